This is an optimization exercise on Yosys and OpenROAD, whose aim is small area and a short achievable clock period, not a production implementation. At most, simulation tests tie the RTL to the original design; equivalence was not proved. Runs are listed by start time; runs that overlapped did not see each other's results, and the first one shown may already differ from the original design. Not every run is shown, and edits may drop behaviour that the tests do not exercise. No functional check of the RTL was part of runs 8, 12, 13, 15, 16, 20 to 24, 26, 27, 32 and 39.

<file path="design/flow/run.sh">
#!/bin/bash
# synth_recipe.tcl (not shown) runs the flow's synth.tcl, then flattens the netlist and writes it again
# the make line also repeats each setting of config.mk as NAME=value (left out here)
make -C /OpenROAD-flow-scripts/flow DESIGN_CONFIG=/design/flow/config.mk WORK_HOME=/design/flow/orfs CLKGATE_MAP_FILE= SYNTH_SCRIPT=/design/flow/synth_recipe.tcl finish
</file>
<file path="design/flow/config.mk">
export PLATFORM = sky130hd
export DESIGN_NAME = array_multiplier
export DESIGN_NICKNAME = array_multiplier
export VERILOG_FILES = /design/flow/design.v
export SDC_FILE = /design/flow/constraint.sdc
export NUM_CORES = 4
export LEC_CHECK = 0
export CAP_MARGIN = 20
export CORE_MARGIN = 2
export CORE_UTILIZATION = 40
export SLEW_MARGIN = 20
</file>
<file path="design/flow/constraint.sdc">
create_clock -name core_clock -period 6.0 [get_ports {clk}]
set_input_delay 1.2000 -clock core_clock [delete_from_list [all_inputs] [get_ports {clk}]]
set_output_delay 1.2000 -clock core_clock [all_outputs]
set_load 0.01 [all_outputs]
</file>
<file path="design/flow/design.v">
`default_nettype none
package mult_sizes_pkg;
	localparam int OPERAND_WIDTH = 16;
	localparam int PRODUCT_WIDTH = 2 * OPERAND_WIDTH;
	localparam int ROW_COUNT = OPERAND_WIDTH - 1;
	typedef logic [OPERAND_WIDTH-1:0] operand_t;
	typedef logic [PRODUCT_WIDTH-1:0] product_t;
endpackage
`default_nettype wire
`default_nettype none
package adder_cell_pkg;
	function automatic logic [1:0] half_add(
		input logic a,
		input logic b
	);
		logic s;
		logic c;
		s = a ^ b;
		c = a & b;
		half_add = {c, s};
	endfunction
	function automatic logic [1:0] full_add(
		input logic a,
		input logic b,
		input logic cin
	);
		logic s;
		logic c;
		s = a ^ b ^ cin;
		c = (a & b) | (cin & (a ^ b));  
		full_add = {c, s};
	endfunction
endpackage
`default_nettype wire
`default_nettype none
module operand_stage (
	input  logic                     clk,
	input  logic                     reset,
	input  logic                     in_valid,
	input  mult_sizes_pkg::operand_t x,
	input  mult_sizes_pkg::operand_t y,
	output logic                     stage_valid,
	output mult_sizes_pkg::operand_t x_out,
	output mult_sizes_pkg::operand_t y_rest,
	output mult_sizes_pkg::operand_t sum_row,
	output mult_sizes_pkg::operand_t carry_row,
	output mult_sizes_pkg::operand_t low_bits
);
	mult_sizes_pkg::operand_t pp_row;
	assign pp_row = x & {mult_sizes_pkg::OPERAND_WIDTH{y[0]}};
	assign carry_row = '0;
	always_ff @(posedge clk) begin
		if (reset) begin
			stage_valid <= 1'b0;
		end else begin
			stage_valid <= in_valid;
		end
	end
	always_ff @(posedge clk) begin
		x_out   <= x;
		y_rest  <= y >> 1;         
		sum_row <= pp_row;
		low_bits <= {pp_row[0], {(mult_sizes_pkg::OPERAND_WIDTH-1){1'b0}}};
	end
endmodule
`default_nettype wire
`default_nettype none
module csa_row_stage (
	input  logic                     clk,
	input  logic                     reset,
	input  logic                     in_valid,
	input  mult_sizes_pkg::operand_t x_in,
	input  mult_sizes_pkg::operand_t y_in,
	input  mult_sizes_pkg::operand_t sum_in,
	input  mult_sizes_pkg::operand_t carry_in,
	input  mult_sizes_pkg::operand_t low_in,
	output logic                     out_valid,
	output mult_sizes_pkg::operand_t x_out,
	output mult_sizes_pkg::operand_t y_out,
	output mult_sizes_pkg::operand_t sum_out,
	output mult_sizes_pkg::operand_t carry_out,
	output mult_sizes_pkg::operand_t low_out
);
	mult_sizes_pkg::operand_t pp_row;
	mult_sizes_pkg::operand_t sum_up;
	mult_sizes_pkg::operand_t sum_next;
	mult_sizes_pkg::operand_t carry_next;
	assign pp_row = x_in & {mult_sizes_pkg::OPERAND_WIDTH{y_in[0]}};
	assign sum_up = {1'b0, sum_in[mult_sizes_pkg::OPERAND_WIDTH-1:1]};
	always_comb begin
		for (int j = 0; j < mult_sizes_pkg::OPERAND_WIDTH; j++) begin
			{carry_next[j], sum_next[j]} = adder_cell_pkg::full_add(pp_row[j], sum_up[j], carry_in[j]);
		end
	end
	always_ff @(posedge clk) begin
		if (reset) begin
			out_valid <= 1'b0;
		end else begin
			out_valid <= in_valid;
		end
	end
	always_ff @(posedge clk) begin
		x_out     <= x_in;
		y_out     <= y_in >> 1;                                    
		sum_out   <= sum_next;
		carry_out <= carry_next;
		low_out   <= {sum_next[0], low_in[mult_sizes_pkg::OPERAND_WIDTH-1:1]};  
	end
endmodule
`default_nettype wire
`default_nettype none
module carry_propagate_stage (
	input  logic                     clk,
	input  logic                     reset,
	input  logic                     in_valid,
	input  mult_sizes_pkg::operand_t sum_in,
	input  mult_sizes_pkg::operand_t carry_in,
	input  mult_sizes_pkg::operand_t low_in,
	output logic                     product_valid,
	output mult_sizes_pkg::product_t product
);
	mult_sizes_pkg::operand_t                 upper;
	logic [mult_sizes_pkg::OPERAND_WIDTH-2:0] chain;
	always_comb begin
		{chain[0], upper[0]} = adder_cell_pkg::half_add(carry_in[0], sum_in[1]);
		for (int j = 1; j < mult_sizes_pkg::OPERAND_WIDTH - 1; j++) begin
			{chain[j], upper[j]} = adder_cell_pkg::full_add(carry_in[j], sum_in[j+1], chain[j-1]);
		end
		upper[mult_sizes_pkg::OPERAND_WIDTH-1] = chain[mult_sizes_pkg::OPERAND_WIDTH-2];  
	end
	always_ff @(posedge clk) begin
		if (reset) begin
			product_valid <= 1'b0;
		end else begin
			product_valid <= in_valid;
		end
	end
	always_ff @(posedge clk) begin
		product <= {upper, low_in};
	end
endmodule
`default_nettype wire
`default_nettype none
module array_multiplier (
	input  logic                     clk,
	input  logic                     reset,
	input  logic                     in_valid,
	input  mult_sizes_pkg::operand_t x,
	input  mult_sizes_pkg::operand_t y,
	output logic                     product_valid,
	output mult_sizes_pkg::product_t product
);
	logic     stage_valid [0:mult_sizes_pkg::ROW_COUNT];
	mult_sizes_pkg::operand_t x_pipe      [0:mult_sizes_pkg::ROW_COUNT];
	mult_sizes_pkg::operand_t y_rest      [0:mult_sizes_pkg::ROW_COUNT];
	mult_sizes_pkg::operand_t sum_row     [0:mult_sizes_pkg::ROW_COUNT];
	mult_sizes_pkg::operand_t carry_row   [0:mult_sizes_pkg::ROW_COUNT];
	mult_sizes_pkg::operand_t low_bits    [0:mult_sizes_pkg::ROW_COUNT];
	operand_stage operand_stage_i (
		.clk         (clk),
		.reset       (reset),
		.in_valid    (in_valid),
		.x           (x),
		.y           (y),
		.stage_valid (stage_valid[0]),
		.x_out       (x_pipe[0]),
		.y_rest      (y_rest[0]),
		.sum_row     (sum_row[0]),
		.carry_row   (carry_row[0]),
		.low_bits    (low_bits[0])
	);
	for (genvar i = 0; i < mult_sizes_pkg::ROW_COUNT; i++) begin : row_g
		csa_row_stage row_i (
			.clk       (clk),
			.reset     (reset),
			.in_valid  (stage_valid[i]),
			.x_in      (x_pipe[i]),
			.y_in      (y_rest[i]),
			.sum_in    (sum_row[i]),
			.carry_in  (carry_row[i]),
			.low_in    (low_bits[i]),
			.out_valid (stage_valid[i+1]),
			.x_out     (x_pipe[i+1]),
			.y_out     (y_rest[i+1]),
			.sum_out   (sum_row[i+1]),
			.carry_out (carry_row[i+1]),
			.low_out   (low_bits[i+1])
		);
	end
	carry_propagate_stage carry_propagate_stage_i (
		.clk           (clk),
		.reset         (reset),
		.in_valid      (stage_valid[mult_sizes_pkg::ROW_COUNT]),
		.sum_in        (sum_row[mult_sizes_pkg::ROW_COUNT]),
		.carry_in      (carry_row[mult_sizes_pkg::ROW_COUNT]),
		.low_in        (low_bits[mult_sizes_pkg::ROW_COUNT]),
		.product_valid (product_valid),
		.product       (product)
	);
endmodule
`default_nettype wire
</file>
==> impl_results.md, run 1 <==
- DRT antenna net count: 0
- Initial antenna violation count: 0
- Chip width: 264 µm
- DRT Wirelength: 26,900 µm
- Unrepaired setup endpoints after global routing: false
- Post-Syn Instances: 1,550
- Via count: 10,031
- Die area: 69,800 µm²
- First-pass GRT wire length: 49,500 µm
- CP arrival: 6260 ps
- Overflow after GRT: 0
- Most frequent cells in the layout: dfxtp_1 (1,010), fa_1 (217), and2_2 (180), clkbuf_16 (98), and2_1 (76)
- Crit path required time: 6570 ps
- Max Transition Viols Final: 0
- Worst-path clk slew: 60 ps
- DR vias/cell: 3.78
- Clock sink count: 1,010
- Worst r2r path cells: 19
- Max-cap violation count: 0
- Status: complete, no violations
- Post-layout min period: 5690 ps
- Final hold vios: 0
- Gpl congestion: 0.663
- CP startpoint kind: register
- F_max: 0.176 GHz
- Initial DRC count: 224
- Post-synth top area share: 0.747
- Hold Path Class: reg -> reg
- GRT Overall Usage: 0.0846
- NumNets Final: 1,974
- Crit. End Element: register
- Most common cell after layout, fill and taps aside: dfxtp_1
- Num ports: 68
- # port buffers: 67
- Num CTS Buffers: 97
- Slew @ Worst Pin: 483 ps
- Yosys warnings: 10
- Layout cell share with drive strength beyond 1: 0.195
- Clk_skew: 31.2 ps
- Residual DRC: 0
- Post-CTS Setup Bufs: 0
- Post-CTS Hold Buffers: 0
- Clk latency of the worst-skew pair: 640 ps
- Avg Cell Area, Syn: 17.5 µm²
- Slew headroom: 0.677
- Worst-path fanout max: 1
- Largest net degree at the start of global routing: 18
- Max Buffers Root-to-Sink: 3
- CP Class: reg -> reg
- H-tree level count: 3
- Flops & latches, synth: 1,010
- Final setup viols: 0
- Tcrit/Tclk final: 0.949
- Syn-to-layout area delta: 18.0%
- # diodes: 0
- Die height: 264 µm
- Vias in the first global route: 11,170
- Post-Syn Nets: 1,825
- Post-synthesis cell type count: 9
- Core Area: 67,000 µm²
- Routed length per placed instance: 10.1 µm
- Post_cts resized: 2
- Drt first pass iters: 4
- Final HPWL DP: 17,900 µm
- Top cell type by total area after synthesis: dfxtp_1
- Root Driver: clkbuf_16
- Seq/Total Area, Yosys: 0.747
- Worst hold stages: 0
- Row Count: 95
- Initial Util: 0.404
- CTS tree: done
- Top cells by area, synth: dfxtp_1 (75%), fa_1 (17%), and2_2 (5.0%)
- Hold WS: 314 ps
- Cell Area, Synth: 27,100 µm²
-- layer usage --
metal  part of all wire  wire length [µm]  track usage
met5                  0                 0            0
met4              0.030               807       0.0487
met3              0.059              1580       0.0291
met2               0.49             13100        0.139
met1               0.42             11400       0.0962
-- critical path, cell delays in order (launching register included) --
cell and delay (ps):
dfxtp_1 300, ha_1 200, fa_1 380, fa_2 360, fa_2 350, fa_1 390, fa_2 350, fa_2 350
fa_2 350, fa_2 350, fa_2 350, fa_1 380, fa_1 370, inv_1 80, fa_1 150, inv_1 50
fa_1 350, inv_1 70, fa_1 400, inv_1 60
-- state kept, by name, indices dropped and copies added (netlist names), 16 cells and up --
register / cells
row_g.row_i.x_out: 224
row_g.row_i.low_out: 120
row_g.row_i.carry_out: 225
row_g.row_i.sum_out: 240
operand_stage_i.x_out: 16
row_g.row_i.y_out: 105
operand_stage_i.sum_row: 16
carry_propagate_stage_i.product: 32
-- logic make-up after synthesis --
| kind of cell | Yosys count | synth area share |
|---|---|---|
| simple gates | 273 | 0.0716 |
| flops | 1010 | 0.747 |
| fa+ha+maj | 240 | 0.173 |
| buf+inv | 27 | 0.00846 |
-- synthesized netlist by cell type --
library cell	number
and2_2	180
dfxtp_1	1010
fa_1	224
ha_1	16
buf_6	17
nor2b_1	13
and2b_1	4
inv_1	10
and2_1	76
-- through the flow --
stage                     setup WS (ps)  TNS [ps]  area (µm²)  std cells  utilization
after floorplan                     219         0       27100       1550            -
after global placement             -166      -166       28600       2473        0.427
after detailed placement          -60.1     -60.1       28600       2473        0.427
after CTS                          18.3         0       31900       2654        0.476
after global routing               41.4         0       32000       2654        0.477
final                               309         0       32000       2654        0.477
-- path summary, 6_finish.rpt --
kind,from,to,slack [ps]
setup / recovery,row_g[14].row_i.carry_out[0],carry_propagate_stage_i.product[30],310
hold reg to reg,row_g[6].row_i.y_out[1],row_g[7].row_i.y_out[0],310
setup reg to reg,row_g[14].row_i.carry_out[0],carry_propagate_stage_i.product[30],310
hold / removal,row_g[6].row_i.y_out[1],row_g[7].row_i.y_out[0],310
-- cell type report --
type / instances / area [µm²]
clock buffer: 141 / 2840
clock inverter: 40 / 448
fill: 5765 / 35100
inverter: 10 / 37.5
multi-input combinational: 513 / 6640
sequential: 1010 / 20200
tap: 873 / 1090
timing repair buffer: 67 / 671
Power of run 1 is not shown: the default activity estimate is doubtful for this run.
==> run 2: too many edits to list; what changed since run 1 <==
design/flow/design.v: 201 -> 1344 lines; modules unchanged: 0
  array_multiplier: edited, 57 -> 1277 lines, shown in part
  mult_fa: new, 10 lines, not shown
  mult_xor: new, 7 lines
  mult_xnor: new, 7 lines
  mult_or: new, 7 lines
  removed: operand_stage, csa_row_stage, carry_propagate_stage
  code outside the modules changed too, not shown
==> module array_multiplier, changes in run 2, first 10 of 1318 lines <==
@@ -7,51 +7,1271 @@
 	output logic                     product_valid,
 	output mult_sizes_pkg::product_t product
 );
-	logic     stage_valid [0:mult_sizes_pkg::ROW_COUNT];
-	mult_sizes_pkg::operand_t x_pipe      [0:mult_sizes_pkg::ROW_COUNT];
-	mult_sizes_pkg::operand_t y_rest      [0:mult_sizes_pkg::ROW_COUNT];
-	mult_sizes_pkg::operand_t sum_row     [0:mult_sizes_pkg::ROW_COUNT];
-	mult_sizes_pkg::operand_t carry_row   [0:mult_sizes_pkg::ROW_COUNT];
-	mult_sizes_pkg::operand_t low_bits    [0:mult_sizes_pkg::ROW_COUNT];
==> module mult_xor as of run 2 <==
module mult_xor (
	input  logic a,
	input  logic b,
	output logic y
);
	assign y = a ^ b;
endmodule
==> module mult_xnor as of run 2 <==
module mult_xnor (
	input  logic a,
	input  logic b,
	output logic y
);
	assign y = ~(a ^ b);
endmodule
==> module mult_or as of run 2 <==
module mult_or (
	input  logic a,
	input  logic b,
	output logic y
);
	assign y = a | b;
endmodule
removed: design/flow/run.sh
==> design/flow/flow/run.sh (new file) <==
#!/bin/bash
# Layout flow: the standard ORFS flow (standard.sh, unchanged synthesis),
# with smaller port buffers and a clock tree built from clkbuf_8 without
# dummy loads. Each tool's output goes to a log file in this folder.
set -euo pipefail
export BUFFER_PORTS_ARGS="-buffer_cell sky130_fd_sc_hd__buf_1"
export CTS_ARGS="-sink_clustering_enable -repair_clock_nets -buf_list sky130_fd_sc_hd__clkbuf_8 -dont_use_dummy_load"
bash standard.sh finish > flow_make.log 2>&1
==> design/flow/standard.sh (new file) <==
#!/bin/bash
# synth_recipe.tcl (not shown) runs the flow's synth.tcl, then flattens the netlist and writes it again
# the make line also repeats each setting of config.mk as NAME=value (left out here)
make -C /OpenROAD-flow-scripts/flow DESIGN_CONFIG=/design/flow/config.mk WORK_HOME=/design/flow/orfs CLKGATE_MAP_FILE= SYNTH_SCRIPT=/design/flow/synth_recipe.tcl "${@:-finish}"
--- a/design/flow/config.mk
+++ b/design/flow/config.mk
@@ -8,4 +8,6 @@
 export CAP_MARGIN = 20
 export CORE_MARGIN = 2
 export CORE_UTILIZATION = 40
+export SETUP_SLACK_MARGIN = 3.0
 export SLEW_MARGIN = 20
+export SYNTH_HIERARCHICAL = 1
==> impl_results.md, run 2 <==
- Status: complete, no violations
- Routed length per placed instance: 18.1 µm
- Initial Util: 0.406
- Overflow after GRT: 0
- Crit. End Element: register
- CP max-delay cell: fa_2
- Chip width: 161 µm
- Yosys warnings: 7
- Core Area: 24,200 µm²
- Top cells by area, synth: fa_1 (40%), dfxtp_1 (33%), nand2_1 (9.8%)
- Flops & latches, synth: 160
- CTS tree: done
- R2R setup slack: 3110 ps
- Root Driver: clkbuf_8
- Num CTS Buffers: 17
- Worst hold stages: 0
- NumNets Final: 1,186
- Final HPWL DP: 16,200 µm
- Final hold vios: 0
- Slew headroom: 0.568
- Delay-heaviest family, CP: adder cells
- Max-cap violation count: 0
- Post-synthesis cell type count: 33
- Clock sink count: 160
- Number of synthesized flops with an enable pin: 0
- Post-CTS Hold Buffers: 0
- CP Class: in -> reg
- Cell Area, Synth: 9850 µm²
- Final setup viols: 0
- Post-Syn Instances: 863
- CP startpoint kind: input port
- Max Transition Viols Final: 0
- Residual DRC: 0
- Biggest register: product
- Hold Path Class: reg -> reg
- Max Buffers Root-to-Sink: 2
- Most common cell after layout, fill and taps aside: nand2_1
- Worst R2R End: r984
- Top cells by count, synth: nand2_1 (257), fa_1 (195), dfxtp_1 (160)
- Clk latency of the worst-skew pair: 480 ps
- DRT Wirelength: 22,600 µm
- Clk_skew: 60.3 ps
- Most common cell in the netlist: nand2_1
- Post-Syn Nets: 1,123
- Worst-path clk slew: 70 ps
- GRT Overall Usage: 0.181
- Hold_sp: r1070
- Cell mode on critical path: fa_2
- Initial antenna violation count: 0
- Avg Cell Area, Syn: 11.4 µm²
- Gpl congestion: 0.817
- Drt first pass iters: 5
- Worst r2r path cells: 8
- Crit path required time: 6370 ps
- DR vias/cell: 4.96
- DRT antenna net count: 0
- Layout cell share with drive strength beyond 1: 0.244
- Post-layout min period: 3010 ps
- Worst-path fanout max: 8
- Seq/Total Area, Yosys: 0.325
- # port buffers: 67
- H-tree level count: 4
- Die height: 161 µm
- Critical Path, Cell by Cell: buf_2 -> buf_12 -> nand2_4 -> fa_2 -> fa_2 -> fa_2 -> fa_2
- Row Count: 57
- First-pass GRT wire length: 35,800 µm
- Most frequent cells in the layout: nand2_1 (224), dfxtp_1 (159), fa_1 (104), fa_2 (91), xnor2_1 (45)
- Ys flop type: dfxtp_1
- Setup TNS: 0 ps
- Post-synth ARST share: 0
- Largest register FFs: 16
- Vias in the first global route: 6,719
- CP peak stage delay: 530 ps
- Slew @ Worst Pin: 644 ps
- Syn-to-layout area delta: 17.9%
- Tcrit/Tclk final: 0.501
- Die area: 25,900 µm²
- Num ports: 68
- F_max: 0.333 GHz
- Unrepaired setup endpoints after global routing: true
- Largest net degree at the start of global routing: 21
- # diodes: 0
- Hold WS: 319 ps
- Initial DRC count: 314
- Top cell type by total area after synthesis: fa_1
- Via count: 6,192
- R2r startpoint: r516
- Fill count: 2,227
- Buffer and inverter count on the worst path: 2
- Post-synth top area share: 0.396
- CP arrival: 3380 ps
- Hold EP: product[5]
## run 2: cell count changes in the layout (fill, tap and decap cells not counted), moves of 45 or more
| cell | delta |
|---|---|
| dfxtp_1 | -851 |
| nand2_1 | +224 |
| fa_1 | -113 |
| xnor2_1 | +45 |
| and2_1 | -64 |
| fa_2 | +84 |
| clkbuf_16 | -96 |
| clkdlybuf4s50_1 | -67 |
| and2_2 | -180 |
## run 2: worst max-delay path by stage
stage                     depth (start not counted)   from   end
final                                             7   x[9]  r521
after global routing                              8   x[5]  r818
after floorplan                                   8   y[2]  r885
after CTS                                         7   y[5]  r818
after global placement                            6  x[15]  r606
after detailed placement                          7   y[5]  r818
## run 2: per-module statistics from Yosys (local to each module, per instance)
module	cell area (µm²)	flops+latches	copies in the design	cells
mult_fa	20.0	0	195	1
mult_or	6.26	0	15	1
array_multiplier	5460	160	1	608
mult_xnor	8.76	0	45	1
## run 2: kinds of logic after synthesis
logic type,share of synthesized area
flops,0.325
other cells,0.000381
compound gates,0.0405
simple gates,0.135
fa+ha+maj,0.435
buf+inv,0.0244
xor+xnor,0.0400
## run 2: routing by layer
layer / global-route usage / part of all wire / wire (µm) / up-vias
li1: - / - / - / 2790
met5: 0 / 0 / 0 / -
met1: 0.243 / 0.45 / 10100 / 3159
met3: 0.0403 / 0.064 / 1450 / 29
met4: 0.0609 / 0.015 / 336 / 0
met2: 0.293 / 0.47 / 10700 / 214
## run 2: through the flow
| stage | worst slack (ps) | util | std cells | area (µm²) |
|---|---|---|---|---|
| CTS | 2970 | 0.464 | 1229 | 11300 |
| global placement | 1940 | 0.445 | 1204 | 10800 |
| detailed placement | 1890 | 0.445 | 1204 | 10800 |
| finish | 2990 | 0.479 | 1248 | 11600 |
| global route | 2970 | 0.479 | 1248 | 11600 |
| floorplan | 2640 | - | 863 | 11000 |
## run 2: final cells by class
cell class | instances | area [µm²] | area share
Clock buffer | 17 | 234 | 0.0201
Multi-Input combinational cell | 639 | 6900 | 0.594
Sequential cell | 160 | 3200 | 0.276
Tap cell | 324 | 405 | 0.0349
Timing Repair Buffer | 106 | 863 | 0.0743
Inverter | 2 | 7.51 | 0.000646
## run 2: what timing repair did
action / 4_1_cts / 5_1_grt
gates cloned: 0 / 2
pin swaps: 2 / 12
gates resized for setup: 115 / 45
setup buffers: 8 / 17
setup endpoints to repair: 98 / 20
Power of run 2 is not shown: the default activity estimate is doubtful for this run.
==> run 3: changes to the inputs <==
==> design/flow/run.sh (new file) <==
#!/bin/bash
# synth_recipe.tcl (not shown) runs the flow's synth.tcl, then flattens the netlist and writes it again
# the make line also repeats each setting of config.mk as NAME=value (left out here)
make -C /OpenROAD-flow-scripts/flow DESIGN_CONFIG=/design/flow/config.mk WORK_HOME=/design/flow/orfs CLKGATE_MAP_FILE= SYNTH_SCRIPT=/design/flow/synth_recipe.tcl finish
removed: design/flow/flow/run.sh
removed: design/flow/standard.sh
==> impl_results.md, run 3 <==
- Status: complete, no violations
- CP Class: in -> reg
- Final setup viols: 0
- Post-synthesis cell type count: 33
- Top cell type by total area after synthesis: fa_1
- CP max-delay cell: fa_2
- Post-synth top area share: 0.396
- Flops & latches, synth: 160
- Utilization after layout: 0.490
- Ys flop type: dfxtp_1
- Slew @ Worst Pin: 715 ps
- Num ports: 68
- # port buffers: 67
- CTS tree: done
- Slew headroom: 0.520
- Max-cap violation count: 0
- Most common cell in the netlist: nand2_1
- Top cells by count, synth: nand2_1 (257), fa_1 (195), dfxtp_1 (160)
- Gpl congestion: 0.832
- Crit path required time: 6370 ps
- Max Transition Viols Final: 0
- CP arrival: 3350 ps
- Final hold vios: 0
- Largest register FFs: 16
- Residual DRC: 0
- GRT Overall Usage: 0.184
- Drt first pass iters: 5
- Syn-to-layout area delta: 20.7%
- Initial Util: 0.406
- Max Buffers Root-to-Sink: 2
- Clk latency of the worst-skew pair: 430 ps
- Hold Path Class: reg -> reg
- Chip width: 161 µm
- CP startpoint kind: input port
- Critical Path, Cell by Cell: buf_4 -> nand2_1 -> fa_2 -> fa_2 -> fa_2 -> fa_2
- Row Count: 57
- Post-synth ARST share: 0
- DRT Wirelength: 22,100 µm
- Initial DRC count: 329
- Crit. End Element: register
- Unrepaired setup endpoints after global routing: true
- Die height: 161 µm
- Number of synthesized flops with an enable pin: 0
- Clock sink count: 160
- Finished Cell Area: 11,900 µm²
- Num CTS Buffers: 17
- Post-Syn Instances: 863
- Post-layout min period: 2980 ps
- Yosys warnings: 7
- Most frequent cells in the layout: nand2_1 (223), dfxtp_1 (157), fa_1 (106), fa_2 (89), xnor2_1 (45)
- Top cells by area, synth: fa_1 (40%), dfxtp_1 (33%), nand2_1 (9.8%)
- DRT antenna net count: 0
- Seq/Total Area, Yosys: 0.325
- Worst-path fanout max: 16
- DR vias/cell: 5.00
- H-tree level count: 4
- Die area: 25,900 µm²
- Routed length per placed instance: 18.1 µm
- Biggest register: product
- Layout cell share with drive strength beyond 1: 0.234
- Root Driver: clkbuf_16
- Setup TNS: 0 ps
- First-pass GRT wire length: 36,300 µm
- NumNets Final: 1,149
- # diodes: 0
- DP Area: 11,100 µm²
- Worst setup margin: 3020 ps
- Vias in the first global route: 6,673
- Overflow after GRT: 0
- Worst-path clk slew: 70 ps
- Core Area: 24,200 µm²
- Post-Syn Nets: 1,123
- Place WS: 1610 ps
- Cell Area, Synth: 9850 µm²
- Via count: 6,127
- Largest net degree at the start of global routing: 20
- Cell mode on critical path: fa_2
- Tcrit/Tclk final: 0.497
- F_max: 0.336 GHz
- Clk_skew: 15.0 ps
- Avg Cell Area, Syn: 11.4 µm²
- Most common cell after layout, fill and taps aside: nand2_1
- Initial antenna violation count: 0
- Post-CTS Hold Buffers: 0
- CP peak stage delay: 530 ps
- Final HPWL DP: 16,000 µm
-- run 3: cell counts after synthesis --
Identical to the previous run, type by type.
-- run 3: kinds of logic after synthesis --
group | share of synthesized area
AOI/OAI and AO/OA | 0.0405
buffers and inverters | 0.0244
DFF | 0.325
adders and majority gates | 0.435
other | 0.000381
and+or+nand+nor | 0.135
xor gates and xnor gates | 0.0400
-- run 3: Yosys stat by module, one instance, submodules excluded --
| module | flip-flops and latches | cell area, µm² | cells | copies in the design |
|---|---|---|---|---|
| mult_xnor | 0 | 8.76 | 1 | 45 |
| mult_or | 0 | 6.26 | 1 | 15 |
| mult_fa | 0 | 20.0 | 1 | 195 |
| array_multiplier | 160 | 5460 | 608 | 1 |
-- run 3: layout make-up --
class | instances | area (µm²)
fillers | 2188 | 12400
multi-input cells | 639 | 6890
flip-flops and latches | 160 | 3210
repair buffers | 69 | 736
clock buffers | 17 | 425
well taps | 324 | 405
clock inverters | 15 | 204
inverters | 2 | 7.51
-- run 3: worst paths after layout --
kind	startpoint	end	slack, ps	cells after the start
max	y[7]	r521	3020	6
min	r1070	product[5]	320	0
max reg2reg	r516	r932	3060	8
min reg2reg	r1070	product[5]	320	0
-- run 3: metal layers --
metal | share of wire | track usage
met1 | 0.43 | 0.250
met2 | 0.49 | 0.300
met3 | 0.069 | 0.0390
met4 | 0.012 | 0.0491
met5 | 0 | 0
-- run 3: what timing repair did --
item,in CTS,in global routing
setup buffers,1,1
pin swaps,2,6
endpoints found under the setup margin,113,24
resized for setup,214,44
-- run 3: critical path, delay by kind of cell --
kind                       cells  cell delay, ps
adders and majority gates      4            1750
buffers and inverters          1             240
and+or+nand+nor                1             130
-- run 3: stage by stage --
| stage | std cells | hold WS (ps) |
|---|---|---|
| final | 1226 | 323 |
| after detailed placement | 1192 | 312 |
| after global routing | 1226 | 334 |
| after floorplan | 863 | 310 |
| after global placement | 1192 | 311 |
| after CTS | 1225 | 330 |
Power of run 3 is not shown: the default activity estimate is doubtful for this run.
==> run 4: changes to the inputs <==
==> design/flow/flow/run.sh (new file) <==
#!/bin/bash
# Layout flow: the standard ORFS flow (standard.sh, unchanged synthesis),
# with smaller port buffers and a clock tree built from clkbuf_8 without
# dummy loads. Each tool's output goes to a log file in this folder.
set -euo pipefail
export BUFFER_PORTS_ARGS="-buffer_cell sky130_fd_sc_hd__buf_1"
export CTS_ARGS="-sink_clustering_enable -repair_clock_nets -buf_list sky130_fd_sc_hd__clkbuf_8 -dont_use_dummy_load"
bash standard.sh finish > flow_make.log 2>&1
==> design/flow/standard.sh (new file) <==
#!/bin/bash
# synth_recipe.tcl (not shown) runs the flow's synth.tcl, then flattens the netlist and writes it again
# the make line also repeats each setting of config.mk as NAME=value (left out here)
make -C /OpenROAD-flow-scripts/flow DESIGN_CONFIG=/design/flow/config.mk WORK_HOME=/design/flow/orfs CLKGATE_MAP_FILE= SYNTH_SCRIPT=/design/flow/synth_recipe.tcl "${@:-finish}"
--- a/design/flow/config.mk
+++ b/design/flow/config.mk
@@ -8,6 +8,6 @@
 export CAP_MARGIN = 20
 export CORE_MARGIN = 2
 export CORE_UTILIZATION = 40
-export SETUP_SLACK_MARGIN = 3.0
+export SETUP_SLACK_MARGIN = 2.6
 export SLEW_MARGIN = 20
 export SYNTH_HIERARCHICAL = 1
removed: design/flow/run.sh
==> impl_results.md, run 4 <==
- Status: complete, no violations
- Syn-to-layout area delta: 8.92%
- Residual DRC: 0
- Clk latency of the worst-skew pair: 470 ps
- First-pass GRT wire length: 36,000 µm
- Clock sink count: 160
- Num CTS Buffers: 17
- R2r startpoint: r516
- DRT antenna net count: 0
- GRT Max-Usage Layer: met2
- Unrepaired setup endpoints after global routing: true
- Ys flop type: dfxtp_1
- Slew @ Worst Pin: 701 ps
- Critical Path, Cell by Cell: clkdlybuf4s15_2 -> nand2_1 -> fa_1 -> fa_2 -> fa_1 -> fa_1
- Final HPWL DP: 16,100 µm
- Gpl congestion: 0.810
- Post-synth ARST share: 0
- Largest net degree at the start of global routing: 19
- Top cells by area, synth: fa_1 (40%), dfxtp_1 (33%), nand2_1 (9.8%)
- Most frequent cells in the layout: nand2_1 (257), fa_1 (183), dfxtp_1 (160), xnor2_1 (45), buf_1 (37)
- Crit path required time: 6310 ps
- Chip width: 161 µm
- Post-CTS Hold Buffers: 0
- Routed length per placed instance: 18.3 µm
- WP depth: 6
- # diodes: 0
- Worst r2r path cells: 8
- Max Buffers Root-to-Sink: 2
- Post-CTS Setup Bufs: 0
- CP arrival: 3660 ps
- CP max-delay cell: fa_1
- NumNets Final: 1,150
- Root Driver: clkbuf_8
- Buffer and inverter count on the worst path: 1
- Final hold vios: 0
- Most common cell after layout, fill and taps aside: nand2_1
- Met3 usage: 0.0364
- Seq/Total Area, Yosys: 0.325
- # port buffers: 67
- R2R setup slack: 2840 ps
- Post-route insts no fill: 1,212
- Clk_skew: 44.6 ps
- Crit. End Element: register
- Final setup viols: 0
- Num ports: 68
- Most common cell in the netlist: nand2_1
- Row Count: 57
- Flops & latches, synth: 160
- Cell mode on critical path: fa_1
- Setup TNS: 0 ps
- Post-Syn Instances: 863
- Initial antenna violation count: 1
- Core Area: 24,200 µm²
- Cell Area, Synth: 9850 µm²
- Max-cap violation count: 0
- GR Util met2: 0.292
- Post-layout min period: 3350 ps
- Die area: 25,900 µm²
- Post-Syn Nets: 1,123
- Hold Path Class: reg -> reg
- Layout cell share with drive strength beyond 1: 0.0777
- F_max: 0.299 GHz
- Worst R2R End: r984
- Worst-path clk slew: 100 ps
- Slew headroom: 0.532
- CP Class: in -> reg
- Number of synthesized flops with an enable pin: 0
- Avg Cell Area, Syn: 11.4 µm²
- CP startpoint kind: input port
- Critical path origin: y[6]
- Tcrit/Tclk final: 0.558
- Post-synthesis cell type count: 33
- DR vias/cell: 5.07
- Biggest register: product
- GRT Overall Usage: 0.182
- Delay-heaviest family, CP: adder cells
- Post-synth top area share: 0.396
- Yosys warnings: 7
- DRT Wirelength: 22,100 µm
- CTS tree: done
- Vias in the first global route: 6,631
- Via count: 6,141
- Top cell type by total area after synthesis: fa_1
- Top cells by count, synth: nand2_1 (257), fa_1 (195), dfxtp_1 (160)
- CP peak stage delay: 540 ps
- Crit path to: r521
- Max Transition Viols Final: 0
- Utilization after layout: 0.442
- Initial Util: 0.406
- H-tree level count: 4
- GR Util met1: 0.251
- Worst-path fanout max: 16
- Fill count: 2,303
- Overflow after GRT: 0
- Die height: 161 µm
- Largest register FFs: 16
- Initial DRC count: 454
- Drt first pass iters: 7
- Placed cells: 1,195
==> run 4: per-stage QoR <==
step | hold slack (ps) | cell area [µm²] | worst slack (ps)
after floorplan | 310 | 10200 | 2570
after global placement | 310 | 10300 | 1910
after detailed placement | 313 | 10300 | 1910
after CTS | 296 | 10800 | 2650
after global routing | 290 | 10700 | 2600
final | 297 | 10700 | 2650
==> run 4: worst min-delay path by stage <==
stage                     start    endpoint  slack (ps)  cells past startpoint
after floorplan           r1060  product[0]         310                      0
after global placement    r1060  product[0]         310                      0
after detailed placement  r1064  product[2]         310                      0
after CTS                 r1070  product[5]         300                      0
after global routing      r1070  product[5]         290                      0
final                     r1070  product[5]         300                      0
==> run 4: what timing repair did <==
item                       4_1_cts  5_1_grt
pin swaps                        0        0
gates resized for setup         54       10
setup endpoints to repair       28        7
==> run 4: cell families after synthesis <==
logic type / after synthesis / share of synthesized area
xor+xnor: 45 / 0.0400
other cells: 1 / 0.000381
simple gates: 316 / 0.135
flops: 160 / 0.325
buf+inv: 64 / 0.0244
fa+ha+maj: 225 / 0.435
compound gates: 52 / 0.0405
==> run 4: worst reg2reg max path: stages, from the launching register on <==
cell and delay (ps):
dfxtp_1 310, fa_1 430, fa_1 510, fa_1 420
ha_1 330, a21o_1 200, a311oi_1 520, nor2_1 140
a21o_1 200
==> run 4: metal layers <==
layer	vias up	routed length (µm)
met5	-	13
met4	2	316
met3	28	1370
met2	224	10700
met1	3175	9770
li1	2712	-
==> run 4: layout make-up <==
type	instances	area (µm²)	area share
inverter	2	7.51	0.000700
multi-input combinational	639	6430	0.600
tap	324	405	0.0378
timing repair buffer	70	442	0.0412
sequential	160	3200	0.299
clock buffer	17	234	0.0218
==> run 4: modules after synthesis (local to each module, per instance) <==
module            cells  cell area [µm²]
mult_or               1             6.26
array_multiplier    608             5460
mult_fa               1             20.0
mult_xnor             1             8.76
Power of run 4 is not shown: the default activity estimate is doubtful for this run.
==> run 5: changes to the inputs <==
--- a/design/flow/config.mk
+++ b/design/flow/config.mk
@@ -8,6 +8,6 @@
 export CAP_MARGIN = 20
 export CORE_MARGIN = 2
 export CORE_UTILIZATION = 40
-export SETUP_SLACK_MARGIN = 2.6
+export SETUP_SLACK_MARGIN = 2.4
 export SLEW_MARGIN = 20
 export SYNTH_HIERARCHICAL = 1
==> impl_results.md, run 5 <==
- Die height: 161 µm
- Setup TNS: 0 ps
- CP startpoint kind: input port
- GR Util met1: 0.255
- Critical Path, Cell by Cell: clkdlybuf4s15_1 -> nand2_1 -> fa_1 -> fa_1 -> fa_1 -> fa_1
- Die area: 25,900 µm²
- Initial DRC count: 374
- Initial antenna violation count: 0
- DRT antenna net count: 0
- Root Driver: clkbuf_8
- Worst-path fanout max: 16
- DRT Wirelength: 22,200 µm
- NumNets Final: 1,149
- Post-route insts no fill: 1,211
- Final setup viols: 0
- Placed cells: 1,194
- DR vias/cell: 5.07
- Routed length per placed instance: 18.4 µm
- Gpl congestion: 0.861
- F_max: 0.281 GHz
- Post-synth top area share: 0.396
- Drt first pass iters: 5
- Post-CTS Hold Buffers: 0
- Max Transition Viols Final: 0
- Complex-gate fraction of the synthesized area: 0.0405
- Met3 usage: 0.0460
- Post-Syn Instances: 863
- Yosys warnings: 7
- Post-layout min period: 3560 ps
- CP Class: in -> reg
- CTS tree: done
- Post-synth ARST share: 0
- Post-synthesis cell type count: 33
- # diodes: 0
- Num CTS Buffers: 17
- DP Area: 10,300 µm²
- Residual DRC: 0
- Vias in the first global route: 6,686
- GRT Max-Usage Layer: met2
- Most common cell in the netlist: nand2_1
- Fill count: 2,328
- Seq/Total Area, Yosys: 0.325
- Utilization after layout: 0.436
- Slew headroom: 0.482
- XOR/XNOR Fraction of Synth Area: 0.0400
- Core Area: 24,200 µm²
- Unrepaired setup endpoints after global routing: true
- Top cells by area, synth: fa_1 (40%), dfxtp_1 (33%), nand2_1 (9.8%)
- Slew @ Worst Pin: 777 ps
- Post-synthesis mux area share: 0
- Crit path required time: 6320 ps
- Worst-path clk slew: 90 ps
- Post-Syn Nets: 1,123
- Max-cap violation count: 0
- Adder-cell share of the synthesized area: 0.435
- Via count: 6,140
- Final HPWL DP: 16,300 µm
- Tcrit/Tclk final: 0.593
- Avg Cell Area, Syn: 11.4 µm²
- Buffer and inverter count on the worst path: 1
- Flops & latches, synth: 160
- Crit. End Element: register
- CP arrival: 3880 ps
- Max Buffers Root-to-Sink: 2
- Biggest register: product
- Finished Cell Area: 10,600 µm²
- Overflow after GRT: 0
- Layout cell share with drive strength beyond 1: 0.0609
- Largest register FFs: 16
- Hold Path Class: reg -> reg
- Cell Area, Synth: 9850 µm²
- Top cells by count, synth: nand2_1 (257), fa_1 (195), dfxtp_1 (160)
- Ys flop type: dfxtp_1
- Most common cell after layout, fill and taps aside: nand2_1
- Status: complete, no violations
- Final hold vios: 0
- H-tree level count: 4
- Syn-to-layout area delta: 7.45%
- Chip width: 161 µm
- GRT Overall Usage: 0.182
- Num ports: 68
- Delay-heaviest family, CP: adder cells
- # port buffers: 67
- CP peak stage delay: 650 ps
- Clk latency of the worst-skew pair: 460 ps
- Largest family of logic cells by synthesized area: adder cells
- Row Count: 57
- First-pass GRT wire length: 36,200 µm
- Initial Util: 0.406
- Number of synthesized flops with an enable pin: 0
- GR Util met2: 0.281
- Simple-Gate Fraction of Synth Area: 0.135
- Most frequent cells in the layout: nand2_1 (257), fa_1 (195), dfxtp_1 (160), xnor2_1 (45), buf_1 (37)
- Top cell type by total area after synthesis: fa_1
- Clock sink count: 160
- Post-CTS Setup Bufs: 0
- CP max-delay cell: clkdlybuf4s15_1
- Cell mode on critical path: fa_1
- Largest net degree at the start of global routing: 19
- Clk_skew: 41.2 ps
## run 5: per-layer routing
layer / wire, µm / vias up / share of wire
li1: - / 2712 / -
met1: 9690 / 3127 / 0.44
met2: 10300 / 266 / 0.47
met3: 1690 / 35 / 0.076
met4: 506 / 0 / 0.023
met5: 0 / - / 0
## run 5: worst paths after layout
kind              startpoint         end  slack [ps]  cells past startpoint
setup / recovery        y[2]        r606        2440                      6
hold reg to reg        r1064  product[2]         320                      0
hold / removal         r1064  product[2]         320                      0
setup reg to reg        r516        r984        2810                      8
## run 5: logic make-up after synthesis
family | after synthesis
xor gates and xnor gates | 45
and+or+nand+nor | 316
buffers and inverters | 64
DFF | 160
adders and majority gates | 225
AOI/OAI and AO/OA | 52
other | 1
## run 5: modules after synthesis (local to each module, per instance)
module	cells	area [µm²]
mult_or	1	6.26
array_multiplier	608	5460
mult_xnor	1	8.76
mult_fa	1	20.0
## run 5: cell type report
type                       count  area, µm²  area share
timing repair buffer          69        327      0.0309
sequential                   160       3200       0.303
inverter                       2       7.51    0.000710
tap                          324        405      0.0383
multi-input combinational    639       6400       0.605
clock buffer                  17        234      0.0221
## run 5: per-stage QoR
| stage | setup WS [ps] | hold slack, ps |
|---|---|---|
| 6_report | 2440 | 316 |
| 5_1_grt | 2380 | 326 |
| 2_1_floorplan | 2400 | 310 |
| 4_1_cts | 2390 | 318 |
| 3_5_place_dp | 1870 | 315 |
| 3_3_place_gp | 1870 | 310 |
## run 5: worst register-to-register path, cell delays in order (launching register included)
cell,delay (ps)
dfxtp_1,310
fa_1,430
fa_1,520
fa_1,420
ha_1,330
a21o_1,200
a311oi_1,550
nor2_1,130
a21o_1,190
## run 5: timing repair
item / 4_1_cts / 5_1_grt
gates cloned: 0 / 0
gates resized for setup: 5 / 53
setup endpoints to repair: 6 / 22
Power of run 5 is not shown: the default activity estimate is doubtful for this run.
==> run 6: changes to the inputs <==
--- a/design/flow/config.mk
+++ b/design/flow/config.mk
@@ -8,6 +8,5 @@
 export CAP_MARGIN = 20
 export CORE_MARGIN = 2
 export CORE_UTILIZATION = 40
-export SETUP_SLACK_MARGIN = 2.4
 export SLEW_MARGIN = 20
 export SYNTH_HIERARCHICAL = 1
==> impl_results.md, run 6 <==
- Most frequent cells in the layout: nand2_1 (257), fa_1 (195), dfxtp_1 (160), buf_1 (67), xnor2_1 (45)
- Residual DRC: 0
- Syn-to-layout area delta: 6.76%
- Chip width: 161 µm
- Status: complete, no violations
- Clk_skew: 36.2 ps
- Root Driver: clkbuf_8
- GRT Overall Usage: 0.176
- Post-synthesis cell type count: 33
- Final setup viols: 0
- Hold WS: 325 ps
- Clock sink count: 160
- Num ports: 68
- Setup TNS: 0 ps
- Unrepaired setup endpoints after global routing: false
- Most common cell in the netlist: nand2_1
- Max Buffers Root-to-Sink: 2
- Post-Syn Nets: 1,123
- Hold_sp: r1060
- Initial antenna violation count: 0
- Hold EP: product[0]
- DRT Wirelength: 21,500 µm
- F_max: 0.267 GHz
- Post-Syn Instances: 863
- Num CTS Buffers: 17
- CP peak stage delay: 710 ps
- Drt first pass iters: 5
- Worst R2R End: r984
- Hold Path Class: reg -> reg
- Worst r2r path cells: 8
- Flops & latches, synth: 160
- Post-CTS Hold Buffers: 0
- # port buffers: 67
- Number of synthesized flops with an enable pin: 0
- Layout cell share with drive strength beyond 1: 0.0282
- Initial DRC count: 381
- CP arrival: 4050 ps
- Initial Util: 0.406
- Top cell type by total area after synthesis: fa_1
- Core Area: 24,200 µm²
- Crit path required time: 6310 ps
- Slew headroom: 0.312
- CP max-delay cell: buf_1
- Vias in the first global route: 6,590
- Die height: 161 µm
- Die area: 25,900 µm²
- Post-CTS Setup Bufs: 0
- Post-synth ARST share: 0
- Worst-path fanout max: 16
- DRT antenna net count: 0
- Avg Cell Area, Syn: 11.4 µm²
- Worst-path clk slew: 60 ps
- # diodes: 0
- Biggest register: product
- Most common cell after layout, fill and taps aside: nand2_1
- Routed length per placed instance: 17.7 µm
- Overflow after GRT: 0
- First-pass GRT wire length: 35,200 µm
- Via count: 6,096
- Utilization after layout: 0.434
- Largest register FFs: 16
- Yosys warnings: 7
- Gpl congestion: 0.835
- Seq/Total Area, Yosys: 0.325
- Clk latency of the worst-skew pair: 450 ps
- Post_cts resized: 0
- Top cells by area, synth: fa_1 (40%), dfxtp_1 (33%), nand2_1 (9.8%)
- Final hold vios: 0
- Row Count: 57
- CTS tree: done
- Ys flop type: dfxtp_1
- Crit. End Element: register
- DR vias/cell: 5.04
- Cell mode on critical path: fa_1
- Largest net degree at the start of global routing: 18
- R2R setup slack: 2800 ps
- NumNets Final: 1,148
- CP Class: in -> reg
- Critical Path, Cell by Cell: buf_1 -> nand2_1 -> fa_1 -> fa_1 -> fa_1 -> ha_1 -> and3_1
- Post-synth top area share: 0.396
- Slew @ Worst Pin: 1030 ps
- Max-cap violation count: 0
- Cell Area, Synth: 9850 µm²
- Final HPWL DP: 16,000 µm
- Max Transition Viols Final: 0
- Post-layout min period: 3740 ps
- CP startpoint kind: input port
- Worst hold stages: 0
- H-tree level count: 4
- R2r startpoint: r516
- Top cells by count, synth: nand2_1 (257), fa_1 (195), dfxtp_1 (160)
- Tcrit/Tclk final: 0.624
run 6: cell counts after synthesis:
No cell type changed its count.
run 6: cell families after synthesis:
kind of cell / share of synthesized area
xor+xnor: 0.0400
buf+inv: 0.0244
flops: 0.325
compound gates: 0.0405
fa+ha+maj: 0.435
other cells: 0.000381
simple gates: 0.135
run 6: modules after synthesis (local to each module, per instance):
| module | cells inside | times used |
|---|---|---|
| mult_or | 1 | 15 |
| mult_xnor | 1 | 45 |
| array_multiplier | 608 | 1 |
| mult_fa | 1 | 195 |
run 6: critical path: cells and delay by family:
family        cells  cell delay, ps
simple gates      2             370
fa+ha+maj         4            1760
buf+inv           1             710
run 6: per-layer routing:
| metal | up-vias | GRT usage | part of all wire |
|---|---|---|---|
| met1 | 3139 | 0.244 | 0.44 |
| met3 | 16 | 0.0455 | 0.077 |
| li1 | 2712 | - | - |
| met2 | 229 | 0.280 | 0.47 |
| met4 | 0 | 0.0365 | 0.0099 |
| met5 | - | 0 | 0 |
run 6: how the worst max path moves through the flow:
| stage | startpoint | cells past startpoint | end | slack (ps) |
|---|---|---|---|---|
| 3_3_place_gp | x[5] | 7 | r885 | 1890 |
| 5_1_grt | x[5] | 7 | r885 | 2160 |
| 2_1_floorplan | y[6] | 7 | r521 | 2290 |
| 6_report | x[5] | 7 | r885 | 2260 |
| 3_5_place_dp | x[5] | 7 | r885 | 1850 |
| 4_1_cts | x[5] | 7 | r885 | 2300 |
run 6: cell type report:
cell class | instances | area, µm²
clock buffers | 17 | 234
multi-input cells | 639 | 6400
flip-flops and latches | 160 | 3200
fillers | 2368 | 13700
repair buffers | 68 | 259
inverters | 2 | 7.51
well taps | 324 | 405
run 6: per-stage QoR:
stage | cells | worst slack (ps) | instance area, µm²
3_3_place_gp | 1193 | 1890 | 10300
5_1_grt | 1210 | 2160 | 10500
2_1_floorplan | 863 | 2290 | 9850
3_5_place_dp | 1193 | 1850 | 10300
4_1_cts | 1210 | 2300 | 10500
6_report | 1210 | 2260 | 10500
Power of run 6 is not shown: the default activity estimate is doubtful for this run.
==> run 7: changes to the inputs <==
--- a/design/flow/config.mk
+++ b/design/flow/config.mk
@@ -8,5 +8,6 @@
 export CAP_MARGIN = 20
 export CORE_MARGIN = 2
 export CORE_UTILIZATION = 40
+export SETUP_SLACK_MARGIN = 2.8
 export SLEW_MARGIN = 20
 export SYNTH_HIERARCHICAL = 1
==> impl_results.md, run 7 <==
- Buffer and inverter count on the worst path: 1
- F_max: 0.311 GHz
- Initial antenna violation count: 0
- Cell mode on critical path: fa_2
- Num ports: 68
- Max Transition Viols Final: 0
- Drt first pass iters: 6
- Setup TNS: 0 ps
- Worst r2r path cells: 8
- Delay-heaviest family, CP: adder cells
- CP Class: in -> reg
- Vias in the first global route: 6,704
- Worst-path fanout max: 16
- # port buffers: 67
- CP startpoint kind: input port
- # diodes: 0
- Final HPWL DP: 15,800 µm
- WP depth: 6
- Via count: 6,001
- Critical Path, Cell by Cell: clkdlybuf4s15_2 -> nand2_1 -> fa_2 -> fa_2 -> fa_2 -> fa_2
- Final setup viols: 0
- Clk latency of the worst-skew pair: 450 ps
- Slew headroom: 0.542
- Slew @ Worst Pin: 685 ps
- Post-synth top area share: 0.396
- Post-CTS Setup Bufs: 0
- Core Area: 24,200 µm²
- Layout cell share with drive strength beyond 1: 0.137
- CP arrival: 3590 ps
- Seq/Total Area, Yosys: 0.325
- Crit path required time: 6370 ps
- Worst hold stages: 0
- H-tree level count: 4
- DRT Wirelength: 21,000 µm
- Max Buffers Root-to-Sink: 2
- Post-route insts no fill: 1,210
- Placed cells: 1,193
- Row Count: 57
- Post-synthesis cell type count: 33
- Top cells by count, synth: nand2_1 (257), fa_1 (195), dfxtp_1 (160)
- Top cell type by total area after synthesis: fa_1
- First-pass GRT wire length: 34,700 µm
- Post-Syn Nets: 1,123
- Number of synthesized flops with an enable pin: 0
- Largest net degree at the start of global routing: 17
- Initial Util: 0.406
- Post-layout min period: 3220 ps
- Cell Area, Synth: 9850 µm²
- Chip width: 161 µm
- Most frequent cells in the layout: nand2_1 (249), dfxtp_1 (160), fa_1 (142), fa_2 (53), xnor2_1 (45)
- Unrepaired setup endpoints after global routing: true
- DRT antenna net count: 0
- Die area: 25,900 µm²
- Die height: 161 µm
- Worst-path clk slew: 70 ps
- Post-Syn Instances: 863
- Largest register FFs: 16
- Crit. End Element: register
- Routed length per placed instance: 17.4 µm
- Flops & latches, synth: 160
- Hold Path Class: reg -> reg
- CP max-delay cell: fa_2
- Max-cap violation count: 0
- Final hold vios: 0
- Most common cell after layout, fill and taps aside: nand2_1
- Root Driver: clkbuf_8
- Clk_skew: 33.9 ps
- Residual DRC: 0
- Initial DRC count: 284
- Biggest register: product
- Gpl congestion: 0.850
- CP peak stage delay: 520 ps
- Avg Cell Area, Syn: 11.4 µm²
- Ys flop type: dfxtp_1
- Num CTS Buffers: 17
- CTS tree: done
- Tcrit/Tclk final: 0.536
- Top cells by area, synth: fa_1 (40%), dfxtp_1 (33%), nand2_1 (9.8%)
- Post-synth ARST share: 0
- GRT Overall Usage: 0.174
- Yosys warnings: 7
- Status: complete, no violations
- Most common cell in the netlist: nand2_1
- Overflow after GRT: 0
- Syn-to-layout area delta: 9.64%
- Clock sink count: 160
- DR vias/cell: 4.96
- NumNets Final: 1,148
-- run 7: timing repair --
| action | in CTS | in global routing |
|---|---|---|
| hold endpoints to repair | 0 | 0 |
| hold buffers | 0 | 0 |
| gates resized for setup | 74 | 24 |
| setup endpoints to repair | 53 | 20 |
-- run 7: final timing paths --
kind	to	from	slack, ps
min reg2reg	product[3]	r1066	330
max reg2reg	r984	r516	3020
max	r521	y[8]	2780
min	product[3]	r1066	330
-- run 7: cell type report --
type / count / area (µm²)
Fill cell: 2282 / 13500
Multi-Input combinational cell: 639 / 6590
Sequential cell: 160 / 3200
Tap cell: 324 / 405
Timing Repair Buffer: 68 / 359
Clock buffer: 17 / 234
Inverter: 2 / 7.51
-- run 7: through the flow --
step | instance area, µm² | util | setup slack (ps) | hold slack (ps)
2_1_floorplan | 10600 | - | 2640 | 310
3_3_place_gp | 10500 | 0.431 | 1970 | 311
3_5_place_dp | 10500 | 0.431 | 1950 | 315
4_1_cts | 10800 | 0.445 | 2800 | 331
5_1_grt | 10800 | 0.445 | 2730 | 335
6_report | 10800 | 0.445 | 2780 | 329
-- run 7: logic make-up (layout without fill, tap and decap cells) --
logic type	after synthesis	in the layout	share of synthesized area
other	1	1	0.000381
flip-flops	160	160	0.325
buffers and inverters	64	87	0.0244
adder cells (fa/ha/maj)	225	225	0.435
AND/OR/NAND/NOR	316	316	0.135
XOR/XNOR	45	45	0.0400
AO/OA/AOI/OAI	52	52	0.0405
-- run 7: worst register-to-register path, delay by kind of cell (launching register included) --
family | cells | cell delay, ps
AOI/OAI and AO/OA | 3 | 770
and+or+nand+nor | 1 | 110
adders and majority gates | 4 | 1710
DFF | 1 | 320
-- run 7: modules after synthesis, one instance, submodules excluded --
module            flip-flops and latches  copies in the design  area (µm²)  cells
array_multiplier                     160                     1        5460    608
mult_xnor                              0                    45        8.76      1
mult_fa                                0                   195        20.0      1
mult_or                                0                    15        6.26      1
-- run 7: metal layers --
layer  share of wire  GRT usage
met5               0          0
met4           0.012     0.0471
met3           0.092     0.0581
met2            0.47      0.279
met1            0.43      0.228
Power of run 7 is not shown: the default activity estimate is doubtful for this run.
--- run 8: outline of the changes from run 7 ---
design/flow/design.v: 1344 -> 1295 lines; modules unchanged: 4
  array_multiplier: edited, 1277 -> 1228 lines, shown in part
==> module array_multiplier, changes in run 8, first 124 of 1719 lines <==
@@ -7,150 +7,126 @@
 	output logic                     product_valid,
 	output mult_sizes_pkg::product_t product
 );
-	logic r325;
-	logic r326;
-	logic r327;
-	logic r330;
-	logic r331;
-	logic r348;
-	logic r349;
-	logic r350;
-	logic r371;
-	logic r372;
-	logic r373;
-	logic r396;
-	logic r397;
-	logic r398;
-	logic r421;
-	logic r422;
-	logic r423;
-	logic r426;
-	logic r427;
-	logic r452;
-	logic r453;
-	logic r454;
-	logic r457;
-	logic r484;
-	logic r485;
-	logic r486;
-	logic r489;
-	logic r516;
-	logic r517;
-	logic r518;
-	logic r521;
-	logic r546;
-	logic r547;
-	logic r548;
-	logic r551;
-	logic r552;
-	logic r575;
-	logic r576;
-	logic r577;
-	logic r580;
-	logic r581;
-	logic r604;
-	logic r605;
-	logic r606;
-	logic r627;
-	logic r628;
-	logic r629;
-	logic r632;
-	logic r649;
-	logic r650;
-	logic r651;
-	logic r654;
-	logic r669;
-	logic r670;
-	logic r671;
-	logic r674;
-	logic r689;
-	logic r690;
-	logic r703;
-	logic r704;
-	logic r705;
-	logic r716;
-	logic r717;
-	logic r718;
-	logic r727;
-	logic r728;
-	logic r729;
-	logic r759;
-	logic r760;
-	logic r799;
-	logic r802;
-	logic r803;
-	logic r817;
-	logic r818;
-	logic r819;
-	logic r821;
-	logic r843;
-	logic r844;
-	logic r851;
-	logic r855;
-	logic r877;
-	logic r878;
-	logic r885;
-	logic r886;
-	logic r888;
+	logic r922;
+	logic r923;
+	logic r924;
+	logic r925;
+	logic r926;
+	logic r927;
+	logic r928;
+	logic r929;
 	logic r930;
 	logic r931;
 	logic r932;
+	logic r933;
+	logic r934;
 	logic r935;
 	logic r936;
+	logic r937;
+	logic r938;
 	logic r939;
 	logic r940;
+	logic r941;
+	logic r942;
 	logic r943;
 	logic r944;
+	logic r945;
+	logic r946;
 	logic r947;
 	logic r948;
+	logic r949;
+	logic r950;
 	logic r951;
 	logic r952;
+	logic r953;
+	logic r954;
 	logic r955;
 	logic r956;
==> impl_results.md, run 8 <==
- Status: complete, no violations
- Crit. End Element: register
- Vias in the first global route: 6,580
- Clock sink count: 135
- CTS tree: done
- Ys flop type: dfxtp_1
- R2R setup slack: 2890 ps
- Row Count: 55
- GRT Overall Usage: 0.190
- Yosys warnings: 7
- Hold Path Class: reg -> reg
- CP arrival: 3500 ps
- Num ports: 68
- Core Area: 22,800 µm²
- Tcrit/Tclk final: 0.535
- DRT antenna net count: 0
- Setup TNS: 0 ps
- Critical Path, Cell by Cell: buf_4 -> buf_8 -> nand2_1 -> fa_1 -> fa_2 -> fa_2 -> fa_1
- Root Driver: clkbuf_8
- Largest net degree at the start of global routing: 18
- Gpl congestion: 0.848
- Crit path required time: 6300 ps
- Die area: 24,600 µm²
- Initial Util: 0.410
- Post-CTS Setup Bufs: 0
- Flops & latches, synth: 135
- Most common cell after layout, fill and taps aside: nand2_1
- Post-synthesis cell type count: 42
- Post-Syn Nets: 1,101
- Delay-heaviest family, CP: adder cells
- Top cells by area, synth: fa_1 (42%), dfxtp_1 (29%), nand2_1 (11%)
- Biggest register: product
- Chip width: 157 µm
- Number of synthesized flops with an enable pin: 0
- Post-layout min period: 3210 ps
- Most common cell in the netlist: nand2_1
- Max-cap violation count: 0
- Worst hold stages: 0
- Routed length per placed instance: 18.4 µm
- Final hold vios: 0
- Final setup viols: 0
- Post-synth top area share: 0.418
- Post-Syn Instances: 841
- CP max-delay cell: fa_2
- R2r startpoint: r944
- Max Buffers Root-to-Sink: 2
- Worst-path clk slew: 70 ps
- Post-synth ARST share: 0
- NumNets Final: 1,130
- DRT Wirelength: 21,800 µm
- Cell Area, Synth: 9350 µm²
- Placed cells: 1,164
- # port buffers: 67
- H-tree level count: 4
- WP depth: 7
- Initial DRC count: 360
- Worst r2r path cells: 9
- CP startpoint kind: input port
- # diodes: 0
- Via count: 6,045
- Drt first pass iters: 5
- Num CTS Buffers: 17
- Most frequent cells in the layout: nand2_1 (244), dfxtp_1 (134), fa_1 (121), fa_2 (74), xnor2_1 (45)
- Top cells by count, synth: nand2_1 (263), fa_1 (195), dfxtp_1 (135)
- CP Class: in -> reg
- Clk latency of the worst-skew pair: 460 ps
- CP peak stage delay: 550 ps
- Overflow after GRT: 0
- Largest register FFs: 15
- Hold_sp: r1041
- Hold EP: product[2]
- Syn-to-layout area delta: 11.8%
- Seq/Total Area, Yosys: 0.289
- First-pass GRT wire length: 35,000 µm
- Layout cell share with drive strength beyond 1: 0.189
- Avg Cell Area, Syn: 11.1 µm²
- Worst-path fanout max: 10
- Die height: 157 µm
- Residual DRC: 0
- Worst R2R End: r1016
- Final HPWL DP: 15,800 µm
- Initial antenna violation count: 0
- Max Transition Viols Final: 0
- F_max: 0.312 GHz
- DR vias/cell: 5.12
- Buffer and inverter count on the worst path: 2
- Unrepaired setup endpoints after global routing: true
- Clk_skew: 51.6 ps
- Post-route insts no fill: 1,181
- Post-CTS Hold Buffers: 0
- Top cell type by total area after synthesis: fa_1
## run 8: timing repair
item                                    in CTS  in global routing
pin swaps                                    1                  4
endpoints found under the setup margin      69                 18
resized for setup                          116                 26
## run 8: layout make-up
type	instances	area, µm²
Clock buffer	17	234
Multi-Input combinational cell	640	6700
Timing Repair Buffer	71	404
Tap cell	313	392
Inverter	5	18.8
Fill cell	2103	12300
Sequential cell	135	2700
## run 8: how the worst max path moves through the flow
| stage | end | slack [ps] | startpoint |
|---|---|---|---|
| 2_1_floorplan | r943 | 2560 | x[10] |
| 3_3_place_gp | r943 | 1850 | x[6] |
| 3_5_place_dp | r943 | 1820 | y[1] |
| 4_1_cts | r943 | 2770 | x[14] |
| 5_1_grt | r989 | 2760 | x[1] |
| 6_report | r940 | 2790 | y[6] |
## run 8: through the flow
step	utilization	area, µm²	hold WS (ps)	worst slack [ps]
3_5_place_dp	0.441	10100	314	1820
4_1_cts	0.456	10400	330	2770
2_1_floorplan	-	10200	310	2560
5_1_grt	0.459	10500	335	2760
3_3_place_gp	0.441	10100	311	1850
6_report	0.459	10500	327	2790
## run 8: logic make-up after synthesis
kind of cell	synth area share
AND/OR/NAND/NOR	0.136
adder cells (fa/ha/maj)	0.458
flip-flops	0.289
buffers and inverters	0.0269
AO/OA/AOI/OAI	0.0474
XOR/XNOR	0.0422
other	0.000401
## run 8: metal layers
| layer | global-route usage | up-vias | part of all wire |
|---|---|---|---|
| met1 | 0.261 | 3103 | 0.44 |
| li1 | - | 2645 | - |
| met2 | 0.298 | 272 | 0.46 |
| met5 | 0 | - | 0 |
| met3 | 0.0553 | 25 | 0.089 |
| met4 | 0.0467 | 0 | 0.013 |
## run 8: Yosys stat by module (local to each module, per instance)
module / copies in the design / cell area, µm²
array_multiplier: 1 / 4960
mult_fa: 195 / 20.0
mult_xnor: 45 / 8.76
mult_or: 15 / 6.26
Power of run 8 is not shown: the default activity estimate is doubtful for this run.
==> run 9: too many edits to list; what changed since run 8 <==
design/flow/design.v: 1295 -> 1323 lines; modules unchanged: 4
  array_multiplier: edited, 1228 -> 1256 lines, shown in part
==> module array_multiplier, changes in run 9, first 53 of 802 lines <==
@@ -125,8 +125,22 @@
 	logic r1037;
 	logic r1038;
 	logic r1039;
+	logic r1040;
 	logic r1041;
+	logic r1042;
 	logic r1043;
+	logic r1044;
+	logic r1045;
+	logic r1046;
+	logic r1047;
+	logic r1048;
+	logic r1049;
+	logic r1050;
+	logic r1051;
+	logic r1052;
+	logic r1053;
+	logic r1055;
+	logic r1057;
 	wire pp1 = ~(x[0] & y[0]);
 	wire pp2 = ~(x[1] & y[0]);
 	wire pp3 = ~(x[2] & y[0]);
@@ -444,8 +458,8 @@
 	wire s309, c310;
 	mult_fa u_s309 (.a(c294), .b(s305), .c(s307), .s(s309), .co(c310));
 	wire s311, c312;
-	mult_xnor u_s311 (.a(r922), .b(r923), .y(s311));
-	mult_or u_c312 (.a(r922), .b(r923), .y(c312));
+	mult_xnor u_s311 (.a(c296), .b(c298), .y(s311));
+	mult_or u_c312 (.a(c296), .b(c298), .y(c312));
 	wire s313, c314;
 	mult_fa u_s313 (.a(pp10), .b(pp25), .c(pp40), .s(s313), .co(c314));
 	wire s315, c316;
@@ -459,10 +473,10 @@
 	wire s323, c324;
 	mult_fa u_s323 (.a(s317), .b(c306), .c(s319), .s(s323), .co(c324));
 	wire s325, c326;
-	mult_fa u_s325 (.a(s321), .b(c308), .c(s323), .s(s325), .co(c326));
+	mult_fa u_s325 (.a(r922), .b(r923), .c(r924), .s(s325), .co(c326));
 	wire s327, c328;
-	mult_xnor u_s327 (.a(r924), .b(c312), .y(s327));
-	mult_or u_c328 (.a(r924), .b(c312), .y(c328));
+	mult_xnor u_s327 (.a(r925), .b(r926), .y(s327));
+	mult_or u_c328 (.a(r925), .b(r926), .y(c328));
 	wire s329, c330;
 	mult_fa u_s329 (.a(pp11), .b(pp26), .c(pp41), .s(s329), .co(c330));
 	wire s331, c332;
@@ -478,10 +492,10 @@
 	wire s341, c342;
 	mult_fa u_s341 (.a(c322), .b(s335), .c(s337), .s(s341), .co(c342));
 	wire s343, c344;
-	mult_fa u_s343 (.a(r925), .b(r926), .c(r927), .s(s343), .co(c344));
--- a/design/flow/config.mk
+++ b/design/flow/config.mk
@@ -8,6 +8,6 @@
 export CAP_MARGIN = 20
 export CORE_MARGIN = 2
 export CORE_UTILIZATION = 40
-export SETUP_SLACK_MARGIN = 2.8
+export SETUP_SLACK_MARGIN = 2.9
 export SLEW_MARGIN = 20
 export SYNTH_HIERARCHICAL = 1
==> impl_results.md, run 9 <==
- Seq/Total Area, Yosys: 0.314
- Critical path origin: y[12]
- Post-layout min period: 3070 ps
- Worst-path clk slew: 70 ps
- Setup TNS: 0 ps
- Cell Area, Synth: 9510 µm²
- Most common cell after layout, fill and taps aside: nand2_1
- Post-synth ARST share: 0
- CP peak stage delay: 520 ps
- Avg Cell Area, Syn: 11.4 µm²
- CP arrival: 3440 ps
- GRT Overall Usage: 0.178
- Layout cell share with drive strength beyond 1: 0.164
- Yosys warnings: 7
- Final setup viols: 0
- DR vias/cell: 4.94
- Chip width: 158 µm
- Vias in the first global route: 6,351
- Buffer and inverter count on the worst path: 1
- CP Class: in -> reg
- Post-Syn Instances: 837
- Max Buffers Root-to-Sink: 2
- Largest register FFs: 15
- DP Area: 10,200 µm²
- Num ports: 68
- DRT Wirelength: 20,400 µm
- Delay-heaviest family, CP: adder cells
- DRT antenna net count: 0
- Ys flop type: dfxtp_1
- Overflow after GRT: 0
- Place WS: 1930 ps
- Post-CTS Setup Bufs: 0
- Final HPWL DP: 15,100 µm
- Adder-cell share of the synthesized area: 0.450
- Core Area: 23,400 µm²
- Initial DRC count: 390
- Row Count: 56
- Root Driver: clkbuf_8
- Post-synthesis mux area share: 0
- Clk latency of the worst-skew pair: 450 ps
- Complex-gate fraction of the synthesized area: 0.0381
- Biggest register: product
- Routed length per placed instance: 17.3 µm
- Critical Path, Cell by Cell: buf_2 -> nand2_1 -> fa_1 -> fa_2 -> fa_2 -> fa_2
- Worst-path fanout max: 16
- CTS tree: done
- R2r startpoint: r949
- Clock sink count: 149
- Residual DRC: 0
- Number of synthesized flops with an enable pin: 0
- Gpl congestion: 0.853
- Worst setup margin: 2930 ps
- Drt first pass iters: 5
- Largest net degree at the start of global routing: 18
- F_max: 0.326 GHz
- Hold_sp: r1039
- NumNets Final: 1,124
- # port buffers: 67
- Most common cell in the netlist: nand2_1
- Simple-Gate Fraction of Synth Area: 0.130
- Top cells by count, synth: nand2_1 (257), fa_1 (195), dfxtp_1 (149)
- Syn-to-layout area delta: 10.7%
- Num CTS Buffers: 17
- Largest family of logic cells by synthesized area: adder cells
- Unrepaired setup endpoints after global routing: false
- H-tree level count: 4
- Hold Path Class: reg -> reg
- Post-synthesis cell type count: 35
- Post-Syn Nets: 1,097
- Max-cap violation count: 0
- Flops & latches, synth: 149
- Clk_skew: 30.6 ps
- Die area: 25,000 µm²
- R2R setup slack: 3190 ps
- Hold WS: 334 ps
- Tcrit/Tclk final: 0.511
- Initial Util: 0.406
- CP max-delay cell: fa_1
- Status: complete, no violations
- XOR/XNOR Fraction of Synth Area: 0.0414
- Crit. End Element: register
- # diodes: 0
- Die height: 158 µm
- Cell mode on critical path: fa_2
- Top cells by area, synth: fa_1 (41%), dfxtp_1 (31%), nand2_1 (10%)
- Max Transition Viols Final: 0
- Most frequent cells in the layout: nand2_1 (238), dfxtp_1 (149), fa_1 (133), fa_2 (62), xnor2_1 (45)
- Top cell type by total area after synthesis: fa_1
- First-pass GRT wire length: 33,400 µm
- Via count: 5,831
- Final hold vios: 0
- Crit path required time: 6380 ps
- Post-synth top area share: 0.410
- Finished Cell Area: 10,500 µm²
- Initial antenna violation count: 0
- CP startpoint kind: input port
run 9: modules after synthesis (local to each module, per instance):
module            cells inside  flip-flops and latches
mult_xnor                    1                       0
mult_or                      1                       0
array_multiplier           582                     149
mult_fa                      1                       0
run 9: path summary, 6_finish.rpt:
check / to / cells after the start
max reg2reg: r1022 / 8
min reg2reg: r1040 / 0
min: r1040 / 0
max: r982 / 6
run 9: cell families after synthesis:
group / after synthesis
AOI/OAI and AO/OA: 49
xor gates and xnor gates: 45
adders and majority gates: 225
buffers and inverters: 66
DFF: 149
other: 1
and+or+nand+nor: 302
run 9: per-stage QoR:
stage,cells,utilization
floorplan,837,-
global placement,1164,0.435
detailed placement,1164,0.435
CTS,1181,0.448
global route,1181,0.450
finish,1181,0.450
run 9: final cells by class:
| type | count | area (µm²) |
|---|---|---|
| Multi-Input combinational cell | 622 | 6520 |
| Fill cell | 2209 | 12900 |
| Tap cell | 319 | 399 |
| Inverter | 4 | 15.0 |
| Clock buffer | 17 | 234 |
| Timing Repair Buffer | 70 | 374 |
| Sequential cell | 149 | 2980 |
run 9: repair_timing:
item / CTS / global route
endpoints found under the setup margin: 70 / 16
resized for setup: 108 / 16
hold buffers: 0 / 0
run 9: metal layers:
metal  vias up  track usage  share of wire
met3        20       0.0485          0.075
met5         -            0              0
met4         0       0.0472          0.013
met1      3006        0.250           0.45
li1       2607            -              -
met2       198        0.274           0.46
Power of run 9 is not shown: the default activity estimate is doubtful for this run.
==> run 10: changes to the inputs <==
--- a/design/flow/config.mk
+++ b/design/flow/config.mk
@@ -8,6 +8,6 @@
 export CAP_MARGIN = 20
 export CORE_MARGIN = 2
 export CORE_UTILIZATION = 40
-export SETUP_SLACK_MARGIN = 2.9
+export SETUP_SLACK_MARGIN = 3.0
 export SLEW_MARGIN = 20
 export SYNTH_HIERARCHICAL = 1
==> impl_results.md, run 10 <==
- First-pass GRT wire length: 35,400 µm
- # port buffers: 67
- Post-synth ARST share: 0
- Most common cell in the netlist: nand2_1
- DRT antenna net count: 0
- CP Class: in -> reg
- Number of synthesized flops with an enable pin: 0
- H-tree level count: 4
- Initial antenna violation count: 0
- Flops & latches, synth: 149
- Biggest register: product
- Layout cell share with drive strength beyond 1: 0.207
- Setup TNS: 0 ps
- Tcrit/Tclk final: 0.501
- Max Transition Viols Final: 0
- F_max: 0.333 GHz
- Crit path required time: 6390 ps
- Clock sink count: 149
- # diodes: 0
- Worst setup margin: 2990 ps
- Top cell type by total area after synthesis: fa_1
- Initial DRC count: 315
- Crit. End Element: register
- CTS tree: done
- Chip width: 158 µm
- Max-cap violation count: 0
- Largest register FFs: 15
- Routed length per placed instance: 18.5 µm
- CP startpoint kind: input port
- Place WS: 1850 ps
- Crit path to: r948
- Die area: 25,000 µm²
- Final hold vios: 0
- Seq/Total Area, Yosys: 0.314
- GRT Overall Usage: 0.189
- R2r startpoint: r949
- Post-Syn Instances: 837
- Most frequent cells in the layout: nand2_1 (228), dfxtp_1 (148), fa_1 (115), fa_2 (80), xnor2_1 (44)
- Post-synth top area share: 0.410
- Ys flop type: dfxtp_1
- Vias in the first global route: 6,634
- Top cells by area, synth: fa_1 (41%), dfxtp_1 (31%), nand2_1 (10%)
- Row Count: 56
- Critical path origin: y[5]
- Post-route insts no fill: 1,184
- Via count: 5,917
- Post-synthesis cell type count: 35
- Most common cell after layout, fill and taps aside: nand2_1
- Post-Syn Nets: 1,097
- R2R setup slack: 3170 ps
- Die height: 158 µm
- Final setup viols: 0
- Num ports: 68
- NumNets Final: 1,127
- Hold Path Class: reg -> reg
- Post-layout min period: 3010 ps
- Clk latency of the worst-skew pair: 460 ps
- Num CTS Buffers: 17
- Overflow after GRT: 0
- Yosys warnings: 7
- Residual DRC: 0
- Status: complete, no violations
- Top cells by count, synth: nand2_1 (257), fa_1 (195), dfxtp_1 (149)
- Core Area: 23,400 µm²
- Clk_skew: 29.8 ps
- Worst-path clk slew: 70 ps
- Syn-to-layout area delta: 13.4%
- Unrepaired setup endpoints after global routing: false
- Max Buffers Root-to-Sink: 2
- Initial Util: 0.406
- Placed cells: 1,164
- Final HPWL DP: 15,400 µm
- Fill count: 2,188
- Cell Area, Synth: 9510 µm²
- Root Driver: clkbuf_8
- Worst-path fanout max: 6
- Gpl congestion: 0.814
- Drt first pass iters: 4
- CP arrival: 3390 ps
- DRT Wirelength: 21,800 µm
- Largest net degree at the start of global routing: 17
- DR vias/cell: 5.00
- Worst R2R End: r1022
- Avg Cell Area, Syn: 11.4 µm²
- Worst r2r path cells: 8
[run 10: cell counts after synthesis]
No cell type changed its count.
[run 10: worst max-delay path, stage by stage]
cell and delay (ps):
clkbuf_2 160, buf_12 150, buf_4 140, nand2_2 70
fa_2 400, fa_2 350, fa_2 390, fa_2 520
[run 10: per-module statistics from Yosys, one instance, submodules excluded]
module | area (µm²) | flops+latches
mult_or | 6.26 | 0
mult_xnor | 8.76 | 0
array_multiplier | 5120 | 149
mult_fa | 20.0 | 0
[run 10: logic make-up after synthesis]
group,Yosys count,synth area share
simple gates,302,0.130
xor+xnor,45,0.0414
other cells,1,0.000394
flops,149,0.314
buf+inv,66,0.0264
fa+ha+maj,225,0.450
compound gates,49,0.0381
[run 10: final cells by class]
class | instances | area, µm² | share of cell area
clock buffers | 17 | 234 | 0.0217
inverters | 4 | 15.0 | 0.00139
multi-input cells | 622 | 6650 | 0.616
flip-flops and latches | 149 | 2980 | 0.277
well taps | 319 | 399 | 0.0370
repair buffers | 73 | 509 | 0.0472
[run 10: per-stage QoR]
| stage | instance area, µm² | util | hold slack [ps] |
|---|---|---|---|
| 3_3_place_gp | 10300 | 0.440 | 312 |
| 4_1_cts | 10700 | 0.456 | 328 |
| 2_1_floorplan | 10600 | - | 310 |
| 6_report | 10800 | 0.461 | 326 |
| 5_1_grt | 10800 | 0.461 | 329 |
| 3_5_place_dp | 10300 | 0.440 | 315 |
[run 10: worst min-delay path by stage]
stage | startpoint | to | slack, ps | depth (start not counted)
floorplan | r1053 | product[1] | 310 | 0
global placement | r1039 | r1040 | 310 | 0
detailed placement | r1057 | product[3] | 320 | 0
CTS | r1055 | product[2] | 330 | 0
global route | r1055 | product[2] | 330 | 0
finish | r1055 | product[2] | 330 | 0
[run 10: metal layers]
layer,up-vias,share of wire,track usage
li1,2613,-,-
met1,3030,0.44,0.266
met2,255,0.45,0.285
met3,19,0.098,0.0558
met4,0,0.013,0.0549
met5,-,0,0
[run 10: what timing repair did]
action,4_1_cts,5_1_grt
setup buffers,0,2
hold buffers,0,0
endpoints found under the setup margin,81,16
cloned,0,1
pin swaps,0,2
gates resized for setup,145,23
Power of run 10 is not shown: the default activity estimate is doubtful for this run.
==> run 11: changes to the inputs <==
--- a/design/flow/config.mk
+++ b/design/flow/config.mk
@@ -8,6 +8,6 @@
 export CAP_MARGIN = 20
 export CORE_MARGIN = 2
 export CORE_UTILIZATION = 40
-export SETUP_SLACK_MARGIN = 3.0
+export SETUP_SLACK_MARGIN = 2.8
 export SLEW_MARGIN = 20
 export SYNTH_HIERARCHICAL = 1
==> impl_results.md, run 11 <==
- Status: complete, no violations
- Yosys warnings: 7
- DRT Wirelength: 21,300 µm
- Crit. End Element: register
- Clock sink count: 149
- Row Count: 56
- Final hold vios: 0
- Root Driver: clkbuf_8
- CTS tree: done
- Largest register FFs: 15
- Initial antenna violation count: 0
- DR vias/cell: 5.00
- Top cells by area, synth: fa_1 (41%), dfxtp_1 (31%), nand2_1 (10%)
- Clk latency of the worst-skew pair: 450 ps
- Top cells by count, synth: nand2_1 (257), fa_1 (195), dfxtp_1 (149)
- Post-Syn Nets: 1,097
- Place WS: 1910 ps
- Worst-path fanout max: 16
- Most frequent cells in the layout: nand2_1 (246), dfxtp_1 (149), fa_1 (140), fa_2 (55), xnor2_1 (45)
- Die height: 158 µm
- Max Buffers Root-to-Sink: 2
- Overflow after GRT: 0
- Layout cell share with drive strength beyond 1: 0.148
- Hold Path Class: reg -> reg
- Worst setup margin: 2860 ps
- Num ports: 68
- Post-synthesis cell type count: 35
- # port buffers: 67
- Setup TNS: 0 ps
- Worst-path clk slew: 60 ps
- Routed length per placed instance: 18.0 µm
- Drt first pass iters: 7
- Biggest register: product
- Residual DRC: 0
- Seq/Total Area, Yosys: 0.314
- CP peak stage delay: 410 ps
- Top cell type by total area after synthesis: fa_1
- Number of synthesized flops with an enable pin: 0
- Initial DRC count: 383
- Core Area: 23,400 µm²
- GR Util met2: 0.291
- Most common cell in the netlist: nand2_1
- CP arrival: 3460 ps
- CP max-delay cell: fa_2
- Met3 usage: 0.0485
- Most common cell after layout, fill and taps aside: nand2_1
- NumNets Final: 1,126
- Vias in the first global route: 6,512
- Final setup viols: 0
- Max-cap violation count: 0
- Area occupied by registers: 2980 µm²
- Avg Cell Area, Syn: 11.4 µm²
- Post-synth top area share: 0.410
- Buffer and inverter count on the worst path: 1
- Max Transition Viols Final: 0
- Initial Util: 0.406
- Unrepaired setup endpoints after global routing: false
- Tcrit/Tclk final: 0.524
- Die area: 25,000 µm²
- GRT Max-Usage Layer: met2
- DRT antenna net count: 0
- Chip width: 158 µm
- Num CTS Buffers: 17
- CP startpoint kind: input port
- Flops & latches, synth: 149
- # diodes: 0
- Syn-to-layout area delta: 9.70%
- Post-synth ARST share: 0
- Post-layout min period: 3140 ps
- Critical path origin: x[3]
- GRT Overall Usage: 0.185
- Post-Syn Instances: 837
- Fill count: 2,233
- Via count: 5,913
- F_max: 0.318 GHz
- Post-CTS Hold Buffers: 0
- GR Util met1: 0.256
- CP Class: in -> reg
- Gpl congestion: 0.859
- Clk_skew: 34.7 ps
- R2r startpoint: r949
- Largest net degree at the start of global routing: 17
- Combined area of the multi-input logic cells: 6460 µm²
- Hold_sp: r1053
- H-tree level count: 4
- Delay-heaviest family, CP: simple AND/OR/NAND/NOR gates
- Cell mode on critical path: or2_1
- First-pass GRT wire length: 34,400 µm
- Critical Path, Cell by Cell: buf_2 -> nand2_1 -> fa_2 -> fa_2 -> or2_1 -> or2_1 -> or2_1 -> or2_1
- Crit path required time: 6320 ps
- Cell Area, Synth: 9510 µm²
- Ys flop type: dfxtp_1
- Final HPWL DP: 15,300 µm
-- run 11: cell count changes in the layout (fill, tap and decap cells not counted), sizes merged --
cell    before  now
clkbuf      21   25
buf         69   64
-- run 11: area by class of cell --
cell class,count,area share
sequential,149,0.286
tap,319,0.0383
timing repair buffer,72,0.0331
clock buffer,17,0.0224
inverter,4,0.00144
multi-input combinational,622,0.619
-- run 11: per-layer routing --
layer | up-vias | part of all wire | wire (µm)
met4 | 0 | 0.0091 | 195
met2 | 242 | 0.46 | 9720
li1 | 2614 | - | -
met1 | 3042 | 0.44 | 9400
met3 | 15 | 0.094 | 2010
met5 | - | 0 | 0
-- run 11: modules after synthesis (local to each module, per instance) --
module	flops+latches	area [µm²]
array_multiplier	149	5120
mult_xnor	0	8.76
mult_fa	0	20.0
mult_or	0	6.26
-- run 11: through the flow --
stage,instances,instance area [µm²],hold slack [ps],util
global route,1183,10400,341,0.446
floorplan,837,10300,310,-
detailed placement,1166,10100,314,0.433
finish,1183,10400,340,0.446
global placement,1166,10100,313,0.433
CTS,1183,10500,339,0.448
-- run 11: worst paths after layout --
kind	end	slack [ps]	cells past startpoint
max reg2reg	r1022	3160	8
min	product[1]	340	0
max	r926	2860	8
min reg2reg	product[1]	340	0
-- run 11: timing repair --
item / 4_1_cts / 5_1_grt
setup buffers: 0 / 0
endpoints found under the setup margin: 59 / 17
gates resized for setup: 75 / 25
cloned: 0 / 0
-- run 11: cell families after synthesis --
kind of cell	count (synthesis)	synth area share
simple gates	302	0.130
fa+ha+maj	225	0.450
flops	149	0.314
buf+inv	66	0.0264
compound gates	49	0.0381
xor+xnor	45	0.0414
other cells	1	0.000394
Power of run 11 is not shown: the default activity estimate is doubtful for this run.
--- run 12: outline of the changes from run 11 ---
design/flow/design.v: 1323 -> 1293 lines; modules unchanged: 4
  array_multiplier: edited, 1256 -> 1226 lines, shown in part
==> module array_multiplier, changes in run 12, first 56 of 861 lines <==
@@ -120,27 +120,8 @@
 	logic r1032;
 	logic r1033;
 	logic r1034;
-	logic r1035;
 	logic r1036;
-	logic r1037;
 	logic r1038;
-	logic r1039;
-	logic r1040;
-	logic r1041;
-	logic r1042;
-	logic r1043;
-	logic r1044;
-	logic r1045;
-	logic r1046;
-	logic r1047;
-	logic r1048;
-	logic r1049;
-	logic r1050;
-	logic r1051;
-	logic r1052;
-	logic r1053;
-	logic r1055;
-	logic r1057;
 	wire pp1 = ~(x[0] & y[0]);
 	wire pp2 = ~(x[1] & y[0]);
 	wire pp3 = ~(x[2] & y[0]);
@@ -473,10 +454,10 @@
 	wire s323, c324;
 	mult_fa u_s323 (.a(s317), .b(c306), .c(s319), .s(s323), .co(c324));
 	wire s325, c326;
-	mult_fa u_s325 (.a(r922), .b(r923), .c(r924), .s(s325), .co(c326));
+	mult_fa u_s325 (.a(s321), .b(c308), .c(s323), .s(s325), .co(c326));
 	wire s327, c328;
-	mult_xnor u_s327 (.a(r925), .b(r926), .y(s327));
-	mult_or u_c328 (.a(r925), .b(r926), .y(c328));
+	mult_xnor u_s327 (.a(r922), .b(r923), .y(s327));
+	mult_or u_c328 (.a(r922), .b(r923), .y(c328));
 	wire s329, c330;
 	mult_fa u_s329 (.a(pp11), .b(pp26), .c(pp41), .s(s329), .co(c330));
 	wire s331, c332;
@@ -492,10 +473,10 @@
 	wire s341, c342;
 	mult_fa u_s341 (.a(c322), .b(s335), .c(s337), .s(s341), .co(c342));
 	wire s343, c344;
-	mult_fa u_s343 (.a(r927), .b(r928), .c(r929), .s(s343), .co(c344));
+	mult_fa u_s343 (.a(r924), .b(r925), .c(r926), .s(s343), .co(c344));
 	wire s345, c346;
-	mult_xnor u_s345 (.a(c328), .b(c326), .y(s345));
-	mult_or u_c346 (.a(c328), .b(c326), .y(c346));
+	mult_xnor u_s345 (.a(r927), .b(c328), .y(s345));
+	mult_or u_c346 (.a(r927), .b(c328), .y(c346));
 	wire s347, c348;
 	mult_fa u_s347 (.a(pp12), .b(pp27), .c(pp42), .s(s347), .co(c348));
 	wire s349, c350;
--- a/design/flow/config.mk
+++ b/design/flow/config.mk
@@ -8,6 +8,6 @@
 export CAP_MARGIN = 20
 export CORE_MARGIN = 2
 export CORE_UTILIZATION = 40
-export SETUP_SLACK_MARGIN = 2.8
+export SETUP_SLACK_MARGIN = 2.85
 export SLEW_MARGIN = 20
 export SYNTH_HIERARCHICAL = 1
==> impl_results.md, run 12 <==
- Status: complete, no violations
- H-tree level count: 4
- Seq/Total Area, Yosys: 0.290
- Post-synthesis cell type count: 37
- Unrepaired setup endpoints after global routing: false
- CP arrival: 3430 ps
- Row Count: 55
- Drt first pass iters: 6
- Finished Cell Area: 10,400 µm²
- Most common cell in the netlist: nand2_1
- Area occupied by registers: 2690 µm²
- F_max: 0.320 GHz
- Final setup viols: 0
- Post-synth top area share: 0.422
- Setup TNS: 0 ps
- Slew @ Worst Pin: 581 ps
- Most frequent cells in the layout: nand2_1 (231), dfxtp_1 (133), fa_1 (105), fa_2 (90), xnor2_1 (44)
- Flops & latches, synth: 134
- Top cells by count, synth: nand2_1 (257), fa_1 (195), dfxtp_1 (134)
- First-pass GRT wire length: 35,200 µm
- NumNets Final: 1,110
- Avg Cell Area, Syn: 11.2 µm²
- Worst-path fanout max: 16
- Top cells by area, synth: fa_1 (42%), dfxtp_1 (29%), nand2_1 (10%)
- CTS tree: done
- DR vias/cell: 5.21
- Initial DRC count: 320
- CP Class: in -> reg
- Syn-to-layout area delta: 12.2%
- DRT antenna net count: 0
- Most common cell after layout, fill and taps aside: nand2_1
- Biggest register: product
- Post-CTS Hold Buffers: 0
- Cell Area, Synth: 9250 µm²
- # port buffers: 67
- Die height: 156 µm
- Clk latency of the worst-skew pair: 450 ps
- Post-synth ARST share: 0
- # diodes: 0
- Clk_skew: 29.7 ps
- Max Transition Viols Final: 0
- Chip width: 156 µm
- Top cell type by total area after synthesis: fa_1
- Max Buffers Root-to-Sink: 2
- Initial antenna violation count: 0
- Initial Util: 0.409
- Residual DRC: 0
- Overflow after GRT: 0
- Num CTS Buffers: 17
- Post-CTS Setup Bufs: 0
- Combined area of the multi-input logic cells: 6700 µm²
- Hold Path Class: reg -> reg
- Post-Syn Instances: 824
- Layout cell share with drive strength beyond 1: 0.213
- Post-layout min period: 3130 ps
- Yosys warnings: 7
- Slew headroom: 0.613
- Final HPWL DP: 15,600 µm
- Worst-path clk slew: 60 ps
- Crit path required time: 6300 ps
- Gpl congestion: 0.895
- Largest register FFs: 19
- Num ports: 68
- Vias in the first global route: 6,593
- Ys flop type: dfxtp_1
- Largest net degree at the start of global routing: 17
- Via count: 5,900
- CP startpoint kind: input port
- Die area: 24,400 µm²
- Core Area: 22,600 µm²
- Number of synthesized flops with an enable pin: 0
- Tcrit/Tclk final: 0.522
- Post-Syn Nets: 1,084
- Max-cap violation count: 0
- Clock sink count: 134
- DRT Wirelength: 21,700 µm
- GRT Overall Usage: 0.192
- DP Area: 9990 µm²
- Fill count: 2,065
- Final hold vios: 0
- Routed length per placed instance: 19.1 µm
- Root Driver: clkbuf_8
- Crit. End Element: register
==> run 12: changes by cell type after synthesis, sizes merged, moves of 2 or more <==
cell and change:
dfxtp -15, a31oi -2, inv -2, a21oi +5, a311oi +2, a31o -3, and3 -2
==> run 12: metrics by stage <==
stage | worst slack, ps | std cells | util | hold slack, ps
final | 2870 | 1133 | 0.459 | 326
after CTS | 2870 | 1133 | 0.457 | 328
after floorplan | 2550 | 824 | - | 310
after global placement | 1810 | 1116 | 0.441 | 312
after global routing | 2850 | 1133 | 0.459 | 333
after detailed placement | 1760 | 1116 | 0.441 | 312
==> run 12: layer usage <==
metal	share of wire	global-route usage	up-vias
li1	-	-	2581
met3	0.074	0.0514	26
met5	0	0	-
met2	0.47	0.310	235
met4	0.015	0.0533	0
met1	0.44	0.256	3058
==> run 12: area by class of cell <==
type	count	area share
multi-input cells	627	0.646
flip-flops and latches	134	0.259
inverters	2	0.000723
well taps	285	0.0343
clock buffers	17	0.0225
repair buffers	68	0.0381
==> run 12: cells by family after synthesis <==
| group | after synthesis | share of synthesized area |
|---|---|---|
| XOR/XNOR | 45 | 0.0426 |
| adder cells (fa/ha/maj) | 225 | 0.463 |
| other | 1 | 0.000405 |
| AND/OR/NAND/NOR | 302 | 0.134 |
| buffers and inverters | 63 | 0.0260 |
| AO/OA/AOI/OAI | 54 | 0.0441 |
| flip-flops | 134 | 0.290 |
==> run 12: final timing paths <==
kind	from	to	slack [ps]	cells after the start
max	x[13]	r939	2870	6
min reg2reg	r1036	product[2]	330	0
min	r1036	product[2]	330	0
max reg2reg	r943	r1007	2990	8
==> run 12: Yosys stat by module, one instance, submodules excluded <==
module / cell area, µm² / cells / copies in the design
mult_or: 6.26 / 1 / 15
mult_fa: 20.0 / 1 / 195
array_multiplier: 4860 / 569 / 1
mult_xnor: 8.76 / 1 / 45
==> run 12: critical path: stages <==
cell and delay, ps:
buf_4 220, nand2_1 120, fa_1 530, fa_2 410, fa_2 550, fa_1 410
==> run 12: what timing repair did <==
item | CTS | global route
resized for setup | 157 | 8
endpoints found under the hold margin | 0 | 0
setup endpoints to repair | 73 | 7
pin swaps | 0 | 1
Power of run 12 is not shown: the default activity estimate is doubtful for this run.
==> run 13: too many edits to list; what changed since run 12 <==
design/flow/design.v: 1293 -> 1362 lines; modules unchanged: 4
  array_multiplier: edited, 1226 -> 1295 lines, shown in part
==> module array_multiplier, changes in run 13, first 88 of 1475 lines <==
@@ -7,6 +7,52 @@
 	output logic                     product_valid,
 	output mult_sizes_pkg::product_t product
 );
+	logic r876;
+	logic r877;
+	logic r878;
+	logic r879;
+	logic r880;
+	logic r881;
+	logic r882;
+	logic r883;
+	logic r884;
+	logic r885;
+	logic r886;
+	logic r887;
+	logic r888;
+	logic r889;
+	logic r890;
+	logic r891;
+	logic r892;
+	logic r893;
+	logic r894;
+	logic r895;
+	logic r896;
+	logic r897;
+	logic r898;
+	logic r899;
+	logic r900;
+	logic r901;
+	logic r902;
+	logic r903;
+	logic r904;
+	logic r905;
+	logic r906;
+	logic r907;
+	logic r908;
+	logic r909;
+	logic r910;
+	logic r911;
+	logic r912;
+	logic r913;
+	logic r914;
+	logic r915;
+	logic r916;
+	logic r917;
+	logic r918;
+	logic r919;
+	logic r920;
+	logic r921;
 	logic r922;
 	logic r923;
 	logic r924;
@@ -120,16 +166,21 @@
 	logic r1032;
 	logic r1033;
 	logic r1034;
+	logic r1035;
 	logic r1036;
 	logic r1038;
-	wire pp1 = ~(x[0] & y[0]);
-	wire pp2 = ~(x[1] & y[0]);
-	wire pp3 = ~(x[2] & y[0]);
-	wire pp4 = ~(x[3] & y[0]);
-	wire pp5 = ~(x[4] & y[0]);
-	wire pp6 = ~(x[5] & y[0]);
-	wire pp7 = ~(x[6] & y[0]);
-	wire pp8 = ~(x[7] & y[0]);
+	logic r1040;
+	logic r1042;
+	logic r1044;
+	logic r1046;
+	wire pp1 = ~(r876 & r877);
+	wire pp2 = ~(r878 & r877);
+	wire pp3 = ~(r879 & r877);
+	wire pp4 = ~(r880 & r877);
+	wire pp5 = ~(r881 & r877);
+	wire pp6 = ~(r882 & r877);
+	wire pp7 = ~(r883 & r877);
+	wire pp8 = ~(r884 & r877);
 	wire pp9 = ~(x[8] & y[0]);
 	wire pp10 = ~(x[9] & y[0]);
 	wire pp11 = ~(x[10] & y[0]);
@@ -138,13 +189,13 @@
 	wire pp14 = ~(x[13] & y[0]);
 	wire pp15 = ~(x[14] & y[0]);
 	wire pp16 = ~(x[15] & y[0]);
-	wire pp17 = ~(x[0] & y[1]);
--- a/design/flow/config.mk
+++ b/design/flow/config.mk
@@ -8,6 +8,6 @@
 export CAP_MARGIN = 20
 export CORE_MARGIN = 2
 export CORE_UTILIZATION = 40
-export SETUP_SLACK_MARGIN = 2.85
+export SETUP_SLACK_MARGIN = 3.4
 export SLEW_MARGIN = 20
 export SYNTH_HIERARCHICAL = 1
==> impl_results.md, run 13 <==
- Status: complete, no violations
- CP startpoint kind: register
- # port buffers: 67
- Vias in the first global route: 6,708
- Slew headroom: 0.627
- Worst hold stages: 0
- Place WS: 2790 ps
- Flops & latches, synth: 193
- H-tree level count: 4
- Yosys warnings: 7
- Worst-path clk slew: 90 ps
- Most frequent cells in the layout: nand2_1 (236), dfxtp_1 (160), fa_1 (150), buf_1 (47), fa_2 (45)
- Seq/Total Area, Yosys: 0.379
- Worst setup margin: 3320 ps
- Initial DRC count: 418
- Die area: 26,800 µm²
- Largest register FFs: 24
- Final HPWL DP: 17,300 µm
- Cell Area, Synth: 10,200 µm²
- Top cells by count, synth: nand2_1 (260), fa_1 (195), dfxtp_1 (193)
- Crit path required time: 6380 ps
- Number of synthesized flops with an enable pin: 0
- CP arrival: 3070 ps
- Overflow after GRT: 0
- First-pass GRT wire length: 35,800 µm
- Clock sink count: 193
- Worst-path fanout max: 5
- Avg Cell Area, Syn: 12.1 µm²
- Num CTS Buffers: 17
- Max-cap violation count: 0
- NumNets Final: 1,208
- Gpl congestion: 0.875
- CTS tree: done
- Initial Util: 0.406
- F_max: 0.373 GHz
- R2R setup slack: 3320 ps
- Unrepaired setup endpoints after global routing: true
- Final hold vios: 0
- Biggest register: product
- Drt first pass iters: 4
- Top cells by area, synth: fa_1 (38%), dfxtp_1 (38%), nand2_1 (9.6%)
- Clk latency of the worst-skew pair: 460 ps
- CP max-delay cell: fa_2
- Post-layout min period: 2680 ps
- Ys flop type: dfxtp_1
- Hold_sp: r1036
- Post-Syn Instances: 841
- Slew @ Worst Pin: 553 ps
- Max Buffers Root-to-Sink: 2
- Max Transition Viols Final: 0
- Residual DRC: 0
- Worst R2R End: r972
- Initial antenna violation count: 1
- Num ports: 68
- Post-synth top area share: 0.383
- CP Class: reg -> reg
- DRT antenna net count: 0
- Cell mode on critical path: fa_2
- DR vias/cell: 4.78
- Core Area: 25,100 µm²
- Worst r2r path cells: 6
- Crit. End Element: register
- Layout cell share with drive strength beyond 1: 0.222
- Tcrit/Tclk final: 0.447
- Post-synthesis cell type count: 29
- Hold Path Class: reg -> reg
- Critical Path, Cell by Cell: buf_12 -> nand2_4 -> fa_1 -> fa_2 -> fa_2 -> fa_2
- Chip width: 164 µm
- Clk_skew: 34.4 ps
- Hold EP: product[1]
- Syn-to-layout area delta: 16.6%
- GRT Overall Usage: 0.181
- R2r startpoint: r904
- CP peak stage delay: 600 ps
- Row Count: 58
- DRT Wirelength: 22,600 µm
- Most common cell in the netlist: nand2_1
- Post-synth ARST share: 0
- Via count: 6,108
- Routed length per placed instance: 17.7 µm
- Post-Syn Nets: 1,101
- Root Driver: clkbuf_8
- Largest net degree at the start of global routing: 18
- Top cell type by total area after synthesis: fa_1
- Die height: 164 µm
- Final setup viols: 0
- Setup TNS: 0 ps
- Most common cell after layout, fill and taps aside: nand2_1
==> run 13: cell count changes after synthesis, moves of 2 or more <==
cell	delta
dfxtp_1	+59
inv_1	+2
o21ai_1	-2
a21oi_1	-2
nand3_1	-2
o21ai_0	+3
nand2_1	+3
clkbuf_1	-24
a221oi_2	-2
a21o_1	-4
and3_1	-6
and2_1	-5
==> run 13: cells by family (layout without fill, tap and decap cells) <==
logic type,count (synthesis),after routing,synth area share
AO/OA/AOI/OAI,46,46,0.0329
other,1,2,0.000368
flip-flops,193,193,0.379
adder cells (fa/ha/maj),225,225,0.420
AND/OR/NAND/NOR,290,290,0.114
XOR/XNOR,45,45,0.0387
buffers and inverters,41,146,0.0155
==> run 13: cell type report <==
type	count	area, µm²
clock buffer	17	234
multi-input combinational	607	6450
antenna	1	2.50
timing repair buffer	125	802
tap	330	413
sequential	193	3980
inverter	4	15.0
fill	2326	13200
==> run 13: how the worst max path moves through the flow <==
stage,end,slack [ps],start,cells after the start
finish,r972,3320,r904,6
global route,product[19],3290,r918,11
global placement,r916,2810,x[3],5
detailed placement,r956,2790,y[5],5
CTS,r965,3360,r879,5
floorplan,r950,3320,y[8],5
==> run 13: repair_timing <==
item	4_1_cts	5_1_grt
hold buffers	0	0
pin swaps	25	48
resized for setup	82	62
setup endpoints to repair	50	38
setup buffers	39	19
==> run 13: Yosys stat by module (local to each module, per instance) <==
module            flops+latches  copies in the design  area (µm²)
array_multiplier            193                     1        5810
mult_fa                       0                   195        20.0
mult_or                       0                    15        6.26
mult_xnor                     0                    45        8.76
==> run 13: per-stage QoR <==
step           hold WS (ps)  utilization  instances  instance area [µm²]
6_report                329        0.474       1277                11900
3_3_place_gp            311        0.430       1201                10800
2_1_floorplan           310            -        841                10600
3_5_place_dp            312        0.430       1201                10800
4_1_cts                 331        0.460       1257                11600
5_1_grt                 336        0.474       1277                11900
==> run 13: metal layers <==
layer / up-vias / share of wire / GRT usage
met4: 0 / 0.023 / 0.0550
met3: 33 / 0.073 / 0.0482
met2: 205 / 0.47 / 0.290
li1: 2799 / - / -
met5: - / 0 / 0
met1: 3071 / 0.43 / 0.241
==> run 13: worst max-delay path, delay by kind of cell, from the launching register on <==
family | cells | cell delay [ps]
fa+ha+maj | 4 | 2050
flops | 1 | 410
simple gates | 1 | 40
buf+inv | 1 | 120
Power of run 13 is not shown: the default activity estimate is doubtful for this run.
--- run 14: outline of the changes from run 13 ---
design/flow/design.v: 1362 -> 1229 lines; modules unchanged: 4
  array_multiplier: edited, 1295 -> 1162 lines, shown in part
==> module array_multiplier, changes in run 14, first 99 of 1427 lines <==
@@ -7,6 +7,16 @@
 	output logic                     product_valid,
 	output mult_sizes_pkg::product_t product
 );
+	logic r866;
+	logic r867;
+	logic r868;
+	logic r869;
+	logic r870;
+	logic r871;
+	logic r872;
+	logic r873;
+	logic r874;
+	logic r875;
 	logic r876;
 	logic r877;
 	logic r878;
@@ -106,81 +116,18 @@
 	logic r972;
 	logic r973;
 	logic r974;
-	logic r975;
 	logic r976;
-	logic r977;
 	logic r978;
-	logic r979;
 	logic r980;
-	logic r981;
 	logic r982;
-	logic r983;
-	logic r984;
-	logic r985;
-	logic r986;
-	logic r987;
-	logic r988;
-	logic r989;
-	logic r990;
-	logic r991;
-	logic r992;
-	logic r993;
-	logic r994;
-	logic r995;
-	logic r996;
-	logic r997;
-	logic r998;
-	logic r999;
-	logic r1000;
-	logic r1001;
-	logic r1002;
-	logic r1003;
-	logic r1004;
-	logic r1005;
-	logic r1006;
-	logic r1007;
-	logic r1008;
-	logic r1009;
-	logic r1010;
-	logic r1011;
-	logic r1012;
-	logic r1013;
-	logic r1014;
-	logic r1015;
-	logic r1016;
-	logic r1017;
-	logic r1018;
-	logic r1019;
-	logic r1020;
-	logic r1021;
-	logic r1022;
-	logic r1023;
-	logic r1024;
-	logic r1025;
-	logic r1026;
-	logic r1027;
-	logic r1028;
-	logic r1029;
-	logic r1030;
-	logic r1031;
-	logic r1032;
-	logic r1033;
-	logic r1034;
-	logic r1035;
-	logic r1036;
-	logic r1038;
-	logic r1040;
-	logic r1042;
-	logic r1044;
-	logic r1046;
-	wire pp1 = ~(r876 & r877);
-	wire pp2 = ~(r878 & r877);
-	wire pp3 = ~(r879 & r877);
-	wire pp4 = ~(r880 & r877);
-	wire pp5 = ~(r881 & r877);
-	wire pp6 = ~(r882 & r877);
-	wire pp7 = ~(r883 & r877);
-	wire pp8 = ~(r884 & r877);
+	wire pp1 = ~(x[0] & y[0]);
+	wire pp2 = ~(x[1] & y[0]);
+	wire pp3 = ~(x[2] & y[0]);
--- a/design/flow/config.mk
+++ b/design/flow/config.mk
@@ -8,6 +8,6 @@
 export CAP_MARGIN = 20
 export CORE_MARGIN = 2
 export CORE_UTILIZATION = 40
-export SETUP_SLACK_MARGIN = 3.4
+export SETUP_SLACK_MARGIN = 2.85
 export SLEW_MARGIN = 20
 export SYNTH_HIERARCHICAL = 1
==> impl_results.md, run 14 <==
- CP arrival: 3450 ps
- Worst hold stages: 0
- Root Driver: clkbuf_8
- Syn-to-layout area delta: 11.7%
- F_max: 0.319 GHz
- Critical path origin: y[12]
- Worst r2r path cells: 9
- Ys flop type: dfxtp_1
- Post-synth top area share: 0.432
- Overflow after GRT: 0
- Most common cell after layout, fill and taps aside: nand2_1
- Most frequent cells in the layout: nand2_1 (234), dfxtp_1 (130), fa_1 (118), fa_2 (77), xnor2_1 (44)
- Hold Path Class: reg -> reg
- Routed length per placed instance: 18.5 µm
- Initial antenna violation count: 0
- Flops & latches, synth: 131
- Biggest register: product
- Crit. End Element: register
- Hold EP: product[4]
- Initial Util: 0.410
- Cell Area, Synth: 9030 µm²
- Worst setup margin: 2860 ps
- Place WS: 1830 ps
- NumNets Final: 1,085
- DRT Wirelength: 20,400 µm
- Worst-path clk slew: 70 ps
- Most common cell in the netlist: nand2_1
- Avg Cell Area, Syn: 11.4 µm²
- Residual DRC: 0
- Largest register FFs: 17
- Post-Syn Nets: 1,056
- H-tree level count: 4
- GRT Overall Usage: 0.184
- Initial DRC count: 337
- Max-cap violation count: 0
- # port buffers: 67
- Num CTS Buffers: 17
- Gpl congestion: 0.811
- Number of synthesized flops with an enable pin: 0
- CP Class: in -> reg
- Drt first pass iters: 5
- CP startpoint kind: input port
- Unrepaired setup endpoints after global routing: false
- Row Count: 54
- Layout cell share with drive strength beyond 1: 0.198
- Status: complete, no violations
- Final setup viols: 0
- Clk_skew: 23.4 ps
- Max Buffers Root-to-Sink: 2
- CTS tree: done
- Worst R2R End: r963
- Hold_sp: r980
- Post-layout min period: 3140 ps
- Chip width: 154 µm
- Tcrit/Tclk final: 0.523
- Worst-path fanout max: 10
- Largest net degree at the start of global routing: 17
- Num ports: 68
- Finished Cell Area: 10,100 µm²
- Via count: 5,609
- Top cells by count, synth: nand2_1 (253), fa_1 (195), dfxtp_1 (131)
- First-pass GRT wire length: 33,300 µm
- DRT antenna net count: 0
- Die height: 154 µm
- Post-Syn Instances: 796
- Crit path required time: 6320 ps
- Final hold vios: 0
- Yosys warnings: 7
- Post-CTS Hold Buffers: 0
- Setup TNS: 0 ps
- DR vias/cell: 5.09
- Core Area: 22,000 µm²
- R2R setup slack: 3230 ps
- # diodes: 0
- Post-synth ARST share: 0
- Top cell type by total area after synthesis: fa_1
- Fill count: 2,049
- Vias in the first global route: 6,212
- Clock sink count: 131
- R2r startpoint: r887
- Die area: 23,800 µm²
- Final HPWL DP: 14,900 µm
- Top cells by area, synth: fa_1 (43%), dfxtp_1 (29%), nand2_1 (11%)
- Seq/Total Area, Yosys: 0.290
- DP Area: 9690 µm²
- Max Transition Viols Final: 0
- Post-synthesis cell type count: 33
- Clk latency of the worst-skew pair: 440 ps
-- run 14: repair_timing --
action,in CTS,in global routing
setup endpoints to repair,73,15
resized for setup,146,11
pin swaps,4,0
setup buffers,2,0
-- run 14: critical path, stage by stage --
cell	delay, ps
buf_4	180
buf_6	170
nand2_1	80
fa_1	490
fa_2	410
fa_1	520
fa_1	410
-- run 14: modules after synthesis (local to each module, per instance) --
module,cells inside,flip-flops and latches,area [µm²],times used
array_multiplier,541,131,4640,1
mult_fa,1,0,20.0,195
mult_xnor,1,0,8.76,45
mult_or,1,0,6.26,15
-- run 14: cell families (layout without fill, tap and decap cells) --
logic type      count (synthesis)  in the layout  synth area share
xor+xnor                       45             45            0.0436
fa+ha+maj                     225            225             0.474
flops                         131            131             0.290
other cells                     1              1          0.000415
buf+inv                        63             90            0.0266
compound gates                 45             45            0.0382
simple gates                  286            286             0.127
-- run 14: final cells by class --
cell class,count,area [µm²],share of cell area
clock buffers,17,234,0.0232
inverters,2,7.51,0.000744
repair buffers,71,414,0.0410
well taps,280,350,0.0347
multi-input cells,602,6460,0.640
flip-flops and latches,131,2630,0.260
-- run 14: worst max-delay path by stage --
stage             endpoint  slack (ps)  cells past startpoint
3_5_place_dp          r924        1830                      6
2_1_floorplan         r886        2560                      7
5_1_grt        product[29]        2850                      6
3_3_place_gp          r886        1860                      6
4_1_cts               r894        2840                      7
6_report              r886        2860                      7
-- run 14: metal layers --
| metal | part of all wire | wire length [µm] | global-route usage | vias up |
|---|---|---|---|---|
| met3 | 0.064 | 1300 | 0.0471 | 22 |
| met4 | 0.016 | 333 | 0.0631 | 0 |
| li1 | - | - | - | 2474 |
| met1 | 0.45 | 9160 | 0.247 | 2938 |
| met5 | 0 | 0 | 0 | - |
| met2 | 0.47 | 9570 | 0.293 | 175 |
-- run 14: metrics by stage --
step | hold WS [ps] | instances | utilization
after global placement | 310 | 1084 | 0.440
after global routing | 340 | 1103 | 0.458
after CTS | 329 | 1103 | 0.456
after floorplan | 310 | 796 | -
after detailed placement | 314 | 1084 | 0.440
final | 327 | 1103 | 0.458
Power of run 14 is not shown: the default activity estimate is doubtful for this run.
## Run 15: large edit since run 14, in outline
design/flow/design.v: 1229 -> 1245 lines; modules unchanged: 4
  array_multiplier: edited, 1162 -> 1178 lines, shown in part
==> module array_multiplier, changes in run 15, first 50 of 766 lines <==
@@ -116,10 +116,18 @@
 	logic r972;
 	logic r973;
 	logic r974;
+	logic r975;
 	logic r976;
+	logic r977;
 	logic r978;
+	logic r979;
 	logic r980;
+	logic r981;
 	logic r982;
+	logic r984;
+	logic r986;
+	logic r988;
+	logic r990;
 	wire pp1 = ~(x[0] & y[0]);
 	wire pp2 = ~(x[1] & y[0]);
 	wire pp3 = ~(x[2] & y[0]);
@@ -452,10 +460,10 @@
 	wire s323, c324;
 	mult_fa u_s323 (.a(s317), .b(c306), .c(s319), .s(s323), .co(c324));
 	wire s325, c326;
-	mult_fa u_s325 (.a(s321), .b(c308), .c(s323), .s(s325), .co(c326));
+	mult_fa u_s325 (.a(r866), .b(r867), .c(r868), .s(s325), .co(c326));
 	wire s327, c328;
-	mult_xnor u_s327 (.a(r866), .b(r867), .y(s327));
-	mult_or u_c328 (.a(r866), .b(r867), .y(c328));
+	mult_xnor u_s327 (.a(r869), .b(r870), .y(s327));
+	mult_or u_c328 (.a(r869), .b(r870), .y(c328));
 	wire s329, c330;
 	mult_fa u_s329 (.a(pp11), .b(pp26), .c(pp41), .s(s329), .co(c330));
 	wire s331, c332;
@@ -469,12 +477,12 @@
 	wire s339, c340;
 	mult_fa u_s339 (.a(s331), .b(s333), .c(c320), .s(s339), .co(c340));
 	wire s341, c342;
-	mult_fa u_s341 (.a(c322), .b(s335), .c(s337), .s(s341), .co(c342));
+	mult_fa u_s341 (.a(s335), .b(c322), .c(s337), .s(s341), .co(c342));
 	wire s343, c344;
-	mult_fa u_s343 (.a(r868), .b(r869), .c(r870), .s(s343), .co(c344));
+	mult_fa u_s343 (.a(r871), .b(r872), .c(r873), .s(s343), .co(c344));
 	wire s345, c346;
-	mult_xnor u_s345 (.a(r871), .b(c328), .y(s345));
-	mult_or u_c346 (.a(r871), .b(c328), .y(c346));
+	mult_xnor u_s345 (.a(c326), .b(s343), .y(s345));
+	mult_or u_c346 (.a(c326), .b(s343), .y(c346));
 	wire s347, c348;
 	mult_fa u_s347 (.a(pp12), .b(pp27), .c(pp42), .s(s347), .co(c348));
 	wire s349, c350;
--- a/design/flow/config.mk
+++ b/design/flow/config.mk
@@ -8,6 +8,6 @@
 export CAP_MARGIN = 20
 export CORE_MARGIN = 2
 export CORE_UTILIZATION = 40
-export SETUP_SLACK_MARGIN = 2.85
+export SETUP_SLACK_MARGIN = 2.95
 export SLEW_MARGIN = 20
 export SYNTH_HIERARCHICAL = 1
==> impl_results.md, run 15 <==
- Most frequent cells in the layout: nand2_1 (223), dfxtp_1 (135), fa_1 (110), fa_2 (85), xnor2_1 (45)
- Post-synth top area share: 0.424
- Unrepaired setup endpoints after global routing: true
- Max-cap violation count: 0
- Residual DRC: 0
- # diodes: 0
- Ys flop type: dfxtp_1
- Seq/Total Area, Yosys: 0.302
- Biggest register: product
- Drt first pass iters: 5
- Final hold vios: 0
- Setup TNS: 0 ps
- DR vias/cell: 5.03
- Post-Syn Instances: 808
- Largest register FFs: 17
- Final HPWL DP: 15,100 µm
- Number of synthesized flops with an enable pin: 0
- Yosys warnings: 7
- Syn-to-layout area delta: 14.0%
- Routed length per placed instance: 18.2 µm
- Via count: 5,651
- Post-synth ARST share: 0
- DRT Wirelength: 20,500 µm
- GRT Overall Usage: 0.186
- Vias in the first global route: 6,515
- Complex-gate fraction of the synthesized area: 0.0368
- Clock sink count: 139
- Gpl congestion: 0.812
- XOR/XNOR Fraction of Synth Area: 0.0428
- Most common cell in the netlist: nand2_1
- Num ports: 68
- R2R setup slack: 2840 ps
- CTS tree: done
- Worst-path fanout max: 2
- Critical path origin: r899
- Initial antenna violation count: 0
- Avg Cell Area, Syn: 11.4 µm²
- Hold WS: 308 ps
- Max Buffers Root-to-Sink: 2
- CP Class: reg -> reg
- Status: complete, no violations
- F_max: 0.317 GHz
- Post-layout min period: 3160 ps
- Largest net degree at the start of global routing: 17
- Hold Path Class: reg -> reg
- Max Transition Viols Final: 0
- Post-Syn Nets: 1,068
- Die area: 24,200 µm²
- Crit path to: r969
- Initial DRC count: 263
- Crit. End Element: register
- Place WS: 1830 ps
- Worst-path clk slew: 90 ps
- Post-synthesis cell type count: 30
- Overflow after GRT: 0
- Largest family of logic cells by synthesized area: adder cells
- Clk latency of the worst-skew pair: 450 ps
- Cell Area, Synth: 9210 µm²
- Row Count: 55
- CP startpoint kind: register
- Die height: 156 µm
- Simple-Gate Fraction of Synth Area: 0.126
- Worst setup margin: 2840 ps
- Initial Util: 0.407
- Post-synthesis mux area share: 0
- # port buffers: 67
- Clk_skew: 39.4 ps
- R2r startpoint: r899
- Top cells by area, synth: fa_1 (42%), dfxtp_1 (30%), nand2_1 (10%)
- Chip width: 156 µm
- First-pass GRT wire length: 34,300 µm
- Adder-cell share of the synthesized area: 0.465
- Top cells by count, synth: nand2_1 (255), fa_1 (195), dfxtp_1 (139)
- Layout cell share with drive strength beyond 1: 0.227
- Most common cell after layout, fill and taps aside: nand2_1
- H-tree level count: 4
- DRT antenna net count: 0
- NumNets Final: 1,100
- CP arrival: 3510 ps
- Worst R2R End: r969
- Top cell type by total area after synthesis: fa_1
- Root Driver: clkbuf_8
- Worst r2r path cells: 9
- Tcrit/Tclk final: 0.526
- Num CTS Buffers: 17
- Crit path required time: 6350 ps
- Core Area: 22,600 µm²
- Flops & latches, synth: 139
- Final setup viols: 0
-- run 15: through the flow --
stage | utilization | area [µm²] | cells
3_3_place_gp | 0.442 | 10000 | 1105
3_5_place_dp | 0.442 | 10000 | 1105
4_1_cts | 0.459 | 10400 | 1122
2_1_floorplan | - | 10200 | 808
5_1_grt | 0.463 | 10500 | 1123
6_report | 0.463 | 10500 | 1123
-- run 15: worst max-delay path, cell delays in order (launching register included) --
cell	delay [ps]
dfxtp_2	330
fa_2	380
fa_2	540
fa_1	460
ha_4	180
a21o_1	160
a22o_1	210
or4_4	430
a31o_1	210
a21o_1	170
-- run 15: cell type report --
| type | count | area (µm²) |
|---|---|---|
| tap | 285 | 357 |
| clock buffer | 17 | 234 |
| multi-input combinational | 605 | 6610 |
| inverter | 3 | 11.3 |
| fill | 2056 | 12100 |
| timing repair buffer | 74 | 493 |
| sequential | 139 | 2790 |
-- run 15: Yosys stat by module, one instance, submodules excluded --
module	cells inside	flip-flops and latches	area, µm²
array_multiplier	553	139	4810
mult_fa	1	0	20.0
mult_or	1	0	6.26
mult_xnor	1	0	8.76
-- run 15: cell families (layout without fill, tap and decap cells) --
group | Yosys count | in the layout
AO/OA/AOI/OAI | 46 | 46
XOR/XNOR | 45 | 45
adder cells (fa/ha/maj) | 225 | 225
buffers and inverters | 64 | 94
flip-flops | 139 | 139
other | 1 | 1
AND/OR/NAND/NOR | 288 | 288
-- run 15: worst min path at each step --
stage | startpoint | endpoint | slack, ps | depth (start not counted)
floorplan | r982 | product[1] | 310 | 0
global placement | r990 | product[5] | 310 | 0
detailed placement | r982 | product[1] | 310 | 0
CTS | r984 | product[2] | 310 | 0
global route | r984 | product[2] | 310 | 0
finish | r984 | product[2] | 310 | 0
-- run 15: metal layers --
layer | wire, µm | track usage
met1 | 8980 | 0.250
met5 | 0 | 0
met3 | 1310 | 0.0431
met4 | 290 | 0.0542
met2 | 9890 | 0.304
-- run 15: what timing repair did --
item | CTS | global route
endpoints found under the setup margin | 81 | 13
pin swaps | 7 | 8
resized for setup | 144 | 25
hold buffers | 0 | 0
setup buffers | 0 | 1
Power of run 15 is not shown: the default activity estimate is doubtful for this run.
==> run 16: too many edits to list; what changed since run 15 <==
design/flow/design.v: 1245 -> 1255 lines; modules unchanged: 4
  array_multiplier: edited, 1178 -> 1188 lines, shown in part
==> module array_multiplier, changes in run 16, first 50 of 692 lines <==
@@ -124,10 +124,15 @@
 	logic r980;
 	logic r981;
 	logic r982;
+	logic r983;
 	logic r984;
+	logic r985;
 	logic r986;
-	logic r988;
-	logic r990;
+	logic r987;
+	logic r989;
+	logic r991;
+	logic r993;
+	logic r995;
 	wire pp1 = ~(x[0] & y[0]);
 	wire pp2 = ~(x[1] & y[0]);
 	wire pp3 = ~(x[2] & y[0]);
@@ -445,8 +450,8 @@
 	wire s309, c310;
 	mult_fa u_s309 (.a(c294), .b(s305), .c(s307), .s(s309), .co(c310));
 	wire s311, c312;
-	mult_xnor u_s311 (.a(c296), .b(c298), .y(s311));
-	mult_or u_c312 (.a(c296), .b(c298), .y(c312));
+	mult_xnor u_s311 (.a(r866), .b(r867), .y(s311));
+	mult_or u_c312 (.a(r866), .b(r867), .y(c312));
 	wire s313, c314;
 	mult_fa u_s313 (.a(pp10), .b(pp25), .c(pp40), .s(s313), .co(c314));
 	wire s315, c316;
@@ -460,10 +465,10 @@
 	wire s323, c324;
 	mult_fa u_s323 (.a(s317), .b(c306), .c(s319), .s(s323), .co(c324));
 	wire s325, c326;
-	mult_fa u_s325 (.a(r866), .b(r867), .c(r868), .s(s325), .co(c326));
+	mult_fa u_s325 (.a(r868), .b(r869), .c(r870), .s(s325), .co(c326));
 	wire s327, c328;
-	mult_xnor u_s327 (.a(r869), .b(r870), .y(s327));
-	mult_or u_c328 (.a(r869), .b(r870), .y(c328));
+	mult_xnor u_s327 (.a(r871), .b(c312), .y(s327));
+	mult_or u_c328 (.a(r871), .b(c312), .y(c328));
 	wire s329, c330;
 	mult_fa u_s329 (.a(pp11), .b(pp26), .c(pp41), .s(s329), .co(c330));
 	wire s331, c332;
@@ -479,7 +484,7 @@
 	wire s341, c342;
 	mult_fa u_s341 (.a(s335), .b(c322), .c(s337), .s(s341), .co(c342));
 	wire s343, c344;
-	mult_fa u_s343 (.a(r871), .b(r872), .c(r873), .s(s343), .co(c344));
+	mult_fa u_s343 (.a(r872), .b(r873), .c(r874), .s(s343), .co(c344));
 	wire s345, c346;
--- a/design/flow/config.mk
+++ b/design/flow/config.mk
@@ -8,6 +8,6 @@
 export CAP_MARGIN = 20
 export CORE_MARGIN = 2
 export CORE_UTILIZATION = 40
-export SETUP_SLACK_MARGIN = 2.95
+export SETUP_SLACK_MARGIN = 3.05
 export SLEW_MARGIN = 20
 export SYNTH_HIERARCHICAL = 1
==> impl_results.md, run 16 <==
- GRT Overall Usage: 0.182
- Cell Area, Synth: 9310 µm²
- Post-synth ARST share: 0
- Highest metal used: met4
- Most common cell in the netlist: nand2_1
- Seq/Total Area, Yosys: 0.310
- Num CTS Buffers: 17
- F_max: 0.308 GHz
- Flops & latches, synth: 144
- Top cells by count, synth: nand2_1 (255), fa_1 (195), dfxtp_1 (144)
- Max Transition Viols Final: 0
- Met2 Wirelength: 9960 µm
- Setup TNS: 0 ps
- Clk_skew: 26.5 ps
- Die area: 24,500 µm²
- Biggest register: product
- Final setup viols: 0
- Post-layout min period: 3250 ps
- Num ports: 68
- Initial antenna violation count: 0
- DRT antenna net count: 0
- Avg Cell Area, Syn: 11.4 µm²
- Overflow after GRT: 0
- Worst-path fanout max: 2
- Post-Syn Nets: 1,073
- # port buffers: 67
- Place WS: 1970 ps
- Post-synthesis cell type count: 30
- Drt first pass iters: 5
- Vias in the first global route: 6,341
- Ys flop type: dfxtp_1
- NumNets Final: 1,118
- Most common cell after layout, fill and taps aside: nand2_1
- Final hold vios: 0
- Top cells by area, synth: fa_1 (42%), dfxtp_1 (31%), nand2_1 (10%)
- Final HPWL DP: 15,000 µm
- Tcrit/Tclk final: 0.541
- Crit. End Element: register
- Met1 Wirelength: 9170 µm
- Top cell type by total area after synthesis: fa_1
- Residual DRC: 0
- Slew headroom: 0.625
- Syn-to-layout area delta: 15.5%
- Largest register FFs: 17
- Utilization after layout: 0.473
- Unrepaired setup endpoints after global routing: true
- H-tree level count: 4
- Initial DRC count: 348
- Metal3 WL: 1430 µm
- Die height: 157 µm
- Root Driver: clkbuf_8
- Worst setup margin: 2750 ps
- CP Class: reg -> reg
- DP Area: 10,100 µm²
- Clock sink count: 144
- Clk latency of the worst-skew pair: 460 ps
- Post-Syn Instances: 813
- Layout cell share with drive strength beyond 1: 0.230
- Number of synthesized flops with an enable pin: 0
- Gpl congestion: 0.802
- Via count: 5,796
- Max Buffers Root-to-Sink: 2
- Max-cap violation count: 0
- Finished Cell Area: 10,700 µm²
- Core Area: 22,700 µm²
- Yosys warnings: 7
- CP startpoint kind: register
- Most frequent cells in the layout: nand2_1 (226), dfxtp_1 (140), fa_1 (115), fa_2 (80), xnor2_1 (42)
- Status: complete, no violations
- DR vias/cell: 5.08
- Post-synth top area share: 0.420
- Routed length per placed instance: 18.2 µm
- DRT Wirelength: 20,800 µm
- Slew @ Worst Pin: 562 ps
- CP arrival: 3600 ps
- Hold Path Class: reg -> reg
- Worst-path clk slew: 80 ps
- CTS tree: done
- Largest net degree at the start of global routing: 17
- Initial Util: 0.410
- Row Count: 55
- Crit path required time: 6360 ps
- First-pass GRT wire length: 33,400 µm
- Chip width: 157 µm
-- run 16: cell count changes after synthesis --
cell,previous run,this run
dfxtp_1,139,144
-- run 16: Yosys stat by module (local to each module, per instance) --
module / copies in the design / flip-flops and latches
array_multiplier: 1 / 144
mult_fa: 195 / 0
mult_or: 15 / 0
mult_xnor: 45 / 0
-- run 16: final cells by class --
class	count	area [µm²]
fillers	2070	12000
multi-input cells	605	6600
flip-flops and latches	144	2890
clock buffers	17	234
inverters	3	11.3
diodes	1	2.50
repair buffers	87	651
well taps	285	357
-- run 16: timing repair --
item | in CTS | in global routing
pin swaps | 13 | 11
gates cloned | 0 | 2
endpoints found under the setup margin | 87 | 16
resized for setup | 138 | 29
setup buffers | 5 | 6
hold buffers | 0 | 0
-- run 16: worst paths after layout --
| path | cells after the start | start | slack [ps] | endpoint |
|---|---|---|---|---|
| setup / recovery | 9 | r904 | 2750 | r974 |
| hold / removal | 0 | r978 | 330 | r979 |
| setup reg to reg | 9 | r904 | 2750 | r974 |
| hold reg to reg | 0 | r978 | 330 | r979 |
-- run 16: through the flow --
| stage | instances | hold WS, ps |
|---|---|---|
| 6_report | 1142 | 325 |
| 5_1_grt | 1141 | 329 |
| 4_1_cts | 1133 | 328 |
| 3_5_place_dp | 1111 | 313 |
| 3_3_place_gp | 1111 | 311 |
| 2_1_floorplan | 813 | 310 |
-- run 16: cells by family (layout without fill, tap and decap cells) --
group | Yosys count | in the layout | synth area share
XOR/XNOR | 45 | 45 | 0.0424
AND/OR/NAND/NOR | 288 | 288 | 0.125
other | 1 | 2 | 0.000403
adder cells (fa/ha/maj) | 225 | 225 | 0.460
flip-flops | 144 | 144 | 0.310
buffers and inverters | 64 | 107 | 0.0262
AO/OA/AOI/OAI | 46 | 46 | 0.0364
-- run 16: worst max-delay path: stages, from the launching register on --
cell     delay, ps
dfxtp_2        330
fa_2           390
fa_1           470
fa_1           540
ha_4           210
a21o_1         170
a22o_1         230
or4_1          430
a31o_1         210
a21o_1         170
-- run 16: routing by layer --
layer / GRT usage / vias to the layer above
met5: 0 / -
met4: 0.0472 / 0
met3: 0.0510 / 17
met2: 0.291 / 219
met1: 0.246 / 2991
li1: - / 2569
Power of run 16 is not shown: the default activity estimate is doubtful for this run.
==> run 17: changes to the inputs <==
==> design/flow/design.v: back to that of run 14 <==
--- a/design/flow/config.mk
+++ b/design/flow/config.mk
@@ -8,6 +8,6 @@
 export CAP_MARGIN = 20
 export CORE_MARGIN = 2
 export CORE_UTILIZATION = 40
-export SETUP_SLACK_MARGIN = 3.05
+export SETUP_SLACK_MARGIN = 2.9
 export SLEW_MARGIN = 20
 export SYNTH_HIERARCHICAL = 1
==> impl_results.md, run 17 <==
- F_max: 0.320 GHz
- Status: complete, no violations
- Final hold vios: 0
- Post-synth ARST share: 0
- Via count: 5,720
- Top cell type by total area after synthesis: fa_1
- Buffer and inverter count on the worst path: 1
- Number of synthesized flops with an enable pin: 0
- Drt first pass iters: 5
- Num ports: 68
- Crit path required time: 6310 ps
- Cell mode on critical path: fa_1
- Final setup viols: 0
- Largest net degree at the start of global routing: 17
- Num CTS Buffers: 17
- Gpl congestion: 0.854
- CP startpoint kind: input port
- Avg Cell Area, Syn: 11.4 µm²
- Ys flop type: dfxtp_1
- Top cells by area, synth: fa_1 (43%), dfxtp_1 (29%), nand2_1 (11%)
- Seq/Total Area, Yosys: 0.290
- Cell Area, Synth: 9030 µm²
- First-pass GRT wire length: 33,700 µm
- Yosys warnings: 7
- CTS tree: done
- Post-Syn Nets: 1,056
- CP max-delay cell: fa_1
- Fill count: 2,044
- Clock sink count: 131
- Crit. End Element: register
- Post-Syn Instances: 796
- Initial antenna violation count: 0
- Max-cap violation count: 0
- Post-synth top area share: 0.432
- H-tree level count: 4
- Top cells by count, synth: nand2_1 (253), fa_1 (195), dfxtp_1 (131)
- Syn-to-layout area delta: 13.6%
- # diodes: 0
- CP peak stage delay: 550 ps
- Tcrit/Tclk final: 0.521
- CP Class: in -> reg
- Most common cell in the netlist: nand2_1
- # port buffers: 67
- GRT Overall Usage: 0.186
- Worst-path clk slew: 60 ps
- CP arrival: 3440 ps
- Unrepaired setup endpoints after global routing: true
- Flops & latches, synth: 131
- Combined area of the multi-input logic cells: 6520 µm²
- DRT antenna net count: 0
- Initial Util: 0.410
- Area occupied by registers: 2630 µm²
- Largest register FFs: 17
- Overflow after GRT: 0
- Final HPWL DP: 15,000 µm
- Layout cell share with drive strength beyond 1: 0.221
- Vias in the first global route: 6,348
- Most frequent cells in the layout: nand2_1 (227), dfxtp_1 (130), fa_1 (115), fa_2 (80), xnor2_1 (43)
- NumNets Final: 1,093
- Die height: 154 µm
- Worst-path fanout max: 16
- Biggest register: product
- Critical Path, Cell by Cell: buf_4 -> nand2_1 -> fa_2 -> fa_1 -> fa_1 -> fa_1
- Max Transition Viols Final: 0
- Post-layout min period: 3130 ps
- Delay-heaviest family, CP: adder cells
- Root Driver: clkbuf_8
- Clk latency of the worst-skew pair: 440 ps
- Row Count: 54
- DRT Wirelength: 21,000 µm
- Post-synthesis cell type count: 33
- Chip width: 154 µm
- Most common cell after layout, fill and taps aside: nand2_1
- Post-CTS Hold Buffers: 0
- Core Area: 22,000 µm²
- Routed length per placed instance: 18.9 µm
- Max Buffers Root-to-Sink: 2
- Initial DRC count: 304
- Die area: 23,800 µm²
- Residual DRC: 0
- Clk_skew: 24.7 ps
- Setup TNS: 0 ps
- DR vias/cell: 5.15
- Hold Path Class: reg -> reg
## run 17: through the flow
stage                     instances  utilization  instance area, µm²  hold slack (ps)  setup slack (ps)
after floorplan                 796            -                9960              310              2560
after global placement         1084        0.442                9740              310              1750
after detailed placement       1085        0.443                9760              313              1760
after CTS                      1104        0.460               10100              327              2900
after global routing           1111        0.466               10300              331              2860
final                          1111        0.466               10300              326              2870
## run 17: path summary, 6_finish.rpt
path                            startpoint         end  slack [ps]  cells past startpoint
worst max-delay path                 x[10]        r886        2870                      6
worst min-delay path                  r982  product[5]         330                      0
worst max register to register        r887        r963        3260                      9
worst min register to register        r982  product[5]         330                      0
## run 17: cells by family (layout without fill, tap and decap cells)
group,count (synthesis),count (layout),synth area share
simple gates,286,286,0.127
fa+ha+maj,225,225,0.474
flops,131,131,0.290
buf+inv,63,98,0.0266
compound gates,45,45,0.0382
xor+xnor,45,45,0.0436
other cells,1,1,0.000415
## run 17: layout make-up
type                            instances  share of cell area
Inverter                                2            0.000731
Tap cell                              280              0.0341
Clock buffer                           17              0.0228
Timing Repair Buffer                   79              0.0518
Multi-Input combinational cell        602               0.635
Sequential cell                       131               0.256
## run 17: worst reg2reg max path: cells and delay by family (launching register included)
| kind | cells | cell delay [ps] |
|---|---|---|
| AO/OA/AOI/OAI | 4 | 770 |
| adder cells (fa/ha/maj) | 4 | 1480 |
| buffers and inverters | 1 | 80 |
| flip-flops | 1 | 310 |
## run 17: routing by layer
metal	global-route usage	share of wire	wire (µm)
met1	0.256	0.45	9430
met2	0.291	0.46	9550
met3	0.0429	0.075	1580
met4	0.0692	0.019	408
met5	0	0	0
## run 17: timing repair
action,4_1_cts,5_1_grt
setup endpoints to repair,77,13
setup buffers,2,6
pin swaps,3,2
gates cloned,0,1
gates resized for setup,153,19
## run 17: Yosys stat by module (local to each module, per instance)
| module | copies in the design | area, µm² | flops+latches |
|---|---|---|---|
| mult_fa | 195 | 20.0 | 0 |
| mult_or | 15 | 6.26 | 0 |
| mult_xnor | 45 | 8.76 | 0 |
| array_multiplier | 1 | 4640 | 131 |
Power of run 17 is not shown: the default activity estimate is doubtful for this run.
==> run 18: changes to the inputs <==
--- a/design/flow/config.mk
+++ b/design/flow/config.mk
@@ -8,6 +8,6 @@
 export CAP_MARGIN = 20
 export CORE_MARGIN = 2
 export CORE_UTILIZATION = 40
-export SETUP_SLACK_MARGIN = 2.9
+export SETUP_SLACK_MARGIN = 2.8
 export SLEW_MARGIN = 20
 export SYNTH_HIERARCHICAL = 1
==> impl_results.md, run 18 <==
- Initial antenna violation count: 0
- DRT antenna net count: 0
- Top cells by area, synth: fa_1 (43%), dfxtp_1 (29%), nand2_1 (11%)
- # diodes: 0
- DR vias/cell: 5.06
- Unrepaired setup endpoints after global routing: true
- Initial Util: 0.410
- Final hold vios: 0
- Top cells by count, synth: nand2_1 (253), fa_1 (195), dfxtp_1 (131)
- Residual DRC: 0
- Max Transition Viols Final: 0
- Most frequent cells in the layout: nand2_1 (239), dfxtp_1 (130), fa_1 (125), fa_2 (70), xnor2_1 (44)
- CP Class: in -> reg
- Core Area: 22,000 µm²
- Overflow after GRT: 0
- H-tree level count: 4
- R2r startpoint: r887
- CP arrival: 3460 ps
- Post-CTS Hold Buffers: 0
- CP max-delay cell: fa_1
- F_max: 0.316 GHz
- CP startpoint kind: input port
- Post-synth ARST share: 0
- Fill count: 2,034
- Final setup viols: 0
- Layout cell share with drive strength beyond 1: 0.181
- Num ports: 68
- Root Driver: clkbuf_8
- Gpl congestion: 0.842
- Most common cell in the netlist: nand2_1
- Worst hold stages: 0
- NumNets Final: 1,084
- # port buffers: 67
- Die area: 23,800 µm²
- Cell mode on critical path: fa_1
- Setup TNS: 0 ps
- Crit path required time: 6300 ps
- CTS tree: done
- Hold Path Class: reg -> reg
- Top cell type by total area after synthesis: fa_1
- Yosys warnings: 7
- Worst R2R End: r963
- Seq/Total Area, Yosys: 0.290
- Post-synthesis cell type count: 33
- Final HPWL DP: 14,600 µm
- Die height: 154 µm
- Num CTS Buffers: 17
- Status: complete, no violations
- Biggest register: product
- Hold_sp: r974
- Hold EP: product[1]
- Flops & latches, synth: 131
- GRT Overall Usage: 0.184
- Avg Cell Area, Syn: 11.4 µm²
- Worst r2r path cells: 9
- Cell Area, Synth: 9030 µm²
- Chip width: 154 µm
- Largest register FFs: 17
- Post-Syn Instances: 796
- Syn-to-layout area delta: 11.0%
- Initial DRC count: 328
- Vias in the first global route: 6,185
- R2R setup slack: 3250 ps
- Post-Syn Nets: 1,056
- Most common cell after layout, fill and taps aside: nand2_1
- Max Buffers Root-to-Sink: 2
- Clk latency of the worst-skew pair: 450 ps
- First-pass GRT wire length: 33,300 µm
- CP peak stage delay: 520 ps
- Crit. End Element: register
- Tcrit/Tclk final: 0.527
- Ys flop type: dfxtp_1
- Post-layout min period: 3160 ps
- Critical Path, Cell by Cell: buf_1 -> buf_4 -> nand2_4 -> fa_1 -> fa_2 -> fa_1 -> fa_1
- Via count: 5,578
- Worst setup margin: 2840 ps
- DRT Wirelength: 20,300 µm
- Max-cap violation count: 0
- Number of synthesized flops with an enable pin: 0
- Worst-path fanout max: 16
- Clk_skew: 30.5 ps
- Row Count: 54
- Largest net degree at the start of global routing: 17
- Routed length per placed instance: 18.4 µm
- Clock sink count: 131
- Place WS: 1810 ps
- Drt first pass iters: 5
- Post-synth top area share: 0.432
- Worst-path clk slew: 60 ps
## run 18: cell types whose count changed in the layout (fill, tap and decap cells not counted), sizes merged
cell	before	now
buf	78	56
clkbuf	18	31
## run 18: Yosys stat by module (local to each module, per instance)
module,flip-flops and latches,cells inside
array_multiplier,131,541
mult_fa,0,1
mult_xnor,0,1
mult_or,0,1
## run 18: final cells by class
| type | count | area [µm²] | area share |
|---|---|---|---|
| clock buffer | 17 | 234 | 0.0233 |
| inverter | 2 | 7.51 | 0.000748 |
| multi-input combinational | 602 | 6420 | 0.641 |
| sequential | 131 | 2630 | 0.262 |
| tap | 280 | 350 | 0.0349 |
| timing repair buffer | 70 | 388 | 0.0387 |
## run 18: cell families (layout without fill, tap and decap cells)
logic type / count (synthesis) / after routing / share of synthesized area
buf+inv: 63 / 89 / 0.0266
fa+ha+maj: 225 / 225 / 0.474
other cells: 1 / 1 / 0.000415
simple gates: 286 / 286 / 0.127
flops: 131 / 131 / 0.290
compound gates: 45 / 45 / 0.0382
xor+xnor: 45 / 45 / 0.0436
## run 18: routing by layer
metal	vias up	GRT usage	routed length, µm
met5	-	0	0
met4	0	0.0511	192
met3	16	0.0493	1570
met2	221	0.287	9330
met1	2871	0.255	9170
li1	2470	-	-
## run 18: worst max-delay path, delay by kind of cell
family	cells	cell delay, ps
adder cells (fa/ha/maj)	4	1860
buffers and inverters	2	320
AND/OR/NAND/NOR	1	70
## run 18: timing repair
action                                  CTS  global route
resized for setup                       137            16
pin swaps                                 1             3
endpoints found under the setup margin   67            13
setup buffers                             1             0
## run 18: worst max-delay path by stage
stage,from,endpoint,slack (ps),cells after the start
floorplan,y[14],r886,2560,7
global placement,y[5],r912,1850,6
detailed placement,y[5],r912,1810,6
CTS,y[10],r886,2810,6
global route,y[12],r894,2800,6
finish,x[0],r886,2840,7
## run 18: through the flow
stage	area, µm²	std cells	utilization	hold slack [ps]
after global routing	10000	1102	0.455	335
final	10000	1102	0.455	325
after floorplan	9860	796	-	310
after CTS	9990	1102	0.453	330
after detailed placement	9660	1084	0.439	314
after global placement	9660	1084	0.439	311
Power of run 18 is not shown: the default activity estimate is doubtful for this run.
==> run 19: changes to the inputs <==
--- a/design/flow/config.mk
+++ b/design/flow/config.mk
@@ -8,6 +8,6 @@
 export CAP_MARGIN = 20
 export CORE_MARGIN = 2
 export CORE_UTILIZATION = 40
-export SETUP_SLACK_MARGIN = 2.8
+export SETUP_SLACK_MARGIN = 2.95
 export SLEW_MARGIN = 20
 export SYNTH_HIERARCHICAL = 1
==> impl_results.md, run 19 <==
- Cell Area, Synth: 9030 µm²
- Clock sink count: 131
- R2R setup slack: 3260 ps
- Worst-path fanout max: 16
- CP peak stage delay: 550 ps
- Number of synthesized flops with an enable pin: 0
- Biggest register: product
- Critical path origin: y[6]
- Flops & latches, synth: 131
- Post-Syn Instances: 796
- Post-route insts no fill: 1,109
- Vias in the first global route: 6,147
- Adder-cell share of the synthesized area: 0.474
- Status: complete, no violations
- DRT antenna net count: 0
- Post-synth top area share: 0.432
- First-pass GRT wire length: 33,500 µm
- Utilization after layout: 0.475
- Cell mode on critical path: fa_1
- Final setup viols: 0
- Row Count: 54
- Largest net degree at the start of global routing: 17
- Post-layout min period: 3070 ps
- CTS tree: done
- Top cells by count, synth: nand2_1 (253), fa_1 (195), dfxtp_1 (131)
- Root Driver: clkbuf_8
- Worst-path clk slew: 50 ps
- Largest family of logic cells by synthesized area: adder cells
- Crit. End Element: register
- H-tree level count: 4
- XOR/XNOR Fraction of Synth Area: 0.0436
- Setup TNS: 0 ps
- DR vias/cell: 5.09
- # diodes: 0
- Max-cap violation count: 0
- GRT Overall Usage: 0.184
- Worst r2r path cells: 9
- Avg Cell Area, Syn: 11.4 µm²
- Seq/Total Area, Yosys: 0.290
- Drt first pass iters: 5
- Clk_skew: 32.7 ps
- # port buffers: 67
- Final HPWL DP: 14,500 µm
- Initial antenna violation count: 0
- Largest register FFs: 17
- Placed cells: 1,084
- Hold_sp: r982
- Gpl congestion: 0.823
- Max Buffers Root-to-Sink: 2
- R2r startpoint: r887
- Top cell type by total area after synthesis: fa_1
- Residual DRC: 0
- Overflow after GRT: 0
- Worst R2R End: r963
- Post-synth ARST share: 0
- Clk latency of the worst-skew pair: 450 ps
- Core Area: 22,000 µm²
- Hold Path Class: reg -> reg
- NumNets Final: 1,091
- CP arrival: 3360 ps
- Post-synthesis cell type count: 33
- CP startpoint kind: input port
- Unrepaired setup endpoints after global routing: true
- Max Transition Viols Final: 0
- Crit path required time: 6290 ps
- Complex-gate fraction of the synthesized area: 0.0382
- Yosys warnings: 7
- DRT Wirelength: 20,300 µm
- Worst hold stages: 0
- Num CTS Buffers: 17
- Most common cell after layout, fill and taps aside: nand2_1
- Layout cell share with drive strength beyond 1: 0.239
- Final hold vios: 0
- CP Class: in -> reg
- Tcrit/Tclk final: 0.512
- Most common cell in the netlist: nand2_1
- Hold WS: 325 ps
- Top cells by area, synth: fa_1 (43%), dfxtp_1 (29%), nand2_1 (11%)
- Die area: 23,800 µm²
- Most frequent cells in the layout: nand2_1 (222), dfxtp_1 (130), fa_1 (104), fa_2 (91), xnor2_1 (43)
- Post-CTS Hold Buffers: 0
- Critical Path, Cell by Cell: buf_8 -> nand2_1 -> fa_1 -> fa_2 -> fa_1 -> fa_1
- Post-synthesis mux area share: 0
- Initial Util: 0.410
- F_max: 0.326 GHz
- Ys flop type: dfxtp_1
- Initial DRC count: 365
- Die height: 154 µm
- Hold EP: product[5]
- CP max-delay cell: fa_1
- Simple-Gate Fraction of Synth Area: 0.127
- Num ports: 68
- Chip width: 154 µm
- Post-Syn Nets: 1,056
- Syn-to-layout area delta: 15.7%
- Fill count: 2,009
- Routed length per placed instance: 18.3 µm
- Via count: 5,640
[run 19: cell types whose count changed in the layout (fill, tap and decap cells not counted), sizes merged]
cell / before / now
buf: 56 / 77
clkbuf: 31 / 17
[run 19: metrics by stage]
step                      worst slack (ps)  instance area, µm²
final                                 2930               10500
after global placement                1850                9770
after global routing                  2900               10500
after detailed placement              1770                9770
after CTS                             2930               10200
after floorplan                       2560               10000
[run 19: repair_timing]
item	CTS	global route
cloned	0	1
setup buffers	4	3
setup endpoints to repair	77	17
gates resized for setup	161	50
pin swaps	5	20
[run 19: layout make-up]
class	count	area, µm²	area share
Tap cell	280	350	0.0335
Inverter	2	7.51	0.000718
Sequential cell	131	2630	0.251
Timing Repair Buffer	77	681	0.0651
Clock buffer	17	234	0.0224
Multi-Input combinational cell	602	6560	0.627
[run 19: worst max-delay path, delay by kind of cell]
kind          cells  cell delay [ps]
fa+ha+maj         4             1900
buf+inv           1              150
simple gates      1              100
[run 19: worst max path at each step]
stage          cells after the start     endpoint
6_report                           6         r886
5_1_grt                            6  product[29]
4_1_cts                            6  product[29]
3_5_place_dp                       6         r886
3_3_place_gp                       6         r898
2_1_floorplan                      7         r886
[run 19: logic make-up after synthesis]
kind of cell	Yosys count
AND/OR/NAND/NOR	286
adder cells (fa/ha/maj)	225
flip-flops	131
buffers and inverters	63
AO/OA/AOI/OAI	45
XOR/XNOR	45
other	1
[run 19: per-layer routing]
layer,global-route usage,part of all wire,up-vias
met5,0,0,-
met3,0.0415,0.075,26
li1,-,-,2491
met4,0.0511,0.014,0
met1,0.260,0.45,2899
met2,0.288,0.46,224
[run 19: Yosys stat by module, one instance, submodules excluded]
module            copies in the design  cells inside  cell area, µm²
mult_or                             15             1            6.26
mult_fa                            195             1            20.0
mult_xnor                           45             1            8.76
array_multiplier                     1           541            4640
Power of run 19 is not shown: the default activity estimate is doubtful for this run.
==> run 20: changes to the inputs <==
--- a/design/flow/design.v
+++ b/design/flow/design.v
@@ -151,10 +151,11 @@
 	logic r972;
 	logic r973;
 	logic r974;
-	logic r976;
-	logic r978;
-	logic r980;
-	logic r982;
+	logic r975;
+	logic r977;
+	logic r979;
+	logic r981;
+	logic r983;
 	wire pp1 = ~(x[0] & y[0]);
 	wire pp2 = ~(x[1] & y[0]);
 	wire pp3 = ~(x[2] & y[0]);
@@ -487,10 +488,10 @@
 	wire s323, c324;
 	mult_fa u_s323 (.a(s317), .b(c306), .c(s319), .s(s323), .co(c324));
 	wire s325, c326;
-	mult_fa u_s325 (.a(s321), .b(c308), .c(s323), .s(s325), .co(c326));
+	mult_fa u_s325 (.a(r866), .b(r867), .c(r868), .s(s325), .co(c326));
 	wire s327, c328;
-	mult_xnor u_s327 (.a(r866), .b(r867), .y(s327));
-	mult_or u_c328 (.a(r866), .b(r867), .y(c328));
+	mult_xnor u_s327 (.a(r869), .b(r870), .y(s327));
+	mult_or u_c328 (.a(r869), .b(r870), .y(c328));
 	wire s329, c330;
 	mult_fa u_s329 (.a(pp11), .b(pp26), .c(pp41), .s(s329), .co(c330));
 	wire s331, c332;
@@ -506,10 +507,10 @@
 	wire s341, c342;
 	mult_fa u_s341 (.a(c322), .b(s335), .c(s337), .s(s341), .co(c342));
 	wire s343, c344;
-	mult_fa u_s343 (.a(r868), .b(r869), .c(r870), .s(s343), .co(c344));
+	mult_fa u_s343 (.a(r871), .b(r872), .c(r873), .s(s343), .co(c344));
 	wire s345, c346;
-	mult_xnor u_s345 (.a(r871), .b(c328), .y(s345));
-	mult_or u_c346 (.a(r871), .b(c328), .y(c346));
+	mult_xnor u_s345 (.a(c326), .b(c328), .y(s345));
+	mult_or u_c346 (.a(c326), .b(c328), .y(c346));
 	wire s347, c348;
 	mult_fa u_s347 (.a(pp12), .b(pp27), .c(pp42), .s(s347), .co(c348));
 	wire s349, c350;
@@ -527,7 +528,7 @@
 	wire s361, c362;
 	mult_fa u_s361 (.a(s355), .b(s357), .c(c340), .s(s361), .co(c362));
 	wire s363, c364;
-	mult_fa u_s363 (.a(r872), .b(r873), .c(r874), .s(s363), .co(c364));
+	mult_fa u_s363 (.a(r874), .b(r875), .c(r876), .s(s363), .co(c364));
 	wire s365, c366;
 	mult_xnor u_s365 (.a(c344), .b(c346), .y(s365));
 	mult_or u_c366 (.a(c344), .b(c346), .y(c366));
@@ -550,7 +551,7 @@
 	wire s383, c384;
 	mult_fa u_s383 (.a(s377), .b(s379), .c(c360), .s(s383), .co(c384));
 	wire s385, c386;
-	mult_fa u_s385 (.a(r875), .b(r876), .c(r877), .s(s385), .co(c386));
+	mult_fa u_s385 (.a(r877), .b(r878), .c(r879), .s(s385), .co(c386));
 	wire s387, c388;
 	mult_xnor u_s387 (.a(c364), .b(s385), .y(s387));
 	mult_or u_c388 (.a(c364), .b(s385), .y(c388));
@@ -573,9 +574,9 @@
 	wire s405, c406;
 	mult_fa u_s405 (.a(c380), .b(s397), .c(s399), .s(s405), .co(c406));
 	wire s407, c408;
-	mult_fa u_s407 (.a(s401), .b(c382), .c(s403), .s(s407), .co(c408));
+	mult_fa u_s407 (.a(r880), .b(r881), .c(r882), .s(s407), .co(c408));
 	wire s409, c410;
-	mult_fa u_s409 (.a(r878), .b(r879), .c(r880), .s(s409), .co(c410));
+	mult_fa u_s409 (.a(r883), .b(r884), .c(s407), .s(s409), .co(c410));
 	wire s411, c412;
 	mult_xnor u_s411 (.a(c386), .b(s409), .y(s411));
 	mult_or u_c412 (.a(c386), .b(s409), .y(c412));
@@ -600,9 +601,9 @@
 	wire s431, c432;
 	mult_fa u_s431 (.a(s423), .b(s425), .c(s427), .s(s431), .co(c432));
 	wire s433, c434;
-	mult_fa u_s433 (.a(c404), .b(c406), .c(s429), .s(s433), .co(c434));
+	mult_fa u_s433 (.a(r885), .b(r886), .c(r887), .s(s433), .co(c434));
 	wire s435, c436;
-	mult_fa u_s435 (.a(r881), .b(r882), .c(r883), .s(s435), .co(c436));
+	mult_fa u_s435 (.a(r888), .b(c408), .c(s433), .s(s435), .co(c436));
 	wire s437, c438;
 	mult_xnor u_s437 (.a(c410), .b(s435), .y(s437));
 	mult_or u_c438 (.a(c410), .b(s435), .y(c438));
@@ -629,9 +630,9 @@
 	wire s459, c460;
 	mult_fa u_s459 (.a(s451), .b(s453), .c(c430), .s(s459), .co(c460));
 	wire s461, c462;
-	mult_fa u_s461 (.a(s455), .b(c432), .c(s457), .s(s461), .co(c462));
+	mult_fa u_s461 (.a(r889), .b(r890), .c(r891), .s(s461), .co(c462));
 	wire s463, c464;
-	mult_fa u_s463 (.a(r884), .b(r885), .c(r886), .s(s463), .co(c464));
+	mult_fa u_s463 (.a(c434), .b(r892), .c(s461), .s(s463), .co(c464));
 	wire s465, c466;
 	mult_xnor u_s465 (.a(c436), .b(s463), .y(s465));
 	mult_or u_c466 (.a(c436), .b(s463), .y(c466));
@@ -658,9 +659,9 @@
 	wire s487, c488;
 	mult_fa u_s487 (.a(s481), .b(c456), .c(c458), .s(s487), .co(c488));
 	wire s489, c490;
-	mult_fa u_s489 (.a(r887), .b(r888), .c(r889), .s(s489), .co(c490));
+	mult_fa u_s489 (.a(r893), .b(r894), .c(r895), .s(s489), .co(c490));
 	wire s491, c492;
-	mult_fa u_s491 (.a(r890), .b(r891), .c(s489), .s(s491), .co(c492));
+	mult_fa u_s491 (.a(c462), .b(r896), .c(s489), .s(s491), .co(c492));
 	wire s493, c494;
 	mult_xnor u_s493 (.a(c464), .b(c466), .y(s493));
 	mult_or u_c494 (.a(c464), .b(c466), .y(c494));
@@ -685,9 +686,9 @@
 	wire s513, c514;
 	mult_fa u_s513 (.a(s505), .b(s507), .c(c484), .s(s513), .co(c514));
 	wire s515, c516;
-	mult_fa u_s515 (.a(s509), .b(c486), .c(s511), .s(s515), .co(c516));
+	mult_fa u_s515 (.a(r897), .b(r898), .c(r899), .s(s515), .co(c516));
 	wire s517, c518;
-	mult_fa u_s517 (.a(r892), .b(r893), .c(r894), .s(s517), .co(c518));
+	mult_fa u_s517 (.a(r900), .b(r901), .c(s515), .s(s517), .co(c518));
 	wire s519, c520;
 	mult_fa u_s519 (.a(c490), .b(s517), .c(c492), .s(s519), .co(c520));
 	wire s521, c522;
@@ -709,11 +710,11 @@
 	wire s537, c538;
 	mult_fa u_s537 (.a(s529), .b(s531), .c(s533), .s(s537), .co(c538));
 	wire s539, c540;
-	mult_fa u_s539 (.a(c510), .b(c512), .c(s535), .s(s539), .co(c540));
+	mult_fa u_s539 (.a(r902), .b(r903), .c(r904), .s(s539), .co(c540));
 	wire s541, c542;
-	mult_fa u_s541 (.a(r895), .b(r896), .c(r897), .s(s541), .co(c542));
+	mult_fa u_s541 (.a(r905), .b(r906), .c(c516), .s(s541), .co(c542));
 	wire s543, c544;
-	mult_fa u_s543 (.a(r898), .b(c518), .c(s541), .s(s543), .co(c544));
+	mult_fa u_s543 (.a(s539), .b(c518), .c(s541), .s(s543), .co(c544));
 	wire s545, c546;
 	mult_fa u_s545 (.a(pp80), .b(pp95), .c(pp110), .s(s545), .co(c546));
 	wire s547, c548;
@@ -733,9 +734,9 @@
 	wire s561, c562;
 	mult_fa u_s561 (.a(s555), .b(c536), .c(s557), .s(s561), .co(c562));
 	wire s563, c564;
-	mult_fa u_s563 (.a(r899), .b(r900), .c(r901), .s(s563), .co(c564));
+	mult_fa u_s563 (.a(r907), .b(r908), .c(c540), .s(s563), .co(c564));
 	wire s565, c566;
-	mult_fa u_s565 (.a(r902), .b(c542), .c(s563), .s(s565), .co(c566));
+	mult_fa u_s565 (.a(r909), .b(c542), .c(s563), .s(s565), .co(c566));
 	wire s567, c568;
 	mult_fa u_s567 (.a(pp96), .b(pp111), .c(pp126), .s(s567), .co(c568));
 	wire s569, c570;
@@ -753,9 +754,9 @@
 	wire s581, c582;
 	mult_fa u_s581 (.a(s575), .b(s577), .c(c558), .s(s581), .co(c582));
 	wire s583, c584;
-	mult_fa u_s583 (.a(r903), .b(r904), .c(r905), .s(s583), .co(c584));
+	mult_fa u_s583 (.a(r910), .b(r911), .c(r912), .s(s583), .co(c584));
 	wire s585, c586;
-	mult_fa u_s585 (.a(r906), .b(c564), .c(s583), .s(s585), .co(c586));
+	mult_fa u_s585 (.a(r913), .b(c564), .c(s583), .s(s585), .co(c586));
 	wire s587, c588;
 	mult_fa u_s587 (.a(pp112), .b(pp127), .c(pp142), .s(s587), .co(c588));
 	wire s589, c590;
@@ -771,9 +772,9 @@
 	wire s599, c600;
 	mult_fa u_s599 (.a(c578), .b(s593), .c(s595), .s(s599), .co(c600));
 	wire s601, c602;
-	mult_fa u_s601 (.a(r907), .b(r908), .c(r909), .s(s601), .co(c602));
+	mult_fa u_s601 (.a(r914), .b(r915), .c(r916), .s(s601), .co(c602));
 	wire s603, c604;
-	mult_fa u_s603 (.a(r910), .b(s601), .c(c584), .s(s603), .co(c604));
+	mult_fa u_s603 (.a(r917), .b(s601), .c(c584), .s(s603), .co(c604));
 	wire s605, c606;
 	mult_fa u_s605 (.a(pp128), .b(pp143), .c(pp158), .s(s605), .co(c606));
 	wire s607, c608;
@@ -787,9 +788,9 @@
 	wire s615, c616;
 	mult_fa u_s615 (.a(c594), .b(c596), .c(s611), .s(s615), .co(c616));
 	wire s617, c618;
-	mult_fa u_s617 (.a(s613), .b(c598), .c(c600), .s(s617), .co(c618));
+	mult_fa u_s617 (.a(r918), .b(r919), .c(r920), .s(s617), .co(c618));
 	wire s619, c620;
-	mult_fa u_s619 (.a(r911), .b(c602), .c(r912), .s(s619), .co(c620));
+	mult_fa u_s619 (.a(r921), .b(c602), .c(s617), .s(s619), .co(c620));
 	wire s621, c622;
 	mult_fa u_s621 (.a(pp144), .b(pp159), .c(pp174), .s(s621), .co(c622));
 	wire s623, c624;
@@ -803,7 +804,7 @@
 	wire s631, c632;
 	mult_fa u_s631 (.a(s625), .b(s627), .c(c616), .s(s631), .co(c632));
 	wire s633, c634;
-	mult_fa u_s633 (.a(r913), .b(r914), .c(r915), .s(s633), .co(c634));
+	mult_fa u_s633 (.a(r922), .b(c618), .c(r923), .s(s633), .co(c634));
 	wire s635, c636;
 	mult_fa u_s635 (.a(pp160), .b(pp175), .c(pp190), .s(s635), .co(c636));
 	wire s637, c638;
@@ -815,7 +816,7 @@
 	wire s643, c644;
 	mult_fa u_s643 (.a(c628), .b(s639), .c(c630), .s(s643), .co(c644));
 	wire s645, c646;
-	mult_fa u_s645 (.a(r916), .b(r917), .c(r918), .s(s645), .co(c646));
+	mult_fa u_s645 (.a(r924), .b(r925), .c(r926), .s(s645), .co(c646));
 	wire s647, c648;
 	mult_fa u_s647 (.a(pp176), .b(pp191), .c(pp206), .s(s647), .co(c648));
 	wire s649, c650;
@@ -825,7 +826,7 @@
 	wire s653, c654;
 	mult_fa u_s653 (.a(s649), .b(c640), .c(s651), .s(s653), .co(c654));
 	wire s655, c656;
-	mult_fa u_s655 (.a(r919), .b(r920), .c(r921), .s(s655), .co(c656));
+	mult_fa u_s655 (.a(r927), .b(r928), .c(r929), .s(s655), .co(c656));
 	wire s657, c658;
 	mult_fa u_s657 (.a(pp192), .b(pp207), .c(pp222), .s(s657), .co(c658));
 	wire s659, c660;
@@ -833,7 +834,7 @@
 	wire s661, c662;
 	mult_fa u_s661 (.a(c650), .b(s657), .c(c652), .s(s661), .co(c662));
 	wire s663, c664;
-	mult_fa u_s663 (.a(s659), .b(c654), .c(s661), .s(s663), .co(c664));
+	mult_fa u_s663 (.a(r930), .b(r931), .c(r932), .s(s663), .co(c664));
 	wire s665, c666;
 	mult_fa u_s665 (.a(pp208), .b(pp223), .c(pp238), .s(s665), .co(c666));
 	wire s667, c668;
@@ -861,10 +862,10 @@
 	wire p689 = s285 ^ s283;
 	wire g690 = s295 & s297;
 	wire p691 = s295 ^ s297;
-	wire g692 = r922 & r923;
-	wire p693 = r922 ^ r923;
-	wire g694 = r924 & s327;
-	wire p695 = r924 ^ s327;
+	wire g692 = r933 & r934;
+	wire p693 = r933 ^ r934;
+	wire g694 = s325 & s327;
+	wire p695 = s325 ^ s327;
 	wire g696 = s343 & s345;
 	wire p697 = s343 ^ s345;
 	wire g698 = s363 & s365;
@@ -897,12 +898,12 @@
 	wire p725 = c634 ^ s645;
 	wire g726 = c646 & s655;
 	wire p727 = c646 ^ s655;
-	wire g728 = r925 & c656;
-	wire p729 = r925 ^ c656;
-	wire g730 = r926 & r927;
-	wire p731 = r926 ^ r927;
-	wire g732 = r928 & r929;
-	wire p733 = r928 ^ r929;
+	wire g728 = s663 & c656;
+	wire p729 = s663 ^ c656;
+	wire g730 = c664 & r935;
+	wire p731 = c664 ^ r935;
+	wire g732 = r936 & r937;
+	wire p733 = r936 ^ r937;
 	wire g734 = s675 & c674;
 	wire p735 = s675 ^ c674;
 	wire g736 = pp256 & c676;
@@ -913,8 +914,8 @@
 	wire q741 = g682 | (p683 & q740);
 	wire q742 = g684 | (p685 & q741);
 	wire q743 = g686 | (p687 & q742);
-	wire q744 = r930 | (r931 & r932);
-	wire q745 = r933 | (r934 & q744);
+	wire q744 = r938 | (r939 & r940);
+	wire q745 = r941 | (r942 & q744);
 	wire q746 = g692 | (p693 & q745);
 	wire q747 = g694 | (p695 & q746);
 	wire q748 = g696 | (p697 & q747);
@@ -935,9 +936,9 @@
 	wire q763 = g726 | (p727 & g724);
 	wire a764 = p727 & p725;
 	wire q765 = g730 | (p731 & g728);
-	wire a766 = r935 & r936;
-	wire q767 = r937 | (r938 & g732);
-	wire a768 = r938 & p733;
+	wire a766 = r943 & r944;
+	wire q767 = r945 | (r946 & g732);
+	wire a768 = r947 & r948;
 	wire q769 = g700 | (p701 & q749);
 	wire a770 = p701 & a750;
 	wire q771 = q751 | (a752 & q749);
@@ -946,18 +947,18 @@
 	wire a774 = p709 & a754;
 	wire q775 = q755 | (a756 & q753);
 	wire a776 = a756 & a754;
-	wire q777 = r939 | (r940 & r941);
-	wire a778 = r940 & r942;
+	wire q777 = g716 | (p717 & q757);
+	wire a778 = p717 & a758;
 	wire q779 = q759 | (a760 & q757);
 	wire a780 = a760 & a758;
 	wire q781 = g724 | (p725 & q761);
-	wire a782 = r943 & r944;
+	wire a782 = p725 & a762;
 	wire q783 = q763 | (a764 & q761);
 	wire a784 = a764 & a762;
-	wire q785 = r945 | (r946 & r947);
-	wire a786 = r946 & a766;
-	wire q787 = q767 | (a768 & q765);
-	wire a788 = r948 & a766;
+	wire q785 = r949 | (r948 & r950);
+	wire a786 = r948 & a766;
+	wire q787 = r951 | (a768 & r950);
+	wire a788 = a768 & a766;
 	wire q789 = g704 | (p705 & q771);
 	wire a790 = p705 & a772;
 	wire q791 = q753 | (a754 & q771);
@@ -966,43 +967,43 @@
 	wire a794 = a774 & a772;
 	wire q795 = q775 | (a776 & q771);
 	wire a796 = a776 & a772;
-	wire q797 = r949 | (r950 & r951);
-	wire a798 = r950 & r952;
+	wire q797 = g720 | (p721 & q779);
+	wire a798 = p721 & a780;
 	wire q799 = q761 | (a762 & q779);
-	wire a800 = r944 & r952;
-	wire q801 = r953 | (a782 & r951);
-	wire a802 = a782 & r952;
+	wire a800 = a762 & a780;
+	wire q801 = q781 | (a782 & q779);
+	wire a802 = a782 & a780;
 	wire q803 = q783 | (a784 & q779);
 	wire a804 = a784 & a780;
-	wire q805 = r955 | (r957 & r958);
-	wire a806 = r957 & a788;
-	wire q807 = r959 | (r960 & r961);
-	wire a808 = r960 & r962;
-	wire q809 = r941 | (r942 & r961);
+	wire q805 = r953 | (r955 & q787);
+	wire a806 = r955 & a788;
+	wire q807 = g712 | (p713 & q795);
+	wire a808 = p713 & a796;
+	wire q809 = q757 | (a758 & q795);
 	wire a810 = a758 & a796;
-	wire q811 = q777 | (a778 & r961);
-	wire a812 = a778 & r962;
-	wire q813 = r951 | (r952 & r961);
+	wire q811 = q777 | (a778 & q795);
+	wire a812 = a778 & a796;
+	wire q813 = q779 | (a780 & q795);
 	wire a814 = a780 & a796;
-	wire q815 = q797 | (a798 & r961);
-	wire a816 = a798 & r962;
-	wire q817 = r963 | (a800 & r961);
-	wire a818 = a800 & r962;
-	wire q819 = q801 | (a802 & r961);
-	wire a820 = a802 & r962;
-	wire q821 = r964 | (r965 & r961);
-	wire a822 = r965 & r962;
-	wire q823 = r966 | (r936 & q821);
-	wire a824 = r936 & a822;
-	wire q825 = r947 | (a766 & q821);
-	wire a826 = a766 & a822;
-	wire q827 = q785 | (a786 & q821);
-	wire a828 = a786 & a822;
-	wire q829 = r958 | (a788 & q821);
-	wire a830 = a788 & a822;
-	wire q831 = q805 | (a806 & q821);
-	wire a832 = a806 & a822;
-	wire t833 = ~r968;
+	wire q815 = q797 | (a798 & q795);
+	wire a816 = a798 & a796;
+	wire q817 = q799 | (a800 & q795);
+	wire a818 = a800 & a796;
+	wire q819 = q801 | (a802 & q795);
+	wire a820 = a802 & a796;
+	wire q821 = q803 | (a804 & q795);
+	wire a822 = a804 & a796;
+	wire q823 = r956 | (r944 & r957);
+	wire a824 = r944 & r958;
+	wire q825 = r950 | (a766 & r957);
+	wire a826 = a766 & r958;
+	wire q827 = q785 | (a786 & r957);
+	wire a828 = a786 & r958;
+	wire q829 = q787 | (a788 & r957);
+	wire a830 = a788 & r958;
+	wire q831 = q805 | (a806 & r957);
+	wire a832 = a806 & r958;
+	wire t833 = ~r960;
 	assign product[0] = ~t833;
 	wire x835;
 	mult_xnor u_x835 (.a(p679), .b(q738), .y(x835));
@@ -1015,9 +1016,9 @@
 	wire x839;
 	mult_xnor u_x839 (.a(p687), .b(q742), .y(x839));
 	wire x840;
-	mult_xnor u_x840 (.a(r931), .b(r932), .y(x840));
+	mult_xnor u_x840 (.a(r939), .b(r940), .y(x840));
 	wire x841;
-	mult_xnor u_x841 (.a(r934), .b(q744), .y(x841));
+	mult_xnor u_x841 (.a(r942), .b(q744), .y(x841));
 	wire x842;
 	mult_xnor u_x842 (.a(p693), .b(q745), .y(x842));
 	wire x843;
@@ -1038,139 +1039,141 @@
 	mult_xnor u_x850 (.a(p709), .b(q791), .y(x850));
 	wire x851;
 	mult_xnor u_x851 (.a(p711), .b(q793), .y(x851));
-	mult_xnor u_x852 (.a(r960), .b(r961), .y(product[18]));
-	mult_xnor u_x853 (.a(r969), .b(q807), .y(product[19]));
-	mult_xnor u_x854 (.a(r940), .b(q809), .y(product[20]));
-	mult_xnor u_x855 (.a(r970), .b(q811), .y(product[21]));
-	mult_xnor u_x856 (.a(r950), .b(q813), .y(product[22]));
-	mult_xnor u_x857 (.a(r971), .b(q815), .y(product[23]));
-	mult_xnor u_x858 (.a(r943), .b(q817), .y(product[24]));
-	mult_xnor u_x859 (.a(r972), .b(q819), .y(product[25]));
-	mult_xnor u_x860 (.a(r936), .b(q821), .y(product[26]));
-	mult_xnor u_x861 (.a(r935), .b(q823), .y(product[27]));
-	mult_xnor u_x862 (.a(r946), .b(q825), .y(product[28]));
-	mult_xnor u_x863 (.a(r973), .b(q827), .y(product[29]));
-	mult_xnor u_x864 (.a(r957), .b(q829), .y(product[30]));
+	wire x852;
+	mult_xnor u_x852 (.a(p713), .b(q795), .y(x852));
+	mult_xnor u_x853 (.a(r961), .b(r962), .y(product[19]));
+	mult_xnor u_x854 (.a(r963), .b(r964), .y(product[20]));
+	mult_xnor u_x855 (.a(r965), .b(r966), .y(product[21]));
+	mult_xnor u_x856 (.a(r967), .b(r968), .y(product[22]));
+	mult_xnor u_x857 (.a(r969), .b(r970), .y(product[23]));
+	mult_xnor u_x858 (.a(r971), .b(r972), .y(product[24]));
+	mult_xnor u_x859 (.a(r973), .b(r974), .y(product[25]));
+	mult_xnor u_x860 (.a(r944), .b(r957), .y(product[26]));
+	mult_xnor u_x861 (.a(r943), .b(q823), .y(product[27]));
+	mult_xnor u_x862 (.a(r948), .b(q825), .y(product[28]));
+	mult_xnor u_x863 (.a(r947), .b(q827), .y(product[29]));
+	mult_xnor u_x864 (.a(r955), .b(q829), .y(product[30]));
 	assign product[31] = ~q831;
 	always_ff @(posedge clk) begin
-		r866 <= c310;
-		r867 <= c312;
-		r868 <= c324;
-		r869 <= s339;
-		r870 <= s341;
-		r871 <= c326;
-		r872 <= c342;
-		r873 <= s359;
-		r874 <= s361;
-		r875 <= s381;
-		r876 <= c362;
-		r877 <= s383;
-		r878 <= s405;
-		r879 <= c384;
-		r880 <= s407;
-		r881 <= s431;
-		r882 <= c408;
-		r883 <= s433;
-		r884 <= c434;
-		r885 <= s459;
-		r886 <= s461;
-		r887 <= s483;
-		r888 <= s485;
-		r889 <= c460;
-		r890 <= c462;
-		r891 <= s487;
-		r892 <= c488;
-		r893 <= s513;
-		r894 <= s515;
-		r895 <= s537;
-		r896 <= c514;
-		r897 <= c516;
-		r898 <= s539;
-		r899 <= c538;
-		r900 <= s559;
-		r901 <= c540;
-		r902 <= s561;
-		r903 <= c560;
-		r904 <= s579;
-		r905 <= c562;
-		r906 <= s581;
-		r907 <= c580;
-		r908 <= s597;
-		r909 <= s599;
-		r910 <= c582;
-		r911 <= s615;
-		r912 <= s617;
-		r913 <= s629;
-		r914 <= c618;
-		r915 <= s631;
-		r916 <= s641;
-		r917 <= c632;
-		r918 <= s643;
-		r919 <= c642;
-		r920 <= s653;
-		r921 <= c644;
-		r922 <= s311;
-		r923 <= s309;
-		r924 <= s325;
-		r925 <= s663;
-		r926 <= c664;
-		r927 <= s669;
-		r928 <= s673;
-		r929 <= c670;
-		r930 <= g688;
-		r931 <= p689;
-		r932 <= q743;
-		r933 <= g690;
-		r934 <= p691;
-		r935 <= p731;
-		r936 <= p729;
-		r937 <= g734;
-		r938 <= p735;
-		r939 <= g716;
-		r940 <= p717;
-		r941 <= q757;
-		r942 <= a758;
-		r943 <= p725;
-		r944 <= a762;
-		r945 <= g732;
-		r946 <= p733;
-		r947 <= q765;
-		r948 <= a768;
-		r949 <= g720;
-		r950 <= p721;
-		r951 <= q779;
-		r952 <= a780;
-		r953 <= q781;
-		r954 <= g736;
+		r866 <= s321;
+		r867 <= c308;
+		r868 <= s323;
+		r869 <= c310;
+		r870 <= c312;
+		r871 <= c324;
+		r872 <= s339;
+		r873 <= s341;
+		r874 <= c342;
+		r875 <= s359;
+		r876 <= s361;
+		r877 <= s381;
+		r878 <= c362;
+		r879 <= s383;
+		r880 <= s401;
+		r881 <= c382;
+		r882 <= s403;
+		r883 <= s405;
+		r884 <= c384;
+		r885 <= c404;
+		r886 <= c406;
+		r887 <= s429;
+		r888 <= s431;
+		r889 <= s455;
+		r890 <= c432;
+		r891 <= s457;
+		r892 <= s459;
+		r893 <= s483;
+		r894 <= s485;
+		r895 <= c460;
+		r896 <= s487;
+		r897 <= s509;
+		r898 <= c486;
+		r899 <= s511;
+		r900 <= c488;
+		r901 <= s513;
+		r902 <= c510;
+		r903 <= c512;
+		r904 <= s535;
+		r905 <= s537;
+		r906 <= c514;
+		r907 <= c538;
+		r908 <= s559;
+		r909 <= s561;
+		r910 <= c560;
+		r911 <= s579;
+		r912 <= c562;
+		r913 <= s581;
+		r914 <= c580;
+		r915 <= s597;
+		r916 <= s599;
+		r917 <= c582;
+		r918 <= s613;
+		r919 <= c598;
+		r920 <= c600;
+		r921 <= s615;
+		r922 <= s629;
+		r923 <= s631;
+		r924 <= s641;
+		r925 <= c632;
+		r926 <= s643;
+		r927 <= c642;
+		r928 <= s653;
+		r929 <= c644;
+		r930 <= s659;
+		r931 <= c654;
+		r932 <= s661;
+		r933 <= s311;
+		r934 <= s309;
+		r935 <= s669;
+		r936 <= s673;
+		r937 <= c670;
+		r938 <= g688;
+		r939 <= p689;
+		r940 <= q743;
+		r941 <= g690;
+		r942 <= p691;
+		r943 <= p731;
+		r944 <= p729;
+		r945 <= g734;
+		r946 <= p735;
+		r947 <= r946;
+		r948 <= p733;
+		r949 <= g732;
+		r950 <= q765;
+		r951 <= q767;
+		r952 <= g736;
+		r953 <= r952;
+		r954 <= p737;
 		r955 <= r954;
-		r956 <= p737;
-		r957 <= r956;
-		r958 <= q787;
-		r959 <= g712;
-		r960 <= p713;
-		r961 <= q795;
-		r962 <= a796;
-		r963 <= q799;
-		r964 <= q803;
-		r965 <= a804;
-		r966 <= g728;
-		r967 <= t677;
-		r968 <= r967;
-		r969 <= p715;
-		r970 <= p719;
-		r971 <= p723;
-		r972 <= p727;
-		r973 <= r938;
-		r974 <= x835;
-		product[1] <= r974;
-		r976 <= x836;
-		product[2] <= r976;
-		r978 <= x837;
-		product[3] <= r978;
-		r980 <= x838;
-		product[4] <= r980;
-		r982 <= x839;
-		product[5] <= r982;
+		r956 <= g728;
+		r957 <= q821;
+		r958 <= a822;
+		r959 <= t677;
+		r960 <= r959;
+		r961 <= p715;
+		r962 <= q807;
+		r963 <= p717;
+		r964 <= q809;
+		r965 <= p719;
+		r966 <= q811;
+		r967 <= p721;
+		r968 <= q813;
+		r969 <= p723;
+		r970 <= q815;
+		r971 <= p725;
+		r972 <= q817;
+		r973 <= p727;
+		r974 <= q819;
+		r975 <= x835;
+		product[1] <= r975;
+		r977 <= x836;
+		product[2] <= r977;
+		r979 <= x837;
+		product[3] <= r979;
+		r981 <= x838;
+		product[4] <= r981;
+		r983 <= x839;
+		product[5] <= r983;
 		product[6] <= x840;
 		product[7] <= x841;
 		product[8] <= x842;
@@ -1183,6 +1186,7 @@
 		product[15] <= x849;
 		product[16] <= x850;
 		product[17] <= x851;
+		product[18] <= x852;
 	end
 	logic v1;
 	always_ff @(posedge clk) begin
--- a/design/flow/config.mk
+++ b/design/flow/config.mk
@@ -8,6 +8,6 @@
 export CAP_MARGIN = 20
 export CORE_MARGIN = 2
 export CORE_UTILIZATION = 40
-export SETUP_SLACK_MARGIN = 2.95
+export SETUP_SLACK_MARGIN = 2.9
 export SLEW_MARGIN = 20
 export SYNTH_HIERARCHICAL = 1
==> impl_results.md, run 20 <==
- First-pass GRT wire length: 35,000 µm
- Place WS: 1880 ps
- Cell Area, Synth: 9140 µm²
- Max Buffers Root-to-Sink: 2
- Initial Util: 0.405
- GRT Overall Usage: 0.194
- Via count: 5,810
- Overflow after GRT: 0
- Top cells by count, synth: nand2_1 (257), fa_1 (195), dfxtp_1 (133)
- DR vias/cell: 5.15
- CP arrival: 3470 ps
- Crit. End Element: register
- Post-Syn Nets: 1,071
- Die area: 24,100 µm²
- Chip width: 155 µm
- Row Count: 55
- Num CTS Buffers: 17
- Final HPWL DP: 15,600 µm
- Post-Syn Instances: 811
- Top cell type by total area after synthesis: fa_1
- F_max: 0.320 GHz
- Largest net degree at the start of global routing: 17
- CP Class: reg -> reg
- Drt first pass iters: 5
- Worst-path clk slew: 70 ps
- Yosys warnings: 7
- Gpl congestion: 0.856
- Most common cell after layout, fill and taps aside: nand2_1
- Post-synth top area share: 0.427
- Layout cell share with drive strength beyond 1: 0.203
- Avg Cell Area, Syn: 11.3 µm²
- NumNets Final: 1,105
- Setup TNS: 0 ps
- H-tree level count: 4
- Most frequent cells in the layout: nand2_1 (237), dfxtp_1 (131), fa_1 (126), fa_2 (69), xnor2_1 (44)
- Unrepaired setup endpoints after global routing: true
- Worst-path fanout max: 5
- Number of synthesized flops with an enable pin: 0
- Initial antenna violation count: 0
- Post-layout min period: 3130 ps
- Residual DRC: 0
- Routed length per placed instance: 19.0 µm
- Die height: 155 µm
- Initial DRC count: 312
- Root Driver: clkbuf_8
- Final setup viols: 0
- Crit path required time: 6340 ps
- Clock sink count: 133
- Max Transition Viols Final: 0
- Ys flop type: dfxtp_1
- DRT antenna net count: 0
- # diodes: 0
- Biggest register: product
- Syn-to-layout area delta: 12.6%
- Tcrit/Tclk final: 0.521
- Flops & latches, synth: 133
- Core Area: 22,600 µm²
- Post-synthesis cell type count: 40
- Top cells by area, synth: fa_1 (43%), dfxtp_1 (29%), nand2_1 (11%)
- Most common cell in the netlist: nand2_1
- CTS tree: done
- Clk latency of the worst-skew pair: 450 ps
- Final hold vios: 0
- CP startpoint kind: register
- # port buffers: 67
- Clk_skew: 29.4 ps
- Num ports: 68
- Post-synth ARST share: 0
- Largest register FFs: 18
- Worst setup margin: 2870 ps
- Seq/Total Area, Yosys: 0.291
- DRT Wirelength: 21,400 µm
- Vias in the first global route: 6,479
- Status: complete, no violations
- Max-cap violation count: 0
- Hold Path Class: reg -> reg
==> run 20: cell count changes after synthesis, moves of 3 or more <==
cell	delta
nor2_1	+3
a21o_1	-9
o21ai_0	+3
nand2_1	+4
==> run 20: critical path: stages (launching register included) <==
cell and delay (ps):
dfxtp_2 320, fa_1 550, fa_2 450, fa_2 410, ha_4 280, and3_4 170, and2_1 160, a221oi_2 220
nand3b_1 110, buf_6 150, o31a_1 230
==> run 20: worst paths after layout <==
kind,slack [ps],startpoint,depth (start not counted),end
max,2870,r899,10,r957
min,330,r952,0,r953
max reg2reg,2870,r899,10,r957
min reg2reg,330,r952,0,r953
==> run 20: cells by family (layout without fill, tap and decap cells) <==
logic type / Yosys count / in the layout / synth area share
compound gates: 47 / 47 / 0.0393
xor+xnor: 45 / 45 / 0.0431
fa+ha+maj: 225 / 225 / 0.468
buf+inv: 63 / 95 / 0.0263
flops: 133 / 133 / 0.291
other cells: 1 / 1 / 0.000410
simple gates: 297 / 297 / 0.132
==> run 20: timing repair <==
action                                 4_1_cts  5_1_grt
gates resized for setup                    134       32
hold buffers                                 0        0
setup buffers                                6        1
setup endpoints to repair                   77       22
endpoints found under the hold margin        0        0
pin swaps                                   15        5
==> run 20: area by class of cell <==
type	count	area, µm²
fill	2131	12300
timing repair buffer	76	442
multi-input combinational	615	6590
inverter	2	7.51
sequential	133	2670
clock buffer	17	234
tap	285	357
==> run 20: metal layers <==
metal  GRT usage  vias up  wire length, µm
li1            -     2545                -
met3      0.0599       39             1820
met2       0.310      249             9930
met1       0.251     2977             9220
met4      0.0703        0              477
met5           0        -                0
==> run 20: through the flow <==
stage               hold slack (ps)  cell area, µm²  cells  utilization
finish                          326           10300   1128        0.456
floorplan                       310            9970    811            -
global route                    334           10300   1128        0.456
detailed placement              312            9790   1104        0.434
global placement                310            9790   1104        0.434
CTS                             328           10200   1127        0.452
==> run 20: modules after synthesis, one instance, submodules excluded <==
module | cells | area [µm²] | flip-flops and latches
array_multiplier | 556 | 4750 | 133
mult_fa | 1 | 20.0 | 0
mult_or | 1 | 6.26 | 0
mult_xnor | 1 | 8.76 | 0
Power of run 20 is not shown: the default activity estimate is doubtful for this run.
==> run 21: changes to the inputs <==
--- a/design/flow/design.v
+++ b/design/flow/design.v
@@ -125,37 +125,11 @@
 	logic r946;
 	logic r947;
 	logic r948;
-	logic r949;
 	logic r950;
-	logic r951;
 	logic r952;
-	logic r953;
 	logic r954;
-	logic r955;
 	logic r956;
-	logic r957;
 	logic r958;
-	logic r959;
-	logic r960;
-	logic r961;
-	logic r962;
-	logic r963;
-	logic r964;
-	logic r965;
-	logic r966;
-	logic r967;
-	logic r968;
-	logic r969;
-	logic r970;
-	logic r971;
-	logic r972;
-	logic r973;
-	logic r974;
-	logic r975;
-	logic r977;
-	logic r979;
-	logic r981;
-	logic r983;
 	wire pp1 = ~(x[0] & y[0]);
 	wire pp2 = ~(x[1] & y[0]);
 	wire pp3 = ~(x[2] & y[0]);
@@ -488,10 +462,10 @@
 	wire s323, c324;
 	mult_fa u_s323 (.a(s317), .b(c306), .c(s319), .s(s323), .co(c324));
 	wire s325, c326;
-	mult_fa u_s325 (.a(r866), .b(r867), .c(r868), .s(s325), .co(c326));
+	mult_fa u_s325 (.a(s321), .b(c308), .c(s323), .s(s325), .co(c326));
 	wire s327, c328;
-	mult_xnor u_s327 (.a(r869), .b(r870), .y(s327));
-	mult_or u_c328 (.a(r869), .b(r870), .y(c328));
+	mult_xnor u_s327 (.a(r866), .b(r867), .y(s327));
+	mult_or u_c328 (.a(r866), .b(r867), .y(c328));
 	wire s329, c330;
 	mult_fa u_s329 (.a(pp11), .b(pp26), .c(pp41), .s(s329), .co(c330));
 	wire s331, c332;
@@ -507,10 +481,10 @@
 	wire s341, c342;
 	mult_fa u_s341 (.a(c322), .b(s335), .c(s337), .s(s341), .co(c342));
 	wire s343, c344;
-	mult_fa u_s343 (.a(r871), .b(r872), .c(r873), .s(s343), .co(c344));
+	mult_fa u_s343 (.a(r868), .b(r869), .c(r870), .s(s343), .co(c344));
 	wire s345, c346;
-	mult_xnor u_s345 (.a(c326), .b(c328), .y(s345));
-	mult_or u_c346 (.a(c326), .b(c328), .y(c346));
+	mult_xnor u_s345 (.a(r871), .b(c328), .y(s345));
+	mult_or u_c346 (.a(r871), .b(c328), .y(c346));
 	wire s347, c348;
 	mult_fa u_s347 (.a(pp12), .b(pp27), .c(pp42), .s(s347), .co(c348));
 	wire s349, c350;
@@ -528,7 +502,7 @@
 	wire s361, c362;
 	mult_fa u_s361 (.a(s355), .b(s357), .c(c340), .s(s361), .co(c362));
 	wire s363, c364;
-	mult_fa u_s363 (.a(r874), .b(r875), .c(r876), .s(s363), .co(c364));
+	mult_fa u_s363 (.a(r872), .b(r873), .c(r874), .s(s363), .co(c364));
 	wire s365, c366;
 	mult_xnor u_s365 (.a(c344), .b(c346), .y(s365));
 	mult_or u_c366 (.a(c344), .b(c346), .y(c366));
@@ -551,7 +525,7 @@
 	wire s383, c384;
 	mult_fa u_s383 (.a(s377), .b(s379), .c(c360), .s(s383), .co(c384));
 	wire s385, c386;
-	mult_fa u_s385 (.a(r877), .b(r878), .c(r879), .s(s385), .co(c386));
+	mult_fa u_s385 (.a(r875), .b(r876), .c(r877), .s(s385), .co(c386));
 	wire s387, c388;
 	mult_xnor u_s387 (.a(c364), .b(s385), .y(s387));
 	mult_or u_c388 (.a(c364), .b(s385), .y(c388));
@@ -574,9 +548,9 @@
 	wire s405, c406;
 	mult_fa u_s405 (.a(c380), .b(s397), .c(s399), .s(s405), .co(c406));
 	wire s407, c408;
-	mult_fa u_s407 (.a(r880), .b(r881), .c(r882), .s(s407), .co(c408));
+	mult_fa u_s407 (.a(s401), .b(c382), .c(s403), .s(s407), .co(c408));
 	wire s409, c410;
-	mult_fa u_s409 (.a(r883), .b(r884), .c(s407), .s(s409), .co(c410));
+	mult_fa u_s409 (.a(r878), .b(r879), .c(r880), .s(s409), .co(c410));
 	wire s411, c412;
 	mult_xnor u_s411 (.a(c386), .b(s409), .y(s411));
 	mult_or u_c412 (.a(c386), .b(s409), .y(c412));
@@ -601,9 +575,9 @@
 	wire s431, c432;
 	mult_fa u_s431 (.a(s423), .b(s425), .c(s427), .s(s431), .co(c432));
 	wire s433, c434;
-	mult_fa u_s433 (.a(r885), .b(r886), .c(r887), .s(s433), .co(c434));
+	mult_fa u_s433 (.a(c404), .b(c406), .c(s429), .s(s433), .co(c434));
 	wire s435, c436;
-	mult_fa u_s435 (.a(r888), .b(c408), .c(s433), .s(s435), .co(c436));
+	mult_fa u_s435 (.a(r881), .b(r882), .c(r883), .s(s435), .co(c436));
 	wire s437, c438;
 	mult_xnor u_s437 (.a(c410), .b(s435), .y(s437));
 	mult_or u_c438 (.a(c410), .b(s435), .y(c438));
@@ -630,9 +604,9 @@
 	wire s459, c460;
 	mult_fa u_s459 (.a(s451), .b(s453), .c(c430), .s(s459), .co(c460));
 	wire s461, c462;
-	mult_fa u_s461 (.a(r889), .b(r890), .c(r891), .s(s461), .co(c462));
+	mult_fa u_s461 (.a(s455), .b(c432), .c(s457), .s(s461), .co(c462));
 	wire s463, c464;
-	mult_fa u_s463 (.a(c434), .b(r892), .c(s461), .s(s463), .co(c464));
+	mult_fa u_s463 (.a(r884), .b(r885), .c(r886), .s(s463), .co(c464));
 	wire s465, c466;
 	mult_xnor u_s465 (.a(c436), .b(s463), .y(s465));
 	mult_or u_c466 (.a(c436), .b(s463), .y(c466));
@@ -659,9 +633,9 @@
 	wire s487, c488;
 	mult_fa u_s487 (.a(s481), .b(c456), .c(c458), .s(s487), .co(c488));
 	wire s489, c490;
-	mult_fa u_s489 (.a(r893), .b(r894), .c(r895), .s(s489), .co(c490));
+	mult_fa u_s489 (.a(r887), .b(r888), .c(r889), .s(s489), .co(c490));
 	wire s491, c492;
-	mult_fa u_s491 (.a(c462), .b(r896), .c(s489), .s(s491), .co(c492));
+	mult_fa u_s491 (.a(r890), .b(r891), .c(s489), .s(s491), .co(c492));
 	wire s493, c494;
 	mult_xnor u_s493 (.a(c464), .b(c466), .y(s493));
 	mult_or u_c494 (.a(c464), .b(c466), .y(c494));
@@ -686,9 +660,9 @@
 	wire s513, c514;
 	mult_fa u_s513 (.a(s505), .b(s507), .c(c484), .s(s513), .co(c514));
 	wire s515, c516;
-	mult_fa u_s515 (.a(r897), .b(r898), .c(r899), .s(s515), .co(c516));
+	mult_fa u_s515 (.a(s509), .b(c486), .c(s511), .s(s515), .co(c516));
 	wire s517, c518;
-	mult_fa u_s517 (.a(r900), .b(r901), .c(s515), .s(s517), .co(c518));
+	mult_fa u_s517 (.a(r892), .b(r893), .c(r894), .s(s517), .co(c518));
 	wire s519, c520;
 	mult_fa u_s519 (.a(c490), .b(s517), .c(c492), .s(s519), .co(c520));
 	wire s521, c522;
@@ -710,11 +684,11 @@
 	wire s537, c538;
 	mult_fa u_s537 (.a(s529), .b(s531), .c(s533), .s(s537), .co(c538));
 	wire s539, c540;
-	mult_fa u_s539 (.a(r902), .b(r903), .c(r904), .s(s539), .co(c540));
+	mult_fa u_s539 (.a(c510), .b(c512), .c(s535), .s(s539), .co(c540));
 	wire s541, c542;
-	mult_fa u_s541 (.a(r905), .b(r906), .c(c516), .s(s541), .co(c542));
+	mult_fa u_s541 (.a(r895), .b(r896), .c(r897), .s(s541), .co(c542));
 	wire s543, c544;
-	mult_fa u_s543 (.a(s539), .b(c518), .c(s541), .s(s543), .co(c544));
+	mult_fa u_s543 (.a(r898), .b(c518), .c(s541), .s(s543), .co(c544));
 	wire s545, c546;
 	mult_fa u_s545 (.a(pp80), .b(pp95), .c(pp110), .s(s545), .co(c546));
 	wire s547, c548;
@@ -734,9 +708,9 @@
 	wire s561, c562;
 	mult_fa u_s561 (.a(s555), .b(c536), .c(s557), .s(s561), .co(c562));
 	wire s563, c564;
-	mult_fa u_s563 (.a(r907), .b(r908), .c(c540), .s(s563), .co(c564));
+	mult_fa u_s563 (.a(r899), .b(r900), .c(r901), .s(s563), .co(c564));
 	wire s565, c566;
-	mult_fa u_s565 (.a(r909), .b(c542), .c(s563), .s(s565), .co(c566));
+	mult_fa u_s565 (.a(r902), .b(c542), .c(s563), .s(s565), .co(c566));
 	wire s567, c568;
 	mult_fa u_s567 (.a(pp96), .b(pp111), .c(pp126), .s(s567), .co(c568));
 	wire s569, c570;
@@ -754,9 +728,9 @@
 	wire s581, c582;
 	mult_fa u_s581 (.a(s575), .b(s577), .c(c558), .s(s581), .co(c582));
 	wire s583, c584;
-	mult_fa u_s583 (.a(r910), .b(r911), .c(r912), .s(s583), .co(c584));
+	mult_fa u_s583 (.a(r903), .b(r904), .c(r905), .s(s583), .co(c584));
 	wire s585, c586;
-	mult_fa u_s585 (.a(r913), .b(c564), .c(s583), .s(s585), .co(c586));
+	mult_fa u_s585 (.a(r906), .b(c564), .c(s583), .s(s585), .co(c586));
 	wire s587, c588;
 	mult_fa u_s587 (.a(pp112), .b(pp127), .c(pp142), .s(s587), .co(c588));
 	wire s589, c590;
@@ -772,9 +746,9 @@
 	wire s599, c600;
 	mult_fa u_s599 (.a(c578), .b(s593), .c(s595), .s(s599), .co(c600));
 	wire s601, c602;
-	mult_fa u_s601 (.a(r914), .b(r915), .c(r916), .s(s601), .co(c602));
+	mult_fa u_s601 (.a(r907), .b(r908), .c(r909), .s(s601), .co(c602));
 	wire s603, c604;
-	mult_fa u_s603 (.a(r917), .b(s601), .c(c584), .s(s603), .co(c604));
+	mult_fa u_s603 (.a(r910), .b(s601), .c(c584), .s(s603), .co(c604));
 	wire s605, c606;
 	mult_fa u_s605 (.a(pp128), .b(pp143), .c(pp158), .s(s605), .co(c606));
 	wire s607, c608;
@@ -788,9 +762,9 @@
 	wire s615, c616;
 	mult_fa u_s615 (.a(c594), .b(c596), .c(s611), .s(s615), .co(c616));
 	wire s617, c618;
-	mult_fa u_s617 (.a(r918), .b(r919), .c(r920), .s(s617), .co(c618));
+	mult_fa u_s617 (.a(s613), .b(c598), .c(c600), .s(s617), .co(c618));
 	wire s619, c620;
-	mult_fa u_s619 (.a(r921), .b(c602), .c(s617), .s(s619), .co(c620));
+	mult_fa u_s619 (.a(r911), .b(c602), .c(r912), .s(s619), .co(c620));
 	wire s621, c622;
 	mult_fa u_s621 (.a(pp144), .b(pp159), .c(pp174), .s(s621), .co(c622));
 	wire s623, c624;
@@ -804,7 +778,7 @@
 	wire s631, c632;
 	mult_fa u_s631 (.a(s625), .b(s627), .c(c616), .s(s631), .co(c632));
 	wire s633, c634;
-	mult_fa u_s633 (.a(r922), .b(c618), .c(r923), .s(s633), .co(c634));
+	mult_fa u_s633 (.a(r913), .b(r914), .c(r915), .s(s633), .co(c634));
 	wire s635, c636;
 	mult_fa u_s635 (.a(pp160), .b(pp175), .c(pp190), .s(s635), .co(c636));
 	wire s637, c638;
@@ -816,7 +790,7 @@
 	wire s643, c644;
 	mult_fa u_s643 (.a(c628), .b(s639), .c(c630), .s(s643), .co(c644));
 	wire s645, c646;
-	mult_fa u_s645 (.a(r924), .b(r925), .c(r926), .s(s645), .co(c646));
+	mult_fa u_s645 (.a(r916), .b(r917), .c(r918), .s(s645), .co(c646));
 	wire s647, c648;
 	mult_fa u_s647 (.a(pp176), .b(pp191), .c(pp206), .s(s647), .co(c648));
 	wire s649, c650;
@@ -826,7 +800,7 @@
 	wire s653, c654;
 	mult_fa u_s653 (.a(s649), .b(c640), .c(s651), .s(s653), .co(c654));
 	wire s655, c656;
-	mult_fa u_s655 (.a(r927), .b(r928), .c(r929), .s(s655), .co(c656));
+	mult_fa u_s655 (.a(r919), .b(r920), .c(r921), .s(s655), .co(c656));
 	wire s657, c658;
 	mult_fa u_s657 (.a(pp192), .b(pp207), .c(pp222), .s(s657), .co(c658));
 	wire s659, c660;
@@ -834,7 +808,7 @@
 	wire s661, c662;
 	mult_fa u_s661 (.a(c650), .b(s657), .c(c652), .s(s661), .co(c662));
 	wire s663, c664;
-	mult_fa u_s663 (.a(r930), .b(r931), .c(r932), .s(s663), .co(c664));
+	mult_fa u_s663 (.a(s659), .b(c654), .c(s661), .s(s663), .co(c664));
 	wire s665, c666;
 	mult_fa u_s665 (.a(pp208), .b(pp223), .c(pp238), .s(s665), .co(c666));
 	wire s667, c668;
@@ -862,10 +836,10 @@
 	wire p689 = s285 ^ s283;
 	wire g690 = s295 & s297;
 	wire p691 = s295 ^ s297;
-	wire g692 = r933 & r934;
-	wire p693 = r933 ^ r934;
-	wire g694 = s325 & s327;
-	wire p695 = s325 ^ s327;
+	wire g692 = r922 & r923;
+	wire p693 = r922 ^ r923;
+	wire g694 = r924 & s327;
+	wire p695 = r924 ^ s327;
 	wire g696 = s343 & s345;
 	wire p697 = s343 ^ s345;
 	wire g698 = s363 & s365;
@@ -898,12 +872,12 @@
 	wire p725 = c634 ^ s645;
 	wire g726 = c646 & s655;
 	wire p727 = c646 ^ s655;
-	wire g728 = s663 & c656;
-	wire p729 = s663 ^ c656;
-	wire g730 = c664 & r935;
-	wire p731 = c664 ^ r935;
-	wire g732 = r936 & r937;
-	wire p733 = r936 ^ r937;
+	wire g728 = r925 & c656;
+	wire p729 = r925 ^ c656;
+	wire g730 = r926 & r927;
+	wire p731 = r926 ^ r927;
+	wire g732 = r928 & r929;
+	wire p733 = r928 ^ r929;
 	wire g734 = s675 & c674;
 	wire p735 = s675 ^ c674;
 	wire g736 = pp256 & c676;
@@ -914,8 +888,8 @@
 	wire q741 = g682 | (p683 & q740);
 	wire q742 = g684 | (p685 & q741);
 	wire q743 = g686 | (p687 & q742);
-	wire q744 = r938 | (r939 & r940);
-	wire q745 = r941 | (r942 & q744);
+	wire q744 = g688 | (p689 & q743);
+	wire q745 = r930 | (r931 & r932);
 	wire q746 = g692 | (p693 & q745);
 	wire q747 = g694 | (p695 & q746);
 	wire q748 = g696 | (p697 & q747);
@@ -936,9 +910,9 @@
 	wire q763 = g726 | (p727 & g724);
 	wire a764 = p727 & p725;
 	wire q765 = g730 | (p731 & g728);
-	wire a766 = r943 & r944;
-	wire q767 = r945 | (r946 & g732);
-	wire a768 = r947 & r948;
+	wire a766 = p731 & p729;
+	wire q767 = r933 | (r934 & g732);
+	wire a768 = r934 & p733;
 	wire q769 = g700 | (p701 & q749);
 	wire a770 = p701 & a750;
 	wire q771 = q751 | (a752 & q749);
@@ -955,9 +929,9 @@
 	wire a782 = p725 & a762;
 	wire q783 = q763 | (a764 & q761);
 	wire a784 = a764 & a762;
-	wire q785 = r949 | (r948 & r950);
-	wire a786 = r948 & a766;
-	wire q787 = r951 | (a768 & r950);
+	wire q785 = g732 | (p733 & q765);
+	wire a786 = p733 & a766;
+	wire q787 = q767 | (a768 & q765);
 	wire a788 = a768 & a766;
 	wire q789 = g704 | (p705 & q771);
 	wire a790 = p705 & a772;
@@ -975,8 +949,8 @@
 	wire a802 = a782 & a780;
 	wire q803 = q783 | (a784 & q779);
 	wire a804 = a784 & a780;
-	wire q805 = r953 | (r955 & q787);
-	wire a806 = r955 & a788;
+	wire q805 = r935 | (r936 & q787);
+	wire a806 = r936 & a788;
 	wire q807 = g712 | (p713 & q795);
 	wire a808 = p713 & a796;
 	wire q809 = q757 | (a758 & q795);
@@ -993,17 +967,17 @@
 	wire a820 = a802 & a796;
 	wire q821 = q803 | (a804 & q795);
 	wire a822 = a804 & a796;
-	wire q823 = r956 | (r944 & r957);
-	wire a824 = r944 & r958;
-	wire q825 = r950 | (a766 & r957);
-	wire a826 = a766 & r958;
-	wire q827 = q785 | (a786 & r957);
-	wire a828 = a786 & r958;
-	wire q829 = q787 | (a788 & r957);
-	wire a830 = a788 & r958;
-	wire q831 = q805 | (a806 & r957);
-	wire a832 = a806 & r958;
-	wire t833 = ~r960;
+	wire q823 = g728 | (p729 & q821);
+	wire a824 = p729 & a822;
+	wire q825 = q765 | (a766 & q821);
+	wire a826 = a766 & a822;
+	wire q827 = q785 | (a786 & q821);
+	wire a828 = a786 & a822;
+	wire q829 = q787 | (a788 & q821);
+	wire a830 = a788 & a822;
+	wire q831 = q805 | (a806 & q821);
+	wire a832 = a806 & a822;
+	wire t833 = ~r938;
 	assign product[0] = ~t833;
 	wire x835;
 	mult_xnor u_x835 (.a(p679), .b(q738), .y(x835));
@@ -1016,9 +990,9 @@
 	wire x839;
 	mult_xnor u_x839 (.a(p687), .b(q742), .y(x839));
 	wire x840;
-	mult_xnor u_x840 (.a(r939), .b(r940), .y(x840));
+	mult_xnor u_x840 (.a(p689), .b(q743), .y(x840));
 	wire x841;
-	mult_xnor u_x841 (.a(r942), .b(q744), .y(x841));
+	mult_xnor u_x841 (.a(r931), .b(r932), .y(x841));
 	wire x842;
 	mult_xnor u_x842 (.a(p693), .b(q745), .y(x842));
 	wire x843;
@@ -1041,140 +1015,122 @@
 	mult_xnor u_x851 (.a(p711), .b(q793), .y(x851));
 	wire x852;
 	mult_xnor u_x852 (.a(p713), .b(q795), .y(x852));
-	mult_xnor u_x853 (.a(r961), .b(r962), .y(product[19]));
-	mult_xnor u_x854 (.a(r963), .b(r964), .y(product[20]));
-	mult_xnor u_x855 (.a(r965), .b(r966), .y(product[21]));
-	mult_xnor u_x856 (.a(r967), .b(r968), .y(product[22]));
-	mult_xnor u_x857 (.a(r969), .b(r970), .y(product[23]));
-	mult_xnor u_x858 (.a(r971), .b(r972), .y(product[24]));
-	mult_xnor u_x859 (.a(r973), .b(r974), .y(product[25]));
-	mult_xnor u_x860 (.a(r944), .b(r957), .y(product[26]));
-	mult_xnor u_x861 (.a(r943), .b(q823), .y(product[27]));
-	mult_xnor u_x862 (.a(r948), .b(q825), .y(product[28]));
-	mult_xnor u_x863 (.a(r947), .b(q827), .y(product[29]));
-	mult_xnor u_x864 (.a(r955), .b(q829), .y(product[30]));
-	assign product[31] = ~q831;
+	wire x853;
+	mult_xnor u_x853 (.a(p715), .b(q807), .y(x853));
+	wire x854;
+	mult_xnor u_x854 (.a(p717), .b(q809), .y(x854));
+	wire x855;
+	mult_xnor u_x855 (.a(p719), .b(q811), .y(x855));
+	wire x856;
+	mult_xnor u_x856 (.a(p721), .b(q813), .y(x856));
+	wire x857;
+	mult_xnor u_x857 (.a(p723), .b(q815), .y(x857));
+	wire x858;
+	mult_xnor u_x858 (.a(p725), .b(q817), .y(x858));
+	wire x859;
+	mult_xnor u_x859 (.a(p727), .b(q819), .y(x859));
+	wire x860;
+	mult_xnor u_x860 (.a(p729), .b(q821), .y(x860));
+	mult_xnor u_x861 (.a(r939), .b(r940), .y(product[27]));
+	mult_xnor u_x862 (.a(r941), .b(r942), .y(product[28]));
+	mult_xnor u_x863 (.a(r943), .b(r944), .y(product[29]));
+	mult_xnor u_x864 (.a(r945), .b(r946), .y(product[30]));
+	assign product[31] = ~r947;
 	always_ff @(posedge clk) begin
-		r866 <= s321;
-		r867 <= c308;
-		r868 <= s323;
-		r869 <= c310;
-		r870 <= c312;
-		r871 <= c324;
-		r872 <= s339;
-		r873 <= s341;
-		r874 <= c342;
-		r875 <= s359;
-		r876 <= s361;
-		r877 <= s381;
-		r878 <= c362;
-		r879 <= s383;
-		r880 <= s401;
-		r881 <= c382;
-		r882 <= s403;
-		r883 <= s405;
-		r884 <= c384;
-		r885 <= c404;
-		r886 <= c406;
-		r887 <= s429;
-		r888 <= s431;
-		r889 <= s455;
-		r890 <= c432;
-		r891 <= s457;
-		r892 <= s459;
-		r893 <= s483;
-		r894 <= s485;
-		r895 <= c460;
-		r896 <= s487;
-		r897 <= s509;
-		r898 <= c486;
-		r899 <= s511;
-		r900 <= c488;
-		r901 <= s513;
-		r902 <= c510;
-		r903 <= c512;
-		r904 <= s535;
-		r905 <= s537;
-		r906 <= c514;
-		r907 <= c538;
-		r908 <= s559;
-		r909 <= s561;
-		r910 <= c560;
-		r911 <= s579;
-		r912 <= c562;
-		r913 <= s581;
-		r914 <= c580;
-		r915 <= s597;
-		r916 <= s599;
-		r917 <= c582;
-		r918 <= s613;
-		r919 <= c598;
-		r920 <= c600;
-		r921 <= s615;
-		r922 <= s629;
-		r923 <= s631;
-		r924 <= s641;
-		r925 <= c632;
-		r926 <= s643;
-		r927 <= c642;
-		r928 <= s653;
-		r929 <= c644;
-		r930 <= s659;
-		r931 <= c654;
-		r932 <= s661;
-		r933 <= s311;
-		r934 <= s309;
-		r935 <= s669;
-		r936 <= s673;
-		r937 <= c670;
-		r938 <= g688;
-		r939 <= p689;
-		r940 <= q743;
-		r941 <= g690;
-		r942 <= p691;
-		r943 <= p731;
-		r944 <= p729;
-		r945 <= g734;
-		r946 <= p735;
-		r947 <= r946;
-		r948 <= p733;
-		r949 <= g732;
-		r950 <= q765;
-		r951 <= q767;
-		r952 <= g736;
-		r953 <= r952;
-		r954 <= p737;
-		r955 <= r954;
-		r956 <= g728;
-		r957 <= q821;
-		r958 <= a822;
-		r959 <= t677;
-		r960 <= r959;
-		r961 <= p715;
-		r962 <= q807;
-		r963 <= p717;
-		r964 <= q809;
-		r965 <= p719;
-		r966 <= q811;
-		r967 <= p721;
-		r968 <= q813;
-		r969 <= p723;
-		r970 <= q815;
-		r971 <= p725;
-		r972 <= q817;
-		r973 <= p727;
-		r974 <= q819;
-		r975 <= x835;
-		product[1] <= r975;
-		r977 <= x836;
-		product[2] <= r977;
-		r979 <= x837;
-		product[3] <= r979;
-		r981 <= x838;
-		product[4] <= r981;
-		r983 <= x839;
-		product[5] <= r983;
-		product[6] <= x840;
+		r866 <= c310;
+		r867 <= c312;
+		r868 <= c324;
+		r869 <= s339;
+		r870 <= s341;
+		r871 <= c326;
+		r872 <= c342;
+		r873 <= s359;
+		r874 <= s361;
+		r875 <= s381;
+		r876 <= c362;
+		r877 <= s383;
+		r878 <= s405;
+		r879 <= c384;
+		r880 <= s407;
+		r881 <= s431;
+		r882 <= c408;
+		r883 <= s433;
+		r884 <= c434;
+		r885 <= s459;
+		r886 <= s461;
+		r887 <= s483;
+		r888 <= s485;
+		r889 <= c460;
+		r890 <= c462;
+		r891 <= s487;
+		r892 <= c488;
+		r893 <= s513;
+		r894 <= s515;
+		r895 <= s537;
+		r896 <= c514;
+		r897 <= c516;
+		r898 <= s539;
+		r899 <= c538;
+		r900 <= s559;
+		r901 <= c540;
+		r902 <= s561;
+		r903 <= c560;
+		r904 <= s579;
+		r905 <= c562;
+		r906 <= s581;
+		r907 <= c580;
+		r908 <= s597;
+		r909 <= s599;
+		r910 <= c582;
+		r911 <= s615;
+		r912 <= s617;
+		r913 <= s629;
+		r914 <= c618;
+		r915 <= s631;
+		r916 <= s641;
+		r917 <= c632;
+		r918 <= s643;
+		r919 <= c642;
+		r920 <= s653;
+		r921 <= c644;
+		r922 <= s311;
+		r923 <= s309;
+		r924 <= s325;
+		r925 <= s663;
+		r926 <= c664;
+		r927 <= s669;
+		r928 <= s673;
+		r929 <= c670;
+		r930 <= g690;
+		r931 <= p691;
+		r932 <= q744;
+		r933 <= g734;
+		r934 <= p735;
+		r935 <= g736;
+		r936 <= p737;
+		r937 <= t677;
+		r938 <= r937;
+		r939 <= p731;
+		r940 <= q823;
+		r941 <= p733;
+		r942 <= q825;
+		r943 <= r934;
+		r944 <= q827;
+		r945 <= r936;
+		r946 <= q829;
+		r947 <= q831;
+		r948 <= x835;
+		product[1] <= r948;
+		r950 <= x836;
+		product[2] <= r950;
+		r952 <= x837;
+		product[3] <= r952;
+		r954 <= x838;
+		product[4] <= r954;
+		r956 <= x839;
+		product[5] <= r956;
+		r958 <= x840;
+		product[6] <= r958;
 		product[7] <= x841;
 		product[8] <= x842;
 		product[9] <= x843;
@@ -1187,6 +1143,14 @@
 		product[16] <= x850;
 		product[17] <= x851;
 		product[18] <= x852;
+		product[19] <= x853;
+		product[20] <= x854;
+		product[21] <= x855;
+		product[22] <= x856;
+		product[23] <= x857;
+		product[24] <= x858;
+		product[25] <= x859;
+		product[26] <= x860;
 	end
 	logic v1;
 	always_ff @(posedge clk) begin
--- a/design/flow/config.mk
+++ b/design/flow/config.mk
@@ -8,6 +8,6 @@
 export CAP_MARGIN = 20
 export CORE_MARGIN = 2
 export CORE_UTILIZATION = 40
-export SETUP_SLACK_MARGIN = 2.9
+export SETUP_SLACK_MARGIN = 2.8
 export SLEW_MARGIN = 20
 export SYNTH_HIERARCHICAL = 1
==> impl_results.md, run 21 <==
- Initial DRC count: 287
- Clock sink count: 116
- Fill count: 2,026
- CTS tree: done
- Largest register FFs: 26
- Overflow after GRT: 0
- Drt first pass iters: 5
- Place WS: 1830 ps
- Final hold vios: 0
- F_max: 0.301 GHz
- DRT antenna net count: 0
- Largest net degree at the start of global routing: 17
- First-pass GRT wire length: 33,700 µm
- Top cell type by total area after synthesis: fa_1
- Final setup viols: 0
- Initial Util: 0.405
- Post-Syn Instances: 789
- Most frequent cells in the layout: nand2_1 (244), fa_1 (124), dfxtp_1 (115), fa_2 (71), xnor2_1 (45)
- Post-CTS Hold Buffers: 0
- Ys flop type: dfxtp_1
- CP Class: reg -> reg
- Num CTS Buffers: 17
- Via count: 5,646
- DP Area: 9430 µm²
- # port buffers: 67
- Post-synth top area share: 0.444
- Hold Path Class: reg -> reg
- Post-layout min period: 3320 ps
- Post-synth ARST share: 0
- Routed length per placed instance: 19.1 µm
- Root Driver: clkbuf_8
- Top cells by area, synth: fa_1 (44%), dfxtp_1 (26%), nand2_1 (11%)
- Worst-path clk slew: 70 ps
- Num ports: 68
- Hold WS: 327 ps
- Final HPWL DP: 15,100 µm
- Core Area: 21,700 µm²
- Vias in the first global route: 6,137
- Layout cell share with drive strength beyond 1: 0.193
- Crit. End Element: register
- # diodes: 0
- Gpl congestion: 0.844
- H-tree level count: 4
- Die height: 152 µm
- Flops & latches, synth: 116
- GRT Overall Usage: 0.191
- Worst-path fanout max: 4
- R2R setup slack: 2680 ps
- Unrepaired setup endpoints after global routing: true
- Most common cell after layout, fill and taps aside: nand2_1
- Row Count: 54
- Clk_skew: 15.5 ps
- Yosys warnings: 7
- Seq/Total Area, Yosys: 0.264
- Top cells by count, synth: nand2_1 (258), fa_1 (195), dfxtp_1 (116)
- NumNets Final: 1,081
- Number of synthesized flops with an enable pin: 0
- Syn-to-layout area delta: 12.5%
- Most common cell in the netlist: nand2_1
- CP arrival: 3650 ps
- Biggest register: product
- Max-cap violation count: 0
- Residual DRC: 0
- Setup TNS: 0 ps
- Avg Cell Area, Syn: 11.1 µm²
- Max Buffers Root-to-Sink: 2
- Cell Area, Synth: 8790 µm²
- DR vias/cell: 5.14
- Status: complete, no violations
- Die area: 23,200 µm²
- Finished Cell Area: 9890 µm²
- Worst setup margin: 2680 ps
- Tcrit/Tclk final: 0.553
- Max Transition Viols Final: 0
- Crit path required time: 6330 ps
- Post-Syn Nets: 1,049
- CP startpoint kind: register
- Clk latency of the worst-skew pair: 450 ps
- Chip width: 152 µm
- Initial antenna violation count: 0
- DRT Wirelength: 21,000 µm
- Post-synthesis cell type count: 35
## run 21: worst max-delay path: stages (launching register included)
cell,delay [ps]
dfxtp_2,320
fa_1,500
fa_2,370
fa_1,540
ha_4,230
a21o_1,160
a31o_4,220
nand3_4,80
o2111ai_4,160
a221o_2,440
a31o_1,190
## run 21: final cells by class
cell class | count | area, µm² | share of cell area
multi-input combinational | 609 | 6550 | 0.662
sequential | 116 | 2320 | 0.235
timing repair buffer | 74 | 420 | 0.0425
tap | 280 | 350 | 0.0354
clock buffer | 17 | 234 | 0.0237
inverter | 3 | 11.3 | 0.00114
## run 21: path summary, 6_finish.rpt
check                           start  cells past startpoint         end
worst max-delay path             r889                     10        r947
worst min-delay path             r954                      0  product[4]
worst max register to register   r889                     10        r947
worst min register to register   r954                      0  product[4]
## run 21: what timing repair did
item,4_1_cts,5_1_grt
pin swaps,8,3
gates resized for setup,129,31
endpoints found under the setup margin,69,29
setup buffers,4,1
## run 21: cell families (layout without fill, tap and decap cells)
logic type	Yosys count	after routing	synth area share
other	1	1	0.000427
XOR/XNOR	45	45	0.0448
AND/OR/NAND/NOR	291	291	0.133
AO/OA/AOI/OAI	47	47	0.0430
flip-flops	116	116	0.264
buffers and inverters	64	94	0.0278
adder cells (fa/ha/maj)	225	225	0.487
## run 21: modules after synthesis (local to each module, per instance)
module / cell area (µm²) / copies in the design
mult_fa: 20.0 / 195
mult_xnor: 8.76 / 45
mult_or: 6.26 / 15
array_multiplier: 4400 / 1
## run 21: routing by layer
| metal | up-vias | global-route usage | wire length [µm] |
|---|---|---|---|
| met3 | 27 | 0.0503 | 1460 |
| li1 | 2470 | - | - |
| met5 | - | 0 | 0 |
| met4 | 0 | 0.0601 | 387 |
| met2 | 221 | 0.300 | 9690 |
| met1 | 2928 | 0.260 | 9490 |
## run 21: metrics by stage
step | utilization | cells
after global placement | 0.435 | 1077
after global routing | 0.456 | 1099
after CTS | 0.451 | 1098
after detailed placement | 0.435 | 1077
after floorplan | - | 789
final | 0.456 | 1099
Power of run 21 is not shown: the default activity estimate is doubtful for this run.
==> run 22: too many edits to list; what changed since run 21 <==
design/flow/design.v: 1197 -> 1304 lines; modules unchanged: 4
  array_multiplier: edited, 1130 -> 1237 lines, shown in part
==> module array_multiplier, changes in run 22, first 92 of 1224 lines <==
@@ -90,267 +90,327 @@
 	logic r946;
 	logic r947;
 	logic r948;
+	logic r949;
 	logic r950;
+	logic r951;
 	logic r952;
+	logic r953;
 	logic r954;
+	logic r955;
 	logic r956;
+	logic r957;
 	logic r958;
-	wire pp1 = ~(x[0] & y[0]);
-	wire pp2 = ~(x[1] & y[0]);
-	wire pp3 = ~(x[2] & y[0]);
-	wire pp4 = ~(x[3] & y[0]);
-	wire pp5 = ~(x[4] & y[0]);
-	wire pp6 = ~(x[5] & y[0]);
-	wire pp7 = ~(x[6] & y[0]);
-	wire pp8 = ~(x[7] & y[0]);
-	wire pp9 = ~(x[8] & y[0]);
-	wire pp10 = ~(x[9] & y[0]);
-	wire pp11 = ~(x[10] & y[0]);
-	wire pp12 = ~(x[11] & y[0]);
+	logic r959;
+	logic r960;
+	logic r961;
+	logic r962;
+	logic r963;
+	logic r964;
+	logic r965;
+	logic r966;
+	logic r967;
+	logic r968;
+	logic r969;
+	logic r970;
+	logic r971;
+	logic r972;
+	logic r973;
+	logic r974;
+	logic r975;
+	logic r976;
+	logic r977;
+	logic r978;
+	logic r979;
+	logic r980;
+	logic r981;
+	logic r982;
+	logic r983;
+	logic r984;
+	logic r985;
+	logic r986;
+	logic r987;
+	logic r988;
+	logic r989;
+	logic r990;
+	logic r991;
+	logic r992;
+	logic r993;
+	logic r994;
+	logic r995;
+	logic r996;
+	logic r997;
+	logic r998;
+	logic r999;
+	logic r1000;
+	logic r1001;
+	logic r1002;
+	logic r1003;
+	logic r1004;
+	logic r1005;
+	logic r1006;
+	logic r1007;
+	logic r1008;
+	logic r1010;
+	logic r1012;
+	logic r1014;
+	logic r1016;
+	logic r1018;
+	wire pp1 = ~(r866 & r867);
+	wire pp2 = ~(r868 & r867);
+	wire pp3 = ~(r869 & r867);
+	wire pp4 = ~(r870 & r867);
+	wire pp5 = ~(r871 & r867);
+	wire pp6 = ~(r872 & r867);
+	wire pp7 = ~(r873 & r867);
+	wire pp8 = ~(r874 & r867);
+	wire pp9 = ~(r875 & r867);
+	wire pp10 = ~(r876 & r867);
+	wire pp11 = ~(r877 & r867);
--- a/design/flow/config.mk
+++ b/design/flow/config.mk
@@ -8,6 +8,6 @@
 export CAP_MARGIN = 20
 export CORE_MARGIN = 2
 export CORE_UTILIZATION = 40
-export SETUP_SLACK_MARGIN = 2.8
+export SETUP_SLACK_MARGIN = 3.4
 export SLEW_MARGIN = 20
 export SYNTH_HIERARCHICAL = 1
==> impl_results.md, run 22 <==
- Status: complete, no violations
- Syn-to-layout area delta: 24.7%
- Buffer and inverter count on the worst path: 1
- Clk_skew: 36.6 ps
- H-tree level count: 4
- Worst-path clk slew: 80 ps
- Final setup viols: 0
- Largest register FFs: 18
- Post-CTS Hold Buffers: 0
- Hold WS: 314 ps
- Die area: 25,700 µm²
- Place WS: 2820 ps
- CP Class: reg -> reg
- Flops & latches, synth: 168
- Initial Util: 0.404
- Yosys warnings: 7
- Residual DRC: 0
- Clk latency of the worst-skew pair: 450 ps
- Crit path required time: 6380 ps
- First-pass GRT wire length: 36,600 µm
- Row Count: 57
- Final HPWL DP: 15,400 µm
- Largest net degree at the start of global routing: 19
- Post-Syn Instances: 825
- Overflow after GRT: 0
- CP startpoint kind: register
- Core Area: 24,200 µm²
- Seq/Total Area, Yosys: 0.344
- Initial antenna violation count: 0
- Top cells by count, synth: nand2_1 (255), fa_1 (195), dfxtp_1 (168)
- Max Buffers Root-to-Sink: 2
- Vias in the first global route: 6,991
- Worst-path fanout max: 7
- CP max-delay cell: fa_2
- Gpl congestion: 0.887
- DRT antenna net count: 0
- Unrepaired setup endpoints after global routing: true
- Max Transition Viols Final: 0
- Die height: 160 µm
- Num ports: 68
- Post-synth top area share: 0.399
- Layout cell share with drive strength beyond 1: 0.277
- Post-synthesis cell type count: 41
- Initial DRC count: 668
- Crit. End Element: register
- Critical Path, Cell by Cell: buf_12 -> nand2_1 -> fa_1 -> fa_2 -> fa_1 -> fa_2
- Root Driver: clkbuf_8
- NumNets Final: 1,245
- Hold Path Class: reg -> reg
- Most frequent cells in the layout: nand2_1 (237), fa_1 (132), dfxtp_1 (132), buf_4 (73), buf_1 (67)
- Final hold vios: 0
- CP peak stage delay: 550 ps
- Number of synthesized flops with an enable pin: 0
- Num CTS Buffers: 17
- GRT Overall Usage: 0.187
- Routed length per placed instance: 18.3 µm
- Most common cell in the netlist: nand2_1
- Post-synth ARST share: 0
- Tcrit/Tclk final: 0.451
- Setup TNS: 0 ps
- Delay-heaviest family, CP: adder cells
- # port buffers: 67
- Clock sink count: 168
- DR vias/cell: 5.05
- Top cell type by total area after synthesis: fa_1
- CTS tree: done
- Chip width: 160 µm
- F_max: 0.369 GHz
- Utilization after layout: 0.504
- Top cells by area, synth: fa_1 (40%), dfxtp_1 (34%), nand2_1 (9.8%)
- Ys flop type: dfxtp_1
- # diodes: 0
- Via count: 6,599
- Max-cap violation count: 0
- Worst setup margin: 3290 ps
- DRT Wirelength: 23,900 µm
- Post-layout min period: 2710 ps
- Post-Syn Nets: 1,085
- Most common cell after layout, fill and taps aside: nand2_1
- CP arrival: 3090 ps
- Biggest register: product
- Drt first pass iters: 5
- R2R setup slack: 3290 ps
- Avg Cell Area, Syn: 11.8 µm²
- Cell Area, Synth: 9770 µm²
==> run 22: what timing repair did <==
item | 4_1_cts | 5_1_grt
resized for setup | 94 | 84
endpoints found under the setup margin | 61 | 42
pin swaps | 36 | 48
cloned | 0 | 1
setup buffers | 84 | 28
==> run 22: worst register-to-register path: cells and delay by family, from the launching register on <==
| family | cells | cell delay, ps |
|---|---|---|
| flops | 1 | 410 |
| buf+inv | 1 | 140 |
| fa+ha+maj | 4 | 2020 |
| simple gates | 1 | 70 |
==> run 22: modules after synthesis, one instance, submodules excluded <==
module            cells inside  flip-flops and latches
mult_or                      1                       0
mult_fa                      1                       0
mult_xnor                    1                       0
array_multiplier           570                     168
==> run 22: worst paths after layout <==
path	from	endpoint	depth (start not counted)
max	r881	r963	6
min	r1016	product[5]	0
max reg2reg	r881	r963	6
min reg2reg	r1016	product[5]	0
==> run 22: layer usage <==
| layer | wire length [µm] | vias up | track usage |
|---|---|---|---|
| met3 | 2310 | 54 | 0.0537 |
| met2 | 11000 | 362 | 0.289 |
| met5 | 0 | - | 0 |
| li1 | - | 2871 | - |
| met1 | 9870 | 3312 | 0.252 |
| met4 | 651 | 0 | 0.0684 |
==> run 22: final cells by class <==
class / count / area (µm²)
timing repair buffer: 180 / 1460
inverter: 3 / 11.3
clock buffer: 17 / 234
multi-input combinational: 615 / 6590
tap: 324 / 405
fill: 2038 / 12000
sequential: 168 / 3490
==> run 22: cells by family (layout without fill, tap and decap cells) <==
group	count (synthesis)	in the layout	synth area share
compound gates	48	48	0.0370
buf+inv	42	200	0.0165
flops	168	168	0.344
other cells	1	1	0.000384
xor+xnor	45	45	0.0403
fa+ha+maj	225	225	0.438
simple gates	296	296	0.124
==> run 22: through the flow <==
| stage | std cells | area, µm² |
|---|---|---|
| finish | 1307 | 12200 |
| global route | 1307 | 12200 |
| CTS | 1278 | 11600 |
| detailed placement | 1177 | 10300 |
| floorplan | 825 | 10100 |
| global placement | 1177 | 10300 |
Power of run 22 is not shown: the default activity estimate is doubtful for this run.
--- run 23: outline of the changes from run 22 ---
design/flow/design.v: 1304 -> 1288 lines; modules unchanged: 4
  array_multiplier: edited, 1237 -> 1221 lines, not shown
--- a/design/flow/config.mk
+++ b/design/flow/config.mk
@@ -8,6 +8,6 @@
 export CAP_MARGIN = 20
 export CORE_MARGIN = 2
 export CORE_UTILIZATION = 40
-export SETUP_SLACK_MARGIN = 3.4
+export SETUP_SLACK_MARGIN = 3.3
 export SLEW_MARGIN = 20
 export SYNTH_HIERARCHICAL = 1
==> impl_results.md, run 23 <==
- Routed length per placed instance: 17.4 µm
- GRT Overall Usage: 0.179
- Number of synthesized flops with an enable pin: 0
- Clk latency of the worst-skew pair: 450 ps
- Flops & latches, synth: 160
- Crit. End Element: register
- Post-layout min period: 2800 ps
- Post-CTS Hold Buffers: 0
- Die area: 25,300 µm²
- Via count: 6,203
- Max-cap violation count: 0
- Root Driver: clkbuf_8
- Max Buffers Root-to-Sink: 2
- Critical Path, Cell by Cell: buf_6 -> buf_12 -> nand2_4 -> fa_2 -> fa_1 -> fa_2 -> fa_1
- Post-Syn Instances: 818
- CP max-delay cell: fa_2
- Initial Util: 0.408
- Biggest register: product
- DP Area: 10,100 µm²
- Largest net degree at the start of global routing: 17
- Gpl congestion: 0.865
- First-pass GRT wire length: 35,200 µm
- Residual DRC: 0
- CP Class: reg -> reg
- Setup TNS: 0 ps
- Unrepaired setup endpoints after global routing: true
- Initial antenna violation count: 0
- H-tree level count: 4
- Top cell type by total area after synthesis: fa_1
- Hold WS: 325 ps
- Cell Area, Synth: 9610 µm²
- # diodes: 0
- Crit path required time: 6300 ps
- CTS tree: done
- Clock sink count: 160
- Row Count: 56
- CP arrival: 3090 ps
- Finished Cell Area: 11,600 µm²
- Initial DRC count: 439
- Post-Syn Nets: 1,078
- Fill count: 2,185
- Tcrit/Tclk final: 0.466
- Worst-path fanout max: 5
- Core Area: 23,500 µm²
- Post-synth ARST share: 0
- Die height: 159 µm
- Top cells by area, synth: fa_1 (41%), dfxtp_1 (33%), nand2_1 (10%)
- Chip width: 159 µm
- Hold Path Class: reg -> reg
- Drt first pass iters: 5
- Num CTS Buffers: 17
- Final hold vios: 0
- Worst-path clk slew: 70 ps
- CP startpoint kind: register
- Max Transition Viols Final: 0
- DRT Wirelength: 22,000 µm
- Status: complete, no violations
- Post-synthesis cell type count: 36
- Layout cell share with drive strength beyond 1: 0.239
- Most common cell after layout, fill and taps aside: nand2_1
- NumNets Final: 1,206
- # port buffers: 67
- Syn-to-layout area delta: 20.5%
- Vias in the first global route: 6,695
- Most common cell in the netlist: nand2_1
- F_max: 0.358 GHz
- CP peak stage delay: 570 ps
- Num ports: 68
- Avg Cell Area, Syn: 11.7 µm²
- Yosys warnings: 7
- Clk_skew: 41.2 ps
- DR vias/cell: 4.91
- Final setup viols: 0
- Most frequent cells in the layout: nand2_1 (253), fa_1 (139), dfxtp_1 (125), buf_1 (67), buf_4 (64)
- Ys flop type: dfxtp_1
- Post-synth top area share: 0.406
- Utilization after layout: 0.492
- DRT antenna net count: 0
- Overflow after GRT: 0
- Seq/Total Area, Yosys: 0.333
- Final HPWL DP: 14,800 µm
- Largest register FFs: 18
- Top cells by count, synth: nand2_1 (256), fa_1 (195), dfxtp_1 (160)
run 23: routing by layer:
metal / vias up / global-route usage / share of wire
met5: - / 0 / 0
met1: 3120 / 0.241 / 0.43
li1: 2765 / - / -
met3: 42 / 0.0563 / 0.094
met2: 276 / 0.280 / 0.45
met4: 0 / 0.0504 / 0.022
run 23: path summary, 6_finish.rpt:
path	start	to	slack, ps	cells past startpoint
worst min register to register	r1011	product[7]	320	0
worst min-delay path	r1011	product[7]	320	0
worst max-delay path	r885	r922	3200	7
worst max register to register	r885	r922	3200	7
run 23: kinds of logic after synthesis:
logic type               after synthesis  share of synthesized area
XOR/XNOR                              45                     0.0410
other                                  1                   0.000390
AND/OR/NAND/NOR                      294                      0.124
adder cells (fa/ha/maj)              225                      0.445
AO/OA/AOI/OAI                         47                     0.0374
buffers and inverters                 46                     0.0184
flip-flops                           160                      0.333
run 23: metrics by stage:
stage	setup slack [ps]	cells
floorplan	3210	818
global placement	2840	1159
detailed placement	2800	1159
CTS	3240	1236
global route	3140	1263
finish	3200	1263
run 23: cell type report:
type                       count  area, µm²  area share
clock buffer                  17        234      0.0202
inverter                       1       3.75    0.000324
multi-input combinational    612       6550       0.565
sequential                   160       3330       0.287
tap                          319        399      0.0345
timing repair buffer         154       1080      0.0929
run 23: what timing repair did:
action / in CTS / in global routing
pin swaps: 26 / 32
endpoints found under the setup margin: 58 / 39
gates resized for setup: 87 / 54
setup buffers: 60 / 27
run 23: Yosys stat by module, one instance, submodules excluded:
module,cells,area [µm²],copies in the design
mult_fa,1,20.0,195
mult_or,1,6.26,15
mult_xnor,1,8.76,45
array_multiplier,563,5220,1
run 23: critical path: cells and delay by family (launching register included):
family | cells | cell delay, ps
fa+ha+maj | 4 | 2010
flops | 1 | 390
buf+inv | 2 | 220
simple gates | 1 | 50
Power of run 23 is not shown: the default activity estimate is doubtful for this run.
--- run 24: outline of the changes from run 23 ---
design/flow/design.v: 1288 -> 1403 lines; modules unchanged: 4
  array_multiplier: edited, 1221 -> 1336 lines, shown in part
==> module array_multiplier, changes in run 24, first 82 of 1196 lines <==
@@ -141,12 +141,56 @@
 	logic r997;
 	logic r998;
 	logic r999;
+	logic r1000;
 	logic r1001;
+	logic r1002;
 	logic r1003;
+	logic r1004;
 	logic r1005;
+	logic r1006;
 	logic r1007;
+	logic r1008;
 	logic r1009;
+	logic r1010;
 	logic r1011;
+	logic r1012;
+	logic r1013;
+	logic r1014;
+	logic r1015;
+	logic r1016;
+	logic r1017;
+	logic r1018;
+	logic r1019;
+	logic r1020;
+	logic r1021;
+	logic r1022;
+	logic r1023;
+	logic r1024;
+	logic r1025;
+	logic r1026;
+	logic r1027;
+	logic r1028;
+	logic r1029;
+	logic r1030;
+	logic r1031;
+	logic r1032;
+	logic r1033;
+	logic r1034;
+	logic r1035;
+	logic r1037;
+	logic r1038;
+	logic r1040;
+	logic r1041;
+	logic r1043;
+	logic r1044;
+	logic r1046;
+	logic r1047;
+	logic r1049;
+	logic r1051;
+	logic r1053;
+	logic r1055;
+	logic r1057;
+	logic r1059;
 	wire pp1 = ~(r866 & r867);
 	wire pp2 = ~(r868 & r867);
 	wire pp3 = ~(r869 & r867);
@@ -160,25 +204,25 @@
 	wire pp11 = ~(r877 & r867);
 	wire pp12 = ~(r878 & r867);
 	wire pp13 = ~(r879 & r867);
-	wire pp14 = ~(x[13] & y[0]);
-	wire pp15 = ~(r880 & r867);
-	wire pp16 = ~(r881 & r867);
-	wire pp17 = ~(r866 & r882);
-	wire pp18 = ~(r868 & r882);
-	wire pp19 = ~(r869 & r882);
-	wire pp20 = ~(r870 & r882);
-	wire pp21 = ~(r871 & r882);
-	wire pp22 = ~(r872 & r882);
-	wire pp23 = ~(r873 & r882);
-	wire pp24 = ~(r874 & r882);
-	wire pp25 = ~(r875 & r882);
-	wire pp26 = ~(r876 & r882);
-	wire pp27 = ~(r877 & r882);
-	wire pp28 = ~(r878 & r882);
-	wire pp29 = ~(x[12] & y[1]);
-	wire pp30 = ~(r883 & r882);
-	wire pp31 = ~(r880 & r882);
-	wire pp32 = ~(r881 & r882);
+	wire pp14 = ~(r880 & r867);
+	wire pp15 = ~(r881 & r867);
--- a/design/flow/config.mk
+++ b/design/flow/config.mk
@@ -8,6 +8,6 @@
 export CAP_MARGIN = 20
 export CORE_MARGIN = 2
 export CORE_UTILIZATION = 40
-export SETUP_SLACK_MARGIN = 3.3
+export SETUP_SLACK_MARGIN = 3.7
 export SLEW_MARGIN = 20
 export SYNTH_HIERARCHICAL = 1
==> impl_results.md, run 24 <==
- Initial antenna violation count: 0
- Top cells by count, synth: nand2_1 (255), dfxtp_1 (217), fa_1 (195)
- First-pass GRT wire length: 35,500 µm
- Seq/Total Area, Yosys: 0.402
- Post-synthesis mux area share: 0
- Hold Path Class: reg -> reg
- R2r startpoint: r888
- Post-route insts no fill: 1,315
- DRT antenna net count: 0
- CP Class: reg -> reg
- Clock sink count: 217
- Most common cell after layout, fill and taps aside: nand2_1
- Most common cell in the netlist: nand2_1
- Simple-Gate Fraction of Synth Area: 0.106
- Layout cell share with drive strength beyond 1: 0.137
- Post-synthesis cell type count: 34
- GRT Overall Usage: 0.162
- Clk latency of the worst-skew pair: 510 ps
- Number of synthesized flops with an enable pin: 0
- Slew @ Worst Pin: 568 ps
- Residual DRC: 0
- Largest register FFs: 30
- Initial DRC count: 341
- Yosys warnings: 7
- Worst setup margin: 3680 ps
- Flops & latches, synth: 217
- Post-layout min period: 2320 ps
- Via count: 6,463
- Root Driver: clkbuf_8
- Status: complete, no violations
- Row Count: 60
- Hold_sp: r1059
- Max Transition Viols Final: 0
- Top cell type by total area after synthesis: dfxtp_1
- Top cells by area, synth: dfxtp_1 (40%), fa_1 (36%), nand2_1 (8.9%)
- Tcrit/Tclk final: 0.386
- Final setup viols: 0
- Fill count: 2,471
- DR vias/cell: 4.91
- Largest family of logic cells by synthesized area: adder cells
- CP arrival: 2670 ps
- Worst-path fanout max: 9
- Overflow after GRT: 0
- Chip width: 168 µm
- Adder-cell share of the synthesized area: 0.396
- DRT Wirelength: 22,000 µm
- CP startpoint kind: register
- Post-CTS Hold Buffers: 0
- Avg Cell Area, Syn: 12.2 µm²
- Biggest register: product
- Post-synth ARST share: 0
- Routed length per placed instance: 16.7 µm
- XOR/XNOR Fraction of Synth Area: 0.0365
- Worst-path clk slew: 60 ps
- Critical path origin: r888
- Unrepaired setup endpoints after global routing: true
- Crit. End Element: register
- Core Area: 26,700 µm²
- F_max: 0.431 GHz
- Crit path required time: 6350 ps
- Gpl congestion: 0.871
- Die area: 28,300 µm²
- Initial Util: 0.404
- Place WS: 3270 ps
- Max-cap violation count: 0
- Slew headroom: 0.620
- Post-Syn Nets: 1,148
- Ys flop type: dfxtp_1
- Post-synth top area share: 0.402
- Placed cells: 1,235
- Max Buffers Root-to-Sink: 3
- Combined area of the multi-input logic cells: 6250 µm²
- Clk_skew: 60.1 ps
- Vias in the first global route: 6,788
- H-tree level count: 2
- NumNets Final: 1,236
- Die height: 168 µm
- Final HPWL DP: 15,700 µm
- Largest net degree at the start of global routing: 17
- Num CTS Buffers: 38
- Complex-gate fraction of the synthesized area: 0.0350
- Num ports: 68
- # diodes: 0
- Most frequent cells in the layout: nand2_1 (255), fa_1 (192), dfxtp_1 (185), buf_1 (67), xnor2_1 (44)
- # port buffers: 67
- Syn-to-layout area delta: 13.7%
- Final hold vios: 0
- Hold WS: 321 ps
- Cell Area, Synth: 10,800 µm²
- Setup TNS: 0 ps
- Drt first pass iters: 5
- CTS tree: done
- Post-Syn Instances: 888
- Area occupied by registers: 4460 µm²
run 24: repair_timing:
item                                    in CTS  in global routing
gates resized for setup                     59                 12
setup buffers                                3                 39
endpoints found under the setup margin      74                 24
pin swaps                                    1                  5
run 24: stage by stage:
step            util  instance area (µm²)
2_1_floorplan      -                11000
3_5_place_dp   0.421                11200
6_report       0.460                12300
3_3_place_gp   0.421                11200
5_1_grt        0.460                12300
4_1_cts        0.446                11900
run 24: modules after synthesis, one instance, submodules excluded:
module / flops+latches / cells / area (µm²) / copies in the design
mult_fa: 0 / 1 / 20.0 / 195
mult_xnor: 0 / 1 / 8.76 / 45
mult_or: 0 / 1 / 6.26 / 15
array_multiplier: 217 / 633 / 6410 / 1
run 24: area by class of cell:
type                            count  share of cell area
Multi-Input combinational cell    605               0.509
Sequential cell                   217               0.363
Timing Repair Buffer              109              0.0486
Clock buffer                       38              0.0426
Tap cell                          341              0.0347
Inverter                            5             0.00153
run 24: cells by family (layout without fill, tap and decap cells):
family          count (synthesis)  after routing
simple gates                  287            287
fa+ha+maj                     225            225
flops                         217            217
buf+inv                        66            152
compound gates                 47             47
xor+xnor                       45             45
other cells                     1              1
run 24: worst paths after layout:
| kind | endpoint | slack (ps) | depth (start not counted) |
|---|---|---|---|
| max | r942 | 3680 | 5 |
| min reg2reg | product[11] | 320 | 0 |
| max reg2reg | r942 | 3680 | 5 |
| min | product[11] | 320 | 0 |
run 24: worst max-delay path, stage by stage (launching register included):
cell and delay [ps]:
dfxtp_4 430, buf_4 220, nand2_1 80, fa_1 500
fa_1 460, fa_1 450
run 24: metal layers:
| layer | wire length [µm] | vias to the layer above | track usage |
|---|---|---|---|
| li1 | - | 2887 | - |
| met3 | 2040 | 31 | 0.0461 |
| met4 | 374 | 0 | 0.0513 |
| met1 | 9530 | 3256 | 0.215 |
| met5 | 0 | - | 0 |
| met2 | 10000 | 289 | 0.257 |
Power of run 24 is not shown: the default activity estimate is doubtful for this run.
==> run 25: too many edits to list; what changed since run 24 <==
design/flow/design.v: 1403 -> 1423 lines; modules unchanged: 4
  array_multiplier: edited, 1336 -> 1356 lines, shown in part
==> module array_multiplier, changes in run 25, first 71 of 1169 lines <==
@@ -177,20 +177,29 @@
 	logic r1033;
 	logic r1034;
 	logic r1035;
+	logic r1036;
 	logic r1037;
 	logic r1038;
+	logic r1039;
 	logic r1040;
 	logic r1041;
-	logic r1043;
+	logic r1042;
 	logic r1044;
-	logic r1046;
+	logic r1045;
 	logic r1047;
-	logic r1049;
+	logic r1048;
+	logic r1050;
 	logic r1051;
 	logic r1053;
-	logic r1055;
+	logic r1054;
+	logic r1056;
 	logic r1057;
 	logic r1059;
+	logic r1061;
+	logic r1063;
+	logic r1065;
+	logic r1067;
+	logic r1069;
 	wire pp1 = ~(r866 & r867);
 	wire pp2 = ~(r868 & r867);
 	wire pp3 = ~(r869 & r867);
@@ -203,42 +212,42 @@
 	wire pp10 = ~(r876 & r867);
 	wire pp11 = ~(r877 & r867);
 	wire pp12 = ~(r878 & r867);
-	wire pp13 = ~(r879 & r867);
-	wire pp14 = ~(r880 & r867);
-	wire pp15 = ~(r881 & r867);
-	wire pp16 = ~(r882 & r867);
-	wire pp17 = ~(r866 & r883);
-	wire pp18 = ~(r868 & r883);
-	wire pp19 = ~(r869 & r883);
-	wire pp20 = ~(r870 & r883);
-	wire pp21 = ~(r871 & r883);
-	wire pp22 = ~(r872 & r883);
-	wire pp23 = ~(r873 & r883);
-	wire pp24 = ~(r874 & r883);
-	wire pp25 = ~(r875 & r883);
-	wire pp26 = ~(r876 & r883);
-	wire pp27 = ~(r877 & r883);
-	wire pp28 = ~(r878 & r883);
-	wire pp29 = ~(r879 & r883);
-	wire pp30 = ~(r880 & r883);
-	wire pp31 = ~(r881 & r883);
-	wire pp32 = ~(r882 & r883);
-	wire pp33 = ~(r866 & r884);
-	wire pp34 = ~(r868 & r884);
-	wire pp35 = ~(r869 & r884);
-	wire pp36 = ~(r870 & r884);
-	wire pp37 = ~(r871 & r884);
-	wire pp38 = ~(r872 & r884);
-	wire pp39 = ~(r873 & r884);
-	wire pp40 = ~(r874 & r884);
-	wire pp41 = ~(r875 & r884);
-	wire pp42 = ~(r876 & r884);
-	wire pp43 = ~(r877 & r884);
-	wire pp44 = ~(r878 & r884);
-	wire pp45 = ~(r879 & r884);
--- a/design/flow/config.mk
+++ b/design/flow/config.mk
@@ -8,6 +8,6 @@
 export CAP_MARGIN = 20
 export CORE_MARGIN = 2
 export CORE_UTILIZATION = 40
-export SETUP_SLACK_MARGIN = 3.7
+export SETUP_SLACK_MARGIN = 3.8
 export SLEW_MARGIN = 20
 export SYNTH_HIERARCHICAL = 1
==> impl_results.md, run 25 <==
- Post-Syn Nets: 1,138
- H-tree level count: 2
- Largest net degree at the start of global routing: 17
- Max Buffers Root-to-Sink: 3
- Die height: 170 µm
- Initial antenna violation count: 0
- Final HPWL DP: 15,900 µm
- Most common cell after layout, fill and taps aside: nand2_1
- DP Area: 11,600 µm²
- Tcrit/Tclk final: 0.375
- Simple-Gate Fraction of Synth Area: 0.111
- Finished Cell Area: 13,200 µm²
- Biggest register: product
- Critical Path, Cell by Cell: nand2_1 -> fa_1 -> fa_1 -> fa_1
- NumNets Final: 1,288
- Seq/Total Area, Yosys: 0.416
- Clk latency of the worst-skew pair: 540 ps
- Clk_skew: 49.3 ps
- Complex-gate fraction of the synthesized area: 0.0331
- Hold WS: 305 ps
- Flops & latches, synth: 228
- CTS tree: done
- Cell Area, Synth: 11,000 µm²
- Initial DRC count: 400
- Overflow after GRT: 0
- Gpl congestion: 0.850
- Setup TNS: 0 ps
- Most common cell in the netlist: nand2_1
- Max Transition Viols Final: 0
- Worst-path clk slew: 70 ps
- Residual DRC: 0
- Status: complete, no violations
- Chip width: 170 µm
- CP arrival: 2630 ps
- Crit. End Element: register
- Post-synth top area share: 0.416
- DRT Wirelength: 24,000 µm
- CP Class: reg -> reg
- Post-synthesis cell type count: 42
- Post-layout min period: 2250 ps
- CP startpoint kind: register
- Cell mode on critical path: fa_1
- Yosys warnings: 7
- Top cells by count, synth: nand2_1 (257), dfxtp_1 (228), fa_1 (195)
- Post-CTS Hold Buffers: 0
- Post-Syn Instances: 878
- CP max-delay cell: fa_1
- Fill count: 2,340
- F_max: 0.445 GHz
- Die area: 28,800 µm²
- Post-synthesis mux area share: 0
- DR vias/cell: 4.97
- Buffer and inverter count on the worst path: 0
- Max-cap violation count: 0
- Largest register FFs: 32
- # diodes: 0
- Adder-cell share of the synthesized area: 0.390
- Top cell type by total area after synthesis: dfxtp_1
- Crit path required time: 6380 ps
- Layout cell share with drive strength beyond 1: 0.241
- Top cells by area, synth: dfxtp_1 (42%), fa_1 (36%), nand2_1 (8.8%)
- Drt first pass iters: 5
- Final setup viols: 0
- Core Area: 27,000 µm²
- Root Driver: clkbuf_8
- Worst-path fanout max: 14
- Avg Cell Area, Syn: 12.5 µm²
- R2R setup slack: 3750 ps
- Hold Path Class: reg -> reg
- GRT Overall Usage: 0.170
- Initial Util: 0.407
- Via count: 6,795
- Row Count: 60
- Most frequent cells in the layout: nand2_1 (245), dfxtp_1 (191), fa_1 (159), buf_4 (52), xnor2_1 (45)
- XOR/XNOR Fraction of Synth Area: 0.0359
- # port buffers: 67
- Routed length per placed instance: 17.5 µm
- Number of synthesized flops with an enable pin: 0
- CP peak stage delay: 570 ps
- Delay-heaviest family, CP: adder cells
- Largest family of logic cells by synthesized area: adder cells
- Ys flop type: dfxtp_1
- First-pass GRT wire length: 37,800 µm
- Post-synth ARST share: 0
- DRT antenna net count: 0
- Num ports: 68
- Final hold vios: 0
- Syn-to-layout area delta: 20.6%
- Vias in the first global route: 7,214
- Unrepaired setup endpoints after global routing: true
- Clock sink count: 228
- Num CTS Buffers: 40
[run 25: changes by cell type in the layout (fill, tap and decap cells not counted), sizes merged, moves of 3 or more]
| cell | before | now |
|---|---|---|
| a211oi | 3 | 0 |
| a21o | 26 | 19 |
| a21oi | 3 | 7 |
| buf | 109 | 132 |
| clkbuf | 38 | 54 |
| dfxtp | 217 | 228 |
| inv | 5 | 1 |
[run 25: cells by family after synthesis]
family,count (synthesis)
buf+inv,39
fa+ha+maj,225
xor+xnor,45
simple gates,298
flops,228
other cells,1
compound gates,42
[run 25: final timing paths]
path	from	cells past startpoint	endpoint
worst max-delay path	r884	4	r957
worst min-delay path	r1054	0	product[4]
worst max register to register	r884	4	r957
worst min register to register	r1054	0	product[4]
[run 25: metal layers]
layer,track usage,wire [µm],vias to the layer above
li1,-,-,3003
met5,0,0,-
met3,0.0452,2330,61
met2,0.271,11000,351
met4,0.0613,709,0
met1,0.225,9910,3380
[run 25: what timing repair did]
action	CTS	global route
resized for setup	97	53
cloned	0	0
pin swaps	21	28
endpoints found under the setup margin	81	53
setup buffers	46	33
[run 25: through the flow]
stage | cells | setup WS [ps] | util
after floorplan | 878 | 3760 | -
after global placement | 1248 | 3380 | 0.429
after detailed placement | 1248 | 3320 | 0.429
after CTS | 1334 | 3780 | 0.476
after global routing | 1367 | 3690 | 0.491
final | 1367 | 3750 | 0.491
[run 25: layout make-up]
cell class	count	area [µm²]	area share
multi-input cells	611	6420	0.485
well taps	341	427	0.0323
flip-flops and latches	228	4690	0.355
clock buffers	40	551	0.0416
repair buffers	146	1140	0.0860
inverters	1	3.75	0.000284
[run 25: Yosys stat by module (local to each module, per instance)]
module | flip-flops and latches | cells | times used
mult_or | 0 | 1 | 15
mult_fa | 0 | 1 | 195
mult_xnor | 0 | 1 | 45
array_multiplier | 228 | 623 | 1
Power of run 25 is not shown: the default activity estimate is doubtful for this run.
==> run 26: changes to the inputs <==
==> design/flow/design.v: back to that of run 24 <==
==> design/flow/flow/run.sh (replaced) <==
#!/bin/bash
# Layout flow: the standard ORFS flow (standard.sh, unchanged synthesis),
# with smaller port buffers and a clock tree built from clkbuf_8 without
# dummy loads. Each tool's output goes to a log file in this folder.
set -euo pipefail
export BUFFER_PORTS_ARGS="-buffer_cell sky130_fd_sc_hd__buf_1"
export CTS_ARGS="-sink_clustering_enable -repair_clock_nets -sink_clustering_size 12 -sink_clustering_max_diameter 60 -buf_list sky130_fd_sc_hd__clkbuf_8 -dont_use_dummy_load"
bash standard.sh finish > flow_make.log 2>&1
--- a/design/flow/config.mk
+++ b/design/flow/config.mk
@@ -8,6 +8,6 @@
 export CAP_MARGIN = 20
 export CORE_MARGIN = 2
 export CORE_UTILIZATION = 40
-export SETUP_SLACK_MARGIN = 3.8
+export SETUP_SLACK_MARGIN = 3.65
 export SLEW_MARGIN = 20
 export SYNTH_HIERARCHICAL = 1
==> impl_results.md, run 26 <==
- Routed length per placed instance: 16.8 µm
- Hold Path Class: reg -> reg
- GRT Overall Usage: 0.157
- Ys flop type: dfxtp_1
- Most common cell after layout, fill and taps aside: nand2_1
- Top cells by area, synth: dfxtp_1 (40%), fa_1 (36%), nand2_1 (8.9%)
- Number of synthesized flops with an enable pin: 0
- DRT Wirelength: 21,400 µm
- Post-layout min period: 2340 ps
- Yosys warnings: 7
- Root Driver: clkbuf_8
- Initial Util: 0.404
- Final HPWL DP: 15,500 µm
- Largest register FFs: 30
- Cell mode on critical path: fa_1
- Worst-path fanout max: 16
- Num CTS Buffers: 22
- Post-Syn Instances: 888
- CP Class: reg -> reg
- Final hold vios: 0
- Residual DRC: 0
- Post-synth top area share: 0.402
- Area occupied by registers: 4460 µm²
- Crit. End Element: register
- R2r startpoint: r885
- Final setup viols: 0
- Syn-to-layout area delta: 10.3%
- Tcrit/Tclk final: 0.390
- CP peak stage delay: 500 ps
- Critical Path, Cell by Cell: nand2_1 -> fa_1 -> fa_1 -> fa_1 -> ha_1
- Initial antenna violation count: 0
- CP max-delay cell: fa_1
- Max Buffers Root-to-Sink: 3
- Max Transition Viols Final: 0
- Core Area: 26,700 µm²
- Most common cell in the netlist: nand2_1
- Status: complete, no violations
- Flops & latches, synth: 217
- Max-cap violation count: 0
- Critical path origin: r885
- Vias in the first global route: 6,731
- # diodes: 0
- F_max: 0.428 GHz
- Largest net degree at the start of global routing: 17
- Num ports: 68
- Top cell type by total area after synthesis: dfxtp_1
- Biggest register: product
- Worst-path clk slew: 80 ps
- CP startpoint kind: register
- Clock sink count: 217
- Initial DRC count: 322
- CP arrival: 2770 ps
- Layout cell share with drive strength beyond 1: 0.0964
- Post-synthesis cell type count: 34
- DR vias/cell: 4.92
- Seq/Total Area, Yosys: 0.402
- Die height: 168 µm
- Hold_sp: r1059
- Combined area of the multi-input logic cells: 6250 µm²
- CTS tree: done
- Post-Syn Nets: 1,148
- Crit path required time: 6430 ps
- DRT antenna net count: 0
- Via count: 6,274
- Slew headroom: 0.634
- Post-synth ARST share: 0
- Overflow after GRT: 0
- Setup TNS: 0 ps
- First-pass GRT wire length: 35,000 µm
- Drt first pass iters: 5
- Die area: 28,300 µm²
- NumNets Final: 1,196
- Cell Area, Synth: 10,800 µm²
- Chip width: 168 µm
- Avg Cell Area, Syn: 12.2 µm²
- Top cells by count, synth: nand2_1 (255), dfxtp_1 (217), fa_1 (195)
- Fill count: 2,488
- Gpl congestion: 0.872
- H-tree level count: 1
- Slew @ Worst Pin: 548 ps
- Clk latency of the worst-skew pair: 540 ps
- Most frequent cells in the layout: nand2_1 (255), fa_1 (194), dfxtp_1 (185), buf_1 (67), xnor2_1 (44)
- # port buffers: 67
- Row Count: 60
- Clk_skew: 49.8 ps
- Unrepaired setup endpoints after global routing: true
-- run 26: changes by cell type after synthesis, sizes merged, moves of 4 or more --
cell / delta
clkbuf: +14
dfxtp: -11
buf: +9
a21oi: -4
inv: +4
a21o: +7
-- run 26: worst paths after layout --
kind | to | slack [ps] | cells after the start
worst max-delay path | r988 | 3660 | 5
worst min-delay path | product[11] | 330 | 0
worst max register to register | r988 | 3660 | 5
worst min register to register | product[11] | 330 | 0
-- run 26: stage by stage --
step	instances	utilization	worst slack [ps]	instance area [µm²]	hold WS, ps
4_1_cts	1258	0.437	3600	11700	330
3_3_place_gp	1235	0.421	3290	11200	311
2_1_floorplan	888	-	3610	10900	310
6_report	1275	0.446	3660	11900	329
3_5_place_dp	1235	0.421	3270	11200	312
5_1_grt	1275	0.446	3610	11900	337
-- run 26: what timing repair did --
action,in CTS,in global routing
pin swaps,1,0
hold buffers,0,0
setup buffers,1,17
resized for setup,59,10
endpoints found under the setup margin,73,19
-- run 26: per-layer routing --
layer	global-route usage	wire (µm)	vias up
met5	0	0	-
met4	0.0502	547	0
met3	0.0414	1940	46
met2	0.243	9420	248
met1	0.216	9460	3177
li1	-	-	2803
-- run 26: Yosys stat by module, one instance, submodules excluded --
| module | cells | flops+latches | copies in the design |
|---|---|---|---|
| mult_or | 1 | 0 | 15 |
| array_multiplier | 633 | 217 | 1 |
| mult_xnor | 1 | 0 | 45 |
| mult_fa | 1 | 0 | 195 |
-- run 26: kinds of logic after synthesis --
logic type,count (synthesis),synth area share
AND/OR/NAND/NOR,287,0.106
adder cells (fa/ha/maj),225,0.396
flip-flops,217,0.402
buffers and inverters,66,0.0233
AO/OA/AOI/OAI,47,0.0350
XOR/XNOR,45,0.0365
other,1,0.000347
-- run 26: layout make-up --
class,count,area share
inverters,5,0.00158
flip-flops and latches,217,0.375
repair buffers,85,0.0380
clock buffers,22,0.0254
multi-input cells,605,0.525
well taps,341,0.0358
-- run 26: critical path: cells and delay by family (launching register included) --
family,cells,cell delay [ps]
DFF,1,470
adders and majority gates,4,1630
and+or+nand+nor,1,110
Power of run 26 is not shown: the default activity estimate is doubtful for this run.
==> run 27: changes to the inputs <==
--- a/design/flow/config.mk
+++ b/design/flow/config.mk
@@ -8,6 +8,6 @@
 export CAP_MARGIN = 20
 export CORE_MARGIN = 2
 export CORE_UTILIZATION = 40
-export SETUP_SLACK_MARGIN = 3.65
+export SETUP_SLACK_MARGIN = 3.7
 export SLEW_MARGIN = 20
 export SYNTH_HIERARCHICAL = 1
==> impl_results.md, run 27 <==
- Post-Syn Instances: 888
- Chip width: 168 µm
- Row Count: 60
- Layout cell share with drive strength beyond 1: 0.124
- Clk_skew: 43.2 ps
- Yosys warnings: 7
- Number of synthesized flops with an enable pin: 0
- First-pass GRT wire length: 35,300 µm
- Initial DRC count: 352
- Routed length per placed instance: 16.9 µm
- Initial antenna violation count: 0
- Top cells by count, synth: nand2_1 (255), dfxtp_1 (217), fa_1 (195)
- Post-layout min period: 2290 ps
- Max-cap violation count: 0
- GRT Overall Usage: 0.159
- Setup TNS: 0 ps
- Post-synth top area share: 0.402
- CTS tree: done
- Status: complete, no violations
- Ys flop type: dfxtp_1
- Worst-path clk slew: 80 ps
- Buffer and inverter count on the worst path: 0
- Hold_sp: r1030
- Drt first pass iters: 5
- Overflow after GRT: 0
- Clock sink count: 217
- R2R setup slack: 3710 ps
- Tcrit/Tclk final: 0.382
- Root Driver: clkbuf_8
- Worst hold stages: 0
- Crit path required time: 6440 ps
- Final hold vios: 0
- Critical Path, Cell by Cell: nand2_1 -> fa_1 -> fa_1 -> fa_1 -> ha_1
- Max Transition Viols Final: 0
- Most common cell after layout, fill and taps aside: nand2_1
- Num ports: 68
- Final HPWL DP: 15,700 µm
- Seq/Total Area, Yosys: 0.402
- Avg Cell Area, Syn: 12.2 µm²
- Top cell type by total area after synthesis: dfxtp_1
- Num CTS Buffers: 24
- DR vias/cell: 4.93
- Post-synth ARST share: 0
- Core Area: 26,700 µm²
- Worst r2r path cells: 5
- Hold EP: r1031
- Crit. End Element: register
- Hold Path Class: reg -> reg
- Clk latency of the worst-skew pair: 540 ps
- DRT antenna net count: 0
- Delay-heaviest family, CP: adder cells
- CP peak stage delay: 480 ps
- Max Buffers Root-to-Sink: 3
- H-tree level count: 1
- Via count: 6,400
- Biggest register: product
- Largest net degree at the start of global routing: 17
- Worst R2R End: r988
- Gpl congestion: 0.871
- Slew headroom: 0.625
- Most frequent cells in the layout: nand2_1 (255), fa_1 (190), dfxtp_1 (183), buf_1 (67), xnor2_1 (44)
- Cell Area, Synth: 10,800 µm²
- Vias in the first global route: 6,669
- Slew @ Worst Pin: 561 ps
- Unrepaired setup endpoints after global routing: true
- CP max-delay cell: fa_1
- CP startpoint kind: register
- Largest register FFs: 30
- DRT Wirelength: 21,900 µm
- NumNets Final: 1,218
- Residual DRC: 0
- Most common cell in the netlist: nand2_1
- Final setup viols: 0
- R2r startpoint: r884
- Flops & latches, synth: 217
- Initial Util: 0.404
- Post-synthesis cell type count: 34
- # port buffers: 67
- Post-Syn Nets: 1,148
- CP Class: reg -> reg
- Syn-to-layout area delta: 12.8%
- # diodes: 0
- F_max: 0.436 GHz
- Cell mode on critical path: fa_1
- Die area: 28,300 µm²
- CP arrival: 2730 ps
- Die height: 168 µm
- Worst-path fanout max: 16
- Top cells by area, synth: dfxtp_1 (40%), fa_1 (36%), nand2_1 (8.9%)
==> run 27: cell counts after synthesis <==
Identical to the previous run, type by type.
==> run 27: logic make-up after synthesis <==
family,count (synthesis),synth area share
xor gates and xnor gates,45,0.0365
adders and majority gates,225,0.396
AOI/OAI and AO/OA,47,0.0350
buffers and inverters,66,0.0233
and+or+nand+nor,287,0.106
DFF,217,0.402
other,1,0.000347
==> run 27: worst max-delay path by stage <==
stage,slack (ps),start,endpoint,cells past startpoint
floorplan,3650,r884,r988,7
global placement,3270,r869,r988,5
detailed placement,3270,r869,r988,5
CTS,3610,r884,r988,5
global route,3640,r867,r988,5
finish,3710,r884,r988,5
==> run 27: through the flow <==
| step | instances | area, µm² | setup WS [ps] | hold slack [ps] | utilization |
|---|---|---|---|---|---|
| 2_1_floorplan | 888 | 11000 | 3650 | 310 | - |
| 3_3_place_gp | 1235 | 11200 | 3270 | 310 | 0.421 |
| 3_5_place_dp | 1235 | 11200 | 3270 | 312 | 0.421 |
| 4_1_cts | 1262 | 11700 | 3610 | 306 | 0.438 |
| 5_1_grt | 1297 | 12200 | 3640 | 325 | 0.456 |
| 6_report | 1297 | 12200 | 3710 | 314 | 0.456 |
==> run 27: routing by layer <==
layer,track usage,routed length [µm],vias up
met5,0,0,-
met2,0.258,9900,278
met1,0.217,9610,3229
met4,0.0405,539,0
li1,-,-,2847
met3,0.0383,1870,46
==> run 27: what timing repair did <==
item / CTS / global route
setup endpoints to repair: 74 / 31
setup buffers: 3 / 35
pin swaps: 2 / 10
gates resized for setup: 55 / 24
hold buffers: 0 / 0
==> run 27: modules after synthesis (local to each module, per instance) <==
module / times used / cell area, µm² / flip-flops and latches / cells inside
mult_or: 15 / 6.26 / 0 / 1
array_multiplier: 1 / 6410 / 217 / 633
mult_xnor: 45 / 8.76 / 0 / 1
mult_fa: 195 / 20.0 / 0 / 1
==> run 27: layout make-up <==
class / instances / area [µm²]
timing repair buffer: 105 / 681
tap: 341 / 427
multi-input combinational: 605 / 6260
inverter: 5 / 18.8
sequential: 217 / 4460
clock buffer: 24 / 330
fill: 2460 / 14500
Power of run 27 is not shown: the default activity estimate is doubtful for this run.
==> run 28: changes to the inputs <==
==> design/flow/design.v: back to that of run 25 <==
==> impl_results.md, run 28 <==
- DR vias/cell: 4.92
- Max Buffers Root-to-Sink: 3
- CP startpoint kind: register
- Crit. End Element: register
- Core Area: 27,000 µm²
- Residual DRC: 0
- Final HPWL DP: 16,000 µm
- DRT antenna net count: 0
- Yosys warnings: 7
- Post-synth ARST share: 0
- Initial antenna violation count: 0
- Top cells by count, synth: nand2_1 (257), dfxtp_1 (228), fa_1 (195)
- CP Class: reg -> reg
- Most common cell in the netlist: nand2_1
- Post-Syn Nets: 1,138
- Clk latency of the worst-skew pair: 540 ps
- Initial Util: 0.407
- Final hold vios: 0
- Fill count: 2,444
- Layout cell share with drive strength beyond 1: 0.0923
- Worst-path fanout max: 16
- Hold_sp: r1037
- Crit path required time: 6400 ps
- Gpl congestion: 0.853
- Worst-path clk slew: 70 ps
- Most common cell after layout, fill and taps aside: nand2_1
- # diodes: 0
- Largest net degree at the start of global routing: 17
- Vias in the first global route: 6,838
- CP arrival: 2720 ps
- Clk_skew: 41.3 ps
- Die height: 170 µm
- Most frequent cells in the layout: nand2_1 (257), dfxtp_1 (196), fa_1 (193), buf_1 (67), xnor2_1 (44)
- Via count: 6,317
- H-tree level count: 1
- CP max-delay cell: dfxtp_2
- Chip width: 170 µm
- Num CTS Buffers: 23
- NumNets Final: 1,205
- Seq/Total Area, Yosys: 0.416
- Biggest register: product
- Final setup viols: 0
- Avg Cell Area, Syn: 12.5 µm²
- Top cell type by total area after synthesis: dfxtp_1
- Cell Area, Synth: 11,000 µm²
- Post-Syn Instances: 878
- Critical Path, Cell by Cell: nand2_1 -> fa_1 -> fa_1 -> fa_1 -> ha_1
- CP peak stage delay: 560 ps
- Die area: 28,800 µm²
- # port buffers: 67
- Cell mode on critical path: fa_1
- Clock sink count: 228
- Combined area of the multi-input logic cells: 6270 µm²
- Top cells by area, synth: dfxtp_1 (42%), fa_1 (36%), nand2_1 (8.8%)
- Syn-to-layout area delta: 9.97%
- Unrepaired setup endpoints after global routing: true
- Number of synthesized flops with an enable pin: 0
- Flops & latches, synth: 228
- Post-synthesis cell type count: 42
- R2r startpoint: r896
- Area occupied by registers: 4680 µm²
- Max-cap violation count: 0
- Max Transition Viols Final: 0
- CTS tree: done
- Largest register FFs: 32
- Post-layout min period: 2320 ps
- Post-CTS Hold Buffers: 0
- Post-synth top area share: 0.416
- Root Driver: clkbuf_8
- Ys flop type: dfxtp_1
- F_max: 0.432 GHz
- Drt first pass iters: 5
- Critical path origin: r896
- Overflow after GRT: 0
- Row Count: 60
- Tcrit/Tclk final: 0.386
- Initial DRC count: 276
- Setup TNS: 0 ps
- Num ports: 68
- First-pass GRT wire length: 35,900 µm
- Routed length per placed instance: 17.1 µm
- GRT Overall Usage: 0.160
- Hold Path Class: reg -> reg
- DRT Wirelength: 22,000 µm
- Status: complete, no violations
run 28: cell count changes in the layout (fill, tap and decap cells not counted), moves of 3 or more:
cell	change
buf_12	-9
a21o_1	-8
fa_2	-3
inv_1	-3
fa_1	+3
dfxtp_1	+13
a31o_2	-4
buf_4	-13
run 28: per-module statistics from Yosys, one instance, submodules excluded:
| module | cells inside | flops+latches | area [µm²] | copies in the design |
|---|---|---|---|---|
| mult_or | 1 | 0 | 6.26 | 15 |
| mult_fa | 1 | 0 | 20.0 | 195 |
| array_multiplier | 623 | 228 | 6580 | 1 |
| mult_xnor | 1 | 0 | 8.76 | 45 |
run 28: final cells by class:
type	instances	share of cell area
multi-input combinational	611	0.520
sequential	228	0.388
tap	341	0.0354
timing repair buffer	80	0.0303
clock buffer	23	0.0262
inverter	1	0.000311
run 28: cells by family (layout without fill, tap and decap cells):
kind of cell / Yosys count / in the layout / share of synthesized area
and+or+nand+nor: 298 / 298 / 0.111
DFF: 228 / 228 / 0.416
adders and majority gates: 225 / 225 / 0.390
xor gates and xnor gates: 45 / 45 / 0.0359
AOI/OAI and AO/OA: 42 / 42 / 0.0331
buffers and inverters: 39 / 104 / 0.0133
other: 1 / 1 / 0.000342
run 28: worst paths after layout:
check / end / slack (ps) / cells past startpoint
worst min-delay path: r1038 / 330 / 0
worst max register to register: r1022 / 3680 / 5
worst min register to register: r1038 / 330 / 0
worst max-delay path: r1022 / 3680 / 5
run 28: per-layer routing:
metal	part of all wire	GRT usage
met5	0	0
met4	0.024	0.0446
met3	0.090	0.0389
met2	0.45	0.253
met1	0.43	0.222
run 28: per-stage QoR:
step	instances	hold WS, ps	setup slack, ps	utilization	instance area [µm²]
5_1_grt	1284	335	3640	0.448	12100
2_1_floorplan	878	310	3700	-	11000
3_5_place_dp	1248	313	3340	0.427	11500
3_3_place_gp	1248	311	3390	0.427	11500
4_1_cts	1271	329	3630	0.442	11900
6_report	1284	327	3680	0.448	12100
run 28: critical path, delay by kind of cell, from the launching register on:
kind,cells,cell delay [ps]
fa+ha+maj,4,1520
flops,1,560
simple gates,1,130
run 28: what timing repair did:
action                                  4_1_cts  5_1_grt
hold endpoints to repair                      0        0
setup buffers                                 0       13
gates resized for setup                      53       13
endpoints found under the setup margin       63       26
Power of run 28 is not shown: the default activity estimate is doubtful for this run.
--- run 29: outline of the changes from run 28 ---
design/flow/design.v: 1423 -> 1403 lines; modules unchanged: 4
  array_multiplier: edited, 1356 -> 1336 lines, shown in part
==> module array_multiplier, changes in run 29, first 75 of 1260 lines <==
@@ -177,29 +177,20 @@
 	logic r1033;
 	logic r1034;
 	logic r1035;
-	logic r1036;
 	logic r1037;
 	logic r1038;
-	logic r1039;
 	logic r1040;
 	logic r1041;
-	logic r1042;
+	logic r1043;
 	logic r1044;
-	logic r1045;
+	logic r1046;
 	logic r1047;
-	logic r1048;
-	logic r1050;
+	logic r1049;
 	logic r1051;
 	logic r1053;
-	logic r1054;
-	logic r1056;
+	logic r1055;
 	logic r1057;
 	logic r1059;
-	logic r1061;
-	logic r1063;
-	logic r1065;
-	logic r1067;
-	logic r1069;
 	wire pp1 = ~(r866 & r867);
 	wire pp2 = ~(r868 & r867);
 	wire pp3 = ~(r869 & r867);
@@ -212,42 +203,42 @@
 	wire pp10 = ~(r876 & r867);
 	wire pp11 = ~(r877 & r867);
 	wire pp12 = ~(r878 & r867);
-	wire pp13 = ~(x[12] & y[0]);
-	wire pp14 = ~(x[13] & y[0]);
-	wire pp15 = ~(r879 & r867);
-	wire pp16 = ~(r880 & r867);
-	wire pp17 = ~(r866 & r881);
-	wire pp18 = ~(r868 & r881);
-	wire pp19 = ~(r869 & r881);
-	wire pp20 = ~(r870 & r881);
-	wire pp21 = ~(r871 & r881);
-	wire pp22 = ~(r872 & r881);
-	wire pp23 = ~(r873 & r881);
-	wire pp24 = ~(r874 & r881);
-	wire pp25 = ~(r875 & r881);
-	wire pp26 = ~(r876 & r881);
-	wire pp27 = ~(r877 & r881);
-	wire pp28 = ~(x[11] & y[1]);
-	wire pp29 = ~(x[12] & y[1]);
-	wire pp30 = ~(r882 & r881);
-	wire pp31 = ~(r879 & r881);
-	wire pp32 = ~(r880 & r881);
-	wire pp33 = ~(r866 & r883);
-	wire pp34 = ~(r868 & r883);
-	wire pp35 = ~(r869 & r883);
-	wire pp36 = ~(r870 & r883);
-	wire pp37 = ~(r871 & r883);
-	wire pp38 = ~(r872 & r883);
-	wire pp39 = ~(r873 & r883);
-	wire pp40 = ~(r874 & r883);
-	wire pp41 = ~(r875 & r883);
-	wire pp42 = ~(r876 & r883);
-	wire pp43 = ~(x[10] & y[2]);
-	wire pp44 = ~(x[11] & y[2]);
-	wire pp45 = ~(r884 & r883);
-	wire pp46 = ~(r882 & r883);
-	wire pp47 = ~(r879 & r883);
-	wire pp48 = ~(r880 & r883);
+	wire pp13 = ~(r879 & r867);
==> impl_results.md, run 29 <==
- Num CTS Buffers: 24
- CP peak stage delay: 540 ps
- GRT Overall Usage: 0.166
- Vias in the first global route: 6,897
- Max Transition Viols Final: 0
- Die area: 28,300 µm²
- Initial DRC count: 444
- Residual DRC: 0
- Cell Area, Synth: 10,800 µm²
- CTS tree: done
- # diodes: 0
- DR vias/cell: 4.92
- Top cells by area, synth: dfxtp_1 (40%), fa_1 (36%), nand2_1 (9.0%)
- Yosys warnings: 7
- Post-synth ARST share: 0
- Critical Path, Cell by Cell: nand2_1 -> fa_1 -> fa_1 -> fa_1
- Top cell type by total area after synthesis: dfxtp_1
- Finished Cell Area: 12,000 µm²
- DRT Wirelength: 22,400 µm
- Drt first pass iters: 6
- Buffer and inverter count on the worst path: 0
- Top cells by count, synth: nand2_1 (258), dfxtp_1 (217), fa_1 (195)
- Max-cap violation count: 0
- Root Driver: clkbuf_8
- Ys flop type: dfxtp_1
- Avg Cell Area, Syn: 12.0 µm²
- # port buffers: 67
- CP Class: reg -> reg
- Overflow after GRT: 0
- Final setup viols: 0
- Clk_skew: 43.9 ps
- Most common cell in the netlist: nand2_1
- Most frequent cells in the layout: nand2_1 (258), fa_1 (194), dfxtp_1 (183), buf_1 (66), xnor2_1 (44)
- CP startpoint kind: register
- Max Buffers Root-to-Sink: 3
- CP max-delay cell: fa_1
- Final hold vios: 0
- Post-Syn Instances: 896
- Crit. End Element: register
- Placed cells: 1,244
- Post-layout min period: 2260 ps
- H-tree level count: 1
- Largest register FFs: 30
- Row Count: 60
- Post-route insts no fill: 1,293
- Via count: 6,356
- Number of synthesized flops with an enable pin: 0
- DP Area: 11,200 µm²
- CP arrival: 2680 ps
- Layout cell share with drive strength beyond 1: 0.102
- F_max: 0.443 GHz
- Seq/Total Area, Yosys: 0.403
- Post-synth top area share: 0.403
- Unrepaired setup endpoints after global routing: true
- Crit path required time: 6420 ps
- Core Area: 26,700 µm²
- Setup TNS: 0 ps
- Chip width: 168 µm
- Worst-path fanout max: 15
- Initial Util: 0.404
- Cell mode on critical path: fa_1
- Worst setup margin: 3740 ps
- Final HPWL DP: 15,800 µm
- NumNets Final: 1,214
- First-pass GRT wire length: 36,700 µm
- Gpl congestion: 0.861
- Routed length per placed instance: 17.3 µm
- Clk latency of the worst-skew pair: 560 ps
- Place WS: 3300 ps
- Worst-path clk slew: 80 ps
- Most common cell after layout, fill and taps aside: nand2_1
- Hold Path Class: reg -> reg
- Status: complete, no violations
- Die height: 168 µm
- Tcrit/Tclk final: 0.377
- Clock sink count: 217
- Syn-to-layout area delta: 11.4%
- Delay-heaviest family, CP: adder cells
- Post-synthesis cell type count: 35
- Biggest register: product
- Post-Syn Nets: 1,156
- Initial antenna violation count: 0
- Num ports: 68
- Largest net degree at the start of global routing: 17
- DRT antenna net count: 0
- Flops & latches, synth: 217
## run 29: per-module statistics from Yosys (local to each module, per instance)
module / flip-flops and latches / cells
mult_xnor: 0 / 1
array_multiplier: 217 / 641
mult_fa: 0 / 1
mult_or: 0 / 1
## run 29: layout make-up
cell class              count  area (µm²)
multi-input cells         611        6230
clock buffers              24         330
fillers                  2433       14700
flip-flops and latches    217        4470
inverters                   8        30.0
repair buffers             92         541
well taps                 341         427
## run 29: what timing repair did
action | 4_1_cts | 5_1_grt
pin swaps | 3 | 8
setup buffers | 5 | 20
endpoints found under the hold margin | 0 | 0
hold buffers | 0 | 0
resized for setup | 61 | 14
setup endpoints to repair | 69 | 31
## run 29: worst paths after layout
| check | from | endpoint | slack, ps | depth (start not counted) |
|---|---|---|---|---|
| setup / recovery | r887 | r947 | 3740 | 4 |
| hold / removal | r1047 | product[5] | 330 | 0 |
| setup reg to reg | r887 | r947 | 3740 | 4 |
| hold reg to reg | r1047 | product[5] | 330 | 0 |
## run 29: metal layers
| metal | global-route usage | part of all wire | vias up |
|---|---|---|---|
| met1 | 0.225 | 0.43 | 3210 |
| met2 | 0.259 | 0.45 | 260 |
| met3 | 0.0515 | 0.096 | 47 |
| li1 | - | - | 2839 |
| met5 | 0 | 0 | - |
| met4 | 0.0476 | 0.025 | 0 |
## run 29: logic make-up after synthesis
family	synth area share
and+or+nand+nor	0.109
xor gates and xnor gates	0.0365
AOI/OAI and AO/OA	0.0314
buffers and inverters	0.0237
adders and majority gates	0.397
DFF	0.403
other	0.000347
## run 29: stage by stage
step / hold WS (ps) / util
3_5_place_dp: 314 / 0.421
2_1_floorplan: 310 / -
3_3_place_gp: 312 / 0.421
6_report: 328 / 0.450
5_1_grt: 335 / 0.450
4_1_cts: 332 / 0.441
## run 29: worst reg2reg max path: stages, from the launching register on
cell	delay (ps)
dfxtp_4	500
nand2_1	130
fa_1	440
fa_1	540
fa_1	500
Power of run 29 is not shown: the default activity estimate is doubtful for this run.
==> run 30: changes to the inputs <==
--- a/design/flow/config.mk
+++ b/design/flow/config.mk
@@ -8,6 +8,6 @@
 export CAP_MARGIN = 20
 export CORE_MARGIN = 2
 export CORE_UTILIZATION = 40
-export SETUP_SLACK_MARGIN = 3.7
+export SETUP_SLACK_MARGIN = 3.75
 export SLEW_MARGIN = 20
 export SYNTH_HIERARCHICAL = 1
==> impl_results.md, run 30 <==
- Status: complete, no violations
- Syn-to-layout area delta: 12.9%
- Gpl congestion: 0.860
- Initial DRC count: 365
- Vias in the first global route: 7,033
- First-pass GRT wire length: 36,400 µm
- Top cell type by total area after synthesis: dfxtp_1
- Max Transition Viols Final: 0
- DP Area: 11,200 µm²
- Max Buffers Root-to-Sink: 3
- Final hold vios: 0
- Yosys warnings: 7
- GRT Max-Usage Layer: met2
- Critical path origin: r887
- Initial Util: 0.404
- F_max: 0.440 GHz
- R2R setup slack: 3730 ps
- NumNets Final: 1,229
- Number of synthesized flops with an enable pin: 0
- Clock sink count: 217
- GRT Overall Usage: 0.165
- Post-Syn Nets: 1,156
- Hold Path Class: reg -> reg
- Die height: 168 µm
- Seq/Total Area, Yosys: 0.403
- Cell Area, Synth: 10,800 µm²
- Post-synth top area share: 0.403
- Via count: 6,434
- Num ports: 68
- Unrepaired setup endpoints after global routing: true
- Setup TNS: 0 ps
- Clk latency of the worst-skew pair: 560 ps
- Post-layout min period: 2270 ps
- Crit. End Element: register
- Post-synthesis cell type count: 35
- Crit path required time: 6420 ps
- # diodes: 0
- Finished Cell Area: 12,200 µm²
- Hold_sp: r1043
- DRT antenna net count: 0
- Tcrit/Tclk final: 0.379
- Final HPWL DP: 15,700 µm
- # port buffers: 67
- CP Class: reg -> reg
- Place WS: 3320 ps
- Row Count: 60
- CP arrival: 2690 ps
- CP startpoint kind: register
- Die area: 28,300 µm²
- Most frequent cells in the layout: nand2_1 (257), fa_1 (192), dfxtp_1 (183), buf_1 (45), xnor2_1 (44)
- Biggest register: product
- Initial antenna violation count: 1
- Slew @ Worst Pin: 577 ps
- R2r startpoint: r887
- H-tree level count: 1
- Chip width: 168 µm
- GR Util met2: 0.256
- Worst-path clk slew: 70 ps
- DR vias/cell: 4.92
- DRT Wirelength: 22,600 µm
- Residual DRC: 0
- Most common cell after layout, fill and taps aside: nand2_1
- Largest register FFs: 30
- GR Util met1: 0.215
- Met3 usage: 0.0602
- Ys flop type: dfxtp_1
- Worst-path fanout max: 16
- Flops & latches, synth: 217
- Avg Cell Area, Syn: 12.0 µm²
- Clk_skew: 52.3 ps
- Top cells by area, synth: dfxtp_1 (40%), fa_1 (36%), nand2_1 (9.0%)
- Core Area: 26,700 µm²
- Largest net degree at the start of global routing: 17
- Most common cell in the netlist: nand2_1
- Top cells by count, synth: nand2_1 (258), dfxtp_1 (217), fa_1 (195)
- Worst setup margin: 3730 ps
- Drt first pass iters: 5
- Num CTS Buffers: 25
- Routed length per placed instance: 17.3 µm
- Layout cell share with drive strength beyond 1: 0.138
- Overflow after GRT: 0
- Root Driver: clkbuf_8
- Final setup viols: 0
- CTS tree: done
- Post-Syn Instances: 896
- Max-cap violation count: 0
- Slew headroom: 0.614
- Post-synth ARST share: 0
[run 30: kinds of logic (layout without fill, tap and decap cells)]
family | count (synthesis) | in the layout | share of synthesized area
AOI/OAI and AO/OA | 46 | 46 | 0.0314
and+or+nand+nor | 294 | 294 | 0.109
adders and majority gates | 225 | 225 | 0.397
xor gates and xnor gates | 45 | 45 | 0.0365
DFF | 217 | 217 | 0.403
buffers and inverters | 68 | 139 | 0.0237
other | 1 | 1 | 0.000347
[run 30: final timing paths]
| kind | endpoint | cells after the start |
|---|---|---|
| setup / recovery | r947 | 4 |
| hold / removal | r1044 | 0 |
| setup reg to reg | r947 | 4 |
| hold reg to reg | r1044 | 0 |
[run 30: per-layer routing]
metal / vias up / wire [µm]
li1: 2871 / -
met1: 3240 / 9600
met2: 266 / 10100
met3: 55 / 2290
met4: 2 / 612
met5: - / 13
[run 30: critical path, cell delays in order, from the launching register on]
cell and delay (ps):
dfxtp_4 490, nand2_1 120, fa_1 470, fa_1 560
fa_1 500
[run 30: Yosys stat by module (local to each module, per instance)]
module | cells inside | cell area (µm²)
mult_xnor | 1 | 8.76
array_multiplier | 641 | 6400
mult_fa | 1 | 20.0
mult_or | 1 | 6.26
[run 30: cell type report]
type                    instances  area (µm²)
fillers                      2473       14500
well taps                     341         427
inverters                       8        30.0
clock buffers                  25         344
multi-input cells             611        6230
flip-flops and latches        217        4470
repair buffers                106         693
[run 30: metrics by stage]
| step | util | hold slack [ps] | std cells |
|---|---|---|---|
| floorplan | - | 310 | 896 |
| global placement | 0.421 | 312 | 1244 |
| detailed placement | 0.421 | 312 | 1244 |
| CTS | 0.445 | 329 | 1282 |
| global route | 0.456 | 335 | 1308 |
| finish | 0.456 | 321 | 1308 |
[run 30: what timing repair did]
| action | 4_1_cts | 5_1_grt |
|---|---|---|
| gates resized for setup | 78 | 26 |
| setup buffers | 13 | 26 |
| endpoints found under the hold margin | 0 | 0 |
| pin swaps | 6 | 5 |
| setup endpoints to repair | 83 | 41 |
| hold buffers | 0 | 0 |
Power of run 30 is not shown: the default activity estimate is doubtful for this run.
==> run 31: changes to the inputs <==
--- a/design/flow/config.mk
+++ b/design/flow/config.mk
@@ -8,6 +8,6 @@
 export CAP_MARGIN = 20
 export CORE_MARGIN = 2
 export CORE_UTILIZATION = 40
-export SETUP_SLACK_MARGIN = 3.75
+export SETUP_SLACK_MARGIN = 3.8
 export SLEW_MARGIN = 20
 export SYNTH_HIERARCHICAL = 1
==> impl_results.md, run 31 <==
- Max Buffers Root-to-Sink: 3
- Largest net degree at the start of global routing: 17
- Post-Syn Nets: 1,156
- Post-Syn Instances: 896
- Initial Util: 0.404
- R2r startpoint: r888
- Tcrit/Tclk final: 0.374
- Most common cell after layout, fill and taps aside: nand2_1
- Hold EP: r1038
- CP Class: reg -> reg
- Worst R2R End: r947
- Crit path required time: 6500 ps
- Post-synthesis cell type count: 35
- Max Transition Viols Final: 0
- Cell mode on critical path: fa_2
- GR Util met1: 0.216
- Num CTS Buffers: 24
- GR Util met2: 0.267
- GRT Max-Usage Layer: met2
- Worst hold stages: 0
- Avg Cell Area, Syn: 12.0 µm²
- Post-CTS Hold Buffers: 0
- Vias in the first global route: 7,174
- Max-cap violation count: 0
- Final setup viols: 0
- Die area: 28,300 µm²
- Row Count: 60
- First-pass GRT wire length: 36,900 µm
- Routed length per placed instance: 17.7 µm
- Overflow after GRT: 0
- CP peak stage delay: 560 ps
- Unrepaired setup endpoints after global routing: true
- Initial antenna violation count: 0
- Via count: 6,550
- Top cells by area, synth: dfxtp_1 (40%), fa_1 (36%), nand2_1 (9.0%)
- R2R setup slack: 3750 ps
- Post-layout min period: 2250 ps
- Top cells by count, synth: nand2_1 (258), dfxtp_1 (217), fa_1 (195)
- Worst-path fanout max: 8
- Chip width: 168 µm
- Die height: 168 µm
- Final hold vios: 0
- Clk_skew: 59.0 ps
- Ys flop type: dfxtp_1
- Largest register FFs: 30
- Crit. End Element: register
- CP arrival: 2750 ps
- F_max: 0.445 GHz
- Yosys warnings: 7
- Hold Path Class: reg -> reg
- Root Driver: clkbuf_8
- Most common cell in the netlist: nand2_1
- Initial DRC count: 387
- Final HPWL DP: 15,600 µm
- # port buffers: 67
- Post-synth ARST share: 0
- Status: complete, no violations
- Post-synth top area share: 0.403
- Syn-to-layout area delta: 17.7%
- Flops & latches, synth: 217
- H-tree level count: 1
- Most frequent cells in the layout: nand2_1 (256), fa_1 (169), dfxtp_1 (169), xnor2_1 (43), buf_4 (39)
- GRT Overall Usage: 0.165
- # diodes: 0
- Critical Path, Cell by Cell: buf_8 -> nand2_1 -> fa_2 -> fa_1 -> fa_2
- Residual DRC: 0
- Clock sink count: 217
- Cell Area, Synth: 10,800 µm²
- Number of synthesized flops with an enable pin: 0
- DRT Wirelength: 23,500 µm
- Setup TNS: 0 ps
- Layout cell share with drive strength beyond 1: 0.213
- Met3 usage: 0.0465
- Worst-path clk slew: 80 ps
- Clk latency of the worst-skew pair: 560 ps
- Top cell type by total area after synthesis: dfxtp_1
- Worst r2r path cells: 5
- DRT antenna net count: 0
- Num ports: 68
- NumNets Final: 1,253
- CP max-delay cell: fa_2
- Gpl congestion: 0.890
- CP startpoint kind: register
- Core Area: 26,700 µm²
- CTS tree: done
- Biggest register: product
- Seq/Total Area, Yosys: 0.403
- Hold_sp: r1037
- Drt first pass iters: 5
- DR vias/cell: 4.92
run 31: cell counts after synthesis:
Identical to the previous run, type by type.
run 31: cell families (layout without fill, tap and decap cells):
logic type	Yosys count	count (layout)	share of synthesized area
fa+ha+maj	225	225	0.397
simple gates	294	294	0.109
xor+xnor	45	45	0.0365
compound gates	46	46	0.0314
buf+inv	68	163	0.0237
other cells	1	1	0.000347
flops	217	217	0.403
run 31: critical path, delay by kind of cell (launching register included):
kind                     cells  cell delay [ps]
flip-flops                   1              430
AND/OR/NAND/NOR              1               80
buffers and inverters        1              150
adder cells (fa/ha/maj)      3             1530
run 31: how the worst max path moves through the flow:
| stage | startpoint | endpoint | slack (ps) | cells past startpoint |
|---|---|---|---|---|
| 4_1_cts | r1031 | product[0] | 3740 | 2 |
| 3_5_place_dp | r870 | r991 | 3340 | 6 |
| 5_1_grt | r894 | r960 | 3730 | 4 |
| 3_3_place_gp | r870 | r991 | 3350 | 6 |
| 6_report | r888 | r947 | 3750 | 5 |
| 2_1_floorplan | r874 | r926 | 3770 | 6 |
run 31: layout make-up:
| type | instances | area, µm² |
|---|---|---|
| clock buffer | 24 | 330 |
| fill | 2397 | 14000 |
| inverter | 8 | 30.0 |
| multi-input combinational | 611 | 6320 |
| sequential | 217 | 4480 |
| tap | 341 | 427 |
| timing repair buffer | 131 | 1110 |
run 31: metal layers:
layer / routed length [µm] / vias up
li1: - / 2926
met1: 9710 / 3250
met2: 10700 / 306
met3: 2270 / 68
met4: 804 / 0
met5: 0 / -
run 31: what timing repair did:
action / CTS / global route
resized for setup: 104 / 74
pin swaps: 5 / 16
hold endpoints to repair: 0 / 0
endpoints found under the setup margin: 107 / 67
setup buffers: 23 / 41
run 31: Yosys stat by module, one instance, submodules excluded:
module | cell area [µm²] | copies in the design | flops+latches | cells
array_multiplier | 6400 | 1 | 217 | 641
mult_fa | 20.0 | 195 | 0 | 1
mult_or | 6.26 | 15 | 0 | 1
mult_xnor | 8.76 | 45 | 0 | 1
run 31: per-stage QoR:
step / setup slack (ps) / cell area [µm²] / hold slack [ps] / utilization / std cells
2_1_floorplan: 3770 / 11200 / 310 / - / 896
3_3_place_gp: 3350 / 11200 / 312 / 0.421 / 1244
3_5_place_dp: 3340 / 11200 / 312 / 0.421 / 1244
4_1_cts: 3740 / 12100 / 318 / 0.451 / 1291
5_1_grt: 3730 / 12700 / 313 / 0.475 / 1332
6_report: 3750 / 12700 / 312 / 0.475 / 1332
Power of run 31 is not shown: the default activity estimate is doubtful for this run.
==> run 32: changes to the inputs <==
--- a/design/flow/design.v
+++ b/design/flow/design.v
@@ -212,20 +212,21 @@
 	logic r1033;
 	logic r1034;
 	logic r1035;
+	logic r1036;
 	logic r1037;
-	logic r1038;
+	logic r1039;
 	logic r1040;
-	logic r1041;
+	logic r1042;
 	logic r1043;
-	logic r1044;
+	logic r1045;
 	logic r1046;
-	logic r1047;
-	logic r1049;
-	logic r1051;
-	logic r1053;
-	logic r1055;
-	logic r1057;
-	logic r1059;
+	logic r1048;
+	logic r1050;
+	logic r1052;
+	logic r1054;
+	logic r1056;
+	logic r1058;
+	logic r1060;
 	wire pp1 = ~(r866 & r867);
 	wire pp2 = ~(r868 & r867);
 	wire pp3 = ~(r869 & r867);
@@ -495,8 +496,8 @@
 	wire s265, c266;
 	mult_fa u_s265 (.a(pp50), .b(pp65), .c(c260), .s(s265), .co(c266));
 	wire s267, c268;
-	mult_xnor u_s267 (.a(c262), .b(s263), .y(s267));
-	mult_or u_c268 (.a(c262), .b(s263), .y(c268));
+	mult_xnor u_s267 (.a(s263), .b(c262), .y(s267));
+	mult_or u_c268 (.a(s263), .b(c262), .y(c268));
 	wire s269, c270;
 	mult_fa u_s269 (.a(pp6), .b(pp21), .c(pp36), .s(s269), .co(c270));
 	wire s271, c272;
@@ -504,8 +505,8 @@
 	wire s273, c274;
 	mult_fa u_s273 (.a(c264), .b(s269), .c(s271), .s(s273), .co(c274));
 	wire s275, c276;
-	mult_xnor u_s275 (.a(c268), .b(c266), .y(s275));
-	mult_or u_c276 (.a(c268), .b(c266), .y(c276));
+	mult_xnor u_s275 (.a(c266), .b(c268), .y(s275));
+	mult_or u_c276 (.a(c266), .b(c268), .y(c276));
 	wire s277, c278;
 	mult_fa u_s277 (.a(pp7), .b(pp22), .c(pp37), .s(s277), .co(c278));
 	wire s279, c280;
@@ -579,8 +580,8 @@
 	wire s343, c344;
 	mult_fa u_s343 (.a(r907), .b(r908), .c(r909), .s(s343), .co(c344));
 	wire s345, c346;
-	mult_xnor u_s345 (.a(c326), .b(c328), .y(s345));
-	mult_or u_c346 (.a(c326), .b(c328), .y(c346));
+	mult_xnor u_s345 (.a(c326), .b(s343), .y(s345));
+	mult_or u_c346 (.a(c326), .b(s343), .y(c346));
 	wire s347, c348;
 	mult_fa u_s347 (.a(pp12), .b(pp27), .c(pp42), .s(s347), .co(c348));
 	wire s349, c350;
@@ -600,8 +601,8 @@
 	wire s363, c364;
 	mult_fa u_s363 (.a(r913), .b(r914), .c(s361), .s(s363), .co(c364));
 	wire s365, c366;
-	mult_xnor u_s365 (.a(c344), .b(c346), .y(s365));
-	mult_or u_c366 (.a(c344), .b(c346), .y(c366));
+	mult_xnor u_s365 (.a(c344), .b(s363), .y(s365));
+	mult_or u_c366 (.a(c344), .b(s363), .y(c366));
 	wire s367, c368;
 	mult_fa u_s367 (.a(pp13), .b(pp28), .c(pp43), .s(s367), .co(c368));
 	wire s369, c370;
@@ -922,8 +923,8 @@
 	wire p679 = pp2 ^ pp17;
 	wire g680 = pp33 & s257;
 	wire p681 = pp33 ^ s257;
-	wire g682 = s261 & s259;
-	wire p683 = s261 ^ s259;
+	wire g682 = s259 & s261;
+	wire p683 = s259 ^ s261;
 	wire g684 = s267 & s265;
 	wire p685 = s267 ^ s265;
 	wire g686 = s273 & s275;
@@ -932,28 +933,28 @@
 	wire p689 = r981 ^ r982;
 	wire g690 = r983 & s297;
 	wire p691 = r983 ^ s297;
-	wire g692 = s311 & s309;
-	wire p693 = s311 ^ s309;
+	wire g692 = s309 & s311;
+	wire p693 = s309 ^ s311;
 	wire g694 = s325 & s327;
 	wire p695 = s325 ^ s327;
-	wire g696 = s343 & s345;
-	wire p697 = s343 ^ s345;
-	wire g698 = s363 & s365;
-	wire p699 = s363 ^ s365;
+	wire g696 = c328 & s345;
+	wire p697 = c328 ^ s345;
+	wire g698 = c346 & s365;
+	wire p699 = c346 ^ s365;
 	wire g700 = c366 & s387;
 	wire p701 = c366 ^ s387;
 	wire g702 = c388 & s411;
 	wire p703 = c388 ^ s411;
-	wire g704 = c412 & s437;
-	wire p705 = c412 ^ s437;
+	wire g704 = r984 & r985;
+	wire p705 = r984 ^ r985;
 	wire g706 = c438 & s465;
 	wire p707 = c438 ^ s465;
-	wire g708 = s491 & s493;
-	wire p709 = s491 ^ s493;
-	wire g710 = r984 & r985;
-	wire p711 = r984 ^ r985;
-	wire g712 = r986 & r987;
-	wire p713 = r986 ^ r987;
+	wire g708 = r986 & r987;
+	wire p709 = r986 ^ r987;
+	wire g710 = r988 & r989;
+	wire p711 = r988 ^ r989;
+	wire g712 = r990 & r991;
+	wire p713 = r990 ^ r991;
 	wire g714 = c544 & s565;
 	wire p715 = c544 ^ s565;
 	wire g716 = c566 & s585;
@@ -972,19 +973,19 @@
 	wire p729 = s663 ^ c656;
 	wire g730 = c664 & s669;
 	wire p731 = c664 ^ s669;
-	wire g732 = r988 & c670;
-	wire p733 = r988 ^ c670;
-	wire g734 = r989 & r990;
-	wire p735 = r989 ^ r990;
-	wire g736 = pp256 & c676;
-	wire p737 = pp256 ^ c676;
+	wire g732 = r992 & c670;
+	wire p733 = r992 ^ c670;
+	wire g734 = r993 & r994;
+	wire p735 = r993 ^ r994;
+	wire g736 = r995 & r996;
+	wire p737 = r995 ^ r996;
 	wire q738 = pp1 | t677;
 	wire q739 = g678 | (p679 & q738);
 	wire q740 = g680 | (p681 & q739);
 	wire q741 = g682 | (p683 & q740);
 	wire q742 = g684 | (p685 & q741);
-	wire q743 = g686 | (p687 & q742);
-	wire q744 = g688 | (p689 & r991);
+	wire q743 = r997 | (r998 & r999);
+	wire q744 = g688 | (p689 & q743);
 	wire q745 = g690 | (p691 & q744);
 	wire q746 = g692 | (p693 & q745);
 	wire q747 = g694 | (p695 & q746);
@@ -992,61 +993,61 @@
 	wire q749 = g698 | (p699 & q748);
 	wire a750 = p699 & p697;
 	wire q751 = g702 | (p703 & g700);
-	wire a752 = r992 & r993;
-	wire q753 = r994 | (r995 & r996);
-	wire a754 = r995 & r997;
-	wire q755 = g710 | (p711 & r998);
-	wire a756 = p711 & r999;
-	wire q757 = r1000 | (r1001 & g712);
-	wire a758 = r1001 & p713;
-	wire q759 = r1002 | (r1003 & r1004);
-	wire a760 = r1003 & r1005;
-	wire q761 = r1006 | (r1007 & r1008);
-	wire a762 = r1007 & r1009;
-	wire q763 = g726 | (p727 & g724);
-	wire a764 = r1010 & r1011;
-	wire q765 = g730 | (p731 & g728);
-	wire a766 = r1012 & r1013;
-	wire q767 = r1014 | (r1015 & r1016);
-	wire a768 = r1015 & r1017;
-	wire q769 = g700 | (p701 & q749);
-	wire a770 = p701 & a750;
-	wire q771 = r1018 | (a752 & r1019);
-	wire a772 = a752 & r1020;
-	wire q773 = r998 | (r999 & q753);
-	wire a774 = r999 & a754;
+	wire a752 = r1000 & r1001;
+	wire q753 = r1002 | (r1003 & g704);
+	wire a754 = r1003 & p705;
+	wire q755 = g710 | (p711 & g708);
+	wire a756 = p711 & p709;
+	wire q757 = r1004 | (r1005 & g712);
+	wire a758 = r1005 & p713;
+	wire q759 = r1006 | (r1007 & r1008);
+	wire a760 = r1007 & r1009;
+	wire q761 = g722 | (p723 & g720);
+	wire a762 = r1010 & r1011;
+	wire q763 = r1012 | (r1013 & r1014);
+	wire a764 = r1013 & r1015;
+	wire q765 = r1016 | (r1017 & r1018);
+	wire a766 = r1017 & r1019;
+	wire q767 = r1020 | (r1021 & r1022);
+	wire a768 = r1021 & r1023;
+	wire q769 = r1024 | (r1001 & r1025);
+	wire a770 = r1001 & r1026;
+	wire q771 = r1027 | (a752 & r1025);
+	wire a772 = a752 & r1026;
+	wire q773 = g708 | (p709 & q753);
+	wire a774 = p709 & a754;
 	wire q775 = q755 | (a756 & q753);
 	wire a776 = a756 & a754;
-	wire q777 = r1004 | (r1005 & q757);
-	wire a778 = r1005 & a758;
+	wire q777 = r1008 | (r1009 & q757);
+	wire a778 = r1009 & a758;
 	wire q779 = q759 | (a760 & q757);
 	wire a780 = a760 & a758;
-	wire q781 = r1021 | (r1011 & q761);
-	wire a782 = r1011 & a762;
-	wire q783 = r1022 | (a764 & q761);
+	wire q781 = r1014 | (r1015 & r1028);
+	wire a782 = r1015 & a762;
+	wire q783 = q763 | (a764 & r1028);
 	wire a784 = a764 & a762;
-	wire q785 = r1016 | (r1017 & r1023);
-	wire a786 = r1017 & a766;
-	wire q787 = q767 | (a768 & r1023);
+	wire q785 = r1022 | (r1023 & q765);
+	wire a786 = r1023 & a766;
+	wire q787 = q767 | (a768 & q765);
 	wire a788 = a768 & a766;
-	wire q789 = r996 | (r997 & q771);
-	wire a790 = r997 & a772;
+	wire q789 = g704 | (p705 & q771);
+	wire a790 = p705 & a772;
 	wire q791 = q753 | (a754 & q771);
 	wire a792 = a754 & a772;
 	wire q793 = q773 | (a774 & q771);
 	wire a794 = a774 & a772;
 	wire q795 = q775 | (a776 & q771);
 	wire a796 = a776 & a772;
-	wire q797 = r1008 | (r1009 & q779);
-	wire a798 = r1009 & a780;
-	wire q799 = q761 | (a762 & q779);
+	wire q797 = r1029 | (r1011 & q779);
+	wire a798 = r1011 & a780;
+	wire q799 = r1028 | (a762 & q779);
 	wire a800 = a762 & a780;
 	wire q801 = q781 | (a782 & q779);
 	wire a802 = a782 & a780;
 	wire q803 = q783 | (a784 & q779);
 	wire a804 = a784 & a780;
-	wire q805 = r1025 | (r1027 & q787);
-	wire a806 = r1027 & a788;
+	wire q805 = r1030 | (r1031 & q787);
+	wire a806 = r1031 & a788;
 	wire q807 = g712 | (p713 & q795);
 	wire a808 = p713 & a796;
 	wire q809 = q757 | (a758 & q795);
@@ -1063,9 +1064,9 @@
 	wire a820 = a802 & a796;
 	wire q821 = q803 | (a804 & q795);
 	wire a822 = a804 & a796;
-	wire q823 = r1028 | (r1013 & q821);
-	wire a824 = r1013 & a822;
-	wire q825 = r1023 | (a766 & q821);
+	wire q823 = r1018 | (r1019 & q821);
+	wire a824 = r1019 & a822;
+	wire q825 = q765 | (a766 & q821);
 	wire a826 = a766 & a822;
 	wire q827 = q785 | (a786 & q821);
 	wire a828 = a786 & a822;
@@ -1073,8 +1074,8 @@
 	wire a830 = a788 & a822;
 	wire q831 = q805 | (a806 & q821);
 	wire a832 = a806 & a822;
-	wire t833 = ~r1030;
-	assign product[0] = ~r1031;
+	wire t833 = ~r1033;
+	assign product[0] = ~r1034;
 	wire x835;
 	mult_xnor u_x835 (.a(p679), .b(q738), .y(x835));
 	wire x836;
@@ -1084,9 +1085,9 @@
 	wire x838;
 	mult_xnor u_x838 (.a(p685), .b(q741), .y(x838));
 	wire x839;
-	mult_xnor u_x839 (.a(p687), .b(q742), .y(x839));
+	mult_xnor u_x839 (.a(r998), .b(r999), .y(x839));
 	wire x840;
-	mult_xnor u_x840 (.a(p689), .b(r991), .y(x840));
+	mult_xnor u_x840 (.a(p689), .b(q743), .y(x840));
 	wire x841;
 	mult_xnor u_x841 (.a(p691), .b(q744), .y(x841));
 	wire x842;
@@ -1098,44 +1099,44 @@
 	wire x845;
 	mult_xnor u_x845 (.a(p699), .b(q748), .y(x845));
 	wire x846;
-	mult_xnor u_x846 (.a(r993), .b(r1019), .y(x846));
+	mult_xnor u_x846 (.a(r1001), .b(r1025), .y(x846));
 	wire x847;
-	mult_xnor u_x847 (.a(r992), .b(r1032), .y(x847));
+	mult_xnor u_x847 (.a(r1000), .b(q769), .y(x847));
 	wire x848;
-	mult_xnor u_x848 (.a(r997), .b(q771), .y(x848));
+	mult_xnor u_x848 (.a(p705), .b(q771), .y(x848));
 	wire x849;
-	mult_xnor u_x849 (.a(r995), .b(q789), .y(x849));
+	mult_xnor u_x849 (.a(r1003), .b(q789), .y(x849));
 	wire x850;
-	mult_xnor u_x850 (.a(r999), .b(q791), .y(x850));
+	mult_xnor u_x850 (.a(p709), .b(q791), .y(x850));
 	wire x851;
 	mult_xnor u_x851 (.a(p711), .b(q793), .y(x851));
 	wire x852;
 	mult_xnor u_x852 (.a(p713), .b(q795), .y(x852));
 	wire x853;
-	mult_xnor u_x853 (.a(r1001), .b(q807), .y(x853));
+	mult_xnor u_x853 (.a(r1005), .b(q807), .y(x853));
 	wire x854;
-	mult_xnor u_x854 (.a(r1005), .b(q809), .y(x854));
+	mult_xnor u_x854 (.a(r1009), .b(q809), .y(x854));
 	wire x855;
-	mult_xnor u_x855 (.a(r1003), .b(q811), .y(x855));
+	mult_xnor u_x855 (.a(r1007), .b(q811), .y(x855));
 	wire x856;
-	mult_xnor u_x856 (.a(r1009), .b(q813), .y(x856));
+	mult_xnor u_x856 (.a(r1011), .b(q813), .y(x856));
 	wire x857;
-	mult_xnor u_x857 (.a(r1007), .b(q815), .y(x857));
+	mult_xnor u_x857 (.a(r1010), .b(q815), .y(x857));
 	wire x858;
-	mult_xnor u_x858 (.a(r1011), .b(q817), .y(x858));
+	mult_xnor u_x858 (.a(r1015), .b(q817), .y(x858));
 	wire x859;
-	mult_xnor u_x859 (.a(r1010), .b(q819), .y(x859));
+	mult_xnor u_x859 (.a(r1013), .b(q819), .y(x859));
 	wire x860;
-	mult_xnor u_x860 (.a(r1013), .b(q821), .y(x860));
+	mult_xnor u_x860 (.a(r1019), .b(q821), .y(x860));
 	wire x861;
-	mult_xnor u_x861 (.a(r1012), .b(q823), .y(x861));
+	mult_xnor u_x861 (.a(r1017), .b(q823), .y(x861));
 	wire x862;
-	mult_xnor u_x862 (.a(r1017), .b(q825), .y(x862));
+	mult_xnor u_x862 (.a(r1023), .b(q825), .y(x862));
 	wire x863;
-	mult_xnor u_x863 (.a(r1015), .b(q827), .y(x863));
+	mult_xnor u_x863 (.a(r1021), .b(q827), .y(x863));
 	wire x864;
-	mult_xnor u_x864 (.a(r1027), .b(q829), .y(x864));
-	assign product[31] = ~r1033;
+	mult_xnor u_x864 (.a(r1031), .b(q829), .y(x864));
+	assign product[31] = ~r1035;
 	always_ff @(posedge clk) begin
 		r866 <= x[0];
 		r867 <= y[0];
@@ -1169,8 +1170,8 @@
 		r895 <= y[13];
 		r896 <= y[14];
 		r897 <= y[15];
-		r898 <= c286;
-		r899 <= c284;
+		r898 <= c284;
+		r899 <= c286;
 		r900 <= c294;
 		r901 <= s305;
 		r902 <= s307;
@@ -1255,83 +1256,84 @@
 		r981 <= s285;
 		r982 <= s283;
 		r983 <= s295;
-		r984 <= c494;
-		r985 <= s519;
-		r986 <= s543;
-		r987 <= c520;
-		r988 <= s673;
-		r989 <= s675;
-		r990 <= c674;
-		r991 <= q743;
-		r992 <= p703;
-		r993 <= p701;
-		r994 <= g706;
-		r995 <= p707;
-		r996 <= g704;
-		r997 <= p705;
-		r998 <= g708;
-		r999 <= p709;
-		r1000 <= g714;
-		r1001 <= p715;
-		r1002 <= g718;
-		r1003 <= p719;
-		r1004 <= g716;
-		r1005 <= p717;
-		r1006 <= g722;
-		r1007 <= p723;
-		r1008 <= g720;
-		r1009 <= p721;
-		r1010 <= p727;
-		r1011 <= p725;
-		r1012 <= p731;
-		r1013 <= p729;
-		r1014 <= g734;
-		r1015 <= p735;
-		r1016 <= g732;
-		r1017 <= p733;
-		r1018 <= q751;
-		r1019 <= q749;
-		r1020 <= a750;
-		r1021 <= g724;
-		r1022 <= q763;
-		r1023 <= q765;
-		r1024 <= g736;
-		r1025 <= r1024;
-		r1026 <= p737;
-		r1027 <= r1026;
-		r1028 <= g728;
-		r1029 <= t677;
-		r1030 <= r1029;
-		r1031 <= t833;
-		r1032 <= q769;
-		r1033 <= q831;
-		r1034 <= x835;
-		r1035 <= r1034;
-		product[1] <= r1035;
-		r1037 <= x836;
-		r1038 <= r1037;
-		product[2] <= r1038;
-		r1040 <= x837;
-		r1041 <= r1040;
-		product[3] <= r1041;
-		r1043 <= x838;
-		r1044 <= r1043;
-		product[4] <= r1044;
-		r1046 <= x839;
-		r1047 <= r1046;
-		product[5] <= r1047;
-		r1049 <= x840;
-		product[6] <= r1049;
-		r1051 <= x841;
-		product[7] <= r1051;
-		r1053 <= x842;
-		product[8] <= r1053;
-		r1055 <= x843;
-		product[9] <= r1055;
-		r1057 <= x844;
-		product[10] <= r1057;
-		r1059 <= x845;
-		product[11] <= r1059;
+		r984 <= c412;
+		r985 <= s437;
+		r986 <= s491;
+		r987 <= s493;
+		r988 <= c494;
+		r989 <= s519;
+		r990 <= s543;
+		r991 <= c520;
+		r992 <= s673;
+		r993 <= s675;
+		r994 <= c674;
+		r995 <= pp256;
+		r996 <= c676;
+		r997 <= g686;
+		r998 <= p687;
+		r999 <= q742;
+		r1000 <= p703;
+		r1001 <= p701;
+		r1002 <= g706;
+		r1003 <= p707;
+		r1004 <= g714;
+		r1005 <= p715;
+		r1006 <= g718;
+		r1007 <= p719;
+		r1008 <= g716;
+		r1009 <= p717;
+		r1010 <= p723;
+		r1011 <= p721;
+		r1012 <= g726;
+		r1013 <= p727;
+		r1014 <= g724;
+		r1015 <= p725;
+		r1016 <= g730;
+		r1017 <= p731;
+		r1018 <= g728;
+		r1019 <= p729;
+		r1020 <= g734;
+		r1021 <= p735;
+		r1022 <= g732;
+		r1023 <= p733;
+		r1024 <= g700;
+		r1025 <= q749;
+		r1026 <= a750;
+		r1027 <= q751;
+		r1028 <= q761;
+		r1029 <= g720;
+		r1030 <= g736;
+		r1031 <= p737;
+		r1032 <= t677;
+		r1033 <= r1032;
+		r1034 <= t833;
+		r1035 <= q831;
+		r1036 <= x835;
+		r1037 <= r1036;
+		product[1] <= r1037;
+		r1039 <= x836;
+		r1040 <= r1039;
+		product[2] <= r1040;
+		r1042 <= x837;
+		r1043 <= r1042;
+		product[3] <= r1043;
+		r1045 <= x838;
+		r1046 <= r1045;
+		product[4] <= r1046;
+		r1048 <= x839;
+		product[5] <= r1048;
+		r1050 <= x840;
+		product[6] <= r1050;
+		r1052 <= x841;
+		product[7] <= r1052;
+		r1054 <= x842;
+		product[8] <= r1054;
+		r1056 <= x843;
+		product[9] <= r1056;
+		r1058 <= x844;
+		product[10] <= r1058;
+		r1060 <= x845;
+		product[11] <= r1060;
 		product[12] <= x846;
 		product[13] <= x847;
 		product[14] <= x848;
--- a/design/flow/config.mk
+++ b/design/flow/config.mk
@@ -8,6 +8,6 @@
 export CAP_MARGIN = 20
 export CORE_MARGIN = 2
 export CORE_UTILIZATION = 40
-export SETUP_SLACK_MARGIN = 3.8
+export SETUP_SLACK_MARGIN = 3.75
 export SLEW_MARGIN = 20
 export SYNTH_HIERARCHICAL = 1
==> impl_results.md, run 32 <==
- CP Class: reg -> reg
- Num CTS Buffers: 24
- Num ports: 68
- Initial antenna violation count: 0
- Gpl congestion: 0.854
- Post-route insts no fill: 1,294
- Unrepaired setup endpoints after global routing: true
- Vias in the first global route: 6,997
- Worst-path clk slew: 70 ps
- Initial Util: 0.404
- Clk latency of the worst-skew pair: 540 ps
- Overflow after GRT: 0
- Post-synthesis mux area share: 0
- XOR/XNOR Fraction of Synth Area: 0.0365
- Initial DRC count: 319
- Yosys warnings: 7
- Avg Cell Area, Syn: 12.1 µm²
- Simple-Gate Fraction of Synth Area: 0.106
- CTS tree: done
- Final hold vios: 0
- Largest register FFs: 30
- Top cells by area, synth: dfxtp_1 (40%), fa_1 (36%), nand2_1 (9.0%)
- DR vias/cell: 4.88
- Biggest register: product
- CP max-delay cell: fa_1
- # port buffers: 67
- Cell Area, Synth: 10,800 µm²
- NumNets Final: 1,215
- Largest family of logic cells by synthesized area: adder cells
- Seq/Total Area, Yosys: 0.404
- Post-CTS Hold Buffers: 0
- Root Driver: clkbuf_8
- DRT antenna net count: 0
- Crit. End Element: register
- Via count: 6,312
- Clock sink count: 218
- Top cells by count, synth: nand2_1 (260), dfxtp_1 (218), fa_1 (195)
- CP arrival: 2610 ps
- Die height: 168 µm
- Number of synthesized flops with an enable pin: 0
- Most common cell in the netlist: nand2_1
- Clk_skew: 42.7 ps
- Post-synthesis cell type count: 29
- Post-synth ARST share: 0
- Critical Path, Cell by Cell: nand2_1 -> fa_1 -> fa_1 -> fa_1
- First-pass GRT wire length: 36,300 µm
- Layout cell share with drive strength beyond 1: 0.120
- Max Buffers Root-to-Sink: 3
- Syn-to-layout area delta: 11.8%
- Max Transition Viols Final: 0
- CP startpoint kind: register
- GRT Overall Usage: 0.164
- Worst-path fanout max: 16
- Post-Syn Instances: 892
- Crit path required time: 6370 ps
- H-tree level count: 1
- Residual DRC: 0
- Adder-cell share of the synthesized area: 0.397
- Place WS: 3320 ps
- Cell mode on critical path: fa_1
- Post-layout min period: 2240 ps
- Flops & latches, synth: 218
- Final setup viols: 0
- Die area: 28,300 µm²
- Post-Syn Nets: 1,152
- Most frequent cells in the layout: nand2_1 (260), fa_1 (191), dfxtp_1 (182), buf_1 (51), xnor2_1 (45)
- Placed cells: 1,241
- Complex-gate fraction of the synthesized area: 0.0321
- Drt first pass iters: 5
- Max-cap violation count: 0
- Final HPWL DP: 15,900 µm
- CP peak stage delay: 580 ps
- Chip width: 168 µm
- DRT Wirelength: 22,600 µm
- # diodes: 0
- Setup TNS: 0 ps
- Routed length per placed instance: 17.5 µm
- Status: complete, no violations
- Hold Path Class: reg -> reg
- Worst setup margin: 3760 ps
- F_max: 0.446 GHz
- Most common cell after layout, fill and taps aside: nand2_1
- Largest net degree at the start of global routing: 17
- Core Area: 26,700 µm²
- Post-synth top area share: 0.404
- Tcrit/Tclk final: 0.374
- R2R setup slack: 3760 ps
- Ys flop type: dfxtp_1
- Top cell type by total area after synthesis: dfxtp_1
- Row Count: 60
run 32: worst max-delay path: cells and delay by family (launching register included):
kind / cells / cell delay [ps]
adders and majority gates: 3 / 1470
DFF: 1 / 500
and+or+nand+nor: 1 / 120
run 32: repair_timing:
| item | in CTS | in global routing |
|---|---|---|
| resized for setup | 72 | 21 |
| setup endpoints to repair | 80 | 36 |
| setup buffers | 1 | 28 |
run 32: final timing paths:
check,depth (start not counted),start,to
worst max register to register,4,r873,r937
worst min-delay path,0,r1032,r1033
worst max-delay path,4,r873,r937
worst min register to register,0,r1032,r1033
run 32: logic make-up after synthesis:
logic type      count (synthesis)
flops                         218
compound gates                 46
buf+inv                        68
simple gates                  289
fa+ha+maj                     225
xor+xnor                       45
other cells                     1
run 32: final cells by class:
| cell class | count | area [µm²] |
|---|---|---|
| fillers | 2510 | 14700 |
| multi-input cells | 606 | 6180 |
| flip-flops and latches | 218 | 4490 |
| repair buffers | 97 | 602 |
| well taps | 341 | 427 |
| clock buffers | 24 | 330 |
| inverters | 8 | 30.0 |
run 32: Yosys stat by module (local to each module, per instance):
module	times used	flip-flops and latches	cell area (µm²)
mult_or	15	0	6.26
mult_fa	195	0	20.0
mult_xnor	45	0	8.76
array_multiplier	1	218	6400
run 32: per-stage QoR:
step                      utilization  cell area [µm²]  hold WS [ps]
after floorplan                     -            10900           310
after global placement          0.421            11300           311
after detailed placement        0.421            11300           312
after CTS                       0.438            11700           317
after global routing            0.451            12100           313
final                           0.451            12100           315
run 32: routing by layer:
metal	track usage	share of wire
met1	0.213	0.41
met2	0.266	0.47
met3	0.0527	0.10
met4	0.0480	0.022
met5	0	0
Power of run 32 is not shown: the default activity estimate is doubtful for this run.
==> run 33: changes to the inputs <==
==> design/flow/design.v: back to that of run 29 <==
--- a/design/flow/config.mk
+++ b/design/flow/config.mk
@@ -7,7 +7,8 @@
 export LEC_CHECK = 0
 export CAP_MARGIN = 20
 export CORE_MARGIN = 2
-export CORE_UTILIZATION = 40
-export SETUP_SLACK_MARGIN = 3.75
+export CORE_UTILIZATION = 55
+export PLACE_DENSITY = 0.7
+export SETUP_SLACK_MARGIN = 3.7
 export SLEW_MARGIN = 20
 export SYNTH_HIERARCHICAL = 1
==> impl_results.md, run 33 <==
- Met2 Wirelength: 9340 µm
- H-tree level count: 1
- Final setup viols: 0
- Max Buffers Root-to-Sink: 3
- Routed length per placed instance: 17.8 µm
- Via count: 6,398
- Flops & latches, synth: 217
- Layout cell share with drive strength beyond 1: 0.0871
- Hold Path Class: reg -> reg
- Cell mode on critical path: fa_1
- Yosys warnings: 7
- Max Transition Viols Final: 0
- Unrepaired setup endpoints after global routing: true
- Worst-path clk slew: 70 ps
- Max-cap violation count: 0
- First-pass GRT wire length: 35,200 µm
- Initial antenna violation count: 0
- Gpl congestion: 0.925
- Top cells by area, synth: dfxtp_1 (40%), fa_1 (36%), nand2_1 (9.0%)
- Overflow after GRT: 0
- Seq/Total Area, Yosys: 0.403
- Die area: 20,800 µm²
- Drt first pass iters: 5
- Clock sink count: 217
- Root Driver: clkbuf_8
- DR vias/cell: 5.31
- Num CTS Buffers: 23
- R2R setup slack: 3750 ps
- Largest register FFs: 30
- # diodes: 0
- Cell Area, Synth: 10,800 µm²
- CP peak stage delay: 510 ps
- Avg Cell Area, Syn: 12.0 µm²
- Crit. End Element: register
- DRT antenna net count: 0
- Post-synthesis cell type count: 35
- Syn-to-layout area delta: 9.10%
- Hold EP: r1044
- R2r startpoint: r867
- # port buffers: 67
- CP max-delay cell: fa_1
- CP startpoint kind: register
- Setup TNS: 0 ps
- Worst hold stages: 0
- Clk_skew: 27.1 ps
- Post-synth top area share: 0.403
- Post-Syn Nets: 1,156
- Crit path required time: 6380 ps
- Post-layout min period: 2250 ps
- Most frequent cells in the layout: nand2_1 (258), fa_1 (193), dfxtp_1 (185), buf_1 (66), xnor2_1 (44)
- DRT Wirelength: 21,400 µm
- Biggest register: product
- Ys flop type: dfxtp_1
- GRT Overall Usage: 0.224
- Post-Syn Instances: 896
- Clk latency of the worst-skew pair: 530 ps
- Worst-path fanout max: 11
- CP arrival: 2630 ps
- Worst R2R End: r920
- Number of synthesized flops with an enable pin: 0
- Critical Path, Cell by Cell: buf_4 -> nand2_1 -> fa_1 -> fa_1 -> fa_1
- Row Count: 51
- Top cell type by total area after synthesis: dfxtp_1
- Tcrit/Tclk final: 0.375
- Worst r2r path cells: 5
- Die height: 144 µm
- Most common cell in the netlist: nand2_1
- Highest metal used: met4
- Final hold vios: 0
- Final HPWL DP: 15,200 µm
- Status: complete, no violations
- Core Area: 19,300 µm²
- Hold_sp: r1043
- Vias in the first global route: 6,799
- Residual DRC: 0
- Post-synth ARST share: 0
- Metal3 WL: 2630 µm
- Initial Util: 0.558
- Initial DRC count: 447
- F_max: 0.444 GHz
- Most common cell after layout, fill and taps aside: nand2_1
- Largest net degree at the start of global routing: 17
- Met1 Wirelength: 8890 µm
- Num ports: 68
- Chip width: 144 µm
- Top cells by count, synth: nand2_1 (258), dfxtp_1 (217), fa_1 (195)
- CTS tree: done
- Critical path origin: r867
- NumNets Final: 1,203
- CP Class: reg -> reg
[run 33: worst max-delay path: cells and delay by family, from the launching register on]
| family | cells | cell delay, ps |
|---|---|---|
| adder cells (fa/ha/maj) | 3 | 1430 |
| flip-flops | 1 | 440 |
| buffers and inverters | 1 | 170 |
| AND/OR/NAND/NOR | 1 | 70 |
[run 33: kinds of logic after synthesis]
family                   after synthesis  synth area share
AND/OR/NAND/NOR                      294             0.109
adder cells (fa/ha/maj)              225             0.397
flip-flops                           217             0.403
buffers and inverters                 68            0.0237
AO/OA/AOI/OAI                         46            0.0314
XOR/XNOR                              45            0.0365
other                                  1          0.000347
[run 33: layout make-up]
type / count / area [µm²]
clock buffers: 23 / 317
fillers: 1533 / 7560
inverters: 8 / 30.0
multi-input cells: 611 / 6220
flip-flops and latches: 217 / 4460
well taps: 265 / 332
repair buffers: 82 / 415
[run 33: metal layers]
| metal | GRT usage | vias to the layer above |
|---|---|---|
| met5 | 0 | - |
| met4 | 0.0671 | 0 |
| met3 | 0.0682 | 56 |
| met2 | 0.335 | 350 |
| met1 | 0.318 | 3174 |
| li1 | - | 2818 |
[run 33: worst max path at each step]
stage,endpoint,slack (ps)
4_1_cts,r991,3680
5_1_grt,r991,3670
6_report,r920,3750
3_5_place_dp,r991,3290
3_3_place_gp,r991,3330
2_1_floorplan,r922,3710
[run 33: per-module statistics from Yosys, one instance, submodules excluded]
module / copies in the design / flops+latches / cell area (µm²) / cells
array_multiplier: 1 / 217 / 6400 / 641
mult_fa: 195 / 0 / 20.0 / 1
mult_xnor: 45 / 0 / 8.76 / 1
mult_or: 15 / 0 / 6.26 / 1
[run 33: through the flow]
| stage | setup slack, ps | cell area [µm²] | hold slack (ps) | util | std cells |
|---|---|---|---|---|---|
| 4_1_cts | 3680 | 11600 | 329 | 0.598 | 1191 |
| 6_report | 3750 | 11800 | 328 | 0.609 | 1206 |
| 2_1_floorplan | 3710 | 10900 | 310 | - | 896 |
| 3_5_place_dp | 3290 | 11100 | 314 | 0.577 | 1168 |
| 5_1_grt | 3670 | 11800 | 331 | 0.609 | 1206 |
| 3_3_place_gp | 3330 | 11100 | 311 | 0.577 | 1168 |
[run 33: what timing repair did]
item | 4_1_cts | 5_1_grt
hold buffers | 0 | 0
setup buffers | 0 | 15
pin swaps | 3 | 7
endpoints found under the setup margin | 68 | 25
gates resized for setup | 52 | 16
hold endpoints to repair | 0 | 0
Power of run 33 is not shown: the default activity estimate is doubtful for this run.
==> run 34: changes to the inputs <==
--- a/design/flow/config.mk
+++ b/design/flow/config.mk
@@ -7,8 +7,8 @@
 export LEC_CHECK = 0
 export CAP_MARGIN = 20
 export CORE_MARGIN = 2
-export CORE_UTILIZATION = 55
-export PLACE_DENSITY = 0.7
+export CORE_UTILIZATION = 70
+export PLACE_DENSITY = 0.85
 export SETUP_SLACK_MARGIN = 3.7
 export SLEW_MARGIN = 20
 export SYNTH_HIERARCHICAL = 1
==> impl_results.md, run 34 <==
- Layout cell share with drive strength beyond 1: 0.0976
- Most frequent cells in the layout: nand2_1 (258), fa_1 (192), dfxtp_1 (183), buf_1 (67), xnor2_1 (42)
- # port buffers: 67
- Post-Syn Instances: 896
- Post-Syn Nets: 1,156
- CP peak stage delay: 510 ps
- Placed cells: 1,091
- Die height: 128 µm
- Worst-path clk slew: 70 ps
- Cell mode on critical path: fa_1
- Place WS: 3270 ps
- Initial antenna violation count: 0
- Initial Util: 0.713
- Final setup viols: 0
- Largest net degree at the start of global routing: 17
- Hold_sp: r1040
- Setup TNS: 0 ps
- H-tree level count: 1
- Via count: 6,675
- Root Driver: clkbuf_8
- CP Class: reg -> reg
- Routed length per placed instance: 20.3 µm
- Hold Path Class: reg -> reg
- WP depth: 4
- Top cell type by total area after synthesis: dfxtp_1
- Ys flop type: dfxtp_1
- Post-synthesis cell type count: 35
- Num CTS Buffers: 22
- GRT Overall Usage: 0.293
- Max Buffers Root-to-Sink: 3
- Unrepaired setup endpoints after global routing: false
- Avg Cell Area, Syn: 12.0 µm²
- R2r startpoint: r886
- Status: complete, no violations
- DRT antenna net count: 0
- Post-synth top area share: 0.403
- Post-route insts no fill: 1,131
- Yosys warnings: 7
- Chip width: 128 µm
- Seq/Total Area, Yosys: 0.403
- Worst setup margin: 3720 ps
- Row Count: 45
- CTS tree: done
- Combined area of the multi-input logic cells: 6260 µm²
- Max Transition Viols Final: 0
- Gpl congestion: 0.931
- Number of synthesized flops with an enable pin: 0
- Residual DRC: 0
- DRT Wirelength: 23,000 µm
- Clk_skew: 35.9 ps
- NumNets Final: 1,205
- Cell Area, Synth: 10,800 µm²
- Core Area: 15,100 µm²
- Delay-heaviest family, CP: adder cells
- Utilization after layout: 0.775
- Fill count: 837
- Flops & latches, synth: 217
- CP startpoint kind: register
- Initial DRC count: 605
- CP arrival: 2640 ps
- Worst r2r path cells: 4
- Final hold vios: 0
- Buffer and inverter count on the worst path: 0
- Critical Path, Cell by Cell: nand2_1 -> fa_1 -> fa_1 -> fa_1
- Area occupied by registers: 4460 µm²
- Die area: 16,400 µm²
- Crit. End Element: register
- Num ports: 68
- Vias in the first global route: 7,296
- Post-synth ARST share: 0
- Tcrit/Tclk final: 0.380
- F_max: 0.439 GHz
- Largest register FFs: 30
- First-pass GRT wire length: 36,500 µm
- Worst hold stages: 0
- CP max-delay cell: fa_1
- Most common cell in the netlist: nand2_1
- Top cells by count, synth: nand2_1 (258), dfxtp_1 (217), fa_1 (195)
- Most common cell after layout, fill and taps aside: nand2_1
- Drt first pass iters: 5
- Clk latency of the worst-skew pair: 540 ps
- Max-cap violation count: 0
- Critical path origin: r886
- Syn-to-layout area delta: 8.72%
- Final HPWL DP: 15,500 µm
- Worst-path fanout max: 16
- Overflow after GRT: 0
- # diodes: 0
- Crit path required time: 6360 ps
- Top cells by area, synth: dfxtp_1 (40%), fa_1 (36%), nand2_1 (9.0%)
- Post-layout min period: 2280 ps
- Biggest register: product
- DR vias/cell: 5.90
- Clock sink count: 217
-- run 34: cell counts after synthesis --
No cell type changed its count.
-- run 34: worst paths after layout --
| kind | end | slack [ps] |
|---|---|---|
| hold reg to reg | r1041 | 310 |
| hold / removal | r1041 | 310 |
| setup reg to reg | r949 | 3720 |
| setup / recovery | r949 | 3720 |
-- run 34: kinds of logic after synthesis --
logic type      synth area share
buf+inv                   0.0237
simple gates               0.109
fa+ha+maj                  0.397
compound gates            0.0314
other cells             0.000347
xor+xnor                  0.0365
flops                      0.403
-- run 34: worst reg2reg max path, stage by stage, from the launching register on --
cell and delay [ps]:
dfxtp_4 490, nand2_1 140, fa_1 470, fa_1 510, fa_1 510
-- run 34: layout make-up --
cell class | instances | area share
multi-input cells | 611 | 0.534
inverters | 8 | 0.00256
repair buffers | 85 | 0.0375
clock buffers | 22 | 0.0258
well taps | 188 | 0.0200
flip-flops and latches | 217 | 0.380
-- run 34: stage by stage --
stage / cell area [µm²] / hold slack [ps]
floorplan: 10900 / 310
CTS: 11500 / 315
global route: 11700 / 312
finish: 11700 / 312
global placement: 11100 / 310
detailed placement: 11100 / 312
-- run 34: Yosys stat by module, one instance, submodules excluded --
module	flops+latches	area, µm²	copies in the design
mult_xnor	0	8.76	45
mult_fa	0	20.0	195
mult_or	0	6.26	15
array_multiplier	217	6400	1
-- run 34: what timing repair did --
item                       CTS  global route
pin swaps                    3            10
setup endpoints to repair   68            29
setup buffers                6            12
hold buffers                 0             0
resized for setup           56            22
-- run 34: routing by layer --
layer	global-route usage	wire length, µm	share of wire
met3	0.0826	2620	0.11
met2	0.479	11100	0.48
met1	0.379	8440	0.37
met4	0.108	823	0.036
met5	0	0	0
Power of run 34 is not shown: the default activity estimate is doubtful for this run.
==> run 35: too many edits to list; what changed since run 34 <==
design/flow/design.v: 1403 -> 1387 lines; modules unchanged: 4
  array_multiplier: edited, 1336 -> 1320 lines, shown in part
==> module array_multiplier, changes in run 35, first 80 of 1612 lines <==
@@ -7,6 +7,20 @@
 	output logic                     product_valid,
 	output mult_sizes_pkg::product_t product
 );
+	logic r852;
+	logic r853;
+	logic r854;
+	logic r855;
+	logic r856;
+	logic r857;
+	logic r858;
+	logic r859;
+	logic r860;
+	logic r861;
+	logic r862;
+	logic r863;
+	logic r864;
+	logic r865;
 	logic r866;
 	logic r867;
 	logic r868;
@@ -160,293 +174,277 @@
 	logic r1016;
 	logic r1017;
 	logic r1018;
-	logic r1019;
 	logic r1020;
 	logic r1021;
-	logic r1022;
 	logic r1023;
 	logic r1024;
-	logic r1025;
 	logic r1026;
 	logic r1027;
-	logic r1028;
 	logic r1029;
 	logic r1030;
-	logic r1031;
 	logic r1032;
-	logic r1033;
 	logic r1034;
-	logic r1035;
-	logic r1037;
+	logic r1036;
 	logic r1038;
 	logic r1040;
-	logic r1041;
-	logic r1043;
+	logic r1042;
 	logic r1044;
-	logic r1046;
-	logic r1047;
-	logic r1049;
-	logic r1051;
-	logic r1053;
-	logic r1055;
-	logic r1057;
-	logic r1059;
-	wire pp1 = ~(r866 & r867);
-	wire pp2 = ~(r868 & r867);
-	wire pp3 = ~(r869 & r867);
-	wire pp4 = ~(r870 & r867);
-	wire pp5 = ~(r871 & r867);
-	wire pp6 = ~(r872 & r867);
-	wire pp7 = ~(r873 & r867);
-	wire pp8 = ~(r874 & r867);
-	wire pp9 = ~(r875 & r867);
-	wire pp10 = ~(r876 & r867);
-	wire pp11 = ~(r877 & r867);
-	wire pp12 = ~(r878 & r867);
-	wire pp13 = ~(r879 & r867);
-	wire pp14 = ~(r880 & r867);
-	wire pp15 = ~(r881 & r867);
-	wire pp16 = ~(r882 & r867);
-	wire pp17 = ~(r866 & r883);
-	wire pp18 = ~(r868 & r883);
-	wire pp19 = ~(r869 & r883);
-	wire pp20 = ~(r870 & r883);
-	wire pp21 = ~(r871 & r883);
-	wire pp22 = ~(r872 & r883);
--- a/design/flow/config.mk
+++ b/design/flow/config.mk
@@ -7,8 +7,8 @@
 export LEC_CHECK = 0
 export CAP_MARGIN = 20
 export CORE_MARGIN = 2
-export CORE_UTILIZATION = 70
-export PLACE_DENSITY = 0.85
-export SETUP_SLACK_MARGIN = 3.7
+export CORE_UTILIZATION = 55
+export PLACE_DENSITY = 0.7
+export SETUP_SLACK_MARGIN = 3.72
 export SLEW_MARGIN = 20
 export SYNTH_HIERARCHICAL = 1
==> impl_results.md, run 35 <==
- Status: complete, no violations
- Chip width: 144 µm
- GRT Max-Usage Layer: met2
- GRT Overall Usage: 0.208
- Post-synth ARST share: 0
- Combined area of the multi-input logic cells: 6210 µm²
- CP peak stage delay: 550 ps
- Syn-to-layout area delta: 7.28%
- Post-layout min period: 2260 ps
- Largest net degree at the start of global routing: 17
- Area occupied by registers: 4480 µm²
- Residual DRC: 0
- Ys flop type: dfxtp_1
- Hold WS: 315 ps
- Flops & latches, synth: 218
- Number of synthesized flops with an enable pin: 0
- F_max: 0.443 GHz
- Num ports: 68
- Top cell type by total area after synthesis: dfxtp_1
- First-pass GRT wire length: 33,100 µm
- Initial DRC count: 407
- Row Count: 51
- Routed length per placed instance: 17.1 µm
- Top cells by area, synth: dfxtp_1 (40%), fa_1 (36%), nand2_1 (8.9%)
- Post-Syn Nets: 1,146
- Crit. End Element: register
- Post-Syn Instances: 886
- Finished Cell Area: 11,600 µm²
- Yosys warnings: 7
- Clk_skew: 25.7 ps
- GR Util met2: 0.327
- Max-cap violation count: 0
- Buffer and inverter count on the worst path: 0
- Max Buffers Root-to-Sink: 3
- CP startpoint kind: register
- Avg Cell Area, Syn: 12.2 µm²
- Post-CTS Setup Bufs: 0
- Met3 usage: 0.0457
- Initial antenna violation count: 0
- DP Area: 11,200 µm²
- Top cells by count, synth: nand2_1 (256), dfxtp_1 (218), fa_1 (195)
- Largest register FFs: 32
- Vias in the first global route: 6,583
- Biggest register: product
- Die height: 144 µm
- Num CTS Buffers: 22
- Root Driver: clkbuf_8
- Worst-path fanout max: 3
- CP arrival: 2680 ps
- Post-synth top area share: 0.404
- Critical Path, Cell by Cell: fa_1 -> fa_1 -> xnor2_1 -> ha_1 -> a21o_1 -> a31o_2
- Most common cell after layout, fill and taps aside: nand2_1
- Seq/Total Area, Yosys: 0.404
- Post-CTS Hold Buffers: 0
- GR Util met1: 0.294
- Slew headroom: 0.535
- Clk latency of the worst-skew pair: 530 ps
- CP max-delay cell: fa_1
- Worst-path clk slew: 80 ps
- Unrepaired setup endpoints after global routing: true
- Final HPWL DP: 14,700 µm
- # diodes: 0
- NumNets Final: 1,177
- Via count: 6,158
- Clock sink count: 218
- DR vias/cell: 5.22
- Overflow after GRT: 0
- DRT antenna net count: 0
- Core Area: 19,300 µm²
- Slew @ Worst Pin: 692 ps
- Hold Path Class: reg -> reg
- Delay-heaviest family, CP: adder cells
- Drt first pass iters: 5
- Tcrit/Tclk final: 0.376
- Cell Area, Synth: 10,800 µm²
- H-tree level count: 1
- Initial Util: 0.558
- Fill count: 1,560
- Final setup viols: 0
- Setup TNS: 0 ps
- Cell mode on critical path: fa_1
- Gpl congestion: 0.906
- # port buffers: 67
- Max Transition Viols Final: 0
- Most common cell in the netlist: nand2_1
- CTS tree: done
- Die area: 20,800 µm²
- DRT Wirelength: 20,200 µm
- Layout cell share with drive strength beyond 1: 0.0765
- Post-synthesis cell type count: 30
- Most frequent cells in the layout: nand2_1 (256), fa_1 (195), dfxtp_1 (186), buf_1 (67), xnor2_1 (45)
- CP Class: reg -> reg
- Final hold vios: 0
- Crit path required time: 6420 ps
- Utilization after layout: 0.599
[run 35: cell types whose count changed after synthesis, sizes merged, moves of 3 or more]
cell	previous run	this run
buf	8	0
clkbuf	52	60
a21o	20	26
inv	8	3
nor2	5	1
and3	1	4
nand3	3	0
o21ai	5	2
[run 35: final timing paths]
kind              slack, ps  cells past startpoint   from    endpoint
hold reg to reg         320                      0  r1034  product[6]
setup reg to reg       3740                      6   r896        r984
hold / removal          320                      0  r1034  product[6]
setup / recovery       3740                      6   r896        r984
[run 35: repair_timing]
action,in CTS,in global routing
pin swaps,0,1
resized for setup,51,13
endpoints found under the setup margin,67,26
[run 35: cells by family (layout without fill, tap and decap cells)]
family	after synthesis	after routing	synth area share
flops	218	218	0.404
compound gates	48	48	0.0345
buf+inv	63	92	0.0219
simple gates	286	286	0.106
fa+ha+maj	225	225	0.396
other cells	1	1	0.000347
xor+xnor	45	45	0.0365
[run 35: per-stage QoR]
| step | worst slack (ps) | std cells |
|---|---|---|
| after CTS | 3720 | 1180 |
| after floorplan | 3720 | 886 |
| after global placement | 3400 | 1158 |
| after global routing | 3690 | 1180 |
| after detailed placement | 3370 | 1158 |
| final | 3740 | 1180 |
[run 35: modules after synthesis (local to each module, per instance)]
module / times used / cells inside
mult_fa: 195 / 1
mult_or: 15 / 1
array_multiplier: 1 / 631
mult_xnor: 45 / 1
[run 35: routing by layer]
layer  vias up  wire length [µm]
li1       2772                 -
met1      3077              8840
met2       270              9140
met3        39              1810
met4         0               382
met5         -                 0
[run 35: area by class of cell]
| cell class | instances | share of cell area |
|---|---|---|
| multi-input cells | 605 | 0.536 |
| inverters | 3 | 0.000972 |
| flip-flops and latches | 218 | 0.387 |
| clock buffers | 22 | 0.0261 |
| well taps | 265 | 0.0286 |
| repair buffers | 67 | 0.0217 |
Power of run 35 is not shown: the default activity estimate is doubtful for this run.
==> run 36: changes to the inputs <==
--- a/design/flow/config.mk
+++ b/design/flow/config.mk
@@ -7,8 +7,8 @@
 export LEC_CHECK = 0
 export CAP_MARGIN = 20
 export CORE_MARGIN = 2
-export CORE_UTILIZATION = 55
-export PLACE_DENSITY = 0.7
+export CORE_UTILIZATION = 60
+export PLACE_DENSITY = 0.75
 export SETUP_SLACK_MARGIN = 3.72
 export SLEW_MARGIN = 20
 export SYNTH_HIERARCHICAL = 1
==> impl_results.md, run 36 <==
- Status: complete, no violations
- GR Util met2: 0.361
- Post-Syn Nets: 1,146
- Hold_sp: r1027
- CP startpoint kind: register
- NumNets Final: 1,190
- Max-cap violation count: 0
- Root Driver: clkbuf_8
- Worst-path clk slew: 80 ps
- Worst-path fanout max: 2
- GR Util met1: 0.312
- GRT Max-Usage Layer: met2
- Fill count: 1,316
- Slew @ Worst Pin: 651 ps
- Critical path origin: r896
- Final HPWL DP: 14,900 µm
- Vias in the first global route: 6,877
- Seq/Total Area, Yosys: 0.404
- Drt first pass iters: 5
- Most common cell in the netlist: nand2_1
- Residual DRC: 0
- Ys flop type: dfxtp_1
- H-tree level count: 1
- DRT Wirelength: 20,900 µm
- Crit. End Element: register
- Clk latency of the worst-skew pair: 540 ps
- Max Transition Viols Final: 0
- Initial DRC count: 493
- Clk_skew: 32.6 ps
- CTS tree: done
- # port buffers: 67
- Yosys warnings: 7
- Row Count: 49
- Utilization after layout: 0.657
- First-pass GRT wire length: 34,100 µm
- Hold Path Class: reg -> reg
- Via count: 6,354
- R2r startpoint: r896
- DR vias/cell: 5.49
- Post-synth ARST share: 0
- Crit path required time: 6430 ps
- Chip width: 138 µm
- Flops & latches, synth: 218
- Top cell type by total area after synthesis: dfxtp_1
- Slew headroom: 0.562
- Layout cell share with drive strength beyond 1: 0.0916
- Most frequent cells in the layout: nand2_1 (256), fa_1 (195), dfxtp_1 (185), buf_1 (67), xnor2_1 (44)
- Post-synthesis cell type count: 30
- Num CTS Buffers: 22
- Routed length per placed instance: 18.0 µm
- Clock sink count: 218
- Final setup viols: 0
- Number of synthesized flops with an enable pin: 0
- Largest net degree at the start of global routing: 17
- Post-synth top area share: 0.404
- DRT antenna net count: 0
- Most common cell after layout, fill and taps aside: nand2_1
- Tcrit/Tclk final: 0.384
- Setup TNS: 0 ps
- F_max: 0.434 GHz
- Top cells by area, synth: dfxtp_1 (40%), fa_1 (36%), nand2_1 (8.9%)
- # diodes: 0
- Top cells by count, synth: nand2_1 (256), dfxtp_1 (218), fa_1 (195)
- Max Buffers Root-to-Sink: 3
- Syn-to-layout area delta: 8.22%
- Num ports: 68
- Gpl congestion: 0.887
- Core Area: 17,800 µm²
- Post-Syn Instances: 886
- GRT Overall Usage: 0.227
- Die height: 138 µm
- Final hold vios: 0
- Unrepaired setup endpoints after global routing: true
- Post-layout min period: 2300 ps
- Die area: 19,100 µm²
- Overflow after GRT: 0
- Largest register FFs: 32
- Cell Area, Synth: 10,800 µm²
- Post-route insts no fill: 1,157
- Initial antenna violation count: 0
- Initial Util: 0.607
- Placed cells: 1,122
- Biggest register: product
- CP Class: reg -> reg
- CP arrival: 2740 ps
- Avg Cell Area, Syn: 12.2 µm²
- Met3 usage: 0.0606
run 36: changes by cell type in the layout (fill, tap and decap cells not counted), sizes merged:
cell,change
buf,+13
run 36: area by class of cell:
type                            instances  area [µm²]  area share
Inverter                                3        11.3    0.000964
Timing Repair Buffer                   80         387      0.0331
Clock buffer                           22         303      0.0259
Tap cell                              229         287      0.0245
Sequential cell                       218        4480       0.384
Multi-Input combinational cell        605        6210       0.532
run 36: worst paths after layout:
| check | cells after the start | slack [ps] | endpoint |
|---|---|---|---|
| setup / recovery | 6 | 3700 | r984 |
| hold / removal | 0 | 300 | product[3] |
| setup reg to reg | 6 | 3700 | r984 |
| hold reg to reg | 0 | 300 | product[3] |
run 36: metal layers:
metal  up-vias  share of wire
met5         -              0
met2       369           0.46
met1      3137           0.41
met4         0          0.023
li1       2793              -
met3        55           0.11
run 36: modules after synthesis, one instance, submodules excluded:
module            cell area, µm²  flops+latches  cells inside  copies in the design
array_multiplier            6410            218           631                     1
mult_fa                     20.0              0             1                   195
mult_or                     6.26              0             1                    15
mult_xnor                   8.76              0             1                    45
run 36: repair_timing:
action,in CTS,in global routing
setup buffers,1,12
hold buffers,0,0
pin swaps,5,3
resized for setup,52,15
endpoints found under the setup margin,69,37
run 36: kinds of logic after synthesis:
kind of cell / Yosys count / synth area share
simple gates: 286 / 0.106
fa+ha+maj: 225 / 0.396
flops: 218 / 0.404
buf+inv: 63 / 0.0219
compound gates: 48 / 0.0345
xor+xnor: 45 / 0.0365
other cells: 1 / 0.000347
run 36: worst max-delay path, cell delays in order (launching register included):
cell and delay [ps]:
dfxtp_1 320, fa_1 570, fa_1 470, xnor2_2 150, ha_1 300, buf_4 150
a31o_2 220
run 36: stage by stage:
stage          instance area [µm²]  worst slack, ps  hold slack [ps]
2_1_floorplan                10900             3720              310
3_3_place_gp                 11100             3370              309
3_5_place_dp                 11100             3350              314
4_1_cts                      11500             3700              300
5_1_grt                      11700             3640              315
6_report                     11700             3700              302
Power of run 36 is not shown: the default activity estimate is doubtful for this run.
==> run 37: changes to the inputs <==
--- a/design/flow/config.mk
+++ b/design/flow/config.mk
@@ -7,8 +7,8 @@
 export LEC_CHECK = 0
 export CAP_MARGIN = 20
 export CORE_MARGIN = 2
-export CORE_UTILIZATION = 60
-export PLACE_DENSITY = 0.75
+export CORE_UTILIZATION = 50
+export PLACE_DENSITY = 0.65
 export SETUP_SLACK_MARGIN = 3.72
 export SLEW_MARGIN = 20
 export SYNTH_HIERARCHICAL = 1
==> impl_results.md, run 37 <==
- Status: complete, no violations
- H-tree level count: 1
- Slew headroom: 0.540
- Initial antenna violation count: 1
- DRT Wirelength: 20,600 µm
- Die height: 151 µm
- Chip width: 151 µm
- CP Class: reg -> reg
- Top cells by count, synth: nand2_1 (256), dfxtp_1 (218), fa_1 (195)
- Post-synthesis mux area share: 0
- Core Area: 21,100 µm²
- CTS tree: done
- Root Driver: clkbuf_8
- CP startpoint kind: register
- Top cell type by total area after synthesis: dfxtp_1
- Final setup viols: 0
- Hold Path Class: reg -> reg
- Crit path required time: 6410 ps
- Flops & latches, synth: 218
- Slew @ Worst Pin: 685 ps
- Crit. End Element: register
- Max-cap violation count: 0
- Finished Cell Area: 11,600 µm²
- Max Buffers Root-to-Sink: 3
- Simple-Gate Fraction of Synth Area: 0.106
- Post-synth top area share: 0.404
- Largest family of logic cells by synthesized area: adder cells
- Post-synthesis cell type count: 30
- Syn-to-layout area delta: 7.42%
- Post-Syn Nets: 1,146
- Post-synth ARST share: 0
- Clock sink count: 218
- Fill count: 1,826
- Most common cell in the netlist: nand2_1
- Num ports: 68
- Complex-gate fraction of the synthesized area: 0.0345
- Layout cell share with drive strength beyond 1: 0.0775
- Clk latency of the worst-skew pair: 540 ps
- Post-layout min period: 2270 ps
- Most frequent cells in the layout: nand2_1 (256), fa_1 (195), dfxtp_1 (186), buf_1 (66), xnor2_1 (45)
- Max Transition Viols Final: 0
- DRT antenna net count: 0
- # port buffers: 67
- DP Area: 11,200 µm²
- Overflow after GRT: 0
- Area occupied by registers: 4480 µm²
- Post-Syn Instances: 886
- First-pass GRT wire length: 34,300 µm
- Final hold vios: 0
- Seq/Total Area, Yosys: 0.404
- Most common cell after layout, fill and taps aside: nand2_1
- Setup TNS: 0 ps
- Final HPWL DP: 15,000 µm
- Largest net degree at the start of global routing: 17
- Biggest register: product
- CP arrival: 2680 ps
- # diodes: 0
- Worst-path fanout max: 16
- Worst-path clk slew: 90 ps
- Clk_skew: 24.7 ps
- Ys flop type: dfxtp_1
- Num CTS Buffers: 22
- Top cells by area, synth: dfxtp_1 (40%), fa_1 (36%), nand2_1 (8.9%)
- F_max: 0.441 GHz
- Drt first pass iters: 5
- Avg Cell Area, Syn: 12.2 µm²
- Initial DRC count: 386
- Post-route insts no fill: 1,191
- Residual DRC: 0
- Hold WS: 306 ps
- GRT Overall Usage: 0.197
- Via count: 6,143
- Cell Area, Synth: 10,800 µm²
- Number of synthesized flops with an enable pin: 0
- NumNets Final: 1,178
- Initial Util: 0.512
- Unrepaired setup endpoints after global routing: true
- Adder-cell share of the synthesized area: 0.396
- Tcrit/Tclk final: 0.378
- Routed length per placed instance: 17.3 µm
- Post-CTS Hold Buffers: 0
- Combined area of the multi-input logic cells: 6200 µm²
- DR vias/cell: 5.16
- Row Count: 53
- Placed cells: 1,168
- Vias in the first global route: 6,564
- XOR/XNOR Fraction of Synth Area: 0.0365
- Largest register FFs: 32
- Yosys warnings: 7
- Die area: 22,800 µm²
- Gpl congestion: 0.879
run 37: final timing paths:
check,from,to,slack [ps],cells after the start
worst min register to register,r1018,product[0],310,0
worst max-delay path,r874,r933,3730,4
worst max register to register,r874,r933,3730,4
worst min-delay path,r1018,product[0],310,0
run 37: layer usage:
| layer | part of all wire | track usage | wire (µm) | vias up |
|---|---|---|---|---|
| met1 | 0.45 | 0.290 | 9240 | 3071 |
| met5 | 0.00068 | 0 | 14 | - |
| met2 | 0.43 | 0.293 | 8960 | 255 |
| li1 | - | - | - | 2771 |
| met4 | 0.024 | 0.0561 | 489 | 2 |
| met3 | 0.093 | 0.0476 | 1930 | 44 |
run 37: final cells by class:
cell class	count	area share
Multi-Input combinational cell	605	0.535
Sequential cell	218	0.386
Timing Repair Buffer	68	0.0224
Clock buffer	22	0.0261
Tap cell	275	0.0297
Inverter	3	0.000971
run 37: what timing repair did:
item / 4_1_cts / 5_1_grt
setup endpoints to repair: 69 / 39
setup buffers: 0 / 1
resized for setup: 46 / 17
pin swaps: 0 / 1
run 37: per-module statistics from Yosys (local to each module, per instance):
module,cells,times used
mult_or,1,15
mult_fa,1,195
array_multiplier,631,1
mult_xnor,1,45
run 37: critical path, cell delays in order, from the launching register on:
cell and delay, ps:
dfxtp_4 500, nand2_1 120, fa_1 550, fa_1 570
fa_1 400
run 37: stage by stage:
step / worst slack, ps / util
3_3_place_gp: 3370 / 0.530
5_1_grt: 3650 / 0.550
3_5_place_dp: 3370 / 0.530
2_1_floorplan: 3720 / -
4_1_cts: 3720 / 0.547
6_report: 3730 / 0.550
run 37: kinds of logic after synthesis:
family | Yosys count
buf+inv | 63
other cells | 1
simple gates | 286
compound gates | 48
xor+xnor | 45
flops | 218
fa+ha+maj | 225
Power of run 37 is not shown: the default activity estimate is doubtful for this run.
==> run 38: changes to the inputs <==
--- a/design/flow/config.mk
+++ b/design/flow/config.mk
@@ -7,8 +7,8 @@
 export LEC_CHECK = 0
 export CAP_MARGIN = 20
 export CORE_MARGIN = 2
-export CORE_UTILIZATION = 50
-export PLACE_DENSITY = 0.65
-export SETUP_SLACK_MARGIN = 3.72
+export CORE_UTILIZATION = 55
+export PLACE_DENSITY = 0.7
+export SETUP_SLACK_MARGIN = 3.68
 export SLEW_MARGIN = 20
 export SYNTH_HIERARCHICAL = 1
==> impl_results.md, run 38 <==
- DRT antenna net count: 0
- R2R setup slack: 3730 ps
- Met3 usage: 0.0526
- First-pass GRT wire length: 33,500 µm
- Setup TNS: 0 ps
- CP arrival: 2640 ps
- Top cells by count, synth: nand2_1 (256), dfxtp_1 (218), fa_1 (195)
- Avg Cell Area, Syn: 12.2 µm²
- Status: complete, no violations
- Hold Path Class: reg -> reg
- Vias in the first global route: 6,662
- Final HPWL DP: 15,000 µm
- Flops & latches, synth: 218
- Residual DRC: 0
- Via count: 6,110
- Critical path origin: r860
- Overflow after GRT: 0
- Tcrit/Tclk final: 0.379
- F_max: 0.440 GHz
- Final hold vios: 0
- GR Util met1: 0.302
- Layout cell share with drive strength beyond 1: 0.0764
- CP startpoint kind: register
- Post-synthesis cell type count: 30
- CTS tree: done
- Die area: 20,800 µm²
- Max-cap violation count: 0
- Cell Area, Synth: 10,800 µm²
- Post-CTS Hold Buffers: 0
- Final setup viols: 0
- Worst-path fanout max: 16
- Post-synth top area share: 0.404
- Clk_skew: 38.5 ps
- Num CTS Buffers: 23
- Gpl congestion: 0.888
- Largest register FFs: 32
- CP Class: reg -> reg
- Top cell type by total area after synthesis: dfxtp_1
- GR Util met2: 0.334
- Syn-to-layout area delta: 7.32%
- Largest net degree at the start of global routing: 17
- Number of synthesized flops with an enable pin: 0
- Root Driver: clkbuf_8
- Top cells by area, synth: dfxtp_1 (40%), fa_1 (36%), nand2_1 (8.9%)
- Slew @ Worst Pin: 757 ps
- Seq/Total Area, Yosys: 0.404
- Post-Syn Instances: 886
- Ys flop type: dfxtp_1
- Die height: 144 µm
- Crit path required time: 6360 ps
- Clock sink count: 218
- H-tree level count: 1
- Initial antenna violation count: 0
- Most common cell after layout, fill and taps aside: nand2_1
- GRT Max-Usage Layer: met2
- GRT Overall Usage: 0.213
- Routed length per placed instance: 17.5 µm
- Crit. End Element: register
- Post-layout min period: 2270 ps
- Row Count: 51
- Drt first pass iters: 5
- NumNets Final: 1,178
- Worst-path clk slew: 80 ps
- # port buffers: 67
- Initial DRC count: 351
- Core Area: 19,300 µm²
- Most frequent cells in the layout: nand2_1 (256), fa_1 (195), dfxtp_1 (186), buf_1 (67), xnor2_1 (45)
- # diodes: 0
- Slew headroom: 0.491
- Most common cell in the netlist: nand2_1
- Chip width: 144 µm
- Num ports: 68
- Initial Util: 0.558
- Worst R2R End: r921
- Biggest register: product
- R2r startpoint: r860
- Worst r2r path cells: 4
- Post-synth ARST share: 0
- DRT Wirelength: 20,700 µm
- Max Buffers Root-to-Sink: 3
- Clk latency of the worst-skew pair: 530 ps
- Post-Syn Nets: 1,146
- Max Transition Viols Final: 0
- Unrepaired setup endpoints after global routing: true
- Crit path to: r921
- DR vias/cell: 5.17
- Yosys warnings: 7
run 38: how the worst min path moves through the flow:
stage | from | to | slack, ps | depth (start not counted)
2_1_floorplan | r1018 | product[0] | 310 | 0
3_3_place_gp | r1034 | product[6] | 310 | 0
3_5_place_dp | r1023 | r1024 | 310 | 0
4_1_cts | r1023 | r1024 | 330 | 0
5_1_grt | r1023 | r1024 | 340 | 0
6_report | r1026 | r1027 | 330 | 0
run 38: critical path, cell delays in order (launching register included):
cell	delay (ps)
dfxtp_2	550
nand2_1	130
fa_1	510
fa_1	470
fa_1	490
run 38: what timing repair did:
action	in CTS	in global routing
endpoints found under the setup margin	67	33
setup buffers	0	0
cloned	0	0
gates resized for setup	35	26
pin swaps	0	0
run 38: final cells by class:
class / instances / area (µm²)
Fill cell: 1583 / 7750
Multi-Input combinational cell: 605 / 6200
Sequential cell: 218 / 4470
Tap cell: 265 / 332
Clock buffer: 23 / 317
Timing Repair Buffer: 67 / 251
Inverter: 3 / 11.3
run 38: modules after synthesis, one instance, submodules excluded:
module	copies in the design	cells inside	area [µm²]	flops+latches
mult_xnor	45	1	8.76	0
mult_fa	195	1	20.0	0
mult_or	15	1	6.26	0
array_multiplier	1	631	6410	218
run 38: per-layer routing:
layer	vias up	wire [µm]	part of all wire
met2	270	9430	0.46
li1	2770	-	-
met4	0	398	0.019
met1	3028	8980	0.43
met5	-	0	0
met3	42	1850	0.089
run 38: cell families after synthesis:
family | Yosys count | synth area share
other | 1 | 0.000347
buffers and inverters | 63 | 0.0219
and+or+nand+nor | 286 | 0.106
adders and majority gates | 225 | 0.396
xor gates and xnor gates | 45 | 0.0365
AOI/OAI and AO/OA | 48 | 0.0345
DFF | 218 | 0.404
run 38: metrics by stage:
| stage | worst slack (ps) | util | hold slack, ps | cell area [µm²] | instances |
|---|---|---|---|---|---|
| 2_1_floorplan | 3650 | - | 310 | 10900 | 886 |
| 3_3_place_gp | 3340 | 0.577 | 310 | 11200 | 1158 |
| 3_5_place_dp | 3370 | 0.577 | 312 | 11200 | 1158 |
| 4_1_cts | 3640 | 0.596 | 331 | 11500 | 1181 |
| 5_1_grt | 3660 | 0.599 | 337 | 11600 | 1181 |
| 6_report | 3730 | 0.599 | 331 | 11600 | 1181 |
Power of run 38 is not shown: the default activity estimate is doubtful for this run.
==> run 39: too many edits to list; what changed since run 38 <==
design/flow/design.v: 1387 -> 1413 lines; modules unchanged: 4
  array_multiplier: edited, 1320 -> 1346 lines, shown in part
==> module array_multiplier, changes in run 39, first 73 of 1130 lines <==
@@ -174,21 +174,34 @@
 	logic r1016;
 	logic r1017;
 	logic r1018;
+	logic r1019;
 	logic r1020;
 	logic r1021;
+	logic r1022;
 	logic r1023;
 	logic r1024;
+	logic r1025;
 	logic r1026;
 	logic r1027;
+	logic r1028;
 	logic r1029;
 	logic r1030;
-	logic r1032;
+	logic r1031;
+	logic r1033;
 	logic r1034;
 	logic r1036;
-	logic r1038;
+	logic r1037;
+	logic r1039;
 	logic r1040;
 	logic r1042;
-	logic r1044;
+	logic r1043;
+	logic r1045;
+	logic r1047;
+	logic r1049;
+	logic r1051;
+	logic r1053;
+	logic r1055;
+	logic r1057;
 	wire pp1 = ~(r852 & r853);
 	wire pp2 = ~(r854 & r853);
 	wire pp3 = ~(r855 & r853);
@@ -201,42 +214,42 @@
 	wire pp10 = ~(r862 & r853);
 	wire pp11 = ~(r863 & r853);
 	wire pp12 = ~(r864 & r853);
-	wire pp13 = ~(r865 & r853);
-	wire pp14 = ~(r866 & r853);
-	wire pp15 = ~(r867 & r853);
-	wire pp16 = ~(r868 & r853);
-	wire pp17 = ~(r852 & r869);
-	wire pp18 = ~(r854 & r869);
-	wire pp19 = ~(r855 & r869);
-	wire pp20 = ~(r856 & r869);
-	wire pp21 = ~(r857 & r869);
-	wire pp22 = ~(r858 & r869);
-	wire pp23 = ~(r859 & r869);
-	wire pp24 = ~(r860 & r869);
-	wire pp25 = ~(r861 & r869);
-	wire pp26 = ~(r862 & r869);
-	wire pp27 = ~(r863 & r869);
-	wire pp28 = ~(r864 & r869);
-	wire pp29 = ~(r865 & r869);
-	wire pp30 = ~(r866 & r869);
-	wire pp31 = ~(r867 & r869);
-	wire pp32 = ~(r868 & r869);
-	wire pp33 = ~(r852 & r870);
-	wire pp34 = ~(r854 & r870);
-	wire pp35 = ~(r855 & r870);
-	wire pp36 = ~(r856 & r870);
-	wire pp37 = ~(r857 & r870);
-	wire pp38 = ~(r858 & r870);
-	wire pp39 = ~(r859 & r870);
-	wire pp40 = ~(r860 & r870);
-	wire pp41 = ~(r861 & r870);
-	wire pp42 = ~(r862 & r870);
-	wire pp43 = ~(r863 & r870);
--- a/design/flow/config.mk
+++ b/design/flow/config.mk
@@ -9,6 +9,6 @@
 export CORE_MARGIN = 2
 export CORE_UTILIZATION = 55
 export PLACE_DENSITY = 0.7
-export SETUP_SLACK_MARGIN = 3.68
+export SETUP_SLACK_MARGIN = 3.78
 export SLEW_MARGIN = 20
 export SYNTH_HIERARCHICAL = 1
==> impl_results.md, run 39 <==
- Status: complete, no violations
- # diodes: 0
- CP arrival: 2670 ps
- Unrepaired setup endpoints after global routing: true
- CP startpoint kind: register
- Largest register FFs: 32
- CP max-delay cell: fa_2
- Max Buffers Root-to-Sink: 3
- Post-layout min period: 2250 ps
- Slew headroom: 0.507
- Post-synth ARST share: 0
- First-pass GRT wire length: 33,800 µm
- Drt first pass iters: 6
- Post-CTS Hold Buffers: 0
- Tcrit/Tclk final: 0.376
- Setup TNS: 0 ps
- Critical Path, Cell by Cell: nand2_1 -> fa_1 -> fa_2 -> fa_1
- Top cells by count, synth: nand2_1 (256), dfxtp_1 (231), fa_1 (195)
- Worst-path clk slew: 70 ps
- Chip width: 145 µm
- Hold Path Class: reg -> reg
- Top cell type by total area after synthesis: dfxtp_1
- Biggest register: product
- Placed cells: 1,171
- Final HPWL DP: 15,000 µm
- Num CTS Buffers: 23
- Number of synthesized flops with an enable pin: 0
- Syn-to-layout area delta: 10.3%
- Top cells by area, synth: dfxtp_1 (42%), fa_1 (36%), nand2_1 (8.8%)
- Finished Cell Area: 12,100 µm²
- Post-synth top area share: 0.421
- Post-synthesis cell type count: 30
- Initial DRC count: 458
- Residual DRC: 0
- Die height: 145 µm
- Root Driver: clkbuf_8
- NumNets Final: 1,211
- Routed length per placed instance: 17.3 µm
- Die area: 21,100 µm²
- Final hold vios: 0
- DP Area: 11,400 µm²
- Initial Util: 0.562
- Layout cell share with drive strength beyond 1: 0.123
- Initial antenna violation count: 0
- Post-Syn Nets: 1,137
- Post-route insts no fill: 1,214
- CTS tree: done
- Ys flop type: dfxtp_1
- Clk latency of the worst-skew pair: 540 ps
- Most frequent cells in the layout: nand2_1 (256), dfxtp_1 (196), fa_1 (193), xnor2_1 (45), buf_1 (45)
- Slew @ Worst Pin: 733 ps
- Row Count: 51
- Post-Syn Instances: 877
- DRT Wirelength: 21,000 µm
- CP Class: reg -> reg
- Most common cell in the netlist: nand2_1
- # port buffers: 67
- Final setup viols: 0
- Worst-path fanout max: 6
- Core Area: 19,500 µm²
- Max-cap violation count: 0
- Avg Cell Area, Syn: 12.5 µm²
- Yosys warnings: 7
- Gpl congestion: 0.873
- H-tree level count: 1
- Vias in the first global route: 6,637
- Cell Area, Synth: 11,000 µm²
- Clock sink count: 231
- Flops & latches, synth: 231
- Utilization after layout: 0.620
- Seq/Total Area, Yosys: 0.421
- Cell mode on critical path: fa_1
- Crit path required time: 6410 ps
- DR vias/cell: 5.33
- Overflow after GRT: 0
- Most common cell after layout, fill and taps aside: nand2_1
- Clk_skew: 40.9 ps
- Crit. End Element: register
- Via count: 6,473
- Num ports: 68
- CP peak stage delay: 620 ps
- Largest net degree at the start of global routing: 17
- DRT antenna net count: 0
- Max Transition Viols Final: 0
- F_max: 0.443 GHz
- GRT Overall Usage: 0.203
-- run 39: routing by layer --
layer / global-route usage / vias up / wire length (µm)
li1: - / 2851 / -
met4: 0.0608 / 0 / 663
met3: 0.0667 / 68 / 2410
met2: 0.307 / 346 / 9080
met1: 0.284 / 3208 / 8810
met5: 0 / - / 0
-- run 39: through the flow --
| stage | worst slack (ps) | hold slack [ps] |
|---|---|---|
| global route | 3710 | 327 |
| global placement | 3460 | 310 |
| detailed placement | 3440 | 312 |
| floorplan | 3780 | 310 |
| finish | 3750 | 316 |
| CTS | 3750 | 320 |
-- run 39: modules after synthesis (local to each module, per instance) --
module            cell area, µm²  cells inside
mult_xnor                   8.76             1
array_multiplier            6580           622
mult_fa                     20.0             1
mult_or                     6.26             1
-- run 39: repair_timing --
| action | 4_1_cts | 5_1_grt |
|---|---|---|
| pin swaps | 5 | 3 |
| hold endpoints to repair | 0 | 0 |
| setup buffers | 4 | 16 |
| resized for setup | 74 | 21 |
| setup endpoints to repair | 79 | 40 |
-- run 39: worst paths after layout --
check | from | end | slack (ps) | depth (start not counted)
setup / recovery | r853 | r930 | 3750 | 4
hold / removal | r1036 | r1037 | 320 | 0
setup reg to reg | r853 | r930 | 3750 | 4
hold reg to reg | r1036 | r1037 | 320 | 0
-- run 39: worst max-delay path, delay by kind of cell, from the launching register on --
family | cells | cell delay, ps
adders and majority gates | 3 | 1580
DFF | 1 | 420
and+or+nand+nor | 1 | 120
-- run 39: kinds of logic (layout without fill, tap and decap cells) --
logic type	Yosys count	after routing	synth area share
buffers and inverters	41	113	0.0140
AND/OR/NAND/NOR	286	286	0.105
adder cells (fa/ha/maj)	225	225	0.390
flip-flops	231	231	0.421
AO/OA/AOI/OAI	48	48	0.0340
other	1	1	0.000342
XOR/XNOR	45	45	0.0359
-- run 39: layout make-up --
cell class | instances | area (µm²)
Clock buffer | 23 | 317
Fill cell | 1544 | 7420
Inverter | 3 | 11.3
Multi-Input combinational cell | 605 | 6210
Sequential cell | 231 | 4750
Tap cell | 265 | 332
Timing Repair Buffer | 87 | 489
Power of run 39 is not shown: the default activity estimate is doubtful for this run.
==> run 40: changes to the inputs <==
==> design/flow/design.v: back to that of run 35 <==
--- a/design/flow/config.mk
+++ b/design/flow/config.mk
@@ -9,6 +9,6 @@
 export CORE_MARGIN = 2
 export CORE_UTILIZATION = 55
 export PLACE_DENSITY = 0.7
-export SETUP_SLACK_MARGIN = 3.78
+export SETUP_SLACK_MARGIN = 3.76
 export SLEW_MARGIN = 20
 export SYNTH_HIERARCHICAL = 1
==> impl_results.md, run 40 <==
- R2r startpoint: r865
- # diodes: 0
- Cell mode on critical path: fa_1
- F_max: 0.442 GHz
- Vias in the first global route: 6,686
- CP max-delay cell: fa_1
- Overflow after GRT: 0
- Syn-to-layout area delta: 12.4%
- Post-layout min period: 2260 ps
- Root Driver: clkbuf_8
- CP peak stage delay: 540 ps
- Die area: 20,800 µm²
- Max-cap violation count: 0
- Place WS: 3400 ps
- Via count: 6,534
- GRT Overall Usage: 0.222
- Setup TNS: 0 ps
- Utilization after layout: 0.628
- DR vias/cell: 5.32
- Unrepaired setup endpoints after global routing: true
- Final hold vios: 0
- Largest register FFs: 32
- Critical Path, Cell by Cell: buf_6 -> nand2_1 -> fa_1 -> fa_1 -> fa_1
- # port buffers: 67
- Initial Util: 0.558
- Most common cell after layout, fill and taps aside: nand2_1
- Chip width: 144 µm
- Routed length per placed instance: 18.7 µm
- Critical path origin: r865
- Avg Cell Area, Syn: 12.2 µm²
- Gpl congestion: 0.857
- Clock sink count: 218
- Worst r2r path cells: 5
- Final setup viols: 0
- Flops & latches, synth: 218
- Layout cell share with drive strength beyond 1: 0.160
- WP depth: 5
- Number of synthesized flops with an enable pin: 0
- Top cells by area, synth: dfxtp_1 (40%), fa_1 (36%), nand2_1 (8.9%)
- Ys flop type: dfxtp_1
- Initial DRC count: 553
- R2R setup slack: 3740 ps
- Crit path to: r918
- Post-Syn Nets: 1,146
- Largest net degree at the start of global routing: 17
- Crit path required time: 6430 ps
- Seq/Total Area, Yosys: 0.404
- Most common cell in the netlist: nand2_1
- H-tree level count: 1
- Post-Syn Instances: 886
- Final HPWL DP: 15,300 µm
- NumNets Final: 1,226
- Buffer and inverter count on the worst path: 1
- Core Area: 19,300 µm²
- Hold Path Class: reg -> reg
- CTS tree: done
- Worst-path clk slew: 90 ps
- Crit. End Element: register
- Drt first pass iters: 5
- Worst-path fanout max: 7
- Top cells by count, synth: nand2_1 (256), dfxtp_1 (218), fa_1 (195)
- CP startpoint kind: register
- Die height: 144 µm
- Num CTS Buffers: 23
- Delay-heaviest family, CP: adder cells
- Worst R2R End: r918
- Post-synthesis cell type count: 30
- Most frequent cells in the layout: nand2_1 (256), dfxtp_1 (185), fa_1 (178), buf_1 (50), xnor2_1 (45)
- Clk_skew: 58.7 ps
- DRT Wirelength: 23,000 µm
- CP Class: reg -> reg
- Tcrit/Tclk final: 0.377
- Residual DRC: 0
- DRT antenna net count: 0
- Max Transition Viols Final: 0
- Num ports: 68
- Biggest register: product
- CP arrival: 2690 ps
- First-pass GRT wire length: 34,900 µm
- Hold WS: 313 ps
- Worst setup margin: 3740 ps
- Post-CTS Hold Buffers: 0
- Row Count: 51
- Yosys warnings: 7
- Clk latency of the worst-skew pair: 560 ps
- Post-synth ARST share: 0
- Initial antenna violation count: 0
- Status: complete, no violations
- Max Buffers Root-to-Sink: 3
- Cell Area, Synth: 10,800 µm²
- Post-synth top area share: 0.404
- Top cell type by total area after synthesis: dfxtp_1
## run 40: cell count changes in the layout (fill, tap and decap cells not counted), moves of 2 or more
| cell | previous run | this run |
|---|---|---|
| buf_4 | 15 | 32 |
| fa_1 | 193 | 178 |
| fa_2 | 2 | 17 |
| buf_2 | 13 | 1 |
| dfxtp_1 | 196 | 185 |
| clkbuf_2 | 8 | 16 |
| buf_6 | 2 | 9 |
| buf_1 | 45 | 50 |
| buf_12 | 4 | 6 |
## run 40: final cells by class
class                   count  area [µm²]
clock buffers              23         317
fillers                  1480        7200
inverters                   3        11.3
multi-input cells         605        6250
flip-flops and latches    218        4480
well taps                 265         332
repair buffers            115         742
## run 40: kinds of logic (layout without fill, tap and decap cells)
| family | count (synthesis) | count (layout) | share of synthesized area |
|---|---|---|---|
| buf+inv | 63 | 141 | 0.0219 |
| flops | 218 | 218 | 0.404 |
| xor+xnor | 45 | 45 | 0.0365 |
| other cells | 1 | 1 | 0.000347 |
| simple gates | 286 | 286 | 0.106 |
| compound gates | 48 | 48 | 0.0345 |
| fa+ha+maj | 225 | 225 | 0.396 |
## run 40: timing repair
item | 4_1_cts | 5_1_grt
setup buffers | 5 | 43
pin swaps | 1 | 10
gates resized for setup | 61 | 55
gates cloned | 0 | 0
endpoints found under the setup margin | 71 | 51
## run 40: worst min path at each step
stage	startpoint	to	slack, ps	depth (start not counted)
after floorplan	r1018	product[0]	310	0
after global placement	r1026	r1027	310	0
after detailed placement	r1015	r1016	310	0
after CTS	r1034	product[6]	310	0
after global routing	r1034	product[6]	320	0
final	r1034	product[6]	310	0
## run 40: metrics by stage
step | instance area [µm²] | cells
3_5_place_dp | 11200 | 1158
5_1_grt | 12100 | 1229
4_1_cts | 11600 | 1186
6_report | 12100 | 1229
3_3_place_gp | 11200 | 1158
2_1_floorplan | 11000 | 886
## run 40: modules after synthesis (local to each module, per instance)
| module | copies in the design | flip-flops and latches | cells | cell area, µm² |
|---|---|---|---|---|
| array_multiplier | 1 | 218 | 631 | 6410 |
| mult_fa | 195 | 0 | 1 | 20.0 |
| mult_xnor | 45 | 0 | 1 | 8.76 |
| mult_or | 15 | 0 | 1 | 6.26 |
## run 40: routing by layer
metal  GRT usage  vias up  share of wire
met5           0        -              0
met4      0.0573        0          0.024
met3      0.0762       60           0.12
met2       0.340      359           0.46
met1       0.306     3239           0.40
li1            -     2876              -
Power of run 40 is not shown: the default activity estimate is doubtful for this run.
==> run 41: changes to the inputs <==
==> design/flow/flow/run.sh (replaced) <==
#!/bin/bash
# Layout flow: the standard ORFS flow (standard.sh, unchanged synthesis),
# with smaller port buffers and a clock tree built from clkbuf_8 without
# dummy loads. Each tool's output goes to a log file in this folder.
set -euo pipefail
export BUFFER_PORTS_ARGS="-buffer_cell sky130_fd_sc_hd__buf_1"
export CTS_ARGS="-sink_clustering_enable -repair_clock_nets -sink_clustering_size 15 -sink_clustering_max_diameter 80 -buf_list sky130_fd_sc_hd__clkbuf_8 -dont_use_dummy_load"
bash standard.sh finish > flow_make.log 2>&1
--- a/design/flow/config.mk
+++ b/design/flow/config.mk
@@ -9,6 +9,6 @@
 export CORE_MARGIN = 2
 export CORE_UTILIZATION = 55
 export PLACE_DENSITY = 0.7
-export SETUP_SLACK_MARGIN = 3.76
+export SETUP_SLACK_MARGIN = 3.72
 export SLEW_MARGIN = 20
 export SYNTH_HIERARCHICAL = 1
==> impl_results.md, run 41 <==
- Status: complete, no violations
- DRT Wirelength: 20,400 µm
- Delay-heaviest family, CP: adder cells
- Final hold vios: 0
- Worst-path fanout max: 8
- Routed length per placed instance: 17.2 µm
- Post-Syn Instances: 886
- Critical Path, Cell by Cell: buf_6 -> nand2_1 -> fa_1 -> fa_1 -> fa_1
- DRT antenna net count: 0
- Top cells by area, synth: dfxtp_1 (40%), fa_1 (36%), nand2_1 (8.9%)
- Gpl congestion: 0.906
- Flops & latches, synth: 218
- Drt first pass iters: 5
- Top cells by count, synth: nand2_1 (256), dfxtp_1 (218), fa_1 (195)
- CP peak stage delay: 560 ps
- Top cell type by total area after synthesis: dfxtp_1
- Syn-to-layout area delta: 7.84%
- Seq/Total Area, Yosys: 0.404
- Root Driver: clkbuf_8
- Largest family of logic cells by synthesized area: adder cells
- Largest net degree at the start of global routing: 17
- CP arrival: 2640 ps
- Post-synthesis mux area share: 0
- Post-CTS Hold Buffers: 0
- Buffer and inverter count on the worst path: 1
- Hold WS: 303 ps
- Crit. End Element: register
- F_max: 0.445 GHz
- CP Class: reg -> reg
- Post-layout min period: 2250 ps
- NumNets Final: 1,184
- Slew headroom: 0.543
- Via count: 6,233
- Combined area of the multi-input logic cells: 6210 µm²
- Post-Syn Nets: 1,146
- H-tree level count: 1
- Area occupied by registers: 4480 µm²
- Most frequent cells in the layout: nand2_1 (256), fa_1 (195), dfxtp_1 (184), buf_1 (67), xnor2_1 (45)
- Most common cell after layout, fill and taps aside: nand2_1
- First-pass GRT wire length: 33,000 µm
- CP max-delay cell: fa_1
- Biggest register: product
- Worst r2r path cells: 5
- Die height: 144 µm
- Worst hold stages: 0
- WP depth: 5
- Overflow after GRT: 0
- Vias in the first global route: 6,540
- Core Area: 19,300 µm²
- Clk latency of the worst-skew pair: 520 ps
- Row Count: 51
- Max-cap violation count: 0
- Clk_skew: 30.7 ps
- Post-synthesis cell type count: 30
- Avg Cell Area, Syn: 12.2 µm²
- Max Buffers Root-to-Sink: 3
- Complex-gate fraction of the synthesized area: 0.0345
- Yosys warnings: 7
- Num ports: 68
- Post-synth top area share: 0.404
- DR vias/cell: 5.25
- Final HPWL DP: 14,700 µm
- Most common cell in the netlist: nand2_1
- Die area: 20,800 µm²
- XOR/XNOR Fraction of Synth Area: 0.0365
- Slew @ Worst Pin: 680 ps
- Num CTS Buffers: 18
- Adder-cell share of the synthesized area: 0.396
- Tcrit/Tclk final: 0.374
- Crit path required time: 6390 ps
- Ys flop type: dfxtp_1
- Layout cell share with drive strength beyond 1: 0.0857
- Largest register FFs: 32
- Initial antenna violation count: 1
- Post-synth ARST share: 0
- Hold Path Class: reg -> reg
- Residual DRC: 0
- Unrepaired setup endpoints after global routing: true
- Worst-path clk slew: 80 ps
- # port buffers: 67
- Setup TNS: 0 ps
- Max Transition Viols Final: 0
- CTS tree: done
- Initial Util: 0.558
- Initial DRC count: 488
- Simple-Gate Fraction of Synth Area: 0.106
- Chip width: 144 µm
- Cell Area, Synth: 10,800 µm²
- Fill count: 1,566
- Cell mode on critical path: fa_1
- GRT Overall Usage: 0.207
- Final setup viols: 0
- Clock sink count: 218
- Number of synthesized flops with an enable pin: 0
- CP startpoint kind: register
run 41: cell counts after synthesis:
Identical to the previous run, type by type.
run 41: Yosys stat by module (local to each module, per instance):
module	times used	cells	area, µm²
array_multiplier	1	631	6410
mult_fa	195	1	20.0
mult_xnor	45	1	8.76
mult_or	15	1	6.26
run 41: area by class of cell:
class / instances / share of cell area
Timing Repair Buffer: 78 / 0.0312
Multi-Input combinational cell: 605 / 0.533
Clock buffer: 18 / 0.0213
Tap cell: 265 / 0.0285
Antenna cell: 1 / 0.000215
Sequential cell: 218 / 0.385
Inverter: 3 / 0.000967
run 41: cell families after synthesis:
group | Yosys count
AOI/OAI and AO/OA | 48
xor gates and xnor gates | 45
adders and majority gates | 225
buffers and inverters | 63
DFF | 218
other | 1
and+or+nand+nor | 286
run 41: metal layers:
metal | up-vias | routed length (µm) | share of wire | GRT usage
li1 | 2789 | - | - | -
met1 | 3088 | 8710 | 0.43 | 0.295
met2 | 328 | 9280 | 0.45 | 0.322
met3 | 28 | 2120 | 0.10 | 0.0533
met4 | 0 | 317 | 0.016 | 0.0542
met5 | - | 0 | 0 | 0
run 41: worst paths after layout:
kind / from / slack (ps) / to
worst max-delay path: r871 / 3750 / r969
worst min register to register: r1029 / 300 / r1030
worst min-delay path: r1029 / 300 / r1030
worst max register to register: r871 / 3750 / r969
run 41: worst register-to-register path, stage by stage (launching register included):
cell and delay, ps:
dfxtp_4 420, buf_6 170, nand2_1 90, fa_1 560, fa_1 440, fa_1 440
run 41: per-stage QoR:
stage	area (µm²)	util	setup slack (ps)	std cells
after floorplan	10900	-	3720	886
after CTS	11500	0.595	3700	1177
after detailed placement	11200	0.577	3370	1158
after global routing	11600	0.602	3710	1187
after global placement	11200	0.577	3400	1158
final	11600	0.602	3750	1188
run 41: timing repair:
action                     4_1_cts  5_1_grt
setup endpoints to repair       69       31
gates resized for setup         52       16
setup buffers                    1       10
pin swaps                        5        2
Power of run 41 is not shown: the default activity estimate is doubtful for this run.
==> run 42: changes to the inputs <==
==> design/flow/flow/run.sh (replaced) <==
#!/bin/bash
# Layout flow: the standard ORFS flow (standard.sh, unchanged synthesis),
# with smaller port buffers and a clock tree built from clkbuf_8 without
# dummy loads. Each tool's output goes to a log file in this folder.
set -euo pipefail
export BUFFER_PORTS_ARGS="-buffer_cell sky130_fd_sc_hd__buf_1"
export CTS_ARGS="-sink_clustering_enable -repair_clock_nets -sink_clustering_size 12 -sink_clustering_max_diameter 60 -buf_list sky130_fd_sc_hd__clkbuf_8 -dont_use_dummy_load"
bash standard.sh finish > flow_make.log 2>&1
--- a/design/flow/config.mk
+++ b/design/flow/config.mk
@@ -9,6 +9,6 @@
 export CORE_MARGIN = 2
 export CORE_UTILIZATION = 55
 export PLACE_DENSITY = 0.7
-export SETUP_SLACK_MARGIN = 3.72
+export SETUP_SLACK_MARGIN = 3.7
 export SLEW_MARGIN = 20
 export SYNTH_HIERARCHICAL = 1
==> impl_results.md, run 42 <==
- Status: complete, no violations
- H-tree level count: 1
- Die height: 144 µm
- Placed cells: 1,158
- Largest register FFs: 32
- Initial antenna violation count: 0
- Number of synthesized flops with an enable pin: 0
- Worst-path clk slew: 70 ps
- Final setup viols: 0
- CP arrival: 2670 ps
- Most frequent cells in the layout: nand2_1 (256), fa_1 (195), dfxtp_1 (186), buf_1 (67), xnor2_1 (45)
- Critical Path, Cell by Cell: nand2_1 -> fa_1 -> fa_1 -> fa_1
- Residual DRC: 0
- CTS tree: done
- F_max: 0.440 GHz
- Worst-path fanout max: 16
- Buffer and inverter count on the worst path: 0
- Seq/Total Area, Yosys: 0.404
- Clock sink count: 218
- DRT Wirelength: 20,800 µm
- CP startpoint kind: register
- Slew headroom: 0.660
- Ys flop type: dfxtp_1
- Biggest register: product
- Largest net degree at the start of global routing: 17
- Yosys warnings: 7
- Overflow after GRT: 0
- Cell Area, Synth: 10,800 µm²
- Final hold vios: 0
- Initial Util: 0.558
- Post-synthesis cell type count: 30
- Flops & latches, synth: 218
- Largest family of logic cells by synthesized area: adder cells
- Layout cell share with drive strength beyond 1: 0.0816
- Post-layout min period: 2270 ps
- Max Transition Viols Final: 0
- Post-synthesis mux area share: 0
- Die area: 20,800 µm²
- Setup TNS: 0 ps
- Adder-cell share of the synthesized area: 0.396
- Complex-gate fraction of the synthesized area: 0.0345
- XOR/XNOR Fraction of Synth Area: 0.0365
- Num CTS Buffers: 22
- Top cell type by total area after synthesis: dfxtp_1
- Post-synth top area share: 0.404
- Simple-Gate Fraction of Synth Area: 0.106
- DR vias/cell: 5.29
- Routed length per placed instance: 17.6 µm
- Unrepaired setup endpoints after global routing: true
- Most common cell in the netlist: nand2_1
- Most common cell after layout, fill and taps aside: nand2_1
- Max-cap violation count: 0
- CP max-delay cell: fa_1
- Tcrit/Tclk final: 0.379
- Vias in the first global route: 6,741
- Clk_skew: 43.4 ps
- First-pass GRT wire length: 34,100 µm
- NumNets Final: 1,181
- Gpl congestion: 0.907
- Initial DRC count: 484
- Syn-to-layout area delta: 7.69%
- CP Class: reg -> reg
- Drt first pass iters: 5
- Core Area: 19,300 µm²
- Crit path required time: 6400 ps
- Post-synth ARST share: 0
- CP peak stage delay: 590 ps
- Top cells by count, synth: nand2_1 (256), dfxtp_1 (218), fa_1 (195)
- Post-route insts no fill: 1,184
- Crit. End Element: register
- Avg Cell Area, Syn: 12.2 µm²
- Delay-heaviest family, CP: adder cells
- Num ports: 68
- Cell mode on critical path: fa_1
- DRT antenna net count: 0
- Via count: 6,259
- Max Buffers Root-to-Sink: 3
- Slew @ Worst Pin: 509 ps
- Clk latency of the worst-skew pair: 530 ps
- # port buffers: 67
- Top cells by area, synth: dfxtp_1 (40%), fa_1 (36%), nand2_1 (8.9%)
- Post-Syn Nets: 1,146
- # diodes: 0
- Hold Path Class: reg -> reg
- Chip width: 144 µm
- GRT Overall Usage: 0.216
- Row Count: 51
- Post-Syn Instances: 886
- Final HPWL DP: 15,100 µm
- Root Driver: clkbuf_8
==> run 42: cell counts after synthesis <==
Identical to the previous run, type by type.
==> run 42: stage by stage <==
step | hold slack (ps) | util | setup WS [ps] | instance area, µm²
6_report | 330 | 0.601 | 3730 | 11600
5_1_grt | 327 | 0.601 | 3670 | 11600
4_1_cts | 326 | 0.597 | 3680 | 11500
3_5_place_dp | 314 | 0.577 | 3280 | 11200
3_3_place_gp | 310 | 0.577 | 3360 | 11200
2_1_floorplan | 310 | - | 3700 | 10900
==> run 42: area by class of cell <==
| type | instances | area (µm²) |
|---|---|---|
| repair buffers | 71 | 294 |
| inverters | 3 | 11.3 |
| flip-flops and latches | 218 | 4480 |
| fillers | 1544 | 7710 |
| well taps | 265 | 332 |
| clock buffers | 22 | 303 |
| multi-input cells | 605 | 6210 |
==> run 42: cells by family after synthesis <==
group	count (synthesis)
simple gates	286
compound gates	48
buf+inv	63
flops	218
fa+ha+maj	225
xor+xnor	45
other cells	1
==> run 42: timing repair <==
action                     4_1_cts  5_1_grt
pin swaps                        0        1
setup buffers                    0        4
setup endpoints to repair       67       27
resized for setup               52       12
hold buffers                     0        0
==> run 42: worst paths after layout <==
kind | from | cells after the start | end | slack [ps]
setup / recovery | r877 | 4 | r912 | 3730
hold / removal | r1036 | 0 | product[7] | 330
setup reg to reg | r877 | 4 | r912 | 3730
hold reg to reg | r1036 | 0 | product[7] | 330
==> run 42: Yosys stat by module, one instance, submodules excluded <==
module | cell area [µm²] | copies in the design
mult_xnor | 8.76 | 45
mult_or | 6.26 | 15
array_multiplier | 6410 | 1
mult_fa | 20.0 | 195
==> run 42: per-layer routing <==
layer	routed length [µm]	up-vias	track usage
met5	0	-	0
met4	641	0	0.0820
met3	1960	58	0.0464
met2	9550	315	0.338
met1	8680	3111	0.301
li1	-	2775	-
Power of run 42 is not shown: the default activity estimate is doubtful for this run.
==> run 43: changes to the inputs <==
--- a/design/flow/config.mk
+++ b/design/flow/config.mk
@@ -9,6 +9,6 @@
 export CORE_MARGIN = 2
 export CORE_UTILIZATION = 55
 export PLACE_DENSITY = 0.7
-export SETUP_SLACK_MARGIN = 3.7
+export SETUP_SLACK_MARGIN = 3.74
 export SLEW_MARGIN = 20
 export SYNTH_HIERARCHICAL = 1
==> impl_results.md, run 43 <==
- CP Class: reg -> reg
- Worst r2r path cells: 4
- Critical path origin: r864
- CTS tree: done
- # port buffers: 67
- First-pass GRT wire length: 34,100 µm
- Status: complete, no violations
- Final hold vios: 0
- Core Area: 19,300 µm²
- Gpl congestion: 0.909
- Met3 usage: 0.0619
- R2R setup slack: 3740 ps
- Row Count: 51
- DRT antenna net count: 0
- Residual DRC: 0
- Setup TNS: 0 ps
- Buffer and inverter count on the worst path: 0
- Initial Util: 0.558
- Vias in the first global route: 6,609
- Largest register FFs: 32
- Num CTS Buffers: 22
- WP depth: 4
- Max-cap violation count: 0
- Critical Path, Cell by Cell: nand2_1 -> fa_1 -> fa_1 -> fa_1
- # diodes: 0
- Layout cell share with drive strength beyond 1: 0.103
- Hold_sp: r1013
- Number of synthesized flops with an enable pin: 0
- Max Transition Viols Final: 0
- DRT Wirelength: 21,700 µm
- Post-Syn Nets: 1,146
- NumNets Final: 1,196
- Overflow after GRT: 0
- Cell Area, Synth: 10,800 µm²
- Via count: 6,332
- Largest net degree at the start of global routing: 17
- H-tree level count: 1
- Initial DRC count: 530
- Top cells by count, synth: nand2_1 (256), dfxtp_1 (218), fa_1 (195)
- Post-Syn Instances: 886
- Unrepaired setup endpoints after global routing: true
- CP max-delay cell: fa_1
- Post-synthesis cell type count: 30
- Syn-to-layout area delta: 9.28%
- DR vias/cell: 5.28
- Worst-path clk slew: 80 ps
- Yosys warnings: 7
- Post-synth ARST share: 0
- Avg Cell Area, Syn: 12.2 µm²
- Num ports: 68
- Cell mode on critical path: fa_1
- Delay-heaviest family, CP: adder cells
- Biggest register: product
- Initial antenna violation count: 0
- Drt first pass iters: 5
- Ys flop type: dfxtp_1
- Max Buffers Root-to-Sink: 3
- R2r startpoint: r864
- Die height: 144 µm
- Most common cell in the netlist: nand2_1
- Crit path required time: 6400 ps
- GR Util met2: 0.335
- Most common cell after layout, fill and taps aside: nand2_1
- Final HPWL DP: 15,300 µm
- Die area: 20,800 µm²
- Seq/Total Area, Yosys: 0.404
- F_max: 0.442 GHz
- GRT Overall Usage: 0.218
- Top cells by area, synth: dfxtp_1 (40%), fa_1 (36%), nand2_1 (8.9%)
- Worst-path fanout max: 16
- CP startpoint kind: register
- Clock sink count: 218
- Crit path to: r933
- GR Util met1: 0.304
- Top cell type by total area after synthesis: dfxtp_1
- Post-synth top area share: 0.404
- Tcrit/Tclk final: 0.377
- Crit. End Element: register
- Clk_skew: 33.6 ps
- Worst R2R End: r933
- Post-CTS Hold Buffers: 0
- Hold Path Class: reg -> reg
- Clk latency of the worst-skew pair: 540 ps
- Flops & latches, synth: 218
- CP peak stage delay: 580 ps
- CP arrival: 2660 ps
- Routed length per placed instance: 18.1 µm
- Most frequent cells in the layout: nand2_1 (256), fa_1 (193), dfxtp_1 (185), buf_1 (63), xnor2_1 (45)
- GRT Max-Usage Layer: met2
- Post-layout min period: 2260 ps
- Final setup viols: 0
- Root Driver: clkbuf_8
- Chip width: 144 µm
## run 43: cell counts after synthesis
Identical to the previous run, type by type.
## run 43: worst min path at each step
stage	end	slack, ps	depth (start not counted)
floorplan	product[0]	310	0
global placement	product[6]	310	0
detailed placement	r1027	310	0
CTS	r1027	330	0
global route	r1014	330	0
finish	r1014	330	0
## run 43: per-stage QoR
step / utilization / cells / cell area [µm²] / hold slack (ps) / worst slack [ps]
global route: 0.610 / 1199 / 11800 / 333 / 3700
CTS: 0.598 / 1181 / 11600 / 329 / 3720
global placement: 0.577 / 1158 / 11200 / 311 / 3410
finish: 0.610 / 1199 / 11800 / 327 / 3740
detailed placement: 0.577 / 1158 / 11200 / 312 / 3360
floorplan: - / 886 / 10900 / 310 / 3730
## run 43: per-layer routing
metal	wire length, µm	vias to the layer above	share of wire
met5	0	-	0
met3	2350	51	0.11
met4	501	0	0.023
met1	9180	3142	0.42
met2	9720	327	0.45
li1	-	2812	-
## run 43: kinds of logic after synthesis
group,synth area share
flops,0.404
buf+inv,0.0219
other cells,0.000347
fa+ha+maj,0.396
simple gates,0.106
xor+xnor,0.0365
compound gates,0.0345
## run 43: final cells by class
class	count	area, µm²
Tap cell	265	332
Sequential cell	218	4480
Timing Repair Buffer	86	460
Multi-Input combinational cell	605	6210
Fill cell	1579	7530
Inverter	3	11.3
Clock buffer	22	303
## run 43: per-module statistics from Yosys (local to each module, per instance)
module	times used	area [µm²]
array_multiplier	1	6410
mult_fa	195	20.0
mult_or	15	6.26
mult_xnor	45	8.76
## run 43: repair_timing
item,CTS,global route
setup buffers,1,18
resized for setup,55,20
pin swaps,1,5
endpoints found under the setup margin,69,36
hold endpoints to repair,0,0
Power of run 43 is not shown: the default activity estimate is doubtful for this run.

port drivers added, routing unchanged:
In the flow no input, the clock included, has a driving cell. The finished layouts below were timed again as built, in two steps. Step 1 sets driving cells, clkbuf_16 on the clock port and buf_2 on the other inputs (assumed; they add their load-dependent delay and slew). Step 2 moves the port delays by t, midway between the first and last clock arrival at a register: inputs arrive t later, outputs are due t later. That takes back most of the time a late clock gives input paths. Slacks: ideal / step 1 / step 2; pairs: ideal / step 1.
| run | t (ns) | setup slack, ns | hold WS [ns] | slew at the worst register clock pin (ns) | cell pins on the clock port's net |
|---|---|---|---|---|---|
| run 1 | 0.679 | 0.309 / 0.309 / 0.309 | 0.314 / 0.314 / 0.314 | 0.06 / 0.06 | 1 |
| run 2 | 0.490 | 2.994 / 2.995 / 2.506 | 0.319 / 0.319 / 0.319 | 0.12 / 0.12 | 1 |
| run 3 | 0.471 | 3.020 / 3.009 / 2.554 | 0.323 / 0.323 / 0.323 | 0.08 / 0.08 | 1 |
| run 4 | 0.489 | 2.653 / 2.673 / 2.184 | 0.297 / 0.297 / 0.297 | 0.11 / 0.11 | 1 |
| run 5 | 0.482 | 2.440 / 2.449 / 1.967 | 0.316 / 0.316 / 0.316 | 0.11 / 0.11 | 1 |
| run 6 | 0.471 | 2.255 / 2.271 / 1.800 | 0.325 / 0.325 / 0.325 | 0.10 / 0.10 | 1 |
| run 7 | 0.471 | 2.782 / 2.802 / 2.331 | 0.329 / 0.329 / 0.329 | 0.10 / 0.10 | 1 |
| run 8 | 0.474 | 2.791 / 2.800 / 2.326 | 0.327 / 0.327 / 0.327 | 0.11 / 0.11 | 1 |
| run 9 | 0.472 | 2.933 / 2.949 / 2.478 | 0.334 / 0.334 / 0.334 | 0.10 / 0.10 | 1 |
| run 10 | 0.483 | 2.993 / 3.003 / 2.520 | 0.326 / 0.326 / 0.326 | 0.09 / 0.09 | 1 |
| run 11 | 0.476 | 2.855 / 2.875 / 2.399 | 0.340 / 0.340 / 0.340 | 0.10 / 0.10 | 1 |
| run 12 | 0.476 | 2.871 / 2.889 / 2.413 | 0.326 / 0.326 / 0.326 | 0.09 / 0.09 | 1 |
| run 13 | 0.486 | 3.316 / 3.316 / 2.938 | 0.329 / 0.329 / 0.329 | 0.10 / 0.10 | 1 |
| run 14 | 0.467 | 2.864 / 2.877 / 2.410 | 0.327 / 0.327 / 0.327 | 0.08 / 0.08 | 1 |
| run 15 | 0.471 | 2.844 / 2.844 / 2.478 | 0.308 / 0.308 / 0.308 | 0.09 / 0.09 | 1 |
| run 16 | 0.481 | 2.753 / 2.753 / 2.576 | 0.325 / 0.325 / 0.325 | 0.08 / 0.08 | 1 |
| run 17 | 0.471 | 2.875 / 2.891 / 2.420 | 0.326 / 0.326 / 0.326 | 0.08 / 0.08 | 1 |
| run 18 | 0.471 | 2.835 / 2.850 / 2.380 | 0.325 / 0.325 / 0.325 | 0.08 / 0.08 | 1 |
| run 19 | 0.475 | 2.929 / 2.903 / 2.428 | 0.325 / 0.325 / 0.325 | 0.08 / 0.08 | 1 |
| run 20 | 0.481 | 2.872 / 2.872 / 2.443 | 0.326 / 0.326 / 0.326 | 0.08 / 0.08 | 1 |
| run 21 | 0.483 | 2.679 / 2.679 / 2.375 | 0.327 / 0.327 / 0.327 | 0.08 / 0.08 | 1 |
| run 22 | 0.483 | 3.291 / 3.291 / 3.291 | 0.314 / 0.314 / 0.314 | 0.11 / 0.11 | 1 |
| run 23 | 0.472 | 3.204 / 3.204 / 3.204 | 0.325 / 0.325 / 0.325 | 0.10 / 0.10 | 1 |
| run 24 | 0.528 | 3.682 / 3.682 / 3.682 | 0.321 / 0.321 / 0.321 | 0.06 / 0.06 | 1 |
| run 25 | 0.563 | 3.752 / 3.752 / 3.410 | 0.305 / 0.305 / 0.305 | 0.07 / 0.07 | 1 |
| run 26 | 0.555 | 3.662 / 3.662 / 3.662 | 0.329 / 0.329 / 0.329 | 0.08 / 0.08 | 1 |
| run 27 | 0.566 | 3.707 / 3.707 / 3.707 | 0.314 / 0.314 / 0.314 | 0.08 / 0.08 | 1 |
| run 28 | 0.564 | 3.685 / 3.685 / 3.443 | 0.327 / 0.327 / 0.327 | 0.08 / 0.08 | 1 |
| run 29 | 0.587 | 3.740 / 3.716 / 3.740 | 0.328 / 0.328 / 0.328 | 0.08 / 0.08 | 1 |
| run 30 | 0.577 | 3.728 / 3.720 / 3.728 | 0.321 / 0.321 / 0.321 | 0.08 / 0.08 | 1 |
| run 31 | 0.569 | 3.754 / 3.746 / 3.754 | 0.312 / 0.312 / 0.312 | 0.08 / 0.08 | 1 |
| run 32 | 0.561 | 3.757 / 3.749 / 3.757 | 0.315 / 0.315 / 0.315 | 0.09 / 0.09 | 1 |
| run 33 | 0.555 | 3.748 / 3.729 / 3.748 | 0.328 / 0.328 / 0.328 | 0.08 / 0.08 | 1 |
| run 34 | 0.560 | 3.722 / 3.711 / 3.722 | 0.312 / 0.312 / 0.312 | 0.09 / 0.09 | 1 |
| run 35 | 0.556 | 3.744 / 3.744 / 3.744 | 0.315 / 0.315 / 0.315 | 0.08 / 0.08 | 1 |
| run 36 | 0.561 | 3.696 / 3.696 / 3.696 | 0.302 / 0.302 / 0.302 | 0.08 / 0.08 | 1 |
| run 37 | 0.568 | 3.731 / 3.731 / 3.731 | 0.306 / 0.306 / 0.306 | 0.09 / 0.09 | 1 |
| run 38 | 0.549 | 3.726 / 3.726 / 3.726 | 0.331 / 0.331 / 0.331 | 0.08 / 0.08 | 1 |
| run 39 | 0.565 | 3.745 / 3.745 / 3.745 | 0.316 / 0.316 / 0.316 | 0.08 / 0.08 | 1 |
| run 40 | 0.576 | 3.739 / 3.739 / 3.739 | 0.313 / 0.313 / 0.313 | 0.09 / 0.09 | 1 |
| run 41 | 0.544 | 3.755 / 3.755 / 3.755 | 0.303 / 0.303 / 0.303 | 0.10 / 0.10 | 1 |
| run 42 | 0.554 | 3.725 / 3.725 / 3.725 | 0.330 / 0.330 / 0.330 | 0.08 / 0.08 | 1 |
| run 43 | 0.561 | 3.739 / 3.739 / 3.739 | 0.327 / 0.327 / 0.327 | 0.08 / 0.08 | 1 |
After both steps setup and hold are still met in every run listed. For run 19, which loses most, drivers alone change the setup slack by -0.026 ns; drivers and shift together by -0.501 ns.
